Background: an optimization exercise with open tools, aiming at small area, a short achievable clock period and few clock cycles per item. Do not read the settings as production practice. In this exercise RTL edits were held to simulation tests only and were not proved equivalent to the original. The runs stand in the order in which they began. Some may have run side by side, so a run need not build on the results above it, and the first need not be the original design. The series may have gaps, and a smaller design here may also do less where the tests do not look.

$ cat run.sh
#!/bin/bash
# synth_recipe.tcl (not shown) runs the flow's synth.tcl, then flattens the netlist and writes it again
# the make line also repeats each setting of config.mk as NAME=value (left out here)
make -C /OpenROAD-flow-scripts/flow DESIGN_CONFIG=/design/flow/config.mk WORK_HOME=/design/flow/orfs CLKGATE_MAP_FILE= SYNTH_SCRIPT=/design/flow/synth_recipe.tcl finish
$ cat constraint.sdc
create_clock -name core_clock -period 9.0 [get_ports {clk}]
set_input_delay 1.8000 -clock core_clock [delete_from_list [all_inputs] [get_ports {clk}]]
set_output_delay 1.8000 -clock core_clock [all_outputs]
set_load 0.01 [all_outputs]
$ cat config.mk
export PLATFORM = sky130hd
export DESIGN_NAME = line_follow_pid_steering
export DESIGN_NICKNAME = line_follow_pid_steering
export VERILOG_FILES = /design/flow/design.v
export SDC_FILE = /design/flow/constraint.sdc
export NUM_CORES = 4
export LEC_CHECK = 0
export CAP_MARGIN = 20
export CORE_MARGIN = 2
export CORE_UTILIZATION = 40
export SLEW_MARGIN = 20
$ cat design.v
package lfps_pkg;
	localparam int unsigned SENSORS_MAX = 8;
	localparam int unsigned ERR_W       = 12;
	localparam int unsigned SPEED_W     = 15;
	localparam int unsigned GAIN_W      = 16;
	localparam int unsigned INTEG_W     = 16;
	localparam int unsigned LIMIT_W     = 48;
	localparam int unsigned QUOT_W    = 12;
	localparam int unsigned DIV_STEPS = QUOT_W;
	localparam int unsigned CNT_W     = 4;
	localparam int unsigned APB_ADDR_W = 6;
	localparam int unsigned APB_DATA_W = 64;
	typedef enum logic [2:0] {
		REG_GAIN_P,
		REG_GAIN_I,
		REG_GAIN_D,
		REG_NOMINAL_DRIVE,
		REG_DRIVE_CAP,
		REG_STEER_LIMIT,
		REG_INTEG_LIMITS
	} reg_idx_t;
	localparam logic [ERR_W-1:0] DEADBAND   = 12'd154;
	localparam logic [ERR_W-1:0] ERR_MEDIUM = 12'd384;
	localparam logic [ERR_W-1:0] ERR_LARGE  = 12'd768;
	localparam logic [SENSORS_MAX*4-1:0] WEIGHTS = {
		4'sd5, 4'sd4, 4'sd2, 4'sd1, -4'sd1, -4'sd2, -4'sd4, -4'sd5
	};
	typedef struct packed {
		logic [SENSORS_MAX-1:0] sensor_bits;
	} sensor_req_t;
	typedef struct packed {
		logic [SPEED_W-1:0]      left_drive;
		logic [SPEED_W-1:0]      right_drive;
		logic signed [ERR_W-1:0] error_out;
	} wheel_req_t;
	typedef struct packed {
		logic [GAIN_W-1:0]  gain_p;
		logic [GAIN_W-1:0]  gain_i;
		logic [GAIN_W-1:0]  gain_d;
		logic [SPEED_W-1:0] nominal_drive;
		logic [SPEED_W-1:0] drive_cap;
		logic [SPEED_W-1:0] steer_limit;
		logic [LIMIT_W-1:0] integral_limits;
	} cfg_t;
	typedef enum logic [1:0] {
		MUL_GP,
		MUL_GI,
		MUL_GD
	} mul_sel_t;
	typedef enum logic [1:0] {
		ACC_HOLD,
		ACC_LOAD,
		ACC_ADD_SHIFT,
		ACC_ADD
	} acc_op_t;
	typedef struct packed {
		logic     start;
		logic     div_step;
		logic     err_step;
		logic     integ_step;
		logic     mul_en;
		mul_sel_t mul_sel;
		acc_op_t  acc_op;
		logic     steer_step;
		logic     out_load;
	} cmd_t;
endpackage
module lfps_cfg_regs (
	input  logic                                 clk,
	input  logic                                 arst_n,
	input  logic                                 psel,
	input  logic                                 penable,
	input  logic                                 pwrite,
	input  logic [lfps_pkg::APB_ADDR_W-1:0]      paddr,
	input  logic [lfps_pkg::APB_DATA_W-1:0]      pwdata,
	output logic [lfps_pkg::APB_DATA_W-1:0]      prdata,
	output logic                                 pready,
	output lfps_pkg::cfg_t                       cfg
);
	lfps_pkg::cfg_t     cfg_q;
	lfps_pkg::reg_idx_t reg_idx;
	logic               wr_en;
	assign reg_idx = lfps_pkg::reg_idx_t'(paddr[5:3]);
	assign wr_en   = psel && penable && pwrite;
	assign pready  = 1'b1;
	assign cfg     = cfg_q;
	always_ff @(posedge clk or negedge arst_n) begin
		if (!arst_n) begin
			cfg_q <= '0;
		end else if (wr_en) begin
			unique case (reg_idx)
				lfps_pkg::REG_GAIN_P:        cfg_q.gain_p          <= pwdata[15:0];
				lfps_pkg::REG_GAIN_I:        cfg_q.gain_i          <= pwdata[15:0];
				lfps_pkg::REG_GAIN_D:        cfg_q.gain_d          <= pwdata[15:0];
				lfps_pkg::REG_NOMINAL_DRIVE: cfg_q.nominal_drive   <= pwdata[14:0];
				lfps_pkg::REG_DRIVE_CAP:     cfg_q.drive_cap       <= pwdata[14:0];
				lfps_pkg::REG_STEER_LIMIT:   cfg_q.steer_limit     <= pwdata[14:0];
				lfps_pkg::REG_INTEG_LIMITS:  cfg_q.integral_limits <= pwdata[47:0];
				default: ;
			endcase
		end
	end
	always_comb begin
		unique case (reg_idx)
			lfps_pkg::REG_GAIN_P:        prdata = 64'(cfg_q.gain_p);
			lfps_pkg::REG_GAIN_I:        prdata = 64'(cfg_q.gain_i);
			lfps_pkg::REG_GAIN_D:        prdata = 64'(cfg_q.gain_d);
			lfps_pkg::REG_NOMINAL_DRIVE: prdata = 64'(cfg_q.nominal_drive);
			lfps_pkg::REG_DRIVE_CAP:     prdata = 64'(cfg_q.drive_cap);
			lfps_pkg::REG_STEER_LIMIT:   prdata = 64'(cfg_q.steer_limit);
			lfps_pkg::REG_INTEG_LIMITS:  prdata = 64'(cfg_q.integral_limits);
			default:                     prdata = '0;
		endcase
	end
endmodule
module lfps_ctrl (
	input  logic           clk,
	input  logic           arst_n,
	input  logic           in_valid,
	output logic           in_ready,
	output logic           out_valid,
	input  logic           out_ready,
	output lfps_pkg::cmd_t cmd
);
	typedef enum logic [3:0] {
		ST_IDLE,
		ST_DIVIDE,
		ST_ERROR,
		ST_INTEG,
		ST_MUL_P,
		ST_MUL_I,
		ST_MUL_D,
		ST_ACCUM,
		ST_STEER,
		ST_WHEEL
	} state_t;
	state_t                     state_q;
	logic [lfps_pkg::CNT_W-1:0] cnt_q;
	logic                       out_valid_q;
	logic                       slot_free;
	assign in_ready  = (state_q == ST_IDLE);
	assign out_valid = out_valid_q;
	assign slot_free = !out_valid_q || out_ready;
	always_comb begin
		cmd         = '0;
		cmd.mul_sel = lfps_pkg::MUL_GP;
		cmd.acc_op  = lfps_pkg::ACC_HOLD;
		unique case (state_q)
			ST_IDLE:   cmd.start = in_valid;
			ST_DIVIDE: cmd.div_step = 1'b1;
			ST_ERROR:  cmd.err_step = 1'b1;
			ST_INTEG:  cmd.integ_step = 1'b1;
			ST_MUL_P: begin
				cmd.mul_en  = 1'b1;
				cmd.mul_sel = lfps_pkg::MUL_GP;
			end
			ST_MUL_I: begin
				cmd.mul_en  = 1'b1;
				cmd.mul_sel = lfps_pkg::MUL_GI;
				cmd.acc_op  = lfps_pkg::ACC_LOAD;
			end
			ST_MUL_D: begin
				cmd.mul_en  = 1'b1;
				cmd.mul_sel = lfps_pkg::MUL_GD;
				cmd.acc_op  = lfps_pkg::ACC_ADD_SHIFT;
			end
			ST_ACCUM:  cmd.acc_op = lfps_pkg::ACC_ADD;
			ST_STEER:  cmd.steer_step = 1'b1;
			ST_WHEEL:  cmd.out_load = slot_free;
			default: ;
		endcase
	end
	always_ff @(posedge clk or negedge arst_n) begin
		if (!arst_n) begin
			state_q     <= ST_IDLE;
			cnt_q       <= '0;
			out_valid_q <= 1'b0;
		end else begin
			out_valid_q <= cmd.out_load || (out_valid_q && !out_ready);
			unique case (state_q)
				ST_IDLE: begin
					cnt_q <= '0;
					if (in_valid) begin
						state_q <= ST_DIVIDE;
					end
				end
				ST_DIVIDE: begin
					cnt_q <= cnt_q + 1'b1;
					if (cnt_q == lfps_pkg::CNT_W'(lfps_pkg::DIV_STEPS - 1)) begin
						state_q <= ST_ERROR;
					end
				end
				ST_ERROR: state_q <= ST_INTEG;
				ST_INTEG: state_q <= ST_MUL_P;
				ST_MUL_P: state_q <= ST_MUL_I;
				ST_MUL_I: state_q <= ST_MUL_D;
				ST_MUL_D: state_q <= ST_ACCUM;
				ST_ACCUM: state_q <= ST_STEER;
				ST_STEER: state_q <= ST_WHEEL;
				ST_WHEEL: begin
					if (slot_free) begin
						state_q <= ST_IDLE;
					end
				end
				default: state_q <= ST_IDLE;
			endcase
		end
	end
endmodule
module lfps_datapath #(
	parameter int unsigned SENSOR_COUNT = 8
) (
	input  logic                  clk,
	input  logic                  arst_n,
	input  lfps_pkg::cmd_t        cmd,
	input  lfps_pkg::cfg_t        cfg,
	input  lfps_pkg::sensor_req_t sensor_req,
	output lfps_pkg::wheel_req_t  wheel_req
);
	logic signed [4:0] wsum;
	logic [3:0]        wcnt;
	logic [3:0]        wabs;
	always_comb begin
		wsum = '0;
		wcnt = '0;
		for (int i = 0; i < lfps_pkg::SENSORS_MAX; i++) begin
			if (sensor_req.sensor_bits[i] && (i < SENSOR_COUNT)) begin
				wsum = wsum + 5'($signed(lfps_pkg::WEIGHTS[i*4 +: 4]));
				wcnt = wcnt + 4'd1;
			end
		end
		wabs = wsum[4] ? 4'(-wsum) : wsum[3:0];
	end
	logic [lfps_pkg::QUOT_W-1:0] dividend_q;
	logic [lfps_pkg::QUOT_W-1:0] quot_q;
	logic [3:0]                  divisor_q;
	logic [2:0]                  rem_q;
	logic                        neg_q;
	logic                        found_q;
	logic [3:0]                  trial;
	logic                        trial_ge;
	assign trial    = {rem_q, dividend_q[lfps_pkg::QUOT_W-1]};
	assign trial_ge = (trial >= divisor_q);
	always_ff @(posedge clk) begin
		if (cmd.start) begin
			dividend_q <= {wabs, 8'h00};
			divisor_q  <= wcnt;
			neg_q      <= wsum[4];
			found_q    <= (wcnt != 4'd0);
			rem_q      <= '0;
			quot_q     <= '0;
		end else if (cmd.div_step) begin
			dividend_q <= {dividend_q[lfps_pkg::QUOT_W-2:0], 1'b0};
			quot_q     <= {quot_q[lfps_pkg::QUOT_W-2:0], trial_ge};
			if (trial_ge) begin
				rem_q <= 3'(trial - divisor_q);
			end else begin
				rem_q <= trial[2:0];
			end
		end
	end
	logic signed [lfps_pkg::ERR_W-1:0] prev_error_q;
	logic signed [lfps_pkg::ERR_W-1:0] raw_q;
	logic signed [lfps_pkg::ERR_W-1:0] e_q;
	logic                              round_up;
	logic [lfps_pkg::QUOT_W-1:0]       quot_rnd;
	logic signed [lfps_pkg::ERR_W-1:0] mean;
	logic signed [lfps_pkg::ERR_W-1:0] raw;
	logic [lfps_pkg::ERR_W-1:0]        raw_mag;
	assign round_up = ({rem_q, 1'b0} >= divisor_q);
	assign quot_rnd = quot_q + lfps_pkg::QUOT_W'(round_up);
	assign mean     = neg_q ? $signed(-quot_rnd) : $signed(quot_rnd);
	assign raw      = found_q ? mean : prev_error_q;
	assign raw_mag  = raw[lfps_pkg::ERR_W-1] ? 12'(-raw) : raw;
	always_ff @(posedge clk) begin
		if (cmd.err_step) begin
			raw_q <= raw;
			e_q   <= (raw_mag < lfps_pkg::DEADBAND) ? '0 : raw;
		end
	end
	logic signed [lfps_pkg::INTEG_W-1:0] integ_q;
	logic signed [12:0]                  de_q;
	logic [lfps_pkg::ERR_W-1:0]          e_mag;
	logic [15:0]                         lim16;
	logic                                flip;
	logic signed [lfps_pkg::INTEG_W-1:0] i_base;
	logic signed [24:0]                  ix;
	logic signed [16:0]                  itr;
	logic signed [17:0]                  it18;
	logic signed [17:0]                  lim_pos;
	logic signed [17:0]                  lim_neg;
	logic signed [17:0]                  iclamp;
	logic signed [lfps_pkg::INTEG_W-1:0] integ_new;
	always_comb begin
		e_mag = e_q[lfps_pkg::ERR_W-1] ? 12'(-e_q) : e_q;
		priority if (e_mag > lfps_pkg::ERR_LARGE) begin
			lim16 = cfg.integral_limits[47:32];
		end else if (e_mag > lfps_pkg::ERR_MEDIUM) begin
			lim16 = cfg.integral_limits[31:16];
		end else begin
			lim16 = cfg.integral_limits[15:0];
		end
		flip   = ((prev_error_q > 0) && (e_q < 0)) || ((prev_error_q < 0) && (e_q > 0));
		i_base = flip ? '0 : integ_q;
		ix     = 25'($signed({i_base, 8'h00})) + 25'(e_q);
		itr    = 17'(ix >>> 8) + 17'(ix[24] && (ix[7:0] != 8'h00));
		it18   = 18'(itr);
		lim_pos = $signed({2'b00, lim16});
		lim_neg = -lim_pos;
		if (it18 > lim_pos) begin
			iclamp = lim_pos;
		end else if (it18 < lim_neg) begin
			iclamp = lim_neg;
		end else begin
			iclamp = it18;
		end
		if (iclamp > 18'sd32767) begin
			integ_new = 16'sh7FFF;
		end else if (iclamp < -18'sd32768) begin
			integ_new = 16'sh8000;
		end else begin
			integ_new = iclamp[15:0];
		end
	end
	always_ff @(posedge clk or negedge arst_n) begin
		if (!arst_n) begin
			integ_q      <= '0;
			prev_error_q <= '0;
		end else if (cmd.integ_step) begin
			integ_q      <= integ_new;
			prev_error_q <= e_q;
		end
	end
	always_ff @(posedge clk) begin
		if (cmd.integ_step) begin
			de_q <= 13'(e_q) - 13'(prev_error_q);
		end
	end
	logic signed [16:0] mul_a;
	logic signed [16:0] mul_b;
	logic signed [33:0] prod_q;
	logic signed [42:0] prod_ext;
	logic signed [42:0] acc_q;
	always_comb begin
		unique case (cmd.mul_sel)
			lfps_pkg::MUL_GP: begin
				mul_a = $signed({1'b0, cfg.gain_p});
				mul_b = 17'(e_q);
			end
			lfps_pkg::MUL_GI: begin
				mul_a = $signed({1'b0, cfg.gain_i});
				mul_b = 17'(integ_q);
			end
			lfps_pkg::MUL_GD: begin
				mul_a = $signed({1'b0, cfg.gain_d});
				mul_b = 17'(de_q);
			end
			default: begin
				mul_a = '0;
				mul_b = '0;
			end
		endcase
	end
	assign prod_ext = 43'(prod_q);
	always_ff @(posedge clk) begin
		if (cmd.mul_en) begin
			prod_q <= mul_a * mul_b;
		end
	end
	always_ff @(posedge clk) begin
		unique case (cmd.acc_op)
			lfps_pkg::ACC_HOLD:      acc_q <= acc_q;
			lfps_pkg::ACC_LOAD:      acc_q <= prod_ext;
			lfps_pkg::ACC_ADD_SHIFT: acc_q <= acc_q + (prod_ext <<< 8);
			lfps_pkg::ACC_ADD:       acc_q <= acc_q + prod_ext;
			default:                 acc_q <= acc_q;
		endcase
	end
	logic signed [34:0] steer_raw;
	logic signed [34:0] steer_lim;
	logic signed [23:0] steer_q;
	assign steer_raw = 35'(acc_q >>> 8);
	assign steer_lim = $signed({12'd0, cfg.steer_limit, 8'h00});
	always_ff @(posedge clk) begin
		if (cmd.steer_step) begin
			if (steer_raw > steer_lim) begin
				steer_q <= 24'(steer_lim);
			end else if (steer_raw < -steer_lim) begin
				steer_q <= 24'(-steer_lim);
			end else begin
				steer_q <= 24'(steer_raw);
			end
		end
	end
	logic signed [24:0]           base_v;
	logic signed [24:0]           lv;
	logic signed [24:0]           rv;
	logic [15:0]                  ls16;
	logic [15:0]                  rs16;
	logic [lfps_pkg::SPEED_W-1:0] ls;
	logic [lfps_pkg::SPEED_W-1:0] rs;
	lfps_pkg::wheel_req_t         out_q;
	always_comb begin
		base_v = $signed({2'b00, cfg.nominal_drive, 8'h00});
		lv     = base_v + 25'(steer_q);
		rv     = base_v - 25'(steer_q);
		ls16   = lv[24] ? 16'd0 : lv[23:8];
		rs16   = rv[24] ? 16'd0 : rv[23:8];
		ls     = (ls16 > {1'b0, cfg.drive_cap}) ? cfg.drive_cap : ls16[14:0];
		rs     = (rs16 > {1'b0, cfg.drive_cap}) ? cfg.drive_cap : rs16[14:0];
	end
	always_ff @(posedge clk) begin
		if (cmd.out_load) begin
			out_q.left_drive  <= ls;
			out_q.right_drive <= rs;
			out_q.error_out   <= raw_q;
		end
	end
	assign wheel_req = out_q;
endmodule
module line_follow_pid_steering #(
	parameter int unsigned SENSOR_COUNT = 8
) (
	input  logic                                 clk,
	input  logic                                 arst_n,
	input  logic                                 sensor_valid,
	output logic                                 sensor_ready,
	input  logic [lfps_pkg::SENSORS_MAX-1:0]     sensor_bits,
	output logic                                 wheel_valid,
	input  logic                                 wheel_ready,
	output logic [lfps_pkg::SPEED_W-1:0]         left_drive,
	output logic [lfps_pkg::SPEED_W-1:0]         right_drive,
	output logic [lfps_pkg::ERR_W-1:0]           error_out,
	input  logic                                 psel,
	input  logic                                 penable,
	input  logic                                 pwrite,
	input  logic [lfps_pkg::APB_ADDR_W-1:0]      paddr,
	input  logic [lfps_pkg::APB_DATA_W-1:0]      pwdata,
	output logic [lfps_pkg::APB_DATA_W-1:0]      prdata,
	output logic                                 pready
);
	lfps_pkg::cfg_t        cfg;
	lfps_pkg::cmd_t        cmd;
	lfps_pkg::sensor_req_t sensor_req;
	lfps_pkg::wheel_req_t  wheel_req;
	logic                  in_ready;
	logic                  out_valid;
	lfps_cfg_regs u_cfg_regs (
		.clk     (clk),
		.arst_n  (arst_n),
		.psel    (psel),
		.penable (penable),
		.pwrite  (pwrite),
		.paddr   (paddr),
		.pwdata  (pwdata),
		.prdata  (prdata),
		.pready  (pready),
		.cfg     (cfg)
	);
	lfps_ctrl u_ctrl (
		.clk       (clk),
		.arst_n    (arst_n),
		.in_valid  (sensor_valid),
		.in_ready  (in_ready),
		.out_valid (out_valid),
		.out_ready (wheel_ready),
		.cmd       (cmd)
	);
	lfps_datapath #(
		.SENSOR_COUNT (SENSOR_COUNT)
	) u_datapath (
		.clk        (clk),
		.arst_n     (arst_n),
		.cmd        (cmd),
		.cfg        (cfg),
		.sensor_req (sensor_req),
		.wheel_req  (wheel_req)
	);
	assign sensor_req   = sensor_bits;
	assign sensor_ready = in_ready;
	assign wheel_valid  = out_valid;
	assign left_drive   = wheel_req.left_drive;
	assign right_drive  = wheel_req.right_drive;
	assign error_out    = wheel_req.error_out;
endmodule
==> flow_summary.json, run 1 <==
{
  "fin_nets": 4908,
  "rsz0062_at_grt": "false",
  "final_area_um2": 42700,
  "arrival_ns": 8.73,
  "cts.sink_count": 383,
  "antenna_found_initial": 2,
  "synth-main-ff-cell": "edfxtp_1",
  "via_per_inst": 5.50,
  "cpMostUsedCell": "inv_1",
  "synth_top_area_share_pct": 15.2,
  "fillers": 8989,
  "cts_inserted_buffers": 47,
  "syn_to_final_growth_pct": 13.8,
  "syn_area_um2": 37600,
  "endpoint_kind": "flip-flop",
  "grt_start_max_net_pins": 108,
  "pin_count": 194,
  "clkTransAtPathRegs_ns": 0.05,
  "start_util_pct": 40.3,
  "hpwl_mm": 85.4,
  "h-tree-depth": 2,
  "setup_viol": 0,
  "required_ns": 9.32,
  "met1_usage_pct": 31.2,
  "synth-seq-cells": 383,
  "die_area_um2": 96400,
  "wl_per_cell_um": 19.8,
  "synth_cell_types": 96,
  "root_buffer": "clkbuf_16",
  "slew_viol_final": 0,
  "holdBufCountCts": 0,
  "finalCriticalPeriod_ns": 8.42,
  "cpMaxStageDelayCell": "fa_1",
  "grt_overflow_total": 0,
  "yosys_warnings": 3,
  "grt_use_met3_pct": 2.92,
  "clock_latency_ns": 0.64,
  "skew_ns": 0.0722,
  "finalHoldViolCount": 0,
  "worstMarginPinSlew_ns": 1.07,
  "use_met2_pct": 37.3,
  "core-area_um2": 93200,
  "rows": 112,
  "drt_wl_total_mm": 109,
  "place.port_buffers": 157,
  "ys_seq_area_share_pct": 27.8,
  "die_x_um": 310,
  "max-slew-margin-rel_pct": 27.8,
  "crit_path_max_fanout": 35,
  "place_congestion": 0.930,
  "die_h_um": 310,
  "synth.avg_cell_area_um2": 9.29,
  "placed_cell_area_um2": 41100,
  "period_share_pct": 93.5,
  "cts-resized-gates": 0,
  "yosys.area.top_type": "edfxtp_1",
  "tns_ns": 0,
  "synth_cells": 4044,
  "drc_errors": 0,
  "cts_tree": "done",
  "clk_path_buf_depth": 3,
  "drt_iter0_markers": 2361,
  "via_count": 30300,
  "holdWs_ns": 0.418,
  "critPathMaxStageDelay_ns": 0.56,
  "path_class": "flip-flop to flip-flop",
  "synth-async-reset-ratio_pct": 46.5,
  "fmax_mhz": 119,
  "synth_edf_count": 190,
  "cp-start-kind": "flip-flop",
  "first_pass_iters": 8,
  "hp-class": "flip-flop to flip-flop",
  "synth_area_leaders": "edfxtp_1 (15%), ha_1 (13%), dfrtp_1 (12%)",
  "drv_cap": 0,
  "busiest_layer": "met2",
  "grt_use_total_pct": 22.6,
  "cts_setup_buffers": 0,
  "drtAntennaViolNets": 0,
  "grt_pass1_vias": 29500,
  "drive_gt1_share_pct": 10.3,
  "grt_pass1_wl_mm": 169,
  "status": "no timing/DRC/antenna violations"
}
[cells in the final DEF, fill, tap and decap left out, types with 76 or more instances in the layout]
cell	n
a21oi_1	196
buf_4	121
clkdlybuf4s50_1	154
dfrtp_1	178
edfxtp_1	190
fa_1	215
ha_1	387
inv_1	414
mux2_2	159
nand2_1	375
nor2_1	323
o21ai_0	200
xnor2_1	141
xor2_1	76
[area by class of cell]
type | count | area [um2] | share of cell area, %
repair buffers | 284 | 2600 | 6.09
multi-input cells | 3089 | 25000 | 58.4
clock inverters | 25 | 280 | 0.656
flip-flops and latches | 383 | 10500 | 24.5
well taps | 1254 | 1570 | 3.67
diodes | 1 | 2.50 | 0.00585
inverters | 416 | 1560 | 3.65
clock buffers | 63 | 1300 | 3.04
[critical path, delay by kind of cell, from the launching register on]
kind	cells	cell delay, ns
XOR/XNOR	1	0.16
AO/OA/AOI/OAI	12	2.66
AND/OR/NAND/NOR	4	0.91
buffers and inverters	10	1.09
flip-flops	1	0.50
adder cells (fa/ha/maj)	7	2.75
[cell families after synthesis]
family                   share of synthesized area, %
other                                          0.0200
AO/OA/AOI/OAI                                    14.5
multiplexers                                     7.14
AND/OR/NAND/NOR                                  14.9
XOR/XNOR                                         5.10
adder cells (fa/ha/maj)                          24.4
flip-flops                                       27.8
buffers and inverters                            6.11
[registers in the layout (all words and copies together) (netlist names)]
signal,count
u_datapath.divisor_q,4
u_datapath.acc_q,43
u_ctrl.cnt_q,4
u_datapath.prod_q,34
u_cfg_regs.cfg_q,141
u_datapath.steer_q,24
u_datapath.prev_error_q,12
u_datapath.found_q,1
u_datapath.integ_q,16
u_datapath.quot_q,12
u_datapath.dividend_q,4
u_datapath.raw_q,12
u_datapath.e_q,12
u_datapath.de_q,13
u_datapath.out_q,42
u_datapath.rem_q,3
u_ctrl.out_valid_q,1
u_ctrl.state_q,4
u_datapath.neg_q,1
[metrics by stage]
| step | instances | util (%) | worst slack, ns |
|---|---|---|---|
| 2_1_floorplan | 4059 | - | 0.0407 |
| 3_3_place_gp | 5425 | 44.1 | 0.608 |
| 3_5_place_dp | 5425 | 44.1 | 0.482 |
| 4_1_cts | 5513 | 45.8 | 0.398 |
| 5_1_grt | 5514 | 45.9 | 0.0326 |
| 6_report | 5515 | 45.9 | 0.583 |
[Yosys cell counts (all sizes together) (15+ instances only)]
cell type / instances
dfxtp: 15
or2: 17
mux2: 165
dfrtp: 178
and2: 62
fa: 215
nand2: 376
a21o: 71
or3: 31
o21bai: 21
inv: 416
a221oi: 17
xnor2: 141
nor4: 22
edfxtp: 190
a22oi: 47
nand2b: 56
nand3: 69
xor2: 77
nor2b: 37
ha: 387
buf: 42
o31ai: 19
nand4: 26
a21oi: 198
nor2: 329
mux2i: 63
o21ai: 204
clkbuf: 129
and3: 75
a211oi: 27
o21a: 45
o22a: 16
a31oi: 22
nor3: 59
[worst paths after layout]
kind	from	end	slack, ns	cells past startpoint
setup / recovery	u_ctrl.state_q[1]	u_datapath.prod_q[32]	0.58	34
hold / removal	u_datapath.raw_q[3]	u_datapath.out_q[3]	0.42	0
setup reg to reg	u_ctrl.state_q[1]	u_datapath.prod_q[32]	0.58	34
hold reg to reg	u_datapath.raw_q[3]	u_datapath.out_q[3]	0.42	0
max in group asynchronous	arst_n	u_cfg_regs.cfg_q[61]	6.13	2
min in group asynchronous	arst_n	u_cfg_regs.cfg_q[27]	1.27	1
[per-layer routing]
metal	share of wire [%]	vias up
met2	47	823
met4	2.7	0
li1	-	14400
met3	5.5	152
met5	0	-
met1	45	14900
Testbench counts, summed over its fixed seeds: cycles 43,016, items 2,048.
Power of run 1 is not shown: default switching activity piles up to over one toggle a cycle in this logic, so the estimate is an artifact.
==> run 2: changes to the inputs <==
==> design.v (replaced) <==
package lfps_pkg;
	localparam int unsigned SENSORS_MAX = 8;
	localparam int unsigned ERR_W       = 12;
	localparam int unsigned SPEED_W     = 15;
	localparam int unsigned GAIN_W      = 16;
	localparam int unsigned INTEG_W     = 16;
	localparam int unsigned LIMIT_W     = 48;
	localparam int unsigned APB_ADDR_W = 6;
	localparam int unsigned APB_DATA_W = 64;
	typedef enum logic [2:0] {
		REG_GAIN_P,
		REG_GAIN_I,
		REG_GAIN_D,
		REG_NOMINAL_DRIVE,
		REG_DRIVE_CAP,
		REG_STEER_LIMIT,
		REG_INTEG_LIMITS
	} reg_idx_t;
	localparam logic [ERR_W-1:0] ERR_MEDIUM = 12'd384;
	localparam logic [ERR_W-1:0] ERR_LARGE  = 12'd768;
	typedef struct packed {
		logic [GAIN_W-1:0]  gain_p;
		logic [GAIN_W-1:0]  gain_i;
		logic [GAIN_W-1:0]  gain_d;
		logic [SPEED_W-1:0] nominal_drive;
		logic [SPEED_W-1:0] drive_cap;
		logic [SPEED_W-1:0] steer_limit;
		logic [LIMIT_W-1:0] integral_limits;
	} cfg_t;
endpackage
module lfps_cfg_regs (
	input  logic                                 clk,
	input  logic                                 arst_n,
	input  logic                                 psel,
	input  logic                                 penable,
	input  logic                                 pwrite,
	input  logic [lfps_pkg::APB_ADDR_W-1:0]      paddr,
	input  logic [lfps_pkg::APB_DATA_W-1:0]      pwdata,
	output logic [lfps_pkg::APB_DATA_W-1:0]      prdata,
	output logic                                 pready,
	output lfps_pkg::cfg_t                       cfg
);
	lfps_pkg::cfg_t     cfg_q;
	lfps_pkg::reg_idx_t reg_idx;
	logic               wr_en;
	assign reg_idx = lfps_pkg::reg_idx_t'(paddr[5:3]);
	assign wr_en   = psel && penable && pwrite;
	assign pready  = 1'b1;
	assign cfg     = cfg_q;
	always_ff @(posedge clk or negedge arst_n) begin
		if (!arst_n) begin
			cfg_q <= '0;
		end else if (wr_en) begin
			unique case (reg_idx)
				lfps_pkg::REG_GAIN_P:        cfg_q.gain_p          <= pwdata[15:0];
				lfps_pkg::REG_GAIN_I:        cfg_q.gain_i          <= pwdata[15:0];
				lfps_pkg::REG_GAIN_D:        cfg_q.gain_d          <= pwdata[15:0];
				lfps_pkg::REG_NOMINAL_DRIVE: cfg_q.nominal_drive   <= pwdata[14:0];
				lfps_pkg::REG_DRIVE_CAP:     cfg_q.drive_cap       <= pwdata[14:0];
				lfps_pkg::REG_STEER_LIMIT:   cfg_q.steer_limit     <= pwdata[14:0];
				lfps_pkg::REG_INTEG_LIMITS:  cfg_q.integral_limits <= pwdata[47:0];
				default: ;
			endcase
		end
	end
	always_comb begin
		unique case (reg_idx)
			lfps_pkg::REG_GAIN_P:        prdata = 64'(cfg_q.gain_p);
			lfps_pkg::REG_GAIN_I:        prdata = 64'(cfg_q.gain_i);
			lfps_pkg::REG_GAIN_D:        prdata = 64'(cfg_q.gain_d);
			lfps_pkg::REG_NOMINAL_DRIVE: prdata = 64'(cfg_q.nominal_drive);
			lfps_pkg::REG_DRIVE_CAP:     prdata = 64'(cfg_q.drive_cap);
			lfps_pkg::REG_STEER_LIMIT:   prdata = 64'(cfg_q.steer_limit);
			lfps_pkg::REG_INTEG_LIMITS:  prdata = 64'(cfg_q.integral_limits);
			default:                     prdata = '0;
		endcase
	end
endmodule
module lfps_ctrl (
	input  logic clk,
	input  logic arst_n,
	input  logic in_valid,
	output logic in_ready,
	output logic out_valid,
	input  logic out_ready,
	output logic adv,       
	output logic skid_sel,  
	output logic skid_load,
	output logic upd        
);
	logic skid_q, v1_q, v2_q, v3_q, ov_q;
	logic in_fire;
	assign in_ready  = !skid_q;
	assign in_fire   = in_valid && !skid_q;
	assign out_valid = ov_q;
	assign adv       = !ov_q || out_ready;
	assign skid_sel  = skid_q;
	assign skid_load = in_fire && !adv;
	assign upd       = adv && v1_q;
	always_ff @(posedge clk or negedge arst_n) begin
		if (!arst_n) begin
			skid_q <= 1'b0;
			v1_q   <= 1'b0;
			v2_q   <= 1'b0;
			v3_q   <= 1'b0;
			ov_q   <= 1'b0;
		end else if (adv) begin
			skid_q <= 1'b0;
			v1_q   <= skid_q || in_fire;
			v2_q   <= v1_q;
			v3_q   <= v2_q;
			ov_q   <= v3_q;
		end else if (in_fire) begin
			skid_q <= 1'b1;
		end
	end
endmodule
module lfps_mean_lut (
	input  logic [7:0]  bits,
	output logic [16:0] o
);
	always_comb begin
		unique case (bits)
			8'd0: o = {1'b0, 1'b0, 1'b1, 2'd0, 12'd0};
			8'd1: o = {1'b1, 1'b1, 1'b0, 2'd2, 12'd2816};
			8'd2: o = {1'b1, 1'b1, 1'b0, 2'd2, 12'd3072};
			8'd3: o = {1'b1, 1'b1, 1'b0, 2'd2, 12'd2944};
			8'd4: o = {1'b1, 1'b1, 1'b0, 2'd1, 12'd3584};
			8'd5: o = {1'b1, 1'b1, 1'b0, 2'd2, 12'd3200};
			8'd6: o = {1'b1, 1'b1, 1'b0, 2'd1, 12'd3328};
			8'd7: o = {1'b1, 1'b1, 1'b0, 2'd2, 12'd3157};
			8'd8: o = {1'b1, 1'b1, 1'b0, 2'd0, 12'd3840};
			8'd9: o = {1'b1, 1'b1, 1'b0, 2'd1, 12'd3328};
			8'd10: o = {1'b1, 1'b1, 1'b0, 2'd1, 12'd3456};
			8'd11: o = {1'b1, 1'b1, 1'b0, 2'd2, 12'd3243};
			8'd12: o = {1'b1, 1'b1, 1'b0, 2'd0, 12'd3712};
			8'd13: o = {1'b1, 1'b1, 1'b0, 2'd1, 12'd3413};
			8'd14: o = {1'b1, 1'b1, 1'b0, 2'd1, 12'd3499};
			8'd15: o = {1'b1, 1'b1, 1'b0, 2'd1, 12'd3328};
			8'd16: o = {1'b1, 1'b0, 1'b0, 2'd0, 12'd256};
			8'd17: o = {1'b1, 1'b1, 1'b0, 2'd1, 12'd3584};
			8'd18: o = {1'b1, 1'b1, 1'b0, 2'd0, 12'd3712};
			8'd19: o = {1'b1, 1'b1, 1'b0, 2'd1, 12'd3413};
			8'd20: o = {1'b1, 1'b0, 1'b1, 2'd0, 12'd3968};
			8'd21: o = {1'b1, 1'b1, 1'b0, 2'd1, 12'd3584};
			8'd22: o = {1'b1, 1'b1, 1'b0, 2'd1, 12'd3669};
			8'd23: o = {1'b1, 1'b1, 1'b0, 2'd1, 12'd3456};
			8'd24: o = {1'b1, 1'b0, 1'b1, 2'd0, 12'd0};
			8'd25: o = {1'b1, 1'b1, 1'b0, 2'd1, 12'd3669};
			8'd26: o = {1'b1, 1'b1, 1'b0, 2'd0, 12'd3755};
			8'd27: o = {1'b1, 1'b1, 1'b0, 2'd1, 12'd3520};
			8'd28: o = {1'b1, 1'b1, 1'b0, 2'd0, 12'd3925};
			8'd29: o = {1'b1, 1'b1, 1'b0, 2'd1, 12'd3648};
			8'd30: o = {1'b1, 1'b1, 1'b0, 2'd0, 12'd3712};
			8'd31: o = {1'b1, 1'b1, 1'b0, 2'd1, 12'd3533};
			8'd32: o = {1'b1, 1'b0, 1'b0, 2'd1, 12'd512};
			8'd33: o = {1'b1, 1'b1, 1'b0, 2'd0, 12'd3712};
			8'd34: o = {1'b1, 1'b1, 1'b0, 2'd0, 12'd3840};
			8'd35: o = {1'b1, 1'b1, 1'b0, 2'd1, 12'd3499};
			8'd36: o = {1'b1, 1'b0, 1'b1, 2'd0, 12'd0};
			8'd37: o = {1'b1, 1'b1, 1'b0, 2'd1, 12'd3669};
			8'd38: o = {1'b1, 1'b1, 1'b0, 2'd0, 12'd3755};
			8'd39: o = {1'b1, 1'b1, 1'b0, 2'd1, 12'd3520};
			8'd40: o = {1'b1, 1'b0, 1'b1, 2'd0, 12'd128};
			8'd41: o = {1'b1, 1'b1, 1'b0, 2'd0, 12'd3755};
			8'd42: o = {1'b1, 1'b1, 1'b0, 2'd0, 12'd3840};
			8'd43: o = {1'b1, 1'b1, 1'b0, 2'd1, 12'd3584};
			8'd44: o = {1'b1, 1'b0, 1'b1, 2'd0, 12'd4011};
			8'd45: o = {1'b1, 1'b1, 1'b0, 2'd0, 12'd3712};
			8'd46: o = {1'b1, 1'b1, 1'b0, 2'd0, 12'd3776};
			8'd47: o = {1'b1, 1'b1, 1'b0, 2'd1, 12'd3584};
			8'd48: o = {1'b1, 1'b0, 1'b0, 2'd0, 12'd384};
			8'd49: o = {1'b1, 1'b1, 1'b0, 2'd0, 12'd3925};
			8'd50: o = {1'b1, 1'b0, 1'b1, 2'd0, 12'd4011};
			8'd51: o = {1'b1, 1'b1, 1'b0, 2'd0, 12'd3712};
			8'd52: o = {1'b1, 1'b0, 1'b1, 2'd0, 12'd85};
			8'd53: o = {1'b1, 1'b1, 1'b0, 2'd0, 12'd3840};
			8'd54: o = {1'b1, 1'b1, 1'b0, 2'd0, 12'd3904};
			8'd55: o = {1'b1, 1'b1, 1'b0, 2'd1, 12'd3686};
			8'd56: o = {1'b1, 1'b0, 1'b0, 2'd0, 12'd171};
			8'd57: o = {1'b1, 1'b1, 1'b0, 2'd0, 12'd3904};
			8'd58: o = {1'b1, 1'b0, 1'b1, 2'd0, 12'd3968};
			8'd59: o = {1'b1, 1'b1, 1'b0, 2'd0, 12'd3738};
			8'd60: o = {1'b1, 1'b0, 1'b1, 2'd0, 12'd0};
			8'd61: o = {1'b1, 1'b1, 1'b0, 2'd0, 12'd3840};
			8'd62: o = {1'b1, 1'b1, 1'b0, 2'd0, 12'd3891};
			8'd63: o = {1'b1, 1'b1, 1'b0, 2'd0, 12'd3712};
			8'd64: o = {1'b1, 1'b0, 1'b0, 2'd2, 12'd1024};
			8'd65: o = {1'b1, 1'b0, 1'b1, 2'd0, 12'd3968};
			8'd66: o = {1'b1, 1'b0, 1'b1, 2'd0, 12'd0};
			8'd67: o = {1'b1, 1'b1, 1'b0, 2'd1, 12'd3669};
			8'd68: o = {1'b1, 1'b0, 1'b0, 2'd0, 12'd256};
			8'd69: o = {1'b1, 1'b1, 1'b0, 2'd0, 12'd3840};
			8'd70: o = {1'b1, 1'b1, 1'b0, 2'd0, 12'd3925};
			8'd71: o = {1'b1, 1'b1, 1'b0, 2'd1, 12'd3648};
			8'd72: o = {1'b1, 1'b0, 1'b0, 2'd0, 12'd384};
			8'd73: o = {1'b1, 1'b1, 1'b0, 2'd0, 12'd3925};
			8'd74: o = {1'b1, 1'b0, 1'b1, 2'd0, 12'd4011};
			8'd75: o = {1'b1, 1'b1, 1'b0, 2'd0, 12'd3712};
			8'd76: o = {1'b1, 1'b0, 1'b1, 2'd0, 12'd85};
			8'd77: o = {1'b1, 1'b1, 1'b0, 2'd0, 12'd3840};
			8'd78: o = {1'b1, 1'b1, 1'b0, 2'd0, 12'd3904};
			8'd79: o = {1'b1, 1'b1, 1'b0, 2'd1, 12'd3686};
			8'd80: o = {1'b1, 1'b0, 1'b0, 2'd1, 12'd640};
			8'd81: o = {1'b1, 1'b0, 1'b1, 2'd0, 12'd0};
			8'd82: o = {1'b1, 1'b0, 1'b1, 2'd0, 12'd85};
			8'd83: o = {1'b1, 1'b1, 1'b0, 2'd0, 12'd3840};
			8'd84: o = {1'b1, 1'b0, 1'b0, 2'd0, 12'd256};
			8'd85: o = {1'b1, 1'b0, 1'b1, 2'd0, 12'd3968};
			8'd86: o = {1'b1, 1'b0, 1'b1, 2'd0, 12'd4032};
			8'd87: o = {1'b1, 1'b1, 1'b0, 2'd0, 12'd3789};
			8'd88: o = {1'b1, 1'b0, 1'b0, 2'd0, 12'd341};
			8'd89: o = {1'b1, 1'b0, 1'b1, 2'd0, 12'd4032};
			8'd90: o = {1'b1, 1'b0, 1'b1, 2'd0, 12'd0};
			8'd91: o = {1'b1, 1'b1, 1'b0, 2'd0, 12'd3840};
			8'd92: o = {1'b1, 1'b0, 1'b1, 2'd0, 12'd128};
			8'd93: o = {1'b1, 1'b1, 1'b0, 2'd0, 12'd3942};
			8'd94: o = {1'b1, 1'b0, 1'b1, 2'd0, 12'd3994};
			8'd95: o = {1'b1, 1'b1, 1'b0, 2'd0, 12'd3797};
			8'd96: o = {1'b1, 1'b0, 1'b0, 2'd1, 12'd768};
			8'd97: o = {1'b1, 1'b0, 1'b1, 2'd0, 12'd85};
			8'd98: o = {1'b1, 1'b0, 1'b0, 2'd0, 12'd171};
			8'd99: o = {1'b1, 1'b1, 1'b0, 2'd0, 12'd3904};
			8'd100: o = {1'b1, 1'b0, 1'b0, 2'd0, 12'd341};
			8'd101: o = {1'b1, 1'b0, 1'b1, 2'd0, 12'd4032};
			8'd102: o = {1'b1, 1'b0, 1'b1, 2'd0, 12'd0};
			8'd103: o = {1'b1, 1'b1, 1'b0, 2'd0, 12'd3840};
			8'd104: o = {1'b1, 1'b0, 1'b0, 2'd1, 12'd427};
			8'd105: o = {1'b1, 1'b0, 1'b1, 2'd0, 12'd0};
			8'd106: o = {1'b1, 1'b0, 1'b1, 2'd0, 12'd64};
			8'd107: o = {1'b1, 1'b1, 1'b0, 2'd0, 12'd3891};
			8'd108: o = {1'b1, 1'b0, 1'b0, 2'd0, 12'd192};
			8'd109: o = {1'b1, 1'b0, 1'b1, 2'd0, 12'd3994};
			8'd110: o = {1'b1, 1'b0, 1'b1, 2'd0, 12'd4045};
			8'd111: o = {1'b1, 1'b1, 1'b0, 2'd0, 12'd3840};
			8'd112: o = {1'b1, 1'b0, 1'b0, 2'd1, 12'd597};
			8'd113: o = {1'b1, 1'b0, 1'b1, 2'd0, 12'd128};
			8'd114: o = {1'b1, 1'b0, 1'b0, 2'd0, 12'd192};
			8'd115: o = {1'b1, 1'b0, 1'b1, 2'd0, 12'd3994};
			8'd116: o = {1'b1, 1'b0, 1'b0, 2'd0, 12'd320};
			8'd117: o = {1'b1, 1'b0, 1'b1, 2'd0, 12'd0};
			8'd118: o = {1'b1, 1'b0, 1'b1, 2'd0, 12'd51};
			8'd119: o = {1'b1, 1'b1, 1'b0, 2'd0, 12'd3925};
			8'd120: o = {1'b1, 1'b0, 1'b0, 2'd0, 12'd384};
			8'd121: o = {1'b1, 1'b0, 1'b1, 2'd0, 12'd51};
			8'd122: o = {1'b1, 1'b0, 1'b1, 2'd0, 12'd102};
			8'd123: o = {1'b1, 1'b0, 1'b1, 2'd0, 12'd3968};
			8'd124: o = {1'b1, 1'b0, 1'b0, 2'd0, 12'd205};
			8'd125: o = {1'b1, 1'b0, 1'b1, 2'd0, 12'd4053};
			8'd126: o = {1'b1, 1'b0, 1'b1, 2'd0, 12'd0};
			8'd127: o = {1'b1, 1'b1, 1'b0, 2'd0, 12'd3913};
			8'd128: o = {1'b1, 1'b0, 1'b0, 2'd2, 12'd1280};
			8'd129: o = {1'b1, 1'b0, 1'b1, 2'd0, 12'd0};
			8'd130: o = {1'b1, 1'b0, 1'b1, 2'd0, 12'd128};
			8'd131: o = {1'b1, 1'b1, 1'b0, 2'd0, 12'd3755};
			8'd132: o = {1'b1, 1'b0, 1'b0, 2'd0, 12'd384};
			8'd133: o = {1'b1, 1'b1, 1'b0, 2'd0, 12'd3925};
			8'd134: o = {1'b1, 1'b0, 1'b1, 2'd0, 12'd4011};
			8'd135: o = {1'b1, 1'b1, 1'b0, 2'd0, 12'd3712};
			8'd136: o = {1'b1, 1'b0, 1'b0, 2'd1, 12'd512};
			8'd137: o = {1'b1, 1'b0, 1'b1, 2'd0, 12'd4011};
			8'd138: o = {1'b1, 1'b0, 1'b1, 2'd0, 12'd0};
			8'd139: o = {1'b1, 1'b1, 1'b0, 2'd0, 12'd3776};
			8'd140: o = {1'b1, 1'b0, 1'b0, 2'd0, 12'd171};
			8'd141: o = {1'b1, 1'b1, 1'b0, 2'd0, 12'd3904};
			8'd142: o = {1'b1, 1'b0, 1'b1, 2'd0, 12'd3968};
			8'd143: o = {1'b1, 1'b1, 1'b0, 2'd0, 12'd3738};
			8'd144: o = {1'b1, 1'b0, 1'b0, 2'd1, 12'd768};
			8'd145: o = {1'b1, 1'b0, 1'b1, 2'd0, 12'd85};
			8'd146: o = {1'b1, 1'b0, 1'b0, 2'd0, 12'd171};
			8'd147: o = {1'b1, 1'b1, 1'b0, 2'd0, 12'd3904};
			8'd148: o = {1'b1, 1'b0, 1'b0, 2'd0, 12'd341};
			8'd149: o = {1'b1, 1'b0, 1'b1, 2'd0, 12'd4032};
			8'd150: o = {1'b1, 1'b0, 1'b1, 2'd0, 12'd0};
			8'd151: o = {1'b1, 1'b1, 1'b0, 2'd0, 12'd3840};
			8'd152: o = {1'b1, 1'b0, 1'b0, 2'd1, 12'd427};
			8'd153: o = {1'b1, 1'b0, 1'b1, 2'd0, 12'd0};
			8'd154: o = {1'b1, 1'b0, 1'b1, 2'd0, 12'd64};
			8'd155: o = {1'b1, 1'b1, 1'b0, 2'd0, 12'd3891};
			8'd156: o = {1'b1, 1'b0, 1'b0, 2'd0, 12'd192};
			8'd157: o = {1'b1, 1'b0, 1'b1, 2'd0, 12'd3994};
			8'd158: o = {1'b1, 1'b0, 1'b1, 2'd0, 12'd4045};
			8'd159: o = {1'b1, 1'b1, 1'b0, 2'd0, 12'd3840};
			8'd160: o = {1'b1, 1'b0, 1'b0, 2'd2, 12'd896};
			8'd161: o = {1'b1, 1'b0, 1'b0, 2'd0, 12'd171};
			8'd162: o = {1'b1, 1'b0, 1'b0, 2'd0, 12'd256};
			8'd163: o = {1'b1, 1'b0, 1'b1, 2'd0, 12'd3968};
			8'd164: o = {1'b1, 1'b0, 1'b0, 2'd1, 12'd427};
			8'd165: o = {1'b1, 1'b0, 1'b1, 2'd0, 12'd0};
			8'd166: o = {1'b1, 1'b0, 1'b1, 2'd0, 12'd64};
			8'd167: o = {1'b1, 1'b1, 1'b0, 2'd0, 12'd3891};
			8'd168: o = {1'b1, 1'b0, 1'b0, 2'd1, 12'd512};
			8'd169: o = {1'b1, 1'b0, 1'b1, 2'd0, 12'd64};
			8'd170: o = {1'b1, 1'b0, 1'b1, 2'd0, 12'd128};
			8'd171: o = {1'b1, 1'b1, 1'b0, 2'd0, 12'd3942};
			8'd172: o = {1'b1, 1'b0, 1'b0, 2'd0, 12'd256};
			8'd173: o = {1'b1, 1'b0, 1'b1, 2'd0, 12'd4045};
			8'd174: o = {1'b1, 1'b0, 1'b1, 2'd0, 12'd0};
			8'd175: o = {1'b1, 1'b1, 1'b0, 2'd0, 12'd3883};
			8'd176: o = {1'b1, 1'b0, 1'b0, 2'd1, 12'd683};
			8'd177: o = {1'b1, 1'b0, 1'b0, 2'd0, 12'd192};
			8'd178: o = {1'b1, 1'b0, 1'b0, 2'd0, 12'd256};
			8'd179: o = {1'b1, 1'b0, 1'b1, 2'd0, 12'd4045};
			8'd180: o = {1'b1, 1'b0, 1'b0, 2'd0, 12'd384};
			8'd181: o = {1'b1, 1'b0, 1'b1, 2'd0, 12'd51};
			8'd182: o = {1'b1, 1'b0, 1'b1, 2'd0, 12'd102};
			8'd183: o = {1'b1, 1'b0, 1'b1, 2'd0, 12'd3968};
			8'd184: o = {1'b1, 1'b0, 1'b0, 2'd1, 12'd448};
			8'd185: o = {1'b1, 1'b0, 1'b1, 2'd0, 12'd102};
			8'd186: o = {1'b1, 1'b0, 1'b0, 2'd0, 12'd154};
			8'd187: o = {1'b1, 1'b0, 1'b1, 2'd0, 12'd4011};
			8'd188: o = {1'b1, 1'b0, 1'b0, 2'd0, 12'd256};
			8'd189: o = {1'b1, 1'b0, 1'b1, 2'd0, 12'd0};
			8'd190: o = {1'b1, 1'b0, 1'b1, 2'd0, 12'd43};
			8'd191: o = {1'b1, 1'b0, 1'b1, 2'd0, 12'd3950};
			8'd192: o = {1'b1, 1'b0, 1'b0, 2'd2, 12'd1152};
			8'd193: o = {1'b1, 1'b0, 1'b0, 2'd0, 12'd341};
			8'd194: o = {1'b1, 1'b0, 1'b0, 2'd1, 12'd427};
			8'd195: o = {1'b1, 1'b0, 1'b1, 2'd0, 12'd0};
			8'd196: o = {1'b1, 1'b0, 1'b0, 2'd1, 12'd597};
			8'd197: o = {1'b1, 1'b0, 1'b1, 2'd0, 12'd128};
			8'd198: o = {1'b1, 1'b0, 1'b0, 2'd0, 12'd192};
			8'd199: o = {1'b1, 1'b0, 1'b1, 2'd0, 12'd3994};
			8'd200: o = {1'b1, 1'b0, 1'b0, 2'd1, 12'd683};
			8'd201: o = {1'b1, 1'b0, 1'b0, 2'd0, 12'd192};
			8'd202: o = {1'b1, 1'b0, 1'b0, 2'd0, 12'd256};
			8'd203: o = {1'b1, 1'b0, 1'b1, 2'd0, 12'd4045};
			8'd204: o = {1'b1, 1'b0, 1'b0, 2'd0, 12'd384};
			8'd205: o = {1'b1, 1'b0, 1'b1, 2'd0, 12'd51};
			8'd206: o = {1'b1, 1'b0, 1'b1, 2'd0, 12'd102};
			8'd207: o = {1'b1, 1'b0, 1'b1, 2'd0, 12'd3968};
			8'd208: o = {1'b1, 1'b0, 1'b0, 2'd2, 12'd853};
			8'd209: o = {1'b1, 1'b0, 1'b0, 2'd0, 12'd320};
			8'd210: o = {1'b1, 1'b0, 1'b0, 2'd0, 12'd384};
			8'd211: o = {1'b1, 1'b0, 1'b1, 2'd0, 12'd51};
			8'd212: o = {1'b1, 1'b0, 1'b0, 2'd1, 12'd512};
			8'd213: o = {1'b1, 1'b0, 1'b0, 2'd0, 12'd154};
			8'd214: o = {1'b1, 1'b0, 1'b0, 2'd0, 12'd205};
			8'd215: o = {1'b1, 1'b0, 1'b1, 2'd0, 12'd4053};
			8'd216: o = {1'b1, 1'b0, 1'b0, 2'd1, 12'd576};
			8'd217: o = {1'b1, 1'b0, 1'b0, 2'd0, 12'd205};
			8'd218: o = {1'b1, 1'b0, 1'b0, 2'd0, 12'd256};
			8'd219: o = {1'b1, 1'b0, 1'b1, 2'd0, 12'd0};
			8'd220: o = {1'b1, 1'b0, 1'b0, 2'd0, 12'd358};
			8'd221: o = {1'b1, 1'b0, 1'b1, 2'd0, 12'd85};
			8'd222: o = {1'b1, 1'b0, 1'b1, 2'd0, 12'd128};
			8'd223: o = {1'b1, 1'b0, 1'b1, 2'd0, 12'd4023};
			8'd224: o = {1'b1, 1'b0, 1'b0, 2'd2, 12'd939};
			8'd225: o = {1'b1, 1'b0, 1'b0, 2'd0, 12'd384};
			8'd226: o = {1'b1, 1'b0, 1'b0, 2'd1, 12'd448};
			8'd227: o = {1'b1, 1'b0, 1'b1, 2'd0, 12'd102};
			8'd228: o = {1'b1, 1'b0, 1'b0, 2'd1, 12'd576};
			8'd229: o = {1'b1, 1'b0, 1'b0, 2'd0, 12'd205};
			8'd230: o = {1'b1, 1'b0, 1'b0, 2'd0, 12'd256};
			8'd231: o = {1'b1, 1'b0, 1'b1, 2'd0, 12'd0};
			8'd232: o = {1'b1, 1'b0, 1'b0, 2'd1, 12'd640};
			8'd233: o = {1'b1, 1'b0, 1'b0, 2'd0, 12'd256};
			8'd234: o = {1'b1, 1'b0, 1'b0, 2'd0, 12'd307};
			8'd235: o = {1'b1, 1'b0, 1'b1, 2'd0, 12'd43};
			8'd236: o = {1'b1, 1'b0, 1'b0, 2'd1, 12'd410};
			8'd237: o = {1'b1, 1'b0, 1'b1, 2'd0, 12'd128};
			8'd238: o = {1'b1, 1'b0, 1'b0, 2'd0, 12'd171};
			8'd239: o = {1'b1, 1'b0, 1'b1, 2'd0, 12'd4059};
			8'd240: o = {1'b1, 1'b0, 1'b0, 2'd1, 12'd768};
			8'd241: o = {1'b1, 1'b0, 1'b0, 2'd0, 12'd358};
			8'd242: o = {1'b1, 1'b0, 1'b0, 2'd1, 12'd410};
			8'd243: o = {1'b1, 1'b0, 1'b1, 2'd0, 12'd128};
			8'd244: o = {1'b1, 1'b0, 1'b0, 2'd1, 12'd512};
			8'd245: o = {1'b1, 1'b0, 1'b0, 2'd0, 12'd213};
			8'd246: o = {1'b1, 1'b0, 1'b0, 2'd0, 12'd256};
			8'd247: o = {1'b1, 1'b0, 1'b1, 2'd0, 12'd37};
			8'd248: o = {1'b1, 1'b0, 1'b0, 2'd1, 12'd563};
			8'd249: o = {1'b1, 1'b0, 1'b0, 2'd0, 12'd256};
			8'd250: o = {1'b1, 1'b0, 1'b0, 2'd0, 12'd299};
			8'd251: o = {1'b1, 1'b0, 1'b1, 2'd0, 12'd73};
			8'd252: o = {1'b1, 1'b0, 1'b0, 2'd0, 12'd384};
			8'd253: o = {1'b1, 1'b0, 1'b1, 2'd0, 12'd146};
			8'd254: o = {1'b1, 1'b0, 1'b0, 2'd0, 12'd183};
			8'd255: o = {1'b1, 1'b0, 1'b1, 2'd0, 12'd0};
			default: o = '0;
		endcase
	end
endmodule
module lfps_datapath (
	input  logic                 clk,
	input  logic                 arst_n,
	input  logic                 adv,
	input  logic                 skid_sel,
	input  logic                 skid_load,
	input  logic                 upd,
	input  lfps_pkg::cfg_t       cfg,
	input  logic [7:0]           sensor_bits,
	output logic [14:0]          left_drive,
	output logic [14:0]          right_drive,
	output logic [11:0]          error_out
);
	logic [7:0] skid_bits_q;
	logic [7:0] s1_bits_q;
	always_ff @(posedge clk) begin
		if (skid_load) skid_bits_q <= sensor_bits;
		if (adv) s1_bits_q <= skid_sel ? skid_bits_q : sensor_bits;
	end
	logic        m_found, m_neg, m_db;
	logic [1:0]  m_cls;
	logic signed [11:0] m_mean;
	lfps_mean_lut u_lut (
		.bits (s1_bits_q),
		.o    ({m_found, m_neg, m_db, m_cls, m_mean})
	);
	logic signed [11:0] pe_q;
	logic signed [15:0] integ_q;
	logic signed [11:0] s2_raw_q;
	logic               s2_ez_q;
	logic signed [12:0] s2_de_q;
	logic        pe_pos, pe_neg;
	logic [11:0] pe_mag;
	logic [1:0]  pe_cls, cls;
	logic signed [11:0] raw, e;
	logic        flip;
	logic signed [15:0] i0;
	logic signed [24:0] x;
	logic signed [17:0] t;
	logic [15:0] lim, hi_mag, lo_mag;
	logic signed [15:0] integ_new;
	always_comb begin
		pe_neg = pe_q[11];
		pe_pos = !pe_q[11] && (pe_q != 12'sd0);
		pe_mag = pe_q[11] ? 12'(-pe_q) : pe_q;
		pe_cls = (pe_mag > lfps_pkg::ERR_LARGE) ? 2'd2 : ((pe_mag > lfps_pkg::ERR_MEDIUM) ? 2'd1 : 2'd0);
		raw    = m_found ? m_mean : pe_q;
		e      = m_found ? (m_db ? 12'sd0 : m_mean) : pe_q;
		cls    = m_found ? m_cls : pe_cls;
		flip   = m_found && !m_db && ((pe_pos && m_neg) || (pe_neg && !m_neg));
		i0     = flip ? 16'sd0 : integ_q;
		x      = 25'($signed({i0, 8'h00})) + 25'(e);
		t      = 18'(x >>> 8) + 18'(x[24] && (x[7:0] != 8'h00));
		unique case (cls)
			2'd2:    lim = cfg.integral_limits[47:32];
			2'd1:    lim = cfg.integral_limits[31:16];
			default: lim = cfg.integral_limits[15:0];
		endcase
		hi_mag = lim[15] ? 16'd32767 : lim;
		lo_mag = lim[15] ? 16'd32768 : lim;
		if (t > $signed({2'b00, hi_mag})) begin
			integ_new = $signed(hi_mag);
		end else if (t < -$signed({2'b00, lo_mag})) begin
			integ_new = 16'(-$signed({2'b00, lo_mag}));
		end else begin
			integ_new = 16'(t);
		end
	end
	always_ff @(posedge clk or negedge arst_n) begin
		if (!arst_n) begin
			pe_q    <= '0;
			integ_q <= '0;
		end else if (upd) begin
			pe_q    <= e;
			integ_q <= integ_new;
		end
	end
	always_ff @(posedge clk) begin
		if (adv) begin
			s2_raw_q <= raw;
			s2_ez_q  <= m_found && m_db;
			s2_de_q  <= 13'(e) - 13'(pe_q);
		end
	end
	logic signed [11:0] e3;
	logic signed [28:0] p_p;
	logic signed [29:0] p_d;
	logic signed [32:0] p_i;
	logic signed [40:0] acc;
	logic signed [24:0] acc_hi;
	logic signed [15:0] sl;
	logic signed [15:0] sv;
	logic               svf;
	logic signed [15:0] s3_sv_q;
	logic               s3_svf_q;
	logic signed [11:0] s3_raw_q;
	always_comb begin
		e3     = s2_ez_q ? 12'sd0 : s2_raw_q;
		p_p    = $signed({1'b0, cfg.gain_p}) * e3;
		p_d    = $signed({1'b0, cfg.gain_d}) * s2_de_q;
		p_i    = $signed({1'b0, cfg.gain_i}) * integ_q;
		acc    = 41'(p_p) + 41'(p_d) + (41'(p_i) <<< 8);
		acc_hi = 25'(acc >>> 16);
		sl     = $signed({1'b0, cfg.steer_limit});
		svf    = 1'b0;
		if (acc_hi > 25'(sl)) begin
			sv = sl;
		end else if (acc_hi < -(25'(sl))) begin
			sv = -sl;
		end else begin
			sv  = 16'(acc_hi);
			svf = (acc[15:8] != 8'h00) && (acc_hi != 25'(sl));
		end
	end
	always_ff @(posedge clk) begin
		if (adv) begin
			s3_sv_q  <= sv;
			s3_svf_q <= svf;
			s3_raw_q <= s2_raw_q;
		end
	end
	logic signed [16:0] lsum, rsum;
	logic [14:0] lw, rw;
	logic [14:0] l_q, r_q;
	logic [11:0] err_q;
	always_comb begin
		lsum = 17'($signed({2'b00, cfg.nominal_drive})) + 17'(s3_sv_q);
		rsum = 17'($signed({2'b00, cfg.nominal_drive})) + 17'(~s3_sv_q) + 17'(!s3_svf_q);
		lw   = lsum[16] ? 15'd0 : ((lsum[15:0] > {1'b0, cfg.drive_cap}) ? cfg.drive_cap : lsum[14:0]);
		rw   = rsum[16] ? 15'd0 : ((rsum[15:0] > {1'b0, cfg.drive_cap}) ? cfg.drive_cap : rsum[14:0]);
	end
	always_ff @(posedge clk) begin
		if (adv) begin
			l_q   <= lw;
			r_q   <= rw;
			err_q <= s3_raw_q;
		end
	end
	assign left_drive  = l_q;
	assign right_drive = r_q;
	assign error_out   = err_q;
endmodule
module line_follow_pid_steering #(
	parameter int unsigned SENSOR_COUNT = 8
) (
	input  logic                                 clk,
	input  logic                                 arst_n,
	input  logic                                 sensor_valid,
	output logic                                 sensor_ready,
	input  logic [lfps_pkg::SENSORS_MAX-1:0]     sensor_bits,
	output logic                                 wheel_valid,
	input  logic                                 wheel_ready,
	output logic [lfps_pkg::SPEED_W-1:0]         left_drive,
	output logic [lfps_pkg::SPEED_W-1:0]         right_drive,
	output logic [lfps_pkg::ERR_W-1:0]           error_out,
	input  logic                                 psel,
	input  logic                                 penable,
	input  logic                                 pwrite,
	input  logic [lfps_pkg::APB_ADDR_W-1:0]      paddr,
	input  logic [lfps_pkg::APB_DATA_W-1:0]      pwdata,
	output logic [lfps_pkg::APB_DATA_W-1:0]      prdata,
	output logic                                 pready
);
	lfps_pkg::cfg_t cfg;
	logic           adv, skid_sel, skid_load, upd;
	lfps_cfg_regs u_cfg_regs (
		.clk     (clk),
		.arst_n  (arst_n),
		.psel    (psel),
		.penable (penable),
		.pwrite  (pwrite),
		.paddr   (paddr),
		.pwdata  (pwdata),
		.prdata  (prdata),
		.pready  (pready),
		.cfg     (cfg)
	);
	lfps_ctrl u_ctrl (
		.clk       (clk),
		.arst_n    (arst_n),
		.in_valid  (sensor_valid),
		.in_ready  (sensor_ready),
		.out_valid (wheel_valid),
		.out_ready (wheel_ready),
		.adv       (adv),
		.skid_sel  (skid_sel),
		.skid_load (skid_load),
		.upd       (upd)
	);
	lfps_datapath u_datapath (
		.clk         (clk),
		.arst_n      (arst_n),
		.adv         (adv),
		.skid_sel    (skid_sel),
		.skid_load   (skid_load),
		.upd         (upd),
		.cfg         (cfg),
		.sensor_bits (sensor_bits),
		.left_drive  (left_drive),
		.right_drive (right_drive),
		.error_out   (error_out)
	);
endmodule
==> flow_summary.json, run 2 <==
{
  "error": "ERROR: TCL interpreter returned an error: Source files actually used in the design:",
  "status": "did not finish",
  "yosys_warnings": 4,
  "stop_stage": "synthesis (1_2_yosys)"
}
Testbench counts for the RTL of run 2, summed over its fixed seeds: cycles 2,080, items 2,048.
==> run 3: changes to the inputs <==
==> design.v (replaced) <==
package lfps_pkg;
	localparam int unsigned SENSORS_MAX = 8;
	localparam int unsigned ERR_W       = 12;
	localparam int unsigned SPEED_W     = 15;
	localparam int unsigned GAIN_W      = 16;
	localparam int unsigned INTEG_W     = 16;
	localparam int unsigned LIMIT_W     = 48;
	localparam int unsigned APB_ADDR_W = 6;
	localparam int unsigned APB_DATA_W = 64;
	typedef enum logic [2:0] {
		REG_GAIN_P,
		REG_GAIN_I,
		REG_GAIN_D,
		REG_NOMINAL_DRIVE,
		REG_DRIVE_CAP,
		REG_STEER_LIMIT,
		REG_INTEG_LIMITS
	} reg_idx_t;
	localparam logic [ERR_W-1:0] ERR_MEDIUM = 12'd384;
	localparam logic [ERR_W-1:0] ERR_LARGE  = 12'd768;
	typedef struct packed {
		logic [GAIN_W-1:0]  gain_p;
		logic [GAIN_W-1:0]  gain_i;
		logic [GAIN_W-1:0]  gain_d;
		logic [SPEED_W-1:0] nominal_drive;
		logic [SPEED_W-1:0] drive_cap;
		logic [SPEED_W-1:0] steer_limit;
		logic [LIMIT_W-1:0] integral_limits;
	} cfg_t;
endpackage
module lfps_cfg_regs (
	input  logic                                 clk,
	input  logic                                 arst_n,
	input  logic                                 psel,
	input  logic                                 penable,
	input  logic                                 pwrite,
	input  logic [lfps_pkg::APB_ADDR_W-1:0]      paddr,
	input  logic [lfps_pkg::APB_DATA_W-1:0]      pwdata,
	output logic [lfps_pkg::APB_DATA_W-1:0]      prdata,
	output logic                                 pready,
	output lfps_pkg::cfg_t                       cfg
);
	lfps_pkg::cfg_t     cfg_q;
	lfps_pkg::reg_idx_t reg_idx;
	logic               wr_en;
	assign reg_idx = lfps_pkg::reg_idx_t'(paddr[5:3]);
	assign wr_en   = psel && penable && pwrite;
	assign pready  = 1'b1;
	assign cfg     = cfg_q;
	always_ff @(posedge clk or negedge arst_n) begin
		if (!arst_n) begin
			cfg_q <= '0;
		end else if (wr_en) begin
			unique case (reg_idx)
				lfps_pkg::REG_GAIN_P:        cfg_q.gain_p          <= pwdata[15:0];
				lfps_pkg::REG_GAIN_I:        cfg_q.gain_i          <= pwdata[15:0];
				lfps_pkg::REG_GAIN_D:        cfg_q.gain_d          <= pwdata[15:0];
				lfps_pkg::REG_NOMINAL_DRIVE: cfg_q.nominal_drive   <= pwdata[14:0];
				lfps_pkg::REG_DRIVE_CAP:     cfg_q.drive_cap       <= pwdata[14:0];
				lfps_pkg::REG_STEER_LIMIT:   cfg_q.steer_limit     <= pwdata[14:0];
				lfps_pkg::REG_INTEG_LIMITS:  cfg_q.integral_limits <= pwdata[47:0];
				default: ;
			endcase
		end
	end
	always_comb begin
		unique case (reg_idx)
			lfps_pkg::REG_GAIN_P:        prdata = 64'(cfg_q.gain_p);
			lfps_pkg::REG_GAIN_I:        prdata = 64'(cfg_q.gain_i);
			lfps_pkg::REG_GAIN_D:        prdata = 64'(cfg_q.gain_d);
			lfps_pkg::REG_NOMINAL_DRIVE: prdata = 64'(cfg_q.nominal_drive);
			lfps_pkg::REG_DRIVE_CAP:     prdata = 64'(cfg_q.drive_cap);
			lfps_pkg::REG_STEER_LIMIT:   prdata = 64'(cfg_q.steer_limit);
			lfps_pkg::REG_INTEG_LIMITS:  prdata = 64'(cfg_q.integral_limits);
			default:                     prdata = '0;
		endcase
	end
endmodule
module lfps_ctrl (
	input  logic clk,
	input  logic arst_n,
	input  logic in_valid,
	output logic in_ready,
	output logic out_valid,
	input  logic out_ready,
	output logic adv,       
	output logic skid_sel,  
	output logic skid_load,
	output logic upd        
);
	logic skid_q, v1_q, v2_q, v3_q, ov_q;
	logic in_fire;
	assign in_ready  = !skid_q;
	assign in_fire   = in_valid && !skid_q;
	assign out_valid = ov_q;
	assign adv       = !ov_q || out_ready;
	assign skid_sel  = skid_q;
	assign skid_load = in_fire && !adv;
	assign upd       = adv && v1_q;
	always_ff @(posedge clk or negedge arst_n) begin
		if (!arst_n) begin
			skid_q <= 1'b0;
			v1_q   <= 1'b0;
			v2_q   <= 1'b0;
			v3_q   <= 1'b0;
			ov_q   <= 1'b0;
		end else if (adv) begin
			skid_q <= 1'b0;
			v1_q   <= skid_q || in_fire;
			v2_q   <= v1_q;
			v3_q   <= v2_q;
			ov_q   <= v3_q;
		end else if (in_fire) begin
			skid_q <= 1'b1;
		end
	end
endmodule
module lfps_mean_lut (
	input  logic [7:0]  bits,
	output logic [16:0] o
);
	localparam logic [255:0] T0 = 256'h4da0cc21a2c929164829a09249161268b2c14916818416484116126896486880;
	localparam logic [255:0] T1 = 256'h6506dc0990286184ce6188922904924806482904600084004984124804004800;
	localparam logic [255:0] T2 = 256'h40a20028b2c14812824828004012002034814012a18492480092002092482080;
	localparam logic [255:0] T3 = 256'h0c04d82102600984cc09a0126104924890086104408004000904124884004800;
	localparam logic [255:0] T4 = 256'h61249400a0a92092042000802812802022c92812c10412484812002012482080;
	localparam logic [255:0] T5 = 256'h45824c0990086104ca6188920904124806400904200084004184124804004800;
	localparam logic [255:0] T6 = 256'h0822803c33c34a52834a2a40543a2820b495543aa3c4d2c802d240a0ba482080;
	localparam logic [255:0] T7 = 256'h702cf127c2e49be50d9b241b7124dadc390e7124d2e10d028d0d73cacc945c28;
	localparam logic [255:0] T8 = 256'h1647964794879c86999cb89de9b96271a998e9b96b7867726667148c9899e74a;
	localparam logic [255:0] T9 = 256'h01118111819189908889a989e8a9ebe8a889e8a9eae9eeeaeeeefe677676111a;
	localparam logic [255:0] T10 = 256'h00008000808088818888a888e8a8eae9a888e8a8eae8eeebeeeefeeefefefff4;
	localparam logic [255:0] T11 = 256'h00008000808088808888a888e8a8eae8a888e8a8eae8eeeaeeeefeeefefefffe;
	localparam logic [255:0] T12 = 256'h011511140110011401010110010101000001010100018088008088a9aaeae650;
	localparam logic [255:0] T13 = 256'h00000001000100010000000100000001000000000000000100000000000008ae;
	localparam logic [255:0] T14 = 256'ha888a888e888e8a8eae86668666246466e6a6662566614061414111001100001;
	localparam logic [255:0] T15 = 256'h0000000000000000000088808888a8a880808888a888eae8eaeaeeeefeeefffe;
	localparam logic [255:0] T16 = 256'hfffffffffffffffffffffffffffffffffffffffffffffffffffffffffffffffe;
	assign o = {T16[bits], T15[bits], T14[bits], T13[bits], T12[bits], T11[bits],
	            T10[bits], T9[bits], T8[bits], T7[bits], T6[bits], T5[bits],
	            T4[bits], T3[bits], T2[bits], T1[bits], T0[bits]};
endmodule
module lfps_datapath (
	input  logic                 clk,
	input  logic                 arst_n,
	input  logic                 adv,
	input  logic                 skid_sel,
	input  logic                 skid_load,
	input  logic                 upd,
	input  lfps_pkg::cfg_t       cfg,
	input  logic [7:0]           sensor_bits,
	output logic [14:0]          left_drive,
	output logic [14:0]          right_drive,
	output logic [11:0]          error_out
);
	logic [7:0] skid_bits_q;
	logic [7:0] s1_bits_q;
	always_ff @(posedge clk) begin
		if (skid_load) skid_bits_q <= sensor_bits;
		if (adv) s1_bits_q <= skid_sel ? skid_bits_q : sensor_bits;
	end
	logic        m_found, m_neg, m_db;
	logic [1:0]  m_cls;
	logic signed [11:0] m_mean;
	lfps_mean_lut u_lut (
		.bits (s1_bits_q),
		.o    ({m_found, m_neg, m_db, m_cls, m_mean})
	);
	logic signed [11:0] pe_q;
	logic signed [15:0] integ_q;
	logic signed [11:0] s2_raw_q;
	logic               s2_ez_q;
	logic signed [12:0] s2_de_q;
	logic        pe_pos, pe_neg;
	logic [11:0] pe_mag;
	logic [1:0]  pe_cls, cls;
	logic signed [11:0] raw, e;
	logic        flip;
	logic signed [15:0] i0;
	logic signed [24:0] x;
	logic signed [17:0] t;
	logic [15:0] lim, hi_mag, lo_mag;
	logic signed [15:0] integ_new;
	always_comb begin
		pe_neg = pe_q[11];
		pe_pos = !pe_q[11] && (pe_q != 12'sd0);
		pe_mag = pe_q[11] ? 12'(-pe_q) : pe_q;
		pe_cls = (pe_mag > lfps_pkg::ERR_LARGE) ? 2'd2 : ((pe_mag > lfps_pkg::ERR_MEDIUM) ? 2'd1 : 2'd0);
		raw    = m_found ? m_mean : pe_q;
		e      = m_found ? (m_db ? 12'sd0 : m_mean) : pe_q;
		cls    = m_found ? m_cls : pe_cls;
		flip   = m_found && !m_db && ((pe_pos && m_neg) || (pe_neg && !m_neg));
		i0     = flip ? 16'sd0 : integ_q;
		x      = 25'($signed({i0, 8'h00})) + 25'(e);
		t      = 18'(x >>> 8) + 18'(x[24] && (x[7:0] != 8'h00));
		unique case (cls)
			2'd2:    lim = cfg.integral_limits[47:32];
			2'd1:    lim = cfg.integral_limits[31:16];
			default: lim = cfg.integral_limits[15:0];
		endcase
		hi_mag = lim[15] ? 16'd32767 : lim;
		lo_mag = lim[15] ? 16'd32768 : lim;
		if (t > $signed({2'b00, hi_mag})) begin
			integ_new = $signed(hi_mag);
		end else if (t < -$signed({2'b00, lo_mag})) begin
			integ_new = 16'(-$signed({2'b00, lo_mag}));
		end else begin
			integ_new = 16'(t);
		end
	end
	always_ff @(posedge clk or negedge arst_n) begin
		if (!arst_n) begin
			pe_q    <= '0;
			integ_q <= '0;
		end else if (upd) begin
			pe_q    <= e;
			integ_q <= integ_new;
		end
	end
	always_ff @(posedge clk) begin
		if (adv) begin
			s2_raw_q <= raw;
			s2_ez_q  <= m_found && m_db;
			s2_de_q  <= 13'(e) - 13'(pe_q);
		end
	end
	logic signed [11:0] e3;
	logic signed [28:0] p_p;
	logic signed [29:0] p_d;
	logic signed [32:0] p_i;
	logic signed [40:0] acc;
	logic signed [24:0] acc_hi;
	logic signed [15:0] sl;
	logic signed [15:0] sv;
	logic               svf;
	logic signed [15:0] s3_sv_q;
	logic               s3_svf_q;
	logic signed [11:0] s3_raw_q;
	always_comb begin
		e3     = s2_ez_q ? 12'sd0 : s2_raw_q;
		p_p    = $signed({1'b0, cfg.gain_p}) * e3;
		p_d    = $signed({1'b0, cfg.gain_d}) * s2_de_q;
		p_i    = $signed({1'b0, cfg.gain_i}) * integ_q;
		acc    = 41'(p_p) + 41'(p_d) + (41'(p_i) <<< 8);
		acc_hi = 25'(acc >>> 16);
		sl     = $signed({1'b0, cfg.steer_limit});
		svf    = 1'b0;
		if (acc_hi > 25'(sl)) begin
			sv = sl;
		end else if (acc_hi < -(25'(sl))) begin
			sv = -sl;
		end else begin
			sv  = 16'(acc_hi);
			svf = (acc[15:8] != 8'h00) && (acc_hi != 25'(sl));
		end
	end
	always_ff @(posedge clk) begin
		if (adv) begin
			s3_sv_q  <= sv;
			s3_svf_q <= svf;
			s3_raw_q <= s2_raw_q;
		end
	end
	logic signed [16:0] lsum, rsum;
	logic [14:0] lw, rw;
	logic [14:0] l_q, r_q;
	logic [11:0] err_q;
	always_comb begin
		lsum = 17'($signed({2'b00, cfg.nominal_drive})) + 17'(s3_sv_q);
		rsum = 17'($signed({2'b00, cfg.nominal_drive})) + 17'(~s3_sv_q) + 17'(!s3_svf_q);
		lw   = lsum[16] ? 15'd0 : ((lsum[15:0] > {1'b0, cfg.drive_cap}) ? cfg.drive_cap : lsum[14:0]);
		rw   = rsum[16] ? 15'd0 : ((rsum[15:0] > {1'b0, cfg.drive_cap}) ? cfg.drive_cap : rsum[14:0]);
	end
	always_ff @(posedge clk) begin
		if (adv) begin
			l_q   <= lw;
			r_q   <= rw;
			err_q <= s3_raw_q;
		end
	end
	assign left_drive  = l_q;
	assign right_drive = r_q;
	assign error_out   = err_q;
endmodule
module line_follow_pid_steering #(
	parameter int unsigned SENSOR_COUNT = 8
) (
	input  logic                                 clk,
	input  logic                                 arst_n,
	input  logic                                 sensor_valid,
	output logic                                 sensor_ready,
	input  logic [lfps_pkg::SENSORS_MAX-1:0]     sensor_bits,
	output logic                                 wheel_valid,
	input  logic                                 wheel_ready,
	output logic [lfps_pkg::SPEED_W-1:0]         left_drive,
	output logic [lfps_pkg::SPEED_W-1:0]         right_drive,
	output logic [lfps_pkg::ERR_W-1:0]           error_out,
	input  logic                                 psel,
	input  logic                                 penable,
	input  logic                                 pwrite,
	input  logic [lfps_pkg::APB_ADDR_W-1:0]      paddr,
	input  logic [lfps_pkg::APB_DATA_W-1:0]      pwdata,
	output logic [lfps_pkg::APB_DATA_W-1:0]      prdata,
	output logic                                 pready
);
	lfps_pkg::cfg_t cfg;
	logic           adv, skid_sel, skid_load, upd;
	lfps_cfg_regs u_cfg_regs (
		.clk     (clk),
		.arst_n  (arst_n),
		.psel    (psel),
		.penable (penable),
		.pwrite  (pwrite),
		.paddr   (paddr),
		.pwdata  (pwdata),
		.prdata  (prdata),
		.pready  (pready),
		.cfg     (cfg)
	);
	lfps_ctrl u_ctrl (
		.clk       (clk),
		.arst_n    (arst_n),
		.in_valid  (sensor_valid),
		.in_ready  (sensor_ready),
		.out_valid (wheel_valid),
		.out_ready (wheel_ready),
		.adv       (adv),
		.skid_sel  (skid_sel),
		.skid_load (skid_load),
		.upd       (upd)
	);
	lfps_datapath u_datapath (
		.clk         (clk),
		.arst_n      (arst_n),
		.adv         (adv),
		.skid_sel    (skid_sel),
		.skid_load   (skid_load),
		.upd         (upd),
		.cfg         (cfg),
		.sensor_bits (sensor_bits),
		.left_drive  (left_drive),
		.right_drive (right_drive),
		.error_out   (error_out)
	);
endmodule
==> flow_summary.json, run 3 <==
{
  "syn_to_final_growth_pct": 25.0,
  "cp-start-kind": "flip-flop",
  "critPathMaxStageDelay_ns": 0.51,
  "skew_ns": 0.0579,
  "stdcell_count": 7630,
  "syn_area_um2": 46800,
  "synth-main-ff-cell": "dfrtp_1",
  "hp-class": "flip-flop to flip-flop",
  "grt_pass1_vias": 41900,
  "die_h_um": 346,
  "grt_overflow_total": 0,
  "place.port_buffers": 157,
  "fin_nets": 7178,
  "ys_seq_area_share_pct": 16.6,
  "grt_start_max_net_pins": 76,
  "drc_errors": 0,
  "status": "failed layout checks",
  "reg2regPathDepth": 49,
  "endpoint_kind": "flip-flop",
  "synth_top_area_share_pct": 23.3,
  "cts.sink_count": 287,
  "clkTransAtPathRegs_ns": 0.06,
  "dr_wl_met3_mm": 11.1,
  "place_congestion": 0.964,
  "r2r_start": "u_datapath.s2_ez_q",
  "clock_latency_ns": 0.65,
  "h-tree-depth": 2,
  "rsz0062_at_grt": "true",
  "reg_top3": "u_cfg_regs.cfg_q: 141 flops, u_datapath.integ_q: 16 flops, u_datapath.s3_sv_q: 16 flops",
  "finalHoldViolCount": 0,
  "finalCriticalPeriod_ns": 11.12,
  "yosys.area.top_type": "fa_1",
  "die_x_um": 346,
  "wl_met1_mm": 69.7,
  "setup_slack_ns": -2.12,
  "r2r_setup_slack_ns": -2.12,
  "synth_cells": 5329,
  "synth.avg_cell_area_um2": 8.78,
  "yosys_warnings": 3,
  "wl_met2_mm": 70.5,
  "setup_viol": 17,
  "largest_reg_flops": 141,
  "drt_iter0_markers": 3448,
  "grt_use_total_pct": 26.1,
  "most-common-layout-cells": "inv_1 (822), buf_4 (775), nand2_1 (552)",
  "antenna_found_initial": 6,
  "crit_path_start": "u_datapath.s2_ez_q",
  "start_util_pct": 40.3,
  "cp-endpoint": "u_datapath.s3_sv_q[3]",
  "worstMarginPinSlew_ns": 1.17,
  "finalCoreUtilization_pct": 50.4,
  "grt_pass1_wl_mm": 244,
  "die_area_um2": 120000,
  "cts_inserted_buffers": 40,
  "tns_ns": -34.37,
  "rows": 125,
  "clk_path_buf_depth": 3,
  "drv_cap": 0,
  "drt_wl_total_mm": 156,
  "synth-async-reset-ratio_pct": 60.6,
  "holdBufCountCts": 0,
  "violations": "negative setup slack",
  "drive_gt1_share_pct": 21.5,
  "dp.cells": 7492,
  "layout_commonest_cell": "inv_1",
  "arrival_ns": 11.50,
  "fmax_mhz": 89.9,
  "r2r-end": "u_datapath.s3_sv_q[3]",
  "synth_edf_count": 113,
  "required_ns": 9.38,
  "cpMaxStageDelayCell": "fa_1",
  "slew_viol_final": 0,
  "top_layer": "met4",
  "crit_path_max_fanout": 6,
  "root_buffer": "clkbuf_16",
  "antenna_cells": 0,
  "drtAntennaViolNets": 0,
  "via_count": 40800,
  "first_pass_iters": 8,
  "via_per_inst": 5.35,
  "hpwl_mm": 128,
  "core-area_um2": 116000,
  "wl_per_cell_um": 20.5,
  "path_class": "flip-flop to flip-flop",
  "max_flop_register": "u_cfg_regs.cfg_q",
  "max-slew-margin-rel_pct": 21.6,
  "synth.most_common_cell": "inv_1",
  "pin_count": 194,
  "synth-seq-cells": 287,
  "cts_tree": "done",
  "synth_commonest_cells": "inv_1 (836), nand2_1 (562), fa_1 (544), ha_1 (475), and2_1 (325)",
  "synth_area_leaders": "fa_1 (23%), ha_1 (13%), dfrtp_1 (9.3%)",
  "synth_cell_types": 94,
  "cpMostUsedCell": "fa_1",
  "period_share_pct": 124
}
## run 3: cell type report
class | count | area (um2)
Inverter | 838 | 3150
Fill cell | 11000 | 57600
Sequential cell | 287 | 7750
Multi-Input combinational cell | 3921 | 35900
Clock inverter | 26 | 390
Clock buffer | 48 | 1050
Tap cell | 1524 | 1910
Timing Repair Buffer | 986 | 8300
## run 3: worst min path at each step
stage               cells after the start                    to  slack, ns               startpoint
floorplan                               0   u_datapath.err_q[0]       0.40   u_datapath.s3_raw_q[0]
global placement                        0   u_datapath.err_q[8]       0.40   u_datapath.s3_raw_q[8]
detailed placement                      0  u_datapath.err_q[10]       0.41  u_datapath.s3_raw_q[10]
CTS                                     0  u_datapath.err_q[10]       0.42  u_datapath.s3_raw_q[10]
global route                            0   u_datapath.err_q[1]       0.43   u_datapath.s3_raw_q[1]
finish                                  0  u_datapath.err_q[10]       0.42  u_datapath.s3_raw_q[10]
## run 3: timing repair
| item | CTS | global route |
|---|---|---|
| cloned | 2 | 4 |
| resized for setup | 86 | 159 |
| endpoints found under the setup margin | 33 | 33 |
| pin swaps | 20 | 100 |
| setup buffers | 25 | 38 |
## run 3: kinds of logic after synthesis
logic type / synth area share (%)
AO/OA/AOI/OAI: 13.0
XOR/XNOR: 3.02
adder cells (fa/ha/maj): 36.0
buffers and inverters: 9.33
flip-flops: 16.6
multiplexers: 5.51
other: 0.0161
AND/OR/NAND/NOR: 16.5
## run 3: critical path, delay by kind of cell (launching register included)
family | cells | cell delay, ns
adder cells (fa/ha/maj) | 10 | 4.17
AO/OA/AOI/OAI | 15 | 2.86
AND/OR/NAND/NOR | 10 | 1.63
buffers and inverters | 11 | 1.23
flip-flops | 1 | 0.43
XOR/XNOR | 2 | 0.30
multiplexers | 1 | 0.25
## run 3: layer usage
| metal | global-route usage, % | up-vias |
|---|---|---|
| li1 | - | 19000 |
| met1 | 36.6 | 20100 |
| met3 | 3.81 | 257 |
| met2 | 41.6 | 1467 |
| met5 | 0 | - |
| met4 | 7.75 | 0 |
## run 3: per-stage QoR
step	setup slack, ns	hold WS [ns]	cell area, um2
floorplan	-1.91	0.400	47200
global placement	-2.17	0.405	55500
detailed placement	-2.33	0.405	55500
CTS	-2.12	0.418	57500
global route	-2.57	0.426	58500
finish	-2.12	0.417	58500
Testbench counts for the RTL of run 3, summed over its fixed seeds: cycles 2,080, items 2,048.
Power of run 3 is left out for the same reason.
--- run 4: outline of the changes from run 3 ---
design.v: 345 -> 1640 lines; modules unchanged: 2
  lfps_cfg_regs: edited, 48 -> 54 lines
  lfps_ctrl: edited, 39 -> 41 lines
  lfps_datapath: edited, 142 -> 160 lines
  lfps_pid_mac: new, 1269 lines, shown in part
==> module lfps_cfg_regs, changes in run 4 <==
@@ -33,16 +33,22 @@
 			endcase
 		end
 	end
+	logic [47:0] rd_mux;
+	logic [47:0] rd_q;
 	always_comb begin
 		unique case (reg_idx)
-			lfps_pkg::REG_GAIN_P:        prdata = 64'(cfg_q.gain_p);
-			lfps_pkg::REG_GAIN_I:        prdata = 64'(cfg_q.gain_i);
-			lfps_pkg::REG_GAIN_D:        prdata = 64'(cfg_q.gain_d);
-			lfps_pkg::REG_NOMINAL_DRIVE: prdata = 64'(cfg_q.nominal_drive);
-			lfps_pkg::REG_DRIVE_CAP:     prdata = 64'(cfg_q.drive_cap);
-			lfps_pkg::REG_STEER_LIMIT:   prdata = 64'(cfg_q.steer_limit);
-			lfps_pkg::REG_INTEG_LIMITS:  prdata = 64'(cfg_q.integral_limits);
-			default:                     prdata = '0;
+			lfps_pkg::REG_GAIN_P:        rd_mux = 48'(cfg_q.gain_p);
+			lfps_pkg::REG_GAIN_I:        rd_mux = 48'(cfg_q.gain_i);
+			lfps_pkg::REG_GAIN_D:        rd_mux = 48'(cfg_q.gain_d);
+			lfps_pkg::REG_NOMINAL_DRIVE: rd_mux = 48'(cfg_q.nominal_drive);
+			lfps_pkg::REG_DRIVE_CAP:     rd_mux = 48'(cfg_q.drive_cap);
+			lfps_pkg::REG_STEER_LIMIT:   rd_mux = 48'(cfg_q.steer_limit);
+			lfps_pkg::REG_INTEG_LIMITS:  rd_mux = cfg_q.integral_limits;
+			default:                     rd_mux = '0;
 		endcase
 	end
+	always_ff @(posedge clk) begin
+		rd_q <= rd_mux;
+	end
+	assign prdata = {16'h0000, rd_q};
 endmodule
==> module lfps_ctrl, changes in run 4 <==
@@ -10,7 +10,7 @@
 	output logic skid_load,
 	output logic upd        
 );
-	logic skid_q, v1_q, v2_q, v3_q, ov_q;
+	logic skid_q, v1_q, v2_q, v3_q, v4_q, ov_q;
 	logic in_fire;
 	assign in_ready  = !skid_q;
 	assign in_fire   = in_valid && !skid_q;
@@ -25,13 +25,15 @@
 			v1_q   <= 1'b0;
 			v2_q   <= 1'b0;
 			v3_q   <= 1'b0;
+			v4_q   <= 1'b0;
 			ov_q   <= 1'b0;
 		end else if (adv) begin
 			skid_q <= 1'b0;
 			v1_q   <= skid_q || in_fire;
 			v2_q   <= v1_q;
 			v3_q   <= v2_q;
-			ov_q   <= v3_q;
+			v4_q   <= v3_q;
+			ov_q   <= v4_q;
 		end else if (in_fire) begin
 			skid_q <= 1'b1;
 		end
==> module lfps_datapath as of run 4 <==
module lfps_datapath (
	input  logic           clk,
	input  logic           arst_n,
	input  logic           adv,
	input  logic           skid_sel,
	input  logic           skid_load,
	input  logic           upd,
	input  lfps_pkg::cfg_t cfg,
	input  logic [7:0]     sensor_bits,
	output logic [14:0]    left_drive,
	output logic [14:0]    right_drive,
	output logic [11:0]    error_out
);
	logic [7:0]  skid_bits_q;
	logic [16:0] lut_o;
	logic        m_found, m_neg, m_db;
	logic [1:0]  m_cls;
	logic signed [11:0] m_mean;
	lfps_mean_lut u_lut (
		.bits (skid_sel ? skid_bits_q : sensor_bits),
		.o    (lut_o)
	);
	always_ff @(posedge clk) begin
		if (skid_load) skid_bits_q <= sensor_bits;
		if (adv) {m_found, m_neg, m_db, m_cls, m_mean} <= lut_o;
	end
	logic signed [11:0] pe_q;
	logic signed [15:0] integ_q;
	logic signed [11:0] s2_raw_q;
	logic               s2_ez_q;
	logic signed [12:0] s2_de_q;
	logic        pe_pos, pe_neg;
	logic [11:0] pe_mag;
	logic [1:0]  pe_cls, cls;
	logic signed [11:0] raw, e;
	logic        flip;
	logic signed [15:0] i0;
	logic signed [24:0] x;
	logic signed [17:0] t;
	logic [15:0] lim, hi_mag, lo_mag;
	logic signed [15:0] integ_new;
	always_comb begin
		pe_neg = pe_q[11];
		pe_pos = !pe_q[11] && (pe_q != 12'sd0);
		pe_mag = pe_q[11] ? 12'(-pe_q) : pe_q;
		pe_cls = (pe_mag > lfps_pkg::ERR_LARGE) ? 2'd2 : ((pe_mag > lfps_pkg::ERR_MEDIUM) ? 2'd1 : 2'd0);
		raw    = m_found ? m_mean : pe_q;
		e      = m_found ? (m_db ? 12'sd0 : m_mean) : pe_q;
		cls    = m_found ? m_cls : pe_cls;
		flip   = m_found && !m_db && ((pe_pos && m_neg) || (pe_neg && !m_neg));
		i0     = flip ? 16'sd0 : integ_q;
		x      = 25'($signed({i0, 8'h00})) + 25'(e);
		t      = 18'(x >>> 8) + 18'(x[24] && (x[7:0] != 8'h00));
		unique case (cls)
			2'd2:    lim = cfg.integral_limits[47:32];
			2'd1:    lim = cfg.integral_limits[31:16];
			default: lim = cfg.integral_limits[15:0];
		endcase
		hi_mag = lim[15] ? 16'd32767 : lim;
		lo_mag = lim[15] ? 16'd32768 : lim;
		if (t > $signed({2'b00, hi_mag})) begin
			integ_new = $signed(hi_mag);
		end else if (t < -$signed({2'b00, lo_mag})) begin
			integ_new = 16'(-$signed({2'b00, lo_mag}));
		end else begin
			integ_new = 16'(t);
		end
	end
	always_ff @(posedge clk or negedge arst_n) begin
		if (!arst_n) begin
			pe_q    <= '0;
			integ_q <= '0;
		end else if (upd) begin
			pe_q    <= e;
			integ_q <= integ_new;
		end
	end
	always_ff @(posedge clk) begin
		if (adv) begin
			s2_raw_q <= raw;
			s2_ez_q  <= m_found && m_db;
			s2_de_q  <= 13'(e) - 13'(pe_q);
		end
	end
	logic signed [11:0] e3;
	logic [40:8]        mac_a, mac_b;
	logic               mac_c8;
	logic [40:8]        s3_a_q, s3_b_q;
	logic               s3_c8_q;
	logic signed [11:0] s3_raw_q;
	assign e3 = s2_ez_q ? 12'sd0 : s2_raw_q;
	lfps_pid_mac u_mac (
		.gp (cfg.gain_p),
		.gd (cfg.gain_d),
		.gi (cfg.gain_i),
		.e  (e3),
		.de (s2_de_q),
		.ig (integ_q),
		.sa (mac_a),
		.sb (mac_b),
		.c8 (mac_c8)
	);
	always_ff @(posedge clk) begin
		if (adv) begin
			s3_a_q   <= mac_a;
			s3_b_q   <= mac_b;
			s3_c8_q  <= mac_c8;
			s3_raw_q <= s2_raw_q;
		end
	end
	logic [32:0]        acc;      
	logic signed [24:0] acc_hi;
	logic signed [15:0] sl;
	logic signed [15:0] sv;
	logic               svf;
	logic signed [15:0] s4_sv_q;
	logic               s4_svf_q;
	logic signed [11:0] s4_raw_q;
	always_comb begin
		acc    = s3_a_q + s3_b_q + 33'(s3_c8_q);
		acc_hi = $signed(acc[32:8]);
		sl     = $signed({1'b0, cfg.steer_limit});
		svf    = 1'b0;
		if (acc_hi > 25'(sl)) begin
			sv = sl;
		end else if (acc_hi < -(25'(sl))) begin
			sv = -sl;
		end else begin
			sv  = 16'(acc_hi);
			svf = (acc[7:0] != 8'h00) && (acc_hi != 25'(sl));
		end
	end
	always_ff @(posedge clk) begin
		if (adv) begin
			s4_sv_q  <= sv;
			s4_svf_q <= svf;
			s4_raw_q <= s3_raw_q;
		end
	end
	logic signed [16:0] lsum, rsum;
	logic [14:0] lw, rw;
	logic [14:0] l_q, r_q;
	logic [11:0] err_q;
	always_comb begin
		lsum = 17'($signed({2'b00, cfg.nominal_drive})) + 17'(s4_sv_q);
		rsum = 17'($signed({2'b00, cfg.nominal_drive})) + 17'(~s4_sv_q) + 17'(!s4_svf_q);
		lw   = lsum[16] ? 15'd0 : ((lsum[15:0] > {1'b0, cfg.drive_cap}) ? cfg.drive_cap : lsum[14:0]);
		rw   = rsum[16] ? 15'd0 : ((rsum[15:0] > {1'b0, cfg.drive_cap}) ? cfg.drive_cap : rsum[14:0]);
	end
	always_ff @(posedge clk) begin
		if (adv) begin
			l_q   <= lw;
			r_q   <= rw;
			err_q <= s4_raw_q;
		end
	end
	assign left_drive  = l_q;
	assign right_drive = r_q;
	assign error_out   = err_q;
endmodule
==> module lfps_pid_mac as of run 4, first 11 of 1269 lines <==
module lfps_pid_mac (
	input  logic [15:0] gp,
	input  logic [15:0] gd,
	input  logic [15:0] gi,
	input  logic [11:0] e,
	input  logic [12:0] de,
	input  logic [15:0] ig,
	output logic [40:8] sa,
	output logic [40:8] sb,
	output logic       c8
);
==> flow_summary.json, run 4 <==
{
  "via_per_inst": 6.07,
  "max-slew-margin-rel_pct": 24.2,
  "fin_nets": 6205,
  "drv_cap": 0,
  "slew_viol_final": 0,
  "grt_pass1_vias": 40700,
  "synth_cells": 5753,
  "synth.avg_cell_area_um2": 8.21,
  "drtAntennaViolNets": 0,
  "synth-main-ff-cell": "edfxtp_1",
  "crit_path_start": "u_datapath.pe_q[6]",
  "drive_gt1_share_pct": 7.84,
  "syn_to_final_growth_pct": 9.07,
  "layout_commonest_cell": "nand2_1",
  "required_ns": 9.54,
  "drc_errors": 0,
  "antenna_found_initial": 2,
  "multi_input_area_um2": 32300,
  "critPathMaxStageDelay_ns": 0.42,
  "via_count": 43400,
  "dr_wl_met3_mm": 13.6,
  "first_pass_iters": 8,
  "status": "no timing/DRC/antenna violations",
  "cts.sink_count": 422,
  "cp-endpoint": "u_datapath.integ_q[4]",
  "endpoint_kind": "flip-flop",
  "top_layer": "met4",
  "cp-start-kind": "flip-flop",
  "ys_seq_area_share_pct": 24.0,
  "synth_cell_types": 97,
  "rsz0062_at_grt": "false",
  "hpwl_mm": 120,
  "core-area_um2": 118000,
  "die_h_um": 348,
  "grt_use_total_pct": 26.7,
  "synth_area_leaders": "fa_1 (14%), edfxtp_1 (13%), dfrtp_1 (9.3%)",
  "worstMarginPinSlew_ns": 1.14,
  "crit_path_max_fanout": 20,
  "die_area_um2": 121000,
  "path_class": "flip-flop to flip-flop",
  "yosys_warnings": 3,
  "synth.most_common_cell": "nand2_1",
  "clk_path_buf_depth": 3,
  "antenna_cells": 0,
  "die_x_um": 348,
  "tns_ns": 0,
  "grt_pass1_wl_mm": 252,
  "place.port_buffers": 157,
  "hp-class": "flip-flop to flip-flop",
  "synth-seq-cells": 422,
  "period_share_pct": 92.0,
  "wl_per_cell_um": 23.2,
  "grt_start_max_net_pins": 141,
  "most-common-layout-cells": "nand2_1 (540), o21ai_0 (504), nor2_1 (487)",
  "place_congestion": 0.961,
  "reg2regPathDepth": 38,
  "arrival_ns": 8.82,
  "r2r_start": "u_datapath.pe_q[6]",
  "clock_latency_ns": 0.67,
  "synth_edf_count": 199,
  "grt_overflow_total": 0,
  "finalHoldViolCount": 0,
  "setup_viol": 0,
  "fillers": 11700,
  "reg_top3": "u_cfg_regs.cfg_q: 141 flops, u_cfg_regs.rd_q: 48 flops",
  "fmax_mhz": 121,
  "wl_met2_mm": 75.4,
  "synth_commonest_cells": "nand2_1 (540), o21ai_0 (505), nor2_1 (488), a21oi_1 (469), clkbuf_1 (457)",
  "r2r_setup_slack_ns": 0.72,
  "rows": 126,
  "finalCriticalPeriod_ns": 8.28,
  "synth-async-reset-ratio_pct": 41.5,
  "min_path_cells": 0,
  "holdBufCountCts": 0,
  "skew_ns": 0.0598,
  "drt_wl_total_mm": 165,
  "cts_inserted_buffers": 51,
  "cpMaxStageDelayCell": "fa_1",
  "finalCoreUtilization_pct": 43.8,
  "pin_count": 194,
  "synth_top_area_share_pct": 13.6,
  "cts_tree": "done",
  "wl_met1_mm": 69.8,
  "start_util_pct": 40.2,
  "seq_area_um2": 11300,
  "root_buffer": "clkbuf_16",
  "drt_iter0_markers": 4854,
  "h-tree-depth": 2,
  "yosys.area.top_type": "fa_1",
  "r2r-end": "u_datapath.integ_q[4]",
  "syn_area_um2": 47200,
  "max_flop_register": "u_cfg_regs.cfg_q",
  "clkTransAtPathRegs_ns": 0.06,
  "largest_reg_flops": 141
}
## run 4: worst max-delay path, delay by kind of cell, from the launching register on
kind	cells	cell delay, ns
DFF	1	0.41
buffers and inverters	3	0.57
muxes	1	0.35
xor gates and xnor gates	1	0.32
adders and majority gates	5	1.36
AOI/OAI and AO/OA	13	2.72
and+or+nand+nor	15	2.40
## run 4: final cells by class
cell class	count	share of cell area [%]
clock buffers	72	2.95
clock inverters	24	0.481
inverters	430	3.13
flip-flops and latches	422	22.0
repair buffers	291	5.03
multi-input cells	4364	62.7
well taps	1536	3.73
## run 4: what timing repair did
action,in CTS,in global routing
gates resized for setup,0,2
setup buffers,0,1
endpoints found under the setup margin,0,12
## run 4: worst min path at each step
stage                                        from                endpoint
after floorplan            u_datapath.s4_raw_q[0]     u_datapath.err_q[0]
final                      u_datapath.s3_raw_q[2]  u_datapath.s4_raw_q[2]
after CTS                  u_datapath.s3_raw_q[2]  u_datapath.s4_raw_q[2]
after global placement    u_datapath.s4_raw_q[10]    u_datapath.err_q[10]
after detailed placement   u_datapath.s3_raw_q[2]  u_datapath.s4_raw_q[2]
after global routing       u_datapath.s4_raw_q[1]     u_datapath.err_q[1]
## run 4: per-stage QoR
step | cell area [um2] | setup slack [ns] | instances | hold WS (ns)
floorplan | 47300 | 1.85 | 5768 | 0.400
global placement | 49700 | 0.731 | 7041 | 0.405
detailed placement | 49700 | 0.710 | 7041 | 0.405
CTS | 51500 | 0.527 | 7137 | 0.414
global route | 51500 | 0.0438 | 7139 | 0.421
finish | 51500 | 0.720 | 7139 | 0.410
## run 4: routing by layer
metal	vias up	global-route usage (%)
met5	-	0
met4	0	9.82
met3	346	3.91
met2	2112	42.8
met1	21000	36.6
li1	19900	-
## run 4: logic make-up after synthesis
kind of cell / after synthesis / share of synthesized area (%)
compound gates: 1854 / 24.8
simple gates: 1524 / 14.5
buf+inv: 982 / 8.01
fa+ha+maj: 594 / 20.6
flops: 422 / 24.0
mux: 244 / 5.64
xor+xnor: 131 / 2.43
other cells: 2 / 0.0159
Testbench counts for the RTL of run 4, summed over its fixed seeds: cycles 2,088, items 2,048.
Power of run 4 is left out for the same reason.
==> run 5: changes to the inputs <==
--- a/design.v
+++ b/design.v
@@ -94,7 +94,7 @@
 	output logic skid_load,
 	output logic upd        
 );
-	logic skid_q, v1_q, v2_q, v3_q, v4_q, ov_q;
+	logic skid_q, v0_q, v1_q, v2_q, v3_q, v4_q, ov_q;
 	logic in_fire;
 	assign in_ready  = !skid_q;
 	assign in_fire   = in_valid && !skid_q;
@@ -106,6 +106,7 @@
 	always_ff @(posedge clk or negedge arst_n) begin
 		if (!arst_n) begin
 			skid_q <= 1'b0;
+			v0_q   <= 1'b0;
 			v1_q   <= 1'b0;
 			v2_q   <= 1'b0;
 			v3_q   <= 1'b0;
@@ -113,7 +114,8 @@
 			ov_q   <= 1'b0;
 		end else if (adv) begin
 			skid_q <= 1'b0;
-			v1_q   <= skid_q || in_fire;
+			v0_q   <= skid_q || in_fire;
+			v1_q   <= v0_q;
 			v2_q   <= v1_q;
 			v3_q   <= v2_q;
 			v4_q   <= v3_q;
@@ -123,30 +125,49 @@
 		end
 	end
 endmodule
+module lfps_sense_sum (
+	input  logic [7:0]        bits,
+	output logic signed [4:0] s,
+	output logic [3:0]        n
+);
+	logic [3:0] lw, rw;
+	always_comb begin
+		lw = 4'd5 * bits[0] + 4'd4 * bits[1] + 4'd2 * bits[2] + 4'd1 * bits[3];
+		rw = 4'd1 * bits[4] + 4'd2 * bits[5] + 4'd4 * bits[6] + 4'd5 * bits[7];
+		s  = $signed({1'b0, rw}) - $signed({1'b0, lw});
+		n  = 4'(bits[0]) + 4'(bits[1]) + 4'(bits[2]) + 4'(bits[3])
+		   + 4'(bits[4]) + 4'(bits[5]) + 4'(bits[6]) + 4'(bits[7]);
+	end
+endmodule
 module lfps_mean_lut (
-	input  logic [7:0]  bits,
-	output logic [16:0] o
+	input  logic signed [4:0] s,
+	input  logic [3:0]        n,
+	output logic [17:0]       o
 );
-	localparam logic [255:0] T0 = 256'h4da0cc21a2c929164829a09249161268b2c14916818416484116126896486880;
-	localparam logic [255:0] T1 = 256'h6506dc0990286184ce6188922904924806482904600084004984124804004800;
-	localparam logic [255:0] T2 = 256'h40a20028b2c14812824828004012002034814012a18492480092002092482080;
-	localparam logic [255:0] T3 = 256'h0c04d82102600984cc09a0126104924890086104408004000904124884004800;
-	localparam logic [255:0] T4 = 256'h61249400a0a92092042000802812802022c92812c10412484812002012482080;
-	localparam logic [255:0] T5 = 256'h45824c0990086104ca6188920904124806400904200084004184124804004800;
-	localparam logic [255:0] T6 = 256'h0822803c33c34a52834a2a40543a2820b495543aa3c4d2c802d240a0ba482080;
-	localparam logic [255:0] T7 = 256'h702cf127c2e49be50d9b241b7124dadc390e7124d2e10d028d0d73cacc945c28;
-	localparam logic [255:0] T8 = 256'h1647964794879c86999cb89de9b96271a998e9b96b7867726667148c9899e74a;
-	localparam logic [255:0] T9 = 256'h01118111819189908889a989e8a9ebe8a889e8a9eae9eeeaeeeefe677676111a;
-	localparam logic [255:0] T10 = 256'h00008000808088818888a888e8a8eae9a888e8a8eae8eeebeeeefeeefefefff4;
-	localparam logic [255:0] T11 = 256'h00008000808088808888a888e8a8eae8a888e8a8eae8eeeaeeeefeeefefefffe;
-	localparam logic [255:0] T12 = 256'h011511140110011401010110010101000001010100018088008088a9aaeae650;
-	localparam logic [255:0] T13 = 256'h00000001000100010000000100000001000000000000000100000000000008ae;
-	localparam logic [255:0] T14 = 256'ha888a888e888e8a8eae86668666246466e6a6662566614061414111001100001;
-	localparam logic [255:0] T15 = 256'h0000000000000000000088808888a8a880808888a888eae8eaeaeeeefeeefffe;
-	localparam logic [255:0] T16 = 256'hfffffffffffffffffffffffffffffffffffffffffffffffffffffffffffffffe;
-	assign o = {T16[bits], T15[bits], T14[bits], T13[bits], T12[bits], T11[bits],
-	            T10[bits], T9[bits], T8[bits], T7[bits], T6[bits], T5[bits],
-	            T4[bits], T3[bits], T2[bits], T1[bits], T0[bits]};
+	localparam logic [255:0] Q0 = 256'h00000000c8000026da0000b69420085200000000db600db60000000000000000;
+	localparam logic [255:0] Q1 = 256'h00000000d000003048000092730009ce00000000924009240000000000000000;
+	localparam logic [255:0] Q2 = 256'h000000005000002292000024a520009400000000492004920000000000000000;
+	localparam logic [255:0] Q3 = 256'h000000009800000448000092c620011800000000924009240000000000000000;
+	localparam logic [255:0] Q4 = 256'h00000000c0000030920000245200094a00000000492004920000000000000000;
+	localparam logic [255:0] Q5 = 256'h000000005000002248000092310008c600000000924009240000000000000000;
+	localparam logic [255:0] Q6 = 256'h000000009800000492000024a5200094aa8002aa492004920000000000000000;
+	localparam logic [255:0] Q7 = 256'h00000000c0000030e2800238c6200118ccc004cc92400924aa8002aa00000000;
+	localparam logic [255:0] Q8 = 256'h00000000d8000000fc0002c0f82001e0f0d010f0e3000c38cc8000cc88000022;
+	localparam logic [255:0] Q9 = 256'h00000000d8000000fe800000ff400c00ff001700fc000dc0f08000f0c8000004;
+	localparam logic [255:0] Q10 = 256'h00000000d8000000fe800000ff600000ffd00000ff600000fe000200d0000030;
+	localparam logic [255:0] Q11 = 256'h00000000d8000000fe800000ff600000ffd00000ff600000fe800000d8000000;
+	localparam logic [255:0] Q12 = 256'h00000000000000000000000001600d0003d017800f0001e01c00007040000004;
+	localparam logic [255:0] Q13 = 256'h000000000000000000000000000000000000000000600c000280028018000030;
+	localparam logic [255:0] Q14 = 256'h00000001d0000016e000000fc0000007c0000007800000038000000300000000;
+	localparam logic [255:0] Q15 = 256'h00000000080000001e8000003f6000003fd000007f6000007e800000d8000000;
+	localparam logic [255:0] Q16 = 256'h00000000080000201a8002b0372009d82ec006e85b600db42a8002a800000000;
+	logic [7:0] idx;
+	logic       found;
+	assign idx   = {3'(n - 4'd1), s};
+	assign found = (n != 4'd0);
+	assign o     = {found, Q16[idx], Q15[idx], Q14[idx] || !found, Q13[idx], Q12[idx],
+	                Q11[idx], Q10[idx], Q9[idx], Q8[idx], Q7[idx], Q6[idx],
+	                Q5[idx], Q4[idx], Q3[idx], Q2[idx], Q1[idx], Q0[idx]};
 endmodule
 module lfps_datapath (
 	input  logic           clk,
@@ -161,68 +182,142 @@
 	output logic [14:0]    right_drive,
 	output logic [11:0]    error_out
 );
-	logic [7:0]  skid_bits_q;
-	logic [16:0] lut_o;
-	logic        m_found, m_neg, m_db;
+	logic signed [4:0] in_s, skid_s_q, s0_s_q;
+	logic [3:0]        in_n, skid_n_q, s0_n_q;
+	lfps_sense_sum u_sum (
+		.bits (sensor_bits),
+		.s    (in_s),
+		.n    (in_n)
+	);
+	always_ff @(posedge clk) begin
+		if (skid_load) begin
+			skid_s_q <= in_s;
+			skid_n_q <= in_n;
+		end
+		if (adv) begin
+			s0_s_q <= skid_sel ? skid_s_q : in_s;
+			s0_n_q <= skid_sel ? skid_n_q : in_n;
+		end
+	end
+	logic [17:0] lut_o;
+	logic        m_found, m_efr, m_neg, m_db;
 	logic [1:0]  m_cls;
 	logic signed [11:0] m_mean;
 	lfps_mean_lut u_lut (
-		.bits (skid_sel ? skid_bits_q : sensor_bits),
-		.o    (lut_o)
+		.s (s0_s_q),
+		.n (s0_n_q),
+		.o (lut_o)
 	);
 	always_ff @(posedge clk) begin
-		if (skid_load) skid_bits_q <= sensor_bits;
-		if (adv) {m_found, m_neg, m_db, m_cls, m_mean} <= lut_o;
+		if (adv) {m_found, m_efr, m_neg, m_db, m_cls, m_mean} <= lut_o;
 	end
 	logic signed [11:0] pe_q;
+	logic [1:0]         pe_cls_q;
+	logic               pe_nz_q, pe_frac_q;
 	logic signed [15:0] integ_q;
 	logic signed [11:0] s2_raw_q;
 	logic               s2_ez_q;
 	logic signed [12:0] s2_de_q;
-	logic        pe_pos, pe_neg;
-	logic [11:0] pe_mag;
-	logic [1:0]  pe_cls, cls;
 	logic signed [11:0] raw, e;
-	logic        flip;
-	logic signed [15:0] i0;
-	logic signed [24:0] x;
-	logic signed [17:0] t;
-	logic [15:0] lim, hi_mag, lo_mag;
+	logic               e_fr, e_nz, flip;
+	logic [1:0]         cls;
+	logic signed [3:0]  d0;
+	logic signed [4:0]  d1;
+	logic [15:0]        lim;
+	logic [14:0]        hi;
+	logic [15:0]        lo_mag;
+	logic signed [12:0] ih, ih_m, ih_p;
+	logic signed [17:0] dhi, dlo;
+	logic signed [13:0] dhi_h, dlo_h;
+	logic               dhi_neg_m, dhi_neg_0, dhi_neg_p;
+	logic               dlo_neg_m, dlo_neg_0, dlo_neg_p;
+	logic signed [5:0]  l0, l1, h0, h1, g0, g1;
+	logic signed [12:0] hs0, hs1;
+	logic signed [16:0] a0, a1, t_nf, t_f, t;
+	logic               sel1, gt0, gt1, lt0, lt1;
+	logic               gt_nf, lt_nf, gt_f, lt_f, gt, lt;
 	logic signed [15:0] integ_new;
+	function automatic logic neg_plus(input logic signed [13:0] x, input logic signed [5:0] c_from);
+		logic nm, n0, np;
+		nm = x[13] || (x == 14'sd0);
+		n0 = x[13];
+		np = x[13] && (x != -14'sd1);
+		if (c_from < 0) begin
+			neg_plus = nm;
+		end else if (c_from > 6'sd15) begin
+			neg_plus = np;
+		end else begin
+			neg_plus = n0;
+		end
+	endfunction
 	always_comb begin
-		pe_neg = pe_q[11];
-		pe_pos = !pe_q[11] && (pe_q != 12'sd0);
-		pe_mag = pe_q[11] ? 12'(-pe_q) : pe_q;
-		pe_cls = (pe_mag > lfps_pkg::ERR_LARGE) ? 2'd2 : ((pe_mag > lfps_pkg::ERR_MEDIUM) ? 2'd1 : 2'd0);
-		raw    = m_found ? m_mean : pe_q;
-		e      = m_found ? (m_db ? 12'sd0 : m_mean) : pe_q;
-		cls    = m_found ? m_cls : pe_cls;
-		flip   = m_found && !m_db && ((pe_pos && m_neg) || (pe_neg && !m_neg));
-		i0     = flip ? 16'sd0 : integ_q;
-		x      = 25'($signed({i0, 8'h00})) + 25'(e);
-		t      = 18'(x >>> 8) + 18'(x[24] && (x[7:0] != 8'h00));
+		raw  = m_found ? m_mean : pe_q;
+		e    = m_found ? (m_db ? 12'sd0 : m_mean) : pe_q;
+		e_fr = m_found ? m_efr : pe_frac_q;
+		e_nz = m_found ? !m_db : pe_nz_q;
+		cls  = m_found ? m_cls : pe_cls_q;
+		flip = m_found && !m_db && ((pe_nz_q && !pe_q[11] && m_neg) || (pe_q[11] && !m_neg));
+		d0   = e[11:8];
+		d1   = 5'(d0) + 5'sd1;
 		unique case (cls)
 			2'd2:    lim = cfg.integral_limits[47:32];
 			2'd1:    lim = cfg.integral_limits[31:16];
 			default: lim = cfg.integral_limits[15:0];
 		endcase
-		hi_mag = lim[15] ? 16'd32767 : lim;
-		lo_mag = lim[15] ? 16'd32768 : lim;
-		if (t > $signed({2'b00, hi_mag})) begin
-			integ_new = $signed(hi_mag);
-		end else if (t < -$signed({2'b00, lo_mag})) begin
-			integ_new = 16'(-$signed({2'b00, lo_mag}));
+		hi     = lim[15] ? 15'h7FFF : lim[14:0];
+		lo_mag = lim[15] ? 16'h8000 : lim;
+		ih   = 13'($signed(integ_q[15:4]));
+		ih_m = ih - 13'sd1;
+		ih_p = ih + 13'sd1;
+		l0   = $signed({2'b00, integ_q[3:0]}) + 6'(d0);
+		l1   = $signed({2'b00, integ_q[3:0]}) + 6'(d1);
+		hs0  = l0[5] ? ih_m : (l0[4] ? ih_p : ih);
+		hs1  = l1[5] ? ih_m : (l1[4] ? ih_p : ih);
+		a0   = {hs0, l0[3:0]};
+		a1   = {hs1, l1[3:0]};
+		sel1 = hs0[12] && e_fr;
+		t_nf = sel1 ? a1 : a0;
+		dhi   = 18'(integ_q) - 18'($signed({1'b0, hi})) - 18'sd1;
+		dlo   = 18'(integ_q) + 18'($signed({1'b0, lo_mag}));
+		dhi_h = dhi[17:4];
+		dlo_h = dlo[17:4];
+		h0    = $signed({2'b00, dhi[3:0]}) + 6'(d0);
+		h1    = $signed({2'b00, dhi[3:0]}) + 6'(d1);
+		g0    = $signed({2'b00, dlo[3:0]}) + 6'(d0);
+		g1    = $signed({2'b00, dlo[3:0]}) + 6'(d1);
+		gt0   = !neg_plus(dhi_h, h0);
+		gt1   = !neg_plus(dhi_h, h1);
+		lt0   = neg_plus(dlo_h, g0);
+		lt1   = neg_plus(dlo_h, g1);
+		gt_nf = sel1 ? gt1 : gt0;
+		lt_nf = sel1 ? lt1 : lt0;
+		t_f  = (e[11] && e_fr) ? 17'(d1) : 17'(d0);
+		gt_f = t_f > $signed({2'b00, hi});
+		lt_f = t_f < -$signed({1'b0, lo_mag});
+		t  = flip ? t_f : t_nf;
+		gt = flip ? gt_f : gt_nf;
+		lt = flip ? lt_f : lt_nf;
+		if (gt) begin
+			integ_new = $signed({1'b0, hi});
+		end else if (lt) begin
+			integ_new = 16'(-$signed({1'b0, lo_mag}));
 		end else begin
 			integ_new = 16'(t);
 		end
 	end
 	always_ff @(posedge clk or negedge arst_n) begin
 		if (!arst_n) begin
-			pe_q    <= '0;
-			integ_q <= '0;
+			pe_q      <= '0;
+			pe_cls_q  <= '0;
+			pe_nz_q   <= 1'b0;
+			pe_frac_q <= 1'b0;
+			integ_q   <= '0;
 		end else if (upd) begin
-			pe_q    <= e;
-			integ_q <= integ_new;
+			pe_q      <= e;
+			pe_cls_q  <= cls;
+			pe_nz_q   <= e_nz;
+			pe_frac_q <= e_fr;
+			integ_q   <= integ_new;
 		end
 	end
 	always_ff @(posedge clk) begin
@@ -262,7 +357,8 @@
 	logic signed [24:0] acc_hi;
 	logic signed [15:0] sl;
 	logic signed [15:0] sv;
-	logic               svf;
+	logic               svf, hi_ovf, lo_ovf, at_sl;
+	logic [15:0]        lo_sum;
 	logic signed [15:0] s4_sv_q;
 	logic               s4_svf_q;
 	logic signed [11:0] s4_raw_q;
@@ -270,15 +366,18 @@
 		acc    = s3_a_q + s3_b_q + 33'(s3_c8_q);
 		acc_hi = $signed(acc[32:8]);
 		sl     = $signed({1'b0, cfg.steer_limit});
-		svf    = 1'b0;
-		if (acc_hi > 25'(sl)) begin
+		hi_ovf = !acc_hi[24] && ((acc_hi[23:15] != 9'h000) || (acc_hi[14:0] > sl[14:0]));
+		lo_sum = {1'b0, acc_hi[14:0]} + {1'b0, sl[14:0]};
+		lo_ovf = acc_hi[24] && ((acc_hi[23:15] != 9'h1FF) || !lo_sum[15]);
+		at_sl  = !acc_hi[24] && (acc_hi[23:15] == 9'h000) && (acc_hi[14:0] == sl[14:0]);
+		if (hi_ovf) begin
 			sv = sl;
-		end else if (acc_hi < -(25'(sl))) begin
+		end else if (lo_ovf) begin
 			sv = -sl;
 		end else begin
-			sv  = 16'(acc_hi);
-			svf = (acc[7:0] != 8'h00) && (acc_hi != 25'(sl));
+			sv = 16'(acc_hi);
 		end
+		svf = (acc[7:0] != 8'h00) && !hi_ovf && !lo_ovf && !at_sl;
 	end
 	always_ff @(posedge clk) begin
 		if (adv) begin
--- a/config.mk
+++ b/config.mk
@@ -5,7 +5,9 @@
 export SDC_FILE = /design/flow/constraint.sdc
 export NUM_CORES = 4
 export LEC_CHECK = 0
+export ABC_CLOCK_PERIOD_IN_PS = 4500
 export CAP_MARGIN = 20
 export CORE_MARGIN = 2
 export CORE_UTILIZATION = 40
+export SETUP_SLACK_MARGIN = 4
 export SLEW_MARGIN = 20
==> flow_summary.json, run 5 <==
{
  "synth-async-reset-ratio_pct": 41.1,
  "place_ws_ns": 1.67,
  "largest_reg_flops": 141,
  "grt_start_max_net_pins": 140,
  "synth.avg_cell_area_um2": 8.69,
  "required_ns": 9.53,
  "first_pass_iters": 9,
  "drt_iter0_markers": 4234,
  "finalCriticalPeriod_ns": 5.83,
  "min_path_cells": 0,
  "h-tree-depth": 2,
  "rsz0062_at_grt": "true",
  "yosys.area.top_type": "fa_1",
  "die_area_um2": 123000,
  "antenna_found_initial": 6,
  "period_share_pct": 64.7,
  "cts_tree": "done",
  "hp-class": "flip-flop to flip-flop",
  "slew_viol_final": 0,
  "drc_errors": 0,
  "max-slew-margin-rel_pct": 15.5,
  "setup_viol": 0,
  "cts.sink_count": 438,
  "skew_ns": 0.0587,
  "worstMarginPinSlew_ns": 1.27,
  "ys_seq_area_share_pct": 24.5,
  "dr_wl_met3_mm": 14.8,
  "synth_commonest_cells": "inv_1 (466), o21ai_0 (455), nand2_1 (426), nor2_1 (388), clkbuf_1 (370)",
  "pin_count": 194,
  "place_congestion": 0.976,
  "rows": 127,
  "max_flop_register": "u_cfg_regs.cfg_q",
  "fin_nets": 6370,
  "reg_top3": "u_cfg_regs.cfg_q: 141 flops, u_cfg_regs.rd_q: 48 flops",
  "drive_gt1_share_pct": 18.4,
  "wl_met1_mm": 68.9,
  "grt_use_total_pct": 27.8,
  "path_class": "flip-flop to flip-flop",
  "synth_edf_count": 210,
  "synth.most_common_cell": "inv_1",
  "syn_to_final_growth_pct": 20.0,
  "drv_cap": 0,
  "grt_overflow_total": 0,
  "synth_cell_types": 95,
  "syn_area_um2": 48000,
  "grt_pass1_wl_mm": 262,
  "muxShareOfSynthArea_pct": 5.84,
  "clk_path_buf_depth": 3,
  "drt_wl_total_mm": 174,
  "yosys_warnings": 4,
  "fmax_mhz": 172,
  "arrival_ns": 6.35,
  "synth_top_area_share_pct": 13.7,
  "setup_slack_ns": 3.17,
  "synth-main-ff-cell": "edfxtp_1",
  "synth_simple_gate_area_share_pct": 13.2,
  "die_h_um": 350,
  "finalHoldViolCount": 0,
  "cp-start-kind": "flip-flop",
  "synth_comb_area_leader": "adder cells",
  "die_x_um": 350,
  "wl_met2_mm": 79.4,
  "synth-xor-area-share_pct": 4.62,
  "drtAntennaViolNets": 0,
  "grt_pass1_vias": 42100,
  "crit_path_max_fanout": 7,
  "endpoint_kind": "flip-flop",
  "clkTransAtPathRegs_ns": 0.07,
  "via_per_inst": 5.92,
  "top_layer": "met5",
  "core-area_um2": 119000,
  "synth-seq-cells": 438,
  "cts_inserted_buffers": 53,
  "synth_cells": 5527,
  "reg2regPathDepth": 22,
  "start_util_pct": 40.2,
  "layout_commonest_cell": "inv_1",
  "synth_area_leaders": "fa_1 (14%), edfxtp_1 (13%), dfrtp_1 (9.4%)",
  "most-common-layout-cells": "inv_1 (454), nand2_1 (414), o21ai_0 (408)",
  "via_count": 43400,
  "status": "no timing/DRC/antenna violations",
  "root_buffer": "clkbuf_16",
  "synth_compound_area_share_pct": 21.9,
  "synth_fa_ha_area_share_pct": 22.4,
  "wl_per_cell_um": 23.8,
  "tns_ns": 0,
  "hpwl_mm": 124,
  "place.port_buffers": 157,
  "clock_latency_ns": 0.67
}
[run 5: changes by cell type in the layout (fill, tap and decap cells not counted), sizes merged, moves of 23 or more]
cell / change
buf: +224
o21ai: -56
a21o: +27
a221oi: -23
o22ai: -54
nand2: -114
nor2: -101
xnor2: +113
a21oi: -127
inv: +44
ha: +60
[run 5: repair_timing]
item	4_1_cts	5_1_grt
hold buffers	0	0
setup endpoints to repair	99	91
resized for setup	431	216
endpoints found under the hold margin	0	0
gates cloned	9	0
setup buffers	169	70
pin swaps	195	106
[run 5: logic make-up (layout without fill, tap and decap cells)]
| family | count (synthesis) | count (layout) |
|---|---|---|
| AO/OA/AOI/OAI | 1628 | 1629 |
| XOR/XNOR | 253 | 253 |
| adder cells (fa/ha/maj) | 672 | 672 |
| buffers and inverters | 939 | 1097 |
| flip-flops | 438 | 438 |
| multiplexers | 248 | 248 |
| other | 2 | 21 |
| AND/OR/NAND/NOR | 1347 | 1348 |
[run 5: stage by stage]
| stage | util, % | instances | hold slack [ns] | area, um2 |
|---|---|---|---|---|
| 2_1_floorplan | - | 5542 | 0.400 | 48300 |
| 4_1_cts | 46.9 | 7244 | 0.372 | 56000 |
| 3_3_place_gp | 42.6 | 6966 | 0.402 | 50900 |
| 3_5_place_dp | 42.6 | 6966 | 0.405 | 50900 |
| 5_1_grt | 48.2 | 7314 | 0.392 | 57600 |
| 6_report | 48.2 | 7318 | 0.363 | 57600 |
[run 5: path summary, 6_finish.rpt]
path	startpoint	end	slack, ns
min in group asynchronous	arst_n	u_datapath.integ_q[14]	1.10
hold / removal	u_datapath.s4_raw_q[2]	u_datapath.err_q[2]	0.36
hold reg to reg	u_datapath.s4_raw_q[2]	u_datapath.err_q[2]	0.36
setup / recovery	u_datapath.m_found	u_datapath.integ_q[14]	3.17
setup reg to reg	u_datapath.m_found	u_datapath.integ_q[14]	3.17
max in group asynchronous	arst_n	u_cfg_regs.cfg_q[103]	6.62
[run 5: routing by layer]
layer | global-route usage (%) | vias to the layer above
met4 | 15.6 | 4
met3 | 4.78 | 471
met5 | 0 | -
met1 | 35.4 | 21200
met2 | 44.9 | 1932
li1 | - | 19800
[run 5: critical path, stage by stage, from the launching register on]
cell       delay (ns)
edfxtp_1         0.44
buf_6            0.16
mux2i_4          0.21
ha_4             0.26
buf_8            0.15
a221oi_4         0.27
nor2_4           0.08
clkinv_4         0.09
and2_4           0.16
ha_4             0.19
nor2b_4          0.14
or3_4            0.38
a2111oi_4        0.40
nor3_4           0.09
a32oi_4          0.25
or4b_4           0.52
or4_4            0.43
or3_4            0.38
nand2_4          0.09
a21oi_4          0.05
o32a_4           0.44
or2_4            0.28
o221a_1          0.23
[run 5: cell type report]
type                       count  area, um2
multi-input combinational   4167      35400
clock inverter                30        312
fill                       11200      61900
inverter                     480       1840
sequential                   438      11800
antenna                        4       10.0
timing repair inverter         1       7.51
timing repair buffer         516       4690
tap                         1612       2020
clock buffer                  70       1490
Testbench counts for the RTL of run 5, summed over its fixed seeds: cycles 2,096, items 2,048.
Power of run 5 is left out for the same reason.
==> run 6: changes to the inputs <==
--- a/design.v
+++ b/design.v
@@ -218,89 +218,111 @@
 	logic signed [11:0] s2_raw_q;
 	logic               s2_ez_q;
 	logic signed [12:0] s2_de_q;
-	logic signed [11:0] raw, e;
+	logic signed [11:0] raw, e, e_f;
 	logic               e_fr, e_nz, flip;
 	logic [1:0]         cls;
-	logic signed [3:0]  d0;
-	logic signed [4:0]  d1;
-	logic [15:0]        lim;
-	logic [14:0]        hi;
-	logic [15:0]        lo_mag;
+	logic [14:0]        hi_0, hi_1, hi_2;
+	logic [15:0]        lo_0, lo_1, lo_2;
 	logic signed [12:0] ih, ih_m, ih_p;
-	logic signed [17:0] dhi, dlo;
-	logic signed [13:0] dhi_h, dlo_h;
-	logic               dhi_neg_m, dhi_neg_0, dhi_neg_p;
-	logic               dlo_neg_m, dlo_neg_0, dlo_neg_p;
-	logic signed [5:0]  l0, l1, h0, h1, g0, g1;
-	logic signed [12:0] hs0, hs1;
-	logic signed [16:0] a0, a1, t_nf, t_f, t;
-	logic               sel1, gt0, gt1, lt0, lt1;
-	logic               gt_nf, lt_nf, gt_f, lt_f, gt, lt;
+	logic signed [3:0]  df0;
+	logic signed [16:0] t_p, t_fn, t_f;
+	logic               gt_p, lt_p, gt_fn, lt_fn, gt_f, lt_f;
+	logic               gt, lt;
+	logic signed [16:0] t;
+	logic [14:0]        hi_sel, hi_f;
+	logic [15:0]        lo_sel, lo_f;
 	logic signed [15:0] integ_new;
-	function automatic logic neg_plus(input logic signed [13:0] x, input logic signed [5:0] c_from);
-		logic nm, n0, np;
-		nm = x[13] || (x == 14'sd0);
-		n0 = x[13];
-		np = x[13] && (x != -14'sd1);
-		if (c_from < 0) begin
-			neg_plus = nm;
-		end else if (c_from > 6'sd15) begin
-			neg_plus = np;
-		end else begin
-			neg_plus = n0;
-		end
-	endfunction
-	always_comb begin
-		raw  = m_found ? m_mean : pe_q;
-		e    = m_found ? (m_db ? 12'sd0 : m_mean) : pe_q;
-		e_fr = m_found ? m_efr : pe_frac_q;
-		e_nz = m_found ? !m_db : pe_nz_q;
-		cls  = m_found ? m_cls : pe_cls_q;
-		flip = m_found && !m_db && ((pe_nz_q && !pe_q[11] && m_neg) || (pe_q[11] && !m_neg));
-		d0   = e[11:8];
+	task automatic integ_step(
+		input  logic signed [3:0]  d0,
+		input  logic               fr,
+		input  logic [1:0]         c,
+		output logic signed [16:0] tt,
+		output logic               gt_o,
+		output logic               lt_o
+	);
+		logic signed [4:0]  d1;
+		logic signed [5:0]  l0, l1;
+		logic signed [12:0] hs0, hs1;
+		logic signed [16:0] a0, a1;
+		logic               sel;
+		logic [14:0]        hv;
+		logic [15:0]        lv;
+		logic signed [17:0] dh, dl;
+		logic signed [5:0]  sh0, sh1, sl0, sl1;
+		logic               h_pos, h_neg, l_pos, l_neg;
+		logic               g0, g1, k0, k1;
 		d1   = 5'(d0) + 5'sd1;
-		unique case (cls)
-			2'd2:    lim = cfg.integral_limits[47:32];
-			2'd1:    lim = cfg.integral_limits[31:16];
-			default: lim = cfg.integral_limits[15:0];
-		endcase
-		hi     = lim[15] ? 15'h7FFF : lim[14:0];
-		lo_mag = lim[15] ? 16'h8000 : lim;
-		ih   = 13'($signed(integ_q[15:4]));
-		ih_m = ih - 13'sd1;
-		ih_p = ih + 13'sd1;
 		l0   = $signed({2'b00, integ_q[3:0]}) + 6'(d0);
 		l1   = $signed({2'b00, integ_q[3:0]}) + 6'(d1);
 		hs0  = l0[5] ? ih_m : (l0[4] ? ih_p : ih);
 		hs1  = l1[5] ? ih_m : (l1[4] ? ih_p : ih);
 		a0   = {hs0, l0[3:0]};
 		a1   = {hs1, l1[3:0]};
-		sel1 = hs0[12] && e_fr;
-		t_nf = sel1 ? a1 : a0;
-		dhi   = 18'(integ_q) - 18'($signed({1'b0, hi})) - 18'sd1;
-		dlo   = 18'(integ_q) + 18'($signed({1'b0, lo_mag}));
-		dhi_h = dhi[17:4];
-		dlo_h = dlo[17:4];
-		h0    = $signed({2'b00, dhi[3:0]}) + 6'(d0);
-		h1    = $signed({2'b00, dhi[3:0]}) + 6'(d1);
-		g0    = $signed({2'b00, dlo[3:0]}) + 6'(d0);
-		g1    = $signed({2'b00, dlo[3:0]}) + 6'(d1);
-		gt0   = !neg_plus(dhi_h, h0);
-		gt1   = !neg_plus(dhi_h, h1);
-		lt0   = neg_plus(dlo_h, g0);
-		lt1   = neg_plus(dlo_h, g1);
-		gt_nf = sel1 ? gt1 : gt0;
-		lt_nf = sel1 ? lt1 : lt0;
-		t_f  = (e[11] && e_fr) ? 17'(d1) : 17'(d0);
-		gt_f = t_f > $signed({2'b00, hi});
-		lt_f = t_f < -$signed({1'b0, lo_mag});
-		t  = flip ? t_f : t_nf;
-		gt = flip ? gt_f : gt_nf;
-		lt = flip ? lt_f : lt_nf;
+		sel  = hs0[12] && fr;
+		tt   = sel ? a1 : a0;
+		hv   = c[1] ? hi_2 : (c[0] ? hi_1 : hi_0);
+		lv   = c[1] ? lo_2 : (c[0] ? lo_1 : lo_0);
+		dh    = 18'(integ_q) + 18'($signed(~{3'b000, hv}));
+		dl    = 18'(integ_q) + 18'($signed({2'b00, lv}));
+		h_pos = !dh[17] && (dh[16:3] != 14'h0000);
+		h_neg = dh[17] && (dh[16:3] != 14'h3FFF);
+		l_pos = !dl[17] && (dl[16:3] != 14'h0000);
+		l_neg = dl[17] && (dl[16:3] != 14'h3FFF);
+		sh0   = 6'($signed({dh[17], dh[2:0]})) + 6'(d0);
+		sh1   = 6'($signed({dh[17], dh[2:0]})) + 6'(d1);
+		sl0   = 6'($signed({dl[17], dl[2:0]})) + 6'(d0);
+		sl1   = 6'($signed({dl[17], dl[2:0]})) + 6'(d1);
+		g0    = h_pos || (!h_neg && !sh0[5]);
+		g1    = h_pos || (!h_neg && !sh1[5]);
+		k0    = l_neg || (!l_pos && sl0[5]);
+		k1    = l_neg || (!l_pos && sl1[5]);
+		gt_o  = sel ? g1 : g0;
+		lt_o  = sel ? k1 : k0;
+	endtask
+	always_comb begin
+		hi_0 = cfg.integral_limits[15] ? 15'h7FFF : cfg.integral_limits[14:0];
+		hi_1 = cfg.integral_limits[31] ? 15'h7FFF : cfg.integral_limits[30:16];
+		hi_2 = cfg.integral_limits[47] ? 15'h7FFF : cfg.integral_limits[46:32];
+		lo_0 = cfg.integral_limits[15] ? 16'h8000 : cfg.integral_limits[15:0];
+		lo_1 = cfg.integral_limits[31] ? 16'h8000 : cfg.integral_limits[31:16];
+		lo_2 = cfg.integral_limits[47] ? 16'h8000 : cfg.integral_limits[47:32];
+		ih   = 13'($signed(integ_q[15:4]));
+		ih_m = ih - 13'sd1;
+		ih_p = ih + 13'sd1;
+		e_f  = m_db ? 12'sd0 : m_mean;
+		raw  = m_found ? m_mean : pe_q;
+		e    = m_found ? e_f : pe_q;
+		e_fr = m_found ? m_efr : pe_frac_q;
+		e_nz = m_found ? !m_db : pe_nz_q;
+		cls  = m_found ? m_cls : pe_cls_q;
+		flip = !m_db && ((pe_nz_q && !pe_q[11] && m_neg) || (pe_q[11] && !m_neg));
+		integ_step(pe_q[11:8], pe_frac_q, pe_cls_q, t_p, gt_p, lt_p);
+		integ_step(e_f[11:8], m_efr, m_cls, t_fn, gt_fn, lt_fn);
+		df0  = e_f[11:8];
+		t_f  = (e_f[11] && m_efr) ? 17'(5'(df0) + 5'sd1) : 17'(df0);
+		hi_f = m_cls[1] ? hi_2 : (m_cls[0] ? hi_1 : hi_0);
+		lo_f = m_cls[1] ? lo_2 : (m_cls[0] ? lo_1 : lo_0);
+		gt_f = t_f > $signed({2'b00, hi_f});
+		lt_f = t_f < -$signed({1'b0, lo_f});
+		if (!m_found) begin
+			t  = t_p;
+			gt = gt_p;
+			lt = lt_p;
+		end else if (flip) begin
+			t  = t_f;
+			gt = gt_f;
+			lt = lt_f;
+		end else begin
+			t  = t_fn;
+			gt = gt_fn;
+			lt = lt_fn;
+		end
+		hi_sel = cls[1] ? hi_2 : (cls[0] ? hi_1 : hi_0);
+		lo_sel = cls[1] ? lo_2 : (cls[0] ? lo_1 : lo_0);
 		if (gt) begin
-			integ_new = $signed({1'b0, hi});
+			integ_new = $signed({1'b0, hi_sel});
 		end else if (lt) begin
-			integ_new = 16'(-$signed({1'b0, lo_mag}));
+			integ_new = 16'(-$signed({1'b0, lo_sel}));
 		end else begin
 			integ_new = 16'(t);
 		end
@@ -324,7 +346,7 @@
 		if (adv) begin
 			s2_raw_q <= raw;
 			s2_ez_q  <= m_found && m_db;
-			s2_de_q  <= 13'(e) - 13'(pe_q);
+			s2_de_q  <= m_found ? 13'(e_f) - 13'(pe_q) : 13'sd0;
 		end
 	end
 	logic signed [11:0] e3;
@@ -386,15 +408,18 @@
 			s4_raw_q <= s3_raw_q;
 		end
 	end
-	logic signed [16:0] lsum, rsum;
+	logic signed [16:0] lsum, rsum, k, lk, rk;
 	logic [14:0] lw, rw;
 	logic [14:0] l_q, r_q;
 	logic [11:0] err_q;
 	always_comb begin
+		k    = 17'($signed({2'b00, cfg.drive_cap})) - 17'($signed({2'b00, cfg.nominal_drive}));
 		lsum = 17'($signed({2'b00, cfg.nominal_drive})) + 17'(s4_sv_q);
 		rsum = 17'($signed({2'b00, cfg.nominal_drive})) + 17'(~s4_sv_q) + 17'(!s4_svf_q);
-		lw   = lsum[16] ? 15'd0 : ((lsum[15:0] > {1'b0, cfg.drive_cap}) ? cfg.drive_cap : lsum[14:0]);
-		rw   = rsum[16] ? 15'd0 : ((rsum[15:0] > {1'b0, cfg.drive_cap}) ? cfg.drive_cap : rsum[14:0]);
+		lk   = k + 17'(~s4_sv_q) + 17'sd1;    
+		rk   = k + 17'(s4_sv_q) + 17'(s4_svf_q);  
+		lw   = lsum[16] ? 15'd0 : (lk[16] ? cfg.drive_cap : lsum[14:0]);
+		rw   = rsum[16] ? 15'd0 : (rk[16] ? cfg.drive_cap : rsum[14:0]);
 	end
 	always_ff @(posedge clk) begin
 		if (adv) begin
==> flow_summary.json, run 6 <==
{
  "core-area_um2": 130000,
  "finalHoldViolCount": 0,
  "drt_iter0_markers": 6059,
  "worstMarginPinSlew_ns": 1.16,
  "path_class": "flip-flop to flip-flop",
  "synth-seq-cells": 438,
  "slew_viol_final": 0,
  "skew_ns": 0.0760,
  "syn_area_um2": 52400,
  "pin_count": 194,
  "grt_start_max_net_pins": 158,
  "holdBufCountCts": 0,
  "status": "no timing/DRC/antenna violations",
  "rows": 132,
  "period_share_pct": 61.1,
  "drv_cap": 0,
  "die_area_um2": 134000,
  "endpoint_kind": "flip-flop",
  "layout_commonest_cell": "inv_1",
  "largest_reg_flops": 141,
  "rsz0062_at_grt": "true",
  "fillers": 12400,
  "grt_use_total_pct": 27.9,
  "place.port_buffers": 157,
  "hp-class": "flip-flop to flip-flop",
  "wl_per_cell_um": 24.2,
  "clk_path_buf_depth": 3,
  "h-tree-depth": 2,
  "synth_top_area_share_pct": 12.7,
  "fmax_mhz": 182,
  "via_per_inst": 6.06,
  "finalCriticalPeriod_ns": 5.49,
  "clock_latency_ns": 0.70,
  "synth-async-reset-ratio_pct": 41.1,
  "hpwl_mm": 140,
  "reg_top3": "u_cfg_regs.cfg_q: 141 flops, u_cfg_regs.rd_q: 48 flops",
  "synth_cell_types": 100,
  "synth.most_common_cell": "inv_1",
  "ys_seq_area_share_pct": 22.4,
  "synth-main-ff-cell": "edfxtp_1",
  "synth_edf_count": 210,
  "place_congestion": 0.966,
  "finalCoreUtilization_pct": 47.6,
  "via_count": 49200,
  "yosys_warnings": 4,
  "most-common-layout-cells": "inv_1 (497), nand2_1 (489), o21ai_0 (440)",
  "setup_viol": 0,
  "max-slew-margin-rel_pct": 22.9,
  "cts_inserted_buffers": 50,
  "clkTransAtPathRegs_ns": 0.06,
  "drt_wl_total_mm": 197,
  "cts.sink_count": 438,
  "synth_commonest_cells": "inv_1 (508), nand2_1 (501), o21ai_0 (479), nor2_1 (446), a21oi_1 (439)",
  "yosys.area.top_type": "fa_1",
  "drc_errors": 0,
  "die_h_um": 366,
  "tns_ns": 0,
  "drive_gt1_share_pct": 16.9,
  "cts_tree": "done",
  "arrival_ns": 6.07,
  "syn_to_final_growth_pct": 17.9,
  "crit_path_max_fanout": 8,
  "cp-start-kind": "flip-flop",
  "grt_pass1_vias": 45600,
  "drtAntennaViolNets": 0,
  "antenna_found_initial": 11,
  "grt_pass1_wl_mm": 289,
  "die_x_um": 366,
  "grt_overflow_total": 0,
  "synth_cells": 6222,
  "synth.avg_cell_area_um2": 8.43,
  "root_buffer": "clkbuf_16",
  "start_util_pct": 40.4,
  "required_ns": 9.58,
  "synth_area_leaders": "fa_1 (13%), edfxtp_1 (12%), ha_1 (8.9%)",
  "max_flop_register": "u_cfg_regs.cfg_q",
  "dp.cells": 7766,
  "stdcell_count": 8129,
  "fin_nets": 7135,
  "first_pass_iters": 8
}
[run 6: cell count changes in the layout (fill, tap and decap cells not counted), moves of 22 or more]
cell and delta:
nand2_1 +75, o21ai_0 +32, a21oi_1 +74, inv_1 +43
xnor2_1 +56, nor2b_1 +40, nor2_1 +59, a211oi_1 +39
a21oi_2 +22, nor3_1 +31, ha_1 +70, o22ai_1 +25
[run 6: kinds of logic after synthesis]
family                     after synthesis  synth area share (%)
other                                    2                0.0143
buffers and inverters                 1008                  7.39
muxes                                  263                  5.54
AOI/OAI and AO/OA                     1863                  22.7
and+or+nand+nor                       1574                  14.1
xor gates and xnor gates               324                  5.41
adders and majority gates              750                  22.5
DFF                                    438                  22.4
[run 6: cell type report]
| class | count | area [um2] | area share [%] |
|---|---|---|---|
| well taps | 1742 | 2180 | 3.53 |
| inverters | 521 | 1990 | 3.23 |
| diodes | 3 | 7.51 | 0.0121 |
| flip-flops and latches | 438 | 11800 | 19.1 |
| multi-input cells | 4795 | 39000 | 63.1 |
| clock buffers | 70 | 1410 | 2.28 |
| clock inverters | 23 | 274 | 0.443 |
| repair buffers | 537 | 5120 | 8.28 |
[run 6: metrics by stage]
stage / hold WS (ns) / area (um2) / worst slack (ns)
2_1_floorplan: 0.400 / 52700 / 4.00
3_3_place_gp: 0.404 / 55400 / 2.18
3_5_place_dp: 0.405 / 55400 / 2.10
4_1_cts: 0.420 / 59700 / 3.59
5_1_grt: 0.424 / 61800 / 3.34
6_report: 0.420 / 61800 / 3.51
[run 6: timing repair]
item,in CTS,in global routing
gates resized for setup,295,292
cloned,6,7
setup buffers,153,101
endpoints found under the setup margin,107,93
pin swaps,106,115
[run 6: final timing paths]
kind                                        startpoint  slack [ns]                    end  cells after the start
worst min register to register  u_datapath.s4_raw_q[9]        0.42    u_datapath.err_q[9]                      0
worst max-delay path               u_cfg_regs.cfg_q[5]        3.51  u_datapath.integ_q[9]                     24
worst max register to register     u_cfg_regs.cfg_q[5]        3.51  u_datapath.integ_q[9]                     24
worst min-delay path            u_datapath.s4_raw_q[9]        0.42    u_datapath.err_q[9]                      0
min in group asynchronous                       arst_n        1.05          u_ctrl.skid_q                      1
max in group asynchronous                       arst_n        6.65   u_cfg_regs.cfg_q[31]                      2
[run 6: worst max-delay path, cell delays in order (launching register included)]
cell	delay, ns
dfrtp_1	0.70
a221oi_1	0.21
a21oi_1	0.18
ha_2	0.31
o21a_1	0.20
o21a_1	0.20
a32oi_2	0.23
and4_4	0.29
o31ai_4	0.07
a21oi_2	0.20
xnor2_2	0.14
buf_6	0.15
inv_1	0.07
ha_1	0.29
a211oi_2	0.21
mux2i_1	0.14
mux2i_4	0.27
nand4_1	0.18
o41ai_2	0.31
a21o_2	0.28
buf_12	0.14
a31oi_4	0.12
buf_12	0.20
a31oi_4	0.14
a22o_1	0.14
[run 6: metal layers]
metal / share of wire (%) / up-vias / GRT usage [%]
met1: 41 / 24000 / 38.5
li1: - / 22200 / -
met3: 10 / 426 / 5.31
met4: 4.3 / 4 / 10.4
met2: 44 / 2642 / 43.2
met5: 0.014 / - / 0
Testbench counts for the RTL of run 6, summed over its fixed seeds: cycles 2,096, items 2,048.
Power of run 6 is left out for the same reason.
==> run 7: changes to the inputs <==
--- a/design.v
+++ b/design.v
@@ -63,24 +63,18 @@
 			endcase
 		end
 	end
-	logic [47:0] rd_mux;
-	logic [47:0] rd_q;
 	always_comb begin
 		unique case (reg_idx)
-			lfps_pkg::REG_GAIN_P:        rd_mux = 48'(cfg_q.gain_p);
-			lfps_pkg::REG_GAIN_I:        rd_mux = 48'(cfg_q.gain_i);
-			lfps_pkg::REG_GAIN_D:        rd_mux = 48'(cfg_q.gain_d);
-			lfps_pkg::REG_NOMINAL_DRIVE: rd_mux = 48'(cfg_q.nominal_drive);
-			lfps_pkg::REG_DRIVE_CAP:     rd_mux = 48'(cfg_q.drive_cap);
-			lfps_pkg::REG_STEER_LIMIT:   rd_mux = 48'(cfg_q.steer_limit);
-			lfps_pkg::REG_INTEG_LIMITS:  rd_mux = cfg_q.integral_limits;
-			default:                     rd_mux = '0;
+			lfps_pkg::REG_GAIN_P:        prdata = 64'(cfg_q.gain_p);
+			lfps_pkg::REG_GAIN_I:        prdata = 64'(cfg_q.gain_i);
+			lfps_pkg::REG_GAIN_D:        prdata = 64'(cfg_q.gain_d);
+			lfps_pkg::REG_NOMINAL_DRIVE: prdata = 64'(cfg_q.nominal_drive);
+			lfps_pkg::REG_DRIVE_CAP:     prdata = 64'(cfg_q.drive_cap);
+			lfps_pkg::REG_STEER_LIMIT:   prdata = 64'(cfg_q.steer_limit);
+			lfps_pkg::REG_INTEG_LIMITS:  prdata = 64'(cfg_q.integral_limits);
+			default:                     prdata = '0;
 		endcase
 	end
-	always_ff @(posedge clk) begin
-		rd_q <= rd_mux;
-	end
-	assign prdata = {16'h0000, rd_q};
 endmodule
 module lfps_ctrl (
 	input  logic clk,
@@ -94,7 +88,7 @@
 	output logic skid_load,
 	output logic upd        
 );
-	logic skid_q, v0_q, v1_q, v2_q, v3_q, v4_q, ov_q;
+	logic skid_q, v0_q, v1_q, v2_q, v3_q, v4_q, v5_q, ov_q;
 	logic in_fire;
 	assign in_ready  = !skid_q;
 	assign in_fire   = in_valid && !skid_q;
@@ -111,6 +105,7 @@
 			v2_q   <= 1'b0;
 			v3_q   <= 1'b0;
 			v4_q   <= 1'b0;
+			v5_q   <= 1'b0;
 			ov_q   <= 1'b0;
 		end else if (adv) begin
 			skid_q <= 1'b0;
@@ -119,7 +114,8 @@
 			v2_q   <= v1_q;
 			v3_q   <= v2_q;
 			v4_q   <= v3_q;
-			ov_q   <= v4_q;
+			v5_q   <= v4_q;
+			ov_q   <= v5_q;
 		end else if (in_fire) begin
 			skid_q <= 1'b1;
 		end
@@ -376,17 +372,29 @@
 		end
 	end
 	logic [32:0]        acc;      
+	logic signed [24:0] s4_acc_q;
+	logic               s4_frac_q;
+	logic signed [11:0] s4_raw_q;
+	always_comb begin
+		acc = s3_a_q + s3_b_q + 33'(s3_c8_q);
+	end
+	always_ff @(posedge clk) begin
+		if (adv) begin
+			s4_acc_q  <= $signed(acc[32:8]);
+			s4_frac_q <= (acc[7:0] != 8'h00);
+			s4_raw_q  <= s3_raw_q;
+		end
+	end
 	logic signed [24:0] acc_hi;
 	logic signed [15:0] sl;
 	logic signed [15:0] sv;
 	logic               svf, hi_ovf, lo_ovf, at_sl;
 	logic [15:0]        lo_sum;
-	logic signed [15:0] s4_sv_q;
-	logic               s4_svf_q;
-	logic signed [11:0] s4_raw_q;
+	logic signed [15:0] s5_sv_q;
+	logic               s5_svf_q;
+	logic signed [11:0] s5_raw_q;
 	always_comb begin
-		acc    = s3_a_q + s3_b_q + 33'(s3_c8_q);
-		acc_hi = $signed(acc[32:8]);
+		acc_hi = s4_acc_q;
 		sl     = $signed({1'b0, cfg.steer_limit});
 		hi_ovf = !acc_hi[24] && ((acc_hi[23:15] != 9'h000) || (acc_hi[14:0] > sl[14:0]));
 		lo_sum = {1'b0, acc_hi[14:0]} + {1'b0, sl[14:0]};
@@ -399,13 +407,13 @@
 		end else begin
 			sv = 16'(acc_hi);
 		end
-		svf = (acc[7:0] != 8'h00) && !hi_ovf && !lo_ovf && !at_sl;
+		svf = s4_frac_q && !hi_ovf && !lo_ovf && !at_sl;
 	end
 	always_ff @(posedge clk) begin
 		if (adv) begin
-			s4_sv_q  <= sv;
-			s4_svf_q <= svf;
-			s4_raw_q <= s3_raw_q;
+			s5_sv_q  <= sv;
+			s5_svf_q <= svf;
+			s5_raw_q <= s4_raw_q;
 		end
 	end
 	logic signed [16:0] lsum, rsum, k, lk, rk;
@@ -414,10 +422,10 @@
 	logic [11:0] err_q;
 	always_comb begin
 		k    = 17'($signed({2'b00, cfg.drive_cap})) - 17'($signed({2'b00, cfg.nominal_drive}));
-		lsum = 17'($signed({2'b00, cfg.nominal_drive})) + 17'(s4_sv_q);
-		rsum = 17'($signed({2'b00, cfg.nominal_drive})) + 17'(~s4_sv_q) + 17'(!s4_svf_q);
-		lk   = k + 17'(~s4_sv_q) + 17'sd1;    
-		rk   = k + 17'(s4_sv_q) + 17'(s4_svf_q);  
+		lsum = 17'($signed({2'b00, cfg.nominal_drive})) + 17'(s5_sv_q);
+		rsum = 17'($signed({2'b00, cfg.nominal_drive})) + 17'(~s5_sv_q) + 17'(!s5_svf_q);
+		lk   = k + 17'(~s5_sv_q) + 17'sd1;    
+		rk   = k + 17'(s5_sv_q) + 17'(s5_svf_q);  
 		lw   = lsum[16] ? 15'd0 : (lk[16] ? cfg.drive_cap : lsum[14:0]);
 		rw   = rsum[16] ? 15'd0 : (rk[16] ? cfg.drive_cap : rsum[14:0]);
 	end
@@ -425,7 +433,7 @@
 		if (adv) begin
 			l_q   <= lw;
 			r_q   <= rw;
-			err_q <= s4_raw_q;
+			err_q <= s5_raw_q;
 		end
 	end
 	assign left_drive  = l_q;
--- a/config.mk
+++ b/config.mk
@@ -5,7 +5,7 @@
 export SDC_FILE = /design/flow/constraint.sdc
 export NUM_CORES = 4
 export LEC_CHECK = 0
-export ABC_CLOCK_PERIOD_IN_PS = 4500
+export ABC_AREA = 1
 export CAP_MARGIN = 20
 export CORE_MARGIN = 2
 export CORE_UTILIZATION = 40
==> flow_summary.json, run 7 <==
{
  "status": "no timing/DRC/antenna violations",
  "cp-start-kind": "input pin",
  "clkTransAtPathRegs_ns": 0.06,
  "max_flop_register": "u_cfg_regs.cfg_q",
  "crit_path_start": "paddr[3]",
  "via_per_inst": 5.69,
  "r2r_start": "u_datapath.s2_raw_q[10]",
  "cp.depth": 9,
  "busiest_layer": "met2",
  "min_path_cells": 0,
  "setup_viol": 0,
  "clock_latency_ns": 0.70,
  "fmax_mhz": 198,
  "syn_to_final_growth_pct": 17.2,
  "place.port_buffers": 157,
  "die_h_um": 352,
  "cts_tree": "done",
  "via_count": 45300,
  "max-slew-margin-rel_pct": 22.2,
  "grt_overflow_total": 0,
  "reg_top3": "u_cfg_regs.cfg_q: 141 flops, u_datapath.s3_a_q: 32 flops, u_datapath.s3_b_q: 32 flops",
  "rsz0062_at_grt": "true",
  "layout_commonest_cell": "nand2_1",
  "yosys_warnings": 4,
  "period_share_pct": 56.2,
  "root_buffer": "clkbuf_16",
  "critPathMaxStageDelay_ns": 0.53,
  "clk_path_buf_depth": 3,
  "reg2regPathDepth": 15,
  "antenna_found_initial": 4,
  "h-tree-depth": 2,
  "grt_use_met3_pct": 5.24,
  "place_congestion": 0.974,
  "syn_area_um2": 48300,
  "synth.avg_cell_area_um2": 7.96,
  "endpoint_kind": "output pin",
  "pin_count": 194,
  "crit_path_cell_trace": "buf_12, inv_8, nor3_4, buf_6, clkinvlp_4, buf_6, o21ai_2, a2111o_1, buf_2",
  "ys_seq_area_share_pct": 24.8,
  "fillers": 11800,
  "drive_gt1_share_pct": 11.6,
  "drv_cap": 0,
  "die_x_um": 352,
  "drt_wl_total_mm": 181,
  "path_delay_family": "buffers and inverters",
  "start_util_pct": 40.3,
  "synth.most_common_cell": "nand2_1",
  "fin_nets": 7081,
  "synth-main-ff-cell": "edfxtp_1",
  "arrival_ns": 3.26,
  "drt_iter0_markers": 4867,
  "tns_ns": 0,
  "wl_per_cell_um": 22.8,
  "synth_cells": 6070,
  "r2r_setup_slack_ns": 4.01,
  "multi_input_area_um2": 33000,
  "cts.sink_count": 429,
  "drtAntennaViolNets": 0,
  "core-area_um2": 120000,
  "required_ns": 7.20,
  "path_class": "input pin to output pin",
  "path_buf_inv": 6,
  "grt_pass1_wl_mm": 267,
  "holdBufCountCts": 0,
  "hpwl_mm": 135,
  "met1_usage_pct": 38.4,
  "first_pass_iters": 9,
  "synth_commonest_cells": "nand2_1 (949), inv_1 (890), o21ai_0 (463), xor2_1 (445), nor2_1 (443)",
  "skew_ns": 0.0686,
  "largest_reg_flops": 141,
  "grt_start_max_net_pins": 92,
  "rows": 127,
  "cpMaxStageDelayCell": "a2111o_1",
  "most-common-layout-cells": "nand2_1 (920), inv_1 (837), xor2_1 (443)",
  "crit_path_max_fanout": 5,
  "synth-async-reset-ratio_pct": 42.2,
  "hp-class": "flip-flop to flip-flop",
  "drc_errors": 0,
  "synth_cell_types": 70,
  "die_area_um2": 124000,
  "grt_pass1_vias": 43200,
  "slew_viol_final": 0,
  "hp-start": "u_datapath.s5_raw_q[3]",
  "cpMostUsedCell": "buf_6",
  "synth_edf_count": 248,
  "r2r-end": "u_datapath.s3_b_q[23]",
  "grt_use_total_pct": 28.4,
  "finalCriticalPeriod_ns": 5.06,
  "finalHoldViolCount": 0,
  "worstMarginPinSlew_ns": 1.16,
  "cts_inserted_buffers": 52,
  "seq_area_um2": 12000,
  "synth_top_area_share_pct": 15.4,
  "use_met2_pct": 44.8,
  "yosys.area.top_type": "edfxtp_1",
  "synth-seq-cells": 429,
  "min_to": "u_datapath.err_q[3]",
  "synth_area_leaders": "edfxtp_1 (15%), fa_1 (14%), ha_1 (9.5%)"
}
run 7: cell types whose count changed after synthesis, sizes merged, moves of 179 or more:
cell / delta
nand2: +459
a22oi: -238
o22ai: +296
clkbuf: -179
xnor2: -196
inv: +403
xor2: +371
run 7: routing by layer:
layer	vias up	wire, um
met5	-	31
met4	4	7960
met3	421	17500
met2	2241	81400
met1	21900	74200
li1	20700	-
run 7: worst max-delay path by stage:
stage | to | slack (ns)
2_1_floorplan | u_datapath.s3_b_q[21] | 4.01
3_3_place_gp | u_datapath.integ_q[6] | 2.62
3_5_place_dp | u_datapath.integ_q[13] | 2.56
4_1_cts | u_datapath.r_q[0] | 3.95
5_1_grt | u_datapath.integ_q[3] | 3.90
6_report | prdata[12] | 3.94
run 7: layout make-up:
cell class | count | area share, %
Antenna cell | 1 | 0.00442
Clock inverter | 32 | 0.574
Sequential cell | 429 | 21.2
Clock buffer | 66 | 2.51
Timing Repair inverter | 7 | 0.0862
Inverter | 940 | 6.63
Multi-Input combinational cell | 4437 | 58.3
Timing Repair Buffer | 428 | 7.16
Tap cell | 1612 | 3.56
run 7: repair_timing:
item,4_1_cts,5_1_grt
endpoints found under the hold margin,0,0
endpoints found under the setup margin,135,96
resized for setup,272,267
setup buffers,85,109
pin swaps,13,102
gates cloned,7,11
run 7: logic make-up after synthesis:
group                    Yosys count  synth area share, %
AO/OA/AOI/OAI                   1442                 17.6
XOR/XNOR                         499                 9.05
adder cells (fa/ha/maj)          701                 23.3
buffers and inverters           1223                 9.78
flip-flops                       429                 24.8
multiplexers                       3               0.0647
other                              2               0.0155
AND/OR/NAND/NOR                 1771                 15.3
run 7: through the flow:
step / setup WS (ns) / hold slack (ns) / instance area (um2) / util, % / instances
3_5_place_dp: 2.56 / 0.405 / 51400 / 42.9 / 7641
3_3_place_gp: 2.62 / 0.404 / 51400 / 42.9 / 7640
6_report: 3.94 / 0.419 / 56600 / 47.3 / 7952
4_1_cts: 3.95 / 0.421 / 54700 / 45.6 / 7831
2_1_floorplan: 4.01 / 0.400 / 48400 / - / 6085
5_1_grt: 3.90 / 0.425 / 56600 / 47.3 / 7951
Testbench counts for the RTL of run 7, summed over its fixed seeds: cycles 2,104, items 2,048.
Power of run 7 is left out for the same reason.
==> run 8: changes to the inputs <==
--- a/config.mk
+++ b/config.mk
@@ -8,6 +8,7 @@
 export ABC_AREA = 1
 export CAP_MARGIN = 20
 export CORE_MARGIN = 2
-export CORE_UTILIZATION = 40
+export CORE_UTILIZATION = 50
 export SETUP_SLACK_MARGIN = 4
 export SLEW_MARGIN = 20
+export TNS_END_PERCENT = 20
==> flow_summary.json, run 8 <==
{
  "status": "no timing/DRC/antenna violations",
  "worstMarginPinSlew_ns": 1.12,
  "synth_area_leaders": "edfxtp_1 (15%), fa_1 (14%), ha_1 (9.5%)",
  "synth_cells": 6070,
  "use_met2_pct": 55.4,
  "core-area_um2": 96300,
  "arrival_ns": 3.31,
  "drtAntennaViolNets": 0,
  "place_congestion": 0.988,
  "ys_seq_area_share_pct": 24.8,
  "crit_path_max_fanout": 7,
  "reg_top3": "u_cfg_regs.cfg_q: 141 flops, u_datapath.s3_a_q: 32 flops, u_datapath.s3_b_q: 32 flops",
  "die_area_um2": 99100,
  "wl_per_cell_um": 23.7,
  "grt_pass1_vias": 42700,
  "crit_path_cell_trace": "buf_4, nor3_1, buf_4, buf_4, a21oi_1, o211ai_1, dlygate4sd2_1",
  "most-common-layout-cells": "nand2_1 (924), inv_1 (834), xor2_1 (442)",
  "cts_tree": "done",
  "cp-start-kind": "input pin",
  "grt_use_met3_pct": 6.56,
  "layout_commonest_cell": "nand2_1",
  "hpwl_mm": 135,
  "max-slew-margin-rel_pct": 25.2,
  "skew_ns": 0.0486,
  "setup_viol": 0,
  "max_flop_register": "u_cfg_regs.cfg_q",
  "finalHoldViolCount": 0,
  "yosys_warnings": 4,
  "grt_pass1_wl_mm": 266,
  "via_per_inst": 5.95,
  "start_util_pct": 50.2,
  "multi_input_area_um2": 32900,
  "synth.avg_cell_area_um2": 7.96,
  "clock_latency_ns": 0.67,
  "fillers": 8957,
  "grt_start_max_net_pins": 143,
  "synth_edf_count": 248,
  "clk_path_buf_depth": 3,
  "finalCriticalPeriod_ns": 5.11,
  "busiest_layer": "met2",
  "rsz0062_at_grt": "true",
  "period_share_pct": 56.7,
  "syn_area_um2": 48300,
  "seq_area_um2": 12000,
  "place.port_buffers": 157,
  "required_ns": 7.20,
  "synth.most_common_cell": "nand2_1",
  "cts.sink_count": 429,
  "synth_cell_types": 70,
  "path_delay_family": "buffers and inverters",
  "cpMaxStageDelayCell": "dlygate4sd2_1",
  "antenna_found_initial": 5,
  "drt_wl_total_mm": 180,
  "first_pass_iters": 6,
  "clkTransAtPathRegs_ns": 0.06,
  "yosys.area.top_type": "edfxtp_1",
  "path_buf_inv": 4,
  "synth_top_area_share_pct": 15.4,
  "hp-class": "flip-flop to flip-flop",
  "fmax_mhz": 196,
  "tns_ns": 0,
  "drv_cap": 0,
  "die_h_um": 315,
  "hp-start": "u_datapath.s5_raw_q[8]",
  "via_count": 45200,
  "synth-main-ff-cell": "edfxtp_1",
  "fin_nets": 7064,
  "critPathMaxStageDelay_ns": 0.34,
  "slew_viol_final": 0,
  "pin_count": 194,
  "rows": 114,
  "synth_commonest_cells": "nand2_1 (949), inv_1 (890), o21ai_0 (463), xor2_1 (445), nor2_1 (443)",
  "die_x_um": 315,
  "endpoint_kind": "output pin",
  "grt_use_total_pct": 35.3,
  "synth-async-reset-ratio_pct": 42.2,
  "h-tree-depth": 2,
  "r2r_start": "u_datapath.s2_ez_q",
  "cpMostUsedCell": "buf_4",
  "grt_overflow_total": 0,
  "syn_to_final_growth_pct": 15.6,
  "met1_usage_pct": 48.4,
  "drc_errors": 0,
  "crit_path_start": "paddr[5]",
  "synth-seq-cells": 429,
  "drive_gt1_share_pct": 10.9,
  "cts_inserted_buffers": 52,
  "drt_iter0_markers": 5156,
  "path_class": "input pin to output pin",
  "largest_reg_flops": 141,
  "root_buffer": "clkbuf_16"
}
-- run 8: path summary, 6_finish.rpt --
| path | to | slack, ns | cells after the start |
|---|---|---|---|
| max in group asynchronous | u_cfg_regs.cfg_q[80] | 6.65 | 2 |
| hold / removal | u_datapath.err_q[8] | 0.41 | 0 |
| setup reg to reg | u_datapath.s3_b_q[23] | 3.95 | 16 |
| setup / recovery | prdata[14] | 3.89 | 7 |
| min in group asynchronous | u_cfg_regs.cfg_q[125] | 1.14 | 1 |
| hold reg to reg | u_datapath.err_q[8] | 0.41 | 0 |
-- run 8: cell type report --
| type | count | share of cell area (%) |
|---|---|---|
| Timing Repair inverter | 4 | 0.0493 |
| Inverter | 940 | 6.65 |
| Clock inverter | 27 | 0.417 |
| Clock buffer | 71 | 2.59 |
| Multi-Input combinational cell | 4436 | 58.9 |
| Sequential cell | 429 | 21.5 |
| Timing Repair Buffer | 415 | 7.06 |
| Tap cell | 1276 | 2.86 |
| Antenna cell | 3 | 0.0134 |
-- run 8: logic make-up after synthesis --
logic type | after synthesis | share of synthesized area (%)
muxes | 3 | 0.0647
and+or+nand+nor | 1771 | 15.3
DFF | 429 | 24.8
adders and majority gates | 701 | 23.3
AOI/OAI and AO/OA | 1442 | 17.6
other | 2 | 0.0155
buffers and inverters | 1223 | 9.78
xor gates and xnor gates | 499 | 9.05
-- run 8: per-stage QoR --
stage	utilization, %	instance area, um2	setup WS [ns]	std cells	hold slack [ns]
floorplan	-	48400	3.35	6085	0.400
global placement	52.9	50900	2.44	7301	0.401
detailed placement	52.9	50900	2.49	7302	0.405
CTS	56.5	54400	3.90	7509	0.408
global route	58.0	55800	3.83	7599	0.418
finish	58.0	55800	3.89	7601	0.410
-- run 8: routing by layer --
metal | part of all wire, % | routed length, um
met5 | 0.015 | 27
met4 | 4.7 | 8490
met3 | 9.3 | 16700
met2 | 45 | 81000
met1 | 41 | 74200
-- run 8: timing repair --
item,CTS,global route
setup buffers,103,84
endpoints found under the setup margin,136,124
hold buffers,0,0
pin swaps,22,82
hold endpoints to repair,0,0
gates cloned,6,5
gates resized for setup,253,216
Power of run 8 is left out for the same reason.
==> run 9: changes to the inputs <==
--- a/design.v
+++ b/design.v
@@ -165,6 +165,39 @@
 	                Q11[idx], Q10[idx], Q9[idx], Q8[idx], Q7[idx], Q6[idx],
 	                Q5[idx], Q4[idx], Q3[idx], Q2[idx], Q1[idx], Q0[idx]};
 endmodule
+module lfps_bk_add #(
+	parameter int W = 16
+) (
+	input  logic [W-1:0] a,
+	input  logic [W-1:0] b,
+	input  logic         cin,
+	output logic [W-1:0] s,
+	output logic         cout
+);
+	localparam int DMAX = (W > 32) ? 32 : (W > 16) ? 16 : (W > 8) ? 8 : (W > 4) ? 4 : (W > 2) ? 2 : 1;
+	logic [W-1:0] p, g, gg, pp;
+	always_comb begin
+		p  = a ^ b;
+		g  = a & b;
+		gg = g;
+		pp = p;
+		gg[0] = g[0] | (p[0] & cin);
+		for (int d = 1; d < W; d = d * 2) begin
+			for (int i = 2 * d - 1; i < W; i = i + 2 * d) begin
+				gg[i] = gg[i] | (pp[i] & gg[i - d]);
+				pp[i] = pp[i] & pp[i - d];
+			end
+		end
+		for (int d = DMAX; d >= 1; d = d / 2) begin
+			for (int i = 3 * d - 1; i < W; i = i + 2 * d) begin
+				gg[i] = gg[i] | (pp[i] & gg[i - d]);
+				pp[i] = pp[i] & pp[i - d];
+			end
+		end
+		s    = p ^ {gg[W-2:0], cin};
+		cout = gg[W-1];
+	end
+endmodule
 module lfps_datapath (
 	input  logic           clk,
 	input  logic           arst_n,
@@ -338,11 +371,22 @@
 			integ_q   <= integ_new;
 		end
 	end
+	logic [12:0] de_f, e_f13, pe_n13;
+	logic        de_co;
+	assign e_f13  = 13'(e_f);
+	assign pe_n13 = ~(13'(pe_q));
+	lfps_bk_add #(.W(13)) u_de (
+		.a    (e_f13),
+		.b    (pe_n13),
+		.cin  (1'b1),
+		.s    (de_f),
+		.cout (de_co)
+	);
 	always_ff @(posedge clk) begin
 		if (adv) begin
 			s2_raw_q <= raw;
 			s2_ez_q  <= m_found && m_db;
-			s2_de_q  <= m_found ? 13'(e_f) - 13'(pe_q) : 13'sd0;
+			s2_de_q  <= m_found ? de_f : 13'sd0;
 		end
 	end
 	logic signed [11:0] e3;
@@ -375,9 +419,14 @@
 	logic signed [24:0] s4_acc_q;
 	logic               s4_frac_q;
 	logic signed [11:0] s4_raw_q;
-	always_comb begin
-		acc = s3_a_q + s3_b_q + 33'(s3_c8_q);
-	end
+	logic acc_co;
+	lfps_bk_add #(.W(33)) u_acc (
+		.a    (s3_a_q),
+		.b    (s3_b_q),
+		.cin  (s3_c8_q),
+		.s    (acc),
+		.cout (acc_co)
+	);
 	always_ff @(posedge clk) begin
 		if (adv) begin
 			s4_acc_q  <= $signed(acc[32:8]);
@@ -389,7 +438,15 @@
 	logic signed [15:0] sl;
 	logic signed [15:0] sv;
 	logic               svf, hi_ovf, lo_ovf, at_sl;
-	logic [15:0]        lo_sum;
+	logic [14:0]        lo_s;
+	logic               lo_co;
+	lfps_bk_add #(.W(15)) u_lo (
+		.a    (s4_acc_q[14:0]),
+		.b    (cfg.steer_limit),
+		.cin  (1'b0),
+		.s    (lo_s),
+		.cout (lo_co)
+	);
 	logic signed [15:0] s5_sv_q;
 	logic               s5_svf_q;
 	logic signed [11:0] s5_raw_q;
@@ -397,8 +454,7 @@
 		acc_hi = s4_acc_q;
 		sl     = $signed({1'b0, cfg.steer_limit});
 		hi_ovf = !acc_hi[24] && ((acc_hi[23:15] != 9'h000) || (acc_hi[14:0] > sl[14:0]));
-		lo_sum = {1'b0, acc_hi[14:0]} + {1'b0, sl[14:0]};
-		lo_ovf = acc_hi[24] && ((acc_hi[23:15] != 9'h1FF) || !lo_sum[15]);
+		lo_ovf = acc_hi[24] && ((acc_hi[23:15] != 9'h1FF) || !lo_co);
 		at_sl  = !acc_hi[24] && (acc_hi[23:15] == 9'h000) && (acc_hi[14:0] == sl[14:0]);
 		if (hi_ovf) begin
 			sv = sl;
@@ -416,18 +472,25 @@
 			s5_raw_q <= s4_raw_q;
 		end
 	end
-	logic signed [16:0] lsum, rsum, k, lk, rk;
+	logic signed [16:0] lsum, rsum, k_q, lk, rk;
+	logic [3:0]         o_co;
 	logic [14:0] lw, rw;
 	logic [14:0] l_q, r_q;
 	logic [11:0] err_q;
+	logic [16:0] nd17, sv17, sv17_n;
+	assign nd17   = {2'b00, cfg.nominal_drive};
+	assign sv17   = 17'(s5_sv_q);
+	assign sv17_n = ~sv17;
+	lfps_bk_add #(.W(17)) u_lsum (.a(nd17), .b(sv17),    .cin(1'b0),       .s(lsum), .cout(o_co[0]));
+	lfps_bk_add #(.W(17)) u_rsum (.a(nd17), .b(sv17_n), .cin(!s5_svf_q),  .s(rsum), .cout(o_co[1]));
+	lfps_bk_add #(.W(17)) u_lk   (.a(k_q),  .b(sv17_n), .cin(1'b1),       .s(lk),   .cout(o_co[2]));
+	lfps_bk_add #(.W(17)) u_rk   (.a(k_q),  .b(sv17),    .cin(s5_svf_q),   .s(rk),   .cout(o_co[3]));
 	always_comb begin
-		k    = 17'($signed({2'b00, cfg.drive_cap})) - 17'($signed({2'b00, cfg.nominal_drive}));
-		lsum = 17'($signed({2'b00, cfg.nominal_drive})) + 17'(s5_sv_q);
-		rsum = 17'($signed({2'b00, cfg.nominal_drive})) + 17'(~s5_sv_q) + 17'(!s5_svf_q);
-		lk   = k + 17'(~s5_sv_q) + 17'sd1;    
-		rk   = k + 17'(s5_sv_q) + 17'(s5_svf_q);  
-		lw   = lsum[16] ? 15'd0 : (lk[16] ? cfg.drive_cap : lsum[14:0]);
-		rw   = rsum[16] ? 15'd0 : (rk[16] ? cfg.drive_cap : rsum[14:0]);
+		lw = lsum[16] ? 15'd0 : (lk[16] ? cfg.drive_cap : lsum[14:0]);
+		rw = rsum[16] ? 15'd0 : (rk[16] ? cfg.drive_cap : rsum[14:0]);
+	end
+	always_ff @(posedge clk) begin
+		k_q <= 17'($signed({2'b00, cfg.drive_cap})) - 17'($signed({2'b00, cfg.nominal_drive}));
 	end
 	always_ff @(posedge clk) begin
 		if (adv) begin
--- a/config.mk
+++ b/config.mk
@@ -11,4 +11,3 @@
 export CORE_UTILIZATION = 50
 export SETUP_SLACK_MARGIN = 4
 export SLEW_MARGIN = 20
-export TNS_END_PERCENT = 20
==> flow_summary.json, run 9 <==
{
  "grt_pass1_vias": 42300,
  "synth_edf_count": 248,
  "yosys.area.top_type": "edfxtp_1",
  "holdBufCountCts": 0,
  "max-slew-margin-rel_pct": 26.8,
  "synth.avg_cell_area_um2": 8.14,
  "status": "no timing/DRC/antenna violations",
  "grt_overflow_total": 0,
  "rsz0062_at_grt": "true",
  "via_count": 44600,
  "h-tree-depth": 2,
  "tns_ns": 0,
  "worstMarginPinSlew_ns": 1.09,
  "antenna_found_initial": 2,
  "drc_errors": 0,
  "yosys_warnings": 8,
  "clock_latency_ns": 0.68,
  "first_pass_iters": 6,
  "endpoint_kind": "output pin",
  "slew_viol_final": 0,
  "crit_path_cell_trace": "buf_12, clkinvlp_4, nor3_2, buf_4, clkinvlp_4, buf_6, nor2_4, nor3_2, o221ai_2, buf_2",
  "place_congestion": 0.995,
  "min_path_cells": 0,
  "fmax_mhz": 197,
  "synth-seq-cells": 445,
  "drv_cap": 0,
  "reg_top3": "u_cfg_regs.cfg_q: 141 flops, u_datapath.s3_a_q: 32 flops, u_datapath.s3_b_q: 32 flops",
  "cp.depth": 10,
  "drtAntennaViolNets": 0,
  "setup_viol": 0,
  "fin_nets": 6978,
  "place.port_buffers": 157,
  "via_per_inst": 5.96,
  "ys_seq_area_share_pct": 25.5,
  "clk_path_buf_depth": 3,
  "wl_per_cell_um": 23.4,
  "crit_path_max_fanout": 6,
  "path_buf_inv": 6,
  "cts_inserted_buffers": 53,
  "syn_to_final_growth_pct": 17.2,
  "period_share_pct": 56.3,
  "hpwl_mm": 128,
  "hp-class": "flip-flop to flip-flop",
  "drive_gt1_share_pct": 12.9,
  "die_h_um": 315,
  "synth-async-reset-ratio_pct": 40.7,
  "largest_reg_flops": 141,
  "synth_cells": 5935,
  "drt_wl_total_mm": 175,
  "grt_pass1_wl_mm": 257,
  "finalHoldViolCount": 0,
  "layout_commonest_cell": "nand2_1",
  "max_flop_register": "u_cfg_regs.cfg_q",
  "arrival_ns": 3.27,
  "cp-start-kind": "input pin",
  "required_ns": 7.20,
  "synth.most_common_cell": "nand2_1",
  "synth_top_area_share_pct": 15.4,
  "cts.sink_count": 445,
  "grt_start_max_net_pins": 133,
  "synth-main-ff-cell": "edfxtp_1",
  "critPathMaxStageDelay_ns": 0.20,
  "core-area_um2": 96300,
  "synth_cell_types": 71,
  "finalCriticalPeriod_ns": 5.07,
  "skew_ns": 0.0484,
  "drt_iter0_markers": 4877,
  "die_area_um2": 99100,
  "cts_tree": "done",
  "root_buffer": "clkbuf_16",
  "cpMaxStageDelayCell": "clkinvlp_4",
  "most-common-layout-cells": "nand2_1 (913), inv_1 (798), xor2_1 (442)",
  "path_class": "input pin to output pin",
  "synth_area_leaders": "edfxtp_1 (15%), fa_1 (15%), ha_1 (9.4%)",
  "path_delay_family": "buffers and inverters",
  "die_x_um": 315,
  "synth_commonest_cells": "nand2_1 (947), inv_1 (867), o21ai_0 (449), xor2_1 (446), o22ai_1 (406)",
  "reg2regPathDepth": 20,
  "start_util_pct": 50.2,
  "grt_use_total_pct": 34.0,
  "syn_area_um2": 48300,
  "rows": 114,
  "clkTransAtPathRegs_ns": 0.07,
  "pin_count": 194
}
==> run 9: per-layer routing <==
metal  vias to the layer above  GRT usage, %  wire (um)
li1                      20300             -          -
met1                     21700          44.9      70000
met2                      2188          54.8      80400
met3                       502          5.85      15600
met4                         0          15.3       8890
met5                         -             0          0
==> run 9: stage by stage <==
stage                     utilization (%)  instance area [um2]  setup WS, ns  hold WS (ns)  instances
after floorplan                         -                48400          4.01         0.400       5950
after global placement               52.8                50800          2.45         0.402       7155
after detailed placement             52.8                50800          2.43         0.405       7155
after CTS                            56.5                54400          3.87         0.416       7360
after global routing                 58.8                56600          3.81         0.424       7487
final                                58.8                56600          3.93         0.410       7487
==> run 9: cell families (layout without fill, tap and decap cells) <==
family                   after synthesis  in the layout  share of synthesized area, %
flip-flops                           445            445                          25.5
buffers and inverters               1201           1453                          9.68
AND/OR/NAND/NOR                     1743           1751                          15.2
AO/OA/AOI/OAI                       1332           1332                          16.4
multiplexers                           2              2                        0.0414
adder cells (fa/ha/maj)              728            728                          24.5
XOR/XNOR                             482            482                          8.74
other                                  2             18                        0.0155
==> run 9: repair_timing <==
item                       in CTS  in global routing
gates cloned                    9                  9
setup endpoints to repair     112                 95
pin swaps                      21                119
setup buffers                  96                116
resized for setup             283                334
==> run 9: worst reg2reg max path, stage by stage, from the launching register on <==
cell      delay (ns)
edfxtp_1        0.46
clkinv_4        0.13
buf_12          0.12
nand2_8         0.08
o21ai_4         0.10
nor2_2          0.05
a31oi_1         0.18
buf_4           0.20
buf_12          0.14
buf_4           0.11
o22ai_1         0.06
xor2_1          0.20
fa_1            0.53
fa_1            0.55
fa_2            0.56
inv_2           0.04
fa_2            0.35
inv_2           0.06
fa_1            0.39
inv_1           0.08
fa_1            0.42
==> run 9: area by class of cell <==
cell class	count	area (um2)
fillers	8729	39600
clock buffers	68	1450
flip-flops and latches	445	12300
repair inverters	6	46.3
repair buffers	435	4120
diodes	1	2.50
multi-input cells	4312	33100
well taps	1276	1600
inverters	912	3630
clock inverters	32	413
==> run 9: worst paths after layout <==
check                                  startpoint                endpoint  slack [ns]
hold reg to reg            u_datapath.s3_raw_q[3]  u_datapath.s4_raw_q[3]        0.41
max in group asynchronous                  arst_n    u_cfg_regs.cfg_q[78]        6.50
min in group asynchronous                  arst_n             u_ctrl.ov_q        1.20
setup / recovery                         paddr[3]              prdata[11]        3.93
hold / removal             u_datapath.s3_raw_q[3]  u_datapath.s4_raw_q[3]        0.41
setup reg to reg               u_datapath.s2_ez_q   u_datapath.s3_b_q[21]        3.93
Testbench counts for the RTL of run 9, summed over its fixed seeds: cycles 2,104, items 2,048.
Power of run 9 is left out for the same reason.
==> run 10: changes to the inputs <==
--- a/design.v
+++ b/design.v
@@ -84,22 +84,15 @@
 	output logic out_valid,
 	input  logic out_ready,
 	output logic adv,       
-	output logic skid_sel,  
-	output logic skid_load,
 	output logic upd        
 );
-	logic skid_q, v0_q, v1_q, v2_q, v3_q, v4_q, v5_q, ov_q;
-	logic in_fire;
-	assign in_ready  = !skid_q;
-	assign in_fire   = in_valid && !skid_q;
+	logic v0_q, v1_q, v2_q, v3_q, v4_q, v5_q, ov_q;
 	assign out_valid = ov_q;
 	assign adv       = !ov_q || out_ready;
-	assign skid_sel  = skid_q;
-	assign skid_load = in_fire && !adv;
+	assign in_ready  = adv;
 	assign upd       = adv && v1_q;
 	always_ff @(posedge clk or negedge arst_n) begin
 		if (!arst_n) begin
-			skid_q <= 1'b0;
 			v0_q   <= 1'b0;
 			v1_q   <= 1'b0;
 			v2_q   <= 1'b0;
@@ -108,16 +101,13 @@
 			v5_q   <= 1'b0;
 			ov_q   <= 1'b0;
 		end else if (adv) begin
-			skid_q <= 1'b0;
-			v0_q   <= skid_q || in_fire;
+			v0_q   <= in_valid;
 			v1_q   <= v0_q;
 			v2_q   <= v1_q;
 			v3_q   <= v2_q;
 			v4_q   <= v3_q;
 			v5_q   <= v4_q;
 			ov_q   <= v5_q;
-		end else if (in_fire) begin
-			skid_q <= 1'b1;
 		end
 	end
 endmodule
@@ -165,45 +155,10 @@
 	                Q11[idx], Q10[idx], Q9[idx], Q8[idx], Q7[idx], Q6[idx],
 	                Q5[idx], Q4[idx], Q3[idx], Q2[idx], Q1[idx], Q0[idx]};
 endmodule
-module lfps_bk_add #(
-	parameter int W = 16
-) (
-	input  logic [W-1:0] a,
-	input  logic [W-1:0] b,
-	input  logic         cin,
-	output logic [W-1:0] s,
-	output logic         cout
-);
-	localparam int DMAX = (W > 32) ? 32 : (W > 16) ? 16 : (W > 8) ? 8 : (W > 4) ? 4 : (W > 2) ? 2 : 1;
-	logic [W-1:0] p, g, gg, pp;
-	always_comb begin
-		p  = a ^ b;
-		g  = a & b;
-		gg = g;
-		pp = p;
-		gg[0] = g[0] | (p[0] & cin);
-		for (int d = 1; d < W; d = d * 2) begin
-			for (int i = 2 * d - 1; i < W; i = i + 2 * d) begin
-				gg[i] = gg[i] | (pp[i] & gg[i - d]);
-				pp[i] = pp[i] & pp[i - d];
-			end
-		end
-		for (int d = DMAX; d >= 1; d = d / 2) begin
-			for (int i = 3 * d - 1; i < W; i = i + 2 * d) begin
-				gg[i] = gg[i] | (pp[i] & gg[i - d]);
-				pp[i] = pp[i] & pp[i - d];
-			end
-		end
-		s    = p ^ {gg[W-2:0], cin};
-		cout = gg[W-1];
-	end
-endmodule
 module lfps_datapath (
 	input  logic           clk,
 	input  logic           arst_n,
 	input  logic           adv,
-	input  logic           skid_sel,
-	input  logic           skid_load,
 	input  logic           upd,
 	input  lfps_pkg::cfg_t cfg,
 	input  logic [7:0]     sensor_bits,
@@ -211,21 +166,17 @@
 	output logic [14:0]    right_drive,
 	output logic [11:0]    error_out
 );
-	logic signed [4:0] in_s, skid_s_q, s0_s_q;
-	logic [3:0]        in_n, skid_n_q, s0_n_q;
+	logic signed [4:0] in_s, s0_s_q;
+	logic [3:0]        in_n, s0_n_q;
 	lfps_sense_sum u_sum (
 		.bits (sensor_bits),
 		.s    (in_s),
 		.n    (in_n)
 	);
 	always_ff @(posedge clk) begin
-		if (skid_load) begin
-			skid_s_q <= in_s;
-			skid_n_q <= in_n;
-		end
 		if (adv) begin
-			s0_s_q <= skid_sel ? skid_s_q : in_s;
-			s0_n_q <= skid_sel ? skid_n_q : in_n;
+			s0_s_q <= in_s;
+			s0_n_q <= in_n;
 		end
 	end
 	logic [17:0] lut_o;
@@ -371,22 +322,11 @@
 			integ_q   <= integ_new;
 		end
 	end
-	logic [12:0] de_f, e_f13, pe_n13;
-	logic        de_co;
-	assign e_f13  = 13'(e_f);
-	assign pe_n13 = ~(13'(pe_q));
-	lfps_bk_add #(.W(13)) u_de (
-		.a    (e_f13),
-		.b    (pe_n13),
-		.cin  (1'b1),
-		.s    (de_f),
-		.cout (de_co)
-	);
 	always_ff @(posedge clk) begin
 		if (adv) begin
 			s2_raw_q <= raw;
 			s2_ez_q  <= m_found && m_db;
-			s2_de_q  <= m_found ? de_f : 13'sd0;
+			s2_de_q  <= m_found ? 13'(e_f) - 13'(pe_q) : 13'sd0;
 		end
 	end
 	logic signed [11:0] e3;
@@ -419,14 +359,9 @@
 	logic signed [24:0] s4_acc_q;
 	logic               s4_frac_q;
 	logic signed [11:0] s4_raw_q;
-	logic acc_co;
-	lfps_bk_add #(.W(33)) u_acc (
-		.a    (s3_a_q),
-		.b    (s3_b_q),
-		.cin  (s3_c8_q),
-		.s    (acc),
-		.cout (acc_co)
-	);
+	always_comb begin
+		acc = s3_a_q + s3_b_q + 33'(s3_c8_q);
+	end
 	always_ff @(posedge clk) begin
 		if (adv) begin
 			s4_acc_q  <= $signed(acc[32:8]);
@@ -438,15 +373,7 @@
 	logic signed [15:0] sl;
 	logic signed [15:0] sv;
 	logic               svf, hi_ovf, lo_ovf, at_sl;
-	logic [14:0]        lo_s;
-	logic               lo_co;
-	lfps_bk_add #(.W(15)) u_lo (
-		.a    (s4_acc_q[14:0]),
-		.b    (cfg.steer_limit),
-		.cin  (1'b0),
-		.s    (lo_s),
-		.cout (lo_co)
-	);
+	logic [15:0]        lo_sum;
 	logic signed [15:0] s5_sv_q;
 	logic               s5_svf_q;
 	logic signed [11:0] s5_raw_q;
@@ -454,7 +381,8 @@
 		acc_hi = s4_acc_q;
 		sl     = $signed({1'b0, cfg.steer_limit});
 		hi_ovf = !acc_hi[24] && ((acc_hi[23:15] != 9'h000) || (acc_hi[14:0] > sl[14:0]));
-		lo_ovf = acc_hi[24] && ((acc_hi[23:15] != 9'h1FF) || !lo_co);
+		lo_sum = {1'b0, acc_hi[14:0]} + {1'b0, sl[14:0]};
+		lo_ovf = acc_hi[24] && ((acc_hi[23:15] != 9'h1FF) || !lo_sum[15]);
 		at_sl  = !acc_hi[24] && (acc_hi[23:15] == 9'h000) && (acc_hi[14:0] == sl[14:0]);
 		if (hi_ovf) begin
 			sv = sl;
@@ -473,21 +401,16 @@
 		end
 	end
 	logic signed [16:0] lsum, rsum, k_q, lk, rk;
-	logic [3:0]         o_co;
 	logic [14:0] lw, rw;
 	logic [14:0] l_q, r_q;
 	logic [11:0] err_q;
-	logic [16:0] nd17, sv17, sv17_n;
-	assign nd17   = {2'b00, cfg.nominal_drive};
-	assign sv17   = 17'(s5_sv_q);
-	assign sv17_n = ~sv17;
-	lfps_bk_add #(.W(17)) u_lsum (.a(nd17), .b(sv17),    .cin(1'b0),       .s(lsum), .cout(o_co[0]));
-	lfps_bk_add #(.W(17)) u_rsum (.a(nd17), .b(sv17_n), .cin(!s5_svf_q),  .s(rsum), .cout(o_co[1]));
-	lfps_bk_add #(.W(17)) u_lk   (.a(k_q),  .b(sv17_n), .cin(1'b1),       .s(lk),   .cout(o_co[2]));
-	lfps_bk_add #(.W(17)) u_rk   (.a(k_q),  .b(sv17),    .cin(s5_svf_q),   .s(rk),   .cout(o_co[3]));
 	always_comb begin
-		lw = lsum[16] ? 15'd0 : (lk[16] ? cfg.drive_cap : lsum[14:0]);
-		rw = rsum[16] ? 15'd0 : (rk[16] ? cfg.drive_cap : rsum[14:0]);
+		lsum = 17'($signed({2'b00, cfg.nominal_drive})) + 17'(s5_sv_q);
+		rsum = 17'($signed({2'b00, cfg.nominal_drive})) + 17'(~s5_sv_q) + 17'(!s5_svf_q);
+		lk   = k_q + 17'(~s5_sv_q) + 17'sd1;    
+		rk   = k_q + 17'(s5_sv_q) + 17'(s5_svf_q);  
+		lw   = lsum[16] ? 15'd0 : (lk[16] ? cfg.drive_cap : lsum[14:0]);
+		rw   = rsum[16] ? 15'd0 : (rk[16] ? cfg.drive_cap : rsum[14:0]);
 	end
 	always_ff @(posedge clk) begin
 		k_q <= 17'($signed({2'b00, cfg.drive_cap})) - 17'($signed({2'b00, cfg.nominal_drive}));
@@ -1794,7 +1717,7 @@
 	output logic                                 pready
 );
 	lfps_pkg::cfg_t cfg;
-	logic           adv, skid_sel, skid_load, upd;
+	logic           adv, upd;
 	lfps_cfg_regs u_cfg_regs (
 		.clk     (clk),
 		.arst_n  (arst_n),
@@ -1815,16 +1738,12 @@
 		.out_valid (wheel_valid),
 		.out_ready (wheel_ready),
 		.adv       (adv),
-		.skid_sel  (skid_sel),
-		.skid_load (skid_load),
 		.upd       (upd)
 	);
 	lfps_datapath u_datapath (
 		.clk         (clk),
 		.arst_n      (arst_n),
 		.adv         (adv),
-		.skid_sel    (skid_sel),
-		.skid_load   (skid_load),
 		.upd         (upd),
 		.cfg         (cfg),
 		.sensor_bits (sensor_bits),
--- a/config.mk
+++ b/config.mk
@@ -8,6 +8,6 @@
 export ABC_AREA = 1
 export CAP_MARGIN = 20
 export CORE_MARGIN = 2
-export CORE_UTILIZATION = 50
+export CORE_UTILIZATION = 40
 export SETUP_SLACK_MARGIN = 4
 export SLEW_MARGIN = 20
==> flow_summary.json, run 10 <==
{
  "status": "no timing/DRC/antenna violations",
  "max-slew-margin-rel_pct": 31.7,
  "drv_cap": 0,
  "start_util_pct": 40.1,
  "cp-start-kind": "input pin",
  "required_ns": 7.20,
  "rows": 128,
  "path_buf_inv": 6,
  "synth_simple_gate_area_share_pct": 15.7,
  "place.port_buffers": 157,
  "synth-main-ff-cell": "edfxtp_1",
  "die_h_um": 353,
  "synth_fa_ha_area_share_pct": 23.1,
  "first_pass_iters": 9,
  "core-area_um2": 121000,
  "clock_latency_ns": 0.71,
  "die_area_um2": 125000,
  "muxShareOfSynthArea_pct": 0.0847,
  "critPathMaxStageDelay_ns": 0.27,
  "skew_ns": 0.0956,
  "cts_inserted_buffers": 54,
  "clkTransAtPathRegs_ns": 0.06,
  "cts.sink_count": 435,
  "synth.avg_cell_area_um2": 7.91,
  "place_ws_ns": 2.15,
  "synth_comb_area_leader": "adder cells",
  "synth-seq-cells": 435,
  "seq_area_um2": 12000,
  "tns_ns": 0,
  "synth-async-reset-ratio_pct": 41.4,
  "cpMaxStageDelayCell": "a2111o_1",
  "finalCoreUtilization_pct": 47.8,
  "drt_iter0_markers": 5219,
  "crit_path_max_fanout": 8,
  "setup_slack_ns": 3.90,
  "die_x_um": 353,
  "max_flop_register": "u_cfg_regs.cfg_q",
  "finalCriticalPeriod_ns": 5.10,
  "place_congestion": 1.01,
  "slew_viol_final": 0,
  "reg_top3": "u_cfg_regs.cfg_q: 141 flops, u_datapath.s3_a_q: 32 flops, u_datapath.s3_b_q: 32 flops",
  "fillers": 11900,
  "yosys.area.top_type": "edfxtp_1",
  "via_count": 46200,
  "clk_path_buf_depth": 3,
  "endpoint_kind": "output pin",
  "path_delay_family": "buffers and inverters",
  "multi_input_area_um2": 33900,
  "period_share_pct": 56.7,
  "via_per_inst": 5.70,
  "fin_nets": 7205,
  "drc_errors": 0,
  "synth_top_area_share_pct": 14.7,
  "most-common-layout-cells": "nand2_1 (966), inv_1 (856), xor2_1 (460)",
  "drive_gt1_share_pct": 13.3,
  "placed_cell_area_um2": 51600,
  "layout_commonest_cell": "nand2_1",
  "synth_compound_area_share_pct": 17.5,
  "synth_cells": 6162,
  "path_class": "input pin to output pin",
  "grt_pass1_wl_mm": 272,
  "syn_area_um2": 48700,
  "synth-xor-area-share_pct": 8.99,
  "synth_commonest_cells": "nand2_1 (1012), inv_1 (912), o21ai_0 (466), xor2_1 (464), nor2_1 (443)",
  "largest_reg_flops": 141,
  "root_buffer": "clkbuf_16",
  "hpwl_mm": 136,
  "grt_use_total_pct": 28.5,
  "worstMarginPinSlew_ns": 1.02,
  "hp-class": "flip-flop to flip-flop",
  "yosys_warnings": 4,
  "antenna_found_initial": 8,
  "setup_viol": 0,
  "finalHoldViolCount": 0,
  "synth_edf_count": 239,
  "wl_per_cell_um": 22.9,
  "synth_cell_types": 70,
  "ys_seq_area_share_pct": 24.6,
  "crit_path_cell_trace": "buf_12, clkinvlp_4, buf_12, nor3_4, clkinvlp_4, buf_8, o21ai_4, a2111o_1, buf_2",
  "drtAntennaViolNets": 0,
  "arrival_ns": 3.30,
  "pin_count": 194,
  "grt_pass1_vias": 43800,
  "synth_area_leaders": "edfxtp_1 (15%), fa_1 (14%), ha_1 (9.4%)",
  "final_area_um2": 58100,
  "cts_tree": "done",
  "synth.most_common_cell": "nand2_1",
  "rsz0062_at_grt": "true",
  "syn_to_final_growth_pct": 19.2,
  "drt_wl_total_mm": 186,
  "grt_start_max_net_pins": 89,
  "fmax_mhz": 196,
  "h-tree-depth": 2,
  "grt_overflow_total": 0
}
run 10: cell count changes after synthesis, moves of 17 or more:
cell | previous run | this run
fa_1 | 365 | 333
nand2_1 | 947 | 1012
inv_1 | 867 | 912
o221ai_1 | 36 | 57
xor2_1 | 446 | 464
nor2_1 | 399 | 443
o21ai_0 | 449 | 466
o22ai_1 | 406 | 377
a21oi_1 | 209 | 287
nand3_1 | 228 | 202
run 10: what timing repair did:
item,in CTS,in global routing
resized for setup,310,365
pin swaps,37,144
setup buffers,129,113
hold buffers,0,0
setup endpoints to repair,110,94
cloned,16,7
run 10: final timing paths:
| check | endpoint | slack, ns | start | depth (start not counted) |
|---|---|---|---|---|
| min in group asynchronous | u_cfg_regs.cfg_q[37] | 1.12 | arst_n | 1 |
| hold reg to reg | u_datapath.err_q[6] | 0.42 | u_datapath.s5_raw_q[6] | 0 |
| setup reg to reg | u_datapath.s3_b_q[18] | 3.95 | u_datapath.s2_de_q[11] | 13 |
| setup / recovery | prdata[4] | 3.90 | paddr[3] | 9 |
| hold / removal | u_datapath.err_q[6] | 0.42 | u_datapath.s5_raw_q[6] | 0 |
| max in group asynchronous | u_datapath.integ_q[8] | 6.45 | arst_n | 2 |
run 10: worst register-to-register path, stage by stage, from the launching register on:
cell,delay [ns]
edfxtp_1,0.48
buf_4,0.32
clkinvlp_2,0.64
nand2_1,0.19
o21ai_0,0.16
fa_1,0.65
fa_1,0.45
fa_2,0.53
inv_1,0.05
fa_1,0.35
inv_1,0.08
fa_1,0.41
inv_1,0.07
fa_1,0.41
run 10: per-stage QoR:
stage	instances	hold WS, ns
floorplan	6177	0.400
global placement	7726	0.406
detailed placement	7726	0.405
CTS	7973	0.419
global route	8094	0.424
finish	8097	0.419
run 10: final cells by class:
class | instances | area share [%]
inverter | 961 | 6.52
timing repair buffer | 461 | 7.60
multi-input combinational | 4499 | 58.3
sequential | 435 | 20.7
timing repair inverter | 10 | 0.123
antenna | 4 | 0.0172
clock buffer | 64 | 2.43
clock inverter | 38 | 0.767
tap | 1625 | 3.50
run 10: metal layers:
metal | share of wire [%] | GRT usage [%] | up-vias | routed length, um
met2 | 44 | 44.5 | 2413 | 82100
met5 | 0.010 | 0 | - | 19
li1 | - | - | 21000 | -
met1 | 41 | 38.2 | 22200 | 75900
met4 | 5.3 | 13.2 | 4 | 9900
met3 | 9.5 | 5.35 | 485 | 17700
run 10: logic make-up after synthesis:
| logic type | count (synthesis) |
|---|---|
| AO/OA/AOI/OAI | 1438 |
| XOR/XNOR | 500 |
| adder cells (fa/ha/maj) | 698 |
| buffers and inverters | 1252 |
| flip-flops | 435 |
| multiplexers | 4 |
| other | 2 |
| AND/OR/NAND/NOR | 1833 |
Testbench counts for the RTL of run 10, summed over its fixed seeds: cycles 2,104, items 2,048.
Power of run 10 is left out for the same reason.
==> run 11: changes to the inputs <==
--- a/config.mk
+++ b/config.mk
@@ -9,5 +9,5 @@
 export CAP_MARGIN = 20
 export CORE_MARGIN = 2
 export CORE_UTILIZATION = 40
-export SETUP_SLACK_MARGIN = 4
+export SETUP_SLACK_MARGIN = 3.6
 export SLEW_MARGIN = 20
==> flow_summary.json, run 11 <==
{
  "synth_compound_area_share_pct": 17.5,
  "yosys.area.top_type": "edfxtp_1",
  "endpoint_kind": "output pin",
  "die_h_um": 353,
  "root_buffer": "clkbuf_16",
  "cp-start-kind": "input pin",
  "synth_cells": 6162,
  "critPathMaxStageDelay_ns": 0.61,
  "skew_ns": 0.0587,
  "via_count": 45100,
  "synth_simple_gate_area_share_pct": 15.7,
  "holdBufCountCts": 0,
  "synth-async-reset-ratio_pct": 41.4,
  "grt_overflow_total": 0,
  "synth-main-ff-cell": "edfxtp_1",
  "setup_viol": 0,
  "place.port_buffers": 157,
  "ys_seq_area_share_pct": 24.6,
  "fmax_mhz": 184,
  "die_x_um": 353,
  "path_buf_inv": 4,
  "grt_use_total_pct": 27.6,
  "required_ns": 7.20,
  "synth.most_common_cell": "nand2_1",
  "cpMaxStageDelayCell": "clkdlybuf4s50_1",
  "drtAntennaViolNets": 0,
  "place_congestion": 1.01,
  "period_share_pct": 60.4,
  "synth_fa_ha_area_share_pct": 23.1,
  "hpwl_mm": 134,
  "wl_per_cell_um": 22.6,
  "syn_area_um2": 48700,
  "clk_path_buf_depth": 3,
  "finalHoldViolCount": 0,
  "clkTransAtPathRegs_ns": 0.06,
  "hp-class": "flip-flop to flip-flop",
  "rows": 128,
  "worstMarginPinSlew_ns": 1.08,
  "muxShareOfSynthArea_pct": 0.0847,
  "path_class": "input pin to output pin",
  "start_util_pct": 40.1,
  "max_flop_register": "u_cfg_regs.cfg_q",
  "synth-xor-area-share_pct": 8.99,
  "crit_path_max_fanout": 14,
  "synth_cell_types": 70,
  "antenna_found_initial": 4,
  "reg_top3": "u_cfg_regs.cfg_q: 141 flops, u_datapath.s3_a_q: 32 flops, u_datapath.s3_b_q: 32 flops",
  "slew_viol_final": 0,
  "drc_errors": 0,
  "synth_commonest_cells": "nand2_1 (1012), inv_1 (912), o21ai_0 (466), xor2_1 (464), nor2_1 (443)",
  "grt_start_max_net_pins": 95,
  "arrival_ns": 3.64,
  "status": "no timing/DRC/antenna violations",
  "grt_pass1_vias": 42700,
  "cts_inserted_buffers": 53,
  "drive_gt1_share_pct": 6.86,
  "h-tree-depth": 2,
  "die_area_um2": 125000,
  "core-area_um2": 121000,
  "layout_commonest_cell": "nand2_1",
  "synth.avg_cell_area_um2": 7.91,
  "cts.sink_count": 435,
  "most-common-layout-cells": "nand2_1 (996), inv_1 (893), xor2_1 (463)",
  "via_per_inst": 5.71,
  "drt_iter0_markers": 4748,
  "synth_area_leaders": "edfxtp_1 (15%), fa_1 (14%), ha_1 (9.4%)",
  "syn_to_final_growth_pct": 12.3,
  "yosys_warnings": 4,
  "finalCriticalPeriod_ns": 5.44,
  "synth_comb_area_leader": "adder cells",
  "cts_tree": "done",
  "grt_pass1_wl_mm": 264,
  "largest_reg_flops": 141,
  "synth-seq-cells": 435,
  "rsz0062_at_grt": "true",
  "pin_count": 194,
  "synth_top_area_share_pct": 14.7,
  "max-slew-margin-rel_pct": 27.5,
  "synth_edf_count": 239,
  "drv_cap": 0,
  "crit_path_cell_trace": "buf_6, inv_1, nor3_4, inv_2, o22ai_1, a211oi_1, o221ai_2, clkdlybuf4s50_1",
  "fin_nets": 7012,
  "tns_ns": 0,
  "path_delay_family": "buffers and inverters",
  "clock_latency_ns": 0.69,
  "drt_wl_total_mm": 178,
  "first_pass_iters": 6
}
## run 11: metrics by stage
stage               utilization [%]  hold slack (ns)  std cells  setup WS [ns]  cell area [um2]
finish                         45.1            0.382       7898           3.56            54700
global route                   45.1            0.383       7897           3.51            54700
CTS                            44.5            0.376       7860           3.53            54000
detailed placement             42.5            0.405       7729           2.26            51600
global placement               42.5            0.406       7729           2.24            51600
floorplan                         -            0.400       6177           3.60            48800
## run 11: final cells by class
type                    count  area [um2]
clock inverters            27         303
fillers                 12200       66700
multi-input cells        4493       32500
repair inverters           10        72.6
flip-flops and latches    435       12000
repair buffers            275        2490
clock buffers              71        1530
inverters                 961        3730
diodes                      1        2.50
well taps                1625        2030
## run 11: final timing paths
kind / endpoint / from / depth (start not counted) / slack, ns
setup reg to reg: u_datapath.s3_b_q[24] / u_datapath.s2_de_q[9] / 14 / 3.68
hold / removal: u_datapath.s4_raw_q[10] / u_datapath.s3_raw_q[10] / 0 / 0.38
hold reg to reg: u_datapath.s4_raw_q[10] / u_datapath.s3_raw_q[10] / 0 / 0.38
setup / recovery: prdata[11] / paddr[4] / 8 / 3.56
min in group asynchronous: u_cfg_regs.cfg_q[19] / arst_n / 1 / 1.14
max in group asynchronous: u_cfg_regs.cfg_q[68] / arst_n / 2 / 6.53
## run 11: kinds of logic after synthesis
group / Yosys count
fa+ha+maj: 698
other cells: 2
xor+xnor: 500
mux: 4
simple gates: 1833
buf+inv: 1252
flops: 435
compound gates: 1438
## run 11: metal layers
metal  global-route usage, %  vias up  wire length (um)  share of wire [%]
met5                       0        -                 0                  0
met1                    36.7    21600             72100                 40
met4                    12.9        0              9510                5.3
met2                    42.8     2375             78400                 44
li1                        -    20700                 -                  -
met3                    5.81      505             18200                 10
## run 11: timing repair
item                                    CTS  global route
hold endpoints to repair                  0             0
setup buffers                            24            33
gates cloned                              9             4
pin swaps                                 6             8
endpoints found under the setup margin  105            75
resized for setup                       117           110
Power of run 11 is left out for the same reason.
==> run 12: changes to the inputs <==
--- a/design.v
+++ b/design.v
@@ -63,18 +63,24 @@
 			endcase
 		end
 	end
+	logic [47:0] rd_mux;
+	logic [47:0] rd_q;
 	always_comb begin
 		unique case (reg_idx)
-			lfps_pkg::REG_GAIN_P:        prdata = 64'(cfg_q.gain_p);
-			lfps_pkg::REG_GAIN_I:        prdata = 64'(cfg_q.gain_i);
-			lfps_pkg::REG_GAIN_D:        prdata = 64'(cfg_q.gain_d);
-			lfps_pkg::REG_NOMINAL_DRIVE: prdata = 64'(cfg_q.nominal_drive);
-			lfps_pkg::REG_DRIVE_CAP:     prdata = 64'(cfg_q.drive_cap);
-			lfps_pkg::REG_STEER_LIMIT:   prdata = 64'(cfg_q.steer_limit);
-			lfps_pkg::REG_INTEG_LIMITS:  prdata = 64'(cfg_q.integral_limits);
-			default:                     prdata = '0;
+			lfps_pkg::REG_GAIN_P:        rd_mux = 48'(cfg_q.gain_p);
+			lfps_pkg::REG_GAIN_I:        rd_mux = 48'(cfg_q.gain_i);
+			lfps_pkg::REG_GAIN_D:        rd_mux = 48'(cfg_q.gain_d);
+			lfps_pkg::REG_NOMINAL_DRIVE: rd_mux = 48'(cfg_q.nominal_drive);
+			lfps_pkg::REG_DRIVE_CAP:     rd_mux = 48'(cfg_q.drive_cap);
+			lfps_pkg::REG_STEER_LIMIT:   rd_mux = 48'(cfg_q.steer_limit);
+			lfps_pkg::REG_INTEG_LIMITS:  rd_mux = cfg_q.integral_limits;
+			default:                     rd_mux = '0;
 		endcase
 	end
+	always_ff @(posedge clk) begin
+		rd_q <= rd_mux;
+	end
+	assign prdata = {16'h0000, rd_q};
 endmodule
 module lfps_ctrl (
 	input  logic clk,
--- a/config.mk
+++ b/config.mk
@@ -9,5 +9,5 @@
 export CAP_MARGIN = 20
 export CORE_MARGIN = 2
 export CORE_UTILIZATION = 40
-export SETUP_SLACK_MARGIN = 3.6
+export SETUP_SLACK_MARGIN = 4.25
 export SLEW_MARGIN = 20
==> flow_summary.json, run 12 <==
{
  "drtAntennaViolNets": 0,
  "ys_seq_area_share_pct": 26.1,
  "h-tree-depth": 2,
  "place_congestion": 0.999,
  "crit_path_max_fanout": 6,
  "finalHoldViolCount": 0,
  "wl_met2_mm": 82.8,
  "synth_commonest_cells": "nand2_1 (1007), inv_1 (895), xor2_1 (461), o21ai_0 (445), nor2_1 (413)",
  "synth_top_area_share_pct": 14.5,
  "synth-main-ff-cell": "edfxtp_1",
  "finalCriticalPeriod_ns": 5.04,
  "clkTransAtPathRegs_ns": 0.06,
  "grt_pass1_wl_mm": 277,
  "synth.avg_cell_area_um2": 8.01,
  "grt_start_max_net_pins": 93,
  "rows": 129,
  "antenna_cells": 0,
  "max-slew-margin-rel_pct": 20.7,
  "drv_cap": 0,
  "drc_errors": 0,
  "cts_inserted_buffers": 55,
  "period_share_pct": 56.0,
  "cts.sink_count": 483,
  "layout_commonest_cell": "nand2_1",
  "synth_area_leaders": "edfxtp_1 (14%), fa_1 (13%), ha_1 (9.2%)",
  "syn_area_um2": 49600,
  "die_x_um": 356,
  "antenna_found_initial": 5,
  "clk_path_buf_depth": 3,
  "pin_count": 194,
  "cp-start-kind": "flip-flop",
  "endpoint_kind": "flip-flop",
  "tns_ns": 0,
  "setup_viol": 0,
  "place.port_buffers": 157,
  "syn_to_final_growth_pct": 18.2,
  "synth-async-reset-ratio_pct": 37.3,
  "grt_overflow_total": 0,
  "synth.most_common_cell": "nand2_1",
  "drt_wl_total_mm": 188,
  "max_flop_register": "u_cfg_regs.cfg_q",
  "drive_gt1_share_pct": 13.7,
  "top_layer": "met5",
  "dr_wl_met3_mm": 17.4,
  "die_h_um": 356,
  "path_class": "flip-flop to flip-flop",
  "status": "no timing/DRC/antenna violations",
  "hp-class": "flip-flop to flip-flop",
  "wl_met1_mm": 77.2,
  "yosys_warnings": 4,
  "cts_tree": "done",
  "synth_cell_types": 70,
  "start_util_pct": 40.2,
  "root_buffer": "clkbuf_16",
  "slew_viol_final": 0,
  "grt_pass1_vias": 44200,
  "yosys.area.top_type": "edfxtp_1",
  "die_area_um2": 127000,
  "fin_nets": 7200,
  "reg_top3": "u_cfg_regs.cfg_q: 141 flops, u_cfg_regs.rd_q: 48 flops",
  "synth-seq-cells": 483,
  "required_ns": 9.38,
  "first_pass_iters": 9,
  "core-area_um2": 123000,
  "synth_edf_count": 239,
  "drt_iter0_markers": 5487,
  "most-common-layout-cells": "nand2_1 (952), inv_1 (824), xor2_1 (452)",
  "via_count": 46400,
  "hpwl_mm": 139,
  "clock_latency_ns": 0.69,
  "largest_reg_flops": 141,
  "grt_use_total_pct": 28.8,
  "rsz0062_at_grt": "true",
  "fmax_mhz": 198,
  "wl_per_cell_um": 23.2,
  "worstMarginPinSlew_ns": 1.19,
  "via_per_inst": 5.73,
  "synth_cells": 6196,
  "skew_ns": 0.0266,
  "arrival_ns": 5.43
}
[run 12: cell count changes after synthesis, moves of 10 or more]
cell,delta
nor2_1,-30
nand2_2,+18
dfxtp_1,+48
o21ai_1,+24
inv_1,-17
nand3_1,+10
o21ai_0,-21
inv_2,+16
clkbuf_1,+10
[run 12: repair_timing]
action,CTS,global route
setup buffers,135,68
resized for setup,324,265
gates cloned,13,2
pin swaps,82,179
hold buffers,0,0
endpoints found under the setup margin,66,51
[run 12: metal layers]
metal  vias to the layer above  track usage (%)
met3                       486             4.74
met1                     22400             39.0
met4                         2             13.1
met5                         -                0
met2                      2491             45.1
li1                      21100                -
[run 12: cell type report]
class,instances,area [um2]
clock buffers,66,1490
clock inverters,38,420
fillers,11900,64800
inverters,954,3790
multi-input cells,4487,33700
flip-flops and latches,483,13000
well taps,1637,2050
repair buffers,428,4120
repair inverters,8,67.6
[run 12: metrics by stage]
stage                     utilization (%)  setup slack [ns]  hold slack, ns  area [um2]  std cells
after global routing                 47.5              3.87           0.425       58600       8101
after CTS                            46.3              4.08           0.419       57100       8031
after global placement               42.6              2.70           0.405       52600       7778
final                                47.5              3.96           0.418       58600       8101
after detailed placement             42.6              2.67           0.405       52600       7779
after floorplan                         -              4.21           0.400       49900       6211
[run 12: cell families (layout without fill, tap and decap cells)]
family          count (synthesis)  after routing  synth area share, %
simple gates                 1819           1822                 15.3
compound gates               1447           1447                 17.2
buf+inv                      1244           1494                 9.80
fa+ha+maj                     698            698                 22.6
xor+xnor                      501            501                 8.84
flops                         483            483                 26.1
other cells                     2             17               0.0151
mux                             2              2               0.0403
[run 12: worst paths after layout]
| check | start | end | slack [ns] | cells after the start |
|---|---|---|---|---|
| worst max-delay path | u_datapath.s2_ez_q | u_datapath.s3_b_q[24] | 3.96 | 18 |
| worst min-delay path | u_datapath.s3_raw_q[10] | u_datapath.s4_raw_q[10] | 0.42 | 0 |
| worst max register to register | u_datapath.s2_ez_q | u_datapath.s3_b_q[24] | 3.96 | 18 |
| worst min register to register | u_datapath.s3_raw_q[10] | u_datapath.s4_raw_q[10] | 0.42 | 0 |
| max in group asynchronous | arst_n | u_cfg_regs.cfg_q[31] | 5.62 | 3 |
| min in group asynchronous | arst_n | u_cfg_regs.cfg_q[37] | 1.14 | 1 |
[run 12: critical path, stage by stage (launching register included)]
cell and delay (ns):
edfxtp_1 0.44, clkinv_4 0.15, buf_12 0.16, nand2_8 0.08
buf_6 0.13, nor2_4 0.05, a31oi_4 0.19, buf_12 0.15
o22ai_2 0.10, xor2_2 0.22, fa_1 0.62, fa_1 0.46
fa_2 0.54, inv_1 0.05, fa_1 0.35, inv_1 0.08
fa_1 0.42, inv_2 0.07, fa_2 0.50
Testbench counts for the RTL of run 12, summed over its fixed seeds: cycles 2,104, items 2,048.
Power of run 12 is left out for the same reason.
==> run 13: changes to the inputs <==
--- a/design.v
+++ b/design.v
@@ -202,8 +202,8 @@
 	logic               pe_nz_q, pe_frac_q;
 	logic signed [15:0] integ_q;
 	logic signed [11:0] s2_raw_q;
-	logic               s2_ez_q;
-	logic signed [12:0] s2_de_q;
+	logic [17:0]        s2_eb_q;
+	logic [20:0]        s2_db_q;
 	logic signed [11:0] raw, e, e_f;
 	logic               e_fr, e_nz, flip;
 	logic [1:0]         cls;
@@ -328,26 +328,41 @@
 			integ_q   <= integ_new;
 		end
 	end
+	function automatic logic [20:0] booth_digits(input logic [13:0] y);
+		logic b2, b1, b0;
+		for (int j = 0; j < 7; j++) begin
+			b2 = y[2 * j + 1];
+			b1 = y[2 * j];
+			b0 = (j == 0) ? 1'b0 : y[2 * j - 1];
+			booth_digits[3 * j]     = b1 ^ b0;
+			booth_digits[3 * j + 1] = (b2 && !b1 && !b0) || (!b2 && b1 && b0);
+			booth_digits[3 * j + 2] = b2;
+		end
+	endfunction
+	logic signed [12:0] de;
+	logic [20:0]        eb_w;
+	always_comb begin
+		de   = m_found ? 13'(e_f) - 13'(pe_q) : 13'sd0;
+		eb_w = booth_digits(14'(e));
+	end
 	always_ff @(posedge clk) begin
 		if (adv) begin
 			s2_raw_q <= raw;
-			s2_ez_q  <= m_found && m_db;
-			s2_de_q  <= m_found ? 13'(e_f) - 13'(pe_q) : 13'sd0;
+			s2_eb_q  <= eb_w[17:0];
+			s2_db_q  <= booth_digits(14'(de));
 		end
 	end
-	logic signed [11:0] e3;
 	logic [40:8]        mac_a, mac_b;
 	logic               mac_c8;
 	logic [40:8]        s3_a_q, s3_b_q;
 	logic               s3_c8_q;
 	logic signed [11:0] s3_raw_q;
-	assign e3 = s2_ez_q ? 12'sd0 : s2_raw_q;
 	lfps_pid_mac u_mac (
 		.gp (cfg.gain_p),
 		.gd (cfg.gain_d),
 		.gi (cfg.gain_i),
-		.e  (e3),
-		.de (s2_de_q),
+		.eb (s2_eb_q),
+		.db (s2_db_q),
 		.ig (integ_q),
 		.sa (mac_a),
 		.sb (mac_b),
@@ -436,300 +451,248 @@
 	input  logic [15:0] gp,
 	input  logic [15:0] gd,
 	input  logic [15:0] gi,
-	input  logic [11:0] e,
-	input  logic [12:0] de,
+	input  logic [17:0] eb,    
+	input  logic [20:0] db,    
 	input  logic [15:0] ig,
 	output logic [40:8] sa,
 	output logic [40:8] sb,
 	output logic       c8
 );
 	logic n1, n2, n3, n4, n5, n6, n7, n8, n9, n10, n11, n12, n13, n14, n15, n16, n17, n18, n19, n20, n21, n22, n23, n24, n25, n26, n27, n28, n29, n30, n31, n32, n33, n34, n35, n36, n37, n38, n39, n40, n41, n42, n43, n44, n45, n46, n47, n48, n49, n50, n51, n52, n53, n54, n55, n56, n57, n58, n59, n60, n61, n62, n63, n64, n65, n66, n67, n68, n69, n70, n71, n72, n73, n74, n75, n76, n77, n78, n79, n80, n81, n82, n83, n84, n85, n86, n87, n88, n89, n90, n91, n92, n93, n94, n95, n96, n97, n98, n99, n100, n101, n102, n103, n104, n105, n106, n107, n108, n109, n110, n111, n112, n113, n114, n115, n116, n117, n118, n119, n120, n121, n122, n123, n124, n125, n126, n127, n128, n129, n130, n131, n132, n133, n134, n135, n136, n137, n138, n139, n140, n141, n142, n143, n144, n145, n146, n147, n148, n149, n150, n151, n152, n153, n154, n155, n156, n157, n158, n159, n160, n161, n162, n163, n164, n165, n166, n167, n168, n169, n170, n171, n172, n173, n174, n175, n176, n177, n178, n179, n180, n181, n182, n183, n184, n185, n186, n187, n188, n189, n190, n191, n192, n193, n194, n195, n196, n197, n198, n199, n200, n201, n202, n203, n204, n205, n206, n207, n208, n209, n210, n211, n212, n213, n214, n215, n216, n217, n218, n219, n220, n221, n222, n223, n224, n225, n226, n227, n228, n229, n230, n231, n232, n233, n234, n235, n236, n237, n238, n239, n240, n241, n242, n243, n244, n245, n246, n247, n248, n249, n250, n251, n252, n253, n254, n255, n256, n257, n258, n259, n260, n261, n262, n263, n264, n265, n266, n267, n268, n269, n270, n271, n272, n273, n274, n275, n276, n277, n278, n279, n280, n281, n282, n283, n284, n285, n286, n287, n288, n289, n290, n291, n292, n293, n294, n295, n296, n297, n298, n299, n300, n301, n302, n303, n304, n305, n306, n307, n308, n309, n310, n311, n312, n313, n314, n315, n316, n317, n318, n319, n320, n321, n322, n323, n324, n325, n326, n327, n328, n329, n330, n331, n332, n333, n334, n335, n336, n337, n338, n339, n340, n341, n342, n343, n344, n345, n346, n347, n348, n349, n350, n351, n352, n353, n354, n355, n356, n357, n358, n359, n360, n361, n362, n363, n364, n365, n366, n367, n368, n369, n370, n371, n372, n373, n374, n375, n376, n377, n378, n379, n380, n381, n382, n383, n384, n385, n386, n387, n388, n389, n390, n391, n392, n393, n394, n395, n396, n397, n398, n399, n400, n401, n402, n403, n404, n405, n406, n407, n408, n409, n410, n411, n412, n413, n414, n415, n416, n417, n418, n419, n420, n421, n422, n423, n424, n425, n426, n427, n428, n429, n430, n431, n432, n433, n434, n435, n436, n437, n438, n439, n440, n441, n442, n443, n444, n445, n446, n447, n448, n449, n450, n451, n452, n453, n454, n455, n456, n457, n458, n459, n460, n461, n462, n463, n464, n465, n466, n467, n468, n469, n470, n471, n472, n473, n474, n475, n476, n477, n478, n479, n480, n481, n482, n483, n484, n485, n486, n487, n488, n489, n490, n491, n492, n493, n494, n495, n496, n497, n498, n499, n500, n501, n502, n503, n504, n505, n506, n507, n508, n509, n510, n511, n512, n513, n514, n515, n516, n517, n518, n519, n520, n521, n522, n523, n524, n525, n526, n527, n528, n529, n530, n531, n532, n533, n534, n535, n536, n537, n538, n539, n540, n541, n542, n543, n544, n545, n546, n547, n548, n549, n550, n551, n552, n553, n554, n555, n556, n557, n558, n559, n560, n561, n562, n563, n564, n565, n566, n567, n568, n569, n570, n571, n572, n573, n574, n575, n576, n577, n578, n579, n580, n581, n582, n583, n584, n585, n586, n587, n588, n589, n590, n591, n592, n593, n594, n595, n596, n597, n598, n599, n600, n601, n602, n603, n604, n605, n606, n607, n608, n609, n610, n611, n612, n613, n614, n615, n616, n617, n618, n619, n620, n621, n622, n623, n624, n625, n626, n627, n628, n629, n630, n631, n632, n633, n634, n635, n636, n637, n638, n639, n640, n641, n642, n643, n644, n645, n646, n647, n648, n649, n650, n651, n652, n653, n654, n655, n656, n657, n658, n659, n660, n661, n662, n663, n664, n665, n666, n667, n668, n669, n670, n671, n672, n673, n674, n675, n676, n677, n678, n679, n680, n681, n682, n683, n684, n685, n686, n687, n688, n689, n690, n691, n692, n693, n694, n695, n696, n697, n698, n699, n700, n701, n702, n703, n704, n705, n706, n707, n708, n709, n710, n711, n712, n713, n714, n715, n716, n717, n718, n719, n720, n721, n722, n723, n724, n725, n726, n727, n728, n729, n730, n731, n732, n733, n734, n735, n736, n737, n738, n739, n740, n741, n742, n743, n744, n745, n746, n747, n748, n749, n750, n751, n752, n753, n754, n755, n756, n757, n758, n759, n760, n761, n762, n763, n764, n765, n766, n767, n768, n769, n770, n771, n772, n773, n774, n775, n776, n777, n778, n779, n780, n781, n782, n783, n784, n785, n786, n787, n788, n789, n790, n791, n792, n793, n794, n795, n796, n797, n798, n799, n800, n801, n802, n803, n804, n805, n806, n807, n808, n809, n810, n811, n812, n813, n814, n815, n816, n817, n818, n819, n820, n821, n822, n823, n824, n825, n826, n827, n828, n829, n830, n831, n832, n833, n834, n835, n836, n837, n838, n839, n840, n841, n842, n843, n844, n845, n846, n847, n848, n849, n850, n851, n852, n853, n854, n855, n856, n857, n858, n859, n860, n861, n862, n863, n864, n865, n866, n867, n868, n869, n870, n871, n872, n873, n874, n875, n876, n877, n878, n879, n880, n881, n882, n883, n884, n885, n886, n887, n888, n889, n890, n891, n892, n893, n894, n895, n896, n897, n898, n899, n900, n901, n902, n903, n904, n905, n906, n907, n908, n909, n910, n911, n912, n913, n914, n915, n916, n917, n918, n919, n920, n921, n922, n923, n924, n925, n926, n927, n928, n929, n930, n931, n932, n933, n934, n935, n936, n937, n938, n939, n940, n941, n942, n943, n944, n945, n946, n947, n948, n949, n950, n951, n952, n953, n954, n955, n956, n957, n958, n959, n960, n961, n962, n963, n964, n965, n966, n967, n968, n969, n970, n971, n972, n973, n974, n975, n976, n977, n978, n979, n980, n981, n982, n983, n984, n985, n986, n987, n988, n989, n990, n991, n992, n993, n994, n995, n996, n997, n998, n999, n1000, n1001, n1002, n1003, n1004, n1005, n1006, n1007, n1008, n1009, n1010, n1011, n1012, n1013, n1014, n1015, n1016, n1017, n1018, n1019, n1020, n1021, n1022, n1023, n1024, n1025, n1026, n1027, n1028, n1029, n1030, n1031, n1032, n1033, n1034, n1035, n1036, n1037, n1038, n1039, n1040, n1041, n1042, n1043, n1044, n1045, n1046, n1047, n1048, n1049, n1050, n1051, n1052, n1053, n1054, n1055, n1056, n1057, n1058, n1059, n1060, n1061, n1062, n1063, n1064, n1065, n1066, n1067, n1068, n1069, n1070, n1071, n1072, n1073, n1074, n1075, n1076, n1077, n1078, n1079, n1080, n1081, n1082, n1083, n1084, n1085, n1086;
-	logic bp_one0, bp_two0, bp_neg0;
-	assign bp_one0 = e[0] ^ 1'b0;
-	assign bp_two0 = (e[1] & ~e[0] & ~1'b0) | (~e[1] & e[0] & 1'b0);
-	assign bp_neg0 = e[1];
-	assign n1 = ((bp_one0 & gp[0])) ^ bp_neg0;
-	assign n2 = ((bp_one0 & gp[1]) | (bp_two0 & gp[0])) ^ bp_neg0;
-	assign n3 = ((bp_one0 & gp[2]) | (bp_two0 & gp[1])) ^ bp_neg0;
-	assign n4 = ((bp_one0 & gp[3]) | (bp_two0 & gp[2])) ^ bp_neg0;
-	assign n5 = ((bp_one0 & gp[4]) | (bp_two0 & gp[3])) ^ bp_neg0;
-	assign n6 = ((bp_one0 & gp[5]) | (bp_two0 & gp[4])) ^ bp_neg0;
-	assign n7 = ((bp_one0 & gp[6]) | (bp_two0 & gp[5])) ^ bp_neg0;
-	assign n8 = ((bp_one0 & gp[7]) | (bp_two0 & gp[6])) ^ bp_neg0;
-	assign n9 = ((bp_one0 & gp[8]) | (bp_two0 & gp[7])) ^ bp_neg0;
-	assign n10 = ((bp_one0 & gp[9]) | (bp_two0 & gp[8])) ^ bp_neg0;
-	assign n11 = ((bp_one0 & gp[10]) | (bp_two0 & gp[9])) ^ bp_neg0;
-	assign n12 = ((bp_one0 & gp[11]) | (bp_two0 & gp[10])) ^ bp_neg0;
-	assign n13 = ((bp_one0 & gp[12]) | (bp_two0 & gp[11])) ^ bp_neg0;
-	assign n14 = ((bp_one0 & gp[13]) | (bp_two0 & gp[12])) ^ bp_neg0;
-	assign n15 = ((bp_one0 & gp[14]) | (bp_two0 & gp[13])) ^ bp_neg0;
-	assign n16 = ((bp_one0 & gp[15]) | (bp_two0 & gp[14])) ^ bp_neg0;
-	assign n17 = ((bp_two0 & gp[15])) ^ bp_neg0;
-	assign n18 = ~bp_neg0;
-	logic bp_one1, bp_two1, bp_neg1;
-	assign bp_one1 = e[2] ^ e[1];
-	assign bp_two1 = (e[3] & ~e[2] & ~e[1]) | (~e[3] & e[2] & e[1]);
-	assign bp_neg1 = e[3];
-	assign n19 = ((bp_one1 & gp[0])) ^ bp_neg1;
-	assign n20 = ((bp_one1 & gp[1]) | (bp_two1 & gp[0])) ^ bp_neg1;
-	assign n21 = ((bp_one1 & gp[2]) | (bp_two1 & gp[1])) ^ bp_neg1;
-	assign n22 = ((bp_one1 & gp[3]) | (bp_two1 & gp[2])) ^ bp_neg1;
-	assign n23 = ((bp_one1 & gp[4]) | (bp_two1 & gp[3])) ^ bp_neg1;
-	assign n24 = ((bp_one1 & gp[5]) | (bp_two1 & gp[4])) ^ bp_neg1;
-	assign n25 = ((bp_one1 & gp[6]) | (bp_two1 & gp[5])) ^ bp_neg1;
-	assign n26 = ((bp_one1 & gp[7]) | (bp_two1 & gp[6])) ^ bp_neg1;
-	assign n27 = ((bp_one1 & gp[8]) | (bp_two1 & gp[7])) ^ bp_neg1;
-	assign n28 = ((bp_one1 & gp[9]) | (bp_two1 & gp[8])) ^ bp_neg1;
-	assign n29 = ((bp_one1 & gp[10]) | (bp_two1 & gp[9])) ^ bp_neg1;
-	assign n30 = ((bp_one1 & gp[11]) | (bp_two1 & gp[10])) ^ bp_neg1;
-	assign n31 = ((bp_one1 & gp[12]) | (bp_two1 & gp[11])) ^ bp_neg1;
-	assign n32 = ((bp_one1 & gp[13]) | (bp_two1 & gp[12])) ^ bp_neg1;
-	assign n33 = ((bp_one1 & gp[14]) | (bp_two1 & gp[13])) ^ bp_neg1;
-	assign n34 = ((bp_one1 & gp[15]) | (bp_two1 & gp[14])) ^ bp_neg1;
-	assign n35 = ((bp_two1 & gp[15])) ^ bp_neg1;
-	assign n36 = ~bp_neg1;
-	logic bp_one2, bp_two2, bp_neg2;
-	assign bp_one2 = e[4] ^ e[3];
-	assign bp_two2 = (e[5] & ~e[4] & ~e[3]) | (~e[5] & e[4] & e[3]);
-	assign bp_neg2 = e[5];
-	assign n37 = ((bp_one2 & gp[0])) ^ bp_neg2;
-	assign n38 = ((bp_one2 & gp[1]) | (bp_two2 & gp[0])) ^ bp_neg2;
-	assign n39 = ((bp_one2 & gp[2]) | (bp_two2 & gp[1])) ^ bp_neg2;
-	assign n40 = ((bp_one2 & gp[3]) | (bp_two2 & gp[2])) ^ bp_neg2;
-	assign n41 = ((bp_one2 & gp[4]) | (bp_two2 & gp[3])) ^ bp_neg2;
-	assign n42 = ((bp_one2 & gp[5]) | (bp_two2 & gp[4])) ^ bp_neg2;
-	assign n43 = ((bp_one2 & gp[6]) | (bp_two2 & gp[5])) ^ bp_neg2;
-	assign n44 = ((bp_one2 & gp[7]) | (bp_two2 & gp[6])) ^ bp_neg2;
-	assign n45 = ((bp_one2 & gp[8]) | (bp_two2 & gp[7])) ^ bp_neg2;
-	assign n46 = ((bp_one2 & gp[9]) | (bp_two2 & gp[8])) ^ bp_neg2;
-	assign n47 = ((bp_one2 & gp[10]) | (bp_two2 & gp[9])) ^ bp_neg2;
-	assign n48 = ((bp_one2 & gp[11]) | (bp_two2 & gp[10])) ^ bp_neg2;
-	assign n49 = ((bp_one2 & gp[12]) | (bp_two2 & gp[11])) ^ bp_neg2;
-	assign n50 = ((bp_one2 & gp[13]) | (bp_two2 & gp[12])) ^ bp_neg2;
-	assign n51 = ((bp_one2 & gp[14]) | (bp_two2 & gp[13])) ^ bp_neg2;
-	assign n52 = ((bp_one2 & gp[15]) | (bp_two2 & gp[14])) ^ bp_neg2;
-	assign n53 = ((bp_two2 & gp[15])) ^ bp_neg2;
-	assign n54 = ~bp_neg2;
-	logic bp_one3, bp_two3, bp_neg3;
-	assign bp_one3 = e[6] ^ e[5];
-	assign bp_two3 = (e[7] & ~e[6] & ~e[5]) | (~e[7] & e[6] & e[5]);
-	assign bp_neg3 = e[7];
-	assign n55 = ((bp_one3 & gp[0])) ^ bp_neg3;
-	assign n56 = ((bp_one3 & gp[1]) | (bp_two3 & gp[0])) ^ bp_neg3;
-	assign n57 = ((bp_one3 & gp[2]) | (bp_two3 & gp[1])) ^ bp_neg3;
-	assign n58 = ((bp_one3 & gp[3]) | (bp_two3 & gp[2])) ^ bp_neg3;
-	assign n59 = ((bp_one3 & gp[4]) | (bp_two3 & gp[3])) ^ bp_neg3;
-	assign n60 = ((bp_one3 & gp[5]) | (bp_two3 & gp[4])) ^ bp_neg3;
-	assign n61 = ((bp_one3 & gp[6]) | (bp_two3 & gp[5])) ^ bp_neg3;
-	assign n62 = ((bp_one3 & gp[7]) | (bp_two3 & gp[6])) ^ bp_neg3;
-	assign n63 = ((bp_one3 & gp[8]) | (bp_two3 & gp[7])) ^ bp_neg3;
-	assign n64 = ((bp_one3 & gp[9]) | (bp_two3 & gp[8])) ^ bp_neg3;
-	assign n65 = ((bp_one3 & gp[10]) | (bp_two3 & gp[9])) ^ bp_neg3;
-	assign n66 = ((bp_one3 & gp[11]) | (bp_two3 & gp[10])) ^ bp_neg3;
-	assign n67 = ((bp_one3 & gp[12]) | (bp_two3 & gp[11])) ^ bp_neg3;
-	assign n68 = ((bp_one3 & gp[13]) | (bp_two3 & gp[12])) ^ bp_neg3;
-	assign n69 = ((bp_one3 & gp[14]) | (bp_two3 & gp[13])) ^ bp_neg3;
-	assign n70 = ((bp_one3 & gp[15]) | (bp_two3 & gp[14])) ^ bp_neg3;
-	assign n71 = ((bp_two3 & gp[15])) ^ bp_neg3;
-	assign n72 = ~bp_neg3;
-	logic bp_one4, bp_two4, bp_neg4;
-	assign bp_one4 = e[8] ^ e[7];
-	assign bp_two4 = (e[9] & ~e[8] & ~e[7]) | (~e[9] & e[8] & e[7]);
-	assign bp_neg4 = e[9];
-	assign n73 = ((bp_one4 & gp[0])) ^ bp_neg4;
-	assign n74 = ((bp_one4 & gp[1]) | (bp_two4 & gp[0])) ^ bp_neg4;
-	assign n75 = ((bp_one4 & gp[2]) | (bp_two4 & gp[1])) ^ bp_neg4;
-	assign n76 = ((bp_one4 & gp[3]) | (bp_two4 & gp[2])) ^ bp_neg4;
-	assign n77 = ((bp_one4 & gp[4]) | (bp_two4 & gp[3])) ^ bp_neg4;
-	assign n78 = ((bp_one4 & gp[5]) | (bp_two4 & gp[4])) ^ bp_neg4;
-	assign n79 = ((bp_one4 & gp[6]) | (bp_two4 & gp[5])) ^ bp_neg4;
-	assign n80 = ((bp_one4 & gp[7]) | (bp_two4 & gp[6])) ^ bp_neg4;
-	assign n81 = ((bp_one4 & gp[8]) | (bp_two4 & gp[7])) ^ bp_neg4;
-	assign n82 = ((bp_one4 & gp[9]) | (bp_two4 & gp[8])) ^ bp_neg4;
-	assign n83 = ((bp_one4 & gp[10]) | (bp_two4 & gp[9])) ^ bp_neg4;
-	assign n84 = ((bp_one4 & gp[11]) | (bp_two4 & gp[10])) ^ bp_neg4;
-	assign n85 = ((bp_one4 & gp[12]) | (bp_two4 & gp[11])) ^ bp_neg4;
-	assign n86 = ((bp_one4 & gp[13]) | (bp_two4 & gp[12])) ^ bp_neg4;
-	assign n87 = ((bp_one4 & gp[14]) | (bp_two4 & gp[13])) ^ bp_neg4;
-	assign n88 = ((bp_one4 & gp[15]) | (bp_two4 & gp[14])) ^ bp_neg4;
-	assign n89 = ((bp_two4 & gp[15])) ^ bp_neg4;
-	assign n90 = ~bp_neg4;
-	logic bp_one5, bp_two5, bp_neg5;
-	assign bp_one5 = e[10] ^ e[9];
-	assign bp_two5 = (e[11] & ~e[10] & ~e[9]) | (~e[11] & e[10] & e[9]);
-	assign bp_neg5 = e[11];
-	assign n91 = ((bp_one5 & gp[0])) ^ bp_neg5;
-	assign n92 = ((bp_one5 & gp[1]) | (bp_two5 & gp[0])) ^ bp_neg5;
-	assign n93 = ((bp_one5 & gp[2]) | (bp_two5 & gp[1])) ^ bp_neg5;
-	assign n94 = ((bp_one5 & gp[3]) | (bp_two5 & gp[2])) ^ bp_neg5;
-	assign n95 = ((bp_one5 & gp[4]) | (bp_two5 & gp[3])) ^ bp_neg5;
-	assign n96 = ((bp_one5 & gp[5]) | (bp_two5 & gp[4])) ^ bp_neg5;
-	assign n97 = ((bp_one5 & gp[6]) | (bp_two5 & gp[5])) ^ bp_neg5;
-	assign n98 = ((bp_one5 & gp[7]) | (bp_two5 & gp[6])) ^ bp_neg5;
-	assign n99 = ((bp_one5 & gp[8]) | (bp_two5 & gp[7])) ^ bp_neg5;
-	assign n100 = ((bp_one5 & gp[9]) | (bp_two5 & gp[8])) ^ bp_neg5;
-	assign n101 = ((bp_one5 & gp[10]) | (bp_two5 & gp[9])) ^ bp_neg5;
-	assign n102 = ((bp_one5 & gp[11]) | (bp_two5 & gp[10])) ^ bp_neg5;
-	assign n103 = ((bp_one5 & gp[12]) | (bp_two5 & gp[11])) ^ bp_neg5;
-	assign n104 = ((bp_one5 & gp[13]) | (bp_two5 & gp[12])) ^ bp_neg5;
-	assign n105 = ((bp_one5 & gp[14]) | (bp_two5 & gp[13])) ^ bp_neg5;
-	assign n106 = ((bp_one5 & gp[15]) | (bp_two5 & gp[14])) ^ bp_neg5;
-	assign n107 = ((bp_two5 & gp[15])) ^ bp_neg5;
-	assign n108 = ~bp_neg5;
-	logic bd_one0, bd_two0, bd_neg0;
-	assign bd_one0 = de[0] ^ 1'b0;
-	assign bd_two0 = (de[1] & ~de[0] & ~1'b0) | (~de[1] & de[0] & 1'b0);
-	assign bd_neg0 = de[1];
-	assign n109 = ((bd_one0 & gd[0])) ^ bd_neg0;
-	assign n110 = ((bd_one0 & gd[1]) | (bd_two0 & gd[0])) ^ bd_neg0;
-	assign n111 = ((bd_one0 & gd[2]) | (bd_two0 & gd[1])) ^ bd_neg0;
-	assign n112 = ((bd_one0 & gd[3]) | (bd_two0 & gd[2])) ^ bd_neg0;
-	assign n113 = ((bd_one0 & gd[4]) | (bd_two0 & gd[3])) ^ bd_neg0;
-	assign n114 = ((bd_one0 & gd[5]) | (bd_two0 & gd[4])) ^ bd_neg0;
-	assign n115 = ((bd_one0 & gd[6]) | (bd_two0 & gd[5])) ^ bd_neg0;
-	assign n116 = ((bd_one0 & gd[7]) | (bd_two0 & gd[6])) ^ bd_neg0;
-	assign n117 = ((bd_one0 & gd[8]) | (bd_two0 & gd[7])) ^ bd_neg0;
-	assign n118 = ((bd_one0 & gd[9]) | (bd_two0 & gd[8])) ^ bd_neg0;
-	assign n119 = ((bd_one0 & gd[10]) | (bd_two0 & gd[9])) ^ bd_neg0;
-	assign n120 = ((bd_one0 & gd[11]) | (bd_two0 & gd[10])) ^ bd_neg0;
-	assign n121 = ((bd_one0 & gd[12]) | (bd_two0 & gd[11])) ^ bd_neg0;
-	assign n122 = ((bd_one0 & gd[13]) | (bd_two0 & gd[12])) ^ bd_neg0;
-	assign n123 = ((bd_one0 & gd[14]) | (bd_two0 & gd[13])) ^ bd_neg0;
-	assign n124 = ((bd_one0 & gd[15]) | (bd_two0 & gd[14])) ^ bd_neg0;
-	assign n125 = ((bd_two0 & gd[15])) ^ bd_neg0;
-	assign n126 = ~bd_neg0;
-	logic bd_one1, bd_two1, bd_neg1;
-	assign bd_one1 = de[2] ^ de[1];
-	assign bd_two1 = (de[3] & ~de[2] & ~de[1]) | (~de[3] & de[2] & de[1]);
-	assign bd_neg1 = de[3];
-	assign n127 = ((bd_one1 & gd[0])) ^ bd_neg1;
-	assign n128 = ((bd_one1 & gd[1]) | (bd_two1 & gd[0])) ^ bd_neg1;
-	assign n129 = ((bd_one1 & gd[2]) | (bd_two1 & gd[1])) ^ bd_neg1;
-	assign n130 = ((bd_one1 & gd[3]) | (bd_two1 & gd[2])) ^ bd_neg1;
-	assign n131 = ((bd_one1 & gd[4]) | (bd_two1 & gd[3])) ^ bd_neg1;
-	assign n132 = ((bd_one1 & gd[5]) | (bd_two1 & gd[4])) ^ bd_neg1;
-	assign n133 = ((bd_one1 & gd[6]) | (bd_two1 & gd[5])) ^ bd_neg1;
-	assign n134 = ((bd_one1 & gd[7]) | (bd_two1 & gd[6])) ^ bd_neg1;
-	assign n135 = ((bd_one1 & gd[8]) | (bd_two1 & gd[7])) ^ bd_neg1;
-	assign n136 = ((bd_one1 & gd[9]) | (bd_two1 & gd[8])) ^ bd_neg1;
-	assign n137 = ((bd_one1 & gd[10]) | (bd_two1 & gd[9])) ^ bd_neg1;
-	assign n138 = ((bd_one1 & gd[11]) | (bd_two1 & gd[10])) ^ bd_neg1;
-	assign n139 = ((bd_one1 & gd[12]) | (bd_two1 & gd[11])) ^ bd_neg1;
-	assign n140 = ((bd_one1 & gd[13]) | (bd_two1 & gd[12])) ^ bd_neg1;
-	assign n141 = ((bd_one1 & gd[14]) | (bd_two1 & gd[13])) ^ bd_neg1;
-	assign n142 = ((bd_one1 & gd[15]) | (bd_two1 & gd[14])) ^ bd_neg1;
-	assign n143 = ((bd_two1 & gd[15])) ^ bd_neg1;
-	assign n144 = ~bd_neg1;
-	logic bd_one2, bd_two2, bd_neg2;
-	assign bd_one2 = de[4] ^ de[3];
-	assign bd_two2 = (de[5] & ~de[4] & ~de[3]) | (~de[5] & de[4] & de[3]);
-	assign bd_neg2 = de[5];
-	assign n145 = ((bd_one2 & gd[0])) ^ bd_neg2;
-	assign n146 = ((bd_one2 & gd[1]) | (bd_two2 & gd[0])) ^ bd_neg2;
-	assign n147 = ((bd_one2 & gd[2]) | (bd_two2 & gd[1])) ^ bd_neg2;
-	assign n148 = ((bd_one2 & gd[3]) | (bd_two2 & gd[2])) ^ bd_neg2;
-	assign n149 = ((bd_one2 & gd[4]) | (bd_two2 & gd[3])) ^ bd_neg2;
-	assign n150 = ((bd_one2 & gd[5]) | (bd_two2 & gd[4])) ^ bd_neg2;
-	assign n151 = ((bd_one2 & gd[6]) | (bd_two2 & gd[5])) ^ bd_neg2;
-	assign n152 = ((bd_one2 & gd[7]) | (bd_two2 & gd[6])) ^ bd_neg2;
-	assign n153 = ((bd_one2 & gd[8]) | (bd_two2 & gd[7])) ^ bd_neg2;
-	assign n154 = ((bd_one2 & gd[9]) | (bd_two2 & gd[8])) ^ bd_neg2;
-	assign n155 = ((bd_one2 & gd[10]) | (bd_two2 & gd[9])) ^ bd_neg2;
-	assign n156 = ((bd_one2 & gd[11]) | (bd_two2 & gd[10])) ^ bd_neg2;
-	assign n157 = ((bd_one2 & gd[12]) | (bd_two2 & gd[11])) ^ bd_neg2;
-	assign n158 = ((bd_one2 & gd[13]) | (bd_two2 & gd[12])) ^ bd_neg2;
-	assign n159 = ((bd_one2 & gd[14]) | (bd_two2 & gd[13])) ^ bd_neg2;
-	assign n160 = ((bd_one2 & gd[15]) | (bd_two2 & gd[14])) ^ bd_neg2;
-	assign n161 = ((bd_two2 & gd[15])) ^ bd_neg2;
-	assign n162 = ~bd_neg2;
-	logic bd_one3, bd_two3, bd_neg3;
-	assign bd_one3 = de[6] ^ de[5];
-	assign bd_two3 = (de[7] & ~de[6] & ~de[5]) | (~de[7] & de[6] & de[5]);
-	assign bd_neg3 = de[7];
-	assign n163 = ((bd_one3 & gd[0])) ^ bd_neg3;
-	assign n164 = ((bd_one3 & gd[1]) | (bd_two3 & gd[0])) ^ bd_neg3;
-	assign n165 = ((bd_one3 & gd[2]) | (bd_two3 & gd[1])) ^ bd_neg3;
-	assign n166 = ((bd_one3 & gd[3]) | (bd_two3 & gd[2])) ^ bd_neg3;
-	assign n167 = ((bd_one3 & gd[4]) | (bd_two3 & gd[3])) ^ bd_neg3;
-	assign n168 = ((bd_one3 & gd[5]) | (bd_two3 & gd[4])) ^ bd_neg3;
-	assign n169 = ((bd_one3 & gd[6]) | (bd_two3 & gd[5])) ^ bd_neg3;
-	assign n170 = ((bd_one3 & gd[7]) | (bd_two3 & gd[6])) ^ bd_neg3;
-	assign n171 = ((bd_one3 & gd[8]) | (bd_two3 & gd[7])) ^ bd_neg3;
-	assign n172 = ((bd_one3 & gd[9]) | (bd_two3 & gd[8])) ^ bd_neg3;
-	assign n173 = ((bd_one3 & gd[10]) | (bd_two3 & gd[9])) ^ bd_neg3;
-	assign n174 = ((bd_one3 & gd[11]) | (bd_two3 & gd[10])) ^ bd_neg3;
-	assign n175 = ((bd_one3 & gd[12]) | (bd_two3 & gd[11])) ^ bd_neg3;
-	assign n176 = ((bd_one3 & gd[13]) | (bd_two3 & gd[12])) ^ bd_neg3;
-	assign n177 = ((bd_one3 & gd[14]) | (bd_two3 & gd[13])) ^ bd_neg3;
-	assign n178 = ((bd_one3 & gd[15]) | (bd_two3 & gd[14])) ^ bd_neg3;
-	assign n179 = ((bd_two3 & gd[15])) ^ bd_neg3;
-	assign n180 = ~bd_neg3;
-	logic bd_one4, bd_two4, bd_neg4;
-	assign bd_one4 = de[8] ^ de[7];
-	assign bd_two4 = (de[9] & ~de[8] & ~de[7]) | (~de[9] & de[8] & de[7]);
-	assign bd_neg4 = de[9];
-	assign n181 = ((bd_one4 & gd[0])) ^ bd_neg4;
-	assign n182 = ((bd_one4 & gd[1]) | (bd_two4 & gd[0])) ^ bd_neg4;
-	assign n183 = ((bd_one4 & gd[2]) | (bd_two4 & gd[1])) ^ bd_neg4;
-	assign n184 = ((bd_one4 & gd[3]) | (bd_two4 & gd[2])) ^ bd_neg4;
-	assign n185 = ((bd_one4 & gd[4]) | (bd_two4 & gd[3])) ^ bd_neg4;
-	assign n186 = ((bd_one4 & gd[5]) | (bd_two4 & gd[4])) ^ bd_neg4;
-	assign n187 = ((bd_one4 & gd[6]) | (bd_two4 & gd[5])) ^ bd_neg4;
-	assign n188 = ((bd_one4 & gd[7]) | (bd_two4 & gd[6])) ^ bd_neg4;
-	assign n189 = ((bd_one4 & gd[8]) | (bd_two4 & gd[7])) ^ bd_neg4;
-	assign n190 = ((bd_one4 & gd[9]) | (bd_two4 & gd[8])) ^ bd_neg4;
-	assign n191 = ((bd_one4 & gd[10]) | (bd_two4 & gd[9])) ^ bd_neg4;
-	assign n192 = ((bd_one4 & gd[11]) | (bd_two4 & gd[10])) ^ bd_neg4;
-	assign n193 = ((bd_one4 & gd[12]) | (bd_two4 & gd[11])) ^ bd_neg4;
-	assign n194 = ((bd_one4 & gd[13]) | (bd_two4 & gd[12])) ^ bd_neg4;
-	assign n195 = ((bd_one4 & gd[14]) | (bd_two4 & gd[13])) ^ bd_neg4;
-	assign n196 = ((bd_one4 & gd[15]) | (bd_two4 & gd[14])) ^ bd_neg4;
-	assign n197 = ((bd_two4 & gd[15])) ^ bd_neg4;
-	assign n198 = ~bd_neg4;
-	logic bd_one5, bd_two5, bd_neg5;
-	assign bd_one5 = de[10] ^ de[9];
-	assign bd_two5 = (de[11] & ~de[10] & ~de[9]) | (~de[11] & de[10] & de[9]);
-	assign bd_neg5 = de[11];
-	assign n199 = ((bd_one5 & gd[0])) ^ bd_neg5;
-	assign n200 = ((bd_one5 & gd[1]) | (bd_two5 & gd[0])) ^ bd_neg5;
-	assign n201 = ((bd_one5 & gd[2]) | (bd_two5 & gd[1])) ^ bd_neg5;
-	assign n202 = ((bd_one5 & gd[3]) | (bd_two5 & gd[2])) ^ bd_neg5;
-	assign n203 = ((bd_one5 & gd[4]) | (bd_two5 & gd[3])) ^ bd_neg5;
-	assign n204 = ((bd_one5 & gd[5]) | (bd_two5 & gd[4])) ^ bd_neg5;
-	assign n205 = ((bd_one5 & gd[6]) | (bd_two5 & gd[5])) ^ bd_neg5;
-	assign n206 = ((bd_one5 & gd[7]) | (bd_two5 & gd[6])) ^ bd_neg5;
-	assign n207 = ((bd_one5 & gd[8]) | (bd_two5 & gd[7])) ^ bd_neg5;
-	assign n208 = ((bd_one5 & gd[9]) | (bd_two5 & gd[8])) ^ bd_neg5;
-	assign n209 = ((bd_one5 & gd[10]) | (bd_two5 & gd[9])) ^ bd_neg5;
-	assign n210 = ((bd_one5 & gd[11]) | (bd_two5 & gd[10])) ^ bd_neg5;
-	assign n211 = ((bd_one5 & gd[12]) | (bd_two5 & gd[11])) ^ bd_neg5;
-	assign n212 = ((bd_one5 & gd[13]) | (bd_two5 & gd[12])) ^ bd_neg5;
-	assign n213 = ((bd_one5 & gd[14]) | (bd_two5 & gd[13])) ^ bd_neg5;
-	assign n214 = ((bd_one5 & gd[15]) | (bd_two5 & gd[14])) ^ bd_neg5;
-	assign n215 = ((bd_two5 & gd[15])) ^ bd_neg5;
-	assign n216 = ~bd_neg5;
-	logic bd_one6, bd_two6, bd_neg6;
-	assign bd_one6 = de[12] ^ de[11];
-	assign bd_two6 = (de[12] & ~de[12] & ~de[11]) | (~de[12] & de[12] & de[11]);
-	assign bd_neg6 = de[12];
-	assign n217 = ((bd_one6 & gd[0])) ^ bd_neg6;
-	assign n218 = ((bd_one6 & gd[1]) | (bd_two6 & gd[0])) ^ bd_neg6;
-	assign n219 = ((bd_one6 & gd[2]) | (bd_two6 & gd[1])) ^ bd_neg6;
-	assign n220 = ((bd_one6 & gd[3]) | (bd_two6 & gd[2])) ^ bd_neg6;
-	assign n221 = ((bd_one6 & gd[4]) | (bd_two6 & gd[3])) ^ bd_neg6;
-	assign n222 = ((bd_one6 & gd[5]) | (bd_two6 & gd[4])) ^ bd_neg6;
-	assign n223 = ((bd_one6 & gd[6]) | (bd_two6 & gd[5])) ^ bd_neg6;
-	assign n224 = ((bd_one6 & gd[7]) | (bd_two6 & gd[6])) ^ bd_neg6;
-	assign n225 = ((bd_one6 & gd[8]) | (bd_two6 & gd[7])) ^ bd_neg6;
-	assign n226 = ((bd_one6 & gd[9]) | (bd_two6 & gd[8])) ^ bd_neg6;
-	assign n227 = ((bd_one6 & gd[10]) | (bd_two6 & gd[9])) ^ bd_neg6;
-	assign n228 = ((bd_one6 & gd[11]) | (bd_two6 & gd[10])) ^ bd_neg6;
-	assign n229 = ((bd_one6 & gd[12]) | (bd_two6 & gd[11])) ^ bd_neg6;
-	assign n230 = ((bd_one6 & gd[13]) | (bd_two6 & gd[12])) ^ bd_neg6;
-	assign n231 = ((bd_one6 & gd[14]) | (bd_two6 & gd[13])) ^ bd_neg6;
-	assign n232 = ((bd_one6 & gd[15]) | (bd_two6 & gd[14])) ^ bd_neg6;
-	assign n233 = ((bd_two6 & gd[15])) ^ bd_neg6;
-	assign n234 = ~bd_neg6;
+	assign n1 = ((eb[0] & gp[0])) ^ eb[2];
+	assign n2 = ((eb[0] & gp[1]) | (eb[1] & gp[0])) ^ eb[2];
+	assign n3 = ((eb[0] & gp[2]) | (eb[1] & gp[1])) ^ eb[2];
+	assign n4 = ((eb[0] & gp[3]) | (eb[1] & gp[2])) ^ eb[2];
+	assign n5 = ((eb[0] & gp[4]) | (eb[1] & gp[3])) ^ eb[2];
+	assign n6 = ((eb[0] & gp[5]) | (eb[1] & gp[4])) ^ eb[2];
+	assign n7 = ((eb[0] & gp[6]) | (eb[1] & gp[5])) ^ eb[2];
+	assign n8 = ((eb[0] & gp[7]) | (eb[1] & gp[6])) ^ eb[2];
+	assign n9 = ((eb[0] & gp[8]) | (eb[1] & gp[7])) ^ eb[2];
+	assign n10 = ((eb[0] & gp[9]) | (eb[1] & gp[8])) ^ eb[2];
+	assign n11 = ((eb[0] & gp[10]) | (eb[1] & gp[9])) ^ eb[2];
+	assign n12 = ((eb[0] & gp[11]) | (eb[1] & gp[10])) ^ eb[2];
+	assign n13 = ((eb[0] & gp[12]) | (eb[1] & gp[11])) ^ eb[2];
+	assign n14 = ((eb[0] & gp[13]) | (eb[1] & gp[12])) ^ eb[2];
+	assign n15 = ((eb[0] & gp[14]) | (eb[1] & gp[13])) ^ eb[2];
+	assign n16 = ((eb[0] & gp[15]) | (eb[1] & gp[14])) ^ eb[2];
+	assign n17 = ((eb[1] & gp[15])) ^ eb[2];
+	assign n18 = ~eb[2];
+	assign n19 = ((eb[3] & gp[0])) ^ eb[5];
+	assign n20 = ((eb[3] & gp[1]) | (eb[4] & gp[0])) ^ eb[5];
+	assign n21 = ((eb[3] & gp[2]) | (eb[4] & gp[1])) ^ eb[5];
+	assign n22 = ((eb[3] & gp[3]) | (eb[4] & gp[2])) ^ eb[5];
+	assign n23 = ((eb[3] & gp[4]) | (eb[4] & gp[3])) ^ eb[5];
+	assign n24 = ((eb[3] & gp[5]) | (eb[4] & gp[4])) ^ eb[5];
+	assign n25 = ((eb[3] & gp[6]) | (eb[4] & gp[5])) ^ eb[5];
+	assign n26 = ((eb[3] & gp[7]) | (eb[4] & gp[6])) ^ eb[5];
+	assign n27 = ((eb[3] & gp[8]) | (eb[4] & gp[7])) ^ eb[5];
+	assign n28 = ((eb[3] & gp[9]) | (eb[4] & gp[8])) ^ eb[5];
+	assign n29 = ((eb[3] & gp[10]) | (eb[4] & gp[9])) ^ eb[5];
+	assign n30 = ((eb[3] & gp[11]) | (eb[4] & gp[10])) ^ eb[5];
+	assign n31 = ((eb[3] & gp[12]) | (eb[4] & gp[11])) ^ eb[5];
+	assign n32 = ((eb[3] & gp[13]) | (eb[4] & gp[12])) ^ eb[5];
+	assign n33 = ((eb[3] & gp[14]) | (eb[4] & gp[13])) ^ eb[5];
+	assign n34 = ((eb[3] & gp[15]) | (eb[4] & gp[14])) ^ eb[5];
+	assign n35 = ((eb[4] & gp[15])) ^ eb[5];
+	assign n36 = ~eb[5];
+	assign n37 = ((eb[6] & gp[0])) ^ eb[8];
+	assign n38 = ((eb[6] & gp[1]) | (eb[7] & gp[0])) ^ eb[8];
+	assign n39 = ((eb[6] & gp[2]) | (eb[7] & gp[1])) ^ eb[8];
+	assign n40 = ((eb[6] & gp[3]) | (eb[7] & gp[2])) ^ eb[8];
+	assign n41 = ((eb[6] & gp[4]) | (eb[7] & gp[3])) ^ eb[8];
+	assign n42 = ((eb[6] & gp[5]) | (eb[7] & gp[4])) ^ eb[8];
+	assign n43 = ((eb[6] & gp[6]) | (eb[7] & gp[5])) ^ eb[8];
+	assign n44 = ((eb[6] & gp[7]) | (eb[7] & gp[6])) ^ eb[8];
+	assign n45 = ((eb[6] & gp[8]) | (eb[7] & gp[7])) ^ eb[8];
+	assign n46 = ((eb[6] & gp[9]) | (eb[7] & gp[8])) ^ eb[8];
+	assign n47 = ((eb[6] & gp[10]) | (eb[7] & gp[9])) ^ eb[8];
+	assign n48 = ((eb[6] & gp[11]) | (eb[7] & gp[10])) ^ eb[8];
+	assign n49 = ((eb[6] & gp[12]) | (eb[7] & gp[11])) ^ eb[8];
+	assign n50 = ((eb[6] & gp[13]) | (eb[7] & gp[12])) ^ eb[8];
+	assign n51 = ((eb[6] & gp[14]) | (eb[7] & gp[13])) ^ eb[8];
+	assign n52 = ((eb[6] & gp[15]) | (eb[7] & gp[14])) ^ eb[8];
+	assign n53 = ((eb[7] & gp[15])) ^ eb[8];
+	assign n54 = ~eb[8];
+	assign n55 = ((eb[9] & gp[0])) ^ eb[11];
+	assign n56 = ((eb[9] & gp[1]) | (eb[10] & gp[0])) ^ eb[11];
+	assign n57 = ((eb[9] & gp[2]) | (eb[10] & gp[1])) ^ eb[11];
+	assign n58 = ((eb[9] & gp[3]) | (eb[10] & gp[2])) ^ eb[11];
+	assign n59 = ((eb[9] & gp[4]) | (eb[10] & gp[3])) ^ eb[11];
+	assign n60 = ((eb[9] & gp[5]) | (eb[10] & gp[4])) ^ eb[11];
+	assign n61 = ((eb[9] & gp[6]) | (eb[10] & gp[5])) ^ eb[11];
+	assign n62 = ((eb[9] & gp[7]) | (eb[10] & gp[6])) ^ eb[11];
+	assign n63 = ((eb[9] & gp[8]) | (eb[10] & gp[7])) ^ eb[11];
+	assign n64 = ((eb[9] & gp[9]) | (eb[10] & gp[8])) ^ eb[11];
+	assign n65 = ((eb[9] & gp[10]) | (eb[10] & gp[9])) ^ eb[11];
+	assign n66 = ((eb[9] & gp[11]) | (eb[10] & gp[10])) ^ eb[11];
+	assign n67 = ((eb[9] & gp[12]) | (eb[10] & gp[11])) ^ eb[11];
+	assign n68 = ((eb[9] & gp[13]) | (eb[10] & gp[12])) ^ eb[11];
+	assign n69 = ((eb[9] & gp[14]) | (eb[10] & gp[13])) ^ eb[11];
+	assign n70 = ((eb[9] & gp[15]) | (eb[10] & gp[14])) ^ eb[11];
+	assign n71 = ((eb[10] & gp[15])) ^ eb[11];
+	assign n72 = ~eb[11];
+	assign n73 = ((eb[12] & gp[0])) ^ eb[14];
+	assign n74 = ((eb[12] & gp[1]) | (eb[13] & gp[0])) ^ eb[14];
+	assign n75 = ((eb[12] & gp[2]) | (eb[13] & gp[1])) ^ eb[14];
+	assign n76 = ((eb[12] & gp[3]) | (eb[13] & gp[2])) ^ eb[14];
+	assign n77 = ((eb[12] & gp[4]) | (eb[13] & gp[3])) ^ eb[14];
+	assign n78 = ((eb[12] & gp[5]) | (eb[13] & gp[4])) ^ eb[14];
+	assign n79 = ((eb[12] & gp[6]) | (eb[13] & gp[5])) ^ eb[14];
+	assign n80 = ((eb[12] & gp[7]) | (eb[13] & gp[6])) ^ eb[14];
+	assign n81 = ((eb[12] & gp[8]) | (eb[13] & gp[7])) ^ eb[14];
+	assign n82 = ((eb[12] & gp[9]) | (eb[13] & gp[8])) ^ eb[14];
+	assign n83 = ((eb[12] & gp[10]) | (eb[13] & gp[9])) ^ eb[14];
+	assign n84 = ((eb[12] & gp[11]) | (eb[13] & gp[10])) ^ eb[14];
+	assign n85 = ((eb[12] & gp[12]) | (eb[13] & gp[11])) ^ eb[14];
+	assign n86 = ((eb[12] & gp[13]) | (eb[13] & gp[12])) ^ eb[14];
+	assign n87 = ((eb[12] & gp[14]) | (eb[13] & gp[13])) ^ eb[14];
+	assign n88 = ((eb[12] & gp[15]) | (eb[13] & gp[14])) ^ eb[14];
+	assign n89 = ((eb[13] & gp[15])) ^ eb[14];
+	assign n90 = ~eb[14];
+	assign n91 = ((eb[15] & gp[0])) ^ eb[17];
+	assign n92 = ((eb[15] & gp[1]) | (eb[16] & gp[0])) ^ eb[17];
+	assign n93 = ((eb[15] & gp[2]) | (eb[16] & gp[1])) ^ eb[17];
+	assign n94 = ((eb[15] & gp[3]) | (eb[16] & gp[2])) ^ eb[17];
+	assign n95 = ((eb[15] & gp[4]) | (eb[16] & gp[3])) ^ eb[17];
+	assign n96 = ((eb[15] & gp[5]) | (eb[16] & gp[4])) ^ eb[17];
+	assign n97 = ((eb[15] & gp[6]) | (eb[16] & gp[5])) ^ eb[17];
+	assign n98 = ((eb[15] & gp[7]) | (eb[16] & gp[6])) ^ eb[17];
+	assign n99 = ((eb[15] & gp[8]) | (eb[16] & gp[7])) ^ eb[17];
+	assign n100 = ((eb[15] & gp[9]) | (eb[16] & gp[8])) ^ eb[17];
+	assign n101 = ((eb[15] & gp[10]) | (eb[16] & gp[9])) ^ eb[17];
+	assign n102 = ((eb[15] & gp[11]) | (eb[16] & gp[10])) ^ eb[17];
+	assign n103 = ((eb[15] & gp[12]) | (eb[16] & gp[11])) ^ eb[17];
+	assign n104 = ((eb[15] & gp[13]) | (eb[16] & gp[12])) ^ eb[17];
+	assign n105 = ((eb[15] & gp[14]) | (eb[16] & gp[13])) ^ eb[17];
+	assign n106 = ((eb[15] & gp[15]) | (eb[16] & gp[14])) ^ eb[17];
+	assign n107 = ((eb[16] & gp[15])) ^ eb[17];
+	assign n108 = ~eb[17];
+	assign n109 = ((db[0] & gd[0])) ^ db[2];
+	assign n110 = ((db[0] & gd[1]) | (db[1] & gd[0])) ^ db[2];
+	assign n111 = ((db[0] & gd[2]) | (db[1] & gd[1])) ^ db[2];
+	assign n112 = ((db[0] & gd[3]) | (db[1] & gd[2])) ^ db[2];
+	assign n113 = ((db[0] & gd[4]) | (db[1] & gd[3])) ^ db[2];
+	assign n114 = ((db[0] & gd[5]) | (db[1] & gd[4])) ^ db[2];
+	assign n115 = ((db[0] & gd[6]) | (db[1] & gd[5])) ^ db[2];
+	assign n116 = ((db[0] & gd[7]) | (db[1] & gd[6])) ^ db[2];
+	assign n117 = ((db[0] & gd[8]) | (db[1] & gd[7])) ^ db[2];
+	assign n118 = ((db[0] & gd[9]) | (db[1] & gd[8])) ^ db[2];
+	assign n119 = ((db[0] & gd[10]) | (db[1] & gd[9])) ^ db[2];
+	assign n120 = ((db[0] & gd[11]) | (db[1] & gd[10])) ^ db[2];
+	assign n121 = ((db[0] & gd[12]) | (db[1] & gd[11])) ^ db[2];
+	assign n122 = ((db[0] & gd[13]) | (db[1] & gd[12])) ^ db[2];
+	assign n123 = ((db[0] & gd[14]) | (db[1] & gd[13])) ^ db[2];
+	assign n124 = ((db[0] & gd[15]) | (db[1] & gd[14])) ^ db[2];
+	assign n125 = ((db[1] & gd[15])) ^ db[2];
+	assign n126 = ~db[2];
+	assign n127 = ((db[3] & gd[0])) ^ db[5];
+	assign n128 = ((db[3] & gd[1]) | (db[4] & gd[0])) ^ db[5];
+	assign n129 = ((db[3] & gd[2]) | (db[4] & gd[1])) ^ db[5];
+	assign n130 = ((db[3] & gd[3]) | (db[4] & gd[2])) ^ db[5];
+	assign n131 = ((db[3] & gd[4]) | (db[4] & gd[3])) ^ db[5];
+	assign n132 = ((db[3] & gd[5]) | (db[4] & gd[4])) ^ db[5];
+	assign n133 = ((db[3] & gd[6]) | (db[4] & gd[5])) ^ db[5];
+	assign n134 = ((db[3] & gd[7]) | (db[4] & gd[6])) ^ db[5];
+	assign n135 = ((db[3] & gd[8]) | (db[4] & gd[7])) ^ db[5];
+	assign n136 = ((db[3] & gd[9]) | (db[4] & gd[8])) ^ db[5];
+	assign n137 = ((db[3] & gd[10]) | (db[4] & gd[9])) ^ db[5];
+	assign n138 = ((db[3] & gd[11]) | (db[4] & gd[10])) ^ db[5];
+	assign n139 = ((db[3] & gd[12]) | (db[4] & gd[11])) ^ db[5];
+	assign n140 = ((db[3] & gd[13]) | (db[4] & gd[12])) ^ db[5];
+	assign n141 = ((db[3] & gd[14]) | (db[4] & gd[13])) ^ db[5];
+	assign n142 = ((db[3] & gd[15]) | (db[4] & gd[14])) ^ db[5];
+	assign n143 = ((db[4] & gd[15])) ^ db[5];
+	assign n144 = ~db[5];
+	assign n145 = ((db[6] & gd[0])) ^ db[8];
+	assign n146 = ((db[6] & gd[1]) | (db[7] & gd[0])) ^ db[8];
+	assign n147 = ((db[6] & gd[2]) | (db[7] & gd[1])) ^ db[8];
+	assign n148 = ((db[6] & gd[3]) | (db[7] & gd[2])) ^ db[8];
+	assign n149 = ((db[6] & gd[4]) | (db[7] & gd[3])) ^ db[8];
+	assign n150 = ((db[6] & gd[5]) | (db[7] & gd[4])) ^ db[8];
+	assign n151 = ((db[6] & gd[6]) | (db[7] & gd[5])) ^ db[8];
+	assign n152 = ((db[6] & gd[7]) | (db[7] & gd[6])) ^ db[8];
+	assign n153 = ((db[6] & gd[8]) | (db[7] & gd[7])) ^ db[8];
+	assign n154 = ((db[6] & gd[9]) | (db[7] & gd[8])) ^ db[8];
+	assign n155 = ((db[6] & gd[10]) | (db[7] & gd[9])) ^ db[8];
+	assign n156 = ((db[6] & gd[11]) | (db[7] & gd[10])) ^ db[8];
+	assign n157 = ((db[6] & gd[12]) | (db[7] & gd[11])) ^ db[8];
+	assign n158 = ((db[6] & gd[13]) | (db[7] & gd[12])) ^ db[8];
+	assign n159 = ((db[6] & gd[14]) | (db[7] & gd[13])) ^ db[8];
+	assign n160 = ((db[6] & gd[15]) | (db[7] & gd[14])) ^ db[8];
+	assign n161 = ((db[7] & gd[15])) ^ db[8];
+	assign n162 = ~db[8];
+	assign n163 = ((db[9] & gd[0])) ^ db[11];
+	assign n164 = ((db[9] & gd[1]) | (db[10] & gd[0])) ^ db[11];
+	assign n165 = ((db[9] & gd[2]) | (db[10] & gd[1])) ^ db[11];
+	assign n166 = ((db[9] & gd[3]) | (db[10] & gd[2])) ^ db[11];
+	assign n167 = ((db[9] & gd[4]) | (db[10] & gd[3])) ^ db[11];
+	assign n168 = ((db[9] & gd[5]) | (db[10] & gd[4])) ^ db[11];
+	assign n169 = ((db[9] & gd[6]) | (db[10] & gd[5])) ^ db[11];
+	assign n170 = ((db[9] & gd[7]) | (db[10] & gd[6])) ^ db[11];
+	assign n171 = ((db[9] & gd[8]) | (db[10] & gd[7])) ^ db[11];
+	assign n172 = ((db[9] & gd[9]) | (db[10] & gd[8])) ^ db[11];
+	assign n173 = ((db[9] & gd[10]) | (db[10] & gd[9])) ^ db[11];
+	assign n174 = ((db[9] & gd[11]) | (db[10] & gd[10])) ^ db[11];
+	assign n175 = ((db[9] & gd[12]) | (db[10] & gd[11])) ^ db[11];
+	assign n176 = ((db[9] & gd[13]) | (db[10] & gd[12])) ^ db[11];
+	assign n177 = ((db[9] & gd[14]) | (db[10] & gd[13])) ^ db[11];
+	assign n178 = ((db[9] & gd[15]) | (db[10] & gd[14])) ^ db[11];
+	assign n179 = ((db[10] & gd[15])) ^ db[11];
+	assign n180 = ~db[11];
+	assign n181 = ((db[12] & gd[0])) ^ db[14];
+	assign n182 = ((db[12] & gd[1]) | (db[13] & gd[0])) ^ db[14];
+	assign n183 = ((db[12] & gd[2]) | (db[13] & gd[1])) ^ db[14];
+	assign n184 = ((db[12] & gd[3]) | (db[13] & gd[2])) ^ db[14];
+	assign n185 = ((db[12] & gd[4]) | (db[13] & gd[3])) ^ db[14];
+	assign n186 = ((db[12] & gd[5]) | (db[13] & gd[4])) ^ db[14];
+	assign n187 = ((db[12] & gd[6]) | (db[13] & gd[5])) ^ db[14];
+	assign n188 = ((db[12] & gd[7]) | (db[13] & gd[6])) ^ db[14];
+	assign n189 = ((db[12] & gd[8]) | (db[13] & gd[7])) ^ db[14];
+	assign n190 = ((db[12] & gd[9]) | (db[13] & gd[8])) ^ db[14];
+	assign n191 = ((db[12] & gd[10]) | (db[13] & gd[9])) ^ db[14];
+	assign n192 = ((db[12] & gd[11]) | (db[13] & gd[10])) ^ db[14];
+	assign n193 = ((db[12] & gd[12]) | (db[13] & gd[11])) ^ db[14];
+	assign n194 = ((db[12] & gd[13]) | (db[13] & gd[12])) ^ db[14];
+	assign n195 = ((db[12] & gd[14]) | (db[13] & gd[13])) ^ db[14];
+	assign n196 = ((db[12] & gd[15]) | (db[13] & gd[14])) ^ db[14];
+	assign n197 = ((db[13] & gd[15])) ^ db[14];
+	assign n198 = ~db[14];
+	assign n199 = ((db[15] & gd[0])) ^ db[17];
+	assign n200 = ((db[15] & gd[1]) | (db[16] & gd[0])) ^ db[17];
+	assign n201 = ((db[15] & gd[2]) | (db[16] & gd[1])) ^ db[17];
+	assign n202 = ((db[15] & gd[3]) | (db[16] & gd[2])) ^ db[17];
+	assign n203 = ((db[15] & gd[4]) | (db[16] & gd[3])) ^ db[17];
+	assign n204 = ((db[15] & gd[5]) | (db[16] & gd[4])) ^ db[17];
+	assign n205 = ((db[15] & gd[6]) | (db[16] & gd[5])) ^ db[17];
+	assign n206 = ((db[15] & gd[7]) | (db[16] & gd[6])) ^ db[17];
+	assign n207 = ((db[15] & gd[8]) | (db[16] & gd[7])) ^ db[17];
+	assign n208 = ((db[15] & gd[9]) | (db[16] & gd[8])) ^ db[17];
+	assign n209 = ((db[15] & gd[10]) | (db[16] & gd[9])) ^ db[17];
+	assign n210 = ((db[15] & gd[11]) | (db[16] & gd[10])) ^ db[17];
+	assign n211 = ((db[15] & gd[12]) | (db[16] & gd[11])) ^ db[17];
+	assign n212 = ((db[15] & gd[13]) | (db[16] & gd[12])) ^ db[17];
+	assign n213 = ((db[15] & gd[14]) | (db[16] & gd[13])) ^ db[17];
+	assign n214 = ((db[15] & gd[15]) | (db[16] & gd[14])) ^ db[17];
+	assign n215 = ((db[16] & gd[15])) ^ db[17];
+	assign n216 = ~db[17];
+	assign n217 = ((db[18] & gd[0])) ^ db[20];
+	assign n218 = ((db[18] & gd[1]) | (db[19] & gd[0])) ^ db[20];
+	assign n219 = ((db[18] & gd[2]) | (db[19] & gd[1])) ^ db[20];
+	assign n220 = ((db[18] & gd[3]) | (db[19] & gd[2])) ^ db[20];
+	assign n221 = ((db[18] & gd[4]) | (db[19] & gd[3])) ^ db[20];
+	assign n222 = ((db[18] & gd[5]) | (db[19] & gd[4])) ^ db[20];
+	assign n223 = ((db[18] & gd[6]) | (db[19] & gd[5])) ^ db[20];
+	assign n224 = ((db[18] & gd[7]) | (db[19] & gd[6])) ^ db[20];
+	assign n225 = ((db[18] & gd[8]) | (db[19] & gd[7])) ^ db[20];
+	assign n226 = ((db[18] & gd[9]) | (db[19] & gd[8])) ^ db[20];
+	assign n227 = ((db[18] & gd[10]) | (db[19] & gd[9])) ^ db[20];
+	assign n228 = ((db[18] & gd[11]) | (db[19] & gd[10])) ^ db[20];
+	assign n229 = ((db[18] & gd[12]) | (db[19] & gd[11])) ^ db[20];
+	assign n230 = ((db[18] & gd[13]) | (db[19] & gd[12])) ^ db[20];
+	assign n231 = ((db[18] & gd[14]) | (db[19] & gd[13])) ^ db[20];
+	assign n232 = ((db[18] & gd[15]) | (db[19] & gd[14])) ^ db[20];
+	assign n233 = ((db[19] & gd[15])) ^ db[20];
+	assign n234 = ~db[20];
 	logic bi_one0, bi_two0, bi_neg0;
 	assign bi_one0 = ig[0] ^ 1'b0;
 	assign bi_two0 = (ig[1] & ~ig[0] & ~1'b0) | (~ig[1] & ig[0] & 1'b0);
@@ -1046,20 +1009,20 @@
 	assign n516 = n7 & n23;
 	assign n517 = n41 ^ n57 ^ n73;
 	assign n518 = (n41 & n57) | (n41 & n73) | (n57 & n73);
-	assign n519 = bp_neg4 ^ n117 ^ n133;
-	assign n520 = (bp_neg4 & n117) | (bp_neg4 & n133) | (n117 & n133);
+	assign n519 = eb[14] ^ n117 ^ n133;
+	assign n520 = (eb[14] & n117) | (eb[14] & n133) | (n117 & n133);
 	assign n521 = n10 ^ n26 ^ n42;
 	assign n522 = (n10 & n26) | (n10 & n42) | (n26 & n42);
 	assign n523 = n58 ^ n74 ^ n118;
 	assign n524 = (n58 & n74) | (n58 & n118) | (n74 & n118);
 	assign n525 = n134 ^ n150;
 	assign n526 = n134 & n150;
-	assign n527 = bp_neg5 ^ n119 ^ n135;
-	assign n528 = (bp_neg5 & n119) | (bp_neg5 & n135) | (n119 & n135);
+	assign n527 = eb[17] ^ n119 ^ n135;
+	assign n528 = (eb[17] & n119) | (eb[17] & n135) | (n119 & n135);
 	assign n529 = n151 ^ n167 ^ n183;
 	assign n530 = (n151 & n167) | (n151 & n183) | (n167 & n183);
-	assign n531 = n199 ^ bd_neg5 ^ n237;
-	assign n532 = (n199 & bd_neg5) | (n199 & n237) | (bd_neg5 & n237);
+	assign n531 = n199 ^ db[17] ^ n237;
+	assign n532 = (n199 & db[17]) | (n199 & n237) | (db[17] & n237);
 	assign n533 = n253 ^ bi_neg1;
 	assign n534 = n253 & bi_neg1;
 	assign n535 = n92 ^ n120 ^ n136;
@@ -1070,8 +1033,8 @@
 	assign n540 = (n200 & n238) | (n200 & n254) | (n238 & n254);
 	assign n541 = n382 ^ n384 ^ n385;
 	assign n542 = (n382 & n384) | (n382 & n385) | (n384 & n385);
-	assign n543 = n201 ^ n217 ^ bd_neg6;
-	assign n544 = (n201 & n217) | (n201 & bd_neg6) | (n217 & bd_neg6);
+	assign n543 = n201 ^ n217 ^ db[20];
+	assign n544 = (n201 & n217) | (n201 & db[20]) | (n217 & db[20]);
 	assign n545 = n239 ^ n255 ^ n271;
 	assign n546 = (n239 & n255) | (n239 & n271) | (n255 & n271);
 	assign n547 = bi_neg2 ^ n386 ^ n388;
@@ -1196,8 +1159,8 @@
 	assign n666 = (n5 & n21) | (n5 & n37) | (n21 & n37);
 	assign n667 = n6 ^ n22;
 	assign n668 = n6 & n22;
-	assign n669 = n39 ^ n55 ^ bp_neg3;
-	assign n670 = (n39 & n55) | (n39 & bp_neg3) | (n55 & bp_neg3);
+	assign n669 = n39 ^ n55 ^ eb[11];
+	assign n670 = (n39 & n55) | (n39 & eb[11]) | (n55 & eb[11]);
 	assign n671 = n115 ^ n131 ^ n147;
 	assign n672 = (n115 & n131) | (n115 & n147) | (n131 & n147);
 	assign n673 = n8 ^ n24 ^ n40;
@@ -1208,8 +1171,8 @@
 	assign n678 = n148 & n164;
 	assign n679 = n149 ^ n165 ^ n181;
 	assign n680 = (n149 & n165) | (n149 & n181) | (n165 & n181);
-	assign n681 = bd_neg4 ^ n235 ^ bi_neg0;
-	assign n682 = (bd_neg4 & n235) | (bd_neg4 & bi_neg0) | (n235 & bi_neg0);
+	assign n681 = db[14] ^ n235 ^ bi_neg0;
+	assign n682 = (db[14] & n235) | (db[14] & bi_neg0) | (n235 & bi_neg0);
 	assign n683 = n379 ^ n517 ^ n519;
 	assign n684 = (n379 & n517) | (n379 & n519) | (n517 & n519);
 	assign n685 = n166 ^ n182 ^ n236;
@@ -1340,20 +1303,20 @@
 	assign n810 = n368 & 1'b1;
 	assign n811 = n305 ^ n321 ^ n337;
 	assign n812 = (n305 & n321) | (n305 & n337) | (n321 & n337);
-	assign n813 = n3 ^ n19 ^ bp_neg1;
-	assign n814 = (n3 & n19) | (n3 & bp_neg1) | (n19 & bp_neg1);
+	assign n813 = n3 ^ n19 ^ eb[5];
+	assign n814 = (n3 & n19) | (n3 & eb[5]) | (n19 & eb[5]);
 	assign n815 = n4 ^ n20;
 	assign n816 = n4 & n20;
-	assign n817 = bp_neg2 ^ n113 ^ n129;
-	assign n818 = (bp_neg2 & n113) | (bp_neg2 & n129) | (n113 & n129);
-	assign n819 = n145 ^ bd_neg2;
-	assign n820 = n145 & bd_neg2;
+	assign n817 = eb[8] ^ n113 ^ n129;
+	assign n818 = (eb[8] & n113) | (eb[8] & n129) | (n113 & n129);
+	assign n819 = n145 ^ db[8];
+	assign n820 = n145 & db[8];
 	assign n821 = n38 ^ n114 ^ n130;
 	assign n822 = (n38 & n114) | (n38 & n130) | (n114 & n130);
 	assign n823 = n146 ^ n666 ^ n667;
 	assign n824 = (n146 & n666) | (n146 & n667) | (n666 & n667);
-	assign n825 = n163 ^ bd_neg3 ^ n515;
-	assign n826 = (n163 & bd_neg3) | (n163 & n515) | (bd_neg3 & n515);
+	assign n825 = n163 ^ db[11] ^ n515;
+	assign n826 = (n163 & db[11]) | (n163 & n515) | (db[11] & n515);
 	assign n827 = n668 ^ n669 ^ n671;
 	assign n828 = (n668 & n669) | (n668 & n671) | (n669 & n671);
 	assign n829 = n516 ^ n670 ^ n672;
@@ -1464,8 +1427,8 @@
 	assign n934 = (n324 & n340) | (n324 & n356) | (n340 & n356);
 	assign n935 = n341 ^ n357;
 	assign n936 = n341 & n357;
-	assign n937 = n1 ^ bp_neg0;
-	assign n938 = n1 & bp_neg0;
+	assign n937 = n1 ^ eb[2];
+	assign n938 = n1 & eb[2];
 	assign n939 = n111 ^ n127;
 	assign n940 = n111 & n127;
 	assign n941 = n112 ^ n128 ^ n814;
@@ -1536,12 +1499,12 @@
 	assign n1006 = (n342 & n358) | (n342 & n374) | (n358 & n374);
 	assign n1007 = n359 ^ n375;
 	assign n1008 = n359 & n375;
-	assign n1009 = n109 ^ bd_neg0;
-	assign n1010 = n109 & bd_neg0;
+	assign n1009 = n109 ^ db[2];
+	assign n1010 = n109 & db[2];
 	assign n1011 = n2 ^ n110 ^ n938;
 	assign n1012 = (n2 & n110) | (n2 & n938) | (n110 & n938);
-	assign n1013 = bd_neg1 ^ n813 ^ n939;
-	assign n1014 = (bd_neg1 & n813) | (bd_neg1 & n939) | (n813 & n939);
+	assign n1013 = db[5] ^ n813 ^ n939;
+	assign n1014 = (db[5] & n813) | (db[5] & n939) | (n813 & n939);
 	assign n1015 = n815 ^ n940 ^ n941;
 	assign n1016 = (n815 & n940) | (n815 & n941) | (n940 & n941);
 	assign n1017 = n819 ^ n942 ^ n943;
--- a/config.mk
+++ b/config.mk
@@ -9,5 +9,5 @@
 export CAP_MARGIN = 20
 export CORE_MARGIN = 2
 export CORE_UTILIZATION = 40
-export SETUP_SLACK_MARGIN = 4.25
+export SETUP_SLACK_MARGIN = 4.35
 export SLEW_MARGIN = 20
==> flow_summary.json, run 13 <==
{
  "status": "no timing/DRC/antenna violations",
  "r2r_setup_slack_ns": 4.29,
  "first_pass_iters": 8,
  "drc_errors": 0,
  "place_ws_ns": 2.60,
  "path_class": "flip-flop to flip-flop",
  "worstMarginPinSlew_ns": 1.06,
  "pin_count": 194,
  "slew_viol_final": 0,
  "reg_top3": "u_cfg_regs.cfg_q: 141 flops, u_cfg_regs.rd_q: 48 flops",
  "holdWs_ns": 0.417,
  "rows": 130,
  "ys_seq_area_share_pct": 27.0,
  "synth-async-reset-ratio_pct": 35.5,
  "wl_per_cell_um": 22.6,
  "clk_path_buf_depth": 3,
  "max_flop_register": "u_cfg_regs.cfg_q",
  "core-area_um2": 126000,
  "die_area_um2": 130000,
  "h-tree-depth": 2,
  "drv_cap": 0,
  "setup_slack_ns": 4.29,
  "synth.avg_cell_area_um2": 8.06,
  "yosys.area.top_type": "edfxtp_1",
  "place.port_buffers": 157,
  "holdBufCountCts": 0,
  "synth_cell_types": 74,
  "syn_to_final_growth_pct": 18.7,
  "layout_commonest_cell": "nand2_1",
  "hpwl_mm": 139,
  "synth_commonest_cells": "nand2_1 (1022), inv_1 (943), xor2_1 (490), nor2_1 (447), o21ai_0 (415)",
  "yosys_warnings": 4,
  "period_share_pct": 52.3,
  "setup_viol": 0,
  "drive_gt1_share_pct": 13.1,
  "clock_latency_ns": 0.71,
  "clkTransAtPathRegs_ns": 0.06,
  "cts_tree": "done",
  "cts_inserted_buffers": 60,
  "largest_reg_flops": 141,
  "synth_top_area_share_pct": 15.6,
  "required_ns": 9.42,
  "drt_wl_total_mm": 186,
  "crit_path_max_fanout": 7,
  "via_count": 46800,
  "finalHoldViolCount": 0,
  "hp-class": "flip-flop to flip-flop",
  "grt_use_total_pct": 27.6,
  "synth_area_leaders": "edfxtp_1 (16%), fa_1 (13%), ha_1 (9.0%)",
  "die_h_um": 360,
  "syn_area_um2": 50700,
  "arrival_ns": 5.13,
  "start_util_pct": 40.3,
  "rsz0062_at_grt": "true",
  "finalCoreUtilization_pct": 47.8,
  "grt_pass1_vias": 44700,
  "tns_ns": 0,
  "grt_start_max_net_pins": 128,
  "drt_iter0_markers": 4809,
  "synth-seq-cells": 507,
  "grt_overflow_total": 0,
  "endpoint_kind": "flip-flop",
  "root_buffer": "clkbuf_16",
  "antenna_cells": 0,
  "synth-main-ff-cell": "edfxtp_1",
  "skew_ns": 0.0643,
  "fmax_mhz": 212,
  "synth_cells": 6286,
  "cts.sink_count": 507,
  "antenna_found_initial": 5,
  "die_x_um": 360,
  "via_per_inst": 5.68,
  "synth_edf_count": 263,
  "drtAntennaViolNets": 0,
  "max-slew-margin-rel_pct": 29.3,
  "finalCriticalPeriod_ns": 4.71,
  "fin_nets": 7315,
  "cp-start-kind": "flip-flop",
  "synth.most_common_cell": "nand2_1",
  "grt_pass1_wl_mm": 275,
  "most-common-layout-cells": "nand2_1 (981), inv_1 (859), xor2_1 (482)",
  "fillers": 12100,
  "place_congestion": 0.985
}
-- run 13: logic make-up (layout without fill, tap and decap cells) --
kind of cell / Yosys count / count (layout) / share of synthesized area, %
AO/OA/AOI/OAI: 1392 / 1392 / 16.3
XOR/XNOR: 528 / 528 / 9.12
adder cells (fa/ha/maj): 698 / 698 / 22.2
buffers and inverters: 1276 / 1553 / 9.72
flip-flops: 507 / 507 / 27.0
multiplexers: 7 / 7 / 0.141
other: 2 / 17 / 0.0148
AND/OR/NAND/NOR: 1876 / 1880 / 15.5
-- run 13: layout make-up --
class / instances / area [um2] / area share, %
timing repair inverter: 4 / 33.8 / 0.0562
inverter: 997 / 4040 / 6.71
tap: 1650 / 2060 / 3.43
clock buffer: 74 / 1680 / 2.79
timing repair buffer: 440 / 4280 / 7.12
clock inverter: 38 / 402 / 0.668
multi-input combinational: 4522 / 33900 / 56.4
sequential: 507 / 13700 / 22.8
-- run 13: path summary, 6_finish.rpt --
check | startpoint | endpoint | cells past startpoint
worst max-delay path | u_datapath.integ_q[1] | u_datapath.s3_b_q[24] | 16
worst min-delay path | u_datapath.s5_raw_q[7] | u_datapath.err_q[7] | 0
worst max register to register | u_datapath.integ_q[1] | u_datapath.s3_b_q[24] | 16
worst min register to register | u_datapath.s5_raw_q[7] | u_datapath.err_q[7] | 0
max in group asynchronous | arst_n | u_cfg_regs.cfg_q[140] | 2
min in group asynchronous | arst_n | u_cfg_regs.cfg_q[42] | 1
-- run 13: worst max-delay path: stages (launching register included) --
cell,delay [ns]
dfrtp_4,0.53
nand2_4,0.10
inv_2,0.05
nor2_4,0.20
clkinv_4,0.09
buf_12,0.16
o22ai_4,0.18
xor2_2,0.19
fa_2,0.50
fa_1,0.47
fa_2,0.53
inv_1,0.05
fa_1,0.35
inv_1,0.08
fa_1,0.41
inv_1,0.08
fa_1,0.46
-- run 13: what timing repair did --
action,in CTS,in global routing
resized for setup,293,276
setup endpoints to repair,54,45
gates cloned,8,7
pin swaps,61,89
setup buffers,92,137
-- run 13: routing by layer --
layer,routed length [um],vias to the layer above,track usage (%)
li1,-,21400,-
met1,77200,22600,37.3
met2,82100,2292,43.1
met3,16200,525,4.83
met4,10600,6,12.6
met5,37,-,0
-- run 13: per-stage QoR --
step	area [um2]	instances
finish	60100	8232
global route	60100	8232
CTS	57800	8087
detailed placement	53700	7875
global placement	53700	7875
floorplan	50900	6301
Testbench counts for the RTL of run 13, summed over its fixed seeds: cycles 2,104, items 2,048.
Power of run 13 is left out for the same reason.
==> run 14: changes to the inputs <==
--- a/design.v
+++ b/design.v
@@ -328,9 +328,9 @@
 			integ_q   <= integ_new;
 		end
 	end
-	function automatic logic [20:0] booth_digits(input logic [13:0] y);
+	function automatic logic [23:0] booth_digits(input logic [15:0] y);
 		logic b2, b1, b0;
-		for (int j = 0; j < 7; j++) begin
+		for (int j = 0; j < 8; j++) begin
 			b2 = y[2 * j + 1];
 			b1 = y[2 * j];
 			b0 = (j == 0) ? 1'b0 : y[2 * j - 1];
@@ -340,18 +340,24 @@
 		end
 	endfunction
 	logic signed [12:0] de;
-	logic [20:0]        eb_w;
+	logic [23:0]        eb_w, db_w, ib_w;
+	logic [23:0]        s2_ib_q;
 	always_comb begin
 		de   = m_found ? 13'(e_f) - 13'(pe_q) : 13'sd0;
-		eb_w = booth_digits(14'(e));
+		eb_w = booth_digits(16'(e));
+		db_w = booth_digits(16'(de));
+		ib_w = booth_digits(integ_new);
 	end
 	always_ff @(posedge clk) begin
 		if (adv) begin
 			s2_raw_q <= raw;
 			s2_eb_q  <= eb_w[17:0];
-			s2_db_q  <= booth_digits(14'(de));
+			s2_db_q  <= db_w[20:0];
 		end
 	end
+	always_ff @(posedge clk) begin
+		if (upd) s2_ib_q <= ib_w;
+	end
 	logic [40:8]        mac_a, mac_b;
 	logic               mac_c8;
 	logic [40:8]        s3_a_q, s3_b_q;
@@ -363,7 +369,7 @@
 		.gi (cfg.gain_i),
 		.eb (s2_eb_q),
 		.db (s2_db_q),
-		.ig (integ_q),
+		.ib (s2_ib_q),
 		.sa (mac_a),
 		.sb (mac_b),
 		.c8 (mac_c8)
@@ -453,7 +459,7 @@
 	input  logic [15:0] gi,
 	input  logic [17:0] eb,    
 	input  logic [20:0] db,    
-	input  logic [15:0] ig,
+	input  logic [23:0] ib,    
 	output logic [40:8] sa,
 	output logic [40:8] sb,
 	output logic       c8
@@ -693,182 +699,150 @@
 	assign n232 = ((db[18] & gd[15]) | (db[19] & gd[14])) ^ db[20];
 	assign n233 = ((db[19] & gd[15])) ^ db[20];
 	assign n234 = ~db[20];
-	logic bi_one0, bi_two0, bi_neg0;
-	assign bi_one0 = ig[0] ^ 1'b0;
-	assign bi_two0 = (ig[1] & ~ig[0] & ~1'b0) | (~ig[1] & ig[0] & 1'b0);
-	assign bi_neg0 = ig[1];
-	assign n235 = ((bi_one0 & gi[0])) ^ bi_neg0;
-	assign n236 = ((bi_one0 & gi[1]) | (bi_two0 & gi[0])) ^ bi_neg0;
-	assign n237 = ((bi_one0 & gi[2]) | (bi_two0 & gi[1])) ^ bi_neg0;
-	assign n238 = ((bi_one0 & gi[3]) | (bi_two0 & gi[2])) ^ bi_neg0;
-	assign n239 = ((bi_one0 & gi[4]) | (bi_two0 & gi[3])) ^ bi_neg0;
-	assign n240 = ((bi_one0 & gi[5]) | (bi_two0 & gi[4])) ^ bi_neg0;
-	assign n241 = ((bi_one0 & gi[6]) | (bi_two0 & gi[5])) ^ bi_neg0;
-	assign n242 = ((bi_one0 & gi[7]) | (bi_two0 & gi[6])) ^ bi_neg0;
-	assign n243 = ((bi_one0 & gi[8]) | (bi_two0 & gi[7])) ^ bi_neg0;
-	assign n244 = ((bi_one0 & gi[9]) | (bi_two0 & gi[8])) ^ bi_neg0;
-	assign n245 = ((bi_one0 & gi[10]) | (bi_two0 & gi[9])) ^ bi_neg0;
-	assign n246 = ((bi_one0 & gi[11]) | (bi_two0 & gi[10])) ^ bi_neg0;
-	assign n247 = ((bi_one0 & gi[12]) | (bi_two0 & gi[11])) ^ bi_neg0;
-	assign n248 = ((bi_one0 & gi[13]) | (bi_two0 & gi[12])) ^ bi_neg0;
-	assign n249 = ((bi_one0 & gi[14]) | (bi_two0 & gi[13])) ^ bi_neg0;
-	assign n250 = ((bi_one0 & gi[15]) | (bi_two0 & gi[14])) ^ bi_neg0;
-	assign n251 = ((bi_two0 & gi[15])) ^ bi_neg0;
-	assign n252 = ~bi_neg0;
-	logic bi_one1, bi_two1, bi_neg1;
-	assign bi_one1 = ig[2] ^ ig[1];
-	assign bi_two1 = (ig[3] & ~ig[2] & ~ig[1]) | (~ig[3] & ig[2] & ig[1]);
-	assign bi_neg1 = ig[3];
-	assign n253 = ((bi_one1 & gi[0])) ^ bi_neg1;
-	assign n254 = ((bi_one1 & gi[1]) | (bi_two1 & gi[0])) ^ bi_neg1;
-	assign n255 = ((bi_one1 & gi[2]) | (bi_two1 & gi[1])) ^ bi_neg1;
-	assign n256 = ((bi_one1 & gi[3]) | (bi_two1 & gi[2])) ^ bi_neg1;
-	assign n257 = ((bi_one1 & gi[4]) | (bi_two1 & gi[3])) ^ bi_neg1;
-	assign n258 = ((bi_one1 & gi[5]) | (bi_two1 & gi[4])) ^ bi_neg1;
-	assign n259 = ((bi_one1 & gi[6]) | (bi_two1 & gi[5])) ^ bi_neg1;
-	assign n260 = ((bi_one1 & gi[7]) | (bi_two1 & gi[6])) ^ bi_neg1;
-	assign n261 = ((bi_one1 & gi[8]) | (bi_two1 & gi[7])) ^ bi_neg1;
-	assign n262 = ((bi_one1 & gi[9]) | (bi_two1 & gi[8])) ^ bi_neg1;
-	assign n263 = ((bi_one1 & gi[10]) | (bi_two1 & gi[9])) ^ bi_neg1;
-	assign n264 = ((bi_one1 & gi[11]) | (bi_two1 & gi[10])) ^ bi_neg1;
-	assign n265 = ((bi_one1 & gi[12]) | (bi_two1 & gi[11])) ^ bi_neg1;
-	assign n266 = ((bi_one1 & gi[13]) | (bi_two1 & gi[12])) ^ bi_neg1;
-	assign n267 = ((bi_one1 & gi[14]) | (bi_two1 & gi[13])) ^ bi_neg1;
-	assign n268 = ((bi_one1 & gi[15]) | (bi_two1 & gi[14])) ^ bi_neg1;
-	assign n269 = ((bi_two1 & gi[15])) ^ bi_neg1;
-	assign n270 = ~bi_neg1;
-	logic bi_one2, bi_two2, bi_neg2;
-	assign bi_one2 = ig[4] ^ ig[3];
-	assign bi_two2 = (ig[5] & ~ig[4] & ~ig[3]) | (~ig[5] & ig[4] & ig[3]);
-	assign bi_neg2 = ig[5];
-	assign n271 = ((bi_one2 & gi[0])) ^ bi_neg2;
-	assign n272 = ((bi_one2 & gi[1]) | (bi_two2 & gi[0])) ^ bi_neg2;
-	assign n273 = ((bi_one2 & gi[2]) | (bi_two2 & gi[1])) ^ bi_neg2;
-	assign n274 = ((bi_one2 & gi[3]) | (bi_two2 & gi[2])) ^ bi_neg2;
-	assign n275 = ((bi_one2 & gi[4]) | (bi_two2 & gi[3])) ^ bi_neg2;
-	assign n276 = ((bi_one2 & gi[5]) | (bi_two2 & gi[4])) ^ bi_neg2;
-	assign n277 = ((bi_one2 & gi[6]) | (bi_two2 & gi[5])) ^ bi_neg2;
-	assign n278 = ((bi_one2 & gi[7]) | (bi_two2 & gi[6])) ^ bi_neg2;
-	assign n279 = ((bi_one2 & gi[8]) | (bi_two2 & gi[7])) ^ bi_neg2;
-	assign n280 = ((bi_one2 & gi[9]) | (bi_two2 & gi[8])) ^ bi_neg2;
-	assign n281 = ((bi_one2 & gi[10]) | (bi_two2 & gi[9])) ^ bi_neg2;
-	assign n282 = ((bi_one2 & gi[11]) | (bi_two2 & gi[10])) ^ bi_neg2;
-	assign n283 = ((bi_one2 & gi[12]) | (bi_two2 & gi[11])) ^ bi_neg2;
-	assign n284 = ((bi_one2 & gi[13]) | (bi_two2 & gi[12])) ^ bi_neg2;
-	assign n285 = ((bi_one2 & gi[14]) | (bi_two2 & gi[13])) ^ bi_neg2;
-	assign n286 = ((bi_one2 & gi[15]) | (bi_two2 & gi[14])) ^ bi_neg2;
-	assign n287 = ((bi_two2 & gi[15])) ^ bi_neg2;
-	assign n288 = ~bi_neg2;
-	logic bi_one3, bi_two3, bi_neg3;
-	assign bi_one3 = ig[6] ^ ig[5];
-	assign bi_two3 = (ig[7] & ~ig[6] & ~ig[5]) | (~ig[7] & ig[6] & ig[5]);
-	assign bi_neg3 = ig[7];
-	assign n289 = ((bi_one3 & gi[0])) ^ bi_neg3;
-	assign n290 = ((bi_one3 & gi[1]) | (bi_two3 & gi[0])) ^ bi_neg3;
-	assign n291 = ((bi_one3 & gi[2]) | (bi_two3 & gi[1])) ^ bi_neg3;
-	assign n292 = ((bi_one3 & gi[3]) | (bi_two3 & gi[2])) ^ bi_neg3;
-	assign n293 = ((bi_one3 & gi[4]) | (bi_two3 & gi[3])) ^ bi_neg3;
-	assign n294 = ((bi_one3 & gi[5]) | (bi_two3 & gi[4])) ^ bi_neg3;
-	assign n295 = ((bi_one3 & gi[6]) | (bi_two3 & gi[5])) ^ bi_neg3;
-	assign n296 = ((bi_one3 & gi[7]) | (bi_two3 & gi[6])) ^ bi_neg3;
-	assign n297 = ((bi_one3 & gi[8]) | (bi_two3 & gi[7])) ^ bi_neg3;
-	assign n298 = ((bi_one3 & gi[9]) | (bi_two3 & gi[8])) ^ bi_neg3;
-	assign n299 = ((bi_one3 & gi[10]) | (bi_two3 & gi[9])) ^ bi_neg3;
-	assign n300 = ((bi_one3 & gi[11]) | (bi_two3 & gi[10])) ^ bi_neg3;
-	assign n301 = ((bi_one3 & gi[12]) | (bi_two3 & gi[11])) ^ bi_neg3;
-	assign n302 = ((bi_one3 & gi[13]) | (bi_two3 & gi[12])) ^ bi_neg3;
-	assign n303 = ((bi_one3 & gi[14]) | (bi_two3 & gi[13])) ^ bi_neg3;
-	assign n304 = ((bi_one3 & gi[15]) | (bi_two3 & gi[14])) ^ bi_neg3;
-	assign n305 = ((bi_two3 & gi[15])) ^ bi_neg3;
-	assign n306 = ~bi_neg3;
-	logic bi_one4, bi_two4, bi_neg4;
-	assign bi_one4 = ig[8] ^ ig[7];
-	assign bi_two4 = (ig[9] & ~ig[8] & ~ig[7]) | (~ig[9] & ig[8] & ig[7]);
-	assign bi_neg4 = ig[9];
-	assign n307 = ((bi_one4 & gi[0])) ^ bi_neg4;
-	assign n308 = ((bi_one4 & gi[1]) | (bi_two4 & gi[0])) ^ bi_neg4;
-	assign n309 = ((bi_one4 & gi[2]) | (bi_two4 & gi[1])) ^ bi_neg4;
-	assign n310 = ((bi_one4 & gi[3]) | (bi_two4 & gi[2])) ^ bi_neg4;
-	assign n311 = ((bi_one4 & gi[4]) | (bi_two4 & gi[3])) ^ bi_neg4;
-	assign n312 = ((bi_one4 & gi[5]) | (bi_two4 & gi[4])) ^ bi_neg4;
-	assign n313 = ((bi_one4 & gi[6]) | (bi_two4 & gi[5])) ^ bi_neg4;
-	assign n314 = ((bi_one4 & gi[7]) | (bi_two4 & gi[6])) ^ bi_neg4;
-	assign n315 = ((bi_one4 & gi[8]) | (bi_two4 & gi[7])) ^ bi_neg4;
-	assign n316 = ((bi_one4 & gi[9]) | (bi_two4 & gi[8])) ^ bi_neg4;
-	assign n317 = ((bi_one4 & gi[10]) | (bi_two4 & gi[9])) ^ bi_neg4;
-	assign n318 = ((bi_one4 & gi[11]) | (bi_two4 & gi[10])) ^ bi_neg4;
-	assign n319 = ((bi_one4 & gi[12]) | (bi_two4 & gi[11])) ^ bi_neg4;
-	assign n320 = ((bi_one4 & gi[13]) | (bi_two4 & gi[12])) ^ bi_neg4;
-	assign n321 = ((bi_one4 & gi[14]) | (bi_two4 & gi[13])) ^ bi_neg4;
-	assign n322 = ((bi_one4 & gi[15]) | (bi_two4 & gi[14])) ^ bi_neg4;
-	assign n323 = ((bi_two4 & gi[15])) ^ bi_neg4;
-	assign n324 = ~bi_neg4;
-	logic bi_one5, bi_two5, bi_neg5;
-	assign bi_one5 = ig[10] ^ ig[9];
-	assign bi_two5 = (ig[11] & ~ig[10] & ~ig[9]) | (~ig[11] & ig[10] & ig[9]);
-	assign bi_neg5 = ig[11];
-	assign n325 = ((bi_one5 & gi[0])) ^ bi_neg5;
-	assign n326 = ((bi_one5 & gi[1]) | (bi_two5 & gi[0])) ^ bi_neg5;
-	assign n327 = ((bi_one5 & gi[2]) | (bi_two5 & gi[1])) ^ bi_neg5;
-	assign n328 = ((bi_one5 & gi[3]) | (bi_two5 & gi[2])) ^ bi_neg5;
-	assign n329 = ((bi_one5 & gi[4]) | (bi_two5 & gi[3])) ^ bi_neg5;
-	assign n330 = ((bi_one5 & gi[5]) | (bi_two5 & gi[4])) ^ bi_neg5;
-	assign n331 = ((bi_one5 & gi[6]) | (bi_two5 & gi[5])) ^ bi_neg5;
-	assign n332 = ((bi_one5 & gi[7]) | (bi_two5 & gi[6])) ^ bi_neg5;
-	assign n333 = ((bi_one5 & gi[8]) | (bi_two5 & gi[7])) ^ bi_neg5;
-	assign n334 = ((bi_one5 & gi[9]) | (bi_two5 & gi[8])) ^ bi_neg5;
-	assign n335 = ((bi_one5 & gi[10]) | (bi_two5 & gi[9])) ^ bi_neg5;
-	assign n336 = ((bi_one5 & gi[11]) | (bi_two5 & gi[10])) ^ bi_neg5;
-	assign n337 = ((bi_one5 & gi[12]) | (bi_two5 & gi[11])) ^ bi_neg5;
-	assign n338 = ((bi_one5 & gi[13]) | (bi_two5 & gi[12])) ^ bi_neg5;
-	assign n339 = ((bi_one5 & gi[14]) | (bi_two5 & gi[13])) ^ bi_neg5;
-	assign n340 = ((bi_one5 & gi[15]) | (bi_two5 & gi[14])) ^ bi_neg5;
-	assign n341 = ((bi_two5 & gi[15])) ^ bi_neg5;
-	assign n342 = ~bi_neg5;
-	logic bi_one6, bi_two6, bi_neg6;
-	assign bi_one6 = ig[12] ^ ig[11];
-	assign bi_two6 = (ig[13] & ~ig[12] & ~ig[11]) | (~ig[13] & ig[12] & ig[11]);
-	assign bi_neg6 = ig[13];
-	assign n343 = ((bi_one6 & gi[0])) ^ bi_neg6;
-	assign n344 = ((bi_one6 & gi[1]) | (bi_two6 & gi[0])) ^ bi_neg6;
-	assign n345 = ((bi_one6 & gi[2]) | (bi_two6 & gi[1])) ^ bi_neg6;
-	assign n346 = ((bi_one6 & gi[3]) | (bi_two6 & gi[2])) ^ bi_neg6;
-	assign n347 = ((bi_one6 & gi[4]) | (bi_two6 & gi[3])) ^ bi_neg6;
-	assign n348 = ((bi_one6 & gi[5]) | (bi_two6 & gi[4])) ^ bi_neg6;
-	assign n349 = ((bi_one6 & gi[6]) | (bi_two6 & gi[5])) ^ bi_neg6;
-	assign n350 = ((bi_one6 & gi[7]) | (bi_two6 & gi[6])) ^ bi_neg6;
-	assign n351 = ((bi_one6 & gi[8]) | (bi_two6 & gi[7])) ^ bi_neg6;
-	assign n352 = ((bi_one6 & gi[9]) | (bi_two6 & gi[8])) ^ bi_neg6;
-	assign n353 = ((bi_one6 & gi[10]) | (bi_two6 & gi[9])) ^ bi_neg6;
-	assign n354 = ((bi_one6 & gi[11]) | (bi_two6 & gi[10])) ^ bi_neg6;
-	assign n355 = ((bi_one6 & gi[12]) | (bi_two6 & gi[11])) ^ bi_neg6;
-	assign n356 = ((bi_one6 & gi[13]) | (bi_two6 & gi[12])) ^ bi_neg6;
-	assign n357 = ((bi_one6 & gi[14]) | (bi_two6 & gi[13])) ^ bi_neg6;
-	assign n358 = ((bi_one6 & gi[15]) | (bi_two6 & gi[14])) ^ bi_neg6;
-	assign n359 = ((bi_two6 & gi[15])) ^ bi_neg6;
-	assign n360 = ~bi_neg6;
-	logic bi_one7, bi_two7, bi_neg7;
-	assign bi_one7 = ig[14] ^ ig[13];
-	assign bi_two7 = (ig[15] & ~ig[14] & ~ig[13]) | (~ig[15] & ig[14] & ig[13]);
-	assign bi_neg7 = ig[15];
-	assign n361 = ((bi_one7 & gi[0])) ^ bi_neg7;
-	assign n362 = ((bi_one7 & gi[1]) | (bi_two7 & gi[0])) ^ bi_neg7;
-	assign n363 = ((bi_one7 & gi[2]) | (bi_two7 & gi[1])) ^ bi_neg7;
-	assign n364 = ((bi_one7 & gi[3]) | (bi_two7 & gi[2])) ^ bi_neg7;
-	assign n365 = ((bi_one7 & gi[4]) | (bi_two7 & gi[3])) ^ bi_neg7;
-	assign n366 = ((bi_one7 & gi[5]) | (bi_two7 & gi[4])) ^ bi_neg7;
-	assign n367 = ((bi_one7 & gi[6]) | (bi_two7 & gi[5])) ^ bi_neg7;
-	assign n368 = ((bi_one7 & gi[7]) | (bi_two7 & gi[6])) ^ bi_neg7;
-	assign n369 = ((bi_one7 & gi[8]) | (bi_two7 & gi[7])) ^ bi_neg7;
-	assign n370 = ((bi_one7 & gi[9]) | (bi_two7 & gi[8])) ^ bi_neg7;
-	assign n371 = ((bi_one7 & gi[10]) | (bi_two7 & gi[9])) ^ bi_neg7;
-	assign n372 = ((bi_one7 & gi[11]) | (bi_two7 & gi[10])) ^ bi_neg7;
-	assign n373 = ((bi_one7 & gi[12]) | (bi_two7 & gi[11])) ^ bi_neg7;
-	assign n374 = ((bi_one7 & gi[13]) | (bi_two7 & gi[12])) ^ bi_neg7;
-	assign n375 = ((bi_one7 & gi[14]) | (bi_two7 & gi[13])) ^ bi_neg7;
-	assign n376 = ((bi_one7 & gi[15]) | (bi_two7 & gi[14])) ^ bi_neg7;
-	assign n377 = ((bi_two7 & gi[15])) ^ bi_neg7;
-	assign n378 = ~bi_neg7;
+	assign n235 = ((ib[0] & gi[0])) ^ ib[2];
+	assign n236 = ((ib[0] & gi[1]) | (ib[1] & gi[0])) ^ ib[2];
+	assign n237 = ((ib[0] & gi[2]) | (ib[1] & gi[1])) ^ ib[2];
+	assign n238 = ((ib[0] & gi[3]) | (ib[1] & gi[2])) ^ ib[2];
+	assign n239 = ((ib[0] & gi[4]) | (ib[1] & gi[3])) ^ ib[2];
+	assign n240 = ((ib[0] & gi[5]) | (ib[1] & gi[4])) ^ ib[2];
+	assign n241 = ((ib[0] & gi[6]) | (ib[1] & gi[5])) ^ ib[2];
+	assign n242 = ((ib[0] & gi[7]) | (ib[1] & gi[6])) ^ ib[2];
+	assign n243 = ((ib[0] & gi[8]) | (ib[1] & gi[7])) ^ ib[2];
+	assign n244 = ((ib[0] & gi[9]) | (ib[1] & gi[8])) ^ ib[2];
+	assign n245 = ((ib[0] & gi[10]) | (ib[1] & gi[9])) ^ ib[2];
+	assign n246 = ((ib[0] & gi[11]) | (ib[1] & gi[10])) ^ ib[2];
+	assign n247 = ((ib[0] & gi[12]) | (ib[1] & gi[11])) ^ ib[2];
+	assign n248 = ((ib[0] & gi[13]) | (ib[1] & gi[12])) ^ ib[2];
+	assign n249 = ((ib[0] & gi[14]) | (ib[1] & gi[13])) ^ ib[2];
+	assign n250 = ((ib[0] & gi[15]) | (ib[1] & gi[14])) ^ ib[2];
+	assign n251 = ((ib[1] & gi[15])) ^ ib[2];
+	assign n252 = ~ib[2];
+	assign n253 = ((ib[3] & gi[0])) ^ ib[5];
+	assign n254 = ((ib[3] & gi[1]) | (ib[4] & gi[0])) ^ ib[5];
+	assign n255 = ((ib[3] & gi[2]) | (ib[4] & gi[1])) ^ ib[5];
+	assign n256 = ((ib[3] & gi[3]) | (ib[4] & gi[2])) ^ ib[5];
+	assign n257 = ((ib[3] & gi[4]) | (ib[4] & gi[3])) ^ ib[5];
+	assign n258 = ((ib[3] & gi[5]) | (ib[4] & gi[4])) ^ ib[5];
+	assign n259 = ((ib[3] & gi[6]) | (ib[4] & gi[5])) ^ ib[5];
+	assign n260 = ((ib[3] & gi[7]) | (ib[4] & gi[6])) ^ ib[5];
+	assign n261 = ((ib[3] & gi[8]) | (ib[4] & gi[7])) ^ ib[5];
+	assign n262 = ((ib[3] & gi[9]) | (ib[4] & gi[8])) ^ ib[5];
+	assign n263 = ((ib[3] & gi[10]) | (ib[4] & gi[9])) ^ ib[5];
+	assign n264 = ((ib[3] & gi[11]) | (ib[4] & gi[10])) ^ ib[5];
+	assign n265 = ((ib[3] & gi[12]) | (ib[4] & gi[11])) ^ ib[5];
+	assign n266 = ((ib[3] & gi[13]) | (ib[4] & gi[12])) ^ ib[5];
+	assign n267 = ((ib[3] & gi[14]) | (ib[4] & gi[13])) ^ ib[5];
+	assign n268 = ((ib[3] & gi[15]) | (ib[4] & gi[14])) ^ ib[5];
+	assign n269 = ((ib[4] & gi[15])) ^ ib[5];
+	assign n270 = ~ib[5];
+	assign n271 = ((ib[6] & gi[0])) ^ ib[8];
+	assign n272 = ((ib[6] & gi[1]) | (ib[7] & gi[0])) ^ ib[8];
+	assign n273 = ((ib[6] & gi[2]) | (ib[7] & gi[1])) ^ ib[8];
+	assign n274 = ((ib[6] & gi[3]) | (ib[7] & gi[2])) ^ ib[8];
+	assign n275 = ((ib[6] & gi[4]) | (ib[7] & gi[3])) ^ ib[8];
+	assign n276 = ((ib[6] & gi[5]) | (ib[7] & gi[4])) ^ ib[8];
+	assign n277 = ((ib[6] & gi[6]) | (ib[7] & gi[5])) ^ ib[8];
+	assign n278 = ((ib[6] & gi[7]) | (ib[7] & gi[6])) ^ ib[8];
+	assign n279 = ((ib[6] & gi[8]) | (ib[7] & gi[7])) ^ ib[8];
+	assign n280 = ((ib[6] & gi[9]) | (ib[7] & gi[8])) ^ ib[8];
+	assign n281 = ((ib[6] & gi[10]) | (ib[7] & gi[9])) ^ ib[8];
+	assign n282 = ((ib[6] & gi[11]) | (ib[7] & gi[10])) ^ ib[8];
+	assign n283 = ((ib[6] & gi[12]) | (ib[7] & gi[11])) ^ ib[8];
+	assign n284 = ((ib[6] & gi[13]) | (ib[7] & gi[12])) ^ ib[8];
+	assign n285 = ((ib[6] & gi[14]) | (ib[7] & gi[13])) ^ ib[8];
+	assign n286 = ((ib[6] & gi[15]) | (ib[7] & gi[14])) ^ ib[8];
+	assign n287 = ((ib[7] & gi[15])) ^ ib[8];
+	assign n288 = ~ib[8];
+	assign n289 = ((ib[9] & gi[0])) ^ ib[11];
+	assign n290 = ((ib[9] & gi[1]) | (ib[10] & gi[0])) ^ ib[11];
+	assign n291 = ((ib[9] & gi[2]) | (ib[10] & gi[1])) ^ ib[11];
+	assign n292 = ((ib[9] & gi[3]) | (ib[10] & gi[2])) ^ ib[11];
+	assign n293 = ((ib[9] & gi[4]) | (ib[10] & gi[3])) ^ ib[11];
+	assign n294 = ((ib[9] & gi[5]) | (ib[10] & gi[4])) ^ ib[11];
+	assign n295 = ((ib[9] & gi[6]) | (ib[10] & gi[5])) ^ ib[11];
+	assign n296 = ((ib[9] & gi[7]) | (ib[10] & gi[6])) ^ ib[11];
+	assign n297 = ((ib[9] & gi[8]) | (ib[10] & gi[7])) ^ ib[11];
+	assign n298 = ((ib[9] & gi[9]) | (ib[10] & gi[8])) ^ ib[11];
+	assign n299 = ((ib[9] & gi[10]) | (ib[10] & gi[9])) ^ ib[11];
+	assign n300 = ((ib[9] & gi[11]) | (ib[10] & gi[10])) ^ ib[11];
+	assign n301 = ((ib[9] & gi[12]) | (ib[10] & gi[11])) ^ ib[11];
+	assign n302 = ((ib[9] & gi[13]) | (ib[10] & gi[12])) ^ ib[11];
+	assign n303 = ((ib[9] & gi[14]) | (ib[10] & gi[13])) ^ ib[11];
+	assign n304 = ((ib[9] & gi[15]) | (ib[10] & gi[14])) ^ ib[11];
+	assign n305 = ((ib[10] & gi[15])) ^ ib[11];
+	assign n306 = ~ib[11];
+	assign n307 = ((ib[12] & gi[0])) ^ ib[14];
+	assign n308 = ((ib[12] & gi[1]) | (ib[13] & gi[0])) ^ ib[14];
+	assign n309 = ((ib[12] & gi[2]) | (ib[13] & gi[1])) ^ ib[14];
+	assign n310 = ((ib[12] & gi[3]) | (ib[13] & gi[2])) ^ ib[14];
+	assign n311 = ((ib[12] & gi[4]) | (ib[13] & gi[3])) ^ ib[14];
+	assign n312 = ((ib[12] & gi[5]) | (ib[13] & gi[4])) ^ ib[14];
+	assign n313 = ((ib[12] & gi[6]) | (ib[13] & gi[5])) ^ ib[14];
+	assign n314 = ((ib[12] & gi[7]) | (ib[13] & gi[6])) ^ ib[14];
+	assign n315 = ((ib[12] & gi[8]) | (ib[13] & gi[7])) ^ ib[14];
+	assign n316 = ((ib[12] & gi[9]) | (ib[13] & gi[8])) ^ ib[14];
+	assign n317 = ((ib[12] & gi[10]) | (ib[13] & gi[9])) ^ ib[14];
+	assign n318 = ((ib[12] & gi[11]) | (ib[13] & gi[10])) ^ ib[14];
+	assign n319 = ((ib[12] & gi[12]) | (ib[13] & gi[11])) ^ ib[14];
+	assign n320 = ((ib[12] & gi[13]) | (ib[13] & gi[12])) ^ ib[14];
+	assign n321 = ((ib[12] & gi[14]) | (ib[13] & gi[13])) ^ ib[14];
+	assign n322 = ((ib[12] & gi[15]) | (ib[13] & gi[14])) ^ ib[14];
+	assign n323 = ((ib[13] & gi[15])) ^ ib[14];
+	assign n324 = ~ib[14];
+	assign n325 = ((ib[15] & gi[0])) ^ ib[17];
+	assign n326 = ((ib[15] & gi[1]) | (ib[16] & gi[0])) ^ ib[17];
+	assign n327 = ((ib[15] & gi[2]) | (ib[16] & gi[1])) ^ ib[17];
+	assign n328 = ((ib[15] & gi[3]) | (ib[16] & gi[2])) ^ ib[17];
+	assign n329 = ((ib[15] & gi[4]) | (ib[16] & gi[3])) ^ ib[17];
+	assign n330 = ((ib[15] & gi[5]) | (ib[16] & gi[4])) ^ ib[17];
+	assign n331 = ((ib[15] & gi[6]) | (ib[16] & gi[5])) ^ ib[17];
+	assign n332 = ((ib[15] & gi[7]) | (ib[16] & gi[6])) ^ ib[17];
+	assign n333 = ((ib[15] & gi[8]) | (ib[16] & gi[7])) ^ ib[17];
+	assign n334 = ((ib[15] & gi[9]) | (ib[16] & gi[8])) ^ ib[17];
+	assign n335 = ((ib[15] & gi[10]) | (ib[16] & gi[9])) ^ ib[17];
+	assign n336 = ((ib[15] & gi[11]) | (ib[16] & gi[10])) ^ ib[17];
+	assign n337 = ((ib[15] & gi[12]) | (ib[16] & gi[11])) ^ ib[17];
+	assign n338 = ((ib[15] & gi[13]) | (ib[16] & gi[12])) ^ ib[17];
+	assign n339 = ((ib[15] & gi[14]) | (ib[16] & gi[13])) ^ ib[17];
+	assign n340 = ((ib[15] & gi[15]) | (ib[16] & gi[14])) ^ ib[17];
+	assign n341 = ((ib[16] & gi[15])) ^ ib[17];
+	assign n342 = ~ib[17];
+	assign n343 = ((ib[18] & gi[0])) ^ ib[20];
+	assign n344 = ((ib[18] & gi[1]) | (ib[19] & gi[0])) ^ ib[20];
+	assign n345 = ((ib[18] & gi[2]) | (ib[19] & gi[1])) ^ ib[20];
+	assign n346 = ((ib[18] & gi[3]) | (ib[19] & gi[2])) ^ ib[20];
+	assign n347 = ((ib[18] & gi[4]) | (ib[19] & gi[3])) ^ ib[20];
+	assign n348 = ((ib[18] & gi[5]) | (ib[19] & gi[4])) ^ ib[20];
+	assign n349 = ((ib[18] & gi[6]) | (ib[19] & gi[5])) ^ ib[20];
+	assign n350 = ((ib[18] & gi[7]) | (ib[19] & gi[6])) ^ ib[20];
+	assign n351 = ((ib[18] & gi[8]) | (ib[19] & gi[7])) ^ ib[20];
+	assign n352 = ((ib[18] & gi[9]) | (ib[19] & gi[8])) ^ ib[20];
+	assign n353 = ((ib[18] & gi[10]) | (ib[19] & gi[9])) ^ ib[20];
+	assign n354 = ((ib[18] & gi[11]) | (ib[19] & gi[10])) ^ ib[20];
+	assign n355 = ((ib[18] & gi[12]) | (ib[19] & gi[11])) ^ ib[20];
+	assign n356 = ((ib[18] & gi[13]) | (ib[19] & gi[12])) ^ ib[20];
+	assign n357 = ((ib[18] & gi[14]) | (ib[19] & gi[13])) ^ ib[20];
+	assign n358 = ((ib[18] & gi[15]) | (ib[19] & gi[14])) ^ ib[20];
+	assign n359 = ((ib[19] & gi[15])) ^ ib[20];
+	assign n360 = ~ib[20];
+	assign n361 = ((ib[21] & gi[0])) ^ ib[23];
+	assign n362 = ((ib[21] & gi[1]) | (ib[22] & gi[0])) ^ ib[23];
+	assign n363 = ((ib[21] & gi[2]) | (ib[22] & gi[1])) ^ ib[23];
+	assign n364 = ((ib[21] & gi[3]) | (ib[22] & gi[2])) ^ ib[23];
+	assign n365 = ((ib[21] & gi[4]) | (ib[22] & gi[3])) ^ ib[23];
+	assign n366 = ((ib[21] & gi[5]) | (ib[22] & gi[4])) ^ ib[23];
+	assign n367 = ((ib[21] & gi[6]) | (ib[22] & gi[5])) ^ ib[23];
+	assign n368 = ((ib[21] & gi[7]) | (ib[22] & gi[6])) ^ ib[23];
+	assign n369 = ((ib[21] & gi[8]) | (ib[22] & gi[7])) ^ ib[23];
+	assign n370 = ((ib[21] & gi[9]) | (ib[22] & gi[8])) ^ ib[23];
+	assign n371 = ((ib[21] & gi[10]) | (ib[22] & gi[9])) ^ ib[23];
+	assign n372 = ((ib[21] & gi[11]) | (ib[22] & gi[10])) ^ ib[23];
+	assign n373 = ((ib[21] & gi[12]) | (ib[22] & gi[11])) ^ ib[23];
+	assign n374 = ((ib[21] & gi[13]) | (ib[22] & gi[12])) ^ ib[23];
+	assign n375 = ((ib[21] & gi[14]) | (ib[22] & gi[13])) ^ ib[23];
+	assign n376 = ((ib[21] & gi[15]) | (ib[22] & gi[14])) ^ ib[23];
+	assign n377 = ((ib[22] & gi[15])) ^ ib[23];
+	assign n378 = ~ib[23];
 	assign n379 = n9 ^ n25;
 	assign n380 = n9 & n25;
 	assign n381 = n11 ^ n27 ^ n43;
@@ -949,8 +923,8 @@
 	assign n456 = (n207 & n223) | (n207 & n245) | (n223 & n245);
 	assign n457 = n261 ^ n277 ^ n293;
 	assign n458 = (n261 & n277) | (n261 & n293) | (n277 & n293);
-	assign n459 = n309 ^ n325 ^ bi_neg5;
-	assign n460 = (n309 & n325) | (n309 & bi_neg5) | (n325 & bi_neg5);
+	assign n459 = n309 ^ n325 ^ ib[17];
+	assign n460 = (n309 & n325) | (n309 & ib[17]) | (n325 & ib[17]);
 	assign n461 = n36 ^ n52 ^ n68;
 	assign n462 = (n36 & n52) | (n36 & n68) | (n52 & n68);
 	assign n463 = n84 ^ n100 ^ n144;
@@ -1023,8 +997,8 @@
 	assign n530 = (n151 & n167) | (n151 & n183) | (n167 & n183);
 	assign n531 = n199 ^ db[17] ^ n237;
 	assign n532 = (n199 & db[17]) | (n199 & n237) | (db[17] & n237);
-	assign n533 = n253 ^ bi_neg1;
-	assign n534 = n253 & bi_neg1;
+	assign n533 = n253 ^ ib[5];
+	assign n534 = n253 & ib[5];
 	assign n535 = n92 ^ n120 ^ n136;
 	assign n536 = (n92 & n120) | (n92 & n136) | (n120 & n136);
 	assign n537 = n152 ^ n168 ^ n184;
@@ -1037,8 +1011,8 @@
 	assign n544 = (n201 & n217) | (n201 & db[20]) | (n217 & db[20]);
 	assign n545 = n239 ^ n255 ^ n271;
 	assign n546 = (n239 & n255) | (n239 & n271) | (n255 & n271);
-	assign n547 = bi_neg2 ^ n386 ^ n388;
-	assign n548 = (bi_neg2 & n386) | (bi_neg2 & n388) | (n386 & n388);
+	assign n547 = ib[8] ^ n386 ^ n388;
+	assign n548 = (ib[8] & n386) | (ib[8] & n388) | (n386 & n388);
 	assign n549 = n389 ^ n391 ^ n393;
 	assign n550 = (n389 & n391) | (n389 & n393) | (n391 & n393);
 	assign n551 = n202 ^ n218 ^ n240;
@@ -1051,8 +1025,8 @@
 	assign n558 = (n397 & n399) | (n397 & n401) | (n399 & n401);
 	assign n559 = n257 ^ n273 ^ n289;
 	assign n560 = (n257 & n273) | (n257 & n289) | (n273 & n289);
-	assign n561 = bi_neg3 ^ n398 ^ n400;
-	assign n562 = (bi_neg3 & n398) | (bi_neg3 & n400) | (n398 & n400);
+	assign n561 = ib[11] ^ n398 ^ n400;
+	assign n562 = (ib[11] & n398) | (ib[11] & n400) | (n398 & n400);
 	assign n563 = n402 ^ n404 ^ n405;
 	assign n564 = (n402 & n404) | (n402 & n405) | (n404 & n405);
 	assign n565 = n407 ^ n409 ^ n411;
@@ -1065,8 +1039,8 @@
 	assign n572 = (n412 & n414) | (n412 & n415) | (n414 & n415);
 	assign n573 = n417 ^ n419 ^ n421;
 	assign n574 = (n417 & n419) | (n417 & n421) | (n419 & n421);
-	assign n575 = n307 ^ bi_neg4 ^ n416;
-	assign n576 = (n307 & bi_neg4) | (n307 & n416) | (bi_neg4 & n416);
+	assign n575 = n307 ^ ib[14] ^ n416;
+	assign n576 = (n307 & ib[14]) | (n307 & n416) | (ib[14] & n416);
 	assign n577 = n418 ^ n420 ^ n422;
 	assign n578 = (n418 & n420) | (n418 & n422) | (n420 & n422);
 	assign n579 = n424 ^ n425 ^ n427;
@@ -1097,8 +1071,8 @@
 	assign n604 = (n460 & n461) | (n460 & n463) | (n461 & n463);
 	assign n605 = n465 ^ n467 ^ n469;
 	assign n606 = (n465 & n467) | (n465 & n469) | (n467 & n469);
-	assign n607 = n343 ^ bi_neg6 ^ n462;
-	assign n608 = (n343 & bi_neg6) | (n343 & n462) | (bi_neg6 & n462);
+	assign n607 = n343 ^ ib[20] ^ n462;
+	assign n608 = (n343 & ib[20]) | (n343 & n462) | (ib[20] & n462);
 	assign n609 = n464 ^ n466 ^ n468;
 	assign n610 = (n464 & n466) | (n464 & n468) | (n466 & n468);
 	assign n611 = n470 ^ n472 ^ n473;
@@ -1115,8 +1089,8 @@
 	assign n622 = (n485 & n487) | (n485 & n489) | (n487 & n489);
 	assign n623 = n329 ^ n345 ^ n361;
 	assign n624 = (n329 & n345) | (n329 & n361) | (n345 & n361);
-	assign n625 = bi_neg7 ^ n484 ^ n486;
-	assign n626 = (bi_neg7 & n484) | (bi_neg7 & n486) | (n484 & n486);
+	assign n625 = ib[23] ^ n484 ^ n486;
+	assign n626 = (ib[23] & n484) | (ib[23] & n486) | (n484 & n486);
 	assign n627 = n488 ^ n490 ^ n492;
 	assign n628 = (n488 & n490) | (n488 & n492) | (n490 & n492);
 	assign n629 = n493 ^ n495 ^ n497;
@@ -1171,8 +1145,8 @@
 	assign n678 = n148 & n164;
 	assign n679 = n149 ^ n165 ^ n181;
 	assign n680 = (n149 & n165) | (n149 & n181) | (n165 & n181);
-	assign n681 = db[14] ^ n235 ^ bi_neg0;
-	assign n682 = (db[14] & n235) | (db[14] & bi_neg0) | (n235 & bi_neg0);
+	assign n681 = db[14] ^ n235 ^ ib[2];
+	assign n682 = (db[14] & n235) | (db[14] & ib[2]) | (n235 & ib[2]);
 	assign n683 = n379 ^ n517 ^ n519;
 	assign n684 = (n379 & n517) | (n379 & n519) | (n517 & n519);
 	assign n685 = n166 ^ n182 ^ n236;
--- a/config.mk
+++ b/config.mk
@@ -9,5 +9,5 @@
 export CAP_MARGIN = 20
 export CORE_MARGIN = 2
 export CORE_UTILIZATION = 40
-export SETUP_SLACK_MARGIN = 4.35
+export SETUP_SLACK_MARGIN = 4.45
 export SLEW_MARGIN = 20
==> flow_summary.json, run 14 <==
{
  "hpwl_mm": 147,
  "wl_per_cell_um": 22.7,
  "cts_tree": "done",
  "ys_seq_area_share_pct": 27.4,
  "dr_wl_met3_mm": 17.2,
  "cts.sink_count": 531,
  "grt_use_total_pct": 27.9,
  "arrival_ns": 5.30,
  "hp-start": "u_datapath.s3_raw_q[10]",
  "max_flop_register": "u_cfg_regs.cfg_q",
  "root_buffer": "clkbuf_16",
  "wl_met2_mm": 88.2,
  "grt_pass1_vias": 46000,
  "yosys_warnings": 4,
  "cp-start-kind": "flip-flop",
  "synth-seq-cells": 531,
  "min_path_cells": 0,
  "synth.avg_cell_area_um2": 7.89,
  "core-area_um2": 130000,
  "die_h_um": 366,
  "period_share_pct": 54.0,
  "endpoint_kind": "flip-flop",
  "pin_count": 194,
  "yosys.area.top_type": "edfxtp_1",
  "synth_cell_types": 66,
  "grt_overflow_total": 0,
  "die_x_um": 366,
  "setup_viol": 0,
  "crit_path_max_fanout": 8,
  "worstMarginPinSlew_ns": 0.989,
  "top_layer": "met5",
  "drive_gt1_share_pct": 13.0,
  "synth_cells": 6649,
  "path_class": "flip-flop to flip-flop",
  "rows": 132,
  "status": "no timing/DRC/antenna violations",
  "cpMostUsedCell": "nand2_1",
  "clk_path_buf_depth": 3,
  "fmax_mhz": 206,
  "r2r_start": "u_datapath.m_cls[0]",
  "max-slew-margin-rel_pct": 34.1,
  "first_pass_iters": 7,
  "reg2regPathDepth": 31,
  "synth.most_common_cell": "nand2_1",
  "finalCoreUtilization_pct": 48.2,
  "skew_ns": 0.0543,
  "fillers": 12600,
  "finalCriticalPeriod_ns": 4.86,
  "h-tree-depth": 3,
  "required_ns": 9.44,
  "drv_cap": 0,
  "grt_start_max_net_pins": 136,
  "clkTransAtPathRegs_ns": 0.07,
  "r2r_setup_slack_ns": 4.14,
  "place_congestion": 0.990,
  "start_util_pct": 40.4,
  "drtAntennaViolNets": 0,
  "largest_reg_flops": 141,
  "tns_ns": 0,
  "cts_inserted_buffers": 66,
  "grt_pass1_wl_mm": 287,
  "fin_nets": 7739,
  "most-common-layout-cells": "nand2_1 (1101), inv_1 (937), xor2_1 (480)",
  "min_to": "u_datapath.s4_raw_q[10]",
  "rsz0062_at_grt": "true",
  "holdBufCountCts": 0,
  "antenna_found_initial": 2,
  "finalHoldViolCount": 0,
  "drc_errors": 0,
  "synth_edf_count": 287,
  "synth-main-ff-cell": "edfxtp_1",
  "drt_iter0_markers": 5486,
  "hp-class": "flip-flop to flip-flop",
  "slew_viol_final": 0,
  "via_per_inst": 5.63,
  "drt_wl_total_mm": 199,
  "layout_commonest_cell": "nand2_1",
  "syn_area_um2": 52500,
  "reg_top3": "u_cfg_regs.cfg_q: 141 flops, u_cfg_regs.rd_q: 48 flops",
  "r2r-end": "u_datapath.s2_ib_q[16]",
  "die_area_um2": 134000,
  "place.port_buffers": 157,
  "syn_to_final_growth_pct": 19.3,
  "wl_met1_mm": 81.6,
  "synth_top_area_share_pct": 16.4,
  "synth_commonest_cells": "nand2_1 (1178), inv_1 (1026), o21ai_0 (495), xor2_1 (482), nor2_1 (469)",
  "synth-async-reset-ratio_pct": 33.9,
  "critPathMaxStageDelay_ns": 0.41,
  "via_count": 49300,
  "synth_area_leaders": "edfxtp_1 (16%), fa_1 (13%), dfrtp_1 (8.6%)",
  "clock_latency_ns": 0.69,
  "cpMaxStageDelayCell": "edfxtp_1"
}
-- run 14: cell types whose count changed after synthesis, moves of 22 or more --
cell and delta:
inv_1 +83, nand3_1 +70, nand2_1 +156, edfxtp_1 +24, o21ai_0 +80, nor2_1 +22
-- run 14: worst max-delay path, delay by kind of cell (launching register included) --
kind | cells | cell delay [ns]
DFF | 1 | 0.41
adders and majority gates | 1 | 0.27
buffers and inverters | 5 | 0.75
AOI/OAI and AO/OA | 4 | 0.55
xor gates and xnor gates | 2 | 0.41
and+or+nand+nor | 19 | 2.18
-- run 14: worst max path at each step --
stage	start	end	slack [ns]	cells past startpoint
finish	u_datapath.m_cls[0]	u_datapath.s2_ib_q[16]	4.14	31
global route	u_datapath.m_cls[0]	u_datapath.s2_ib_q[6]	3.94	32
global placement	u_datapath.m_cls[1]	u_datapath.s2_ib_q[12]	2.15	33
CTS	u_datapath.m_cls[0]	u_datapath.s2_ib_q[9]	4.12	32
detailed placement	u_datapath.m_cls[1]	u_datapath.s2_ib_q[12]	2.13	33
floorplan	wheel_ready	sensor_ready	2.26	2
-- run 14: final cells by class --
class | instances | area [um2] | area share, %
Timing Repair inverter | 10 | 77.6 | 0.124
Clock inverter | 34 | 353 | 0.564
Clock buffer | 87 | 1770 | 2.83
Inverter | 1074 | 4390 | 7.01
Sequential cell | 531 | 14400 | 23.1
Antenna cell | 5 | 12.5 | 0.0200
Timing Repair Buffer | 520 | 4960 | 7.93
Multi-Input combinational cell | 4763 | 34400 | 55.0
Tap cell | 1742 | 2180 | 3.48
-- run 14: cell families after synthesis --
kind of cell / after synthesis / share of synthesized area [%]
AOI/OAI and AO/OA: 1435 / 15.9
xor gates and xnor gates: 522 / 8.71
adders and majority gates: 688 / 21.2
buffers and inverters: 1379 / 10.2
DFF: 531 / 27.4
muxes: 4 / 0.0787
other: 2 / 0.0143
and+or+nand+nor: 2088 / 16.4
-- run 14: timing repair --
| action | in CTS | in global routing |
|---|---|---|
| setup buffers | 94 | 224 |
| pin swaps | 83 | 73 |
| endpoints found under the setup margin | 74 | 71 |
| resized for setup | 283 | 258 |
| cloned | 11 | 12 |
-- run 14: through the flow --
| step | area (um2) | hold WS (ns) | setup WS, ns | cells |
|---|---|---|---|---|
| after floorplan | 52600 | 0.400 | 2.26 | 6664 |
| after global placement | 55300 | 0.403 | 2.15 | 8299 |
| after detailed placement | 55300 | 0.405 | 2.13 | 8299 |
| after CTS | 59400 | 0.418 | 4.12 | 8525 |
| after global routing | 62600 | 0.426 | 3.94 | 8761 |
| final | 62600 | 0.417 | 4.14 | 8766 |
-- run 14: per-layer routing --
layer,global-route usage [%],vias up
li1,-,22600
met1,37.4,23700
met4,12.9,2
met2,43.8,2473
met3,4.90,547
met5,0,-
Testbench counts for the RTL of run 14, summed over its fixed seeds: cycles 2,104, items 2,048.
Power of run 14 is left out for the same reason.
==> run 15: changes to the inputs <==
==> design.v: back to that of run 13 <==
--- a/config.mk
+++ b/config.mk
@@ -9,5 +9,5 @@
 export CAP_MARGIN = 20
 export CORE_MARGIN = 2
 export CORE_UTILIZATION = 40
-export SETUP_SLACK_MARGIN = 4.45
+export SETUP_SLACK_MARGIN = 4.5
 export SLEW_MARGIN = 20
==> flow_summary.json, run 15 <==
{
  "endpoint_kind": "flip-flop",
  "max-slew-margin-rel_pct": 26.6,
  "path_class": "flip-flop to flip-flop",
  "r2r-end": "u_datapath.s3_b_q[17]",
  "largest_reg_flops": 141,
  "tns_ns": 0,
  "synth_edf_count": 263,
  "core-area_um2": 126000,
  "place_congestion": 0.980,
  "synth-main-ff-cell": "edfxtp_1",
  "layout_commonest_cell": "nand2_1",
  "synth-seq-cells": 507,
  "grt_pass1_wl_mm": 279,
  "drt_wl_total_mm": 189,
  "via_per_inst": 5.66,
  "root_buffer": "clkbuf_16",
  "syn_area_um2": 50700,
  "finalCriticalPeriod_ns": 4.71,
  "finalHoldViolCount": 0,
  "critPathMaxStageDelay_ns": 0.55,
  "fin_nets": 7365,
  "synth_commonest_cells": "nand2_1 (1022), inv_1 (943), xor2_1 (490), nor2_1 (447), o21ai_0 (415)",
  "die_h_um": 360,
  "cts_inserted_buffers": 56,
  "cts.sink_count": 507,
  "rsz0062_at_grt": "true",
  "wl_per_cell_um": 22.8,
  "die_x_um": 360,
  "drc_errors": 0,
  "ys_seq_area_share_pct": 27.0,
  "holdBufCountCts": 0,
  "cpMaxStageDelayCell": "dfrtp_4",
  "synth_cells": 6286,
  "drtAntennaViolNets": 0,
  "clk_path_buf_depth": 3,
  "synth_top_area_share_pct": 15.6,
  "fillers": 12100,
  "r2r_setup_slack_ns": 4.29,
  "arrival_ns": 5.12,
  "r2r_start": "u_datapath.integ_q[1]",
  "drive_gt1_share_pct": 14.5,
  "die_area_um2": 130000,
  "synth_area_leaders": "edfxtp_1 (16%), fa_1 (13%), ha_1 (9.0%)",
  "hpwl_mm": 141,
  "h-tree-depth": 2,
  "grt_start_max_net_pins": 118,
  "yosys_warnings": 4,
  "antenna_found_initial": 7,
  "min_path_cells": 0,
  "via_count": 46900,
  "start_util_pct": 40.3,
  "pin_count": 194,
  "syn_to_final_growth_pct": 19.7,
  "period_share_pct": 52.3,
  "setup_viol": 0,
  "max_flop_register": "u_cfg_regs.cfg_q",
  "min_to": "u_datapath.s3_raw_q[9]",
  "place.port_buffers": 157,
  "status": "no timing/DRC/antenna violations",
  "drv_cap": 0,
  "synth.avg_cell_area_um2": 8.06,
  "rows": 130,
  "cts_tree": "done",
  "synth.most_common_cell": "nand2_1",
  "reg2regPathDepth": 17,
  "clock_latency_ns": 0.68,
  "worstMarginPinSlew_ns": 1.09,
  "synth_cell_types": 74,
  "most-common-layout-cells": "nand2_1 (993), inv_1 (825), xor2_1 (478)",
  "grt_overflow_total": 0,
  "synth-async-reset-ratio_pct": 35.5,
  "slew_viol_final": 0,
  "grt_use_total_pct": 28.2,
  "fmax_mhz": 212,
  "crit_path_max_fanout": 7,
  "clkTransAtPathRegs_ns": 0.07,
  "first_pass_iters": 6,
  "hp-class": "flip-flop to flip-flop",
  "cpMostUsedCell": "fa_1",
  "yosys.area.top_type": "edfxtp_1",
  "cp-start-kind": "flip-flop",
  "reg_top3": "u_cfg_regs.cfg_q: 141 flops, u_cfg_regs.rd_q: 48 flops",
  "crit_path_cell_trace": "nand2_4, buf_4, nor2_4, a21oi_4, buf_12, buf_8, o22ai_2, xor2_1, fa_1, fa_1, fa_2, inv_1, fa_1, inv_1, fa_1, inv_1, fa_2",
  "grt_pass1_vias": 44600,
  "required_ns": 9.41,
  "drt_iter0_markers": 4876,
  "skew_ns": 0.0431,
  "hp-start": "u_datapath.s2_raw_q[9]"
}
-- run 15: changes by cell type in the layout (fill, tap and decap cells not counted), sizes merged, moves of 22 or more --
cell    before   now
inv        995   914
edfxtp     287   263
clkinv      30    52
buf        361   329
nand2     1199  1048
o21ai      529   446
nand3      283   218
-- run 15: timing repair --
item | CTS | global route
cloned | 13 | 7
pin swaps | 64 | 139
gates resized for setup | 380 | 231
setup buffers | 149 | 122
setup endpoints to repair | 58 | 50
-- run 15: cells by family (layout without fill, tap and decap cells) --
logic type | count (synthesis) | in the layout | synth area share (%)
compound gates | 1392 | 1392 | 16.3
fa+ha+maj | 698 | 698 | 22.2
xor+xnor | 528 | 528 | 9.12
other cells | 2 | 20 | 0.0148
buf+inv | 1276 | 1601 | 9.72
flops | 507 | 507 | 27.0
simple gates | 1876 | 1880 | 15.5
mux | 7 | 7 | 0.141
-- run 15: final cells by class --
cell class	instances	area, um2	share of cell area, %
clock inverters	35	377	0.621
well taps	1650	2060	3.40
inverters	997	4110	6.77
repair buffers	489	4880	8.05
clock buffers	71	1580	2.61
multi-input cells	4522	33900	55.8
flip-flops and latches	507	13700	22.6
repair inverters	9	80.1	0.132
diodes	3	7.51	0.0124
-- run 15: how the worst max path moves through the flow --
stage | slack (ns) | to | startpoint | cells past startpoint
after floorplan | 2.26 | sensor_ready | wheel_ready | 2
after global placement | 2.61 | u_datapath.integ_q[7] | u_datapath.m_cls[1] | 30
after detailed placement | 2.57 | u_datapath.integ_q[6] | u_datapath.m_cls[1] | 30
after CTS | 4.35 | u_datapath.s3_b_q[19] | u_datapath.s2_db_q[7] | 12
after global routing | 4.08 | u_datapath.integ_q[10] | u_datapath.m_cls[0] | 33
final | 4.29 | u_datapath.s3_b_q[17] | u_datapath.integ_q[1] | 17
-- run 15: worst max-delay path, delay by kind of cell, from the launching register on --
kind                     cells  cell delay (ns)
AND/OR/NAND/NOR              2             0.13
buffers and inverters        6             0.66
AO/OA/AOI/OAI                2             0.24
XOR/XNOR                     1             0.17
adder cells (fa/ha/maj)      6             2.71
flip-flops                   1             0.55
-- run 15: layer usage --
metal | GRT usage [%] | up-vias | share of wire [%]
met2 | 44.1 | 2192 | 45
li1 | - | 21500 | -
met4 | 14.1 | 6 | 5.6
met5 | 0 | - | 0.043
met3 | 4.22 | 510 | 8.3
met1 | 37.9 | 22700 | 41
-- run 15: per-stage QoR --
stage | util (%) | instance area [um2] | hold WS, ns | instances | setup slack, ns
after floorplan | - | 51000 | 0.400 | 6301 | 2.26
after global placement | 42.8 | 53800 | 0.400 | 7883 | 2.61
after detailed placement | 42.8 | 53800 | 0.405 | 7883 | 2.57
after global routing | 48.2 | 60700 | 0.421 | 8281 | 4.08
after CTS | 46.6 | 58700 | 0.415 | 8151 | 4.35
final | 48.3 | 60700 | 0.413 | 8283 | 4.29
Testbench counts for the RTL of run 15, summed over its fixed seeds: cycles 2,104, items 2,048.
Power of run 15 is left out for the same reason.
==> run 16: changes to the inputs <==
--- a/config.mk
+++ b/config.mk
@@ -9,5 +9,6 @@
 export CAP_MARGIN = 20
 export CORE_MARGIN = 2
 export CORE_UTILIZATION = 40
-export SETUP_SLACK_MARGIN = 4.5
+export SETUP_SLACK_MARGIN = 4.35
 export SLEW_MARGIN = 20
+export TNS_END_PERCENT = 10
==> flow_summary.json, run 16 <==
{
  "status": "no timing/DRC/antenna violations",
  "die_x_um": 360,
  "synth.avg_cell_area_um2": 8.06,
  "synth_area_leaders": "edfxtp_1 (16%), fa_1 (13%), ha_1 (9.0%)",
  "rsz0062_at_grt": "true",
  "finalCoreUtilization_pct": 46.4,
  "layout_commonest_cell": "nand2_1",
  "core-area_um2": 126000,
  "synth.most_common_cell": "nand2_1",
  "synth-async-reset-ratio_pct": 35.5,
  "path_class": "flip-flop to flip-flop",
  "largest_reg_flops": 141,
  "first_pass_iters": 8,
  "drive_gt1_share_pct": 9.36,
  "syn_to_final_growth_pct": 15.0,
  "finalHoldViolCount": 0,
  "root_buffer": "clkbuf_16",
  "crit_path_max_fanout": 12,
  "synth_cell_types": 74,
  "drc_errors": 0,
  "grt_overflow_total": 0,
  "grt_pass1_wl_mm": 273,
  "syn_area_um2": 50700,
  "place_congestion": 0.977,
  "synth-seq-cells": 507,
  "drt_iter0_markers": 4811,
  "endpoint_kind": "flip-flop",
  "max_flop_register": "u_cfg_regs.cfg_q",
  "grt_start_max_net_pins": 139,
  "stdcell_count": 8141,
  "antenna_found_initial": 5,
  "h-tree-depth": 2,
  "cts_inserted_buffers": 60,
  "fmax_mhz": 206,
  "clkTransAtPathRegs_ns": 0.06,
  "via_per_inst": 5.65,
  "clk_path_buf_depth": 3,
  "grt_use_total_pct": 27.4,
  "setup_viol": 0,
  "multi_input_area_um2": 33300,
  "die_h_um": 360,
  "finalCriticalPeriod_ns": 4.85,
  "drt_wl_total_mm": 184,
  "hpwl_mm": 140,
  "r2r_start": "u_datapath.s2_db_q[11]",
  "reg2regPathDepth": 11,
  "crit_path_cell_trace": "inv_1, xor2_1, fa_1, fa_1, fa_1, inv_1, fa_1, inv_1, fa_1, inv_1, fa_1",
  "rows": 130,
  "reg_top3": "u_cfg_regs.cfg_q: 141 flops, u_cfg_regs.rd_q: 48 flops",
  "cpMaxStageDelayCell": "edfxtp_1",
  "arrival_ns": 5.28,
  "crit_path_start": "u_datapath.s2_db_q[11]",
  "min_path_cells": 0,
  "skew_ns": 0.0541,
  "synth_cells": 6286,
  "fillers": 12300,
  "fin_nets": 7219,
  "dp.cells": 7882,
  "synth_commonest_cells": "nand2_1 (1022), inv_1 (943), xor2_1 (490), nor2_1 (447), o21ai_0 (415)",
  "via_count": 46000,
  "r2r_setup_slack_ns": 4.15,
  "period_share_pct": 53.9,
  "cts_tree": "done",
  "clock_latency_ns": 0.68,
  "cpMostUsedCell": "fa_1",
  "grt_pass1_vias": 43500,
  "pin_count": 194,
  "critPathMaxStageDelay_ns": 0.75,
  "yosys_warnings": 4,
  "most-common-layout-cells": "nand2_1 (988), inv_1 (909), xor2_1 (487)",
  "holdWs_ns": 0.415,
  "start_util_pct": 40.3,
  "synth_top_area_share_pct": 15.6,
  "drv_cap": 0,
  "drtAntennaViolNets": 0,
  "cp-start-kind": "flip-flop",
  "cts.sink_count": 507,
  "place.port_buffers": 157,
  "ys_seq_area_share_pct": 27.0,
  "max-slew-margin-rel_pct": 31.4,
  "synth_edf_count": 263,
  "required_ns": 9.42,
  "tns_ns": 0,
  "slew_viol_final": 0,
  "seq_area_um2": 13700,
  "hp-class": "flip-flop to flip-flop",
  "hp-start": "u_datapath.s4_raw_q[0]",
  "worstMarginPinSlew_ns": 1.03,
  "yosys.area.top_type": "edfxtp_1",
  "wl_per_cell_um": 22.6,
  "synth-main-ff-cell": "edfxtp_1",
  "die_area_um2": 130000
}
==> run 16: cell count changes in the layout (fill, tap and decap cells not counted), sizes merged, moves of 2 or more <==
cell	change
buf	-143
clkinvlp	-50
inv	+48
clkbuf	+6
bufbuf	-2
bufinv	-2
==> run 16: stage by stage <==
stage / worst slack (ns) / area [um2]
2_1_floorplan: 2.26 / 50700
3_3_place_gp: 2.52 / 53600
3_5_place_dp: 2.50 / 53600
4_1_cts: 4.22 / 56900
5_1_grt: 4.01 / 58300
6_report: 4.15 / 58300
==> run 16: area by class of cell <==
| cell class | count | share of cell area [%] |
|---|---|---|
| diodes | 4 | 0.0172 |
| well taps | 1650 | 3.54 |
| inverters | 997 | 6.64 |
| flip-flops and latches | 507 | 23.5 |
| clock buffers | 76 | 2.93 |
| repair inverters | 2 | 0.0343 |
| clock inverters | 37 | 0.565 |
| repair buffers | 347 | 5.65 |
| multi-input cells | 4521 | 57.1 |
==> run 16: cells by family (layout without fill, tap and decap cells) <==
| kind of cell | count (synthesis) | count (layout) | synth area share [%] |
|---|---|---|---|
| other | 2 | 21 | 0.0148 |
| AO/OA/AOI/OAI | 1392 | 1392 | 16.3 |
| multiplexers | 7 | 7 | 0.141 |
| AND/OR/NAND/NOR | 1876 | 1879 | 15.5 |
| XOR/XNOR | 528 | 528 | 9.12 |
| buffers and inverters | 1276 | 1459 | 9.72 |
| flip-flops | 507 | 507 | 27.0 |
| adder cells (fa/ha/maj) | 698 | 698 | 22.2 |
==> run 16: path summary, 6_finish.rpt <==
check | to
worst max-delay path | u_datapath.s3_b_q[20]
worst min-delay path | u_datapath.s5_raw_q[0]
worst max register to register | u_datapath.s3_b_q[20]
worst min register to register | u_datapath.s5_raw_q[0]
max in group asynchronous | u_cfg_regs.cfg_q[140]
min in group asynchronous | u_cfg_regs.cfg_q[32]
==> run 16: routing by layer <==
metal / up-vias / part of all wire [%] / track usage, % / routed length, um
li1: 21200 / - / - / -
met1: 22300 / 43 / 37.5 / 78300
met2: 2090 / 45 / 43.0 / 82000
met3: 447 / 8.0 / 4.25 / 14700
met4: 4 / 4.9 / 11.6 / 9100
met5: - / 0.015 / 0 / 27
==> run 16: worst max-delay path, delay by kind of cell, from the launching register on <==
family	cells	cell delay, ns
DFF	1	0.75
xor gates and xnor gates	1	0.32
adders and majority gates	6	2.76
buffers and inverters	4	0.80
==> run 16: what timing repair did <==
action / 4_1_cts / 5_1_grt
gates cloned: 4 / 5
gates resized for setup: 186 / 159
setup endpoints to repair: 60 / 50
setup buffers: 71 / 61
hold buffers: 0 / 0
pin swaps: 31 / 53
Power of run 16 is left out for the same reason.

## re-timing with driven ports
Ports are ideal in the flow. The routed layouts listed here were re-timed in OpenROAD.
Step 1: set_driving_cell puts a clkbuf_16 on clk and a buf_2 on each other input, an assumption about the parent block.
Step 2 times the ports against the registers' clock, not the clock port: input delays grow and output delays shrink by t, the midpoint of the rising clock arrivals with the driver on.
Three values: no drivers, after step 1, after step 2; two values: the first two.
| run | t, ns | setup WS [ns] | worst hold slack (ns) | clock arrival spread, ns | worst slew at a driven data input, ns |
|---|---|---|---|---|---|
| run 1 | 0.678 | 0.583 / 0.583 / 0.583 | 0.418 / 0.418 / 0.418 | 0.079 / 0.079 | 0.08 |
| run 3 | 0.690 | -2.123 / -2.123 / -2.123 | 0.417 / 0.417 / 0.417 | 0.065 / 0.066 | 0.05 |
| run 4 | 0.713 | 0.720 / 0.720 / 0.720 | 0.410 / 0.410 / 0.410 | 0.062 / 0.063 | 0.09 |
| run 5 | 0.722 | 3.174 / 3.174 / 3.174 | 0.363 / 0.363 / 0.363 | 0.060 / 0.060 | 0.09 |
| run 6 | 0.744 | 3.505 / 3.505 / 3.505 | 0.420 / 0.420 / 0.420 | 0.076 / 0.076 | 0.10 |
| run 7 | 0.735 | 3.943 / 3.877 / 3.877 | 0.419 / 0.419 / 0.419 | 0.074 / 0.074 | 0.07 |
| run 8 | 0.716 | 3.893 / 3.864 / 3.864 | 0.410 / 0.410 / 0.410 | 0.050 / 0.050 | 0.08 |
| run 9 | 0.724 | 3.932 / 3.861 / 3.720 | 0.410 / 0.410 / 0.410 | 0.052 / 0.052 | 0.09 |
| run 10 | 0.743 | 3.900 / 3.823 / 3.823 | 0.419 / 0.419 / 0.419 | 0.097 / 0.096 | 0.15 |
| run 11 | 0.735 | 3.561 / 3.518 / 3.518 | 0.382 / 0.382 / 0.382 | 0.059 / 0.060 | 0.08 |
| run 12 | 0.742 | 3.956 / 3.956 / 3.922 | 0.418 / 0.418 / 0.418 | 0.029 / 0.029 | 0.06 |
| run 13 | 0.752 | 4.293 / 4.293 / 3.845 | 0.417 / 0.417 / 0.417 | 0.066 / 0.066 | 0.05 |
| run 14 | 0.731 | 4.144 / 4.144 / 3.900 | 0.417 / 0.417 / 0.417 | 0.064 / 0.064 | 0.08 |
| run 15 | 0.736 | 4.292 / 4.292 / 4.115 | 0.413 / 0.413 / 0.413 | 0.046 / 0.045 | 0.09 |
| run 16 | 0.728 | 4.146 / 4.146 / 4.130 | 0.415 / 0.415 / 0.415 | 0.054 / 0.054 | 0.12 |
The setup slack of run 13, which loses most, moves by 0.000 ns with the drivers and by -0.448 ns with both steps.
